What follows belongs to an exercise in optimizing a design on an open flow for small area, a short achievable clock period and few clock cycles; a production flow would make more cautious choices.
At most, simulation tests tie the RTL to the original design; equivalence was not proved.
Order is by start time. A run may have started before the one above it ended, and the first run may already hold edits.
The series may have gaps, and a smaller design here may also do less where the tests do not look.
Function not checked in runs 5, 7, 8, 13, 14, 16 to 18 and 24: the RTL went through the layout flow alone.

===== flow/run.sh =====
#!/bin/bash
# synth_recipe.tcl (not shown) runs the flow's synth.tcl, then flattens the netlist and writes it again
# the make line also repeats each setting of config.mk as NAME=value (left out here)
make -C /OpenROAD-flow-scripts/flow DESIGN_CONFIG=/design/flow/config.mk WORK_HOME=/design/flow/orfs CLKGATE_MAP_FILE= SYNTH_SCRIPT=/design/flow/synth_recipe.tcl finish

===== flow/config.mk =====
export PLATFORM = sky130hd
export DESIGN_NAME = swu_top
export DESIGN_NICKNAME = swu_top
export VERILOG_FILES = /design/flow/design.v
export SDC_FILE = /design/flow/constraint.sdc
export NUM_CORES = 4
export LEC_CHECK = 0
export CAP_MARGIN = 20
export CORE_MARGIN = 2
export CORE_UTILIZATION = 40
export SLEW_MARGIN = 20

===== flow/constraint.sdc =====
create_clock -name core_clock -period 6.5 [get_ports {aclk}]
set_input_delay 1.3000 -clock core_clock [delete_from_list [all_inputs] [get_ports {aclk}]]
set_output_delay 1.3000 -clock core_clock [all_outputs]
set_load 0.01 [all_outputs]

===== flow/design.v =====
package swu_pkg;
   localparam int SIMD         = 2;
   localparam int IP_PRECISION = 8;
   localparam int DEF_IFM_WIDTH     = 12;
   localparam int DEF_IFM_HEIGHT    = 12;
   localparam int DEF_IFM_CHANNELS  = 8;
   localparam int DEF_KERNEL_HEIGHT = 3;
   localparam int DEF_KERNEL_WIDTH  = 3;
   localparam int DEF_STRIDE_HT     = 2;
   localparam int DEF_STRIDE_WT     = 2;
   localparam int IDX_W   = 16;
   localparam int COORD_W = 8;
   typedef logic [SIMD*IP_PRECISION-1:0] simd_word_t;
   typedef logic [IDX_W-1:0] idx_t;
   typedef struct packed {
      logic [COORD_W-1:0] out_row;
      logic [COORD_W-1:0] out_col;
      logic [COORD_W-1:0] k_row;
      logic [COORD_W-1:0] k_col;
      logic [COORD_W-1:0] fold;
   } window_pos_t;
endpackage
`timescale 1ns/1ps
module swu_line_buffer #(
   parameter int BUFFER_SIZE = 56
) (
   input  logic                aclk,
   input  logic                wr_en_i,
   input  swu_pkg::idx_t       wr_addr_i,
   input  swu_pkg::simd_word_t wr_data_i,
   input  logic                rd_en_i,
   input  swu_pkg::idx_t       rd_addr_i,
   output swu_pkg::simd_word_t rd_data_o
);
   localparam int AW = (BUFFER_SIZE > 1) ? $clog2(BUFFER_SIZE) : 1;
   swu_pkg::simd_word_t mem [BUFFER_SIZE];
   swu_pkg::simd_word_t rd_data_q;
   always_ff @(posedge aclk) begin
      if (wr_en_i) begin
         mem[wr_addr_i[AW-1:0]] <= wr_data_i;
      end
   end
   always_ff @(posedge aclk) begin
      if (rd_en_i) begin
         rd_data_q <= mem[rd_addr_i[AW-1:0]];
      end
   end
   assign rd_data_o = rd_data_q;
endmodule
`timescale 1ns/1ps
module swu_write_ctrl #(
   parameter int IFM_WIDTH    = 7,
   parameter int IFM_HEIGHT   = 7,
   parameter int EFF_CHANNELS = 2,
   parameter int BUFFER_SIZE  = 56
) (
   input  logic          aclk,
   input  logic          aresetn,
   input  logic          s_valid_i,
   output logic          s_ready_o,
   input  logic          frame_done_i,
   input  swu_pkg::idx_t oldest_idx_i,
   output logic          wr_en_o,
   output swu_pkg::idx_t wr_addr_o,
   output swu_pkg::idx_t wr_count_o
);
   localparam swu_pkg::idx_t FRAME_WORDS = swu_pkg::idx_t'(IFM_WIDTH * IFM_HEIGHT * EFF_CHANNELS);
   localparam swu_pkg::idx_t BUF_WORDS   = swu_pkg::idx_t'(BUFFER_SIZE);
   localparam swu_pkg::idx_t LAST_ADDR   = swu_pkg::idx_t'(BUFFER_SIZE - 1);
   swu_pkg::idx_t           wr_count_q;
   swu_pkg::idx_t           wr_addr_q;
   logic [swu_pkg::IDX_W:0] space_limit;
   logic           has_space;
   logic           frame_open;
   assign space_limit = {1'b0, oldest_idx_i} + {1'b0, BUF_WORDS};
   assign has_space   = {1'b0, wr_count_q} < space_limit;
   assign frame_open  = wr_count_q < FRAME_WORDS;
   assign s_ready_o = has_space && frame_open;
   assign wr_en_o   = s_valid_i && s_ready_o;
   always_ff @(posedge aclk) begin
      if (!aresetn || frame_done_i) begin
         wr_count_q <= '0;
      end else if (wr_en_o) begin
         wr_count_q <= wr_count_q + swu_pkg::idx_t'(1);
      end
   end
   always_ff @(posedge aclk) begin
      if (!aresetn || frame_done_i) begin
         wr_addr_q <= '0;
      end else if (wr_en_o) begin
         if (wr_addr_q == LAST_ADDR) begin
            wr_addr_q <= '0;
         end else begin
            wr_addr_q <= wr_addr_q + swu_pkg::idx_t'(1);
         end
      end
   end
   assign wr_addr_o  = wr_addr_q;
   assign wr_count_o = wr_count_q;
endmodule
`timescale 1ns/1ps
module swu_window_addr_gen #(
   parameter int IFM_WIDTH     = 7,
   parameter int IFM_HEIGHT    = 7,
   parameter int EFF_CHANNELS  = 2,
   parameter int KERNEL_HEIGHT = 3,
   parameter int KERNEL_WIDTH  = 3,
   parameter int STRIDE_HT     = 2,
   parameter int STRIDE_WT     = 2,
   parameter int OFM_WIDTH     = 3,
   parameter int OFM_HEIGHT    = 3,
   parameter int BUFFER_SIZE   = 56
) (
   input  logic          aclk,
   input  logic          aresetn,
   input  logic          adv_i,
   input  swu_pkg::idx_t wr_count_i,
   output logic          rd_en_o,
   output swu_pkg::idx_t rd_addr_o,
   output swu_pkg::idx_t oldest_idx_o,
   output logic          frame_done_o
);
   localparam int IDX_W   = swu_pkg::IDX_W;
   localparam int COORD_W = swu_pkg::COORD_W;
   localparam swu_pkg::idx_t ROW_WORDS   = swu_pkg::idx_t'(IFM_WIDTH * EFF_CHANNELS);
   localparam swu_pkg::idx_t FRAME_WORDS = swu_pkg::idx_t'(IFM_HEIGHT * IFM_WIDTH * EFF_CHANNELS);
   localparam swu_pkg::idx_t COL_STEP    = swu_pkg::idx_t'(STRIDE_WT * EFF_CHANNELS);
   localparam swu_pkg::idx_t ROW_STEP    = swu_pkg::idx_t'(STRIDE_HT * IFM_WIDTH * EFF_CHANNELS);
   localparam swu_pkg::idx_t BUF_WORDS   = swu_pkg::idx_t'(BUFFER_SIZE);
   swu_pkg::window_pos_t pos_q;
   swu_pkg::idx_t row_abs_q;
   swu_pkg::idx_t pix_abs_q;
   swu_pkg::idx_t row_addr_q;
   swu_pkg::idx_t pix_addr_q;
   swu_pkg::idx_t k_off;
   swu_pkg::idx_t rd_abs;
   logic last_fold;
   logic last_kcol;
   logic last_krow;
   logic last_ocol;
   logic last_orow;
   logic win_end;
   logic row_end;
   logic frame_end;
   logic word_ready;
   logic issue;
   function automatic swu_pkg::idx_t wrap_add(input swu_pkg::idx_t a, input swu_pkg::idx_t b);
      logic [IDX_W:0] sum;
      sum = {1'b0, a} + {1'b0, b};
      if (sum >= {1'b0, BUF_WORDS}) begin
         sum = sum - {1'b0, BUF_WORDS};
      end
      wrap_add = sum[IDX_W-1:0];
   endfunction
   assign last_fold = pos_q.fold    == COORD_W'(EFF_CHANNELS - 1);
   assign last_kcol = pos_q.k_col   == COORD_W'(KERNEL_WIDTH - 1);
   assign last_krow = pos_q.k_row   == COORD_W'(KERNEL_HEIGHT - 1);
   assign last_ocol = pos_q.out_col == COORD_W'(OFM_WIDTH - 1);
   assign last_orow = pos_q.out_row == COORD_W'(OFM_HEIGHT - 1);
   assign win_end   = last_fold && last_kcol && last_krow;
   assign row_end   = win_end && last_ocol;
   assign frame_end = row_end && last_orow;
   assign k_off  = swu_pkg::idx_t'(pos_q.k_row) * ROW_WORDS
                 + swu_pkg::idx_t'(pos_q.k_col) * swu_pkg::idx_t'(EFF_CHANNELS)
                 + swu_pkg::idx_t'(pos_q.fold);
   assign rd_abs = pix_abs_q + k_off;
   assign word_ready = (rd_abs < wr_count_i) && (!frame_end || wr_count_i == FRAME_WORDS);
   assign issue      = adv_i && word_ready;
   assign rd_en_o      = issue;
   assign rd_addr_o    = wrap_add(pix_addr_q, k_off);
   assign oldest_idx_o = row_abs_q;
   assign frame_done_o = issue && frame_end;
   always_ff @(posedge aclk) begin
      if (!aresetn || frame_done_o) begin
         pos_q      <= '0;
         row_abs_q  <= '0;
         pix_abs_q  <= '0;
         row_addr_q <= '0;
         pix_addr_q <= '0;
      end else if (issue) begin
         pos_q.fold <= last_fold ? '0 : pos_q.fold + 1'b1;
         if (last_fold) begin
            pos_q.k_col <= last_kcol ? '0 : pos_q.k_col + 1'b1;
            if (last_kcol) begin
               pos_q.k_row <= last_krow ? '0 : pos_q.k_row + 1'b1;
            end
         end
         if (row_end) begin
            pos_q.out_col <= '0;
            pos_q.out_row <= pos_q.out_row + 1'b1;
            row_abs_q     <= row_abs_q + ROW_STEP;
            pix_abs_q     <= row_abs_q + ROW_STEP;
            row_addr_q    <= wrap_add(row_addr_q, ROW_STEP);
            pix_addr_q    <= wrap_add(row_addr_q, ROW_STEP);
         end else if (win_end) begin
            pos_q.out_col <= pos_q.out_col + 1'b1;
            pix_abs_q     <= pix_abs_q + COL_STEP;
            pix_addr_q    <= wrap_add(pix_addr_q, COL_STEP);
         end
      end
   end
endmodule
`timescale 1ns/1ps
module swu_output_stage (
   input  logic                aclk,
   input  logic                aresetn,
   input  logic                rd_en_i,
   input  swu_pkg::simd_word_t rd_data_i,
   input  logic                m_ready_i,
   output logic                m_valid_o,
   output swu_pkg::simd_word_t m_data_o,
   output logic                adv_o
);
   logic       r_valid;
   logic       q_valid;
   swu_pkg::simd_word_t q_data;
   assign adv_o = m_ready_i || !q_valid;
   always_ff @(posedge aclk) begin
      if (!aresetn) begin
         r_valid <= 1'b0;
         q_valid <= 1'b0;
      end else if (adv_o) begin
         r_valid <= rd_en_i;
         q_valid <= r_valid;
      end
   end
   always_ff @(posedge aclk) begin
      if (adv_o) begin
         q_data <= rd_data_i;
      end
   end
   assign m_valid_o = q_valid;
   assign m_data_o  = q_data;
endmodule
`timescale 1ns/1ps
module swu_top #(
   parameter int IFM_WIDTH     = swu_pkg::DEF_IFM_WIDTH,
   parameter int IFM_HEIGHT    = swu_pkg::DEF_IFM_HEIGHT,
   parameter int IFM_CHANNELS  = swu_pkg::DEF_IFM_CHANNELS,
   parameter int KERNEL_HEIGHT = swu_pkg::DEF_KERNEL_HEIGHT,
   parameter int KERNEL_WIDTH  = swu_pkg::DEF_KERNEL_WIDTH,
   parameter int STRIDE_HT     = swu_pkg::DEF_STRIDE_HT,
   parameter int STRIDE_WT     = swu_pkg::DEF_STRIDE_WT
) (
   input  logic                aclk,
   input  logic                aresetn,
   input  swu_pkg::simd_word_t s_axis_tdata_i,
   input  logic                s_axis_tvalid_i,
   output logic                s_axis_tready_o,
   output swu_pkg::simd_word_t m_axis_tdata_o,
   output logic                m_axis_tvalid_o,
   input  logic                m_axis_tready_i
);
   localparam int EFF_CHANNELS = IFM_CHANNELS / swu_pkg::SIMD;
   localparam int OFM_WIDTH    = (IFM_WIDTH - KERNEL_WIDTH) / STRIDE_WT + 1;
   localparam int OFM_HEIGHT   = (IFM_HEIGHT - KERNEL_HEIGHT) / STRIDE_HT + 1;
   localparam int BUFFER_SIZE  = (STRIDE_HT - 1 + KERNEL_HEIGHT) * IFM_WIDTH * EFF_CHANNELS;
   logic       wr_en;
   swu_pkg::idx_t       wr_addr;
   swu_pkg::idx_t       wr_count;
   logic       rd_en;
   swu_pkg::idx_t       rd_addr;
   swu_pkg::simd_word_t rd_data;
   swu_pkg::idx_t       oldest_idx;
   logic       frame_done;
   logic       adv;
   swu_write_ctrl #(
      .IFM_WIDTH    (IFM_WIDTH),
      .IFM_HEIGHT   (IFM_HEIGHT),
      .EFF_CHANNELS (EFF_CHANNELS),
      .BUFFER_SIZE  (BUFFER_SIZE)
   ) u_write_ctrl (
      .aclk         (aclk),
      .aresetn      (aresetn),
      .s_valid_i    (s_axis_tvalid_i),
      .s_ready_o    (s_axis_tready_o),
      .frame_done_i (frame_done),
      .oldest_idx_i (oldest_idx),
      .wr_en_o      (wr_en),
      .wr_addr_o    (wr_addr),
      .wr_count_o   (wr_count)
   );
   swu_line_buffer #(
      .BUFFER_SIZE (BUFFER_SIZE)
   ) u_line_buffer (
      .aclk      (aclk),
      .wr_en_i   (wr_en),
      .wr_addr_i (wr_addr),
      .wr_data_i (s_axis_tdata_i),
      .rd_en_i   (rd_en),
      .rd_addr_i (rd_addr),
      .rd_data_o (rd_data)
   );
   swu_window_addr_gen #(
      .IFM_WIDTH     (IFM_WIDTH),
      .IFM_HEIGHT    (IFM_HEIGHT),
      .EFF_CHANNELS  (EFF_CHANNELS),
      .KERNEL_HEIGHT (KERNEL_HEIGHT),
      .KERNEL_WIDTH  (KERNEL_WIDTH),
      .STRIDE_HT     (STRIDE_HT),
      .STRIDE_WT     (STRIDE_WT),
      .OFM_WIDTH     (OFM_WIDTH),
      .OFM_HEIGHT    (OFM_HEIGHT),
      .BUFFER_SIZE   (BUFFER_SIZE)
   ) u_window_addr_gen (
      .aclk         (aclk),
      .aresetn      (aresetn),
      .adv_i        (adv),
      .wr_count_i   (wr_count),
      .rd_en_o      (rd_en),
      .rd_addr_o    (rd_addr),
      .oldest_idx_o (oldest_idx),
      .frame_done_o (frame_done)
   );
   swu_output_stage u_output_stage (
      .aclk      (aclk),
      .aresetn   (aresetn),
      .rd_en_i   (rd_en),
      .rd_data_i (rd_data),
      .m_ready_i (m_axis_tready_i),
      .m_valid_o (m_axis_tvalid_o),
      .m_data_o  (m_axis_tdata_o),
      .adv_o     (adv)
   );
endmodule

==> results of run 1 <==
[metal layers]
layer	GRT usage	vias to the layer above	wire length (um)
met2	0.337	2743	165000
met5	0	-	7
met1	0.292	35330	142000
li1	-	27435	-
met3	0.0276	551	23600
met4	0.0729	2	12900
[cells by family (layout without fill, tap and decap cells)]
| logic type | after synthesis | in the layout | share of synthesized area |
|---|---|---|---|
| xor+xnor | 136 | 136 | 0.00938 |
| simple gates | 900 | 900 | 0.0316 |
| fa+ha+maj | 105 | 105 | 0.0106 |
| compound gates | 576 | 576 | 0.0300 |
| other cells | 0 | 9 | 0 |
| buf+inv | 447 | 1152 | 0.0166 |
| mux | 1060 | 1060 | 0.158 |
| flops | 3226 | 3226 | 0.744 |
[repair_timing]
item / 4_1_cts / 5_1_grt
hold buffers: 0 / 0
setup buffers: 0 / 2
pin swaps: 0 / 7
gates resized for setup: 3 / 22
endpoints found under the setup margin: 30 / 137
[layout make-up]
cell class	instances	share of cell area
clock inverters	175	0.00962
diodes	9	0.000153
flip-flops and latches	3226	0.651
multi-input cells	2777	0.213
well taps	4305	0.0366
inverters	84	0.00220
clock buffers	426	0.0608
repair buffers	467	0.0272
[through the flow]
stage,hold slack (ns),instance area [um^2]
floorplan,0.400,129000
global placement,0.469,137000
detailed placement,0.484,137000
CTS,0.498,147000
global route,0.533,147000
finish,0.498,147000
[critical path, delay by kind of cell, from the launching register on]
| kind | cells | cell delay (ns) |
|---|---|---|
| AO/OA/AOI/OAI | 9 | 1.77 |
| flip-flops | 1 | 0.35 |
| AND/OR/NAND/NOR | 6 | 1.21 |
| buffers and inverters | 4 | 0.41 |
| adder cells (fa/ha/maj) | 6 | 1.83 |
| XOR/XNOR | 3 | 0.49 |
[cell usage in the layout (no fill, tap or decap), types with 80 or more instances in the layout]
cell	n
sky130_fd_sc_hd__buf_4	400
sky130_fd_sc_hd__nand2_1	148
sky130_fd_sc_hd__nor2_2	97
sky130_fd_sc_hd__nand3_1	96
sky130_fd_sc_hd__clkinv_1	80
sky130_fd_sc_hd__ha_1	97
sky130_fd_sc_hd__clkbuf_16	341
sky130_fd_sc_hd__dfxtp_1	120
sky130_fd_sc_hd__nor2_1	319
sky130_fd_sc_hd__mux2i_1	281
sky130_fd_sc_hd__a21oi_1	129
sky130_fd_sc_hd__mux4_2	773
sky130_fd_sc_hd__o21ai_0	117
sky130_fd_sc_hd__edfxtp_1	3104
sky130_fd_sc_hd__inv_1	82
[final timing paths]
kind | from | endpoint
max | u_window_addr_gen.pos_q[17] | u_window_addr_gen.pix_abs_q[15]
min | u_write_ctrl.wr_count_q[12] | u_write_ctrl.wr_count_q[12]
max reg2reg | u_window_addr_gen.pos_q[17] | u_window_addr_gen.pix_abs_q[15]
min reg2reg | u_write_ctrl.wr_count_q[12] | u_write_ctrl.wr_count_q[12]
[registers in the layout (all words and copies together) (netlist names)]
signal                        count
u_line_buffer.mem              3072
u_window_addr_gen.pos_q          40
u_line_buffer.rd_data_q          16
u_output_stage.q_data            16
u_write_ctrl.wr_addr_q           16
u_write_ctrl.wr_count_q          16
u_window_addr_gen.pix_abs_q      13
u_window_addr_gen.pix_addr_q     13
u_window_addr_gen.row_abs_q      11
u_window_addr_gen.row_addr_q     11
u_output_stage.q_valid            1
u_output_stage.r_valid            1
==> run summary, run 1 <==
Worst setup path:
- The worst register-to-register path has a setup slack of 0.34 ns.
- Of all nets on the critical path, the largest fanout is 5.
- The cell that appears most often on the critical path is sky130_fd_sc_hd__ha_1.
- The startpoint-to-endpoint class of the critical path is reg -> reg.
- STA classifies the critical path endpoint as a register.
- On the worst path, the slowest cell contributes a delay of 0.55 ns.
- The endpoint arrival time on the critical path is 6.94 ns.
- Data on the critical path is required at its endpoint by 7.27 ns.
- The master of the slowest instance on the critical path is sky130_fd_sc_hd__or4_4.
- Counting cells, the worst reg-to-reg path comes to 28.
- STA classifies the critical path startpoint as a register.

Synth:
- The gate count of the mapped netlist is 6450.
- Counting every net in the synthesized netlist gives 6575.
- The prevailing post-synth register cell is sky130_fd_sc_hd__edfxtp_1.
- The share of flip-flops with an asynchronous set or reset is 0.
- The number of warnings reported in the yosys synthesis log is 4.
- sky130_fd_sc_hd__edfxtp_1 is the most common cell in the netlist.
- The mean cell area of the mapped netlist is 19.9 um^2.
- The largest area contributor in the netlist is sky130_fd_sc_hd__edfxtp_1.
- The mapped netlist covers 0.129 mm^2.
- By count the netlist is led by 3104 x sky130_fd_sc_hd__edfxtp_1, 773 x sky130_fd_sc_hd__mux4_2, 420 x sky130_fd_sc_hd__nor2_1.
- The netlist uses 86 different library cells.
- In this run, synthesis produced a sequential element count of 3226.
- Sorting the synthesized cells by area gives the leading types as sky130_fd_sc_hd__edfxtp_1 72%, sky130_fd_sc_hd__mux4_2 14%, sky130_fd_sc_hd__mux2i_1 2.2%.
- The number of enable-type register cells in the synthesized netlist is 3104.
- For this run, the register share of the synthesized area comes to 0.744.
- The area share of the largest cell type after synthesis is 0.725.

Detailed routing:
- The wire length after detailed routing is 344000 um.
- For this run, design rule violations remaining after detail routing come to 0.
- Dividing the detail-routed wire length by the instance count gives 30.0 um.
- The total number of vias is 66061.
- The DRC marker count from the first detailed-route iteration is 8568.
- The via-per-instance ratio is 5.76.
- Before antenna repair, the detailed router went through 6 iterations.
- The count of nets left with antenna violations once routing finished came out at 0.

Timing:
- For the pin with the worst max-slew slack, the measured transition is 1.12 ns.
- The total of endpoints with negative setup slack in the final report is 0.
- The clock period could shrink to 6.16 ns.
- The summed negative setup slack over all endpoints is 0 ns.
- Clock skew on the completed layout was measured at 0.0721 ns.
- The top achievable clock speed is 162 MHz.
- The max-slew violation count is 0.
- The final worst slack is 0.336 ns.
- The share of the clock period used by the worst path after layout is 0.948.
- In this run the tightest slew margin relative to its limit is 0.248.
- The final hold violation count is 0.

Die:
- The die covers 0.326 mm^2.
- The core footprint is 0.320 mm^2.
- The y dimension of the die is 571 um.
- For this design the top-level I/O count stands at 38.
- The x dimension of the die is 571 um.
- For this configuration, the core starts out at a cell density of 0.401.
- The initialized floorplan defines 208 standard-cell rows.

Clock network:
- The clock-pin slew reported for the worst setup and hold paths after clock tree synthesis is 0.05 ns.
- TritonCTS built the clock tree.
- The level count of the clock H-tree is 5.
- The clock reaches the later pin of the worst-skew pair after 0.91 ns.
- The number of sinks on the clock net is 3226.
- The total clock buffers created by CTS is 335.
- The root cell of the clock tree is sky130_fd_sc_hd__clkbuf_16.
- The clock passes through at most 4 buffers.

Placement:
- The last weighted congestion value of the routability-driven placer is 0.857.
- Once placement completed, the tool counted placed cells totaling 10857.
- The setup slack after placement is -0.143 ns.
- The count of buffers added on input and output ports is 37.
- The final HPWL from detailed placement is 205000 um.

Final layout:
- Measured on the finished design, the core utilization comes to 0.459.
- In the final design database the tool counted 7016 nets.
- Relative to the synthesized area, the layout overhead comes to 14.4%.
- The final-layout fill cell count is 26721.
- In the final layout, the multi-input gates occupy 0.0313 mm^2.
- The storage element area is 0.0957 mm^2.
- In the final layout, the share of cells above drive strength 1 is 0.256.
- The finished layout holds 11469 standard cells, fillers aside.

GRT:
- The initial antenna violation count is 22.
- The wire length of the first global-routing pass is 489000 um.
- The total overflow left after global routing is 0.
- The via count of the first global-routing pass is 65748.
- The global-route usage over all layers is 0.209.
- Entering global routing, the biggest net connects 169 pins.

Run status:
- The run finished with no timing, DRC or antenna violations.

Run:
- The number of violations of the max-capacitance limit is 0.

Worst hold path:
- The number of cells traversed by the worst hold path is 2.
- The class of the most critical hold timing path is reg -> reg.
Testbench counts, summed over its fixed seeds: cycles 46,720.
Power of run 1 is not shown: the default activity estimate is doubtful for this run.
==> run 2, diff against run 1 <==
==> flow/design.v (replaced) <==
package swu_pkg;
   localparam int SIMD         = 2;
   localparam int IP_PRECISION = 8;
   localparam int DEF_IFM_WIDTH     = 12;
   localparam int DEF_IFM_HEIGHT    = 12;
   localparam int DEF_IFM_CHANNELS  = 8;
   localparam int DEF_KERNEL_HEIGHT = 3;
   localparam int DEF_KERNEL_WIDTH  = 3;
   localparam int DEF_STRIDE_HT     = 2;
   localparam int DEF_STRIDE_WT     = 2;
   localparam int IDX_W   = 16;
   localparam int COORD_W = 8;
   typedef logic [SIMD*IP_PRECISION-1:0] simd_word_t;
   typedef logic [IDX_W-1:0] idx_t;
   typedef struct packed {
      logic [COORD_W-1:0] out_row;
      logic [COORD_W-1:0] out_col;
      logic [COORD_W-1:0] k_row;
      logic [COORD_W-1:0] k_col;
      logic [COORD_W-1:0] fold;
   } window_pos_t;
endpackage
`timescale 1ns/1ps
module swu_line_buffer #(
   parameter int DEPTH = 48
) (
   input  logic                aclk,
   input  logic                shift_i,
   input  swu_pkg::simd_word_t din_i,
   output logic [DEPTH*16-1:0]  q_o
);
   swu_pkg::simd_word_t sr [DEPTH];
   always_ff @(posedge aclk) begin
      if (shift_i) begin
         for (int i = 0; i < DEPTH - 1; i++) begin
            sr[i] <= sr[i+1];
         end
         sr[DEPTH-1] <= din_i;
      end
   end
   for (genvar g = 0; g < DEPTH; g++) begin : g_q
      assign q_o[g*16 +: 16] = sr[g];
   end
endmodule
`timescale 1ns/1ps
module swu_write_ctrl (
   input  logic       aclk,
   input  logic       aresetn,
   input  logic       adv_i,
   output logic [3:0] row_o,
   output logic [3:0] px_o,
   output logic [1:0] fold_o,
   output logic       last_o,     
   output logic       drop_o,     
   output logic       row0_o,     
   output logic       odd_o,      
   output logic       even_o,     
   output logic       drop_n_o,
   output logic       row0_n_o,
   output logic       odd_n_o,
   output logic       even_n_o
);
   logic [3:0] row_q, px_q, row_n, px_n;
   logic [1:0] fold_q, fold_n;
   always_comb begin
      row_n  = row_q;
      px_n   = px_q;
      fold_n = fold_q;
      if (adv_i) begin
         fold_n = fold_q + 2'd1;
         if (fold_q == 2'd3) begin
            if (px_q == 4'd11) begin
               px_n  = 4'd0;
               row_n = (row_q == 4'd11) ? 4'd0 : row_q + 4'd1;
            end else begin
               px_n = px_q + 4'd1;
            end
         end
      end
   end
   always_ff @(posedge aclk) begin
      if (!aresetn) begin
         row_q  <= '0;
         px_q   <= '0;
         fold_q <= '0;
      end else begin
         row_q  <= row_n;
         px_q   <= px_n;
         fold_q <= fold_n;
      end
   end
   function automatic logic [3:0] classify(input logic [3:0] r, input logic [3:0] p);
      logic d;
      d = (p == 4'd11) || (r == 4'd11);
      classify = {d, !d && r == 4'd0, !d && r[0], !d && !r[0] && r != 4'd0};
   endfunction
   assign {drop_o, row0_o, odd_o, even_o}         = classify(row_q, px_q);
   assign {drop_n_o, row0_n_o, odd_n_o, even_n_o} = classify(row_n, px_n);
   assign row_o  = row_q;
   assign px_o   = px_q;
   assign fold_o = fold_q;
   assign last_o = (px_q == 4'd10) && (fold_q == 2'd3);
endmodule
`timescale 1ns/1ps
module swu_window_addr_gen (
   input  logic       aclk,
   input  logic       aresetn,
   input  logic       step_i,
   output logic [2:0] ox_o,
   output logic [1:0] kh_o,
   output logic [1:0] kw_o,
   output logic [1:0] fold_o,
   output logic       lock_o,      
   output logic       pop_o,       
   output logic       lock_n_o,    
   output logic       frame_end_o,
   output logic       odd_done_o   
);
   logic [2:0] oy_q, ox_q, oy_n, ox_n;
   logic [1:0] kh_q, kw_q, c_q, kh_n, kw_n, c_n;
   always_comb begin
      oy_n = oy_q;
      ox_n = ox_q;
      kh_n = kh_q;
      kw_n = kw_q;
      c_n  = c_q;
      if (step_i) begin
         c_n = c_q + 2'd1;
         if (c_q == 2'd3) begin
            kw_n = (kw_q == 2'd2) ? 2'd0 : kw_q + 2'd1;
            if (kw_q == 2'd2) begin
               kh_n = (kh_q == 2'd2) ? 2'd0 : kh_q + 2'd1;
               if (kh_q == 2'd2) begin
                  ox_n = (ox_q == 3'd4) ? 3'd0 : ox_q + 3'd1;
                  if (ox_q == 3'd4) begin
                     oy_n = (oy_q == 3'd4) ? 3'd0 : oy_q + 3'd1;
                  end
               end
            end
         end
      end
   end
   always_ff @(posedge aclk) begin
      if (!aresetn) begin
         oy_q <= '0;
         ox_q <= '0;
         kh_q <= '0;
         kw_q <= '0;
         c_q  <= '0;
      end else begin
         oy_q <= oy_n;
         ox_q <= ox_n;
         kh_q <= kh_n;
         kw_q <= kw_n;
         c_q  <= c_n;
      end
   end
   assign ox_o     = ox_q;
   assign kh_o     = kh_q;
   assign kw_o     = kw_q;
   assign fold_o   = c_q;
   assign lock_o   = (kh_q == 2'd0) && (ox_q == 3'd0 || kw_q != 2'd0);
   assign pop_o    = (kh_q == 2'd1) && (ox_q == 3'd0 || kw_q != 2'd0);
   assign lock_n_o = (kh_n == 2'd0) && (ox_n == 3'd0 || kw_n != 2'd0);
   assign frame_end_o = (oy_q == 3'd4) && (ox_q == 3'd4) && (kh_q == 2'd2) && (kw_q == 2'd2) && (c_q == 2'd3);
   assign odd_done_o  = (ox_q == 3'd4) && (kh_q == 2'd1) && (kw_q == 2'd2) && (c_q == 2'd3);
endmodule
`timescale 1ns/1ps
module swu_output_stage (
   input  logic                aclk,
   input  logic                aresetn,
   input  logic                push_i,
   input  swu_pkg::simd_word_t data_i,
   input  logic                m_ready_i,
   output logic                m_valid_o,
   output swu_pkg::simd_word_t m_data_o,
   output logic                skid_full_o,
   output logic                skid_full_d_o
);
   logic                out_valid;
   logic                skid_valid;
   swu_pkg::simd_word_t out_data;
   swu_pkg::simd_word_t skid_data;
   logic                out_free;
   assign out_free = !out_valid || m_ready_i;
   assign skid_full_d_o = out_free ? 1'b0 : (skid_valid || push_i);
   always_ff @(posedge aclk) begin
      if (!aresetn) begin
         out_valid  <= 1'b0;
         skid_valid <= 1'b0;
      end else begin
         skid_valid <= skid_full_d_o;
         if (out_free) begin
            out_valid <= skid_valid || push_i;
         end
      end
   end
   always_ff @(posedge aclk) begin
      if (out_free) begin
         out_data <= skid_valid ? skid_data : data_i;
      end
      if (!out_free && !skid_valid) begin
         skid_data <= data_i;
      end
   end
   assign m_valid_o   = out_valid;
   assign m_data_o    = out_data;
   assign skid_full_o = skid_valid;
endmodule
`timescale 1ns/1ps
module swu_top #(
   parameter int IFM_WIDTH     = swu_pkg::DEF_IFM_WIDTH,
   parameter int IFM_HEIGHT    = swu_pkg::DEF_IFM_HEIGHT,
   parameter int IFM_CHANNELS  = swu_pkg::DEF_IFM_CHANNELS,
   parameter int KERNEL_HEIGHT = swu_pkg::DEF_KERNEL_HEIGHT,
   parameter int KERNEL_WIDTH  = swu_pkg::DEF_KERNEL_WIDTH,
   parameter int STRIDE_HT     = swu_pkg::DEF_STRIDE_HT,
   parameter int STRIDE_WT     = swu_pkg::DEF_STRIDE_WT
) (
   input  logic                aclk,
   input  logic                aresetn,
   input  swu_pkg::simd_word_t s_axis_tdata_i,
   input  logic                s_axis_tvalid_i,
   output logic                s_axis_tready_o,
   output swu_pkg::simd_word_t m_axis_tdata_o,
   output logic                m_axis_tvalid_o,
   input  logic                m_axis_tready_i
);
   localparam int DEPTH = 48;
   logic       tready_q;
   logic       acc;
   logic       e_shift, b_shift;
   logic       seq_step;
   logic       e_ok_q, b_ok_q, e_ok_n, b_ok_n;
   logic       in_done_q;
   logic [3:0] in_row, in_px;
   logic [1:0] in_fold;
   logic       in_last;
   logic       in_drop, in_row0, in_odd, in_even;
   logic       in_drop_n, in_row0_n, in_odd_n, in_even_n;
   logic [2:0] ox;
   logic [1:0] kh, kw, fold;
   logic       lock, pop, lock_n, frame_end, odd_done;
   logic       skid_full, skid_full_d;
   logic [DEPTH*16-1:0] ev;
   logic [DEPTH*16-1:0] od;
   swu_pkg::simd_word_t rd_data;
   assign acc = s_axis_tvalid_i && tready_q;
   swu_write_ctrl u_write_ctrl (
      .aclk     (aclk),
      .aresetn  (aresetn),
      .adv_i    (acc),
      .row_o    (in_row),
      .px_o     (in_px),
      .fold_o   (in_fold),
      .last_o   (in_last),
      .drop_o   (in_drop),
      .row0_o   (in_row0),
      .odd_o    (in_odd),
      .even_o   (in_even),
      .drop_n_o (in_drop_n),
      .row0_n_o (in_row0_n),
      .odd_n_o  (in_odd_n),
      .even_n_o (in_even_n)
   );
   assign seq_step = lock ? (acc && in_even) : (!skid_full && !(frame_end && !in_done_q));
   swu_window_addr_gen u_window_addr_gen (
      .aclk        (aclk),
      .aresetn     (aresetn),
      .step_i      (seq_step),
      .ox_o        (ox),
      .kh_o        (kh),
      .kw_o        (kw),
      .fold_o      (fold),
      .lock_o      (lock),
      .pop_o       (pop),
      .lock_n_o    (lock_n),
      .frame_end_o (frame_end),
      .odd_done_o  (odd_done)
   );
   assign e_shift = acc && (in_row0 || in_even);
   assign b_shift = (acc && in_odd) || (seq_step && pop);
   swu_line_buffer #(.DEPTH(DEPTH)) u_even_buf (
      .aclk    (aclk),
      .shift_i (e_shift),
      .din_i   (s_axis_tdata_i),
      .q_o     (ev)
   );
   swu_line_buffer #(.DEPTH(DEPTH)) u_odd_buf (
      .aclk    (aclk),
      .shift_i (b_shift),
      .din_i   (s_axis_tdata_i),
      .q_o     (od)
   );
   always_comb begin
      case (kh)
         2'd0:    rd_data = lock ? ev[4*16 +: 16] : ev[{fold, 4'd0} +: 16];
         2'd1:    rd_data = pop  ? od[4*16 +: 16] : od[{fold, 4'd0} +: 16];
         default: rd_data = ev[(DEPTH - 12) * 16 + {kw, fold, 4'd0} +: 16];
      endcase
   end
   swu_output_stage u_output_stage (
      .aclk          (aclk),
      .aresetn       (aresetn),
      .push_i        (seq_step),
      .data_i        (rd_data),
      .m_ready_i     (m_axis_tready_i),
      .m_valid_o     (m_axis_tvalid_o),
      .m_data_o      (m_axis_tdata_o),
      .skid_full_o   (skid_full),
      .skid_full_d_o (skid_full_d)
   );
   assign e_ok_n = (seq_step && frame_end) || (e_ok_q && !(acc && in_row0 && in_last));
   assign b_ok_n = (seq_step && odd_done) || (b_ok_q && !(acc && in_odd && in_last));
   always_ff @(posedge aclk) begin
      if (!aresetn) begin
         e_ok_q   <= 1'b1;
         b_ok_q   <= 1'b1;
         tready_q <= 1'b1;
         in_done_q <= 1'b0;
      end else begin
         if (acc && in_row == 4'd11 && in_px == 4'd11 && in_fold == 2'd3) begin
            in_done_q <= 1'b1;
         end else if (seq_step && frame_end) begin
            in_done_q <= 1'b0;
         end
         e_ok_q   <= e_ok_n;
         b_ok_q   <= b_ok_n;
         tready_q <= in_drop_n || (in_row0_n && e_ok_n) || (in_odd_n && b_ok_n)
                  || (in_even_n && lock_n && !skid_full_d);
      end
   end
   assign s_axis_tready_o = tready_q;
endmodule
==> run 2 against run 1 <==
  * Still clean
  * Worst setup slack improved by 2.0 ns
  * Register-to-register slack improved by 2.4 ns
  * Global-route usage fell by 10 points
  * Maximum frequency rose by 49%
  * Core utilization rose by 0.23 points
  * Synthesized cell count fell by 68%
  * Clock skew fell by 0.031 ns
  * Cell area fell by 60%
  * Count of clock-buffer cells in the layout fell by 243
  * Via count fell by 71%
  * Critical path depth fell by 21
  * Non-clock buffer count fell by 385
==> run summary, run 2 <==
Run status:
- The run finished with no timing, DRC or antenna violations.

Synth:
- The number of nets in the synthesized netlist came to 2075 (-68%).
- The prevailing post-synth register cell is sky130_fd_sc_hd__edfxtp_1.
- The number of enable-type register cells in the synthesized netlist came to 1568 (-49%).
- The netlist area before placement came to 0.0518 mm^2 (-60%).
- The area share of the largest cell type after synthesis is 0.909 (+0.184).
- The number of warnings reported in the yosys synthesis log is 6 (+2).
- The share of flip-flops with an asynchronous set or reset came to 0 (unchanged).
- Ranked by instance count, the synthesized netlist is headed by 1568 x sky130_fd_sc_hd__edfxtp_1, 81 x sky130_fd_sc_hd__mux4_2, 53 x sky130_fd_sc_hd__nand2_1.
- The gate count of the mapped netlist came to 2045 (-68%).
- The distinct cell type count after synthesis is 61 (-29%).
- Ranked by total cell area, the synthesized netlist is headed by sky130_fd_sc_hd__edfxtp_1 91%, sky130_fd_sc_hd__mux4_2 3.5%, sky130_fd_sc_hd__dfxtp_1 1.1%.
- The sequential area share after synthesis is 0.920 (+0.176).
- The mean cell area of the mapped netlist is 25.3 um^2 (+27%).
- The largest area contributor in the netlist is sky130_fd_sc_hd__edfxtp_1.
- The synthesis-stage register bit count is 1596 (-51%).
- The most frequently used cell type in the post-synthesis netlist is sky130_fd_sc_hd__edfxtp_1.

Placement:
- The last weighted congestion value of the routability-driven placer is 0.771 (-10%).
- The cell area after placement is 0.0547 mm^2 (-60%).
- The port buffer count was 37 (unchanged).
- The final HPWL from detailed placement is 38100 um (-81%).
- The post-placement cell count is 3827 (-65%).

Worst setup path:
- In this run the critical register-to-register path is captured at u_odd_buf.sr[38][10].
- The number of cell instances on the worst register-to-register path is 7 (-75%).
- In this run the worst setup path terminates at u_odd_buf.sr[38][10].
- The maximum fanout encountered on the critical timing path was 105 (+100).
- STA classifies the critical path startpoint as a primary input.
- The nature of the critical path endpoint is a register.
- The critical path is of the in -> reg type.
- The endpoint arrival time on the critical path is 4.55 ns (-2.39 ns).
- The worst register-to-register path begins at u_window_addr_gen.c_q[0].
- The minimum setup slack among reg-to-reg paths is 2.72 ns (+2.38 ns).
- The critical path required time is 6.91 ns (-0.36 ns).
- The origin of the worst setup path is s_axis_tvalid_i.

GRT:
- The via count of the first global-routing pass is 19896 (-70%).
- The initial antenna violation count was 7 (-68%).
- The wire length of the first global-routing pass is 113000 um (-77%).
- The global-route usage over all layers came to 0.109 (-0.0997).
- The largest net degree at the start of global routing is 142 (-16%).
- The total congestion overflow is 0 (unchanged).

Detailed routing:
- The wire length after detailed routing is 71700 um (-79%).
- The detailed-routing iteration count for the pre-antenna-repair pass is 5 (-1).
- The wire length per cell after detailed routing is 17.5 um (-42%).
- The remaining antenna violation count after routing is 0 (unchanged).
- The DRC marker count from the first detailed-route iteration came to 2025 (-76%).
- The total number of vias is 19446 (-71%).
- The number of DRC violations after detailed routing is 0 (unchanged).
- The via-per-instance ratio came to 4.74 (-18%).

Timing:
- The headroom to the max-slew limit came to 0.288 (+0.0397).
- The share of the clock period used by the worst path after layout is 0.637 (-0.311).
- The max-slew violation count is 0 (unchanged).
- Setup repair after global routing left no endpoint under its margin.
- The transition at the pin with the smallest max-transition slack was 1.07 ns (-0.0509 ns).
- The final worst clock skew is 0.0409 ns (-0.0313 ns).
- The total of endpoints with negative setup slack in the final report is 0 (unchanged).
- The final critical delay including setup and external delays is 4.14 ns (-2.02 ns).
- The final hold violation count was 0 (unchanged).
- The top achievable clock speed came to 242 MHz (+49%).

Final layout:
- The final-layout fill cell count was 10460 (-61%).
- The final instance count without filler cells is 4103 (-64%).
- The relative area change from synthesis to final layout is 14.9%.
- The layout cell share with drive strength beyond 1 was 0.162 (-0.0938).
- In the layout the commonest cells are 1568 x sky130_fd_sc_hd__edfxtp_1, 152 x sky130_fd_sc_hd__clkbuf_16, 81 x sky130_fd_sc_hd__mux4_2, 52 x sky130_fd_sc_hd__nand2_1, 37 x sky130_fd_sc_hd__clkdlybuf4s50_1.
- The summed area of non-filler cells in the final layout came to 0.0595 mm^2 (-60%).
- The final net count is 2267 (-68%).
- The commonest non-fill, non-tap cell in the layout is sky130_fd_sc_hd__edfxtp_1.

Die:
- The initial core utilization was 0.402 (about the same).
- The floorplan die area is 0.132 mm^2 (-59%).
- The I/O pin total was 38 (unchanged).
- The x dimension of the die came to 364 um (-36%).
- The y dimension of the die was 364 um (-36%).
- The core footprint came to 0.129 mm^2 (-60%).
- The number of standard-cell rows in the floorplan is 132 (-37%).

Clock network:
- The clock tree from TritonCTS is done.
- The number of buffers inserted by post-CTS setup repair came to 0 (unchanged).
- The number of buffers inserted for hold repair after clock tree synthesis is 0 (unchanged).
- The source-to-sink clock delay at the later pin of the worst-skew pair was 0.76 ns (-0.15 ns).
- The number of instances resized during post-cts repair came to 0 (-3).
- The level count of the clock H-tree came to 4 (-1).
- The maximum buffer depth of the clock tree is 3 (-1).
- The total clock buffers created by CTS was 150 (-55%).
- The root cell of the clock tree is sky130_fd_sc_hd__clkbuf_16.
- The clock-pin slew reported for the worst setup and hold paths after clock tree synthesis came to 0.06 ns (about the same).
- The number of sinks on the clock net is 1596 (-51%).

Worst hold path:
- In this run the worst hold path is classified as reg -> reg.

Run:
- The number of violations of the max-capacitance limit came to 0 (unchanged).
[run 2: cell count changes in the layout (fill, tap and decap cells not counted), sizes merged, moves of 90 or more]
cell    before   now
dfxtp      122    28
clkbuf     426   183
mux4       773    81
buf        446    45
edfxtp    3104  1568
mux2i      282    33
o21ai      123    33
a21oi      134    22
nor2       421    30
nand2      152    55
[run 2: per-layer routing]
layer  vias up  track usage  share of wire
met5         -            0        0.00011
met1     10131        0.158           0.48
met3       134       0.0316          0.063
li1       8742            -              -
met2       437        0.156           0.44
met4         2       0.0415          0.023
[run 2: kinds of logic (layout without fill, tap and decap cells)]
| family | after synthesis | count (layout) | share of synthesized area |
|---|---|---|---|
| compound gates | 91 | 91 | 0.0117 |
| simple gates | 145 | 145 | 0.0139 |
| xor+xnor | 3 | 3 | 0.000507 |
| fa+ha+maj | 10 | 10 | 0.00242 |
| other cells | 0 | 2 | 0 |
| mux | 133 | 133 | 0.0457 |
| buf+inv | 67 | 381 | 0.00592 |
| flops | 1596 | 1596 | 0.920 |
[run 2: how the worst min path moves through the flow]
| stage | from | end | cells past startpoint |
|---|---|---|---|
| floorplan | u_even_buf.sr[11][0] | u_even_buf.sr[10][0] | 0 |
| global placement | u_even_buf.sr[14][11] | u_even_buf.sr[13][11] | 0 |
| detailed placement | u_even_buf.sr[12][7] | u_even_buf.sr[11][7] | 0 |
| CTS | u_odd_buf.sr[31][8] | u_odd_buf.sr[30][8] | 0 |
| global route | u_odd_buf.sr[31][8] | u_odd_buf.sr[30][8] | 0 |
| finish | u_odd_buf.sr[5][14] | u_odd_buf.sr[4][14] | 0 |
[run 2: worst max-delay path, cell delays in order]
cell	delay (ns)
sky130_fd_sc_hd__clkdlybuf4s50_1	0.63
sky130_fd_sc_hd__nand2_1	0.16
sky130_fd_sc_hd__a2111o_1	0.46
sky130_fd_sc_hd__o32ai_4	0.34
sky130_fd_sc_hd__nand2_1	0.29
sky130_fd_sc_hd__nand2_8	0.75
sky130_fd_sc_hd__buf_4	0.47
[run 2: final cells by class]
| cell class | instances | area (um^2) | share of cell area |
|---|---|---|---|
| flip-flops and latches | 1596 | 47700 | 0.801 |
| clock buffers | 183 | 3970 | 0.0667 |
| multi-input cells | 382 | 3900 | 0.0655 |
| well taps | 1742 | 2180 | 0.0366 |
| repair buffers | 82 | 921 | 0.0155 |
| clock inverters | 91 | 778 | 0.0131 |
| inverters | 25 | 93.8 | 0.00158 |
| diodes | 2 | 5.00 | 0.0000841 |
[run 2: metrics by stage]
stage	utilization	hold slack [ns]	setup slack [ns]	TNS [ns]
2_1_floorplan	-	0.400	-7.87	-6044.57
3_3_place_gp	0.424	0.400	1.67	0
3_5_place_dp	0.424	0.405	1.57	0
4_1_cts	0.461	0.394	2.40	0
5_1_grt	0.461	0.409	2.22	0
6_report	0.461	0.398	2.36	0
Testbench counts for the RTL of run 2, summed over its fixed seeds: cycles 56,120.
Power of run 2 is not shown: the default activity estimate is doubtful for this run.
==> run 3, diff against run 2 <==
==> flow/design.v (replaced) <==
package swu_pkg;
   localparam int SIMD         = 2;
   localparam int IP_PRECISION = 8;
   localparam int DEF_IFM_WIDTH     = 12;
   localparam int DEF_IFM_HEIGHT    = 12;
   localparam int DEF_IFM_CHANNELS  = 8;
   localparam int DEF_KERNEL_HEIGHT = 3;
   localparam int DEF_KERNEL_WIDTH  = 3;
   localparam int DEF_STRIDE_HT     = 2;
   localparam int DEF_STRIDE_WT     = 2;
   localparam int IDX_W   = 16;
   localparam int COORD_W = 8;
   typedef logic [SIMD*IP_PRECISION-1:0] simd_word_t;
   typedef logic [IDX_W-1:0] idx_t;
   typedef struct packed {
      logic [COORD_W-1:0] out_row;
      logic [COORD_W-1:0] out_col;
      logic [COORD_W-1:0] k_row;
      logic [COORD_W-1:0] k_col;
      logic [COORD_W-1:0] fold;
   } window_pos_t;
endpackage
`timescale 1ns/1ps
module swu_line_buffer #(
   parameter int DEPTH = 48
) (
   input  logic                aclk,
   input  logic                shift_i,
   input  swu_pkg::simd_word_t din_i,
   output logic [DEPTH*16-1:0]  q_o
);
   swu_pkg::simd_word_t sr [DEPTH];
   always_ff @(posedge aclk) begin
      if (shift_i) begin
         for (int i = 0; i < DEPTH - 1; i++) begin
            sr[i] <= sr[i+1];
         end
         sr[DEPTH-1] <= din_i;
      end
   end
   for (genvar g = 0; g < DEPTH; g++) begin : g_q
      assign q_o[g*16 +: 16] = sr[g];
   end
endmodule
`timescale 1ns/1ps
module swu_write_ctrl (
   input  logic       aclk,
   input  logic       aresetn,
   input  logic       adv_i,
   output logic [5:0] cls_o,      
   output logic [5:0] cls_inc_o   
);
   function automatic logic [5:0] classify(input logic [3:0] r, input logic [3:0] p, input logic [1:0] f);
      logic d;
      d = (p == 4'd11) || (r == 4'd11);
      classify = {!d && r == 4'd0, !d && r[0], !d && !r[0] && r != 4'd0,
                  p == 4'd10 && f == 2'd3, r == 4'd11 && p == 4'd11 && f == 2'd3,
                  p == 4'd0 && f == 2'd0};
   endfunction
   logic [3:0] row_q, px_q, row_i, px_i;
   logic [1:0] fold_q, fold_i;
   logic [5:0] cls_q, cls_i;
   always_comb begin
      row_i  = row_q;
      px_i   = px_q;
      fold_i = fold_q + 2'd1;
      if (fold_q == 2'd3) begin
         if (px_q == 4'd11) begin
            px_i  = 4'd0;
            row_i = (row_q == 4'd11) ? 4'd0 : row_q + 4'd1;
         end else begin
            px_i = px_q + 4'd1;
         end
      end
      cls_i = classify(row_i, px_i, fold_i);
   end
   always_ff @(posedge aclk) begin
      if (!aresetn) begin
         row_q  <= '0;
         px_q   <= '0;
         fold_q <= '0;
         cls_q  <= classify(4'd0, 4'd0, 2'd0);
      end else if (adv_i) begin
         row_q  <= row_i;
         px_q   <= px_i;
         fold_q <= fold_i;
         cls_q  <= cls_i;
      end
   end
   assign cls_o     = cls_q;
   assign cls_inc_o = cls_i;
endmodule
`timescale 1ns/1ps
module swu_window_addr_gen (
   input  logic       aclk,
   input  logic       aresetn,
   input  logic       step_i,
   output logic [3:0] pos_o,      
   output logic [3:0] pos_inc_o,  
   output logic [6:0] sel_o       
);
   function automatic logic [3:0] decode(input logic [2:0] oy, input logic [2:0] ox,
                                         input logic [1:0] kh, input logic [1:0] kw,
                                         input logic [1:0] c);
      decode = {kh == 2'd0 && (ox == 3'd0 || kw != 2'd0),
                kh == 2'd1 && (ox == 3'd0 || kw != 2'd0),
                oy == 3'd4 && ox == 3'd4 && kh == 2'd2 && kw == 2'd2 && c == 2'd3,
                ox == 3'd4 && kh == 2'd1 && kw == 2'd2 && c == 2'd3};
   endfunction
   function automatic logic [6:0] rsel(input logic [2:0] ox, input logic [1:0] kh,
                                       input logic [1:0] kw, input logic [1:0] c);
      rsel = {kh == 2'd2, kh == 2'd1, kh != 2'd2 && ox != 3'd0 && kw == 2'd0, kw, c};
   endfunction
   logic [2:0] oy_q, ox_q, oy_i, ox_i;
   logic [1:0] kh_q, kw_q, c_q, kh_i, kw_i, c_i;
   logic [3:0] pos_q, pos_i;
   logic [6:0] sel_q;
   always_comb begin
      oy_i = oy_q;
      ox_i = ox_q;
      kh_i = kh_q;
      kw_i = kw_q;
      c_i  = c_q + 2'd1;
      if (c_q == 2'd3) begin
         kw_i = (kw_q == 2'd2) ? 2'd0 : kw_q + 2'd1;
         if (kw_q == 2'd2) begin
            kh_i = (kh_q == 2'd2) ? 2'd0 : kh_q + 2'd1;
            if (kh_q == 2'd2) begin
               ox_i = (ox_q == 3'd4) ? 3'd0 : ox_q + 3'd1;
               if (ox_q == 3'd4) begin
                  oy_i = (oy_q == 3'd4) ? 3'd0 : oy_q + 3'd1;
               end
            end
         end
      end
      pos_i = decode(oy_i, ox_i, kh_i, kw_i, c_i);
   end
   always_ff @(posedge aclk) begin
      if (!aresetn) begin
         oy_q  <= '0;
         ox_q  <= '0;
         kh_q  <= '0;
         kw_q  <= '0;
         c_q   <= '0;
         pos_q <= decode(3'd0, 3'd0, 2'd0, 2'd0, 2'd0);
         sel_q <= rsel(3'd0, 2'd0, 2'd0, 2'd0);
      end else if (step_i) begin
         oy_q  <= oy_i;
         ox_q  <= ox_i;
         kh_q  <= kh_i;
         kw_q  <= kw_i;
         c_q   <= c_i;
         pos_q <= pos_i;
         sel_q <= rsel(ox_i, kh_i, kw_i, c_i);
      end
   end
   assign pos_o     = pos_q;
   assign pos_inc_o = pos_i;
   assign sel_o     = sel_q;
endmodule
`timescale 1ns/1ps
module swu_output_stage (
   input  logic                aclk,
   input  logic                aresetn,
   input  logic                push_i,
   input  swu_pkg::simd_word_t data_i,
   input  logic                m_ready_i,
   output logic                m_valid_o,
   output swu_pkg::simd_word_t m_data_o,
   output logic                skid_full_o
);
   logic                out_valid;
   logic                skid_valid;
   swu_pkg::simd_word_t out_data;
   swu_pkg::simd_word_t skid_data;
   logic                out_free;
   assign out_free = !out_valid || m_ready_i;
   always_ff @(posedge aclk) begin
      if (!aresetn) begin
         out_valid  <= 1'b0;
         skid_valid <= 1'b0;
      end else begin
         skid_valid <= !out_free && (skid_valid || push_i);
         if (out_free) begin
            out_valid <= skid_valid || push_i;
         end
      end
   end
   always_ff @(posedge aclk) begin
      if (out_free) begin
         out_data <= skid_valid ? skid_data : data_i;
      end
      if (!out_free && !skid_valid) begin
         skid_data <= data_i;
      end
   end
   assign m_valid_o   = out_valid;
   assign m_data_o    = out_data;
   assign skid_full_o = skid_valid;
endmodule
`timescale 1ns/1ps
module swu_top #(
   parameter int IFM_WIDTH     = swu_pkg::DEF_IFM_WIDTH,
   parameter int IFM_HEIGHT    = swu_pkg::DEF_IFM_HEIGHT,
   parameter int IFM_CHANNELS  = swu_pkg::DEF_IFM_CHANNELS,
   parameter int KERNEL_HEIGHT = swu_pkg::DEF_KERNEL_HEIGHT,
   parameter int KERNEL_WIDTH  = swu_pkg::DEF_KERNEL_WIDTH,
   parameter int STRIDE_HT     = swu_pkg::DEF_STRIDE_HT,
   parameter int STRIDE_WT     = swu_pkg::DEF_STRIDE_WT
) (
   input  logic                aclk,
   input  logic                aresetn,
   input  swu_pkg::simd_word_t s_axis_tdata_i,
   input  logic                s_axis_tvalid_i,
   output logic                s_axis_tready_o,
   output swu_pkg::simd_word_t m_axis_tdata_o,
   output logic                m_axis_tvalid_o,
   input  logic                m_axis_tready_i
);
   localparam int DEPTH = 48;
   typedef struct packed {
      logic tready;
      logic free;
      logic need;
      logic e_take;
      logic b_take;
      logic b_pop;
   } dec_t;
   typedef struct packed {
      logic e_ok;      
      logic b_ok;      
      logic in_done;   
   } flags_t;
   function automatic dec_t decide(input logic [5:0] cls, input logic [3:0] pos,
                                   input flags_t fl, input logic fok);
      logic row0, odd, even, first, drop, started, lock, pop, fend;
      dec_t d;
      row0    = cls[5];
      odd     = cls[4];
      even    = cls[3];
      first   = cls[0];
      drop    = !(row0 || odd || even);
      started = odd && !first;
      lock    = pos[3];
      pop     = pos[2];
      fend    = pos[1];
      d.tready = drop || (row0 && fl.e_ok) || (odd && (fl.b_ok || (pop && fok)))
               || (even && lock && fok);
      d.need   = fok && ((lock && even) || (pop && started));
      d.free   = fok && !lock && (pop ? !started : !(fend && !fl.in_done));
      d.e_take = (row0 && fl.e_ok) || (even && lock && fok);
      d.b_take = odd && (fl.b_ok || (pop && fok));
      d.b_pop  = fok && pop && !started;
      decide = d;
   endfunction
   function automatic flags_t next_flags(input flags_t fl, input logic step, input logic acc,
                                         input logic [5:0] cls, input logic [3:0] pos);
      flags_t n;
      n.e_ok    = (step && pos[1]) || (fl.e_ok && !(acc && cls[5] && cls[2]));
      n.b_ok    = (step && pos[0]) || (fl.b_ok && !(acc && cls[4] && cls[2]));
      n.in_done = (acc && cls[1]) ? 1'b1 : (step && pos[1]) ? 1'b0 : fl.in_done;
      next_flags = n;
   endfunction
   dec_t       dec_q, dec_a0, dec_a1, dec_b0, dec_b1;
   flags_t     fl_q, fl_a, fl_b;
   logic [5:0] cls, cls_inc, cls_b;
   logic [3:0] pos, pos_inc, pos_a, pos_b;
   logic [6:0] sel;
   logic       tv;
   logic       acc;
   logic       seq_step;
   logic       e_shift, b_shift;
   logic       step_a, step_b;
   logic       skid_full, out_valid, out_free, skid_a, skid_b;
   logic [DEPTH*16-1:0] ev;
   logic [DEPTH*16-1:0] od;
   swu_pkg::simd_word_t rd_data;
   swu_pkg::simd_word_t rd_low;
   assign tv       = s_axis_tvalid_i;
   assign acc      = tv && dec_q.tready;
   assign seq_step = dec_q.free || (tv && dec_q.need);
   assign e_shift  = tv && dec_q.e_take;
   assign b_shift  = dec_q.b_pop || (tv && dec_q.b_take);
   swu_write_ctrl u_write_ctrl (
      .aclk      (aclk),
      .aresetn   (aresetn),
      .adv_i     (acc),
      .cls_o     (cls),
      .cls_inc_o (cls_inc)
   );
   swu_window_addr_gen u_window_addr_gen (
      .aclk      (aclk),
      .aresetn   (aresetn),
      .step_i    (seq_step),
      .pos_o     (pos),
      .pos_inc_o (pos_inc),
      .sel_o     (sel)
   );
   swu_line_buffer #(.DEPTH(DEPTH)) u_even_buf (
      .aclk    (aclk),
      .shift_i (e_shift),
      .din_i   (s_axis_tdata_i),
      .q_o     (ev)
   );
   swu_line_buffer #(.DEPTH(DEPTH)) u_odd_buf (
      .aclk    (aclk),
      .shift_i (b_shift),
      .din_i   (s_axis_tdata_i),
      .q_o     (od)
   );
   always_comb begin
      if (sel[4]) begin
         rd_low = sel[5] ? od[{sel[1:0], 4'd0} +: 16] : ev[{sel[1:0], 4'd0} +: 16];
      end else begin
         rd_low = sel[5] ? od[4*16 +: 16] : ev[4*16 +: 16];
      end
      rd_data = sel[6] ? ev[(DEPTH - 12) * 16 + {sel[3:0], 4'd0} +: 16] : rd_low;
   end
   swu_output_stage u_output_stage (
      .aclk        (aclk),
      .aresetn     (aresetn),
      .push_i      (seq_step),
      .data_i      (rd_data),
      .m_ready_i   (m_axis_tready_i),
      .m_valid_o   (out_valid),
      .m_data_o    (m_axis_tdata_o),
      .skid_full_o (skid_full)
   );
   assign m_axis_tvalid_o = out_valid;
   assign step_a = dec_q.free;
   assign step_b = dec_q.free || dec_q.need;
   assign pos_a  = step_a ? pos_inc : pos;
   assign pos_b  = step_b ? pos_inc : pos;
   assign cls_b  = dec_q.tready ? cls_inc : cls;
   assign fl_a   = next_flags(fl_q, step_a, 1'b0, cls, pos);
   assign fl_b   = next_flags(fl_q, step_b, dec_q.tready, cls, pos);
   assign dec_a0 = decide(cls,   pos_a, fl_a, 1'b0);
   assign dec_a1 = decide(cls,   pos_a, fl_a, 1'b1);
   assign dec_b0 = decide(cls_b, pos_b, fl_b, 1'b0);
   assign dec_b1 = decide(cls_b, pos_b, fl_b, 1'b1);
   assign out_free = !out_valid || m_axis_tready_i;
   assign skid_a   = !out_free && (skid_full || step_a);
   assign skid_b   = !out_free && (skid_full || step_b);
   always_ff @(posedge aclk) begin
      if (!aresetn) begin
         fl_q  <= 3'b110;
         dec_q <= decide(6'b100001, 4'b1000, 3'b110, 1'b1);
      end else if (tv) begin
         fl_q  <= fl_b;
         dec_q <= skid_b ? dec_b0 : dec_b1;
      end else begin
         fl_q  <= fl_a;
         dec_q <= skid_a ? dec_a0 : dec_a1;
      end
   end
   assign s_axis_tready_o = dec_q.tready;
endmodule
==> run 3 against run 2 <==
  * Via count increased by 5.8%
  * Critical path depth decreased by 4
  * Hold slack is essentially flat
  * Critical endpoint is now u_odd_buf.sr[46][3]
==> run summary, run 3 <==
Synth:
- The netlist area before placement is 0.0532 mm^2 (+2.6%).
- The number of nets in the synthesized netlist was 2255 (+8.7%).
- The number of enable-type register cells in the synthesized netlist is 1568 (unchanged).
- The gate count of the mapped netlist is 2225 (+8.8%).
- Ranked by instance count, the synthesized netlist is headed by 1568 x sky130_fd_sc_hd__edfxtp_1, 80 x sky130_fd_sc_hd__mux4_2, 64 x sky130_fd_sc_hd__nand2_1.
- The synthesis-stage register bit count is 1614 (+1.1%).
- The mean cell area of the mapped netlist is 23.9 um^2 (-5.7%).
- The sequential area share after synthesis is 0.903 (-0.0166).
- The largest area contributor in the netlist is sky130_fd_sc_hd__edfxtp_1.
- The area share of the largest cell type after synthesis was 0.886 (-0.0231).
- The share of flip-flops with an asynchronous set or reset came to 0 (unchanged).
- The number of warnings reported in the yosys synthesis log was 6 (unchanged).
- The distinct cell type count after synthesis is 79 (+30%).
- The most frequently used cell type in the post-synthesis netlist is sky130_fd_sc_hd__edfxtp_1.
- For this run, the leading register cell type out of synthesis is sky130_fd_sc_hd__edfxtp_1.
- By area the synthesized netlist is led by sky130_fd_sc_hd__edfxtp_1 89%, sky130_fd_sc_hd__mux4_2 3.4%, sky130_fd_sc_hd__dfxtp_1 1.7%.

Detailed routing:
- The wire length after detailed routing is 75500 um (+5.3%).
- The DRC marker count from the first detailed-route iteration is 1975 (-2.5%).
- The via-per-instance ratio came to 4.82 (+1.7%).
- The total number of vias came to 20578 (+5.8%).
- The remaining antenna violation count after routing came to 0 (unchanged).
- The detailed-routing iteration count for the pre-antenna-repair pass was 7 (+2).
- The wire length per cell after detailed routing was 17.7 um (+1.2%).
- The number of DRC violations after detailed routing is 0 (unchanged).

Final layout:
- The final-layout fill cell count came to 10620 (+1.5%).
- The relative area change from synthesis to final layout is 14.1%.
- In the layout the commonest cells are 1568 x sky130_fd_sc_hd__edfxtp_1, 159 x sky130_fd_sc_hd__clkbuf_16, 80 x sky130_fd_sc_hd__mux4_2, 64 x sky130_fd_sc_hd__nand2_1, 55 x sky130_fd_sc_hd__nor2_1.
- The layout cell share with drive strength beyond 1 is 0.151 (-0.0112).
- The final net count is 2423 (+6.9%).
- The number of diodes is 0 (-2).
- Leaving out fill and tap cells, the most frequent cell in the layout is sky130_fd_sc_hd__edfxtp_1.
- The total area of multi-input combinational cells was 0.00475 mm^2 (+22%).
- The storage element area was 0.0480 mm^2 (+0.75%).

Run status:
- The run finished with no timing, DRC or antenna violations.

Worst setup path:
- The endpoint arrival time on the critical path is 3.91 ns (-0.64 ns).
- STA classifies the critical path endpoint as a register.
- The element type at the critical path start is a primary input.
- The critical path required time is 6.86 ns (-0.05 ns).
- The startpoint-to-endpoint class of the critical path is in -> reg.
- The maximum fanout encountered on the critical timing path is 63 (-40%).

Clock network:
- The clock-pin slew reported for the worst setup and hold paths after clock tree synthesis is 0.06 ns (about the same).
- Clock tree synthesis selected as its root buffer the cell sky130_fd_sc_hd__clkbuf_16.
- The number of instances resized during post-cts repair is 0 (unchanged).
- The level count of the clock H-tree is 4 (unchanged).
- The total clock buffers created by CTS is 156 (+4.0%).
- The number of sinks on the clock net is 1614 (+1.1%).
- The clock tree from TritonCTS is done.
- The source-to-sink clock delay at the later pin of the worst-skew pair is 0.75 ns (about the same).
- The number of buffers inserted for hold repair after clock tree synthesis is 0 (unchanged).
- The maximum buffer depth of the clock tree is 3 (unchanged).
- The number of buffers inserted by post-CTS setup repair is 0 (unchanged).

Worst hold path:
- The path class of the tightest hold or removal check is reg -> reg.

Timing:
- The total of endpoints with negative setup slack in the final report is 0 (unchanged).
- The share of the clock period used by the worst path after layout is 0.547 (-0.0904).
- The top achievable clock speed is 281 MHz (+17%).
- The final critical delay including setup and external delays is 3.55 ns (-0.588 ns).
- The final worst slack came to 2.95 ns (+0.588 ns).
- The headroom to the max-slew limit was 0.247 (-0.0409).
- The transition at the pin with the smallest max-transition slack is 1.13 ns (+0.0614 ns).
- Setup repair after global routing left no endpoint under its margin.
- The final worst clock skew came to 0.0276 ns (-0.0133 ns).
- The final hold violation count is 0 (unchanged).
- The max-slew violation count is 0 (unchanged).

Die:
- The x dimension of the die is 369 um (+1.3%).
- The y dimension of the die is 369 um (+1.3%).
- The I/O pin total came to 38 (unchanged).
- The floorplan die area is 0.136 mm^2 (+2.6%).
- The core footprint is 0.132 mm^2 (+2.0%).
- The number of standard-cell rows in the floorplan is 133 (+0.76%).
- The initial core utilization came to 0.404 (+0.00220).

Placement:
- The last weighted congestion value of the routability-driven placer is 0.767 (-0.47%).
- The setup slack after placement came to 2.20 ns (+0.623 ns).
- The port buffer count was 37 (unchanged).
- The final HPWL from detailed placement was 40200 um (+5.5%).

GRT:
- The initial antenna violation count is 1 (-6).
- The global-route usage over all layers was 0.109 (+0.000538).
- The total congestion overflow is 0 (unchanged).
- The largest net degree at the start of global routing is 141 (-0.70%).
- The via count of the first global-routing pass is 20781 (+4.4%).
- The wire length of the first global-routing pass was 117000 um (+4.2%).

Run:
- The number of violations of the max-capacitance limit is 0 (unchanged).
==> run 3: cell types whose count changed after synthesis, sizes merged, moves of 5 or more <==
cell / previous run / this run
buf: 20 / 34
a22oi: 0 / 5
nand2: 55 / 64
nor2: 30 / 56
o22ai: 4 / 18
mux2: 19 / 33
a21oi: 22 / 52
a211oi: 2 / 8
clkbuf: 22 / 29
nor3: 7 / 12
dfxtp: 28 / 46
o221ai: 12 / 1
==> run 3: logic make-up after synthesis <==
logic type                 after synthesis  synth area share
DFF                                   1614             0.903
and+or+nand+nor                        202            0.0190
AOI/OAI and AO/OA                      155            0.0194
muxes                                  149            0.0477
buffers and inverters                   91           0.00772
adders and majority gates               11           0.00254
xor gates and xnor gates                 3          0.000494
==> run 3: path summary, 6_finish.rpt <==
kind,start,end,slack [ns],depth (start not counted)
setup / recovery,s_axis_tvalid_i,u_odd_buf.sr[46][3],2.95,3
hold / removal,u_odd_buf.sr[8][6],u_odd_buf.sr[7][6],0.40,0
setup reg to reg,u_window_addr_gen.sel_q[1],dec_q[4],3.06,8
hold reg to reg,u_odd_buf.sr[8][6],u_odd_buf.sr[7][6],0.40,0
==> run 3: metal layers <==
layer	vias to the layer above	part of all wire	track usage
met5	-	0	0
met4	0	0.023	0.0403
met3	140	0.049	0.0243
met2	500	0.44	0.158
met1	10600	0.49	0.163
li1	9338	-	-
==> run 3: critical path, stage by stage <==
cell	delay (ns)
sky130_fd_sc_hd__clkdlybuf4s50_1	0.93
sky130_fd_sc_hd__a21o_4	0.84
sky130_fd_sc_hd__buf_4	0.75
==> run 3: stage by stage <==
step | util | setup TNS, ns | instance area, um^2 | hold slack [ns] | instances
global placement | 0.424 | 0 | 55800 | 0.401 | 3990
detailed placement | 0.424 | 0 | 55800 | 0.405 | 3990
finish | 0.461 | 0 | 60600 | 0.398 | 4269
floorplan | - | -1023.22 | 53200 | 0.400 | 2225
CTS | 0.461 | 0 | 60600 | 0.396 | 4269
global route | 0.461 | 0 | 60600 | 0.406 | 4269
==> run 3: final cells by class <==
class	instances	area share
Tap cell	1755	0.0362
Clock buffer	190	0.0679
Multi-Input combinational cell	520	0.0783
Inverter	28	0.00173
Sequential cell	1614	0.792
Timing Repair Buffer	73	0.0126
Clock inverter	89	0.0113
Testbench counts for the RTL of run 3, summed over its fixed seeds: cycles 54,584.
Power of run 3 is not shown: the default activity estimate is doubtful for this run.
==> run 4, diff against run 3 <==
--- a/flow/config.mk
+++ b/flow/config.mk
@@ -6,6 +6,8 @@
 export NUM_CORES = 4
 export LEC_CHECK = 0
+export ABC_CLOCK_PERIOD_IN_PS = 2700
 export CAP_MARGIN = 20
 export CORE_MARGIN = 2
-export CORE_UTILIZATION = 40
+export CORE_UTILIZATION = 55
+export SETUP_SLACK_MARGIN = 3.8
 export SLEW_MARGIN = 20
==> run 4 against run 3 <==
  * Largest cell class unchanged
  * Synthesized cell count did not move
  * Worst setup slack improved by 0.80 ns
  * First-iteration DRC count rose by 8.6%
  * Critical path type is now reg -> out
  * Maximum frequency increased by 29%
  * Wire length up 2.9%
  * Die area fell by 27%
==> run summary, run 4 <==
Synth:
- The proportion of synthesized area in mux cells is 0.0477 (unchanged).
- The distinct cell type count after synthesis is 79 (unchanged).
- The number of nets in the synthesized netlist is 2255 (unchanged).
- The most used flip-flop cell after synthesis is sky130_fd_sc_hd__edfxtp_1.
- The number of enable-type register cells in the synthesized netlist is 1568 (unchanged).
- The share of flip-flops with an asynchronous set or reset is 0 (unchanged).
- The sequential area share after synthesis is 0.903 (unchanged).
- The gate count of the mapped netlist is 2225 (unchanged).
- The post-synthesis compound-gate area fraction was 0.0194 (unchanged).
- The mean cell area of the mapped netlist is 23.9 um^2 (unchanged).
- After synthesis, the largest family of logic cells by area is multiplexers.
- By area the synthesized netlist is led by sky130_fd_sc_hd__edfxtp_1 89%, sky130_fd_sc_hd__mux4_2 3.4%, sky130_fd_sc_hd__dfxtp_1 1.7%.
- The most frequently used cell type in the post-synthesis netlist is sky130_fd_sc_hd__edfxtp_1.
- The largest area contributor in the netlist is sky130_fd_sc_hd__edfxtp_1.
- After synthesis, the most frequently instantiated cells are 1568 x sky130_fd_sc_hd__edfxtp_1, 80 x sky130_fd_sc_hd__mux4_2, 64 x sky130_fd_sc_hd__nand2_1.
- The fraction of the mapped netlist area in simple logic gates is 0.0190 (unchanged).
- The xor and xnor fraction of the mapped netlist area came to 0.000494 (unchanged).
- The synthesized-area fraction occupied by adder cells is 0.00254 (unchanged).
- The number of warnings reported in the yosys synthesis log is 6 (unchanged).
- The netlist area before placement is 0.0532 mm^2 (unchanged).
- The area share of the largest cell type after synthesis came to 0.886 (unchanged).
- The synthesis-stage register bit count is 1614 (unchanged).

GRT:
- The wire length of the first global-routing pass is 119000 um (+1.9%).
- The global-route usage over all layers is 0.158 (+0.0483).
- The total congestion overflow came to 0 (unchanged).
- The via count of the first global-routing pass was 20771 (-0.048%).
- The initial antenna violation count is 2 (+1).
- The largest net degree at the start of global routing was 129 (-8.5%).

Final layout:
- The summed area of non-filler cells in the final layout is 0.0604 mm^2 (-0.29%).
- The final net count was 2441 (+0.74%).
- The commonest non-fill, non-tap cell in the layout is sky130_fd_sc_hd__edfxtp_1.
- Leaving out fill and tap cells, the most frequent cells in the layout are 1568 x sky130_fd_sc_hd__edfxtp_1, 160 x sky130_fd_sc_hd__clkbuf_16, 80 x sky130_fd_sc_hd__mux4_2, 64 x sky130_fd_sc_hd__nand2_1, 54 x sky130_fd_sc_hd__nor2_1.
- The layout cell share with drive strength beyond 1 is 0.172 (+0.0215).
- The number of diodes is 0 (unchanged).
- The relative area change from synthesis to final layout is 13.7%.

Worst setup path:
- Walking the worst path, the cells encountered are buf_6.
- The maximum cell stage delay along the critical path is 0.52 ns (-0.41 ns).
- The reg-to-reg critical path startpoint is u_window_addr_gen.sel_q[2].
- The maximum fanout encountered on the critical timing path is 1 (-98%).
- The end of the worst register-to-register path is dec_q[5].
- The endpoint arrival time on the critical path is 1.45 ns (-2.46 ns).
- The worst setup path is captured at an output port.
- In this design, the largest share of critical-path delay is due to flip-flops.
- The critical path required time is 5.20 ns (-1.66 ns).
- The master of the slowest instance on the critical path is sky130_fd_sc_hd__edfxtp_1.
- The minimum setup slack among reg-to-reg paths is 3.93 ns (+0.87 ns).
- The combined buffer and inverter count along the critical path was 1 (-1).
- The startpoint-to-endpoint class of the critical path is reg -> out.
- The number of cell instances on the worst register-to-register path is 8 (unchanged).
- The element type at the critical path start is a register.

Worst hold path:
- The number of cells traversed by the worst hold path came to 0 (unchanged).
- The endpoint of the worst hold-timing path is u_odd_buf.sr[13][0].
- The worst min-delay path startpoint is u_odd_buf.sr[14][0].
- The class of the most critical hold timing path is reg -> reg.

Run:
- The number of violations of the max-capacitance limit was 0 (unchanged).

Die:
- The x dimension of the die is 315 um (-15%).
- The core footprint is 0.0963 mm^2 (-27%).
- The floorplan die area is 0.0991 mm^2 (-27%).
- The number of standard-cell rows in the floorplan was 114 (-14%).
- The y dimension of the die is 315 um (-15%).
- The I/O pin total is 38 (unchanged).
- The initial core utilization is 0.552 (+0.148).

Detailed routing:
- The detailed-routing iteration count for the pre-antenna-repair pass came to 7 (unchanged).
- The DRC marker count from the first detailed-route iteration is 2145 (+8.6%).
- The number of DRC violations after detailed routing was 0 (unchanged).
- The via-per-instance ratio came to 5.46 (+13%).
- The wire length after detailed routing was 77700 um (+2.9%).
- The wire length per cell after detailed routing came to 20.4 um (+15%).
- The total number of vias is 20805 (+1.1%).
- The remaining antenna violation count after routing is 0 (unchanged).

Placement:
- The final HPWL from detailed placement is 38600 um (-4.0%).
- The last weighted congestion value of the routability-driven placer is 0.771 (+0.56%).
- The cell area after placement is 0.0553 mm^2 (-1.0%).
- The port buffer count is 37 (unchanged).

Clock network:
- The maximum buffer depth of the clock tree is 3 (unchanged).
- The level count of the clock H-tree was 4 (unchanged).
- The total clock buffers created by CTS is 157 (+0.64%).
- The clock tree from TritonCTS is done.
- The clock-pin slew reported for the worst setup and hold paths after clock tree synthesis is 0.06 ns (about the same).
- The number of sinks on the clock net came to 1614 (unchanged).
- The source-to-sink clock delay at the later pin of the worst-skew pair is 0.75 ns (about the same).
- The cell sitting at the root of the clock tree is a sky130_fd_sc_hd__clkbuf_16.

Timing:
- The final worst clock skew is 0.0284 ns (+0.000885 ns).
- The smallest hold slack is 0.397 ns (-0.000820 ns).
- The headroom to the max-slew limit was 0.438 (+0.191).
- The total of endpoints with negative setup slack in the final report is 0 (unchanged).
- The transition at the pin with the smallest max-transition slack is 0.844 ns (-0.286 ns).
- The final hold violation count is 0 (unchanged).
- The share of the clock period used by the worst path after layout is 0.423 (-0.123).
- Setup repair after global routing could not meet its margin everywhere.
- The max-slew violation count is 0 (unchanged).
- The top achievable clock speed is 364 MHz (+29%).
- The final critical delay including setup and external delays is 2.75 ns (-0.802 ns).

Run status:
- The flow ran to the end and the layout has no timing, DRC or antenna violations.
## run 4: worst max-delay path by stage
stage | start | end | cells after the start
floorplan | s_axis_tvalid_i | u_even_buf.sr[0][0] | 3
global placement | s_axis_tvalid_i | u_odd_buf.sr[37][12] | 3
detailed placement | s_axis_tvalid_i | u_odd_buf.sr[47][4] | 3
CTS | u_output_stage.out_data[3] | m_axis_tdata_o[3] | 1
global route | u_output_stage.out_data[3] | m_axis_tdata_o[3] | 1
finish | u_output_stage.out_data[15] | m_axis_tdata_o[15] | 1
## run 4: stage by stage
step	TNS, ns	worst slack [ns]	utilization	std cells
after floorplan	-1023.22	-0.814	-	2225
after global placement	0	2.37	0.574	3508
after detailed placement	0	2.29	0.574	3508
after CTS	0	3.64	0.626	3807
after global routing	0	3.67	0.628	3813
final	0	3.75	0.628	3813
## run 4: logic make-up (layout without fill, tap and decap cells)
group                      count (synthesis)  after routing
muxes                                    149            149
and+or+nand+nor                          202            204
buffers and inverters                     91            399
DFF                                     1614           1614
AOI/OAI and AO/OA                        155            157
adders and majority gates                 11             11
xor gates and xnor gates                   3              3
## run 4: worst reg2reg max path, delay by kind of cell (launching register included)
| family | cells | cell delay [ns] |
|---|---|---|
| and+or+nand+nor | 2 | 0.37 |
| AOI/OAI and AO/OA | 4 | 1.28 |
| buffers and inverters | 2 | 0.45 |
| DFF | 1 | 0.32 |
## run 4: repair_timing
item	in CTS	in global routing
setup buffers	10	6
gates resized for setup	94	27
hold buffers	0	0
pin swaps	2	3
gates cloned	4	0
endpoints found under the setup margin	1571	288
## run 4: cell type report
| cell class | instances | area, um^2 |
|---|---|---|
| clock buffer | 192 | 4120 |
| tap | 1276 | 1600 |
| timing repair buffer | 86 | 977 |
| clock inverter | 93 | 751 |
| fill | 6414 | 35800 |
| inverter | 28 | 105 |
| sequential | 1614 | 48000 |
| multi-input combinational | 524 | 4860 |
## run 4: routing by layer
| metal | vias to the layer above | global-route usage | share of wire |
|---|---|---|---|
| met5 | - | 0 | 0.00017 |
| met4 | 2 | 0.0568 | 0.025 |
| met3 | 171 | 0.0339 | 0.046 |
| met2 | 487 | 0.224 | 0.44 |
| met1 | 10754 | 0.245 | 0.49 |
| li1 | 9391 | - | - |
Power of run 4 is not shown: the default activity estimate is doubtful for this run.
==> run 5, diff against run 4 <==
--- a/flow/design.v
+++ b/flow/design.v
@@ -188,7 +188,11 @@
    end
    always_ff @(posedge aclk) begin
-      if (out_free) begin
+      if (!aresetn) begin
+         out_data <= '0;
+      end else if (out_free) begin
          out_data <= skid_valid ? skid_data : data_i;
       end
+   end
+   always_ff @(posedge aclk) begin
       if (!out_free && !skid_valid) begin
          skid_data <= data_i;
--- a/flow/config.mk
+++ b/flow/config.mk
@@ -6,8 +6,8 @@
 export NUM_CORES = 4
 export LEC_CHECK = 0
-export ABC_CLOCK_PERIOD_IN_PS = 2700
+export ABC_CLOCK_PERIOD_IN_PS = 2500
 export CAP_MARGIN = 20
 export CORE_MARGIN = 2
-export CORE_UTILIZATION = 55
-export SETUP_SLACK_MARGIN = 3.8
+export CORE_UTILIZATION = 60
+export SETUP_SLACK_MARGIN = 4.3
 export SLEW_MARGIN = 20
==> run 5 against run 4 <==
  * Final cell count fell by 0.50%
  * Critical path depth did not move
  * Worst setup slack improved by 0.21 ns
==> run summary, run 5 <==
Run status:
- The flow ran to the end and the layout has no timing, DRC or antenna violations.

Synth:
- The netlist area before placement is 0.0532 mm^2 (about the same).
- The post-synthesis compound-gate area fraction is 0.0279 (+0.00854).
- The number of warnings reported in the yosys synthesis log is 6 (unchanged).
- By area the synthesized netlist is led by sky130_fd_sc_hd__edfxtp_1 88%, sky130_fd_sc_hd__mux4_2 3.4%, sky130_fd_sc_hd__dfxtp_1 2.3%.
- Sorting the synthesized cells by how often they occur yields 1552 x sky130_fd_sc_hd__edfxtp_1, 90 x sky130_fd_sc_hd__a21oi_1, 80 x sky130_fd_sc_hd__mux4_2.
- By instance count, the leading cell after synthesis is sky130_fd_sc_hd__edfxtp_1.
- The xor and xnor fraction of the mapped netlist area came to 0.000329 (-0.000165).
- The area share of the largest cell type after synthesis is 0.876 (-0.00991).
- For this run, the leading register cell type out of synthesis is sky130_fd_sc_hd__edfxtp_1.
- The proportion of synthesized area in mux cells is 0.0408 (-0.00682).
- The share of flip-flops with an asynchronous set or reset is 0 (unchanged).
- By area, the combinational part of the netlist is dominated by multiplexers.
- The synthesized design spends more area on one cell type than any other, namely sky130_fd_sc_hd__edfxtp_1.
- The fraction of the mapped netlist area in simple logic gates is 0.0214 (+0.00236).
- The synthesized-area fraction occupied by adder cells came to 0.00235 (-0.000191).
- The distinct cell type count after synthesis came to 72 (-8.9%).
- The sequential area share after synthesis came to 0.899 (-0.00390).
- The number of nets in the synthesized netlist came to 2309 (+2.4%).
- The number of enable-type register cells in the synthesized netlist is 1552 (-1.0%).
- The mean cell area of the mapped netlist is 23.3 um^2 (-2.3%).
- The synthesis-stage register bit count is 1614 (unchanged).
- The gate count of the mapped netlist was 2279 (+2.4%).

Detailed routing:
- The detailed-routing iteration count for the pre-antenna-repair pass was 7 (unchanged).
- The DRC marker count from the first detailed-route iteration is 2231 (+4.0%).
- The total number of vias is 21452 (+3.1%).
- The remaining antenna violation count after routing was 0 (unchanged).
- The wire length per cell after detailed routing is 21.3 um (+4.4%).
- The number of DRC violations after detailed routing came to 0 (unchanged).
- The via-per-instance ratio is 5.65 (+3.6%).
- The wire length after detailed routing is 80700 um (+3.8%).

GRT:
- The via count of the first global-routing pass was 21123 (+1.7%).
- The global-route usage over all layers is 0.179 (+0.0214).
- The total congestion overflow is 0 (unchanged).
- The initial antenna violation count is 0 (-2).
- The wire length of the first global-routing pass was 123000 um (+3.3%).
- The largest net degree at the start of global routing is 124 (-3.9%).

Timing:
- The top achievable clock speed came to 393 MHz (+8.1%).
- The final hold violation count came to 0 (unchanged).
- The final critical delay including setup and external delays is 2.54 ns (-0.207 ns).
- Setup repair after global routing could not meet its margin everywhere.
- The final worst clock skew is 0.0215 ns (-0.00692 ns).
- The share of the clock period used by the worst path after layout is 0.391 (-0.0318).
- The headroom to the max-slew limit is 0.461 (+0.0229).
- The smallest hold slack is 0.402 ns (+0.00474 ns).
- The total of endpoints with negative setup slack in the final report was 0 (unchanged).
- The max-slew violation count is 0 (unchanged).
- The transition at the pin with the smallest max-transition slack was 0.809 ns (-0.0344 ns).

Final layout:
- The final net count is 2536 (+3.9%).
- In the layout the commonest cells are 1552 x sky130_fd_sc_hd__edfxtp_1, 167 x sky130_fd_sc_hd__clkbuf_16, 81 x sky130_fd_sc_hd__a21oi_1, 80 x sky130_fd_sc_hd__mux4_2.
- The final-layout fill cell count was 5343 (-17%).
- The relative area change from synthesis to final layout is 16.4%.
- The layout cell share with drive strength beyond 1 is 0.207 (+0.0351).
- The commonest non-fill, non-tap cell in the layout is sky130_fd_sc_hd__edfxtp_1.
- The number of diodes was 0 (unchanged).

Clock network:
- The total clock buffers created by CTS is 157 (unchanged).
- The clock tree from TritonCTS is done.
- The source-to-sink clock delay at the later pin of the worst-skew pair is 0.74 ns (about the same).
- The root buffer cell chosen for the clock tree is sky130_fd_sc_hd__clkbuf_16.
- The number of sinks on the clock net was 1614 (unchanged).
- The level count of the clock H-tree is 4 (unchanged).
- The clock-pin slew reported for the worst setup and hold paths after clock tree synthesis is 0.06 ns (about the same).
- The maximum buffer depth of the clock tree was 3 (unchanged).
- The number of buffers inserted for hold repair after clock tree synthesis is 0 (unchanged).

Worst setup path:
- The origin of the worst setup path is u_output_stage.out_data[8].
- The reg-to-reg critical path startpoint is u_window_addr_gen.ox_q[1].
- The maximum fanout encountered on the critical timing path is 2 (+1).
- The critical path required time came to 5.20 ns (about the same).
- The endpoint arrival time on the critical path is 1.24 ns (-0.21 ns).
- The maximum cell stage delay along the critical path is 0.39 ns (-0.13 ns).
- The nature of the critical path endpoint is an output port.
- The master of the slowest instance on the critical path is sky130_fd_sc_hd__dfxtp_4.
- The combined buffer and inverter count along the critical path is 1 (unchanged).
- STA classifies the critical path startpoint as a register.
- By startpoint and endpoint, the worst setup path is classified as reg -> out.
- The gate family responsible for the most delay along the worst path is flip-flops.
- Walking the worst path, the cells encountered are buf_6.

Placement:
- The port buffer count is 37 (unchanged).
- The last weighted congestion value of the routability-driven placer came to 0.767 (-0.52%).
- The final HPWL from detailed placement is 39300 um (+1.8%).

Die:
- The initial core utilization was 0.604 (+0.0518).
- The I/O pin total is 38 (unchanged).
- The x dimension of the die came to 302 um (-4.2%).
- The y dimension of the die is 302 um (-4.2%).
- The core footprint is 0.0881 mm^2 (-8.5%).
- The floorplan die area is 0.0911 mm^2 (-8.1%).
- The number of standard-cell rows in the floorplan is 109 (-4.4%).

Run:
- The number of violations of the max-capacitance limit is 0 (unchanged).

Worst hold path:
- The class of the most critical hold timing path is reg -> reg.
- The worst min-delay path startpoint is u_even_buf.sr[23][12].
-- run 5: cell count changes after synthesis, moves of 15 or more --
cell | before | now
sky130_fd_sc_hd__nor2b_1 | 6 | 24
sky130_fd_sc_hd__nor2_1 | 56 | 34
sky130_fd_sc_hd__mux2_2 | 33 | 1
sky130_fd_sc_hd__dfxtp_1 | 46 | 62
sky130_fd_sc_hd__o221ai_1 | 1 | 16
sky130_fd_sc_hd__nand2b_1 | 6 | 24
sky130_fd_sc_hd__edfxtp_1 | 1568 | 1552
sky130_fd_sc_hd__o22ai_1 | 18 | 0
sky130_fd_sc_hd__nand2_1 | 64 | 49
sky130_fd_sc_hd__a21oi_1 | 51 | 90
sky130_fd_sc_hd__a211oi_1 | 7 | 22
sky130_fd_sc_hd__o21a_1 | 0 | 17
-- run 5: per-stage QoR --
stage,util,TNS [ns],area (um^2),cells,worst slack [ns]
5_1_grt,0.703,0,61900,3794,3.90
3_3_place_gp,0.625,0,55100,3438,2.52
2_1_floorplan,-,-822.36,53200,2279,-0.680
3_5_place_dp,0.625,0,55100,3438,2.52
6_report,0.703,0,61900,3794,3.96
4_1_cts,0.698,0,61500,3778,3.89
-- run 5: path summary, 6_finish.rpt --
path,end,slack [ns],depth (start not counted)
max reg2reg,dec_q[4],4.18,8
min reg2reg,u_even_buf.sr[22][12],0.40,0
min,u_even_buf.sr[22][12],0.40,0
max,m_axis_tdata_o[8],3.96,1
-- run 5: logic make-up after synthesis --
| group | count (synthesis) |
|---|---|
| XOR/XNOR | 2 |
| buffers and inverters | 99 |
| multiplexers | 117 |
| AND/OR/NAND/NOR | 209 |
| adder cells (fa/ha/maj) | 10 |
| flip-flops | 1614 |
| AO/OA/AOI/OAI | 228 |
-- run 5: final cells by class --
cell class / count / area, um^2 / area share
tap: 1165 / 1460 / 0.0235
clock buffer: 206 / 4290 / 0.0693
multi-input combinational: 568 / 5510 / 0.0890
inverter: 30 / 115 / 0.00186
timing repair buffer: 135 / 1880 / 0.0304
sequential: 1614 / 47900 / 0.774
clock inverter: 76 / 728 / 0.0118
-- run 5: timing repair --
action	in CTS	in global routing
setup buffers	45	14
cloned	13	2
pin swaps	21	20
setup endpoints to repair	1636	608
resized for setup	228	54
-- run 5: layer usage --
layer  global-route usage  share of wire  vias to the layer above
li1                     -              -                     9698
met4               0.0579          0.021                        0
met3               0.0357          0.045                      141
met2                0.253           0.44                      489
met5                    0              0                        -
met1                0.287           0.49                    11124
Power of run 5 is not shown: the default activity estimate is doubtful for this run.
==> run 6, diff against run 5 <==
==> flow/design.v (replaced) <==
package swu_pkg;
   localparam int SIMD         = 2;
   localparam int IP_PRECISION = 8;
   localparam int DEF_IFM_WIDTH     = 12;
   localparam int DEF_IFM_HEIGHT    = 12;
   localparam int DEF_IFM_CHANNELS  = 8;
   localparam int DEF_KERNEL_HEIGHT = 3;
   localparam int DEF_KERNEL_WIDTH  = 3;
   localparam int DEF_STRIDE_HT     = 2;
   localparam int DEF_STRIDE_WT     = 2;
   localparam int IDX_W   = 16;
   localparam int COORD_W = 8;
   typedef logic [SIMD*IP_PRECISION-1:0] simd_word_t;
   typedef logic [IDX_W-1:0] idx_t;
   typedef struct packed {
      logic [COORD_W-1:0] out_row;
      logic [COORD_W-1:0] out_col;
      logic [COORD_W-1:0] k_row;
      logic [COORD_W-1:0] k_col;
      logic [COORD_W-1:0] fold;
   } window_pos_t;
endpackage
`timescale 1ns/1ps
module swu_line_buffer #(
   parameter int DEPTH = 48
) (
   input  logic                aclk,
   input  logic                shift_i,
   input  swu_pkg::simd_word_t din_i,
   output logic [DEPTH*16-1:0]  q_o
);
   swu_pkg::simd_word_t sr [DEPTH];
   always_ff @(posedge aclk) begin
      if (shift_i) begin
         for (int i = 0; i < DEPTH - 1; i++) begin
            sr[i] <= sr[i+1];
         end
         sr[DEPTH-1] <= din_i;
      end
   end
   for (genvar g = 0; g < DEPTH; g++) begin : g_q
      assign q_o[g*16 +: 16] = sr[g];
   end
endmodule
module swu_ring_buffer #(
   parameter int DEPTH = 56
) (
   input  logic                aclk,
   input  logic                load_i,    
   input  logic                load_h_i,  
   input  swu_pkg::simd_word_t din_i,
   output logic [DEPTH*16-1:0] q_o
);
   localparam int HALF = DEPTH / 2;
   swu_pkg::simd_word_t r [DEPTH];
   always_ff @(posedge aclk) begin
      for (int i = 0; i < DEPTH; i++) begin
         if (i == DEPTH - 1) begin
            r[i] <= load_i ? din_i : r[0];
         end else if (i == HALF - 1) begin
            r[i] <= load_h_i ? din_i : r[i+1];
         end else begin
            r[i] <= r[i+1];
         end
      end
   end
   for (genvar g = 0; g < DEPTH; g++) begin : g_q
      assign q_o[g*16 +: 16] = r[g];
   end
endmodule
`timescale 1ns/1ps
module swu_write_ctrl (
   input  logic       aclk,
   input  logic       aresetn,
   input  logic       adv_i,
   output logic [6:0] cls_o,      
   output logic [6:0] cls_inc_o   
);
   function automatic logic [6:0] classify(input logic [3:0] r, input logic [3:0] p, input logic [1:0] f);
      logic d;
      d = p == 4'd11;
      classify = {r == 4'd11, !d && r == 4'd0, !d && r[0], !d && !r[0] && r != 4'd0,
                  p == 4'd10 && f == 2'd3, r == 4'd11 && p == 4'd11 && f == 2'd3,
                  p == 4'd0 && f == 2'd0};
   endfunction
   logic [3:0] row_q, px_q, row_i, px_i;
   logic [1:0] fold_q, fold_i;
   logic [6:0] cls_q, cls_i;
   always_comb begin
      row_i  = row_q;
      px_i   = px_q;
      fold_i = fold_q + 2'd1;
      if (fold_q == 2'd3) begin
         if (px_q == 4'd11) begin
            px_i  = 4'd0;
            row_i = (row_q == 4'd11) ? 4'd0 : row_q + 4'd1;
         end else begin
            px_i = px_q + 4'd1;
         end
      end
      cls_i = classify(row_i, px_i, fold_i);
   end
   always_ff @(posedge aclk) begin
      if (!aresetn) begin
         row_q  <= '0;
         px_q   <= '0;
         fold_q <= '0;
         cls_q  <= classify(4'd0, 4'd0, 2'd0);
      end else if (adv_i) begin
         row_q  <= row_i;
         px_q   <= px_i;
         fold_q <= fold_i;
         cls_q  <= cls_i;
      end
   end
   assign cls_o     = cls_q;
   assign cls_inc_o = cls_i;
endmodule
`timescale 1ns/1ps
module swu_window_addr_gen (
   input  logic        aclk,
   input  logic        aresetn,
   input  logic        step_i,
   output logic [16:0] pos_o,      
   output logic [16:0] pos_inc_o,  
   output logic [3:0]  sel_o       
);
   function automatic logic [16:0] decode(input logic [2:0] oy, input logic [2:0] ox,
                                          input logic [1:0] kh, input logic [1:0] kw,
                                          input logic [1:0] c);
      logic       lk;
      logic [4:0] req;
      logic [5:0] w;
      logic [6:0] wb;
      logic [6:0] wm;
      lk  = kh == 2'd0 && (ox == 3'd0 || kw != 2'd0);
      req = lk ? 5'd0 : (kh == 2'd0) ? 5'd24 + {3'd0, c} : 5'd12 + {1'b0, kw, c};
      w   = {ox, 3'b000} + {2'b00, kw, c};
      wb  = {1'b0, w} + 7'd20;
      wm  = (wb >= 7'd56) ? wb - 7'd56 : (wb >= 7'd28) ? wb - 7'd28 : wb;
      decode = {req, kh != 2'd1, lk, kh == 2'd1,
                oy == 3'd4 && ox == 3'd4 && kh == 2'd2 && kw == 2'd2 && c == 2'd3,
                ox == 3'd4 && kh == 2'd1 && kw == 2'd2 && c == 2'd3,
                wm[4:0],
                (wb >= 7'd28) && (wb < 7'd56),
                ox == 3'd4 && kh == 2'd1 && kw != 2'd0};
   endfunction
   function automatic logic [3:0] rsel(input logic [16:0] d, input logic [2:0] ox,
                                       input logic [1:0] kh, input logic [1:0] kw);
      rsel = {kh == 2'd2, kh == 2'd1, kh == 2'd0 && ox != 3'd0 && kw == 2'd0, d[1]};
   endfunction
   logic [2:0]  oy_q, ox_q, oy_i, ox_i;
   logic [1:0]  kh_q, kw_q, c_q, kh_i, kw_i, c_i;
   logic [16:0] pos_q, pos_i;
   logic [3:0]  sel_q;
   always_comb begin
      oy_i = oy_q;
      ox_i = ox_q;
      kh_i = kh_q;
      kw_i = kw_q;
      c_i  = c_q + 2'd1;
      if (c_q == 2'd3) begin
         kw_i = (kw_q == 2'd2) ? 2'd0 : kw_q + 2'd1;
         if (kw_q == 2'd2) begin
            kh_i = (kh_q == 2'd2) ? 2'd0 : kh_q + 2'd1;
            if (kh_q == 2'd2) begin
               ox_i = (ox_q == 3'd4) ? 3'd0 : ox_q + 3'd1;
               if (ox_q == 3'd4) begin
                  oy_i = (oy_q == 3'd4) ? 3'd0 : oy_q + 3'd1;
               end
            end
         end
      end
      pos_i = decode(oy_i, ox_i, kh_i, kw_i, c_i);
   end
   always_ff @(posedge aclk) begin
      if (!aresetn) begin
         oy_q  <= '0;
         ox_q  <= '0;
         kh_q  <= '0;
         kw_q  <= '0;
         c_q   <= '0;
         pos_q <= decode(3'd0, 3'd0, 2'd0, 2'd0, 2'd0);
         sel_q <= rsel(decode(3'd0, 3'd0, 2'd0, 2'd0, 2'd0), 3'd0, 2'd0, 2'd0);
      end else if (step_i) begin
         oy_q  <= oy_i;
         ox_q  <= ox_i;
         kh_q  <= kh_i;
         kw_q  <= kw_i;
         c_q   <= c_i;
         pos_q <= pos_i;
         sel_q <= rsel(pos_i, ox_i, kh_i, kw_i);
      end
   end
   assign pos_o     = pos_q;
   assign pos_inc_o = pos_i;
   assign sel_o     = sel_q;
endmodule
`timescale 1ns/1ps
module swu_output_stage (
   input  logic                aclk,
   input  logic                aresetn,
   input  logic                push_i,
   input  logic                last_i,    
   input  logic                done_i,    
   input  swu_pkg::simd_word_t data_i,
   input  logic                m_ready_i,
   output logic                m_valid_o,
   output swu_pkg::simd_word_t m_data_o,
   output logic                skid_full_o,
   output logic                release_o,  
   output logic                out_free_o  
);
   logic                out_valid;
   logic                out_wait;
   logic                skid_valid;
   logic                skid_wait;
   swu_pkg::simd_word_t out_data;
   swu_pkg::simd_word_t skid_data;
   logic                out_free;
   logic                in_wait;
   assign out_free  = out_valid ? m_ready_i : !out_wait;
   assign in_wait   = last_i && !done_i;
   assign release_o = out_wait && done_i;
   always_ff @(posedge aclk) begin
      if (!aresetn) begin
         out_valid  <= 1'b0;
         out_wait   <= 1'b0;
         skid_valid <= 1'b0;
         skid_wait  <= 1'b0;
      end else begin
         skid_valid <= !out_free && (skid_valid || push_i);
         if (!out_free && !skid_valid) begin
            skid_wait <= in_wait;
         end
         if (out_free) begin
            if (skid_valid) begin
               out_valid <= !skid_wait;
               out_wait  <= skid_wait;
            end else begin
               out_valid <= push_i && !in_wait;
               out_wait  <= push_i && in_wait;
            end
         end else if (release_o) begin
            out_valid <= 1'b1;
            out_wait  <= 1'b0;
         end
      end
   end
   always_ff @(posedge aclk) begin
      if (!aresetn) begin
         out_data <= '0;
      end else if (out_free) begin
         out_data <= skid_valid ? skid_data : data_i;
      end
   end
   always_ff @(posedge aclk) begin
      if (!out_free && !skid_valid) begin
         skid_data <= data_i;
      end
   end
   assign m_valid_o   = out_valid;
   assign m_data_o    = out_data;
   assign skid_full_o = skid_valid;
   assign out_free_o  = out_free;
endmodule
`timescale 1ns/1ps
module swu_top #(
   parameter int IFM_WIDTH     = swu_pkg::DEF_IFM_WIDTH,
   parameter int IFM_HEIGHT    = swu_pkg::DEF_IFM_HEIGHT,
   parameter int IFM_CHANNELS  = swu_pkg::DEF_IFM_CHANNELS,
   parameter int KERNEL_HEIGHT = swu_pkg::DEF_KERNEL_HEIGHT,
   parameter int KERNEL_WIDTH  = swu_pkg::DEF_KERNEL_WIDTH,
   parameter int STRIDE_HT     = swu_pkg::DEF_STRIDE_HT,
   parameter int STRIDE_WT     = swu_pkg::DEF_STRIDE_WT
) (
   input  logic                aclk,
   input  logic                aresetn,
   input  swu_pkg::simd_word_t s_axis_tdata_i,
   input  logic                s_axis_tvalid_i,
   output logic                s_axis_tready_o,
   output swu_pkg::simd_word_t m_axis_tdata_o,
   output logic                m_axis_tvalid_o,
   input  logic                m_axis_tready_i
);
   localparam int RDEPTH = 56;    
   typedef struct packed {
      logic tready;
      logic free;
      logic need;
      logic e_take;
      logic b_take;
   } dec_t;
   typedef struct packed {
      logic e_ok;      
      logic b_ok;      
      logic in_done;   
   } flags_t;
   function automatic dec_t decide(input logic [6:0] cls, input logic [16:0] pos,
                                   input logic [4:0] phe, input logic [4:0] phb,
                                   input flags_t fl, input logic fok);
      logic row0, odd, even, first, drop, started, lock, bread, lockable;
      logic ale, pale, alb, b0;
      dec_t d;
      row0     = cls[5];
      odd      = cls[4];
      even     = cls[3];
      first    = cls[0];
      drop     = !(row0 || odd || even);
      started  = odd && !first;
      lock     = pos[10];
      bread    = pos[9];
      lockable = pos[0];
      ale      = !pos[11] || (phe == pos[16:12]);
      pale     = phe == 5'd0;
      alb      = phb == pos[6:2];
      b0       = phb == 5'd0;
      d.e_take = (row0 && fl.e_ok && pale) || (even && lock && fok && ale);
      d.b_take = odd && b0 && (fl.b_ok || (bread && lockable && fok && (started || alb)));
      d.tready = drop || d.e_take || d.b_take;
      d.need   = fok && ((lock && even && ale) || (bread && started && b0));
      d.free   = fok && !lock && ale && !(bread && (started || !alb));
      decide = d;
   endfunction
   function automatic flags_t next_flags(input flags_t fl, input logic step, input logic acc,
                                         input logic rel, input logic [6:0] cls,
                                         input logic [16:0] pos);
      flags_t n;
      n.e_ok    = (step && pos[8]) || (fl.e_ok && !(acc && cls[5] && cls[2]));
      n.b_ok    = (step && pos[7]) || (fl.b_ok && !(acc && cls[4] && cls[2] && !cls[6]));
      n.in_done = (acc && cls[1]) ? 1'b1 : (rel || (step && pos[8])) ? 1'b0 : fl.in_done;
      next_flags = n;
   endfunction
   dec_t        dec_q, dec_a0, dec_a1, dec_b0, dec_b1;
   flags_t      fl_q, fl_a, fl_b;
   logic [6:0]  cls, cls_inc, cls_b;
   logic [16:0] pos, pos_inc, pos_a, pos_b;
   logic [3:0]  sel;
   logic [4:0]  phe_q, phe_inc, phe_b, phb_q, phb_inc, phb_b;
   logic        hfe_q, hfe_inc, hfe_b, hfb_q, hfb_inc, hfb_b;
   logic        tv;
   logic        acc;
   logic        seq_step;
   logic        e_shift, b_shift;
   logic        step_a, step_b;
   logic        skid_full, out_valid, out_free, skid_a, skid_b;
   logic        released;
   logic [RDEPTH*16-1:0] ev;
   logic [RDEPTH*16-1:0] od;
   swu_pkg::simd_word_t  rd_data;
   swu_pkg::simd_word_t  rd_e0, rd_e2, rd_b;
   assign tv       = s_axis_tvalid_i;
   assign acc      = tv && dec_q.tready;
   assign seq_step = dec_q.free || (tv && dec_q.need);
   assign e_shift  = tv && dec_q.e_take;
   assign b_shift  = tv && dec_q.b_take;
   swu_write_ctrl u_write_ctrl (
      .aclk      (aclk),
      .aresetn   (aresetn),
      .adv_i     (acc),
      .cls_o     (cls),
      .cls_inc_o (cls_inc)
   );
   swu_window_addr_gen u_window_addr_gen (
      .aclk      (aclk),
      .aresetn   (aresetn),
      .step_i    (seq_step),
      .pos_o     (pos),
      .pos_inc_o (pos_inc),
      .sel_o     (sel)
   );
   swu_ring_buffer #(.DEPTH(RDEPTH)) u_even_buf (
      .aclk     (aclk),
      .load_i   (e_shift && !hfe_q),
      .load_h_i (e_shift && hfe_q),
      .din_i    (s_axis_tdata_i),
      .q_o      (ev)
   );
   swu_ring_buffer #(.DEPTH(RDEPTH)) u_odd_buf (
      .aclk     (aclk),
      .load_i   (b_shift && !hfb_q),
      .load_h_i (b_shift && hfb_q),
      .din_i    (s_axis_tdata_i),
      .q_o      (od)
   );
   assign rd_e0   = (sel[1] ^ hfe_q) ? ev[40*16 +: 16] : ev[12*16 +: 16];
   assign rd_e2   = hfe_q ? ev[4*16 +: 16] : ev[32*16 +: 16];
   assign rd_b    = (sel[0] == hfb_q) ? od[48*16 +: 16] : od[20*16 +: 16];
   assign rd_data = sel[3] ? rd_e2 : sel[2] ? rd_b : rd_e0;
   swu_output_stage u_output_stage (
      .aclk        (aclk),
      .aresetn     (aresetn),
      .push_i      (seq_step),
      .last_i      (pos[8]),
      .done_i      (fl_q.in_done),
      .data_i      (rd_data),
      .m_ready_i   (m_axis_tready_i),
      .m_valid_o   (out_valid),
      .m_data_o    (m_axis_tdata_o),
      .skid_full_o (skid_full),
      .release_o   (released),
      .out_free_o  (out_free)
   );
   assign m_axis_tvalid_o = out_valid;
   assign step_a = dec_q.free;
   assign step_b = dec_q.free || dec_q.need;
   assign pos_a  = step_a ? pos_inc : pos;
   assign pos_b  = step_b ? pos_inc : pos;
   assign cls_b  = dec_q.tready ? cls_inc : cls;
   assign fl_a   = next_flags(fl_q, step_a, 1'b0, released, cls, pos);
   assign fl_b   = next_flags(fl_q, step_b, dec_q.tready, released, cls, pos);
   assign phe_inc = (phe_q == 5'd27) ? 5'd0 : phe_q + 5'd1;
   assign hfe_inc = (phe_q == 5'd27) ? !hfe_q : hfe_q;
   assign phe_b   = dec_q.e_take ? phe_q : phe_inc;
   assign hfe_b   = dec_q.e_take ? hfe_q : hfe_inc;
   assign phb_inc = (phb_q == 5'd27) ? 5'd0 : phb_q + 5'd1;
   assign hfb_inc = (phb_q == 5'd27) ? !hfb_q : hfb_q;
   assign phb_b   = dec_q.b_take ? phb_q : phb_inc;
   assign hfb_b   = dec_q.b_take ? hfb_q : hfb_inc;
   assign dec_a0 = decide(cls,   pos_a, phe_inc, phb_inc, fl_a, 1'b0);
   assign dec_a1 = decide(cls,   pos_a, phe_inc, phb_inc, fl_a, 1'b1);
   assign dec_b0 = decide(cls_b, pos_b, phe_b,   phb_b,   fl_b, 1'b0);
   assign dec_b1 = decide(cls_b, pos_b, phe_b,   phb_b,   fl_b, 1'b1);
   assign skid_a = !out_free && (skid_full || step_a);
   assign skid_b = !out_free && (skid_full || step_b);
   always_ff @(posedge aclk) begin
      if (!aresetn) begin
         fl_q  <= 3'b110;
         phe_q <= 5'd0;
         hfe_q <= 1'b0;
         phb_q <= 5'd8;
         hfb_q <= 1'b0;
         dec_q <= decide(7'b0100001, 17'b00000_1_1_0_0_0_10100_0_0, 5'd0, 5'd8, 3'b110, 1'b1);
      end else if (tv) begin
         fl_q  <= fl_b;
         phe_q <= phe_b;
         hfe_q <= hfe_b;
         phb_q <= phb_b;
         hfb_q <= hfb_b;
         dec_q <= skid_b ? dec_b0 : dec_b1;
      end else begin
         fl_q  <= fl_a;
         phe_q <= phe_inc;
         hfe_q <= hfe_inc;
         phb_q <= phb_inc;
         hfb_q <= hfb_inc;
         dec_q <= skid_a ? dec_a0 : dec_a1;
      end
   end
   assign s_axis_tready_o = dec_q.tready;
endmodule
==> run 6 against run 5 <==
  * First-iteration DRC count shrank 47%
  * Largest cell class unchanged
  * Hold slack lost 0.11 ns
  * Clock skew grew 0.021 ns
  * Register-to-register slack lost 1.4 ns
  * Wire length shrank 12%
  * Still clean on timing, DRC and antenna
  * Critical path depth grew 19
  * Critical path type is now reg -> reg
  * Via count shrank 8.5%
  * Flip-flop and latch count grew 280
  * Core utilization grew 2.3 points
==> run summary, run 6 <==
Synth:
- The synthesis-stage register bit count is 1894 (+17%).
- The most frequently used cell type in the post-synthesis netlist is sky130_fd_sc_hd__dfxtp_1.
- The gate count of the mapped netlist is 2804 (+23%).
- sky130_fd_sc_hd__dfxtp_1 takes more of the synthesized area than any other cell.
- Sorting the synthesized cells by area gives the leading types as sky130_fd_sc_hd__dfxtp_1 85%, sky130_fd_sc_hd__mux2_2 2.1%, sky130_fd_sc_hd__mux2i_1 1.7%.
- In the synthesized netlist the dominant register cell turns out to be sky130_fd_sc_hd__dfxtp_1.
- The number of enable-type register cells in the synthesized netlist is 16 (-99%).
- The netlist area before placement is 0.0440 mm^2 (-17%).
- The sequential area share after synthesis is 0.865 (-0.0347).
- The number of warnings reported in the yosys synthesis log is 6 (unchanged).
- The mean cell area of the mapped netlist is 15.7 um^2 (-33%).
- The distinct cell type count after synthesis is 75 (+4.2%).
- The share of flip-flops with an asynchronous set or reset is 0 (unchanged).
- Counting instances in the post-synthesis netlist gives the leading cell types as 1878 x sky130_fd_sc_hd__dfxtp_1, 123 x sky130_fd_sc_hd__nor2_1, 87 x sky130_fd_sc_hd__a21oi_1.
- The area share of the largest cell type after synthesis is 0.854 (-0.0223).
- The number of nets in the synthesized netlist was 2847 (+23%).

Clock network:
- The maximum buffer depth of the clock tree is 3 (unchanged).
- TritonCTS built the clock tree.
- The source-to-sink clock delay at the later pin of the worst-skew pair was 0.75 ns (about the same).
- The total clock buffers created by CTS is 163 (+3.8%).
- The clock-pin slew reported for the worst setup and hold paths after clock tree synthesis came to 0.06 ns (about the same).
- The root cell of the clock tree is sky130_fd_sc_hd__clkbuf_16.
- The level count of the clock H-tree is 4 (unchanged).
- The number of sinks on the clock net came to 1894 (+17%).
- The number of buffers inserted for hold repair after clock tree synthesis is 0 (unchanged).

GRT:
- The total congestion overflow is 0 (unchanged).
- The largest net degree at the start of global routing was 43 (-65%).
- The via count of the first global-routing pass is 19964 (-5.5%).
- The initial antenna violation count was 1 (+1).
- The global-route usage over all layers is 0.192 (+0.0132).
- The wire length of the first global-routing pass is 111000 um (-9.7%).

Detailed routing:
- The detailed-routing iteration count for the pre-antenna-repair pass is 5 (-2).
- The remaining antenna violation count after routing is 0 (unchanged).
- The number of DRC violations after detailed routing is 0 (unchanged).
- The wire length after detailed routing was 71000 um (-12%).
- The DRC marker count from the first detailed-route iteration is 1187 (-47%).
- The via-per-instance ratio is 4.77 (-16%).
- The wire length per cell after detailed routing is 17.2 um (-19%).
- The total number of vias is 19628 (-8.5%).

Timing:
- The final critical delay including setup and external delays is 3.75 ns (+1.20 ns).
- The top achievable clock speed is 267 MHz (-32%).
- The headroom to the max-slew limit came to 0.439 (-0.0213).
- The max-slew violation count is 0 (unchanged).
- The share of the clock period used by the worst path after layout was 0.576 (+0.185).
- Setup repair after global routing could not meet its margin everywhere.
- The final hold violation count was 0 (unchanged).
- The total of endpoints with negative setup slack in the final report is 0 (unchanged).
- The transition at the pin with the smallest max-transition slack is 0.841 ns (+0.0320 ns).
- The summed negative setup slack over all endpoints is 0 ns (unchanged).
- The final worst clock skew is 0.0430 ns (+0.0214 ns).

Placement:
- The port buffer count came to 37 (unchanged).
- The final HPWL from detailed placement is 38200 um (-2.9%).
- The last weighted congestion value of the routability-driven placer is 0.861 (+12%).

Die:
- The I/O pin total is 38 (unchanged).
- The y dimension of the die was 275 um (-8.9%).
- The floorplan die area is 0.0756 mm^2 (-17%).
- The core footprint is 0.0728 mm^2 (-17%).
- The initial core utilization is 0.605 (+0.000784).
- The x dimension of the die is 275 um (-8.9%).
- The number of standard-cell rows in the floorplan is 99 (-9.2%).

Final layout:
- The library cell used most frequently in the layout, excluding fill and tap cells, is sky130_fd_sc_hd__dfxtp_1.
- The relative area change from synthesis to final layout is 20.1%.
- In the layout the commonest cells are 1844 x sky130_fd_sc_hd__dfxtp_1, 164 x sky130_fd_sc_hd__clkbuf_16, 118 x sky130_fd_sc_hd__nor2_1, 78 x sky130_fd_sc_hd__nand2_1, 76 x sky130_fd_sc_hd__a21oi_1.
- The final net count is 3073 (+21%).
- The number of diodes is 0 (unchanged).
- The layout cell share with drive strength beyond 1 was 0.192 (-0.0152).
- The final-layout fill cell count is 4564 (-15%).
- The total area of multi-input combinational cells was 0.00644 mm^2 (+17%).
- The storage element area came to 0.0382 mm^2 (-20%).

Worst hold path:
- The number of cells traversed by the worst hold path is 0 (unchanged).
- The class of the most critical hold timing path is reg -> reg.

Worst setup path:
- The cell depth of the worst setup path was 20 (+19).
- The gate family responsible for the most delay along the worst path is adder cells.
- The maximum fanout encountered on the critical timing path is 7 (+5).
- Traced cell by cell, the critical path runs through ha_4 -> nand4b_4 -> nor2_4 -> nand3_2 -> o21ai_4 -> ha_4 -> ha_4 -> clkinvlp_4 -> ha_4 -> a32o_2 -> o22ai_2 -> mux2i_1 -> buf_4 -> xnor2_4 -> nor2b_1 -> o211ai_1 -> buf_4 -> nor3_2 -> o21ai_0 -> a21oi_1.
- The element type at the critical path start is a register.
- The critical path required time is 7.15 ns (+1.95 ns).
- The combined buffer and inverter count along the critical path came to 3 (+2).
- The maximum cell stage delay along the critical path came to 0.37 ns (-0.02 ns).
- The cell type with the highest occurrence count on the critical path is sky130_fd_sc_hd__ha_4.
- The number of cell instances on the worst register-to-register path is 20 (+12).
- The master of the slowest instance on the critical path is sky130_fd_sc_hd__dfxtp_4.
- STA classifies the critical path endpoint as a register.
- The endpoint arrival time on the critical path was 4.40 ns (+3.16 ns).
- The setup path with the least slack is of type reg -> reg.

Run status:
- The run finished with no timing, DRC or antenna violations.

Run:
- The number of violations of the max-capacitance limit is 0 (unchanged).
-- run 6: worst reg2reg max path, delay by kind of cell (launching register included) --
kind | cells | cell delay (ns)
AOI/OAI and AO/OA | 6 | 0.90
xor gates and xnor gates | 1 | 0.16
adders and majority gates | 4 | 0.95
buffers and inverters | 3 | 0.43
DFF | 1 | 0.37
muxes | 1 | 0.10
and+or+nand+nor | 5 | 0.77
-- run 6: cell type report --
class | count | share of cell area
sequential | 1894 | 0.722
multi-input combinational | 815 | 0.122
clock buffer | 243 | 0.0898
timing repair buffer | 135 | 0.0260
tap | 959 | 0.0227
clock inverter | 51 | 0.0163
inverter | 21 | 0.00196
-- run 6: cell families (layout without fill, tap and decap cells) --
group / Yosys count / after routing / synth area share
adder cells (fa/ha/maj): 23 / 23 / 0.00653
multiplexers: 158 / 158 / 0.0384
AO/OA/AOI/OAI: 255 / 256 / 0.0375
flip-flops: 1894 / 1894 / 0.865
AND/OR/NAND/NOR: 347 / 347 / 0.0383
buffers and inverters: 96 / 450 / 0.00858
XOR/XNOR: 31 / 31 / 0.00616
-- run 6: worst paths after layout --
check	slack, ns	end	from
min reg2reg	0.29	u_odd_buf.r[8][10]	u_odd_buf.r[9][10]
max reg2reg	2.75	dec_q[3]	u_window_addr_gen.pos_q[3]
max	2.75	dec_q[3]	u_window_addr_gen.pos_q[3]
min	0.29	u_odd_buf.r[8][10]	u_odd_buf.r[9][10]
-- run 6: layer usage --
metal	wire length (um)	track usage	vias up
met5	0	0	-
met4	1810	0.0755	0
met3	2510	0.0367	141
met2	31500	0.292	358
met1	35200	0.275	9448
li1	-	-	9681
-- run 6: metrics by stage --
step / util / hold slack [ns] / area [um^2] / worst slack [ns] / cells
2_1_floorplan: - / 0.310 / 44600 / 2.77 / 2804
3_3_place_gp: 0.628 / 0.310 / 45700 / 2.15 / 3736
3_5_place_dp: 0.628 / 0.312 / 45700 / 2.13 / 3736
4_1_cts: 0.720 / 0.287 / 52400 / 2.83 / 4089
5_1_grt: 0.726 / 0.292 / 52900 / 2.59 / 4118
6_report: 0.726 / 0.292 / 52900 / 2.75 / 4118
-- run 6: what timing repair did --
action / CTS / global route
setup buffers: 57 / 28
gates resized for setup: 217 / 56
pin swaps: 24 / 29
endpoints found under the setup margin: 197 / 51
gates cloned: 2 / 1
endpoints found under the hold margin: 0 / 0
Testbench counts for the RTL of run 6, summed over its fixed seeds: cycles 55,664.
Power of run 6 is not shown: the default activity estimate is doubtful for this run.
==> run 7, diff against run 6 <==
--- a/flow/design.v
+++ b/flow/design.v
@@ -86,5 +86,5 @@
    logic [3:0] row_q, px_q, row_i, px_i;
    logic [1:0] fold_q, fold_i;
-   logic [6:0] cls_q, cls_i;
+   logic [6:0] cls_q, cls_n_q;
    always_comb begin
       row_i  = row_q;
@@ -99,21 +99,22 @@
          end
       end
-      cls_i = classify(row_i, px_i, fold_i);
    end
    always_ff @(posedge aclk) begin
       if (!aresetn) begin
-         row_q  <= '0;
-         px_q   <= '0;
-         fold_q <= '0;
-         cls_q  <= classify(4'd0, 4'd0, 2'd0);
+         row_q   <= '0;
+         px_q    <= '0;
+         fold_q  <= 2'd1;
+         cls_q   <= classify(4'd0, 4'd0, 2'd0);
+         cls_n_q <= classify(4'd0, 4'd0, 2'd1);
       end else if (adv_i) begin
-         row_q  <= row_i;
-         px_q   <= px_i;
-         fold_q <= fold_i;
-         cls_q  <= cls_i;
+         row_q   <= row_i;
+         px_q    <= px_i;
+         fold_q  <= fold_i;
+         cls_q   <= cls_n_q;
+         cls_n_q <= classify(row_i, px_i, fold_i);
       end
    end
    assign cls_o     = cls_q;
-   assign cls_inc_o = cls_i;
+   assign cls_inc_o = cls_n_q;
 endmodule
 `timescale 1ns/1ps
@@ -152,6 +153,6 @@
    logic [2:0]  oy_q, ox_q, oy_i, ox_i;
    logic [1:0]  kh_q, kw_q, c_q, kh_i, kw_i, c_i;
-   logic [16:0] pos_q, pos_i;
-   logic [3:0]  sel_q;
+   logic [16:0] pos_q, pos_n_q;
+   logic [3:0]  sel_q, sel_n_q;
    always_comb begin
       oy_i = oy_q;
@@ -172,27 +173,30 @@
          end
       end
-      pos_i = decode(oy_i, ox_i, kh_i, kw_i, c_i);
    end
    always_ff @(posedge aclk) begin
       if (!aresetn) begin
-         oy_q  <= '0;
-         ox_q  <= '0;
-         kh_q  <= '0;
-         kw_q  <= '0;
-         c_q   <= '0;
-         pos_q <= decode(3'd0, 3'd0, 2'd0, 2'd0, 2'd0);
-         sel_q <= rsel(decode(3'd0, 3'd0, 2'd0, 2'd0, 2'd0), 3'd0, 2'd0, 2'd0);
+         oy_q    <= '0;
+         ox_q    <= '0;
+         kh_q    <= '0;
+         kw_q    <= '0;
+         c_q     <= 2'd1;
+         pos_q   <= decode(3'd0, 3'd0, 2'd0, 2'd0, 2'd0);
+         sel_q   <= rsel(decode(3'd0, 3'd0, 2'd0, 2'd0, 2'd0), 3'd0, 2'd0, 2'd0);
+         pos_n_q <= decode(3'd0, 3'd0, 2'd0, 2'd0, 2'd1);
+         sel_n_q <= rsel(decode(3'd0, 3'd0, 2'd0, 2'd0, 2'd1), 3'd0, 2'd0, 2'd0);
       end else if (step_i) begin
-         oy_q  <= oy_i;
-         ox_q  <= ox_i;
-         kh_q  <= kh_i;
-         kw_q  <= kw_i;
-         c_q   <= c_i;
-         pos_q <= pos_i;
-         sel_q <= rsel(pos_i, ox_i, kh_i, kw_i);
+         oy_q    <= oy_i;
+         ox_q    <= ox_i;
+         kh_q    <= kh_i;
+         kw_q    <= kw_i;
+         c_q     <= c_i;
+         pos_q   <= pos_n_q;
+         sel_q   <= sel_n_q;
+         pos_n_q <= decode(oy_i, ox_i, kh_i, kw_i, c_i);
+         sel_n_q <= rsel(decode(oy_i, ox_i, kh_i, kw_i, c_i), ox_i, kh_i, kw_i);
       end
    end
    assign pos_o     = pos_q;
-   assign pos_inc_o = pos_i;
+   assign pos_inc_o = pos_n_q;
    assign sel_o     = sel_q;
 endmodule
==> run 7 against run 6 <==
  * Still clean
  * Maximum frequency grew 36%
  * Worst setup slack better by 0.98 ns
  * Via count grew 1.1%
  * Critical path depth decreased by 6
  * Non-clock buffer count down 26
  * Area after synthesis grew 2.0%
  * Hold slack better by 0.0078 ns
  * Critical endpoint is now u_window_addr_gen.pos_n_q[6]
  * Highest routed layer unchanged
==> run summary, run 7 <==
Run status:
- The flow ran to the end and the layout has no timing, DRC or antenna violations.

Timing:
- The final critical delay including setup and external delays is 2.76 ns (-0.983 ns).
- The transition at the pin with the smallest max-transition slack is 0.863 ns (+0.0217 ns).
- The final worst slack came to 3.74 ns (+0.983 ns).
- The total of endpoints with negative setup slack in the final report came to 0 (unchanged).
- The final hold violation count came to 0 (unchanged).
- The smallest hold slack came to 0.299 ns (+0.00785 ns).
- The headroom to the max-slew limit is 0.417 (-0.0220).
- The summed negative setup slack over all endpoints is 0 ns (unchanged).
- The max-slew violation count is 0 (unchanged).
- The share of the clock period used by the worst path after layout is 0.425 (-0.151).
- Setup repair after global routing could not meet its margin everywhere.
- The final worst clock skew is 0.0453 ns (+0.00237 ns).
- The top achievable clock speed is 362 MHz (+36%).

Synth:
- The xor and xnor fraction of the mapped netlist area is 0.00660 (+0.000437).
- The fraction of the mapped netlist area in simple logic gates is 0.0453 (+0.00705).
- The post-synthesis compound-gate area fraction is 0.0413 (+0.00378).
- The largest family of logic cells by synthesized area is simple AND/OR/NAND/NOR gates.
- The number of enable-type register cells in the synthesized netlist is 16 (unchanged).
- The share of flip-flops with an asynchronous set or reset is 0 (unchanged).
- The area share of the largest cell type after synthesis is 0.849 (-0.00506).
- The largest area contributor in the netlist is sky130_fd_sc_hd__dfxtp_1.
- The proportion of synthesized area in mux cells is 0.0313 (-0.00704).
- The gate count of the mapped netlist is 2878 (+2.6%).
- The synthesis-stage register bit count is 1920 (+1.4%).
- The netlist area before placement was 0.0449 mm^2 (+2.0%).
- Sorting the synthesized cells by area gives the leading types as sky130_fd_sc_hd__dfxtp_1 85%, sky130_fd_sc_hd__mux2_2 1.8%, sky130_fd_sc_hd__nand2_1 1.3%.
- The distinct cell type count after synthesis is 80 (+6.7%).
- After synthesis, the most frequently instantiated cells are 1904 x sky130_fd_sc_hd__dfxtp_1, 161 x sky130_fd_sc_hd__nand2_1, 75 x sky130_fd_sc_hd__nor2_1.
- The number of nets in the synthesized netlist is 2921 (+2.6%).
- The synthesized-area fraction occupied by adder cells came to 0.00641 (-0.000127).
- The sequential area share after synthesis is 0.859 (-0.00527).
- The most used flip-flop cell after synthesis is sky130_fd_sc_hd__dfxtp_1.
- The number of warnings reported in the yosys synthesis log is 6 (unchanged).
- The mean cell area of the mapped netlist came to 15.6 um^2 (-0.63%).
- Among all cell types in the netlist, the one instantiated most often is sky130_fd_sc_hd__dfxtp_1.

Worst hold path:
- The endpoint of the worst hold-timing path is u_even_buf.r[5][1].
- In this run the most critical hold path is launched from u_even_buf.r[6][1].
- In this run the worst hold path is classified as reg -> reg.
- The number of cells traversed by the worst hold path is 0 (unchanged).

Clock network:
- The root cell of the clock tree is sky130_fd_sc_hd__clkbuf_16.
- The total clock buffers created by CTS was 168 (+3.1%).
- The clock-pin slew reported for the worst setup and hold paths after clock tree synthesis is 0.06 ns (about the same).
- The number of sinks on the clock net is 1920 (+1.4%).
- The maximum buffer depth of the clock tree was 3 (unchanged).
- TritonCTS built the clock tree.
- The source-to-sink clock delay at the later pin of the worst-skew pair came to 0.75 ns (about the same).
- The level count of the clock H-tree is 4 (unchanged).

Placement:
- The setup slack after placement was 2.84 ns (+0.714 ns).
- The post-placement cell count is 3822 (+2.3%).
- The final HPWL from detailed placement is 38400 um (+0.51%).
- The port buffer count was 37 (unchanged).
- The last weighted congestion value of the routability-driven placer is 0.813 (-5.6%).

Worst setup path:
- The setup path with the least slack is of type reg -> reg.
- Traced cell by cell, the critical path runs through ha_4 -> nand3b_4 -> nor2_4 -> nand2_1 -> o21ai_2 -> ha_4 -> ha_4 -> xor2_4 -> inv_2 -> ha_4 -> o2bb2ai_2 -> a2111oi_0 -> o21ai_1 -> a32oi_1.
- The end of the worst register-to-register path is u_window_addr_gen.pos_n_q[6].
- The combined buffer and inverter count along the critical path is 1 (-2).
- The cell type with the highest occurrence count on the critical path is sky130_fd_sc_hd__ha_4.
- The number of cell instances on the worst register-to-register path was 14 (-30%).
- The minimum setup slack among reg-to-reg paths is 3.74 ns (+0.98 ns).
- The endpoint arrival time on the critical path is 3.39 ns (-1.01 ns).
- The maximum fanout encountered on the critical timing path is 6 (-1).
- The maximum cell stage delay along the critical path was 0.42 ns (+0.05 ns).
- The critical path required time is 7.13 ns (-0.02 ns).
- The reg-to-reg critical path startpoint is u_window_addr_gen.pos_n_q[3].
- The master of the slowest instance on the critical path is sky130_fd_sc_hd__a2111oi_0.
- The gate family responsible for the most delay along the worst path is compound AO/OA/AOI/OAI gates.
- The worst setup path is launched from a register.
- STA classifies the critical path endpoint as a register.

GRT:
- The wire length of the first global-routing pass is 113000 um (+1.8%).
- The largest net degree at the start of global routing was 56 (+30%).
- The via count of the first global-routing pass is 20731 (+3.8%).
- The initial antenna violation count is 0 (-1).
- The global-route usage over all layers came to 0.189 (-0.00358).
- The total congestion overflow is 0 (unchanged).

Die:
- The floorplan die area is 0.0771 mm^2 (+2.0%).
- The core footprint was 0.0743 mm^2 (+2.0%).
- The I/O pin total is 38 (unchanged).
- The initial core utilization is 0.604 (about the same).
- The y dimension of the die is 278 um (+0.98%).
- The number of standard-cell rows in the floorplan was 100 (+1.0%).
- The x dimension of the die came to 278 um (+0.98%).

Detailed routing:
- The remaining antenna violation count after routing is 0 (unchanged).
- The number of DRC violations after detailed routing is 0 (unchanged).
- The wire length per cell after detailed routing came to 16.9 um (-2.0%).
- The detailed-routing iteration count for the pre-antenna-repair pass is 4 (-1).
- The via-per-instance ratio is 4.75 (-0.40%).
- The wire length after detailed routing was 70700 um (-0.46%).
- The DRC marker count from the first detailed-route iteration is 978 (-18%).
- The total number of vias is 19853 (+1.1%).

Final layout:
- The final net count was 3125 (+1.7%).
- The final instance count without filler cells came to 4182 (+1.6%).
- The layout cell share with drive strength beyond 1 came to 0.179 (-0.0128).
- The top cell types in the final layout, fill and taps aside, are 1860 x sky130_fd_sc_hd__dfxtp_1, 170 x sky130_fd_sc_hd__clkbuf_16, 157 x sky130_fd_sc_hd__nand2_1, 72 x sky130_fd_sc_hd__mux2_2, 72 x sky130_fd_sc_hd__nor2_1.
- Leaving out fill and tap cells, the most frequent cell in the layout is sky130_fd_sc_hd__dfxtp_1.
- The relative area change from synthesis to final layout is 19.2%.

Run:
- The number of violations of the max-capacitance limit is 0 (unchanged).
## run 7: logic make-up (layout without fill, tap and decap cells)
group | Yosys count | in the layout
AOI/OAI and AO/OA | 262 | 264
adders and majority gates | 23 | 23
DFF | 1920 | 1920
other | 0 | 1
buffers and inverters | 99 | 431
xor gates and xnor gates | 30 | 30
muxes | 130 | 130
and+or+nand+nor | 414 | 414
## run 7: timing repair
action                                  CTS  global route
endpoints found under the setup margin  196            58
gates resized for setup                 204            60
hold buffers                              0             0
cloned                                    4             0
setup buffers                            40            15
pin swaps                                21            15
## run 7: layer usage
metal	global-route usage	part of all wire
met5	0	0
met4	0.0687	0.023
met3	0.0408	0.039
met2	0.286	0.44
met1	0.269	0.50
## run 7: final cells by class
class / instances / area [um^2]
clock inverter: 56 / 917
fill: 4843 / 20800
timing repair buffer: 109 / 1110
sequential: 1920 / 38700
inverter: 22 / 82.6
clock buffer: 244 / 4970
multi-input combinational: 861 / 6530
antenna: 1 / 2.50
tap: 969 / 1210
## run 7: metrics by stage
step	instance area [um^2]	utilization
global placement	46500	0.625
detailed placement	46500	0.625
finish	53500	0.720
floorplan	45300	-
CTS	53200	0.716
global route	53500	0.720
## run 7: how the worst max path moves through the flow
stage,startpoint,to,depth (start not counted)
after detailed placement,s_axis_tvalid_i,u_output_stage.out_wait,7
final,u_window_addr_gen.pos_n_q[3],u_window_addr_gen.pos_n_q[6],14
after CTS,u_window_addr_gen.pos_n_q[3],u_window_addr_gen.pos_n_q[5],15
after floorplan,u_window_addr_gen.pos_n_q[3],u_window_addr_gen.pos_n_q[5],15
after global routing,u_window_addr_gen.pos_n_q[3],u_window_addr_gen.pos_n_q[5],15
after global placement,s_axis_tvalid_i,u_window_addr_gen.ox_q[2],7
## run 7: worst register-to-register path: stages, from the launching register on
cell	delay, ns
sky130_fd_sc_hd__dfxtp_4	0.36
sky130_fd_sc_hd__ha_4	0.18
sky130_fd_sc_hd__nand3b_4	0.10
sky130_fd_sc_hd__nor2_4	0.14
sky130_fd_sc_hd__nand2_1	0.08
sky130_fd_sc_hd__o21ai_2	0.09
sky130_fd_sc_hd__ha_4	0.25
sky130_fd_sc_hd__ha_4	0.18
sky130_fd_sc_hd__xor2_4	0.14
sky130_fd_sc_hd__inv_2	0.07
sky130_fd_sc_hd__ha_4	0.18
sky130_fd_sc_hd__o2bb2ai_2	0.15
sky130_fd_sc_hd__a2111oi_0	0.42
sky130_fd_sc_hd__o21ai_1	0.15
sky130_fd_sc_hd__a32oi_1	0.21
Power of run 7 is not shown: the default activity estimate is doubtful for this run.
==> run 8, diff against run 7 <==
--- a/flow/config.mk
+++ b/flow/config.mk
@@ -10,4 +10,7 @@
 export CORE_MARGIN = 2
 export CORE_UTILIZATION = 60
+export CTS_BUF_LIST = sky130_fd_sc_hd__clkbuf_8
+export CTS_CLUSTER_DIAMETER = 50
+export CTS_CLUSTER_SIZE = 20
 export SETUP_SLACK_MARGIN = 4.3
 export SLEW_MARGIN = 20
==> run 8 against run 7 <==
  * Flip-flop and latch count stayed put
  * Area after synthesis is the same
  * Via count shrank 2.0%
  * Critical path depth is 1 higher
  * Final cell count shrank 2.4%
  * Core utilization shrank 4.5 points
  * Hold slack improved by 0.0041 ns
  * Highest routed layer unchanged
==> run summary, run 8 <==
Final layout:
- The top cell types in the final layout, fill and taps aside, are 1860 x sky130_fd_sc_hd__dfxtp_1, 156 x sky130_fd_sc_hd__nand2_1, 128 x sky130_fd_sc_hd__clkbuf_8, 72 x sky130_fd_sc_hd__mux2_2, 72 x sky130_fd_sc_hd__nor2_1.
- The layout cell share with drive strength beyond 1 was 0.157 (-0.0221).
- The final-layout fill cell count is 5254 (+8.5%).
- The final net count is 3081 (-1.4%).
- Leaving out fill and tap cells, the most frequent cell in the layout is sky130_fd_sc_hd__dfxtp_1.
- The summed area of non-filler cells in the final layout is 0.0502 mm^2 (-6.2%).
- The relative area change from synthesis to final layout is 11.8%.

GRT:
- The largest net degree at the start of global routing came to 56 (unchanged).
- The initial antenna violation count was 1 (+1).
- The global-route usage over all layers is 0.178 (-0.0102).
- The wire length of the first global-routing pass is 108000 um (-4.9%).
- The via count of the first global-routing pass was 19697 (-5.0%).
- The total congestion overflow is 0 (unchanged).

Synth:
- The number of enable-type register cells in the synthesized netlist came to 16 (unchanged).
- The most frequently used cell type in the post-synthesis netlist is sky130_fd_sc_hd__dfxtp_1.
- The netlist area before placement is 0.0449 mm^2 (unchanged).
- The gate count of the mapped netlist was 2878 (unchanged).
- The mean cell area of the mapped netlist is 15.6 um^2 (unchanged).
- The number of nets in the synthesized netlist is 2921 (unchanged).
- The synthesis-stage register bit count is 1920 (unchanged).
- The distinct cell type count after synthesis is 80 (unchanged).
- Yosys attributes the largest share of cell area to sky130_fd_sc_hd__dfxtp_1 85%, sky130_fd_sc_hd__mux2_2 1.8%, sky130_fd_sc_hd__nand2_1 1.3%.
- For this run, the leading register cell type out of synthesis is sky130_fd_sc_hd__dfxtp_1.
- The commonest cells after synthesis are 1904 x sky130_fd_sc_hd__dfxtp_1, 161 x sky130_fd_sc_hd__nand2_1, 75 x sky130_fd_sc_hd__nor2_1.
- The share of flip-flops with an asynchronous set or reset came to 0 (unchanged).
- The sequential area share after synthesis is 0.859 (unchanged).
- The area share of the largest cell type after synthesis came to 0.849 (unchanged).
- The largest area contributor in the netlist is sky130_fd_sc_hd__dfxtp_1.
- The number of warnings reported in the yosys synthesis log is 6 (unchanged).

Die:
- The y dimension of the die is 278 um (unchanged).
- The core footprint is 0.0743 mm^2 (unchanged).
- The I/O pin total is 38 (unchanged).
- The x dimension of the die is 278 um (unchanged).
- The initial core utilization is 0.604 (unchanged).
- The number of standard-cell rows in the floorplan is 100 (unchanged).
- The floorplan die area was 0.0771 mm^2 (unchanged).

Detailed routing:
- The detailed-routing iteration count for the pre-antenna-repair pass was 5 (+1).
- The wire length after detailed routing is 67600 um (-4.4%).
- The number of DRC violations after detailed routing is 0 (unchanged).
- The DRC marker count from the first detailed-route iteration came to 973 (-0.51%).
- The total number of vias is 19454 (-2.0%).
- The wire length per cell after detailed routing was 16.6 um (-2.0%).
- The via-per-instance ratio is 4.77 (+0.39%).
- The remaining antenna violation count after routing came to 0 (unchanged).

Timing:
- The headroom to the max-slew limit is 0.504 (+0.0865).
- The max-slew violation count came to 0 (unchanged).
- The final critical delay including setup and external delays is 2.82 ns (+0.0627 ns).
- The total of endpoints with negative setup slack in the final report was 0 (unchanged).
- Setup repair after global routing could not meet its margin everywhere.
- The final worst slack is 3.68 ns (-0.0627 ns).
- The final hold violation count came to 0 (unchanged).
- The smallest hold slack is 0.304 ns (+0.00410 ns).
- The transition at the pin with the smallest max-transition slack was 0.735 ns (-0.128 ns).
- The summed negative setup slack over all endpoints is 0 ns (unchanged).
- The share of the clock period used by the worst path after layout is 0.435 (+0.00964).
- The final worst clock skew is 0.0357 ns (-0.00959 ns).
- The top achievable clock speed is 354 MHz (-2.2%).

Placement:
- The setup slack after placement is 2.84 ns (unchanged).
- The cell area after placement was 0.0465 mm^2 (unchanged).
- The port buffer count is 37 (unchanged).
- The final HPWL from detailed placement is 38400 um (unchanged).
- The last weighted congestion value of the routability-driven placer is 0.813 (unchanged).

Clock network:
- The source-to-sink clock delay at the later pin of the worst-skew pair is 0.76 ns (about the same).
- The clock-pin slew reported for the worst setup and hold paths after clock tree synthesis is 0.11 ns (+0.05 ns).
- The maximum buffer depth of the clock tree is 3 (unchanged).
- The clock tree from TritonCTS is done.
- The level count of the clock H-tree is 3 (-1).
- The number of buffers inserted for hold repair after clock tree synthesis is 0 (unchanged).
- Clock tree synthesis selected as its root buffer the cell sky130_fd_sc_hd__clkbuf_8.
- The total clock buffers created by CTS is 121 (-28%).
- The number of sinks on the clock net is 1920 (unchanged).

Worst setup path:
- The critical path required time was 7.14 ns (about the same).
- The startpoint-to-endpoint class of the critical path is reg -> reg.
- The nature of the critical path endpoint is a register.
- The element type at the critical path start is a register.
- The maximum fanout encountered on the critical timing path is 6 (unchanged).
- The endpoint arrival time on the critical path came to 3.46 ns (+0.07 ns).

Run:
- The number of violations of the max-capacitance limit is 0 (unchanged).

Worst hold path:
- In this run the worst hold path is classified as reg -> reg.

Run status:
- The run finished with no timing, DRC or antenna violations.
-- run 8: changes by cell type in the layout (fill, tap and decap cells not counted), sizes merged, moves of 4 or more --
| cell | before | now |
|---|---|---|
| clkbuf | 244 | 130 |
| inv | 26 | 49 |
| clkinv | 36 | 30 |
| bufinv | 13 | 9 |
-- run 8: kinds of logic (layout without fill, tap and decap cells) --
kind of cell | after synthesis | in the layout | share of synthesized area
other | 0 | 2 | 0
adders and majority gates | 23 | 23 | 0.00641
and+or+nand+nor | 414 | 415 | 0.0453
muxes | 130 | 130 | 0.0313
DFF | 1920 | 1920 | 0.859
xor gates and xnor gates | 30 | 30 | 0.00660
buffers and inverters | 99 | 329 | 0.00975
AOI/OAI and AO/OA | 262 | 264 | 0.0413
-- run 8: path summary, 6_finish.rpt --
check             slack, ns                    startpoint                           end  depth (start not counted)
setup reg to reg       3.68  u_window_addr_gen.pos_n_q[3]  u_window_addr_gen.pos_n_q[5]                         15
setup / recovery       3.68  u_window_addr_gen.pos_n_q[3]  u_window_addr_gen.pos_n_q[5]                         15
hold / removal         0.30           u_even_buf.r[34][7]           u_even_buf.r[33][7]                          0
hold reg to reg        0.30           u_even_buf.r[34][7]           u_even_buf.r[33][7]                          0
-- run 8: cell type report --
| class | instances | area, um^2 | share of cell area |
|---|---|---|---|
| clock inverters | 69 | 727 | 0.0145 |
| repair buffers | 111 | 1160 | 0.0231 |
| multi-input cells | 862 | 6560 | 0.131 |
| flip-flops and latches | 1920 | 38700 | 0.771 |
| clock buffers | 127 | 1750 | 0.0348 |
| diodes | 2 | 5.00 | 0.0000997 |
| well taps | 969 | 1210 | 0.0241 |
| inverters | 22 | 85.1 | 0.00169 |
-- run 8: what timing repair did --
| item | in CTS | in global routing |
|---|---|---|
| pin swaps | 20 | 25 |
| setup buffers | 38 | 18 |
| gates resized for setup | 213 | 57 |
| cloned | 4 | 2 |
| endpoints found under the setup margin | 185 | 58 |
-- run 8: metal layers --
layer  vias to the layer above  wire length [um]  GRT usage
met5                         -                 0          0
met4                         0              1550     0.0513
met3                       123              2110     0.0314
met2                       263             29500      0.272
met1                      9367             34500      0.263
li1                       9701                 -          -
-- run 8: critical path, cell delays in order (launching register included) --
cell and delay [ns]:
sky130_fd_sc_hd__dfxtp_4 0.37, sky130_fd_sc_hd__ha_4 0.18, sky130_fd_sc_hd__nand3b_4 0.10, sky130_fd_sc_hd__nor2_4 0.16
sky130_fd_sc_hd__nand2_2 0.08, sky130_fd_sc_hd__o21ai_2 0.09, sky130_fd_sc_hd__ha_4 0.24, sky130_fd_sc_hd__ha_4 0.18
sky130_fd_sc_hd__xor2_4 0.14, sky130_fd_sc_hd__inv_2 0.08, sky130_fd_sc_hd__ha_4 0.19, sky130_fd_sc_hd__a31oi_4 0.19
sky130_fd_sc_hd__nor2_1 0.08, sky130_fd_sc_hd__mux2i_2 0.24, sky130_fd_sc_hd__a21oi_1 0.11, sky130_fd_sc_hd__o311a_1 0.29
-- run 8: stage by stage --
step,cells,utilization
detailed placement,3822,0.625
global placement,3822,0.625
floorplan,2878,-
finish,4082,0.676
CTS,4060,0.670
global route,4081,0.676
Power of run 8 is not shown: the default activity estimate is doubtful for this run.
==> run 9, diff against run 8 <==
--- a/flow/design.v
+++ b/flow/design.v
@@ -180,5 +180,5 @@
          kh_q    <= '0;
          kw_q    <= '0;
-         c_q     <= 2'd1;
+         c_q     <= 2'd2;
          pos_q   <= decode(3'd0, 3'd0, 2'd0, 2'd0, 2'd0);
          sel_q   <= rsel(decode(3'd0, 3'd0, 2'd0, 2'd0, 2'd0), 3'd0, 2'd0, 2'd0);
@@ -193,6 +193,6 @@
          pos_q   <= pos_n_q;
          sel_q   <= sel_n_q;
-         pos_n_q <= decode(oy_i, ox_i, kh_i, kw_i, c_i);
-         sel_n_q <= rsel(decode(oy_i, ox_i, kh_i, kw_i, c_i), ox_i, kh_i, kw_i);
+         pos_n_q <= decode(oy_q, ox_q, kh_q, kw_q, c_q);
+         sel_n_q <= rsel(decode(oy_q, ox_q, kh_q, kw_q, c_q), ox_q, kh_q, kw_q);
       end
    end
--- a/flow/config.mk
+++ b/flow/config.mk
@@ -9,5 +9,5 @@
 export CAP_MARGIN = 20
 export CORE_MARGIN = 2
-export CORE_UTILIZATION = 60
+export CORE_UTILIZATION = 72
 export CTS_BUF_LIST = sky130_fd_sc_hd__clkbuf_8
 export CTS_CLUSTER_DIAMETER = 50
==> run 9 against run 8 <==
  * Global-route usage up 3.9 points
  * Critical path type is now reg -> out
  * Hold slack better by 0.011 ns
  * Maximum frequency up 9.8%
  * Sequential share of layout area up 1.5 points
  * Register-to-register slack better by 0.60 ns
  * Clock skew up 0.0014 ns
  * First-iteration DRC count up 11%
  * Worst setup slack better by 0.25 ns
  * Largest cell class unchanged
  * Still clean on timing, DRC and antenna
  * Via count down 1.1%
  * Flip-flop and latch count up 2
  * Critical endpoint is now m_axis_tdata_o[10]
==> run summary, run 9 <==
Run status:
- The run finished with no timing, DRC or antenna violations.

Detailed routing:
- The DRC marker count from the first detailed-route iteration came to 1082 (+11%).
- The remaining antenna violation count after routing is 0 (unchanged).
- The total number of vias is 19242 (-1.1%).
- The number of DRC violations after detailed routing is 0 (unchanged).
- The detailed-routing iteration count for the pre-antenna-repair pass came to 5 (unchanged).
- The via-per-instance ratio is 4.99 (+4.6%).
- The wire length per cell after detailed routing is 17.9 um (+8.1%).
- The wire length after detailed routing is 69100 um (+2.2%).

Clock network:
- The number of buffers inserted for hold repair after clock tree synthesis is 0 (unchanged).
- The total clock buffers created by CTS is 116 (-4.1%).
- TritonCTS built the clock tree.
- The clock-pin slew reported for the worst setup and hold paths after clock tree synthesis is 0.11 ns (about the same).
- The number of sinks on the clock net is 1922 (+0.10%).
- The level count of the clock H-tree is 3 (unchanged).
- The root cell of the clock tree is sky130_fd_sc_hd__clkbuf_8.
- The source-to-sink clock delay at the later pin of the worst-skew pair is 0.77 ns (about the same).
- The maximum buffer depth of the clock tree came to 3 (unchanged).

GRT:
- The initial antenna violation count is 3 (+2).
- The largest net degree at the start of global routing was 55 (-1.8%).
- The global-route usage over all layers is 0.218 (+0.0395).
- The total congestion overflow is 0 (unchanged).
- The wire length of the first global-routing pass came to 108000 um (-0.32%).
- The via count of the first global-routing pass is 19461 (-1.2%).

Final layout:
- The layout cell share with drive strength beyond 1 is 0.156 (-0.000730).
- Leaving out fill and tap cells, the most frequent cell in the layout is sky130_fd_sc_hd__dfxtp_1.
- The final net count was 3058 (-0.75%).
- The relative area change from synthesis to final layout is 10.3%.
- The library cells used most frequently in the layout, excluding fill and tap cells, are 1866 x sky130_fd_sc_hd__dfxtp_1, 144 x sky130_fd_sc_hd__nand2_1, 130 x sky130_fd_sc_hd__clkbuf_8, 108 x sky130_fd_sc_hd__a21oi_1, 91 x sky130_fd_sc_hd__mux2_2.

Worst setup path:
- The combined buffer and inverter count along the critical path is 1 (unchanged).
- The maximum cell stage delay along the critical path was 0.38 ns (about the same).
- The gate family responsible for the most delay along the worst path is flip-flops.
- The nature of the critical path endpoint is an output port.
- The element type at the critical path start is a register.
- The startpoint-to-endpoint class of the critical path is reg -> out.
- The endpoint arrival time on the critical path is 1.27 ns (-2.19 ns).
- The critical path required time is 5.20 ns (-1.94 ns).
- In this run the critical register-to-register path is launched from dec_q[3].
- On the critical path, the stage with the largest delay is an instance of sky130_fd_sc_hd__dfxtp_4.
- The critical path goes through buf_6.
- The maximum fanout encountered on the critical timing path is 2 (-4).
- The critical path starts at u_output_stage.out_data[10].

Synth:
- The number of enable-type register cells in the synthesized netlist is 16 (unchanged).
- The gate count of the mapped netlist came to 2863 (-0.52%).
- The most frequently used cell type in the post-synthesis netlist is sky130_fd_sc_hd__dfxtp_1.
- By count the netlist is led by 1906 x sky130_fd_sc_hd__dfxtp_1, 149 x sky130_fd_sc_hd__nand2_1, 117 x sky130_fd_sc_hd__a21oi_1.
- The share of flip-flops with an asynchronous set or reset is 0 (unchanged).
- The prevailing post-synth register cell is sky130_fd_sc_hd__dfxtp_1.
- The sequential area share after synthesis was 0.865 (+0.00537).
- The netlist area before placement is 0.0447 mm^2 (-0.52%).
- The area share of the largest cell type after synthesis is 0.854 (+0.00532).
- The number of nets in the synthesized netlist came to 2907 (-0.48%).
- By area the synthesized netlist is led by sky130_fd_sc_hd__dfxtp_1 85%, sky130_fd_sc_hd__mux2_2 2.6%, sky130_fd_sc_hd__a21oi_1 1.3%.
- The mean cell area of the mapped netlist was 15.6 um^2 (about the same).
- sky130_fd_sc_hd__dfxtp_1 takes more of the synthesized area than any other cell.
- The synthesis-stage register bit count came to 1922 (+0.10%).
- The distinct cell type count after synthesis is 74 (-7.5%).
- The number of warnings reported in the yosys synthesis log was 6 (unchanged).

Timing:
- The summed negative setup slack over all endpoints is 0 ns (unchanged).
- The transition at the pin with the smallest max-transition slack is 0.871 ns (+0.137 ns).
- The top achievable clock speed is 389 MHz (+9.8%).
- The final hold violation count came to 0 (unchanged).
- The share of the clock period used by the worst path after layout was 0.396 (-0.0386).
- The max-slew violation count is 0 (unchanged).
- The final worst clock skew was 0.0371 ns (+0.00139 ns).
- The final critical delay including setup and external delays came to 2.57 ns (-0.251 ns).
- The headroom to the max-slew limit was 0.419 (-0.0847).
- Setup repair after global routing could not meet its margin everywhere.
- The total of endpoints with negative setup slack in the final report is 0 (unchanged).

Die:
- The core footprint was 0.0615 mm^2 (-17%).
- The x dimension of the die was 253 um (-8.8%).
- The I/O pin total is 38 (unchanged).
- The initial core utilization came to 0.727 (+0.122).
- The floorplan die area is 0.0641 mm^2 (-17%).
- The number of standard-cell rows in the floorplan is 91 (-9.0%).
- The y dimension of the die is 253 um (-8.8%).

Placement:
- The last weighted congestion value of the routability-driven placer came to 0.863 (+6.2%).
- The port buffer count came to 37 (unchanged).
- The final HPWL from detailed placement is 38900 um (+1.4%).

Run:
- The number of violations of the max-capacitance limit is 0 (unchanged).

Worst hold path:
- In this run the worst hold path is classified as reg -> reg.
- The worst min-delay path startpoint is u_even_buf.r[52][10].
run 9: changes by cell type after synthesis, moves of 13 or more:
cell | before | now
sky130_fd_sc_hd__o211a_1 | 24 | 0
sky130_fd_sc_hd__and2_1 | 24 | 3
sky130_fd_sc_hd__a21boi_0 | 39 | 2
sky130_fd_sc_hd__a211oi_1 | 21 | 6
sky130_fd_sc_hd__nand2b_1 | 12 | 28
sky130_fd_sc_hd__nand3_1 | 41 | 28
sky130_fd_sc_hd__a31oi_1 | 21 | 4
sky130_fd_sc_hd__mux2_2 | 72 | 103
sky130_fd_sc_hd__o211ai_1 | 3 | 24
sky130_fd_sc_hd__nor2b_1 | 39 | 12
sky130_fd_sc_hd__a21oi_1 | 37 | 117
run 9: cells by family after synthesis:
logic type	after synthesis	synth area share
and+or+nand+nor	368	0.0390
buffers and inverters	98	0.00882
DFF	1922	0.865
xor gates and xnor gates	27	0.00580
AOI/OAI and AO/OA	262	0.0353
adders and majority gates	24	0.00672
muxes	162	0.0396
run 9: routing by layer:
layer | global-route usage | vias to the layer above | wire length, um
met5 | 0 | - | 0
met4 | 0.0614 | 0 | 1640
met3 | 0.0357 | 122 | 2480
met2 | 0.343 | 329 | 31600
met1 | 0.316 | 9206 | 33400
li1 | - | 9585 | -
run 9: worst paths after layout:
kind,endpoint,slack [ns],cells after the start
max reg2reg,dec_q[2],4.28,8
max,m_axis_tdata_o[10],3.93,1
min,u_even_buf.r[51][10],0.31,0
min reg2reg,u_even_buf.r[51][10],0.31,0
run 9: cell type report:
cell class	count	area, um^2
Sequential cell	1922	38700
Fill cell	3118	12200
Multi-Input combinational cell	845	6170
Clock buffer	129	1780
Timing Repair Buffer	107	1080
Tap cell	790	988
Clock inverter	43	447
Inverter	22	98.8
Antenna cell	1	2.50
run 9: per-stage QoR:
stage / setup slack, ns / util / instance area [um^2] / instances / hold WS [ns]
after floorplan: 3.88 / - / 44900 / 2863 / 0.310
after global placement: 2.42 / 0.747 / 46000 / 3625 / 0.310
after detailed placement: 2.38 / 0.747 / 46000 / 3625 / 0.312
after CTS: 3.87 / 0.795 / 48900 / 3833 / 0.313
after global routing: 3.87 / 0.802 / 49300 / 3859 / 0.318
final: 3.93 / 0.802 / 49300 / 3859 / 0.314
run 9: what timing repair did:
action / in CTS / in global routing
pin swaps: 24 / 35
resized for setup: 204 / 68
gates cloned: 5 / 0
setup buffers: 31 / 25
endpoints found under the setup margin: 222 / 73
Testbench counts for the RTL of run 9, summed over its fixed seeds: cycles 55,664.
Power of run 9 is not shown: the default activity estimate is doubtful for this run.
==> run 10, diff against run 9 <==
--- a/flow/config.mk
+++ b/flow/config.mk
@@ -9,5 +9,5 @@
 export CAP_MARGIN = 20
 export CORE_MARGIN = 2
-export CORE_UTILIZATION = 72
+export CORE_UTILIZATION = 60
 export CTS_BUF_LIST = sky130_fd_sc_hd__clkbuf_8
 export CTS_CLUSTER_DIAMETER = 50
==> run 10 against run 9 <==
  * Synthesized cell count did not move
  * Still clean
  * Via count shrank 1.3%
  * Area after synthesis unchanged
  * Die area rose by 20%
  * Critical endpoint is now m_axis_tdata_o[4]
  * Worst setup slack lost 0.029 ns
  * Maximum frequency shrank 1.1%
==> run summary, run 10 <==
Timing:
- The headroom to the max-slew limit is 0.426 (+0.00703).
- The final worst clock skew is 0.0337 ns (-0.00343 ns).
- The final hold violation count is 0 (unchanged).
- The top achievable clock speed was 384 MHz (-1.1%).
- The final critical delay including setup and external delays was 2.60 ns (+0.0292 ns).
- The max-slew violation count is 0 (unchanged).
- Setup repair after global routing could not meet its margin everywhere.
- The smallest hold slack is 0.314 ns (-0.000793 ns).
- The summed negative setup slack over all endpoints is 0 ns (unchanged).
- The transition at the pin with the smallest max-transition slack came to 0.861 ns (-0.0105 ns).
- The share of the clock period used by the worst path after layout was 0.400 (+0.00450).
- The total of endpoints with negative setup slack in the final report is 0 (unchanged).

Clock network:
- The level count of the clock H-tree is 4 (+1).
- Clock tree synthesis selected as its root buffer the cell sky130_fd_sc_hd__clkbuf_8.
- The clock tree from TritonCTS is done.
- The maximum buffer depth of the clock tree came to 3 (unchanged).
- The total clock buffers created by CTS is 131 (+13%).
- The number of sinks on the clock net is 1922 (unchanged).
- The clock-pin slew reported for the worst setup and hold paths after clock tree synthesis is 0.11 ns (about the same).
- The source-to-sink clock delay at the later pin of the worst-skew pair is 0.79 ns (+0.02 ns).

Detailed routing:
- The total number of vias is 19001 (-1.3%).
- The detailed-routing iteration count for the pre-antenna-repair pass is 5 (unchanged).
- The via-per-instance ratio is 4.69 (-6.0%).
- The wire length per cell after detailed routing is 16.0 um (-11%).
- The remaining antenna violation count after routing is 0 (unchanged).
- The DRC marker count from the first detailed-route iteration is 913 (-16%).
- The wire length after detailed routing is 64900 um (-6.1%).
- The number of DRC violations after detailed routing is 0 (unchanged).

Worst hold path:
- The worst hold path belongs to the class reg -> reg.
- The number of cells traversed by the worst hold path is 0 (unchanged).
- The worst hold path begins at u_even_buf.r[7][1].
- The path with the worst hold slack has its endpoint at u_even_buf.r[6][1].

Die:
- The I/O pin total is 38 (unchanged).
- The initial core utilization is 0.603 (-0.124).
- The y dimension of the die is 277 um (+9.4%).
- The core footprint was 0.0741 mm^2 (+20%).
- The x dimension of the die is 277 um (+9.4%).
- The floorplan die area was 0.0767 mm^2 (+20%).
- The number of standard-cell rows in the floorplan was 100 (+9.9%).

Placement:
- The port buffer count is 37 (unchanged).
- The post-placement cell count is 3806 (+5.0%).
- The cell area after placement is 0.0462 mm^2 (+0.52%).
- The final HPWL from detailed placement is 36600 um (-5.8%).
- The last weighted congestion value of the routability-driven placer is 0.837 (-3.0%).

Synth:
- The area share of the largest cell type after synthesis is 0.854 (unchanged).
- The gate count of the mapped netlist is 2863 (unchanged).
- The synthesis-stage register bit count is 1922 (unchanged).
- The sequential area share after synthesis is 0.865 (unchanged).
- The most frequently used cell type in the post-synthesis netlist is sky130_fd_sc_hd__dfxtp_1.
- The mean cell area of the mapped netlist is 15.6 um^2 (unchanged).
- In the post-synthesis netlist, the biggest area contributors are sky130_fd_sc_hd__dfxtp_1 85%, sky130_fd_sc_hd__mux2_2 2.6%, sky130_fd_sc_hd__a21oi_1 1.3%.
- The biggest area contributor in the post-synthesis netlist is sky130_fd_sc_hd__dfxtp_1.
- In the synthesized netlist, the cells that appear most often are 1906 x sky130_fd_sc_hd__dfxtp_1, 149 x sky130_fd_sc_hd__nand2_1, 117 x sky130_fd_sc_hd__a21oi_1.
- The netlist area before placement was 0.0447 mm^2 (unchanged).
- The distinct cell type count after synthesis is 74 (unchanged).
- The share of flip-flops with an asynchronous set or reset is 0 (unchanged).
- The number of warnings reported in the yosys synthesis log was 6 (unchanged).
- The number of enable-type register cells in the synthesized netlist was 16 (unchanged).
- The number of nets in the synthesized netlist is 2907 (unchanged).
- The prevailing post-synth register cell is sky130_fd_sc_hd__dfxtp_1.

Final layout:
- The summed area of non-filler cells in the final layout is 0.0496 mm^2 (+0.69%).
- From synthesis to final layout, the design area changed by 11.1%.
- The final instance count without filler cells is 4053 (+5.0%).
- The layout cell share with drive strength beyond 1 is 0.154 (-0.00271).
- The final net count is 3052 (-0.20%).
- The commonest non-fill, non-tap cell in the layout is sky130_fd_sc_hd__dfxtp_1.
- The top cell types in the final layout, fill and taps aside, are 1868 x sky130_fd_sc_hd__dfxtp_1, 145 x sky130_fd_sc_hd__nand2_1, 140 x sky130_fd_sc_hd__clkbuf_8, 113 x sky130_fd_sc_hd__a21oi_1, 93 x sky130_fd_sc_hd__mux2_2.

Run:
- The number of violations of the max-capacitance limit was 0 (unchanged).

GRT:
- The via count of the first global-routing pass was 18860 (-3.1%).
- The largest net degree at the start of global routing is 42 (-24%).
- The initial antenna violation count came to 4 (+1).
- The total congestion overflow was 0 (unchanged).
- The wire length of the first global-routing pass is 103000 um (-3.9%).
- The global-route usage over all layers is 0.172 (-0.0458).

Worst setup path:
- The cell depth of the worst setup path is 1 (unchanged).
- The maximum fanout encountered on the critical timing path is 2 (unchanged).
- In this run the critical register-to-register path is launched from dec_q[3].
- The minimum setup slack among reg-to-reg paths is 4.26 ns (-0.02 ns).
- The endpoint arrival time on the critical path is 1.30 ns (+0.03 ns).
- The number of cell instances on the worst register-to-register path is 8 (unchanged).
- The critical path required time was 5.20 ns (about the same).
- The combined buffer and inverter count along the critical path came to 1 (unchanged).
- STA classifies the critical path startpoint as a register.
- The maximum cell stage delay along the critical path is 0.41 ns (+0.03 ns).
- The gate family responsible for the most delay along the worst path is flip-flops.
- The end of the worst register-to-register path is dec_q[2].
- The signal on the critical path passes through buf_6.
- The master of the slowest instance on the critical path is sky130_fd_sc_hd__dfxtp_4.
- The worst setup path is of the reg -> out kind.
- The worst setup path is captured at an output port.

Run status:
- The flow ran to the end and the layout has no timing, DRC or antenna violations.
## run 10: cell counts after synthesis
No cell type changed its count.
## run 10: metal layers
metal,wire length [um],part of all wire,global-route usage
met4,1820,0.028,0.0698
met5,0,0,0
met2,27700,0.43,0.252
met1,33400,0.52,0.254
met3,1930,0.030,0.0322
## run 10: cells by family (layout without fill, tap and decap cells)
logic type	Yosys count	count (layout)	synth area share
flops	1922	1922	0.865
simple gates	368	368	0.0390
compound gates	262	264	0.0353
mux	162	162	0.0396
buf+inv	98	316	0.00882
xor+xnor	27	27	0.00580
fa+ha+maj	24	24	0.00672
other cells	0	1	0
## run 10: repair_timing
action                     CTS  global route
pin swaps                   22            20
hold endpoints to repair     0             0
resized for setup          196            34
gates cloned                 3             0
setup buffers               28             7
setup endpoints to repair  208            51
hold buffers                 0             0
## run 10: worst max-delay path by stage
stage / start / to
floorplan: m_axis_tready_i / dec_q[4]
finish: u_output_stage.out_data[4] / m_axis_tdata_o[4]
global placement: aresetn / u_window_addr_gen.pos_n_q[6]
detailed placement: aresetn / u_window_addr_gen.pos_n_q[6]
CTS: u_output_stage.out_data[4] / m_axis_tdata_o[4]
global route: u_output_stage.out_data[4] / m_axis_tdata_o[4]
## run 10: area by class of cell
type                    instances  area, um^2
clock inverters                69         746
fillers                      5243       24400
multi-input cells             845        6060
repair buffers                 86         887
inverters                      22        85.1
clock buffers                 139        1910
diodes                          1        2.50
flip-flops and latches       1922       38700
well taps                     969        1210
## run 10: metrics by stage
stage          setup WS, ns  utilization
3_3_place_gp           2.77        0.624
5_1_grt                3.83        0.670
6_report               3.90        0.670
2_1_floorplan          3.88            -
4_1_cts                3.81        0.668
3_5_place_dp           2.71        0.624
Power of run 10 is not shown: the default activity estimate is doubtful for this run.
==> run 11, diff against run 10 <==
--- a/flow/config.mk
+++ b/flow/config.mk
@@ -10,5 +10,5 @@
 export CORE_MARGIN = 2
 export CORE_UTILIZATION = 60
-export CTS_BUF_LIST = sky130_fd_sc_hd__clkbuf_8
+export CTS_BUF_LIST = sky130_fd_sc_hd__clkbuf_8 sky130_fd_sc_hd__clkbuf_16
 export CTS_CLUSTER_DIAMETER = 50
 export CTS_CLUSTER_SIZE = 20
==> run 11 against run 10 <==
  * Non-clock buffer count is 15 higher
  * Die area stayed put
  * Wire length is 1.7% higher
==> run summary, run 11 <==
Synth:
- The area share of the largest cell type after synthesis is 0.854 (unchanged).
- The mean cell area of the mapped netlist came to 15.6 um^2 (unchanged).
- The netlist area before placement is 0.0447 mm^2 (unchanged).
- By area the synthesized netlist is led by sky130_fd_sc_hd__dfxtp_1 85%, sky130_fd_sc_hd__mux2_2 2.6%, sky130_fd_sc_hd__a21oi_1 1.3%.
- The synthesis-stage register bit count is 1922 (unchanged).
- The distinct cell type count after synthesis is 74 (unchanged).
- The biggest area contributor in the post-synthesis netlist is sky130_fd_sc_hd__dfxtp_1.
- The number of nets in the synthesized netlist came to 2907 (unchanged).
- The number of enable-type register cells in the synthesized netlist was 16 (unchanged).
- The share of flip-flops with an asynchronous set or reset is 0 (unchanged).
- The sequential area share after synthesis is 0.865 (unchanged).
- In the synthesized netlist, the cells that appear most often are 1906 x sky130_fd_sc_hd__dfxtp_1, 149 x sky130_fd_sc_hd__nand2_1, 117 x sky130_fd_sc_hd__a21oi_1.
- For this run, the leading register cell type out of synthesis is sky130_fd_sc_hd__dfxtp_1.
- The most common cell in the synthesized netlist is sky130_fd_sc_hd__dfxtp_1.
- The number of warnings reported in the yosys synthesis log is 6 (unchanged).
- The gate count of the mapped netlist is 2863 (unchanged).

Detailed routing:
- The wire length per cell after detailed routing is 16.2 um (+1.3%).
- The DRC marker count from the first detailed-route iteration was 1060 (+16%).
- The total number of vias is 19148 (+0.77%).
- The remaining antenna violation count after routing is 0 (unchanged).
- The via-per-instance ratio is 4.71 (+0.43%).
- The wire length after detailed routing came to 66000 um (+1.7%).
- The number of DRC violations after detailed routing was 0 (unchanged).
- The detailed-routing iteration count for the pre-antenna-repair pass is 5 (unchanged).

Worst setup path:
- For this design, the slowest cell found on the critical path is sky130_fd_sc_hd__dfxtp_4.
- The number of cell instances on the worst register-to-register path is 8 (unchanged).
- The maximum fanout encountered on the critical timing path is 2 (unchanged).
- The maximum cell stage delay along the critical path came to 0.40 ns (about the same).
- The worst setup path is captured at an output port.
- The endpoint identified for the worst register-to-register timing path is dec_q[2].
- The combined buffer and inverter count along the critical path is 1 (unchanged).
- The startpoint-to-endpoint class of the critical path is reg -> out.
- The startpoint identified for the worst register-to-register timing path is dec_q[3].
- The cell family contributing the most delay on the critical path is flip-flops.
- The critical path required time is 5.20 ns (about the same).
- The endpoint arrival time on the critical path is 1.21 ns (-0.09 ns).
- STA classifies the critical path startpoint as a register.
- The minimum setup slack among reg-to-reg paths is 4.27 ns (about the same).
- The signal on the critical path passes through buf_6.

Run status:
- The flow ran to the end and the layout has no timing, DRC or antenna violations.

Timing:
- The total of endpoints with negative setup slack in the final report is 0 (unchanged).
- The final critical delay including setup and external delays is 2.51 ns (-0.0915 ns).
- The top achievable clock speed is 398 MHz (+3.6%).
- The headroom to the max-slew limit is 0.438 (+0.0115).
- The max-slew violation count is 0 (unchanged).
- The summed negative setup slack over all endpoints was 0 ns (unchanged).
- The final worst clock skew is 0.0288 ns (-0.00496 ns).
- The transition at the pin with the smallest max-transition slack is 0.844 ns (-0.0172 ns).
- The share of the clock period used by the worst path after layout is 0.386 (-0.0141).
- Setup repair after global routing could not meet its margin everywhere.
- The final hold violation count is 0 (unchanged).

Clock network:
- The clock-pin slew reported for the worst setup and hold paths after clock tree synthesis is 0.08 ns (-0.03 ns).
- The source-to-sink clock delay at the later pin of the worst-skew pair came to 0.71 ns (-0.08 ns).
- Clock tree synthesis selected as its root buffer the cell sky130_fd_sc_hd__clkbuf_16.
- The total clock buffers created by CTS is 131 (unchanged).
- The level count of the clock H-tree came to 4 (unchanged).
- The maximum buffer depth of the clock tree is 3 (unchanged).
- The number of buffers inserted for hold repair after clock tree synthesis is 0 (unchanged).
- The clock tree from TritonCTS is done.
- The number of sinks on the clock net is 1922 (unchanged).

GRT:
- The total congestion overflow is 0 (unchanged).
- The largest net degree at the start of global routing is 42 (unchanged).
- The via count of the first global-routing pass is 19025 (+0.87%).
- The initial antenna violation count is 3 (-1).
- The wire length of the first global-routing pass is 105000 um (+1.8%).
- The global-route usage over all layers is 0.175 (+0.00328).

Placement:
- The port buffer count is 37 (unchanged).
- The final HPWL from detailed placement is 36600 um (unchanged).
- The cell area after placement is 0.0462 mm^2 (unchanged).
- The last weighted congestion value of the routability-driven placer was 0.837 (unchanged).

Die:
- The x dimension of the die was 277 um (unchanged).
- The y dimension of the die is 277 um (unchanged).
- The number of standard-cell rows in the floorplan is 100 (unchanged).
- The I/O pin total is 38 (unchanged).
- The initial core utilization was 0.603 (unchanged).
- The floorplan die area is 0.0767 mm^2 (unchanged).
- The core footprint is 0.0741 mm^2 (unchanged).

Final layout:
- The layout cell share with drive strength beyond 1 is 0.159 (+0.00507).
- The summed area of non-filler cells in the final layout is 0.0514 mm^2 (+3.5%).
- In the layout the commonest cells are 1869 x sky130_fd_sc_hd__dfxtp_1, 145 x sky130_fd_sc_hd__nand2_1, 132 x sky130_fd_sc_hd__clkbuf_16, 113 x sky130_fd_sc_hd__a21oi_1, 92 x sky130_fd_sc_hd__mux2_2.
- The relative area change from synthesis to final layout is 15.0%.
- The commonest non-fill, non-tap cell in the layout is sky130_fd_sc_hd__dfxtp_1.
- The final net count is 3067 (+0.49%).
- The storage element area was 0.0387 mm^2 (about the same).
- The number of diodes is 0 (-1).
- The final-layout fill cell count was 5034 (-4.0%).
- The total area of multi-input combinational cells is 0.00609 mm^2 (+0.43%).

Worst hold path:
- The worst min-delay path startpoint is u_even_buf.r[7][1].
- For hold timing, the worst endpoint is u_even_buf.r[6][1].
- The worst hold path belongs to the class reg -> reg.
- The number of cells traversed by the worst hold path is 0 (unchanged).

Run:
- The number of violations of the max-capacitance limit is 0 (unchanged).
run 11: cell counts after synthesis:
Identical to the previous run, type by type.
run 11: timing repair:
item	CTS	global route
setup buffers	30	19
gates resized for setup	196	45
setup endpoints to repair	220	97
gates cloned	3	1
pin swaps	19	23
run 11: worst max path at each step:
stage	start	endpoint	slack, ns	depth (start not counted)
final	u_output_stage.out_data[4]	m_axis_tdata_o[4]	3.99	1
after global routing	u_output_stage.out_data[4]	m_axis_tdata_o[4]	3.95	1
after CTS	u_output_stage.out_data[4]	m_axis_tdata_o[4]	3.93	1
after detailed placement	aresetn	u_window_addr_gen.pos_n_q[6]	2.71	5
after global placement	aresetn	u_window_addr_gen.pos_n_q[6]	2.77	5
after floorplan	m_axis_tready_i	dec_q[4]	3.88	8
run 11: per-layer routing:
layer  wire length (um)  part of all wire  GRT usage
met4               1700             0.026     0.0670
met1              33500              0.51      0.257
met2              28500              0.43      0.259
met3               2290             0.035     0.0349
met5                  0                 0          0
run 11: layout make-up:
type	count	share of cell area
clock buffers	139	0.0660
clock inverters	69	0.0157
inverters	22	0.00170
multi-input cells	845	0.119
flip-flops and latches	1922	0.754
well taps	969	0.0236
repair buffers	101	0.0206
run 11: through the flow:
| stage | utilization | std cells | hold WS, ns | setup slack, ns |
|---|---|---|---|---|
| after floorplan | - | 2863 | 0.310 | 3.88 |
| after global placement | 0.624 | 3806 | 0.310 | 2.77 |
| after detailed placement | 0.624 | 3806 | 0.312 | 2.71 |
| after CTS | 0.689 | 4047 | 0.309 | 3.93 |
| after global routing | 0.694 | 4067 | 0.321 | 3.95 |
| final | 0.694 | 4067 | 0.313 | 3.99 |
run 11: kinds of logic after synthesis:
family | synth area share
xor gates and xnor gates | 0.00580
DFF | 0.865
buffers and inverters | 0.00882
AOI/OAI and AO/OA | 0.0353
and+or+nand+nor | 0.0390
adders and majority gates | 0.00672
muxes | 0.0396
Power of run 11 is not shown: the default activity estimate is doubtful for this run.
==> run 12, diff against run 11 <==
--- a/flow/config.mk
+++ b/flow/config.mk
@@ -10,7 +10,7 @@
 export CORE_MARGIN = 2
 export CORE_UTILIZATION = 60
-export CTS_BUF_LIST = sky130_fd_sc_hd__clkbuf_8 sky130_fd_sc_hd__clkbuf_16
-export CTS_CLUSTER_DIAMETER = 50
-export CTS_CLUSTER_SIZE = 20
+export CTS_BUF_LIST = sky130_fd_sc_hd__clkbuf_16
+export CTS_CLUSTER_DIAMETER = 60
+export CTS_CLUSTER_SIZE = 32
 export SETUP_SLACK_MARGIN = 4.3
 export SLEW_MARGIN = 20
==> run 12 against run 11 <==
  * Maximum frequency grew 1.4%
  * Critical endpoint unchanged
  * Critical path type unchanged
  * Largest cell class unchanged
  * Area after synthesis stayed put
  * Critical path depth is the same
  * Register-to-register slack about the same
  * Synthesized cell count unchanged
  * Core utilization shrank 1.6 points
  * Sequential share of layout area increased by 1.8 points
  * Die area did not move
  * Count of clock-buffer cells in the layout decreased by 52
==> run summary, run 12 <==
Final layout:
- Leaving out fill and tap cells, the most frequent cell in the layout is sky130_fd_sc_hd__dfxtp_1.
- The final net count came to 3026 (-1.3%).
- The final cell utilization of the core is 0.677 (-0.0164).
- The final instance count without filler cells was 4001 (-1.6%).
- The number of diodes is 0 (unchanged).
- The library cells used most frequently in the layout, excluding fill and tap cells, are 1869 x sky130_fd_sc_hd__dfxtp_1, 144 x sky130_fd_sc_hd__nand2_1, 113 x sky130_fd_sc_hd__a21oi_1, 92 x sky130_fd_sc_hd__mux2_2, 88 x sky130_fd_sc_hd__clkbuf_16.
- The layout cell share with drive strength beyond 1 came to 0.142 (-0.0167).
- The final-layout fill cell count was 5123 (+1.8%).
- The relative area change from synthesis to final layout is 12.3%.

Timing:
- The summed negative setup slack over all endpoints came to 0 ns (unchanged).
- The final critical delay including setup and external delays came to 2.48 ns (-0.0343 ns).
- The share of the clock period used by the worst path after layout is 0.381 (-0.00527).
- The top achievable clock speed is 404 MHz (+1.4%).
- The transition at the pin with the smallest max-transition slack is 0.847 ns (+0.00364 ns).
- The max-slew violation count is 0 (unchanged).
- The final hold violation count is 0 (unchanged).
- The final worst clock skew is 0.0354 ns (+0.00663 ns).
- The headroom to the max-slew limit is 0.435 (-0.00242).
- The total of endpoints with negative setup slack in the final report was 0 (unchanged).
- Setup repair after global routing could not meet its margin everywhere.

Clock network:
- The source-to-sink clock delay at the later pin of the worst-skew pair came to 0.66 ns (-0.05 ns).
- The root cell of the clock tree is sky130_fd_sc_hd__clkbuf_16.
- The level count of the clock H-tree is 3 (-1).
- The number of sinks on the clock net was 1922 (unchanged).
- TritonCTS built the clock tree.
- The clock-pin slew reported for the worst setup and hold paths after clock tree synthesis is 0.11 ns (+0.03 ns).
- The maximum buffer depth of the clock tree is 3 (unchanged).
- The total clock buffers created by CTS was 85 (-35%).

Detailed routing:
- The via-per-instance ratio is 4.70 (about the same).
- The wire length per cell after detailed routing is 16.2 um (about the same).
- The remaining antenna violation count after routing is 0 (unchanged).
- The wire length after detailed routing is 64900 um (-1.6%).
- The DRC marker count from the first detailed-route iteration is 962 (-9.2%).
- The total number of vias is 18822 (-1.7%).
- The number of DRC violations after detailed routing is 0 (unchanged).
- The detailed-routing iteration count for the pre-antenna-repair pass was 5 (unchanged).

Synth:
- The mean cell area of the mapped netlist is 15.6 um^2 (unchanged).
- The synthesis-stage register bit count is 1922 (unchanged).
- The number of nets in the synthesized netlist came to 2907 (unchanged).
- The number of enable-type register cells in the synthesized netlist came to 16 (unchanged).
- The gate count of the mapped netlist was 2863 (unchanged).
- The distinct cell type count after synthesis is 74 (unchanged).
- The number of warnings reported in the yosys synthesis log is 6 (unchanged).
- The area share of the largest cell type after synthesis is 0.854 (unchanged).
- The netlist area before placement is 0.0447 mm^2 (unchanged).
- The share of flip-flops with an asynchronous set or reset is 0 (unchanged).
- The sequential area share after synthesis came to 0.865 (unchanged).
- The most frequently used cell type in the post-synthesis netlist is sky130_fd_sc_hd__dfxtp_1.
- Sorting the synthesized cells by area gives the leading types as sky130_fd_sc_hd__dfxtp_1 85%, sky130_fd_sc_hd__mux2_2 2.6%, sky130_fd_sc_hd__a21oi_1 1.3%.
- After synthesis, the most frequently instantiated cells are 1906 x sky130_fd_sc_hd__dfxtp_1, 149 x sky130_fd_sc_hd__nand2_1, 117 x sky130_fd_sc_hd__a21oi_1.
- The prevailing post-synth register cell is sky130_fd_sc_hd__dfxtp_1.
- sky130_fd_sc_hd__dfxtp_1 takes more of the synthesized area than any other cell.

Worst setup path:
- The combined buffer and inverter count along the critical path was 1 (unchanged).
- The critical path required time is 5.20 ns (about the same).
- The element type at the critical path start is a register.
- The startpoint-to-endpoint class of the critical path is reg -> out.
- The master of the slowest instance on the critical path is sky130_fd_sc_hd__dfxtp_4.
- The signal on the critical path passes through buf_6.
- The maximum fanout encountered on the critical timing path is 2 (unchanged).
- The gate family responsible for the most delay along the worst path is flip-flops.
- STA classifies the critical path endpoint as an output port.
- The endpoint arrival time on the critical path is 1.18 ns (-0.03 ns).
- The maximum cell stage delay along the critical path is 0.41 ns (about the same).

Die:
- The initial core utilization is 0.603 (unchanged).
- The floorplan die area is 0.0767 mm^2 (unchanged).
- The I/O pin total was 38 (unchanged).
- The number of standard-cell rows in the floorplan is 100 (unchanged).
- The x dimension of the die is 277 um (unchanged).
- The y dimension of the die is 277 um (unchanged).
- The core footprint is 0.0741 mm^2 (unchanged).

GRT:
- The largest net degree at the start of global routing is 42 (unchanged).
- The wire length of the first global-routing pass is 103000 um (-2.1%).
- The via count of the first global-routing pass is 18355 (-3.5%).
- The global-route usage over all layers is 0.171 (-0.00476).
- The total congestion overflow is 0 (unchanged).
- The initial antenna violation count is 3 (unchanged).

Run status:
- The flow ran to the end and the layout has no timing, DRC or antenna violations.

Worst hold path:
- The worst hold path belongs to the class reg -> reg.

Placement:
- The post-placement cell count is 3806 (unchanged).
- The port buffer count is 37 (unchanged).
- The final HPWL from detailed placement is 36600 um (unchanged).
- The last weighted congestion value of the routability-driven placer is 0.837 (unchanged).

Run:
- The number of violations of the max-capacitance limit is 0 (unchanged).
[run 12: area by class of cell]
type | instances | area [um^2] | area share
multi-input combinational | 845 | 6100 | 0.122
tap | 969 | 1210 | 0.0242
sequential | 1922 | 38700 | 0.772
timing repair buffer | 106 | 1120 | 0.0223
clock buffer | 87 | 2180 | 0.0434
inverter | 22 | 87.6 | 0.00175
clock inverter | 50 | 731 | 0.0146
[run 12: path summary, 6_finish.rpt]
path,from,end,slack (ns),cells past startpoint
max,u_output_stage.out_data[4],m_axis_tdata_o[4],4.02,1
min,u_odd_buf.r[13][15],u_odd_buf.r[12][15],0.31,0
max reg2reg,u_window_addr_gen.kw_q[1],u_window_addr_gen.pos_n_q[5],4.26,10
min reg2reg,u_odd_buf.r[13][15],u_odd_buf.r[12][15],0.31,0
[run 12: repair_timing]
item	in CTS	in global routing
endpoints found under the hold margin	0	0
endpoints found under the setup margin	220	98
resized for setup	201	50
hold buffers	0	0
pin swaps	22	26
setup buffers	31	22
cloned	4	1
[run 12: logic make-up after synthesis]
family          count (synthesis)  share of synthesized area
buf+inv                        98                    0.00882
mux                           162                     0.0396
xor+xnor                       27                    0.00580
compound gates                262                     0.0353
flops                        1922                      0.865
fa+ha+maj                      24                    0.00672
simple gates                  368                     0.0390
[run 12: routing by layer]
metal | wire (um) | global-route usage | up-vias
met3 | 1820 | 0.0278 | 111
met4 | 1700 | 0.0546 | 0
met5 | 0 | 0 | -
li1 | - | - | 9508
met1 | 33500 | 0.258 | 9023
met2 | 27900 | 0.252 | 180
[run 12: metrics by stage]
step           setup WS [ns]  area [um^2]  hold WS [ns]
5_1_grt                 3.98        50200         0.313
6_report                4.02        50200         0.311
2_1_floorplan           3.88        44900         0.310
4_1_cts                 3.97        49800         0.309
3_3_place_gp            2.77        46200         0.310
3_5_place_dp            2.71        46200         0.312
Power of run 12 is not shown: the default activity estimate is doubtful for this run.
==> run 13, diff against run 12 <==
--- a/flow/design.v
+++ b/flow/design.v
@@ -44,22 +44,18 @@
 endmodule
 module swu_ring_buffer #(
-   parameter int DEPTH = 56
+   parameter int DEPTH = 48
 ) (
-   input  logic                aclk,
-   input  logic                load_i,    
-   input  logic                load_h_i,  
-   input  swu_pkg::simd_word_t din_i,
-   output logic [DEPTH*16-1:0] q_o
+   input  logic                 aclk,
+   input  logic [DEPTH/4-1:0]   load_i,    
+   input  swu_pkg::simd_word_t  din_i,
+   output logic [DEPTH*16-1:0]  q_o
 );
-   localparam int HALF = DEPTH / 2;
    swu_pkg::simd_word_t r [DEPTH];
    always_ff @(posedge aclk) begin
       for (int i = 0; i < DEPTH; i++) begin
-         if (i == DEPTH - 1) begin
-            r[i] <= load_i ? din_i : r[0];
-         end else if (i == HALF - 1) begin
-            r[i] <= load_h_i ? din_i : r[i+1];
+         if (i % 4 == 3) begin
+            r[i] <= load_i[i/4] ? din_i : r[(i+1) % DEPTH];
          end else begin
-            r[i] <= r[i+1];
+            r[i] <= r[(i+1) % DEPTH];
          end
       end
@@ -79,5 +75,5 @@
    function automatic logic [6:0] classify(input logic [3:0] r, input logic [3:0] p, input logic [1:0] f);
       logic d;
-      d = p == 4'd11;
+      d = (p == 4'd11) || (r == 4'd11);
       classify = {r == 4'd11, !d && r == 4'd0, !d && r[0], !d && !r[0] && r != 4'd0,
                   p == 4'd10 && f == 2'd3, r == 4'd11 && p == 4'd11 && f == 2'd3,
@@ -123,36 +119,24 @@
    input  logic        aresetn,
    input  logic        step_i,
-   output logic [16:0] pos_o,      
-   output logic [16:0] pos_inc_o,  
-   output logic [3:0]  sel_o       
+   output logic [11:0] pos_o,      
+   output logic [11:0] pos_inc_o   
 );
-   function automatic logic [16:0] decode(input logic [2:0] oy, input logic [2:0] ox,
+   function automatic logic [11:0] decode(input logic [2:0] oy, input logic [2:0] ox,
                                           input logic [1:0] kh, input logic [1:0] kw,
                                           input logic [1:0] c);
       logic       lk;
-      logic [4:0] req;
-      logic [5:0] w;
-      logic [6:0] wb;
-      logic [6:0] wm;
-      lk  = kh == 2'd0 && (ox == 3'd0 || kw != 2'd0);
-      req = lk ? 5'd0 : (kh == 2'd0) ? 5'd24 + {3'd0, c} : 5'd12 + {1'b0, kw, c};
-      w   = {ox, 3'b000} + {2'b00, kw, c};
-      wb  = {1'b0, w} + 7'd20;
-      wm  = (wb >= 7'd56) ? wb - 7'd56 : (wb >= 7'd28) ? wb - 7'd28 : wb;
-      decode = {req, kh != 2'd1, lk, kh == 2'd1,
+      logic [3:0] q4;
+      lk = kh == 2'd0 && (ox == 3'd0 || kw != 2'd0);
+      q4 = (kh == 2'd1) ? {ox, 1'b0} + {2'b00, kw}
+         : (kh == 2'd2) ? 4'd9 + {2'b00, kw}
+         : lk ? 4'd1 : 4'd0;
+      decode = {q4, lk ? 2'd0 : c, kh != 2'd1, lk, kh == 2'd1,
                 oy == 3'd4 && ox == 3'd4 && kh == 2'd2 && kw == 2'd2 && c == 2'd3,
                 ox == 3'd4 && kh == 2'd1 && kw == 2'd2 && c == 2'd3,
-                wm[4:0],
-                (wb >= 7'd28) && (wb < 7'd56),
-                ox == 3'd4 && kh == 2'd1 && kw != 2'd0};
-   endfunction
-   function automatic logic [3:0] rsel(input logic [16:0] d, input logic [2:0] ox,
-                                       input logic [1:0] kh, input logic [1:0] kw);
-      rsel = {kh == 2'd2, kh == 2'd1, kh == 2'd0 && ox != 3'd0 && kw == 2'd0, d[1]};
+                ox == 3'd4 && kh == 2'd1 && kw == 2'd1 && c == 2'd0};
    endfunction
    logic [2:0]  oy_q, ox_q, oy_i, ox_i;
    logic [1:0]  kh_q, kw_q, c_q, kh_i, kw_i, c_i;
-   logic [16:0] pos_q, pos_n_q;
-   logic [3:0]  sel_q, sel_n_q;
+   logic [11:0] pos_q, pos_n_q;
    always_comb begin
       oy_i = oy_q;
@@ -182,7 +166,5 @@
          c_q     <= 2'd2;
          pos_q   <= decode(3'd0, 3'd0, 2'd0, 2'd0, 2'd0);
-         sel_q   <= rsel(decode(3'd0, 3'd0, 2'd0, 2'd0, 2'd0), 3'd0, 2'd0, 2'd0);
          pos_n_q <= decode(3'd0, 3'd0, 2'd0, 2'd0, 2'd1);
-         sel_n_q <= rsel(decode(3'd0, 3'd0, 2'd0, 2'd0, 2'd1), 3'd0, 2'd0, 2'd0);
       end else if (step_i) begin
          oy_q    <= oy_i;
@@ -192,12 +174,9 @@
          c_q     <= c_i;
          pos_q   <= pos_n_q;
-         sel_q   <= sel_n_q;
          pos_n_q <= decode(oy_q, ox_q, kh_q, kw_q, c_q);
-         sel_n_q <= rsel(decode(oy_q, ox_q, kh_q, kw_q, c_q), ox_q, kh_q, kw_q);
       end
    end
    assign pos_o     = pos_q;
    assign pos_inc_o = pos_n_q;
-   assign sel_o     = sel_q;
 endmodule
 `timescale 1ns/1ps
@@ -288,5 +267,6 @@
    input  logic                m_axis_tready_i
 );
-   localparam int RDEPTH = 56;    
+   localparam int EDEPTH = 48;    
+   localparam int BDEPTH = 44;    
    typedef struct packed {
       logic tready;
@@ -301,6 +281,10 @@
       logic in_done;   
    } flags_t;
-   function automatic dec_t decide(input logic [6:0] cls, input logic [16:0] pos,
-                                   input logic [4:0] phe, input logic [4:0] phb,
+   typedef struct packed {
+      logic [3:0] blk;
+      logic [1:0] ph;
+   } phase_t;
+   function automatic dec_t decide(input logic [6:0] cls, input logic [11:0] pos,
+                                   input logic [1:0] phe, input logic [1:0] phb,
                                    input flags_t fl, input logic fok);
       logic row0, odd, even, first, drop, started, lock, bread, lockable;
@@ -313,13 +297,13 @@
       drop     = !(row0 || odd || even);
       started  = odd && !first;
-      lock     = pos[10];
-      bread    = pos[9];
+      lock     = pos[4];
+      bread    = pos[3];
       lockable = pos[0];
-      ale      = !pos[11] || (phe == pos[16:12]);
-      pale     = phe == 5'd0;
-      alb      = phb == pos[6:2];
-      b0       = phb == 5'd0;
+      ale      = !pos[5] || (phe == pos[7:6]);
+      pale     = phe == 2'd0;
+      alb      = phb == pos[7:6];
+      b0       = phb == 2'd0;
       d.e_take = (row0 && fl.e_ok && pale) || (even && lock && fok && ale);
-      d.b_take = odd && b0 && (fl.b_ok || (bread && lockable && fok && (started || alb)));
+      d.b_take = odd && b0 && (fl.b_ok || (bread && fok && (started || lockable)));
       d.tready = drop || d.e_take || d.b_take;
       d.need   = fok && ((lock && even && ale) || (bread && started && b0));
@@ -329,18 +313,35 @@
    function automatic flags_t next_flags(input flags_t fl, input logic step, input logic acc,
                                          input logic rel, input logic [6:0] cls,
-                                         input logic [16:0] pos);
+                                         input logic [11:0] pos);
       flags_t n;
-      n.e_ok    = (step && pos[8]) || (fl.e_ok && !(acc && cls[5] && cls[2]));
-      n.b_ok    = (step && pos[7]) || (fl.b_ok && !(acc && cls[4] && cls[2] && !cls[6]));
-      n.in_done = (acc && cls[1]) ? 1'b1 : (rel || (step && pos[8])) ? 1'b0 : fl.in_done;
+      n.e_ok    = (step && pos[2]) || (fl.e_ok && !(acc && cls[5] && cls[2]));
+      n.b_ok    = (step && pos[1]) || (fl.b_ok && !(acc && cls[4] && cls[2]));
+      n.in_done = (acc && cls[1]) ? 1'b1 : (rel || (step && pos[2])) ? 1'b0 : fl.in_done;
       next_flags = n;
    endfunction
+   function automatic phase_t adv_phase(input phase_t p, input logic load, input logic [3:0] nblk);
+      phase_t n;
+      n = p;
+      if (!load) begin
+         n.ph = p.ph + 2'd1;
+         if (p.ph == 2'd3) begin
+            n.blk = (p.blk == nblk - 4'd1) ? 4'd0 : p.blk + 4'd1;
+         end
+      end
+      adv_phase = n;
+   endfunction
+   function automatic logic [3:0] tap(input logic [3:0] q4, input logic [3:0] blk,
+                                      input logic [3:0] nblk);
+      logic [4:0] t;
+      t = {1'b0, q4} - {1'b0, blk};
+      tap = t[4] ? t[3:0] + nblk : t[3:0];
+   endfunction
    dec_t        dec_q, dec_a0, dec_a1, dec_b0, dec_b1;
    flags_t      fl_q, fl_a, fl_b;
+   phase_t      pe_q, pe_a, pe_b, pb_q, pb_a, pb_b;
    logic [6:0]  cls, cls_inc, cls_b;
-   logic [16:0] pos, pos_inc, pos_a, pos_b;
-   logic [3:0]  sel;
-   logic [4:0]  phe_q, phe_inc, phe_b, phb_q, phb_inc, phb_b;
-   logic        hfe_q, hfe_inc, hfe_b, hfb_q, hfb_inc, hfb_b;
+   logic [11:0] pos, pos_inc, pos_a, pos_b;
+   logic [3:0]  te_q, tb_q, te_a, te_b, tb_a, tb_b;
+   logic        kh1_q, kh1_a, kh1_b;
    logic        tv;
    logic        acc;
@@ -350,8 +351,9 @@
    logic        skid_full, out_valid, out_free, skid_a, skid_b;
    logic        released;
-   logic [RDEPTH*16-1:0] ev;
-   logic [RDEPTH*16-1:0] od;
+   logic [11:0] e_load;
+   logic [10:0] b_load;
+   logic [EDEPTH*16-1:0] ev;
+   logic [BDEPTH*16-1:0] od;
    swu_pkg::simd_word_t  rd_data;
-   swu_pkg::simd_word_t  rd_e0, rd_e2, rd_b;
    assign tv       = s_axis_tvalid_i;
    assign acc      = tv && dec_q.tready;
@@ -371,30 +373,30 @@
       .step_i    (seq_step),
       .pos_o     (pos),
-      .pos_inc_o (pos_inc),
-      .sel_o     (sel)
+      .pos_inc_o (pos_inc)
    );
-   swu_ring_buffer #(.DEPTH(RDEPTH)) u_even_buf (
-      .aclk     (aclk),
-      .load_i   (e_shift && !hfe_q),
-      .load_h_i (e_shift && hfe_q),
-      .din_i    (s_axis_tdata_i),
-      .q_o      (ev)
+   for (genvar k = 0; k < EDEPTH / 4; k++) begin : g_eload
+      assign e_load[k] = e_shift && (pe_q.blk == 4'(EDEPTH / 4 - 1 - k));
+   end
+   for (genvar k = 0; k < BDEPTH / 4; k++) begin : g_bload
+      assign b_load[k] = b_shift && (pb_q.blk == 4'(BDEPTH / 4 - 1 - k));
+   end
+   swu_ring_buffer #(.DEPTH(EDEPTH)) u_even_buf (
+      .aclk   (aclk),
+      .load_i (e_load),
+      .din_i  (s_axis_tdata_i),
+      .q_o    (ev)
    );
-   swu_ring_buffer #(.DEPTH(RDEPTH)) u_odd_buf (
-      .aclk     (aclk),
-      .load_i   (b_shift && !hfb_q),
-      .load_h_i (b_shift && hfb_q),
-      .din_i    (s_axis_tdata_i),
-      .q_o      (od)
+   swu_ring_buffer #(.DEPTH(BDEPTH)) u_odd_buf (
+      .aclk   (aclk),
+      .load_i (b_load),
+      .din_i  (s_axis_tdata_i),
+      .q_o    (od)
    );
-   assign rd_e0   = (sel[1] ^ hfe_q) ? ev[40*16 +: 16] : ev[12*16 +: 16];
-   assign rd_e2   = hfe_q ? ev[4*16 +: 16] : ev[32*16 +: 16];
-   assign rd_b    = (sel[0] == hfb_q) ? od[48*16 +: 16] : od[20*16 +: 16];
-   assign rd_data = sel[3] ? rd_e2 : sel[2] ? rd_b : rd_e0;
+   assign rd_data = kh1_q ? od[{tb_q, 2'b00} * 16 +: 16] : ev[{te_q, 2'b00} * 16 +: 16];
    swu_output_stage u_output_stage (
       .aclk        (aclk),
       .aresetn     (aresetn),
       .push_i      (seq_step),
-      .last_i      (pos[8]),
+      .last_i      (pos[2]),
       .done_i      (fl_q.in_done),
       .data_i      (rd_data),
@@ -414,16 +416,18 @@
    assign fl_a   = next_flags(fl_q, step_a, 1'b0, released, cls, pos);
    assign fl_b   = next_flags(fl_q, step_b, dec_q.tready, released, cls, pos);
-   assign phe_inc = (phe_q == 5'd27) ? 5'd0 : phe_q + 5'd1;
-   assign hfe_inc = (phe_q == 5'd27) ? !hfe_q : hfe_q;
-   assign phe_b   = dec_q.e_take ? phe_q : phe_inc;
-   assign hfe_b   = dec_q.e_take ? hfe_q : hfe_inc;
-   assign phb_inc = (phb_q == 5'd27) ? 5'd0 : phb_q + 5'd1;
-   assign hfb_inc = (phb_q == 5'd27) ? !hfb_q : hfb_q;
-   assign phb_b   = dec_q.b_take ? phb_q : phb_inc;
-   assign hfb_b   = dec_q.b_take ? hfb_q : hfb_inc;
-   assign dec_a0 = decide(cls,   pos_a, phe_inc, phb_inc, fl_a, 1'b0);
-   assign dec_a1 = decide(cls,   pos_a, phe_inc, phb_inc, fl_a, 1'b1);
-   assign dec_b0 = decide(cls_b, pos_b, phe_b,   phb_b,   fl_b, 1'b0);
-   assign dec_b1 = decide(cls_b, pos_b, phe_b,   phb_b,   fl_b, 1'b1);
+   assign pe_a = adv_phase(pe_q, 1'b0, 4'(EDEPTH / 4));
+   assign pe_b = adv_phase(pe_q, dec_q.e_take, 4'(EDEPTH / 4));
+   assign pb_a = adv_phase(pb_q, 1'b0, 4'(BDEPTH / 4));
+   assign pb_b = adv_phase(pb_q, dec_q.b_take, 4'(BDEPTH / 4));
+   assign te_a  = tap(pos_a[11:8], pe_a.blk, 4'(EDEPTH / 4));
+   assign te_b  = tap(pos_b[11:8], pe_b.blk, 4'(EDEPTH / 4));
+   assign tb_a  = tap((cls[4] && !cls[0])     ? 4'd9 : pos_a[11:8], pb_a.blk, 4'(BDEPTH / 4));
+   assign tb_b  = tap((cls_b[4] && !cls_b[0]) ? 4'd9 : pos_b[11:8], pb_b.blk, 4'(BDEPTH / 4));
+   assign kh1_a = pos_a[3];
+   assign kh1_b = pos_b[3];
+   assign dec_a0 = decide(cls,   pos_a, pe_a.ph, pb_a.ph, fl_a, 1'b0);
+   assign dec_a1 = decide(cls,   pos_a, pe_a.ph, pb_a.ph, fl_a, 1'b1);
+   assign dec_b0 = decide(cls_b, pos_b, pe_b.ph, pb_b.ph, fl_b, 1'b0);
+   assign dec_b1 = decide(cls_b, pos_b, pe_b.ph, pb_b.ph, fl_b, 1'b1);
    assign skid_a = !out_free && (skid_full || step_a);
    assign skid_b = !out_free && (skid_full || step_b);
@@ -431,22 +435,25 @@
       if (!aresetn) begin
          fl_q  <= 3'b110;
-         phe_q <= 5'd0;
-         hfe_q <= 1'b0;
-         phb_q <= 5'd8;
-         hfb_q <= 1'b0;
-         dec_q <= decide(7'b0100001, 17'b00000_1_1_0_0_0_10100_0_0, 5'd0, 5'd8, 3'b110, 1'b1);
+         pe_q  <= '0;
+         pb_q  <= '0;
+         te_q  <= 4'd1;
+         tb_q  <= 4'd0;
+         kh1_q <= 1'b0;
+         dec_q <= decide(7'b0100001, 12'b0001_00_1_1_0_0_0_0, 2'd0, 2'd0, 3'b110, 1'b1);
       end else if (tv) begin
          fl_q  <= fl_b;
-         phe_q <= phe_b;
-         hfe_q <= hfe_b;
-         phb_q <= phb_b;
-         hfb_q <= hfb_b;
+         pe_q  <= pe_b;
+         pb_q  <= pb_b;
+         te_q  <= te_b;
+         tb_q  <= tb_b;
+         kh1_q <= kh1_b;
          dec_q <= skid_b ? dec_b0 : dec_b1;
       end else begin
          fl_q  <= fl_a;
-         phe_q <= phe_inc;
-         hfe_q <= hfe_inc;
-         phb_q <= phb_inc;
-         hfb_q <= hfb_inc;
+         pe_q  <= pe_a;
+         pb_q  <= pb_a;
+         te_q  <= te_a;
+         tb_q  <= tb_a;
+         kh1_q <= kh1_a;
          dec_q <= skid_a ? dec_a0 : dec_a1;
       end
==> run 13 against run 12 <==
  * Still clean
  * Core utilization up 1.3 points
  * Critical path depth up 9
  * Maximum frequency down 6.2%
  * Synthesized cell count up 5.7%
  * Via count up 18%
  * Wire length up 40%
  * Worst setup slack worse by 0.16 ns
  * Die area down 1.0%
  * Final cell count up 2.8%
  * Count of clock-buffer cells in the layout down 9
  * Global-route usage up 6.8 points
  * First-iteration DRC count up 53%
  * Critical endpoint is now tb_q[3]
  * Largest cell class unchanged
==> run summary, run 13 <==
Clock network:
- The source-to-sink clock delay at the later pin of the worst-skew pair is 0.66 ns (about the same).
- The number of buffers inserted for hold repair after clock tree synthesis is 0 (unchanged).
- The maximum buffer depth of the clock tree is 3 (unchanged).
- The clock tree from TritonCTS is done.
- The total clock buffers created by CTS is 74 (-13%).
- The clock-pin slew reported for the worst setup and hold paths after clock tree synthesis is 0.11 ns (about the same).
- The level count of the clock H-tree is 3 (unchanged).
- The tree is rooted in a sky130_fd_sc_hd__clkbuf_16.
- The number of sinks on the clock net is 1595 (-17%).

Final layout:
- Compared with the post-synthesis result, the final layout area differs by 13.8%.
- The number of flip-flops under the largest register name is 768.
- The final net count is 3168 (+4.7%).
- The final instance count without filler cells is 4113 (+2.8%).
- The number of diodes came to 0 (unchanged).
- In the layout the commonest cells are 1536 x sky130_fd_sc_hd__dfxtp_1, 284 x sky130_fd_sc_hd__mux2_2, 108 x sky130_fd_sc_hd__nand2_1, 96 x sky130_fd_sc_hd__mux2_4, 84 x sky130_fd_sc_hd__mux2i_1.
- The layout cell share with drive strength beyond 1 came to 0.272 (+0.130).
- Leaving out fill and tap cells, the most frequent cell in the layout is sky130_fd_sc_hd__dfxtp_1.

Synth:
- The commonest cells after synthesis are 1579 x sky130_fd_sc_hd__dfxtp_1, 378 x sky130_fd_sc_hd__mux2_2, 113 x sky130_fd_sc_hd__nand2_1.
- The sequential area share after synthesis came to 0.726 (-0.139).
- Of all cell types, the one taking the most synthesized area is sky130_fd_sc_hd__dfxtp_1.
- The mean cell area of the mapped netlist is 14.6 um^2 (-6.4%).
- The most frequently used cell type in the post-synthesis netlist is sky130_fd_sc_hd__dfxtp_1.
- The share of flip-flops with an asynchronous set or reset is 0 (unchanged).
- The number of enable-type register cells in the synthesized netlist is 16 (unchanged).
- The area share of the largest cell type after synthesis is 0.715 (-0.139).
- The netlist area before placement came to 0.0442 mm^2 (-1.0%).
- The number of warnings reported in the yosys synthesis log is 8 (+2).
- The gate count of the mapped netlist is 3027 (+5.7%).
- The number of nets in the synthesized netlist is 3092 (+6.4%).
- The distinct cell type count after synthesis is 75 (+1.4%).
- By area the synthesized netlist is led by sky130_fd_sc_hd__dfxtp_1 71%, sky130_fd_sc_hd__mux2_2 9.6%, sky130_fd_sc_hd__mux4_2 2.5%.
- The synthesis-stage register bit count is 1595 (-17%).
- In the synthesized netlist the dominant register cell turns out to be sky130_fd_sc_hd__dfxtp_1.

Detailed routing:
- The detailed-routing iteration count for the pre-antenna-repair pass is 8 (+3).
- The wire length per cell after detailed routing is 22.1 um (+36%).
- The remaining antenna violation count after routing came to 0 (unchanged).
- The wire length after detailed routing is 91100 um (+40%).
- The total number of vias is 22272 (+18%).
- The number of DRC violations after detailed routing came to 0 (unchanged).
- The DRC marker count from the first detailed-route iteration is 1469 (+53%).
- The via-per-instance ratio was 5.42 (+15%).

Worst setup path:
- For this design, the slowest cell found on the critical path is sky130_fd_sc_hd__fa_2.
- The gate family responsible for the most delay along the worst path is simple AND/OR/NAND/NOR gates.
- The critical path goes through buf_8 -> or3b_4 -> and2_4 -> and2_4 -> ha_4 -> fa_2 -> a21oi_2 -> nor3_2 -> xnor3_1 -> a22o_1.
- The element type at the critical path start is a register.
- The maximum cell stage delay along the critical path is 0.58 ns (+0.17 ns).
- The combined buffer and inverter count along the critical path came to 1 (unchanged).
- The worst setup path is of the reg -> reg kind.
- The nature of the critical path endpoint is a register.
- The endpoint arrival time on the critical path is 3.17 ns (+1.99 ns).
- The cell type with the highest occurrence count on the critical path is sky130_fd_sc_hd__and2_4.
- The critical path required time came to 7.03 ns (+1.83 ns).
- The maximum fanout encountered on the critical timing path is 4 (+2).

Placement:
- The port buffer count is 37 (unchanged).
- The final HPWL from detailed placement is 52500 um (+43%).
- The post-placement cell count came to 3899 (+2.4%).
- The last weighted congestion value of the routability-driven placer is 0.811 (-3.1%).

Timing:
- The final critical delay including setup and external delays was 2.64 ns (+0.162 ns).
- Setup repair after global routing could not meet its margin everywhere.
- The headroom to the max-slew limit is 0.255 (-0.180).
- The total of endpoints with negative setup slack in the final report was 0 (unchanged).
- The summed negative setup slack over all endpoints is 0 ns (unchanged).
- The final worst clock skew is 0.0371 ns (+0.00169 ns).
- The share of the clock period used by the worst path after layout is 0.406 (+0.0250).
- The max-slew violation count came to 0 (unchanged).
- The final hold violation count is 0 (unchanged).
- The top achievable clock speed is 379 MHz (-6.2%).
- The transition at the pin with the smallest max-transition slack was 1.12 ns (+0.269 ns).

GRT:
- The via count of the first global-routing pass is 22492 (+23%).
- The initial antenna violation count was 2 (-1).
- The largest net degree at the start of global routing came to 54 (+29%).
- The global-route usage over all layers was 0.239 (+0.0681).
- The wire length of the first global-routing pass is 136000 um (+32%).
- The total congestion overflow was 0 (unchanged).

Die:
- The number of standard-cell rows in the floorplan is 99 (-1.0%).
- The initial core utilization is 0.606 (+0.00292).
- The x dimension of the die is 275 um (-0.51%).
- The I/O pin total is 38 (unchanged).
- The floorplan die area is 0.0759 mm^2 (-1.0%).
- The core footprint is 0.0730 mm^2 (-1.5%).
- The y dimension of the die is 275 um (-0.51%).

Run status:
- The run finished with no timing, DRC or antenna violations.

Worst hold path:
- The class of the most critical hold timing path is reg -> reg.

Run:
- The number of violations of the max-capacitance limit is 0 (unchanged).
-- run 13: cell types whose count changed in the layout (fill, tap and decap cells not counted), sizes merged, moves of 20 or more --
cell	before	now
mux2i	58	101
a21oi	117	72
nand2b	28	8
nand2	149	126
mux2	104	380
dfxtp	1906	1579
mux4	0	64
buf	86	127
o211ai	24	4
-- run 13: layout make-up --
class,instances,area [um^2]
clock inverter,49,678
fill,4984,22600
clock buffer,78,1950
timing repair buffer,144,1620
multi-input combinational,1249,12500
tap,959,1200
sequential,1595,32200
inverter,39,151
-- run 13: cell families (layout without fill, tap and decap cells) --
logic type | after synthesis | count (layout) | share of synthesized area
adders and majority gates | 45 | 45 | 0.0134
DFF | 1595 | 1595 | 0.726
muxes | 545 | 545 | 0.153
AOI/OAI and AO/OA | 297 | 297 | 0.0448
and+or+nand+nor | 338 | 339 | 0.0380
buffers and inverters | 184 | 310 | 0.0195
xor gates and xnor gates | 23 | 23 | 0.00518
-- run 13: final timing paths --
check / startpoint / to / slack, ns / cells after the start
setup / recovery: dec_q[4] / tb_q[3] / 3.86 / 10
hold / removal: u_odd_buf.r[42][0] / u_odd_buf.r[41][0] / 0.31 / 0
setup reg to reg: dec_q[4] / tb_q[3] / 3.86 / 10
hold reg to reg: u_odd_buf.r[42][0] / u_odd_buf.r[41][0] / 0.31 / 0
-- run 13: repair_timing --
action,CTS,global route
setup endpoints to repair,521,203
resized for setup,248,66
pin swaps,28,21
cloned,1,3
setup buffers,56,26
-- run 13: stage by stage --
| stage | setup WS (ns) | util | hold slack (ns) | area [um^2] |
|---|---|---|---|---|
| 2_1_floorplan | 3.98 | - | 0.310 | 45100 |
| 4_1_cts | 3.91 | 0.681 | 0.309 | 49700 |
| 6_report | 3.86 | 0.690 | 0.313 | 50300 |
| 5_1_grt | 3.74 | 0.690 | 0.309 | 50300 |
| 3_5_place_dp | 2.18 | 0.629 | 0.312 | 45900 |
| 3_3_place_gp | 2.25 | 0.629 | 0.309 | 45900 |
-- run 13: routing by layer --
metal / wire length, um / track usage / part of all wire
met1: 43900 / 0.340 / 0.48
met3: 3130 / 0.0307 / 0.034
met2: 41400 / 0.385 / 0.45
met4: 2590 / 0.0681 / 0.028
met5: 20 / 0 / 0.00022
Power of run 13 is not shown: the default activity estimate is doubtful for this run.
==> run 14, diff against run 13 <==
--- a/flow/design.v
+++ b/flow/design.v
@@ -343,4 +343,8 @@
    logic [11:0] pos, pos_inc, pos_a, pos_b;
    logic [3:0]  te_q, tb_q, te_a, te_b, tb_a, tb_b;
+   logic [3:0]  te_c [4];
+   logic [3:0]  tb_c [6];
+   logic [3:0]  pe_blk_n, pb_blk_n;
+   logic        we_a, we_b, wb_a, wb_b, st_a, st_b;
    logic        kh1_q, kh1_a, kh1_b;
    logic        tv;
@@ -420,8 +424,26 @@
    assign pb_a = adv_phase(pb_q, 1'b0, 4'(BDEPTH / 4));
    assign pb_b = adv_phase(pb_q, dec_q.b_take, 4'(BDEPTH / 4));
-   assign te_a  = tap(pos_a[11:8], pe_a.blk, 4'(EDEPTH / 4));
-   assign te_b  = tap(pos_b[11:8], pe_b.blk, 4'(EDEPTH / 4));
-   assign tb_a  = tap((cls[4] && !cls[0])     ? 4'd9 : pos_a[11:8], pb_a.blk, 4'(BDEPTH / 4));
-   assign tb_b  = tap((cls_b[4] && !cls_b[0]) ? 4'd9 : pos_b[11:8], pb_b.blk, 4'(BDEPTH / 4));
+   assign pe_blk_n = (pe_q.blk == 4'(EDEPTH / 4 - 1)) ? 4'd0 : pe_q.blk + 4'd1;
+   assign pb_blk_n = (pb_q.blk == 4'(BDEPTH / 4 - 1)) ? 4'd0 : pb_q.blk + 4'd1;
+   assign te_c[0] = tap(pos[11:8],     pe_q.blk, 4'(EDEPTH / 4));
+   assign te_c[1] = tap(pos[11:8],     pe_blk_n, 4'(EDEPTH / 4));
+   assign te_c[2] = tap(pos_inc[11:8], pe_q.blk, 4'(EDEPTH / 4));
+   assign te_c[3] = tap(pos_inc[11:8], pe_blk_n, 4'(EDEPTH / 4));
+   assign tb_c[0] = tap(pos[11:8],     pb_q.blk, 4'(BDEPTH / 4));
+   assign tb_c[1] = tap(pos[11:8],     pb_blk_n, 4'(BDEPTH / 4));
+   assign tb_c[2] = tap(pos_inc[11:8], pb_q.blk, 4'(BDEPTH / 4));
+   assign tb_c[3] = tap(pos_inc[11:8], pb_blk_n, 4'(BDEPTH / 4));
+   assign tb_c[4] = tap(4'd9,          pb_q.blk, 4'(BDEPTH / 4));
+   assign tb_c[5] = tap(4'd9,          pb_blk_n, 4'(BDEPTH / 4));
+   assign we_a = pe_q.ph == 2'd3;
+   assign we_b = (pe_q.ph == 2'd3) && !dec_q.e_take;
+   assign wb_a = pb_q.ph == 2'd3;
+   assign wb_b = (pb_q.ph == 2'd3) && !dec_q.b_take;
+   assign st_a = cls[4] && !cls[0];
+   assign st_b = cls_b[4] && !cls_b[0];
+   assign te_a = te_c[{step_a, we_a}];
+   assign te_b = te_c[{step_b, we_b}];
+   assign tb_a = st_a ? tb_c[{2'b10, wb_a}] : tb_c[{1'b0, step_a, wb_a}];
+   assign tb_b = st_b ? tb_c[{2'b10, wb_b}] : tb_c[{1'b0, step_b, wb_b}];
    assign kh1_a = pos_a[3];
    assign kh1_b = pos_b[3];
--- a/flow/config.mk
+++ b/flow/config.mk
@@ -9,5 +9,5 @@
 export CAP_MARGIN = 20
 export CORE_MARGIN = 2
-export CORE_UTILIZATION = 60
+export CORE_UTILIZATION = 72
 export CTS_BUF_LIST = sky130_fd_sc_hd__clkbuf_16
 export CTS_CLUSTER_DIAMETER = 60
==> run 14 against run 13 <==
  * Final cell count grew 1.4%
  * Global-route usage rose by 8.6 points
  * Maximum frequency is 17% lower
  * Clock skew decreased by 0.0050 ns
  * Core utilization rose by 15 points
  * Hold slack improved by 0.0085 ns
  * Area after synthesis increased by 1.9%
  * Synthesized cell count increased by 4.2%
==> run summary, run 14 <==
GRT:
- The total congestion overflow is 0 (unchanged).
- The largest net degree at the start of global routing came to 68 (+26%).
- The global-route usage over all layers is 0.325 (+0.0860).
- The wire length of the first global-routing pass is 156000 um (+15%).
- The initial antenna violation count is 0 (-2).
- The via count of the first global-routing pass is 25167 (+12%).

Worst setup path:
- The master of the slowest instance on the critical path is sky130_fd_sc_hd__fa_2.
- The worst register-to-register path begins at pb_q[2].
- The combined buffer and inverter count along the critical path is 3 (+2).
- In this run the critical register-to-register path is captured at tb_q[2].
- The number of cell instances on the worst register-to-register path is 14 (+4).
- The most numerous cell type found on the critical path is sky130_fd_sc_hd__ha_4.
- The nature of the critical path endpoint is a register.
- The minimum setup slack among reg-to-reg paths is 3.30 ns (-0.56 ns).
- The endpoint arrival time on the critical path is 3.72 ns (+0.55 ns).
- The critical path required time was 7.02 ns (about the same).
- The startpoint-to-endpoint class of the critical path is reg -> reg.
- The maximum cell stage delay along the critical path came to 0.53 ns (-0.05 ns).
- The maximum fanout encountered on the critical timing path is 3 (-1).
- The worst setup path is launched from a register.
- The gate family responsible for the most delay along the worst path is adder cells.
- Traced cell by cell, the critical path runs through inv_6 -> ha_4 -> and3b_2 -> nor2_4 -> ha_4 -> inv_2 -> fa_2 -> inv_2 -> ha_4 -> o31ai_4 -> o31ai_4 -> mux4_2 -> o31ai_2 -> a311oi_1.

Final layout:
- The library cell used most frequently in the layout, excluding fill and tap cells, is sky130_fd_sc_hd__dfxtp_1.
- The layout cell share with drive strength beyond 1 is 0.297 (+0.0246).
- The storage element area was 0.0322 mm^2 (-0.14%).
- The total area of multi-input combinational cells is 0.0143 mm^2 (+14%).
- The final cell utilization of the core was 0.845 (+0.155).
- The library cells used most frequently in the layout, excluding fill and tap cells, are 1541 x sky130_fd_sc_hd__dfxtp_1, 189 x sky130_fd_sc_hd__mux2_4, 184 x sky130_fd_sc_hd__mux2_2, 140 x sky130_fd_sc_hd__nand2_1, 110 x sky130_fd_sc_hd__buf_4.
- Relative to the synthesized area, the layout overhead comes to 15.9%.
- The final net count is 3403 (+7.4%).
- The number of flip-flops under the largest register name was 768 (unchanged).
- The final-layout fill cell count is 2882 (-42%).

Synth:
- The share of flip-flops with an asynchronous set or reset was 0 (unchanged).
- The number of enable-type register cells in the synthesized netlist was 16 (unchanged).
- Among all cell types in the netlist, the one instantiated most often is sky130_fd_sc_hd__dfxtp_1.
- The gate count of the mapped netlist is 3155 (+4.2%).
- The synthesis-stage register bit count came to 1595 (unchanged).
- The sequential area share after synthesis came to 0.712 (-0.0137).
- The number of nets in the synthesized netlist was 3257 (+5.3%).
- The area share of the largest cell type after synthesis is 0.701 (-0.0135).
- Ranked by instance count, the synthesized netlist is headed by 1579 x sky130_fd_sc_hd__dfxtp_1, 373 x sky130_fd_sc_hd__mux2_2, 155 x sky130_fd_sc_hd__nand2_1.
- The prevailing post-synth register cell is sky130_fd_sc_hd__dfxtp_1.
- The distinct cell type count after synthesis is 73 (-2.7%).
- Ranked by total cell area, the synthesized netlist is headed by sky130_fd_sc_hd__dfxtp_1 70%, sky130_fd_sc_hd__mux2_2 9.3%, sky130_fd_sc_hd__mux4_2 4.3%.
- The number of warnings reported in the yosys synthesis log is 10 (+2).
- The mean cell area of the mapped netlist came to 14.3 um^2 (-2.2%).
- The largest area contributor in the netlist is sky130_fd_sc_hd__dfxtp_1.
- The netlist area before placement is 0.0451 mm^2 (+1.9%).

Detailed routing:
- The wire length per cell after detailed routing is 25.6 um (+16%).
- The via-per-instance ratio is 5.93 (+9.6%).
- The DRC marker count from the first detailed-route iteration came to 2202 (+50%).
- The total number of vias is 24733 (+11%).
- The detailed-routing iteration count for the pre-antenna-repair pass is 5 (-3).
- The wire length after detailed routing is 107000 um (+17%).
- The number of DRC violations after detailed routing is 0 (unchanged).
- The remaining antenna violation count after routing is 0 (unchanged).

Clock network:
- The number of buffers inserted for hold repair after clock tree synthesis came to 0 (unchanged).
- The level count of the clock H-tree is 3 (unchanged).
- The clock-pin slew reported for the worst setup and hold paths after clock tree synthesis is 0.12 ns (about the same).
- The root cell of the clock tree is sky130_fd_sc_hd__clkbuf_16.
- The source-to-sink clock delay at the later pin of the worst-skew pair is 0.65 ns (about the same).
- The total clock buffers created by CTS is 66 (-11%).
- The clock tree from TritonCTS is done.
- The maximum buffer depth of the clock tree is 3 (unchanged).
- The number of sinks on the clock net is 1595 (unchanged).

Die:
- The I/O pin total is 38 (unchanged).
- The x dimension of the die was 254 um (-7.7%).
- The number of standard-cell rows in the floorplan was 91 (-8.1%).
- The floorplan die area is 0.0646 mm^2 (-15%).
- The core footprint is 0.0618 mm^2 (-15%).
- The y dimension of the die is 254 um (-7.7%).
- The initial core utilization is 0.729 (+0.123).

Timing:
- The final critical delay including setup and external delays was 3.20 ns (+0.556 ns).
- The max-slew violation count is 0 (unchanged).
- The top achievable clock speed came to 313 MHz (-17%).
- The share of the clock period used by the worst path after layout is 0.492 (+0.0855).
- The headroom to the max-slew limit was 0.234 (-0.0213).
- Setup repair after global routing could not meet its margin everywhere.
- The transition at the pin with the smallest max-transition slack is 1.15 ns (+0.0332 ns).
- The final worst clock skew came to 0.0320 ns (-0.00504 ns).
- The final hold violation count is 0 (unchanged).
- The summed negative setup slack over all endpoints came to 0 ns (unchanged).
- The total of endpoints with negative setup slack in the final report came to 0 (unchanged).

Worst hold path:
- The class of the most critical hold timing path is reg -> reg.
- The number of cells traversed by the worst hold path is 0 (unchanged).
- The path with the worst hold slack has its endpoint at u_even_buf.r[5][11].
- The worst min-delay path startpoint is u_even_buf.r[6][11].

Placement:
- The final HPWL from detailed placement is 57000 um (+8.7%).
- The last weighted congestion value of the routability-driven placer is 0.923 (+14%).
- The port buffer count was 37 (unchanged).

Run status:
- The run finished with no timing, DRC or antenna violations.

Run:
- The number of violations of the max-capacitance limit is 0 (unchanged).
[run 14: changes by cell type after synthesis, sizes merged, moves of 17 or more]
| cell | change |
|---|---|
| o21ai | +24 |
| clkbuf | +25 |
| mux4 | +23 |
| a21oi | +23 |
| nand2 | +29 |
| a211oi | +17 |
| ha | +33 |
| mux2i | -42 |
| o311ai | -17 |
| buf | -28 |
| a22oi | +19 |
[run 14: area by class of cell]
class,count,area share
diodes,1,0.0000479
clock buffers,68,0.0326
clock inverters,30,0.00767
inverters,51,0.00417
multi-input cells,1367,0.274
flip-flops and latches,1595,0.616
well taps,837,0.0201
repair buffers,220,0.0456
[run 14: metrics by stage]
stage               cells  setup slack, ns  instance area, um^2  hold WS, ns
floorplan            3155             3.25                46600        0.310
global placement     3917             2.49                47300        0.310
detailed placement   3917             2.47                47300        0.312
CTS                  4133             3.36                51600        0.323
global route         4168             3.22                52200        0.328
finish               4169             3.30                52200        0.322
[run 14: metal layers]
layer | global-route usage | up-vias | wire (um)
li1 | - | 11129 | -
met1 | 0.449 | 12497 | 46300
met2 | 0.542 | 889 | 51600
met3 | 0.0479 | 218 | 5940
met4 | 0.0872 | 0 | 3020
met5 | 0 | - | 0
[run 14: logic make-up after synthesis]
logic type | after synthesis | synth area share
adder cells (fa/ha/maj) | 82 | 0.0241
buffers and inverters | 193 | 0.0174
XOR/XNOR | 39 | 0.00788
multiplexers | 519 | 0.150
AO/OA/AOI/OAI | 365 | 0.0527
flip-flops | 1595 | 0.712
AND/OR/NAND/NOR | 362 | 0.0359
[run 14: repair_timing]
action	CTS	global route
setup buffers	117	33
endpoints found under the setup margin	523	166
resized for setup	337	84
gates cloned	1	2
pin swaps	71	49
[run 14: worst max-delay path by stage]
stage                          from             endpoint  depth (start not counted)
floorplan                   pb_q[2]              tb_q[2]                         16
global placement    s_axis_tvalid_i   u_odd_buf.r[19][9]                          5
global route                pb_q[2]              tb_q[2]                         14
detailed placement  s_axis_tvalid_i  u_odd_buf.r[19][14]                          5
CTS                         pb_q[2]              tb_q[2]                         14
finish                      pb_q[2]              tb_q[2]                         14
Power of run 14 is not shown: the default activity estimate is doubtful for this run.
==> run 15, diff against run 14 <==
==> flow/design.v: back to that of run 9 <==
==> run 15 against run 14 <==
  * Die area down 0.85%
  * Area after synthesis down 0.87%
  * Non-clock buffer count down 113
==> run summary, run 15 <==
Run status:
- The flow ran to the end and the layout has no timing, DRC or antenna violations.

Worst setup path:
- The worst setup path is launched from a register.
- The gate family responsible for the most delay along the worst path is flip-flops.
- The critical path starts at u_output_stage.out_data[8].
- The nature of the critical path endpoint is an output port.
- The combined buffer and inverter count along the critical path came to 1 (-2).
- The endpoint arrival time on the critical path is 1.15 ns (-2.57 ns).
- The reg-to-reg critical path startpoint is dec_q[3].
- The maximum cell stage delay along the critical path is 0.38 ns (-0.15 ns).
- The critical path is of the reg -> out type.
- The critical path goes through buf_6.
- The maximum fanout encountered on the critical timing path is 2 (-1).
- The critical path required time is 5.20 ns (-1.82 ns).
- The master of the slowest instance on the critical path is sky130_fd_sc_hd__dfxtp_4.

GRT:
- The total congestion overflow is 0 (unchanged).
- The global-route usage over all layers is 0.244 (-0.0810).
- The largest net degree at the start of global routing came to 55 (-19%).
- The wire length of the first global-routing pass is 118000 um (-24%).
- The via count of the first global-routing pass was 20261 (-19%).
- The initial antenna violation count was 3 (+3).

Detailed routing:
- The number of DRC violations after detailed routing is 0 (unchanged).
- The wire length after detailed routing came to 76700 um (-28%).
- The detailed-routing iteration count for the pre-antenna-repair pass was 5 (unchanged).
- The remaining antenna violation count after routing is 0 (unchanged).
- The DRC marker count from the first detailed-route iteration is 1092 (-50%).
- The via-per-instance ratio is 5.10 (-14%).
- The wire length per cell after detailed routing is 20.3 um (-21%).
- The total number of vias is 19303 (-22%).

Worst hold path:
- The startpoint identified for the worst hold timing path is u_even_buf.r[35][8].
- The class of the most critical hold timing path is reg -> reg.

Synth:
- The area share of the largest cell type after synthesis was 0.854 (+0.153).
- The number of enable-type register cells in the synthesized netlist is 16 (unchanged).
- By count the netlist is led by 1906 x sky130_fd_sc_hd__dfxtp_1, 149 x sky130_fd_sc_hd__nand2_1, 117 x sky130_fd_sc_hd__a21oi_1.
- The gate count of the mapped netlist is 2863 (-9.3%).
- The most frequently used cell type in the post-synthesis netlist is sky130_fd_sc_hd__dfxtp_1.
- The synthesis-stage register bit count is 1922 (+21%).
- The number of nets in the synthesized netlist is 2907 (-11%).
- The share of flip-flops with an asynchronous set or reset is 0 (unchanged).
- The number of warnings reported in the yosys synthesis log is 6 (-4).
- The sequential area share after synthesis came to 0.865 (+0.153).
- By area the synthesized netlist is led by sky130_fd_sc_hd__dfxtp_1 85%, sky130_fd_sc_hd__mux2_2 2.6%, sky130_fd_sc_hd__a21oi_1 1.3%.
- The prevailing post-synth register cell is sky130_fd_sc_hd__dfxtp_1.
- The largest area contributor in the netlist is sky130_fd_sc_hd__dfxtp_1.
- The mean cell area of the mapped netlist is 15.6 um^2 (+9.2%).
- The distinct cell type count after synthesis is 74 (+1.4%).
- The netlist area before placement was 0.0447 mm^2 (-0.87%).

Clock network:
- The total clock buffers created by CTS is 74 (+12%).
- The clock tree from TritonCTS is done.
- The number of sinks on the clock net came to 1922 (+21%).
- The level count of the clock H-tree was 3 (unchanged).
- The clock-pin slew reported for the worst setup and hold paths after clock tree synthesis is 0.12 ns (about the same).
- The number of buffers inserted for hold repair after clock tree synthesis is 0 (unchanged).
- The maximum buffer depth of the clock tree is 3 (unchanged).
- The source-to-sink clock delay at the later pin of the worst-skew pair is 0.66 ns (about the same).
- The root cell of the clock tree is sky130_fd_sc_hd__clkbuf_16.

Timing:
- The final critical delay including setup and external delays came to 2.45 ns (-0.742 ns).
- The top achievable clock speed is 408 MHz (+30%).
- The headroom to the max-slew limit is 0.402 (+0.168).
- The transition at the pin with the smallest max-transition slack is 0.897 ns (-0.252 ns).
- The final worst clock skew was 0.0277 ns (-0.00433 ns).
- The summed negative setup slack over all endpoints is 0 ns (unchanged).
- The max-slew violation count is 0 (unchanged).
- Setup repair after global routing could not meet its margin everywhere.
- The final hold violation count is 0 (unchanged).
- The share of the clock period used by the worst path after layout is 0.377 (-0.114).
- The total of endpoints with negative setup slack in the final report was 0 (unchanged).

Final layout:
- The number of diodes came to 0 (-1).
- The layout cell share with drive strength beyond 1 is 0.135 (-0.162).
- The final net count came to 3016 (-11%).
- From synthesis to final layout, the design area changed by 10.4%.
- The library cell used most frequently in the layout, excluding fill and tap cells, is sky130_fd_sc_hd__dfxtp_1.
- In the layout the commonest cells are 1868 x sky130_fd_sc_hd__dfxtp_1, 144 x sky130_fd_sc_hd__nand2_1, 110 x sky130_fd_sc_hd__a21oi_1, 93 x sky130_fd_sc_hd__mux2_2, 81 x sky130_fd_sc_hd__nor2_1.
- The final-layout fill cell count is 3025 (+5.0%).
- The final cell utilization of the core is 0.802 (-0.0424).

Die:
- The number of standard-cell rows in the floorplan is 91 (unchanged).
- The initial core utilization came to 0.727 (-0.00230).
- The x dimension of the die is 253 um (-0.43%).
- The core footprint is 0.0615 mm^2 (-0.55%).
- The floorplan die area is 0.0641 mm^2 (-0.85%).
- The y dimension of the die came to 253 um (-0.43%).
- The I/O pin total is 38 (unchanged).

Placement:
- The last weighted congestion value of the routability-driven placer is 0.863 (-6.5%).
- The final HPWL from detailed placement is 38900 um (-32%).
- The port buffer count is 37 (unchanged).

Run:
- The number of violations of the max-capacitance limit came to 0 (unchanged).
[run 15: per-layer routing]
layer	up-vias	GRT usage	wire length, um
li1	9458	-	-
met1	9464	0.338	35400
met2	291	0.412	37700
met3	90	0.0334	2230
met4	0	0.0577	1390
met5	-	0	0
[run 15: worst paths after layout]
kind | to | slack, ns | cells past startpoint
setup / recovery | m_axis_tdata_o[8] | 4.05 | 1
hold / removal | u_even_buf.r[34][8] | 0.33 | 0
setup reg to reg | dec_q[2] | 4.27 | 8
hold reg to reg | u_even_buf.r[34][8] | 0.33 | 0
[run 15: what timing repair did]
item	CTS	global route
setup endpoints to repair	222	73
pin swaps	32	29
cloned	5	1
setup buffers	38	17
resized for setup	211	50
[run 15: kinds of logic (layout without fill, tap and decap cells)]
kind of cell	Yosys count	count (layout)	synth area share
DFF	1922	1922	0.865
and+or+nand+nor	368	368	0.0390
AOI/OAI and AO/OA	262	264	0.0353
muxes	162	162	0.0396
buffers and inverters	98	229	0.00882
xor gates and xnor gates	27	27	0.00580
adders and majority gates	24	24	0.00672
[run 15: cell type report]
class / instances / area [um^2] / area share
clock buffers: 77 / 1930 / 0.0391
clock inverters: 23 / 305 / 0.00619
inverters: 22 / 95.1 / 0.00193
multi-input cells: 845 / 6160 / 0.125
flip-flops and latches: 1922 / 38700 / 0.785
well taps: 790 / 988 / 0.0200
repair buffers: 107 / 1140 / 0.0231
[run 15: worst register-to-register path: stages (launching register included)]
cell and delay [ns]:
sky130_fd_sc_hd__dfxtp_4 0.37, sky130_fd_sc_hd__buf_12 0.15, sky130_fd_sc_hd__mux2i_4 0.28, sky130_fd_sc_hd__mux2_4 0.33, sky130_fd_sc_hd__o311ai_4 0.23, sky130_fd_sc_hd__nor2_2 0.08
sky130_fd_sc_hd__a2111oi_4 0.35, sky130_fd_sc_hd__a311oi_2 0.20, sky130_fd_sc_hd__a31oi_1 0.18
[run 15: stage by stage]
step | hold slack (ns) | worst slack (ns) | std cells | instance area [um^2]
finish | 0.326 | 4.05 | 3786 | 49300
global route | 0.326 | 4.00 | 3786 | 49300
CTS | 0.318 | 4.01 | 3768 | 49000
detailed placement | 0.312 | 2.38 | 3625 | 46000
global placement | 0.310 | 2.42 | 3625 | 46000
floorplan | 0.310 | 3.88 | 2863 | 44900
Testbench counts for the RTL of run 15, summed over its fixed seeds: cycles 55,664.
Power of run 15 is not shown: the default activity estimate is doubtful for this run.
==> run 16, diff against run 15 <==
--- a/flow/design.v
+++ b/flow/design.v
@@ -44,22 +44,18 @@
 endmodule
 module swu_ring_buffer #(
-   parameter int DEPTH = 56
+   parameter int DEPTH = 48
 ) (
-   input  logic                aclk,
-   input  logic                load_i,    
-   input  logic                load_h_i,  
-   input  swu_pkg::simd_word_t din_i,
-   output logic [DEPTH*16-1:0] q_o
+   input  logic                 aclk,
+   input  logic [DEPTH/4-1:0]   load_i,    
+   input  swu_pkg::simd_word_t  din_i,
+   output logic [DEPTH*16-1:0]  q_o
 );
-   localparam int HALF = DEPTH / 2;
    swu_pkg::simd_word_t r [DEPTH];
    always_ff @(posedge aclk) begin
       for (int i = 0; i < DEPTH; i++) begin
-         if (i == DEPTH - 1) begin
-            r[i] <= load_i ? din_i : r[0];
-         end else if (i == HALF - 1) begin
-            r[i] <= load_h_i ? din_i : r[i+1];
+         if (i % 4 == 3) begin
+            r[i] <= load_i[i/4] ? din_i : r[(i+1) % DEPTH];
          end else begin
-            r[i] <= r[i+1];
+            r[i] <= r[(i+1) % DEPTH];
          end
       end
@@ -74,11 +70,12 @@
    input  logic       aresetn,
    input  logic       adv_i,
-   output logic [6:0] cls_o,      
-   output logic [6:0] cls_inc_o   
+   output logic [7:0] cls_o,      
+   output logic [7:0] cls_inc_o   
 );
-   function automatic logic [6:0] classify(input logic [3:0] r, input logic [3:0] p, input logic [1:0] f);
-      logic d;
-      d = p == 4'd11;
-      classify = {r == 4'd11, !d && r == 4'd0, !d && r[0], !d && !r[0] && r != 4'd0,
+   function automatic logic [7:0] classify(input logic [3:0] r, input logic [3:0] p, input logic [1:0] f);
+      logic d, ev;
+      d  = (p == 4'd11) || (r == 4'd11);
+      ev = !d && !r[0] && r != 4'd0;
+      classify = {ev && p <= 4'd2, r == 4'd11, !d && r == 4'd0, !d && r[0], ev,
                   p == 4'd10 && f == 2'd3, r == 4'd11 && p == 4'd11 && f == 2'd3,
                   p == 4'd0 && f == 2'd0};
@@ -86,5 +83,5 @@
    logic [3:0] row_q, px_q, row_i, px_i;
    logic [1:0] fold_q, fold_i;
-   logic [6:0] cls_q, cls_n_q;
+   logic [7:0] cls_q, cls_n_q;
    always_comb begin
       row_i  = row_q;
@@ -123,36 +120,26 @@
    input  logic        aresetn,
    input  logic        step_i,
-   output logic [16:0] pos_o,      
-   output logic [16:0] pos_inc_o,  
-   output logic [3:0]  sel_o       
+   output logic [14:0] pos_o,      
+   output logic [14:0] pos_inc_o   
 );
-   function automatic logic [16:0] decode(input logic [2:0] oy, input logic [2:0] ox,
+   function automatic logic [14:0] decode(input logic [2:0] oy, input logic [2:0] ox,
                                           input logic [1:0] kh, input logic [1:0] kw,
                                           input logic [1:0] c);
       logic       lk;
-      logic [4:0] req;
-      logic [5:0] w;
-      logic [6:0] wb;
-      logic [6:0] wm;
-      lk  = kh == 2'd0 && (ox == 3'd0 || kw != 2'd0);
-      req = lk ? 5'd0 : (kh == 2'd0) ? 5'd24 + {3'd0, c} : 5'd12 + {1'b0, kw, c};
-      w   = {ox, 3'b000} + {2'b00, kw, c};
-      wb  = {1'b0, w} + 7'd20;
-      wm  = (wb >= 7'd56) ? wb - 7'd56 : (wb >= 7'd28) ? wb - 7'd28 : wb;
-      decode = {req, kh != 2'd1, lk, kh == 2'd1,
+      logic [3:0] q4;
+      lk = kh == 2'd0 && ox != 3'd0 && kw != 2'd0;
+      q4 = (kh == 2'd1) ? {ox, 1'b0} + {2'b00, kw}
+         : (kh == 2'd2) ? 4'd9 + {2'b00, kw}
+         : (ox == 3'd0) ? 4'd1 + {2'b00, kw}
+         : lk ? 4'd1 : 4'd0;
+      decode = {q4, lk ? 2'd0 : c, kh != 2'd1, lk, kh == 2'd1,
                 oy == 3'd4 && ox == 3'd4 && kh == 2'd2 && kw == 2'd2 && c == 2'd3,
                 ox == 3'd4 && kh == 2'd1 && kw == 2'd2 && c == 2'd3,
-                wm[4:0],
-                (wb >= 7'd28) && (wb < 7'd56),
-                ox == 3'd4 && kh == 2'd1 && kw != 2'd0};
-   endfunction
-   function automatic logic [3:0] rsel(input logic [16:0] d, input logic [2:0] ox,
-                                       input logic [1:0] kh, input logic [1:0] kw);
-      rsel = {kh == 2'd2, kh == 2'd1, kh == 2'd0 && ox != 3'd0 && kw == 2'd0, d[1]};
+                ox == 3'd4 && kh == 2'd1 && kw == 2'd1 && c == 2'd0,
+                ox == 3'd0 && kh != 2'd0, ox == 3'd0 && kh == 2'd2, kh == 2'd0};
    endfunction
    logic [2:0]  oy_q, ox_q, oy_i, ox_i;
    logic [1:0]  kh_q, kw_q, c_q, kh_i, kw_i, c_i;
-   logic [16:0] pos_q, pos_n_q;
-   logic [3:0]  sel_q, sel_n_q;
+   logic [14:0] pos_q, pos_n_q;
    always_comb begin
       oy_i = oy_q;
@@ -182,7 +169,5 @@
          c_q     <= 2'd2;
          pos_q   <= decode(3'd0, 3'd0, 2'd0, 2'd0, 2'd0);
-         sel_q   <= rsel(decode(3'd0, 3'd0, 2'd0, 2'd0, 2'd0), 3'd0, 2'd0, 2'd0);
          pos_n_q <= decode(3'd0, 3'd0, 2'd0, 2'd0, 2'd1);
-         sel_n_q <= rsel(decode(3'd0, 3'd0, 2'd0, 2'd0, 2'd1), 3'd0, 2'd0, 2'd0);
       end else if (step_i) begin
          oy_q    <= oy_i;
@@ -192,12 +177,9 @@
          c_q     <= c_i;
          pos_q   <= pos_n_q;
-         sel_q   <= sel_n_q;
          pos_n_q <= decode(oy_q, ox_q, kh_q, kw_q, c_q);
-         sel_n_q <= rsel(decode(oy_q, ox_q, kh_q, kw_q, c_q), ox_q, kh_q, kw_q);
       end
    end
    assign pos_o     = pos_q;
    assign pos_inc_o = pos_n_q;
-   assign sel_o     = sel_q;
 endmodule
 `timescale 1ns/1ps
@@ -288,5 +270,6 @@
    input  logic                m_axis_tready_i
 );
-   localparam int RDEPTH = 56;    
+   localparam int EDEPTH = 48;    
+   localparam int BDEPTH = 44;    
    typedef struct packed {
       logic tready;
@@ -301,10 +284,15 @@
       logic in_done;   
    } flags_t;
-   function automatic dec_t decide(input logic [6:0] cls, input logic [16:0] pos,
-                                   input logic [4:0] phe, input logic [4:0] phb,
+   typedef struct packed {
+      logic [3:0] blk;
+      logic [1:0] ph;
+   } phase_t;
+   function automatic dec_t decide(input logic [7:0] cls, input logic [14:0] pos,
+                                   input logic [1:0] phe, input logic [1:0] phb,
                                    input flags_t fl, input logic fok);
-      logic row0, odd, even, first, drop, started, lock, bread, lockable;
-      logic ale, pale, alb, b0;
+      logic row0, odd, even, early, first, drop, started, lock, bread, lockable;
+      logic w0ld, w0k2, kh0, ale, pale, alb, b0, rdy;
       dec_t d;
+      early    = cls[7];
       row0     = cls[5];
       odd      = cls[4];
@@ -313,34 +301,60 @@
       drop     = !(row0 || odd || even);
       started  = odd && !first;
-      lock     = pos[10];
-      bread    = pos[9];
-      lockable = pos[0];
-      ale      = !pos[11] || (phe == pos[16:12]);
-      pale     = phe == 5'd0;
-      alb      = phb == pos[6:2];
-      b0       = phb == 5'd0;
-      d.e_take = (row0 && fl.e_ok && pale) || (even && lock && fok && ale);
-      d.b_take = odd && b0 && (fl.b_ok || (bread && lockable && fok && (started || alb)));
+      lock     = pos[7];
+      bread    = pos[6];
+      lockable = pos[3];
+      w0ld     = pos[2];
+      w0k2     = pos[1];
+      kh0      = pos[0];
+      ale      = !pos[8] || (phe == pos[10:9]);
+      pale     = phe == 2'd0;
+      alb      = phb == pos[10:9];
+      b0       = phb == 2'd0;
+      rdy      = !(kh0 && fl.e_ok) && !(bread && fl.b_ok) && !(w0k2 && (!even || early));
+      d.e_take = (row0 && fl.e_ok && pale) || (even && lock && fok && ale)
+               || (early && w0ld && pale);
+      d.b_take = odd && b0 && (fl.b_ok || (bread && fok && (started || lockable)));
       d.tready = drop || d.e_take || d.b_take;
-      d.need   = fok && ((lock && even && ale) || (bread && started && b0));
-      d.free   = fok && !lock && ale && !(bread && (started || !alb));
+      d.need   = fok && ((lock && even && ale) || (bread && started && b0 && !fl.b_ok));
+      d.free   = fok && !lock && ale && rdy && !(bread && (started || !alb));
       decide = d;
    endfunction
    function automatic flags_t next_flags(input flags_t fl, input logic step, input logic acc,
-                                         input logic rel, input logic [6:0] cls,
-                                         input logic [16:0] pos);
+                                         input logic rel, input logic [7:0] cls,
+                                         input logic [14:0] pos);
       flags_t n;
-      n.e_ok    = (step && pos[8]) || (fl.e_ok && !(acc && cls[5] && cls[2]));
-      n.b_ok    = (step && pos[7]) || (fl.b_ok && !(acc && cls[4] && cls[2] && !cls[6]));
-      n.in_done = (acc && cls[1]) ? 1'b1 : (rel || (step && pos[8])) ? 1'b0 : fl.in_done;
+      n.e_ok    = (step && pos[5]) || (fl.e_ok && !(acc && cls[5] && cls[2]));
+      n.b_ok    = (step && pos[4]) || (fl.b_ok && !(acc && cls[4] && cls[2]));
+      n.in_done = (acc && cls[1]) ? 1'b1 : (rel || (step && pos[5])) ? 1'b0 : fl.in_done;
       next_flags = n;
    endfunction
+   function automatic phase_t adv_phase(input phase_t p, input logic load, input logic [3:0] nblk);
+      phase_t n;
+      n = p;
+      if (!load) begin
+         n.ph = p.ph + 2'd1;
+         if (p.ph == 2'd3) begin
+            n.blk = (p.blk == nblk - 4'd1) ? 4'd0 : p.blk + 4'd1;
+         end
+      end
+      adv_phase = n;
+   endfunction
+   function automatic logic [3:0] tap(input logic [3:0] q4, input logic [3:0] blk,
+                                      input logic [3:0] nblk);
+      logic [4:0] t;
+      t = {1'b0, q4} - {1'b0, blk};
+      tap = t[4] ? t[3:0] + nblk : t[3:0];
+   endfunction
    dec_t        dec_q, dec_a0, dec_a1, dec_b0, dec_b1;
    flags_t      fl_q, fl_a, fl_b;
-   logic [6:0]  cls, cls_inc, cls_b;
-   logic [16:0] pos, pos_inc, pos_a, pos_b;
-   logic [3:0]  sel;
-   logic [4:0]  phe_q, phe_inc, phe_b, phb_q, phb_inc, phb_b;
-   logic        hfe_q, hfe_inc, hfe_b, hfb_q, hfb_inc, hfb_b;
+   phase_t      pe_q, pe_a, pe_b, pb_q, pb_a, pb_b;
+   logic [7:0]  cls, cls_inc, cls_b;
+   logic [14:0] pos, pos_inc, pos_a, pos_b;
+   logic [3:0]  te_q, tb_q, te_a, te_b, tb_a, tb_b;
+   logic [3:0]  te_c [4];
+   logic [3:0]  tb_c [6];
+   logic [3:0]  pe_blk_n, pb_blk_n;
+   logic        we_a, we_b, wb_a, wb_b, st_a, st_b;
+   logic        kh1_q, kh1_a, kh1_b;
    logic        tv;
    logic        acc;
@@ -350,8 +364,9 @@
    logic        skid_full, out_valid, out_free, skid_a, skid_b;
    logic        released;
-   logic [RDEPTH*16-1:0] ev;
-   logic [RDEPTH*16-1:0] od;
+   logic [11:0] e_load;
+   logic [10:0] b_load;
+   logic [EDEPTH*16-1:0] ev;
+   logic [BDEPTH*16-1:0] od;
    swu_pkg::simd_word_t  rd_data;
-   swu_pkg::simd_word_t  rd_e0, rd_e2, rd_b;
    assign tv       = s_axis_tvalid_i;
    assign acc      = tv && dec_q.tready;
@@ -371,30 +386,30 @@
       .step_i    (seq_step),
       .pos_o     (pos),
-      .pos_inc_o (pos_inc),
-      .sel_o     (sel)
+      .pos_inc_o (pos_inc)
    );
-   swu_ring_buffer #(.DEPTH(RDEPTH)) u_even_buf (
-      .aclk     (aclk),
-      .load_i   (e_shift && !hfe_q),
-      .load_h_i (e_shift && hfe_q),
-      .din_i    (s_axis_tdata_i),
-      .q_o      (ev)
+   for (genvar k = 0; k < EDEPTH / 4; k++) begin : g_eload
+      assign e_load[k] = e_shift && (pe_q.blk == 4'(EDEPTH / 4 - 1 - k));
+   end
+   for (genvar k = 0; k < BDEPTH / 4; k++) begin : g_bload
+      assign b_load[k] = b_shift && (pb_q.blk == 4'(BDEPTH / 4 - 1 - k));
+   end
+   swu_ring_buffer #(.DEPTH(EDEPTH)) u_even_buf (
+      .aclk   (aclk),
+      .load_i (e_load),
+      .din_i  (s_axis_tdata_i),
+      .q_o    (ev)
    );
-   swu_ring_buffer #(.DEPTH(RDEPTH)) u_odd_buf (
-      .aclk     (aclk),
-      .load_i   (b_shift && !hfb_q),
-      .load_h_i (b_shift && hfb_q),
-      .din_i    (s_axis_tdata_i),
-      .q_o      (od)
+   swu_ring_buffer #(.DEPTH(BDEPTH)) u_odd_buf (
+      .aclk   (aclk),
+      .load_i (b_load),
+      .din_i  (s_axis_tdata_i),
+      .q_o    (od)
    );
-   assign rd_e0   = (sel[1] ^ hfe_q) ? ev[40*16 +: 16] : ev[12*16 +: 16];
-   assign rd_e2   = hfe_q ? ev[4*16 +: 16] : ev[32*16 +: 16];
-   assign rd_b    = (sel[0] == hfb_q) ? od[48*16 +: 16] : od[20*16 +: 16];
-   assign rd_data = sel[3] ? rd_e2 : sel[2] ? rd_b : rd_e0;
+   assign rd_data = kh1_q ? od[{tb_q, 2'b00} * 16 +: 16] : ev[{te_q, 2'b00} * 16 +: 16];
    swu_output_stage u_output_stage (
       .aclk        (aclk),
       .aresetn     (aresetn),
       .push_i      (seq_step),
-      .last_i      (pos[8]),
+      .last_i      (pos[5]),
       .done_i      (fl_q.in_done),
       .data_i      (rd_data),
@@ -414,16 +429,36 @@
    assign fl_a   = next_flags(fl_q, step_a, 1'b0, released, cls, pos);
    assign fl_b   = next_flags(fl_q, step_b, dec_q.tready, released, cls, pos);
-   assign phe_inc = (phe_q == 5'd27) ? 5'd0 : phe_q + 5'd1;
-   assign hfe_inc = (phe_q == 5'd27) ? !hfe_q : hfe_q;
-   assign phe_b   = dec_q.e_take ? phe_q : phe_inc;
-   assign hfe_b   = dec_q.e_take ? hfe_q : hfe_inc;
-   assign phb_inc = (phb_q == 5'd27) ? 5'd0 : phb_q + 5'd1;
-   assign hfb_inc = (phb_q == 5'd27) ? !hfb_q : hfb_q;
-   assign phb_b   = dec_q.b_take ? phb_q : phb_inc;
-   assign hfb_b   = dec_q.b_take ? hfb_q : hfb_inc;
-   assign dec_a0 = decide(cls,   pos_a, phe_inc, phb_inc, fl_a, 1'b0);
-   assign dec_a1 = decide(cls,   pos_a, phe_inc, phb_inc, fl_a, 1'b1);
-   assign dec_b0 = decide(cls_b, pos_b, phe_b,   phb_b,   fl_b, 1'b0);
-   assign dec_b1 = decide(cls_b, pos_b, phe_b,   phb_b,   fl_b, 1'b1);
+   assign pe_a = adv_phase(pe_q, 1'b0, 4'(EDEPTH / 4));
+   assign pe_b = adv_phase(pe_q, dec_q.e_take, 4'(EDEPTH / 4));
+   assign pb_a = adv_phase(pb_q, 1'b0, 4'(BDEPTH / 4));
+   assign pb_b = adv_phase(pb_q, dec_q.b_take, 4'(BDEPTH / 4));
+   assign pe_blk_n = (pe_q.blk == 4'(EDEPTH / 4 - 1)) ? 4'd0 : pe_q.blk + 4'd1;
+   assign pb_blk_n = (pb_q.blk == 4'(BDEPTH / 4 - 1)) ? 4'd0 : pb_q.blk + 4'd1;
+   assign te_c[0] = tap(pos[14:11],     pe_q.blk, 4'(EDEPTH / 4));
+   assign te_c[1] = tap(pos[14:11],     pe_blk_n, 4'(EDEPTH / 4));
+   assign te_c[2] = tap(pos_inc[14:11], pe_q.blk, 4'(EDEPTH / 4));
+   assign te_c[3] = tap(pos_inc[14:11], pe_blk_n, 4'(EDEPTH / 4));
+   assign tb_c[0] = tap(pos[14:11],     pb_q.blk, 4'(BDEPTH / 4));
+   assign tb_c[1] = tap(pos[14:11],     pb_blk_n, 4'(BDEPTH / 4));
+   assign tb_c[2] = tap(pos_inc[14:11], pb_q.blk, 4'(BDEPTH / 4));
+   assign tb_c[3] = tap(pos_inc[14:11], pb_blk_n, 4'(BDEPTH / 4));
+   assign tb_c[4] = tap(4'd9,          pb_q.blk, 4'(BDEPTH / 4));
+   assign tb_c[5] = tap(4'd9,          pb_blk_n, 4'(BDEPTH / 4));
+   assign we_a = pe_q.ph == 2'd3;
+   assign we_b = (pe_q.ph == 2'd3) && !dec_q.e_take;
+   assign wb_a = pb_q.ph == 2'd3;
+   assign wb_b = (pb_q.ph == 2'd3) && !dec_q.b_take;
+   assign st_a = cls[4] && !cls[0];
+   assign st_b = cls_b[4] && !cls_b[0];
+   assign te_a = te_c[{step_a, we_a}];
+   assign te_b = te_c[{step_b, we_b}];
+   assign tb_a = st_a ? tb_c[{2'b10, wb_a}] : tb_c[{1'b0, step_a, wb_a}];
+   assign tb_b = st_b ? tb_c[{2'b10, wb_b}] : tb_c[{1'b0, step_b, wb_b}];
+   assign kh1_a = pos_a[6];
+   assign kh1_b = pos_b[6];
+   assign dec_a0 = decide(cls,   pos_a, pe_a.ph, pb_a.ph, fl_a, 1'b0);
+   assign dec_a1 = decide(cls,   pos_a, pe_a.ph, pb_a.ph, fl_a, 1'b1);
+   assign dec_b0 = decide(cls_b, pos_b, pe_b.ph, pb_b.ph, fl_b, 1'b0);
+   assign dec_b1 = decide(cls_b, pos_b, pe_b.ph, pb_b.ph, fl_b, 1'b1);
    assign skid_a = !out_free && (skid_full || step_a);
    assign skid_b = !out_free && (skid_full || step_b);
@@ -431,22 +466,25 @@
       if (!aresetn) begin
          fl_q  <= 3'b110;
-         phe_q <= 5'd0;
-         hfe_q <= 1'b0;
-         phb_q <= 5'd8;
-         hfb_q <= 1'b0;
-         dec_q <= decide(7'b0100001, 17'b00000_1_1_0_0_0_10100_0_0, 5'd0, 5'd8, 3'b110, 1'b1);
+         pe_q  <= '0;
+         pb_q  <= '0;
+         te_q  <= 4'd1;
+         tb_q  <= 4'd0;
+         kh1_q <= 1'b0;
+         dec_q <= decide(8'b00100001, 15'b0001_00_1_0_0_0_0_0_0_0_1, 2'd0, 2'd0, 3'b110, 1'b1);
       end else if (tv) begin
          fl_q  <= fl_b;
-         phe_q <= phe_b;
-         hfe_q <= hfe_b;
-         phb_q <= phb_b;
-         hfb_q <= hfb_b;
+         pe_q  <= pe_b;
+         pb_q  <= pb_b;
+         te_q  <= te_b;
+         tb_q  <= tb_b;
+         kh1_q <= kh1_b;
          dec_q <= skid_b ? dec_b0 : dec_b1;
       end else begin
          fl_q  <= fl_a;
-         phe_q <= phe_inc;
-         hfe_q <= hfe_inc;
-         phb_q <= phb_inc;
-         hfb_q <= hfb_inc;
+         pe_q  <= pe_a;
+         pb_q  <= pb_a;
+         te_q  <= te_a;
+         tb_q  <= tb_a;
+         kh1_q <= kh1_a;
          dec_q <= skid_a ? dec_a0 : dec_a1;
       end
==> run 16 against run 15 <==
  * Count of clock-buffer cells in the layout decreased by 8
  * Hold slack got worse by 0.0054 ns
  * First-iteration DRC count increased by 120%
  * Still clean
  * Register-to-register slack got worse by 1.0 ns
  * Highest routed layer unchanged
  * Flip-flop and latch count decreased by 319
  * Via count increased by 32%
  * Critical endpoint is now tb_q[1]
  * Synthesized cell count increased by 14%
  * Core utilization increased by 3.6 points
==> run summary, run 16 <==
Run status:
- The flow ran to the end and the layout has no timing, DRC or antenna violations.

Die:
- The floorplan die area was 0.0658 mm^2 (+2.7%).
- The I/O pin total is 38 (unchanged).
- The core footprint is 0.0631 mm^2 (+2.6%).
- The x dimension of the die is 256 um (+1.3%).
- The initial core utilization is 0.728 (+0.000925).
- The number of standard-cell rows in the floorplan is 92 (+1.1%).
- The y dimension of the die is 256 um (+1.3%).

Worst setup path:
- Following the worst setup path forward leads to its endpoint at tb_q[1].
- The element type at the critical path start is a register.
- The cell depth of the worst setup path was 14 (+13).
- The endpoint arrival time on the critical path came to 3.81 ns (+2.66 ns).
- The maximum cell stage delay along the critical path is 0.48 ns (+0.10 ns).
- The most critical setup path has its startpoint at pb_q[2].
- The nature of the critical path endpoint is a register.
- The combined buffer and inverter count along the critical path is 2 (+1).
- The critical path required time came to 7.05 ns (+1.85 ns).
- The gate family responsible for the most delay along the worst path is multiplexers.
- In this run the critical register-to-register path is launched from pb_q[2].
- The most numerous cell type found on the critical path is sky130_fd_sc_hd__a21oi_2.
- The number of cell instances on the worst register-to-register path is 14 (+6).
- The end of the worst register-to-register path is tb_q[1].
- The maximum fanout encountered on the critical timing path is 5 (+3).
- The minimum setup slack among reg-to-reg paths is 3.24 ns (-1.03 ns).
- Walking the worst path, the cells encountered are inv_6 -> ha_4 -> and3b_2 -> nor2_4 -> ha_2 -> inv_2 -> fa_2 -> a21o_1 -> a21oi_2 -> mux2_4 -> mux4_2 -> nor2_2 -> a21oi_2 -> o22ai_1.
- The startpoint-to-endpoint class of the critical path is reg -> reg.
- The master of the slowest instance on the critical path is sky130_fd_sc_hd__mux4_2.

Synth:
- The synthesis-stage register bit count is 1603 (-17%).
- By area, the combinational part of the netlist is dominated by multiplexers.
- The gate count of the mapped netlist is 3277 (+14%).
- The mean cell area of the mapped netlist came to 14.0 um^2 (-10%).
- The number of warnings reported in the yosys synthesis log is 10 (+4).
- The xor and xnor fraction of the mapped netlist area was 0.00687 (+0.00107).
- The sequential area share after synthesis is 0.703 (-0.162).
- The proportion of synthesized area in mux cells is 0.152 (+0.112).
- The most used flip-flop cell after synthesis is sky130_fd_sc_hd__dfxtp_1.
- The number of nets in the synthesized netlist is 3377 (+16%).
- The number of enable-type register cells in the synthesized netlist is 16 (unchanged).
- The commonest cells after synthesis are 1587 x sky130_fd_sc_hd__dfxtp_1, 360 x sky130_fd_sc_hd__mux2_2, 142 x sky130_fd_sc_hd__nor2_1.
- The most frequently used cell type in the post-synthesis netlist is sky130_fd_sc_hd__dfxtp_1.
- The netlist area before placement is 0.0459 mm^2 (+2.7%).
- The distinct cell type count after synthesis is 76 (+2.7%).
- By area the synthesized netlist is led by sky130_fd_sc_hd__dfxtp_1 69%, sky130_fd_sc_hd__mux2_2 8.8%, sky130_fd_sc_hd__mux4_2 4.6%.
- The synthesized-area fraction occupied by adder cells is 0.0231 (+0.0164).
- The area share of the largest cell type after synthesis came to 0.692 (-0.162).
- The share of flip-flops with an asynchronous set or reset was 0 (unchanged).
- The largest area contributor in the netlist is sky130_fd_sc_hd__dfxtp_1.
- The fraction of the mapped netlist area in simple logic gates is 0.0545 (+0.0155).
- The post-synthesis compound-gate area fraction came to 0.0425 (+0.00724).

Placement:
- The port buffer count was 37 (unchanged).
- The post-placement cell count was 4034 (+11%).
- The final HPWL from detailed placement is 62100 um (+60%).
- The last weighted congestion value of the routability-driven placer is 0.870 (+0.83%).

Timing:
- The headroom to the max-slew limit is 0.351 (-0.0508).
- The final hold violation count is 0 (unchanged).
- The final critical delay including setup and external delays is 3.26 ns (+0.811 ns).
- The share of the clock period used by the worst path after layout is 0.502 (+0.125).
- The total of endpoints with negative setup slack in the final report is 0 (unchanged).
- The final worst clock skew is 0.0471 ns (+0.0194 ns).
- The summed negative setup slack over all endpoints is 0 ns (unchanged).
- The top achievable clock speed is 306 MHz (-25%).
- Setup repair after global routing could not meet its margin everywhere.
- The transition at the pin with the smallest max-transition slack is 0.974 ns (+0.0761 ns).
- The max-slew violation count came to 0 (unchanged).

Clock network:
- The clock-pin slew reported for the worst setup and hold paths after clock tree synthesis is 0.12 ns (about the same).
- TritonCTS built the clock tree.
- The source-to-sink clock delay at the later pin of the worst-skew pair is 0.67 ns (about the same).
- The maximum buffer depth of the clock tree is 3 (unchanged).
- The level count of the clock H-tree is 3 (unchanged).
- The number of sinks on the clock net is 1603 (-17%).
- The root buffer cell chosen for the clock tree is sky130_fd_sc_hd__clkbuf_16.
- The total clock buffers created by CTS is 67 (-9.5%).

Detailed routing:
- The number of DRC violations after detailed routing is 0 (unchanged).
- The detailed-routing iteration count for the pre-antenna-repair pass is 5 (unchanged).
- The wire length after detailed routing was 112000 um (+46%).
- The remaining antenna violation count after routing is 0 (unchanged).
- The total number of vias came to 25511 (+32%).
- The wire length per cell after detailed routing is 26.4 um (+30%).
- The via-per-instance ratio is 6.00 (+18%).
- The DRC marker count from the first detailed-route iteration is 2456 (+120%).

GRT:
- The global-route usage over all layers is 0.334 (+0.0903).
- The layer flagged by global routing as most heavily used is met2.
- The met1 demand-to-capacity share in global routing came to 0.448 (+0.110).
- The total congestion overflow came to 0 (unchanged).
- The met2 demand-to-capacity share in global routing was 0.553 (+0.141).
- The global-route track usage on met3 was 0.0476 (+0.0142).
- The largest net degree at the start of global routing was 52 (-5.5%).
- The initial antenna violation count is 1 (-2).
- The wire length of the first global-routing pass was 165000 um (+40%).
- The via count of the first global-routing pass is 26474 (+31%).

Worst hold path:
- The tightest min-delay check is of the reg -> reg type.

Run:
- The number of violations of the max-capacitance limit is 0 (unchanged).

Final layout:
- The register with the most flip-flops in the layout has 768 of them.
- The number of diodes is 0 (unchanged).
- The final instance count without filler cells came to 4250 (+12%).
- The relative area change from synthesis to final layout is 15.2%.
- The commonest non-fill, non-tap cell in the layout is sky130_fd_sc_hd__dfxtp_1.
- In the layout the commonest cells are 1545 x sky130_fd_sc_hd__dfxtp_1, 190 x sky130_fd_sc_hd__mux2_4, 187 x sky130_fd_sc_hd__mux2_2, 114 x sky130_fd_sc_hd__nor2_1, 113 x sky130_fd_sc_hd__nand2_1.
- The final net count came to 3478 (+15%).
- The layout cell share with drive strength beyond 1 was 0.293 (+0.158).
==> run 16: repair_timing <==
item,in CTS,in global routing
hold buffers,0,0
setup buffers,92,26
pin swaps,70,45
setup endpoints to repair,531,239
resized for setup,369,96
gates cloned,2,1
==> run 16: logic make-up (layout without fill, tap and decap cells) <==
group | count (synthesis) | in the layout
flops | 1603 | 1603
simple gates | 510 | 511
buf+inv | 211 | 337
fa+ha+maj | 80 | 80
compound gates | 303 | 303
xor+xnor | 36 | 36
mux | 534 | 534
==> run 16: final cells by class <==
cell class                 instances  area, um^2
clock buffer                      69        1730
clock inverter                    26         360
timing repair buffer             192        2040
fill                            3029       10200
inverter                          50         214
multi-input combinational       1464       15100
sequential                      1603       32400
tap                              846        1060
==> run 16: routing by layer <==
layer	share of wire	vias up
met4	0.048	0
met3	0.055	261
li1	-	11465
met5	0	-
met2	0.48	931
met1	0.42	12854
==> run 16: how the worst min path moves through the flow <==
stage | start | to | depth (start not counted)
after floorplan | u_even_buf.r[1][0] | u_even_buf.r[0][0] | 0
after CTS | u_odd_buf.r[31][13] | u_odd_buf.r[30][13] | 0
after global placement | u_even_buf.r[17][6] | u_even_buf.r[16][6] | 0
after detailed placement | u_even_buf.r[1][4] | u_even_buf.r[0][4] | 0
after global routing | u_even_buf.r[7][3] | u_even_buf.r[6][3] | 0
final | u_even_buf.r[15][13] | u_even_buf.r[14][13] | 0
==> run 16: through the flow <==
stage          utilization  worst slack (ns)  hold WS, ns  area (um^2)
6_report             0.838              3.24        0.321        52900
3_3_place_gp         0.762              2.49        0.310        48100
4_1_cts              0.828              3.32        0.321        52300
5_1_grt              0.838              3.17        0.327        52900
2_1_floorplan            -              3.21        0.310        47300
3_5_place_dp         0.762              2.44        0.312        48100
Power of run 16 is not shown: the default activity estimate is doubtful for this run.
==> run 17, diff against run 16 <==
--- a/flow/design.v
+++ b/flow/design.v
@@ -70,12 +70,13 @@
    input  logic       aresetn,
    input  logic       adv_i,
-   output logic [7:0] cls_o,      
-   output logic [7:0] cls_inc_o   
+   output logic [8:0] cls_o,      
+   output logic [8:0] cls_inc_o   
 );
-   function automatic logic [7:0] classify(input logic [3:0] r, input logic [3:0] p, input logic [1:0] f);
-      logic d, ev;
+   function automatic logic [8:0] classify(input logic [3:0] r, input logic [3:0] p, input logic [1:0] f);
+      logic d, ev, od;
       d  = (p == 4'd11) || (r == 4'd11);
       ev = !d && !r[0] && r != 4'd0;
-      classify = {ev && p <= 4'd2, r == 4'd11, !d && r == 4'd0, !d && r[0], ev,
+      od = !d && r[0];
+      classify = {od && p >= 4'd3, ev && p <= 4'd2, r == 4'd11, !d && r == 4'd0, od, ev,
                   p == 4'd10 && f == 2'd3, r == 4'd11 && p == 4'd11 && f == 2'd3,
                   p == 4'd0 && f == 2'd0};
@@ -83,5 +84,5 @@
    logic [3:0] row_q, px_q, row_i, px_i;
    logic [1:0] fold_q, fold_i;
-   logic [7:0] cls_q, cls_n_q;
+   logic [8:0] cls_q, cls_n_q;
    always_comb begin
       row_i  = row_q;
@@ -120,26 +121,28 @@
    input  logic        aresetn,
    input  logic        step_i,
-   output logic [14:0] pos_o,      
-   output logic [14:0] pos_inc_o   
+   output logic [15:0] pos_o,      
+   output logic [15:0] pos_inc_o   
 );
-   function automatic logic [14:0] decode(input logic [2:0] oy, input logic [2:0] ox,
+   function automatic logic [15:0] decode(input logic [2:0] oy, input logic [2:0] ox,
                                           input logic [1:0] kh, input logic [1:0] kw,
                                           input logic [1:0] c);
       logic       lk;
       logic [3:0] q4;
+      logic [1:0] dw;
       lk = kh == 2'd0 && ox != 3'd0 && kw != 2'd0;
-      q4 = (kh == 2'd1) ? {ox, 1'b0} + {2'b00, kw}
-         : (kh == 2'd2) ? 4'd9 + {2'b00, kw}
+      q4 = (kh == 2'd2) ? 4'd9 + {2'b00, kw}
          : (ox == 3'd0) ? 4'd1 + {2'b00, kw}
          : lk ? 4'd1 : 4'd0;
-      decode = {q4, lk ? 2'd0 : c, kh != 2'd1, lk, kh == 2'd1,
+      dw = (kh != 2'd1) ? 2'd0
+         : (kw == 2'd2 && c == 2'd3 && ox != 3'd4) ? 2'd2 : 2'd1;
+      decode = {dw, q4, lk ? 2'd0 : c, kh != 2'd1 && !(kh == 2'd2 && ox == 3'd0), lk, kh == 2'd1,
                 oy == 3'd4 && ox == 3'd4 && kh == 2'd2 && kw == 2'd2 && c == 2'd3,
                 ox == 3'd4 && kh == 2'd1 && kw == 2'd2 && c == 2'd3,
                 ox == 3'd4 && kh == 2'd1 && kw == 2'd1 && c == 2'd0,
-                ox == 3'd0 && kh != 2'd0, ox == 3'd0 && kh == 2'd2, kh == 2'd0};
+                ox == 3'd0 && kh == 2'd2, kh == 2'd0};
    endfunction
    logic [2:0]  oy_q, ox_q, oy_i, ox_i;
    logic [1:0]  kh_q, kw_q, c_q, kh_i, kw_i, c_i;
-   logic [14:0] pos_q, pos_n_q;
+   logic [15:0] pos_q, pos_n_q;
    always_comb begin
       oy_i = oy_q;
@@ -288,10 +291,11 @@
       logic [1:0] ph;
    } phase_t;
-   function automatic dec_t decide(input logic [7:0] cls, input logic [14:0] pos,
+   function automatic dec_t decide(input logic [8:0] cls, input logic [15:0] pos,
                                    input logic [1:0] phe, input logic [1:0] phb,
-                                   input flags_t fl, input logic fok);
-      logic row0, odd, even, early, first, drop, started, lock, bread, lockable;
-      logic w0ld, w0k2, kh0, ale, pale, alb, b0, rdy;
+                                   input logic [1:0] pbl, input flags_t fl, input logic fok);
+      logic row0, odd, even, early, odd3, first, drop, started, coupled;
+      logic lock, bread, lockable, lock2, kh0, ale, pale, alb, b0, rdy;
       dec_t d;
+      odd3     = cls[8];
       early    = cls[7];
       row0     = cls[5];
@@ -301,30 +305,31 @@
       drop     = !(row0 || odd || even);
       started  = odd && !first;
-      lock     = pos[7];
-      bread    = pos[6];
-      lockable = pos[3];
-      w0ld     = pos[2];
-      w0k2     = pos[1];
+      lock     = pos[6];
+      bread    = pos[5];
+      lockable = pos[2];
+      lock2    = pos[1];
       kh0      = pos[0];
-      ale      = !pos[8] || (phe == pos[10:9]);
+      ale      = !pos[7] || (phe == pos[9:8]);
       pale     = phe == 2'd0;
-      alb      = phb == pos[10:9];
+      alb      = pbl == 2'd0;
       b0       = phb == 2'd0;
-      rdy      = !(kh0 && fl.e_ok) && !(bread && fl.b_ok) && !(w0k2 && (!even || early));
+      coupled  = started && !fl.b_ok;
+      rdy      = !(kh0 && fl.e_ok) && !(bread && fl.b_ok && !odd3);
       d.e_take = (row0 && fl.e_ok && pale) || (even && lock && fok && ale)
-               || (early && w0ld && pale);
-      d.b_take = odd && b0 && (fl.b_ok || (bread && fok && (started || lockable)));
+               || (early && lock2 && fok && pale);
+      d.b_take = odd && b0 && (fl.b_ok || (bread && fok && alb && (started || lockable)));
       d.tready = drop || d.e_take || d.b_take;
-      d.need   = fok && ((lock && even && ale) || (bread && started && b0 && !fl.b_ok));
-      d.free   = fok && !lock && ale && rdy && !(bread && (started || !alb));
+      d.need   = fok && ((lock && even && ale) || (bread && coupled && b0 && alb)
+                         || (lock2 && early && pale));
+      d.free   = fok && !lock && !lock2 && ale && rdy && !(bread && (coupled || !alb));
       decide = d;
    endfunction
    function automatic flags_t next_flags(input flags_t fl, input logic step, input logic acc,
-                                         input logic rel, input logic [7:0] cls,
-                                         input logic [14:0] pos);
+                                         input logic rel, input logic [8:0] cls,
+                                         input logic [15:0] pos);
       flags_t n;
-      n.e_ok    = (step && pos[5]) || (fl.e_ok && !(acc && cls[5] && cls[2]));
-      n.b_ok    = (step && pos[4]) || (fl.b_ok && !(acc && cls[4] && cls[2]));
-      n.in_done = (acc && cls[1]) ? 1'b1 : (rel || (step && pos[5])) ? 1'b0 : fl.in_done;
+      n.e_ok    = (step && pos[4]) || (fl.e_ok && !(acc && cls[5] && cls[2]));
+      n.b_ok    = (step && pos[3]) || (fl.b_ok && !(acc && cls[4] && cls[2]));
+      n.in_done = (acc && cls[1]) ? 1'b1 : (rel || (step && pos[4])) ? 1'b0 : fl.in_done;
       next_flags = n;
    endfunction
@@ -349,11 +354,12 @@
    flags_t      fl_q, fl_a, fl_b;
    phase_t      pe_q, pe_a, pe_b, pb_q, pb_a, pb_b;
-   logic [7:0]  cls, cls_inc, cls_b;
-   logic [14:0] pos, pos_inc, pos_a, pos_b;
-   logic [3:0]  te_q, tb_q, te_a, te_b, tb_a, tb_b;
+   logic [8:0]  cls, cls_inc, cls_b;
+   logic [15:0] pos, pos_inc, pos_a, pos_b;
+   logic [3:0]  te_q, te_a, te_b;
    logic [3:0]  te_c [4];
-   logic [3:0]  tb_c [6];
-   logic [3:0]  pe_blk_n, pb_blk_n;
-   logic        we_a, we_b, wb_a, wb_b, st_a, st_b;
+   logic [3:0]  pe_blk_n;
+   logic        we_a, we_b;
+   logic [5:0]  pb_idx_q, pb_m1, pb_m4, pb_st, pbi_a, pbi_b;
+   logic        l2_q, l2_a, l2_b;
    logic        kh1_q, kh1_a, kh1_b;
    logic        tv;
@@ -406,10 +412,12 @@
       .q_o    (od)
    );
-   assign rd_data = kh1_q ? od[{tb_q, 2'b00} * 16 +: 16] : ev[{te_q, 2'b00} * 16 +: 16];
+   assign rd_data = kh1_q ? od[{pb_idx_q[5:2], 2'b00} * 16 +: 16]
+                  : l2_q  ? s_axis_tdata_i
+                  :         ev[{te_q, 2'b00} * 16 +: 16];
    swu_output_stage u_output_stage (
       .aclk        (aclk),
       .aresetn     (aresetn),
       .push_i      (seq_step),
-      .last_i      (pos[5]),
+      .last_i      (pos[4]),
       .done_i      (fl_q.in_done),
       .data_i      (rd_data),
@@ -434,31 +442,25 @@
    assign pb_b = adv_phase(pb_q, dec_q.b_take, 4'(BDEPTH / 4));
    assign pe_blk_n = (pe_q.blk == 4'(EDEPTH / 4 - 1)) ? 4'd0 : pe_q.blk + 4'd1;
-   assign pb_blk_n = (pb_q.blk == 4'(BDEPTH / 4 - 1)) ? 4'd0 : pb_q.blk + 4'd1;
-   assign te_c[0] = tap(pos[14:11],     pe_q.blk, 4'(EDEPTH / 4));
-   assign te_c[1] = tap(pos[14:11],     pe_blk_n, 4'(EDEPTH / 4));
-   assign te_c[2] = tap(pos_inc[14:11], pe_q.blk, 4'(EDEPTH / 4));
-   assign te_c[3] = tap(pos_inc[14:11], pe_blk_n, 4'(EDEPTH / 4));
-   assign tb_c[0] = tap(pos[14:11],     pb_q.blk, 4'(BDEPTH / 4));
-   assign tb_c[1] = tap(pos[14:11],     pb_blk_n, 4'(BDEPTH / 4));
-   assign tb_c[2] = tap(pos_inc[14:11], pb_q.blk, 4'(BDEPTH / 4));
-   assign tb_c[3] = tap(pos_inc[14:11], pb_blk_n, 4'(BDEPTH / 4));
-   assign tb_c[4] = tap(4'd9,          pb_q.blk, 4'(BDEPTH / 4));
-   assign tb_c[5] = tap(4'd9,          pb_blk_n, 4'(BDEPTH / 4));
+   assign te_c[0] = tap(pos[13:10],     pe_q.blk, 4'(EDEPTH / 4));
+   assign te_c[1] = tap(pos[13:10],     pe_blk_n, 4'(EDEPTH / 4));
+   assign te_c[2] = tap(pos_inc[13:10], pe_q.blk, 4'(EDEPTH / 4));
+   assign te_c[3] = tap(pos_inc[13:10], pe_blk_n, 4'(EDEPTH / 4));
    assign we_a = pe_q.ph == 2'd3;
    assign we_b = (pe_q.ph == 2'd3) && !dec_q.e_take;
-   assign wb_a = pb_q.ph == 2'd3;
-   assign wb_b = (pb_q.ph == 2'd3) && !dec_q.b_take;
-   assign st_a = cls[4] && !cls[0];
-   assign st_b = cls_b[4] && !cls_b[0];
    assign te_a = te_c[{step_a, we_a}];
    assign te_b = te_c[{step_b, we_b}];
-   assign tb_a = st_a ? tb_c[{2'b10, wb_a}] : tb_c[{1'b0, step_a, wb_a}];
-   assign tb_b = st_b ? tb_c[{2'b10, wb_b}] : tb_c[{1'b0, step_b, wb_b}];
-   assign kh1_a = pos_a[6];
-   assign kh1_b = pos_b[6];
-   assign dec_a0 = decide(cls,   pos_a, pe_a.ph, pb_a.ph, fl_a, 1'b0);
-   assign dec_a1 = decide(cls,   pos_a, pe_a.ph, pb_a.ph, fl_a, 1'b1);
-   assign dec_b0 = decide(cls_b, pos_b, pe_b.ph, pb_b.ph, fl_b, 1'b0);
-   assign dec_b1 = decide(cls_b, pos_b, pe_b.ph, pb_b.ph, fl_b, 1'b1);
+   assign pb_m1 = (pb_idx_q == 6'd0) ? 6'd43 : pb_idx_q - 6'd1;
+   assign pb_m4 = (pb_idx_q < 6'd4) ? pb_idx_q + 6'd40 : pb_idx_q - 6'd4;
+   assign pb_st = (pos[15:14] == 2'd1) ? pb_idx_q : (pos[15:14] == 2'd2) ? pb_m4 : pb_m1;
+   assign pbi_a = step_a ? pb_st : pb_m1;
+   assign pbi_b = step_b ? pb_st : pb_m1;
+   assign kh1_a = pos_a[5];
+   assign kh1_b = pos_b[5];
+   assign l2_a  = pos_a[1];
+   assign l2_b  = pos_b[1];
+   assign dec_a0 = decide(cls,   pos_a, pe_a.ph, pb_a.ph, pbi_a[1:0], fl_a, 1'b0);
+   assign dec_a1 = decide(cls,   pos_a, pe_a.ph, pb_a.ph, pbi_a[1:0], fl_a, 1'b1);
+   assign dec_b0 = decide(cls_b, pos_b, pe_b.ph, pb_b.ph, pbi_b[1:0], fl_b, 1'b0);
+   assign dec_b1 = decide(cls_b, pos_b, pe_b.ph, pb_b.ph, pbi_b[1:0], fl_b, 1'b1);
    assign skid_a = !out_free && (skid_full || step_a);
    assign skid_b = !out_free && (skid_full || step_b);
@@ -468,15 +470,18 @@
          pe_q  <= '0;
          pb_q  <= '0;
-         te_q  <= 4'd1;
-         tb_q  <= 4'd0;
-         kh1_q <= 1'b0;
-         dec_q <= decide(8'b00100001, 15'b0001_00_1_0_0_0_0_0_0_0_1, 2'd0, 2'd0, 3'b110, 1'b1);
+         te_q     <= 4'd1;
+         pb_idx_q <= 6'd0;
+         kh1_q    <= 1'b0;
+         l2_q     <= 1'b0;
+         dec_q    <= decide(9'b000100001, 16'b00_0001_00_1_0_0_0_0_0_0_1, 2'd0, 2'd0, 2'd0,
+                            3'b110, 1'b1);
       end else if (tv) begin
          fl_q  <= fl_b;
          pe_q  <= pe_b;
          pb_q  <= pb_b;
-         te_q  <= te_b;
-         tb_q  <= tb_b;
-         kh1_q <= kh1_b;
+         te_q     <= te_b;
+         pb_idx_q <= pbi_b;
+         kh1_q    <= kh1_b;
+         l2_q     <= l2_b;
          dec_q <= skid_b ? dec_b0 : dec_b1;
       end else begin
@@ -484,7 +489,8 @@
          pe_q  <= pe_a;
          pb_q  <= pb_a;
-         te_q  <= te_a;
-         tb_q  <= tb_a;
-         kh1_q <= kh1_a;
+         te_q     <= te_a;
+         pb_idx_q <= pbi_a;
+         kh1_q    <= kh1_a;
+         l2_q     <= l2_a;
          dec_q <= skid_a ? dec_a0 : dec_a1;
       end
==> run 17 against run 16 <==
  * Still clean on timing, DRC and antenna
  * Flip-flop and latch count grew 7
  * Clock skew shrank 0.010 ns
  * Hold slack got worse by 0.0089 ns
  * Die area fell by 2.4%
  * Area after synthesis is 2.4% lower
  * Worst setup slack improved by 0.54 ns
  * Non-clock buffer count is 23 lower
  * Via count fell by 8.8%
  * Register-to-register slack better by 0.54 ns
  * Global-route usage fell by 4.2 points
==> run summary, run 17 <==
Synth:
- The netlist area before placement is 0.0448 mm^2 (-2.4%).
- The area share of the largest cell type after synthesis was 0.712 (+0.0201).
- The synthesis-stage register bit count came to 1610 (+0.44%).
- The mean cell area of the mapped netlist came to 14.4 um^2 (+2.7%).
- The number of enable-type register cells in the synthesized netlist was 16 (unchanged).
- The number of nets in the synthesized netlist is 3182 (-5.8%).
- The prevailing post-synth register cell is sky130_fd_sc_hd__dfxtp_1.
- Yosys instantiated no cell more often than sky130_fd_sc_hd__dfxtp_1.
- After synthesis, the cell types taking the most area are sky130_fd_sc_hd__dfxtp_1 71%, sky130_fd_sc_hd__mux2_2 9.5%, sky130_fd_sc_hd__mux4_2 4.2%.
- The gate count of the mapped netlist is 3116 (-4.9%).
- The sequential area share after synthesis is 0.723 (+0.0203).
- The share of flip-flops with an asynchronous set or reset is 0 (unchanged).
- The number of warnings reported in the yosys synthesis log is 9 (-1).
- By count the netlist is led by 1594 x sky130_fd_sc_hd__dfxtp_1, 378 x sky130_fd_sc_hd__mux2_2, 150 x sky130_fd_sc_hd__nand2_1.
- The distinct cell type count after synthesis was 76 (unchanged).
- The largest area contributor in the netlist is sky130_fd_sc_hd__dfxtp_1.

Clock network:
- The clock tree from TritonCTS is done.
- The clock-pin slew reported for the worst setup and hold paths after clock tree synthesis was 0.12 ns (about the same).
- The maximum buffer depth of the clock tree is 3 (unchanged).
- The number of buffers inserted for hold repair after clock tree synthesis is 0 (unchanged).
- The total clock buffers created by CTS is 67 (unchanged).
- The number of sinks on the clock net is 1610 (+0.44%).
- The level count of the clock H-tree is 3 (unchanged).
- The source-to-sink clock delay at the later pin of the worst-skew pair is 0.64 ns (-0.03 ns).
- The root buffer cell chosen for the clock tree is sky130_fd_sc_hd__clkbuf_16.

Timing:
- The share of the clock period used by the worst path after layout is 0.419 (-0.0833).
- The final critical delay including setup and external delays is 2.72 ns (-0.542 ns).
- The smallest hold slack came to 0.312 ns (-0.00892 ns).
- Setup repair after global routing could not meet its margin everywhere.
- The total of endpoints with negative setup slack in the final report is 0 (unchanged).
- The final worst clock skew is 0.0371 ns (-0.0101 ns).
- The max-slew violation count is 0 (unchanged).
- The summed negative setup slack over all endpoints was 0 ns (unchanged).
- The transition at the pin with the smallest max-transition slack was 0.722 ns (-0.251 ns).
- The top achievable clock speed is 367 MHz (+20%).
- The final hold violation count is 0 (unchanged).
- The final worst slack is 3.78 ns (+0.542 ns).
- The headroom to the max-slew limit is 0.518 (+0.167).

GRT:
- The largest net degree at the start of global routing is 51 (-1.9%).
- The initial antenna violation count was 2 (+1).
- The global-route usage over all layers was 0.292 (-0.0425).
- The wire length of the first global-routing pass is 141000 um (-15%).
- The via count of the first global-routing pass is 23908 (-9.7%).
- The total congestion overflow is 0 (unchanged).

Final layout:
- The number of flip-flops under the largest register name is 768 (unchanged).
- The layout cell share with drive strength beyond 1 is 0.276 (-0.0169).
- The final net count is 3269 (-6.0%).
- The final cell utilization of the core was 0.817 (-0.0216).
- The library cell used most frequently in the layout, excluding fill and tap cells, is sky130_fd_sc_hd__dfxtp_1.
- Relative to the synthesized area, the layout overhead comes to 12.3%.
- The top cell types in the final layout, fill and taps aside, are 1562 x sky130_fd_sc_hd__dfxtp_1, 335 x sky130_fd_sc_hd__mux2_2, 137 x sky130_fd_sc_hd__nand2_1, 104 x sky130_fd_sc_hd__a21oi_1, 98 x sky130_fd_sc_hd__nor2_1.

Detailed routing:
- The detailed-routing iteration count for the pre-antenna-repair pass is 5 (unchanged).
- The DRC marker count from the first detailed-route iteration is 1677 (-32%).
- The detailed route wirelength on metal3 is 4370 um (-29%).
- The number of DRC violations after detailed routing is 0 (unchanged).
- The total number of vias is 23261 (-8.8%).
- The wire length per cell after detailed routing is 23.0 um (-13%).
- The routed wire length on met2 is 44000 um (-18%).
- The routed length on met1 was 42300 um (-9.6%).
- The via-per-instance ratio was 5.71 (-4.9%).
- The wire length after detailed routing came to 93800 um (-16%).
- The remaining antenna violation count after routing was 0 (unchanged).
- The uppermost signal routing layer after detailed routing is met4.

Die:
- The initial core utilization is 0.727 (about the same).
- The floorplan die area is 0.0642 mm^2 (-2.4%).
- The core footprint is 0.0616 mm^2 (-2.4%).
- The y dimension of the die was 253 um (-1.2%).
- The number of standard-cell rows in the floorplan is 91 (-1.1%).
- The x dimension of the die was 253 um (-1.2%).
- The I/O pin total was 38 (unchanged).

Worst setup path:
- Tracing the worst setup path back leads to its startpoint at pe_q[3].
- The worst register-to-register path ends at te_q[3].
- The number of cell instances on the worst register-to-register path is 12 (-2).
- STA classifies the critical path endpoint as a register.
- The element type at the critical path start is a register.
- The startpoint-to-endpoint class of the critical path is reg -> reg.
- The endpoint arrival time on the critical path came to 3.28 ns (-0.53 ns).
- The minimum setup slack among reg-to-reg paths came to 3.78 ns (+0.54 ns).
- The critical path required time is 7.06 ns (about the same).
- The reg-to-reg critical path startpoint is pe_q[3].
- The maximum fanout encountered on the critical timing path is 5 (unchanged).
- The last element of the critical path is te_q[3].

Worst hold path:
- The class of the most critical hold timing path is reg -> reg.
- The number of cells traversed by the worst hold path is 0 (unchanged).

Placement:
- The port buffer count was 37 (unchanged).
- The last weighted congestion value of the routability-driven placer is 0.874 (+0.41%).
- The final HPWL from detailed placement is 54900 um (-12%).
- The setup slack after placement came to 2.10 ns (-0.338 ns).

Run status:
- The run finished with no timing, DRC or antenna violations.

Run:
- The number of violations of the max-capacitance limit is 0 (unchanged).
run 17: changes by cell type in the layout (fill, tap and decap cells not counted), sizes merged, moves of 19 or more:
cell / delta
nand3: -23
ha: -30
nor3: -22
nor2: -23
a31oi: -23
o21ai: +27
buf: -29
nand2: +19
run 17: worst max-delay path: stages, from the launching register on:
cell                         delay [ns]
sky130_fd_sc_hd__dfxtp_4           0.42
sky130_fd_sc_hd__clkinvlp_4        0.18
sky130_fd_sc_hd__buf_4             0.19
sky130_fd_sc_hd__buf_12            0.12
sky130_fd_sc_hd__buf_4             0.12
sky130_fd_sc_hd__ha_1              0.28
sky130_fd_sc_hd__nor2b_1           0.16
sky130_fd_sc_hd__o311ai_0          0.44
sky130_fd_sc_hd__a21o_1            0.21
sky130_fd_sc_hd__o311ai_2          0.13
sky130_fd_sc_hd__mux2i_1           0.17
sky130_fd_sc_hd__mux2i_1           0.10
sky130_fd_sc_hd__o22ai_1           0.14
run 17: cells by family after synthesis:
family                     count (synthesis)  synth area share
buffers and inverters                    191            0.0182
AOI/OAI and AO/OA                        309            0.0450
adders and majority gates                 46            0.0135
and+or+nand+nor                          391            0.0395
DFF                                     1610             0.723
muxes                                    552             0.158
xor gates and xnor gates                  17           0.00332
run 17: per-layer routing:
| metal | global-route usage | up-vias |
|---|---|---|
| met1 | 0.399 | 11603 |
| met5 | 0 | - |
| li1 | - | 10850 |
| met3 | 0.0475 | 187 |
| met2 | 0.477 | 621 |
| met4 | 0.0996 | 0 |
run 17: stage by stage:
| stage | instance area [um^2] | cells |
|---|---|---|
| detailed placement | 46300 | 3878 |
| floorplan | 45500 | 3116 |
| global placement | 46300 | 3878 |
| finish | 50300 | 4074 |
| global route | 50300 | 4073 |
| CTS | 49800 | 4052 |
run 17: final cells by class:
class                   count  area, um^2
flip-flops and latches   1610       32500
multi-input cells        1315       12500
fillers                  3181       11300
repair buffers            169        2030
clock buffers              69        1730
well taps                 837        1050
clock inverters            33         310
inverters                  40         169
diodes                      1        2.50
run 17: worst min-delay path by stage:
| stage | start | end | slack (ns) |
|---|---|---|---|
| 2_1_floorplan | u_even_buf.r[1][0] | u_even_buf.r[0][0] | 0.31 |
| 3_3_place_gp | u_odd_buf.r[15][6] | u_odd_buf.r[14][6] | 0.31 |
| 3_5_place_dp | u_even_buf.r[13][5] | u_even_buf.r[12][5] | 0.31 |
| 4_1_cts | u_even_buf.r[34][2] | u_even_buf.r[33][2] | 0.32 |
| 5_1_grt | u_even_buf.r[34][2] | u_even_buf.r[33][2] | 0.31 |
| 6_report | u_even_buf.r[34][2] | u_even_buf.r[33][2] | 0.31 |
run 17: timing repair:
item | 4_1_cts | 5_1_grt
pin swaps | 31 | 48
endpoints found under the setup margin | 539 | 111
cloned | 10 | 0
resized for setup | 238 | 87
setup buffers | 62 | 21
hold endpoints to repair | 0 | 0
Power of run 17 is not shown: the default activity estimate is doubtful for this run.
==> run 18, diff against run 17 <==
--- a/flow/design.v
+++ b/flow/design.v
@@ -121,20 +121,20 @@
    input  logic        aresetn,
    input  logic        step_i,
-   output logic [15:0] pos_o,      
-   output logic [15:0] pos_inc_o   
+   output logic [11:0] pos_o,      
+   output logic [11:0] pos_inc_o   
 );
-   function automatic logic [15:0] decode(input logic [2:0] oy, input logic [2:0] ox,
+   function automatic logic [11:0] decode(input logic [2:0] oy, input logic [2:0] ox,
                                           input logic [1:0] kh, input logic [1:0] kw,
                                           input logic [1:0] c);
-      logic       lk;
-      logic [3:0] q4;
-      logic [1:0] dw;
-      lk = kh == 2'd0 && ox != 3'd0 && kw != 2'd0;
-      q4 = (kh == 2'd2) ? 4'd9 + {2'b00, kw}
-         : (ox == 3'd0) ? 4'd1 + {2'b00, kw}
-         : lk ? 4'd1 : 4'd0;
-      dw = (kh != 2'd1) ? 2'd0
-         : (kw == 2'd2 && c == 2'd3 && ox != 3'd4) ? 2'd2 : 2'd1;
-      decode = {dw, q4, lk ? 2'd0 : c, kh != 2'd1 && !(kh == 2'd2 && ox == 3'd0), lk, kh == 2'd1,
+      logic       lk, lst;
+      logic [1:0] dw, de;
+      lk  = kh == 2'd0 && ox != 3'd0 && kw != 2'd0;
+      lst = kw == 2'd2 && c == 2'd3;
+      dw  = (kh != 2'd1) ? 2'd0 : (lst && ox != 3'd4) ? 2'd2 : 2'd1;
+      de  = (kh == 2'd1) ? 2'd0
+          : !lst ? 2'd1
+          : (kh == 2'd0) ? 2'd3
+          : (ox == 3'd4 && oy != 3'd4) ? 2'd2 : 2'd1;
+      decode = {dw, de, kh != 2'd1 && !(kh == 2'd2 && ox == 3'd0), lk, kh == 2'd1,
                 oy == 3'd4 && ox == 3'd4 && kh == 2'd2 && kw == 2'd2 && c == 2'd3,
                 ox == 3'd4 && kh == 2'd1 && kw == 2'd2 && c == 2'd3,
@@ -144,5 +144,5 @@
    logic [2:0]  oy_q, ox_q, oy_i, ox_i;
    logic [1:0]  kh_q, kw_q, c_q, kh_i, kw_i, c_i;
-   logic [15:0] pos_q, pos_n_q;
+   logic [11:0] pos_q, pos_n_q;
    always_comb begin
       oy_i = oy_q;
@@ -291,7 +291,8 @@
       logic [1:0] ph;
    } phase_t;
-   function automatic dec_t decide(input logic [8:0] cls, input logic [15:0] pos,
+   function automatic dec_t decide(input logic [8:0] cls, input logic [11:0] pos,
                                    input logic [1:0] phe, input logic [1:0] phb,
-                                   input logic [1:0] pbl, input flags_t fl, input logic fok);
+                                   input logic [1:0] pel, input logic [1:0] pbl,
+                                   input flags_t fl, input logic fok);
       logic row0, odd, even, early, odd3, first, drop, started, coupled;
       logic lock, bread, lockable, lock2, kh0, ale, pale, alb, b0, rdy;
@@ -310,5 +311,5 @@
       lock2    = pos[1];
       kh0      = pos[0];
-      ale      = !pos[7] || (phe == pos[9:8]);
+      ale      = !pos[7] || (pel == 2'd0);
       pale     = phe == 2'd0;
       alb      = pbl == 2'd0;
@@ -327,5 +328,5 @@
    function automatic flags_t next_flags(input flags_t fl, input logic step, input logic acc,
                                          input logic rel, input logic [8:0] cls,
-                                         input logic [15:0] pos);
+                                         input logic [11:0] pos);
       flags_t n;
       n.e_ok    = (step && pos[4]) || (fl.e_ok && !(acc && cls[5] && cls[2]));
@@ -355,9 +356,6 @@
    phase_t      pe_q, pe_a, pe_b, pb_q, pb_a, pb_b;
    logic [8:0]  cls, cls_inc, cls_b;
-   logic [15:0] pos, pos_inc, pos_a, pos_b;
-   logic [3:0]  te_q, te_a, te_b;
-   logic [3:0]  te_c [4];
-   logic [3:0]  pe_blk_n;
-   logic        we_a, we_b;
+   logic [11:0] pos, pos_inc, pos_a, pos_b;
+   logic [5:0]  pe_idx_q, pe_m1, pe_p4, pe_p32, pe_st, pei_a, pei_b;
    logic [5:0]  pb_idx_q, pb_m1, pb_m4, pb_st, pbi_a, pbi_b;
    logic        l2_q, l2_a, l2_b;
@@ -414,5 +412,5 @@
    assign rd_data = kh1_q ? od[{pb_idx_q[5:2], 2'b00} * 16 +: 16]
                   : l2_q  ? s_axis_tdata_i
-                  :         ev[{te_q, 2'b00} * 16 +: 16];
+                  :         ev[{pe_idx_q[5:2], 2'b00} * 16 +: 16];
    swu_output_stage u_output_stage (
       .aclk        (aclk),
@@ -441,16 +439,14 @@
    assign pb_a = adv_phase(pb_q, 1'b0, 4'(BDEPTH / 4));
    assign pb_b = adv_phase(pb_q, dec_q.b_take, 4'(BDEPTH / 4));
-   assign pe_blk_n = (pe_q.blk == 4'(EDEPTH / 4 - 1)) ? 4'd0 : pe_q.blk + 4'd1;
-   assign te_c[0] = tap(pos[13:10],     pe_q.blk, 4'(EDEPTH / 4));
-   assign te_c[1] = tap(pos[13:10],     pe_blk_n, 4'(EDEPTH / 4));
-   assign te_c[2] = tap(pos_inc[13:10], pe_q.blk, 4'(EDEPTH / 4));
-   assign te_c[3] = tap(pos_inc[13:10], pe_blk_n, 4'(EDEPTH / 4));
-   assign we_a = pe_q.ph == 2'd3;
-   assign we_b = (pe_q.ph == 2'd3) && !dec_q.e_take;
-   assign te_a = te_c[{step_a, we_a}];
-   assign te_b = te_c[{step_b, we_b}];
+   assign pe_m1 = (pe_idx_q == 6'd0) ? 6'd47 : pe_idx_q - 6'd1;
+   assign pe_p4 = (pe_idx_q >= 6'd44) ? pe_idx_q - 6'd44 : pe_idx_q + 6'd4;
+   assign pe_p32 = (pe_idx_q >= 6'd16) ? pe_idx_q - 6'd16 : pe_idx_q + 6'd32;
+   assign pe_st = (pos[9:8] == 2'd1) ? pe_idx_q : (pos[9:8] == 2'd2) ? pe_p4
+                : (pos[9:8] == 2'd3) ? pe_p32 : pe_m1;
+   assign pei_a = step_a ? pe_st : pe_m1;
+   assign pei_b = step_b ? pe_st : pe_m1;
    assign pb_m1 = (pb_idx_q == 6'd0) ? 6'd43 : pb_idx_q - 6'd1;
    assign pb_m4 = (pb_idx_q < 6'd4) ? pb_idx_q + 6'd40 : pb_idx_q - 6'd4;
-   assign pb_st = (pos[15:14] == 2'd1) ? pb_idx_q : (pos[15:14] == 2'd2) ? pb_m4 : pb_m1;
+   assign pb_st = (pos[11:10] == 2'd1) ? pb_idx_q : (pos[11:10] == 2'd2) ? pb_m4 : pb_m1;
    assign pbi_a = step_a ? pb_st : pb_m1;
    assign pbi_b = step_b ? pb_st : pb_m1;
@@ -459,8 +455,8 @@
    assign l2_a  = pos_a[1];
    assign l2_b  = pos_b[1];
-   assign dec_a0 = decide(cls,   pos_a, pe_a.ph, pb_a.ph, pbi_a[1:0], fl_a, 1'b0);
-   assign dec_a1 = decide(cls,   pos_a, pe_a.ph, pb_a.ph, pbi_a[1:0], fl_a, 1'b1);
-   assign dec_b0 = decide(cls_b, pos_b, pe_b.ph, pb_b.ph, pbi_b[1:0], fl_b, 1'b0);
-   assign dec_b1 = decide(cls_b, pos_b, pe_b.ph, pb_b.ph, pbi_b[1:0], fl_b, 1'b1);
+   assign dec_a0 = decide(cls,   pos_a, pe_a.ph, pb_a.ph, pei_a[1:0], pbi_a[1:0], fl_a, 1'b0);
+   assign dec_a1 = decide(cls,   pos_a, pe_a.ph, pb_a.ph, pei_a[1:0], pbi_a[1:0], fl_a, 1'b1);
+   assign dec_b0 = decide(cls_b, pos_b, pe_b.ph, pb_b.ph, pei_b[1:0], pbi_b[1:0], fl_b, 1'b0);
+   assign dec_b1 = decide(cls_b, pos_b, pe_b.ph, pb_b.ph, pei_b[1:0], pbi_b[1:0], fl_b, 1'b1);
    assign skid_a = !out_free && (skid_full || step_a);
    assign skid_b = !out_free && (skid_full || step_b);
@@ -470,9 +466,9 @@
          pe_q  <= '0;
          pb_q  <= '0;
-         te_q     <= 4'd1;
+         pe_idx_q <= 6'd0;
          pb_idx_q <= 6'd0;
          kh1_q    <= 1'b0;
          l2_q     <= 1'b0;
-         dec_q    <= decide(9'b000100001, 16'b00_0001_00_1_0_0_0_0_0_0_1, 2'd0, 2'd0, 2'd0,
+         dec_q    <= decide(9'b000100001, 12'b00_01_1_0_0_0_0_0_0_1, 2'd0, 2'd0, 2'd0, 2'd0,
                             3'b110, 1'b1);
       end else if (tv) begin
@@ -480,5 +476,5 @@
          pe_q  <= pe_b;
          pb_q  <= pb_b;
-         te_q     <= te_b;
+         pe_idx_q <= pei_b;
          pb_idx_q <= pbi_b;
          kh1_q    <= kh1_b;
@@ -489,5 +485,5 @@
          pe_q  <= pe_a;
          pb_q  <= pb_a;
-         te_q     <= te_a;
+         pe_idx_q <= pei_a;
          pb_idx_q <= pbi_a;
          kh1_q    <= kh1_a;
==> run 18 against run 17 <==
  * Still clean
  * Wire length grew 0.13%
  * Count of clock-buffer cells in the layout fell by 6
  * First-iteration DRC count is 3.9% higher
  * Die area down 1.1%
  * Core utilization up 0.66 points
  * Maximum frequency grew 9.6%
  * Flip-flop and latch count down 6
  * Area after synthesis shrank 1.1%
  * Critical path type is now reg -> out
  * Highest routed layer unchanged
==> run summary, run 18 <==
Placement:
- The port buffer count was 37 (unchanged).
- The final HPWL from detailed placement came to 50100 um (-8.7%).
- The last weighted congestion value of the routability-driven placer is 0.882 (+0.88%).

Run status:
- The run finished with no timing, DRC or antenna violations.

Detailed routing:
- The remaining antenna violation count after routing was 0 (unchanged).
- The wire length after detailed routing is 94000 um (+0.13%).
- The wire length per cell after detailed routing came to 23.9 um (+3.7%).
- The DRC marker count from the first detailed-route iteration was 1742 (+3.9%).
- The via-per-instance ratio is 5.78 (+1.3%).
- The number of DRC violations after detailed routing was 0 (unchanged).
- The detailed-routing iteration count for the pre-antenna-repair pass is 5 (unchanged).
- The total number of vias is 22755 (-2.2%).

Timing:
- The total of endpoints with negative setup slack in the final report is 0 (unchanged).
- The final hold violation count is 0 (unchanged).
- The top achievable clock speed was 403 MHz (+9.6%).
- The headroom to the max-slew limit came to 0.363 (-0.155).
- The transition at the pin with the smallest max-transition slack was 0.952 ns (+0.230 ns).
- The final critical delay including setup and external delays is 2.48 ns (-0.240 ns).
- The share of the clock period used by the worst path after layout was 0.382 (-0.0369).
- The final worst clock skew came to 0.0324 ns (-0.00467 ns).
- Setup repair after global routing could not meet its margin everywhere.
- The summed negative setup slack over all endpoints is 0 ns (unchanged).
- The max-slew violation count is 0 (unchanged).

Synth:
- By count the netlist is led by 1588 x sky130_fd_sc_hd__dfxtp_1, 240 x sky130_fd_sc_hd__mux2_2, 166 x sky130_fd_sc_hd__mux2_1.
- The post-synthesis compound-gate area fraction was 0.0525 (+0.00754).
- The netlist area before placement is 0.0443 mm^2 (-1.1%).
- The number of enable-type register cells in the synthesized netlist came to 16 (unchanged).
- The number of nets in the synthesized netlist is 3104 (-2.5%).
- The prevailing post-synth register cell is sky130_fd_sc_hd__dfxtp_1.
- The proportion of synthesized area in mux cells is 0.146 (-0.0120).
- The fraction of the mapped netlist area in simple logic gates is 0.0434 (+0.00393).
- The share of flip-flops with an asynchronous set or reset came to 0 (unchanged).
- The largest area contributor in the netlist is sky130_fd_sc_hd__dfxtp_1.
- The sequential area share after synthesis is 0.728 (+0.00511).
- The gate count of the mapped netlist is 3054 (-2.0%).
- The number of warnings reported in the yosys synthesis log is 8 (-1).
- The distinct cell type count after synthesis is 77 (+1.3%).
- The xor and xnor fraction of the mapped netlist area is 0.00257 (-0.000754).
- Ranked by total cell area, the synthesized netlist is headed by sky130_fd_sc_hd__dfxtp_1 72%, sky130_fd_sc_hd__mux2_2 6.1%, sky130_fd_sc_hd__mux2_1 4.2%.
- The synthesized-area fraction occupied by adder cells is 0.00869 (-0.00482).
- After synthesis, the largest family of logic cells by area is multiplexers.
- The synthesis-stage register bit count is 1604 (-0.37%).
- The area share of the largest cell type after synthesis is 0.717 (+0.00499).
- The mean cell area of the mapped netlist came to 14.5 um^2 (+0.94%).
- The most common cell in the synthesized netlist is sky130_fd_sc_hd__dfxtp_1.

GRT:
- The initial antenna violation count came to 1 (-1).
- The via count of the first global-routing pass is 23363 (-2.3%).
- The total congestion overflow is 0 (unchanged).
- The largest net degree at the start of global routing was 64 (+25%).
- The global-route usage over all layers came to 0.293 (+0.00170).
- The wire length of the first global-routing pass is 141000 um (+0.25%).

Worst setup path:
- The startpoint-to-endpoint class of the critical path is reg -> out.
- Traced cell by cell, the critical path runs through buf_6.
- The maximum cell stage delay along the critical path came to 0.38 ns (-0.06 ns).
- STA classifies the critical path startpoint as a register.
- The critical path required time is 5.20 ns (-1.86 ns).
- Grouping stages by cell kind, the critical path spends the most delay in flip-flops.
- STA classifies the critical path endpoint as an output port.
- The endpoint arrival time on the critical path is 1.18 ns (-2.10 ns).
- The minimum setup slack among reg-to-reg paths was 4.28 ns (+0.50 ns).
- The maximum fanout encountered on the critical timing path is 2 (-3).
- For this design, the slowest cell found on the critical path is sky130_fd_sc_hd__dfxtp_4.
- The combined buffer and inverter count along the critical path is 1 (-3).

Final layout:
- The number of diodes is 0 (-1).
- In the layout the commonest cells are 1557 x sky130_fd_sc_hd__dfxtp_1, 171 x sky130_fd_sc_hd__mux2_4, 163 x sky130_fd_sc_hd__mux2_2, 134 x sky130_fd_sc_hd__nand2_1, 72 x sky130_fd_sc_hd__mux2_1.
- The final-layout fill cell count came to 3116 (-2.0%).
- The layout cell share with drive strength beyond 1 was 0.242 (-0.0343).
- The final net count is 3178 (-2.8%).
- The number of flip-flops under the largest register name is 768 (unchanged).
- The library cell used most frequently in the layout, excluding fill and tap cells, is sky130_fd_sc_hd__dfxtp_1.
- The relative area change from synthesis to final layout is 12.5%.

Die:
- The I/O pin total is 38 (unchanged).
- The y dimension of the die came to 252 um (-0.53%).
- The core footprint is 0.0606 mm^2 (-1.6%).
- The initial core utilization is 0.732 (+0.00427).
- The x dimension of the die is 252 um (-0.53%).
- The number of standard-cell rows in the floorplan is 90 (-1.1%).
- The floorplan die area is 0.0636 mm^2 (-1.1%).

Clock network:
- The number of buffers inserted for hold repair after clock tree synthesis came to 0 (unchanged).
- The clock-pin slew reported for the worst setup and hold paths after clock tree synthesis was 0.12 ns (about the same).
- The source-to-sink clock delay at the later pin of the worst-skew pair came to 0.68 ns (+0.04 ns).
- The number of sinks on the clock net is 1604 (-0.37%).
- Clock tree synthesis selected as its root buffer the cell sky130_fd_sc_hd__clkbuf_16.
- TritonCTS built the clock tree.
- The maximum buffer depth of the clock tree was 3 (unchanged).
- The total clock buffers created by CTS was 61 (-9.0%).
- The level count of the clock H-tree is 2 (-1).

Run:
- The number of violations of the max-capacitance limit is 0 (unchanged).

Worst hold path:
- The min-delay analysis places its worst path in the category reg -> reg.
run 18: changes by cell type in the layout (fill, tap and decap cells not counted), moves of 20 or more:
cell | previous run | this run
sky130_fd_sc_hd__a21boi_0 | 0 | 37
sky130_fd_sc_hd__mux4_2 | 84 | 64
sky130_fd_sc_hd__mux2_4 | 43 | 171
sky130_fd_sc_hd__a21oi_1 | 104 | 60
sky130_fd_sc_hd__mux2_1 | 10 | 72
sky130_fd_sc_hd__mux2i_1 | 72 | 40
sky130_fd_sc_hd__mux2_2 | 335 | 163
sky130_fd_sc_hd__nand2b_1 | 7 | 28
sky130_fd_sc_hd__nor2_1 | 98 | 53
run 18: path summary, 6_finish.rpt:
path | from | to | cells past startpoint
worst max-delay path | u_output_stage.out_data[12] | m_axis_tdata_o[12] | 1
worst min-delay path | u_even_buf.r[37][14] | u_even_buf.r[36][14] | 0
worst max register to register | pb_idx_q[2] | u_output_stage.out_data[2] | 9
worst min register to register | u_even_buf.r[37][14] | u_even_buf.r[36][14] | 0
run 18: through the flow:
step | setup slack [ns] | util | hold WS [ns] | std cells | cell area [um^2]
floorplan | 3.90 | - | 0.310 | 3054 | 45400
global placement | 2.68 | 0.759 | 0.310 | 3750 | 46000
detailed placement | 2.62 | 0.759 | 0.312 | 3750 | 46000
CTS | 4.00 | 0.816 | 0.322 | 3917 | 49400
global route | 3.99 | 0.823 | 0.325 | 3935 | 49900
finish | 4.02 | 0.823 | 0.323 | 3935 | 49900
run 18: kinds of logic after synthesis:
logic type | count (synthesis)
DFF | 1604
muxes | 514
and+or+nand+nor | 384
AOI/OAI and AO/OA | 328
buffers and inverters | 180
adders and majority gates | 31
xor gates and xnor gates | 13
run 18: area by class of cell:
type	count	area, um^2	share of cell area
Clock inverter	25	256	0.00514
Multi-Input combinational cell	1271	12400	0.248
Tap cell	782	978	0.0196
Timing Repair Buffer	162	2230	0.0447
Inverter	27	134	0.00268
Clock buffer	63	1580	0.0316
Sequential cell	1604	32300	0.648
Timing Repair inverter	1	8.76	0.000176
run 18: repair_timing:
item | 4_1_cts | 5_1_grt
endpoints found under the setup margin | 521 | 169
endpoints found under the hold margin | 0 | 0
gates cloned | 11 | 4
setup buffers | 68 | 14
pin swaps | 22 | 8
resized for setup | 236 | 66
run 18: per-layer routing:
| metal | track usage | up-vias | wire length (um) | share of wire |
|---|---|---|---|---|
| li1 | - | 10623 | - | - |
| met1 | 0.402 | 11290 | 41800 | 0.45 |
| met2 | 0.492 | 644 | 44600 | 0.48 |
| met3 | 0.0380 | 198 | 4550 | 0.048 |
| met4 | 0.0893 | 0 | 2920 | 0.031 |
| met5 | 0 | - | 0 | 0 |
run 18: worst register-to-register path: cells and delay by family (launching register included):
kind	cells	cell delay [ns]
simple gates	1	0.10
flops	1	0.39
compound gates	3	0.48
mux	2	0.72
buf+inv	3	0.41
Power of run 18 is not shown: the default activity estimate is doubtful for this run.
==> run 19, diff against run 18 <==
--- a/flow/design.v
+++ b/flow/design.v
@@ -346,10 +346,4 @@
       adv_phase = n;
    endfunction
-   function automatic logic [3:0] tap(input logic [3:0] q4, input logic [3:0] blk,
-                                      input logic [3:0] nblk);
-      logic [4:0] t;
-      t = {1'b0, q4} - {1'b0, blk};
-      tap = t[4] ? t[3:0] + nblk : t[3:0];
-   endfunction
    dec_t        dec_q, dec_a0, dec_a1, dec_b0, dec_b1;
    flags_t      fl_q, fl_a, fl_b;
==> run 19 against run 18 <==
  * Worst setup slack unchanged
  * Maximum frequency unchanged
  * Cell area is the same
  * Hold slack unchanged
  * Critical path type unchanged
  * Still clean on timing, DRC and antenna
==> run summary, run 19 <==
Worst setup path:
- The gate family responsible for the most delay along the worst path is flip-flops.
- The number of cell instances on the worst register-to-register path is 9 (unchanged).
- The end of the worst register-to-register path is u_output_stage.out_data[2].
- The worst setup path is captured at an output port.
- The maximum cell stage delay along the critical path is 0.38 ns (about the same).
- The combined buffer and inverter count along the critical path was 1 (unchanged).
- The reg-to-reg critical path startpoint is pb_idx_q[2].
- The signal on the critical path passes through buf_6.
- The worst setup path is launched from a register.
- The setup path with the least slack is of type reg -> out.
- The endpoint arrival time on the critical path is 1.18 ns (about the same).
- The maximum fanout encountered on the critical timing path is 2 (unchanged).
- The minimum setup slack among reg-to-reg paths came to 4.28 ns (about the same).
- The slowest stage of the critical path is the sky130_fd_sc_hd__dfxtp_4 cell.
- The cell depth of the worst setup path came to 1 (unchanged).
- The critical path required time was 5.20 ns (about the same).

Placement:
- The last weighted congestion value of the routability-driven placer came to 0.882 (unchanged).
- The final HPWL from detailed placement is 50100 um (unchanged).
- The setup slack after placement was 2.62 ns (unchanged).
- The cell area after placement is 0.0460 mm^2 (unchanged).
- The port buffer count is 37 (unchanged).

Synth:
- The number of nets in the synthesized netlist was 3104 (unchanged).
- The commonest cells after synthesis are 1588 x sky130_fd_sc_hd__dfxtp_1, 240 x sky130_fd_sc_hd__mux2_2, 166 x sky130_fd_sc_hd__mux2_1.
- For this run, the leading register cell type out of synthesis is sky130_fd_sc_hd__dfxtp_1.
- The number of warnings reported in the yosys synthesis log is 8 (unchanged).
- The most frequently used cell type in the post-synthesis netlist is sky130_fd_sc_hd__dfxtp_1.
- The area share of the largest cell type after synthesis is 0.717 (unchanged).
- In the post-synthesis netlist, the biggest area contributors are sky130_fd_sc_hd__dfxtp_1 72%, sky130_fd_sc_hd__mux2_2 6.1%, sky130_fd_sc_hd__mux2_1 4.2%.
- The synthesis-stage register bit count was 1604 (unchanged).
- The mean cell area of the mapped netlist was 14.5 um^2 (unchanged).
- The number of enable-type register cells in the synthesized netlist was 16 (unchanged).
- The gate count of the mapped netlist is 3054 (unchanged).
- The sequential area share after synthesis is 0.728 (unchanged).
- The largest area contributor in the netlist is sky130_fd_sc_hd__dfxtp_1.
- The share of flip-flops with an asynchronous set or reset is 0 (unchanged).
- The netlist area before placement came to 0.0443 mm^2 (unchanged).
- The distinct cell type count after synthesis was 77 (unchanged).

Clock network:
- The maximum buffer depth of the clock tree came to 3 (unchanged).
- The total clock buffers created by CTS is 61 (unchanged).
- TritonCTS built the clock tree.
- The root cell of the clock tree is sky130_fd_sc_hd__clkbuf_16.
- The level count of the clock H-tree was 2 (unchanged).
- The source-to-sink clock delay at the later pin of the worst-skew pair is 0.68 ns (about the same).
- The clock-pin slew reported for the worst setup and hold paths after clock tree synthesis came to 0.12 ns (about the same).
- The number of sinks on the clock net is 1604 (unchanged).
- The number of buffers inserted for hold repair after clock tree synthesis came to 0 (unchanged).

Timing:
- The max-slew violation count is 0 (unchanged).
- The summed negative setup slack over all endpoints is 0 ns (unchanged).
- The transition at the pin with the smallest max-transition slack came to 0.952 ns (unchanged).
- The final worst clock skew is 0.0324 ns (unchanged).
- Setup repair after global routing could not meet its margin everywhere.
- The headroom to the max-slew limit is 0.363 (unchanged).
- The share of the clock period used by the worst path after layout is 0.382 (unchanged).
- The final critical delay including setup and external delays came to 2.48 ns (unchanged).
- The final worst slack came to 4.02 ns (unchanged).
- The top achievable clock speed is 403 MHz (unchanged).
- The total of endpoints with negative setup slack in the final report came to 0 (unchanged).
- The final hold violation count was 0 (unchanged).
- The smallest hold slack came to 0.323 ns (unchanged).

GRT:
- The global-route usage over all layers is 0.293 (unchanged).
- The largest net degree at the start of global routing is 64 (unchanged).
- The wire length of the first global-routing pass came to 141000 um (unchanged).
- The via count of the first global-routing pass came to 23363 (unchanged).
- The total congestion overflow is 0 (unchanged).
- The initial antenna violation count is 1 (unchanged).

Die:
- The y dimension of the die is 252 um (unchanged).
- The number of standard-cell rows in the floorplan was 90 (unchanged).
- The floorplan die area came to 0.0636 mm^2 (unchanged).
- The core footprint is 0.0606 mm^2 (unchanged).
- The initial core utilization was 0.732 (unchanged).
- The x dimension of the die is 252 um (unchanged).
- The I/O pin total came to 38 (unchanged).

Final layout:
- The final-layout fill cell count is 3116 (unchanged).
- The relative area change from synthesis to final layout is 12.5% (unchanged).
- In the layout the commonest cells are 1557 x sky130_fd_sc_hd__dfxtp_1, 171 x sky130_fd_sc_hd__mux2_4, 163 x sky130_fd_sc_hd__mux2_2, 134 x sky130_fd_sc_hd__nand2_1, 72 x sky130_fd_sc_hd__mux2_1.
- The number of diodes came to 0 (unchanged).
- The layout cell share with drive strength beyond 1 is 0.242 (unchanged).
- The number of flip-flops under the largest register name is 768 (unchanged).
- Leaving out fill and tap cells, the most frequent cell in the layout is sky130_fd_sc_hd__dfxtp_1.
- The final net count was 3178 (unchanged).
- The summed area of non-filler cells in the final layout is 0.0499 mm^2 (unchanged).

Detailed routing:
- The wire length after detailed routing is 94000 um (unchanged).
- The remaining antenna violation count after routing is 0 (unchanged).
- The number of DRC violations after detailed routing is 0 (unchanged).
- The detailed-routing iteration count for the pre-antenna-repair pass is 5 (unchanged).
- The total number of vias is 22755 (unchanged).
- The via-per-instance ratio is 5.78 (unchanged).
- The DRC marker count from the first detailed-route iteration is 1742 (unchanged).
- The wire length per cell after detailed routing is 23.9 um (unchanged).

Worst hold path:
- The worst hold path terminates at u_even_buf.r[36][14].
- The worst min-delay path startpoint is u_even_buf.r[37][14].
- The class of the most critical hold timing path is reg -> reg.
- The number of cells traversed by the worst hold path came to 0 (unchanged).

Run status:
- The flow ran to the end and the layout has no timing, DRC or antenna violations.

Run:
- The number of violations of the max-capacitance limit is 0 (unchanged).
==> run 19: cell counts after synthesis <==
No cell type changed its count.
==> run 19: cell type report <==
class	count	area (um^2)	share of cell area
multi-input combinational	1271	12400	0.248
timing repair inverter	1	8.76	0.000176
inverter	27	134	0.00268
timing repair buffer	162	2230	0.0447
tap	782	978	0.0196
clock buffer	63	1580	0.0316
clock inverter	25	256	0.00514
sequential	1604	32300	0.648
==> run 19: metal layers <==
layer	global-route usage	wire (um)
met3	0.0380	4550
met4	0.0893	2920
met5	0	0
met2	0.492	44600
met1	0.402	41800
==> run 19: logic make-up after synthesis <==
logic type               after synthesis  synth area share
flip-flops                          1604             0.728
multiplexers                         514             0.146
AND/OR/NAND/NOR                      384            0.0434
AO/OA/AOI/OAI                        328            0.0525
buffers and inverters                180            0.0192
adder cells (fa/ha/maj)               31           0.00869
XOR/XNOR                              13           0.00257
==> run 19: what timing repair did <==
action,4_1_cts,5_1_grt
gates cloned,11,4
setup buffers,68,14
setup endpoints to repair,521,169
resized for setup,236,66
pin swaps,22,8
==> run 19: worst max path at each step <==
stage                           startpoint  slack, ns                   end
6_report       u_output_stage.out_data[12]       4.02    m_axis_tdata_o[12]
4_1_cts        u_output_stage.out_data[12]       4.00    m_axis_tdata_o[12]
2_1_floorplan              s_axis_tvalid_i       3.90    u_odd_buf.r[3][10]
3_5_place_dp               s_axis_tvalid_i       2.62  u_even_buf.r[43][12]
3_3_place_gp               s_axis_tvalid_i       2.68  u_even_buf.r[19][10]
5_1_grt         u_output_stage.out_data[4]       3.99     m_axis_tdata_o[4]
==> run 19: stage by stage <==
step,cells,util
finish,3935,0.823
global route,3935,0.823
CTS,3917,0.816
detailed placement,3750,0.759
global placement,3750,0.759
floorplan,3054,-
Testbench counts for the RTL of run 19, summed over its fixed seeds: cycles 48,784.
Power of run 19 is not shown: the default activity estimate is doubtful for this run.
==> run 20, diff against run 19 <==
--- a/flow/design.v
+++ b/flow/design.v
@@ -54,5 +54,5 @@
    always_ff @(posedge aclk) begin
       for (int i = 0; i < DEPTH; i++) begin
-         if (i % 4 == 3) begin
+         if (i % 4 == 2) begin
             r[i] <= load_i[i/4] ? din_i : r[(i+1) % DEPTH];
          end else begin
@@ -362,6 +362,7 @@
    logic        skid_full, out_valid, out_free, skid_a, skid_b;
    logic        released;
-   logic [11:0] e_load;
-   logic [10:0] b_load;
+   logic [11:0] e_load, e_load_q;
+   logic [10:0] b_load, b_load_q;
+   swu_pkg::simd_word_t din_q;
    logic [EDEPTH*16-1:0] ev;
    logic [BDEPTH*16-1:0] od;
@@ -392,14 +393,19 @@
       assign b_load[k] = b_shift && (pb_q.blk == 4'(BDEPTH / 4 - 1 - k));
    end
+   always_ff @(posedge aclk) begin
+      e_load_q <= e_load;
+      b_load_q <= b_load;
+      din_q    <= s_axis_tdata_i;
+   end
    swu_ring_buffer #(.DEPTH(EDEPTH)) u_even_buf (
       .aclk   (aclk),
-      .load_i (e_load),
-      .din_i  (s_axis_tdata_i),
+      .load_i (e_load_q),
+      .din_i  (din_q),
       .q_o    (ev)
    );
    swu_ring_buffer #(.DEPTH(BDEPTH)) u_odd_buf (
       .aclk   (aclk),
-      .load_i (b_load),
-      .din_i  (s_axis_tdata_i),
+      .load_i (b_load_q),
+      .din_i  (din_q),
       .q_o    (od)
    );
==> run 20 against run 19 <==
  * Count of clock-buffer cells in the layout increased by 8
  * Register-to-register slack worse by 0.12 ns
  * Core utilization fell by 1.7 points
  * Highest routed layer unchanged
  * Maximum frequency up 1.2%
  * Cell area decreased by 0.26%
  * Critical path depth did not move
  * Non-clock buffer count fell by 32
  * Sequential share of layout area increased by 1.8 points
==> run summary, run 20 <==
Timing:
- The share of the clock period used by the worst path after layout came to 0.377 (-0.00468).
- The total of endpoints with negative setup slack in the final report is 0 (unchanged).
- The final worst clock skew is 0.0247 ns (-0.00768 ns).
- The transition at the pin with the smallest max-transition slack is 1.14 ns (+0.185 ns).
- Setup repair after global routing could not meet its margin everywhere.
- The summed negative setup slack over all endpoints is 0 ns (unchanged).
- The max-slew violation count is 0 (unchanged).
- The top achievable clock speed was 408 MHz (+1.2%).
- The final worst slack is 4.05 ns (+0.0304 ns).
- The final hold violation count came to 0 (unchanged).
- The headroom to the max-slew limit is 0.241 (-0.122).
- The final critical delay including setup and external delays came to 2.45 ns (-0.0304 ns).

Clock network:
- The root cell of the clock tree is sky130_fd_sc_hd__clkbuf_16.
- The number of sinks on the clock net is 1643 (+2.4%).
- The source-to-sink clock delay at the later pin of the worst-skew pair is 0.65 ns (-0.03 ns).
- The number of buffers inserted for hold repair after clock tree synthesis is 0 (unchanged).
- The total clock buffers created by CTS is 66 (+8.2%).
- The level count of the clock H-tree is 3 (+1).
- The clock-pin slew reported for the worst setup and hold paths after clock tree synthesis came to 0.11 ns (about the same).
- The maximum buffer depth of the clock tree is 3 (unchanged).
- The clock tree from TritonCTS is done.

Detailed routing:
- The number of DRC violations after detailed routing is 0 (unchanged).
- The remaining antenna violation count after routing is 0 (unchanged).
- The wire length after detailed routing is 95400 um (+1.6%).
- The detailed-routing iteration count for the pre-antenna-repair pass came to 8 (+3).
- The total number of vias was 23548 (+3.5%).
- The via-per-instance ratio was 5.75 (-0.53%).
- The DRC marker count from the first detailed-route iteration is 1799 (+3.3%).
- The wire length per cell after detailed routing is 23.3 um (-2.4%).

Worst setup path:
- The signal on the critical path passes through buf_6.
- The startpoint-to-endpoint class of the critical path is reg -> out.
- The endpoint arrival time on the critical path is 1.15 ns (-0.03 ns).
- The maximum fanout encountered on the critical timing path is 2 (unchanged).
- The number of cell instances on the worst register-to-register path is 8 (-1).
- In this run the critical register-to-register path is captured at u_output_stage.out_data[15].
- The element type at the critical path start is a register.
- The critical path ends at m_axis_tdata_o[10].
- The minimum setup slack among reg-to-reg paths is 4.16 ns (-0.12 ns).
- The combined buffer and inverter count along the critical path is 1 (unchanged).
- The critical path required time is 5.20 ns (about the same).
- The cell depth of the worst setup path was 1 (unchanged).
- The master of the slowest instance on the critical path is sky130_fd_sc_hd__dfxtp_2.
- The gate family responsible for the most delay along the worst path is flip-flops.
- The worst register-to-register path begins at pe_idx_q[2].
- STA classifies the critical path endpoint as an output port.
- The maximum cell stage delay along the critical path is 0.39 ns (about the same).
- The origin of the worst setup path is u_output_stage.out_data[10].

Synth:
- The number of enable-type register cells in the synthesized netlist is 16 (unchanged).
- The netlist area before placement was 0.0450 mm^2 (+1.5%).
- The sequential area share after synthesis is 0.734 (+0.00644).
- By count the netlist is led by 1627 x sky130_fd_sc_hd__dfxtp_1, 385 x sky130_fd_sc_hd__mux2_2, 150 x sky130_fd_sc_hd__nand2_1.
- The most frequently used cell type in the post-synthesis netlist is sky130_fd_sc_hd__dfxtp_1.
- The share of flip-flops with an asynchronous set or reset is 0 (unchanged).
- The synthesis-stage register bit count is 1643 (+2.4%).
- The mean cell area of the mapped netlist is 14.0 um^2 (-3.4%).
- The gate count of the mapped netlist was 3208 (+5.0%).
- The distinct cell type count after synthesis is 84 (+9.1%).
- Yosys attributes the largest share of cell area to sky130_fd_sc_hd__dfxtp_1 72%, sky130_fd_sc_hd__mux2_2 9.6%, sky130_fd_sc_hd__mux4_2 2.4%.
- The number of nets in the synthesized netlist came to 3259 (+5.0%).
- The area share of the largest cell type after synthesis came to 0.724 (+0.00660).
- The most used flip-flop cell after synthesis is sky130_fd_sc_hd__dfxtp_1.
- The largest area contributor in the netlist is sky130_fd_sc_hd__dfxtp_1.
- The number of warnings reported in the yosys synthesis log is 8 (unchanged).

Final layout:
- The summed area of non-filler cells in the final layout is 0.0497 mm^2 (-0.26%).
- The total area of multi-input combinational cells is 0.0119 mm^2 (-3.7%).
- The final net count came to 3272 (+3.0%).
- The number of flip-flops under the largest register name is 768 (unchanged).
- Relative to the synthesized area, the layout overhead comes to 10.5%.
- Leaving out fill and tap cells, the most frequent cell in the layout is sky130_fd_sc_hd__dfxtp_1.
- The storage element area was 0.0332 mm^2 (+2.5%).
- The final-layout fill cell count is 3376 (+8.3%).
- The layout cell share with drive strength beyond 1 was 0.240 (-0.00207).
- The final instance count without filler cells was 4094 (+4.0%).
- In the layout the commonest cells are 1589 x sky130_fd_sc_hd__dfxtp_1, 385 x sky130_fd_sc_hd__mux2_2, 144 x sky130_fd_sc_hd__nand2_1, 116 x sky130_fd_sc_hd__nor2_1, 86 x sky130_fd_sc_hd__a21oi_1.

Die:
- The y dimension of the die came to 254 um (+0.75%).
- The I/O pin total came to 38 (unchanged).
- The number of standard-cell rows in the floorplan is 91 (+1.1%).
- The floorplan die area is 0.0645 mm^2 (+1.5%).
- The x dimension of the die is 254 um (+0.75%).
- The core footprint came to 0.0617 mm^2 (+1.9%).
- The initial core utilization is 0.729 (-0.00245).

Worst hold path:
- The tightest min-delay check is of the reg -> reg type.

GRT:
- The wire length of the first global-routing pass came to 144000 um (+2.0%).
- The largest net degree at the start of global routing is 82 (+28%).
- The via count of the first global-routing pass is 23727 (+1.6%).
- The total congestion overflow is 0 (unchanged).
- The global-route usage over all layers is 0.299 (+0.00540).
- The initial antenna violation count was 0 (-1).

Run status:
- The run finished with no timing, DRC or antenna violations.

Placement:
- The port buffer count came to 37 (unchanged).
- The final HPWL from detailed placement is 52100 um (+4.0%).
- The post-placement cell count is 3938 (+5.0%).
- The last weighted congestion value of the routability-driven placer is 0.831 (-5.8%).
- The setup slack after placement is 2.47 ns (-0.151 ns).
- The cell area after placement is 0.0461 mm^2 (+0.13%).

Run:
- The number of violations of the max-capacitance limit was 0 (unchanged).
-- run 20: cell count changes after synthesis, sizes merged, moves of 17 or more --
| cell | previous run | this run |
|---|---|---|
| nor4 | 3 | 25 |
| mux2 | 406 | 386 |
| clkbuf | 80 | 126 |
| o221ai | 18 | 1 |
| mux2i | 44 | 27 |
| nor2 | 68 | 119 |
| nor2b | 26 | 72 |
| a21boi | 40 | 7 |
| dfxtp | 1588 | 1627 |
| a211oi | 6 | 80 |
| o21a | 1 | 18 |
-- run 20: logic make-up after synthesis --
kind of cell,Yosys count,synth area share
AOI/OAI and AO/OA,357,0.0536
xor gates and xnor gates,14,0.00289
muxes,461,0.127
adders and majority gates,32,0.00884
and+or+nand+nor,488,0.0537
DFF,1643,0.734
buffers and inverters,213,0.0199
-- run 20: worst min path at each step --
stage	start	to	depth (start not counted)
after floorplan	u_even_buf.r[1][0]	u_even_buf.r[0][0]	0
after global placement	u_odd_buf.r[18][15]	u_odd_buf.r[17][15]	0
after detailed placement	u_even_buf.r[5][10]	u_even_buf.r[4][10]	0
after CTS	u_even_buf.r[17][14]	u_even_buf.r[16][14]	0
after global routing	u_odd_buf.r[29][14]	u_odd_buf.r[28][14]	0
final	u_even_buf.r[17][14]	u_even_buf.r[16][14]	0
-- run 20: area by class of cell --
type                            count  area share
Clock inverter                     27     0.00609
Inverter                           28     0.00241
Clock buffer                       71      0.0357
Antenna cell                        6    0.000302
Timing Repair Buffer              130      0.0285
Multi-Input combinational cell   1352       0.239
Tap cell                          837      0.0211
Sequential cell                  1643       0.667
-- run 20: routing by layer --
metal / vias to the layer above / GRT usage / routed length (um)
met3: 156 / 0.0369 / 4190
li1: 10951 / - / -
met1: 11804 / 0.424 / 43700
met2: 637 / 0.490 / 45300
met5: - / 0 / 0
met4: 0 / 0.0787 / 2260
-- run 20: stage by stage --
step,util,hold slack [ns]
global route,0.806,0.323
CTS,0.801,0.328
global placement,0.746,0.310
floorplan,-,0.310
finish,0.806,0.327
detailed placement,0.746,0.312
-- run 20: repair_timing --
action                                  4_1_cts  5_1_grt
gates cloned                                  7        0
resized for setup                           265       38
pin swaps                                    25       19
endpoints found under the setup margin      185       56
setup buffers                                32       13
Testbench counts for the RTL of run 20, summed over its fixed seeds: cycles 48,784.
Power of run 20 is not shown: the default activity estimate is doubtful for this run.
==> run 21, diff against run 20 <==
--- a/flow/config.mk
+++ b/flow/config.mk
@@ -13,4 +13,4 @@
 export CTS_CLUSTER_DIAMETER = 60
 export CTS_CLUSTER_SIZE = 32
-export SETUP_SLACK_MARGIN = 4.3
+export SETUP_SLACK_MARGIN = 4.1
 export SLEW_MARGIN = 20
==> run 21 against run 20 <==
  * Still clean on timing, DRC and antenna
  * Register-to-register slack lost 0.04 ns
  * Global-route usage is 1.2 points lower
  * Wire length down 2.4%
  * Via count decreased by 1.9%
  * Non-clock buffer count is 20 lower
  * Critical path type unchanged
  * Critical endpoint is now m_axis_tvalid_o
==> run summary, run 21 <==
Run status:
- The flow ran to the end and the layout has no timing, DRC or antenna violations.

Worst setup path:
- The maximum cell stage delay along the critical path was 0.38 ns (about the same).
- The endpoint arrival time on the critical path came to 1.15 ns (about the same).
- The slowest stage of the critical path belongs to the cell sky130_fd_sc_hd__dfxtp_4.
- In this design, the largest share of critical-path delay is due to flip-flops.
- The nature of the critical path endpoint is an output port.
- The origin of the worst setup path is u_output_stage.out_valid.
- The combined buffer and inverter count along the critical path is 1 (unchanged).
- Walking the worst path, the cells encountered are buf_6.
- The maximum fanout encountered on the critical timing path is 2 (unchanged).
- STA classifies the critical path startpoint as a register.
- The critical path required time was 5.20 ns (about the same).
- The startpoint-to-endpoint class of the critical path is reg -> out.
- The reg-to-reg critical path startpoint is dec_q[3].

Die:
- The core footprint was 0.0617 mm^2 (unchanged).
- The y dimension of the die is 254 um (unchanged).
- The I/O pin total is 38 (unchanged).
- The x dimension of the die is 254 um (unchanged).
- The floorplan die area came to 0.0645 mm^2 (unchanged).
- The number of standard-cell rows in the floorplan came to 91 (unchanged).
- The initial core utilization is 0.729 (unchanged).

Timing:
- The transition at the pin with the smallest max-transition slack is 1.05 ns (-0.0908 ns).
- The summed negative setup slack over all endpoints is 0 ns (unchanged).
- The final hold violation count is 0 (unchanged).
- The total of endpoints with negative setup slack in the final report is 0 (unchanged).
- The top achievable clock speed was 408 MHz (about the same).
- The final critical delay including setup and external delays is 2.45 ns (+0.000510 ns).
- Setup repair after global routing could not meet its margin everywhere.
- The final worst clock skew came to 0.0413 ns (+0.0166 ns).
- The max-slew violation count is 0 (unchanged).
- The share of the clock period used by the worst path after layout came to 0.377 (about the same).
- The headroom to the max-slew limit was 0.302 (+0.0606).

Placement:
- The post-placement cell count is 3944 (+0.15%).
- The last weighted congestion value of the routability-driven placer is 0.810 (-2.5%).
- The final HPWL from detailed placement came to 52400 um (+0.46%).
- The port buffer count came to 37 (unchanged).

Detailed routing:
- The wire length after detailed routing is 93100 um (-2.4%).
- The DRC marker count from the first detailed-route iteration is 1815 (+0.89%).
- The via-per-instance ratio was 5.68 (-1.2%).
- The detailed-routing iteration count for the pre-antenna-repair pass is 5 (-3).
- The total number of vias is 23096 (-1.9%).
- The number of DRC violations after detailed routing was 0 (unchanged).
- The remaining antenna violation count after routing is 0 (unchanged).
- The wire length per cell after detailed routing is 22.9 um (-1.8%).

GRT:
- The total congestion overflow is 0 (unchanged).
- The largest net degree at the start of global routing is 46 (-44%).
- The wire length of the first global-routing pass is 139000 um (-3.5%).
- The initial antenna violation count came to 1 (+1).
- The via count of the first global-routing pass was 23095 (-2.7%).
- The global-route usage over all layers came to 0.287 (-0.0119).

Synth:
- The sequential area share after synthesis came to 0.734 (unchanged).
- The prevailing post-synth register cell is sky130_fd_sc_hd__dfxtp_1.
- The distinct cell type count after synthesis is 84 (unchanged).
- The number of enable-type register cells in the synthesized netlist is 16 (unchanged).
- The most frequently used cell type in the post-synthesis netlist is sky130_fd_sc_hd__dfxtp_1.
- The mean cell area of the mapped netlist is 14.0 um^2 (unchanged).
- The netlist area before placement is 0.0450 mm^2 (unchanged).
- The gate count of the mapped netlist is 3208 (unchanged).
- The number of warnings reported in the yosys synthesis log came to 8 (unchanged).
- The number of nets in the synthesized netlist came to 3259 (unchanged).
- In the post-synthesis netlist, the biggest area contributors are sky130_fd_sc_hd__dfxtp_1 72%, sky130_fd_sc_hd__mux2_2 9.6%, sky130_fd_sc_hd__mux4_2 2.4%.
- The synthesis-stage register bit count is 1643 (unchanged).
- The share of flip-flops with an asynchronous set or reset is 0 (unchanged).
- The largest area contributor in the netlist is sky130_fd_sc_hd__dfxtp_1.
- The area share of the largest cell type after synthesis is 0.724 (unchanged).
- The commonest cells after synthesis are 1627 x sky130_fd_sc_hd__dfxtp_1, 385 x sky130_fd_sc_hd__mux2_2, 150 x sky130_fd_sc_hd__nand2_1.

Clock network:
- The root cell of the clock tree is sky130_fd_sc_hd__clkbuf_16.
- The source-to-sink clock delay at the later pin of the worst-skew pair is 0.66 ns (about the same).
- The total clock buffers created by CTS is 67 (+1.5%).
- The number of buffers inserted for hold repair after clock tree synthesis is 0 (unchanged).
- The level count of the clock H-tree is 3 (unchanged).
- The clock-pin slew reported for the worst setup and hold paths after clock tree synthesis was 0.12 ns (about the same).
- The maximum buffer depth of the clock tree is 3 (unchanged).
- The number of sinks on the clock net is 1643 (unchanged).
- TritonCTS built the clock tree.

Final layout:
- Leaving out fill and tap cells, the most frequent cell in the layout is sky130_fd_sc_hd__dfxtp_1.
- The number of diodes is 0 (-6).
- The number of flip-flops under the largest register name is 768 (unchanged).
- Leaving out fill and tap cells, the most frequent cells in the layout are 1601 x sky130_fd_sc_hd__dfxtp_1, 385 x sky130_fd_sc_hd__mux2_2, 146 x sky130_fd_sc_hd__nand2_1, 116 x sky130_fd_sc_hd__nor2_1, 88 x sky130_fd_sc_hd__a21oi_1.
- The final net count is 3253 (-0.58%).
- The layout cell share with drive strength beyond 1 is 0.223 (-0.0169).
- The final instance count without filler cells is 4066 (-0.68%).
- The relative area change from synthesis to final layout is 9.22%.

Worst hold path:
- The worst hold path begins at u_odd_buf.r[13][1].
- The tightest min-delay check is of the reg -> reg type.

Run:
- The number of violations of the max-capacitance limit is 0 (unchanged).
## run 21: path summary, 6_finish.rpt
kind / slack, ns / to / depth (start not counted)
max: 4.05 / m_axis_tvalid_o / 1
min: 0.30 / u_odd_buf.r[12][1] / 0
max reg2reg: 4.12 / dec_q[4] / 6
min reg2reg: 0.30 / u_odd_buf.r[12][1] / 0
## run 21: stage by stage
step,hold WS [ns],utilization,area (um^2),setup WS [ns]
floorplan,0.310,-,45100,4.04
global placement,0.310,0.746,46000,2.54
detailed placement,0.312,0.746,46000,2.50
CTS,0.300,0.793,48900,4.02
global route,0.309,0.796,49100,4.01
finish,0.297,0.796,49100,4.05
## run 21: logic make-up (layout without fill, tap and decap cells)
family,count (synthesis),count (layout),synth area share
AO/OA/AOI/OAI,357,357,0.0536
XOR/XNOR,14,14,0.00289
adder cells (fa/ha/maj),32,32,0.00884
buffers and inverters,213,234,0.0199
flip-flops,1643,1643,0.734
multiplexers,461,461,0.127
AND/OR/NAND/NOR,488,488,0.0537
## run 21: timing repair
item | 4_1_cts | 5_1_grt
resized for setup | 212 | 30
cloned | 3 | 2
endpoints found under the hold margin | 0 | 0
endpoints found under the setup margin | 170 | 48
pin swaps | 3 | 6
setup buffers | 18 | 3
## run 21: area by class of cell
type	count	area [um^2]
Timing Repair Buffer	110	1210
Clock inverter	25	256
Tap cell	837	1050
Fill cell	3462	12600
Sequential cell	1643	33100
Inverter	28	113
Clock buffer	71	1780
Multi-Input combinational cell	1352	11600
## run 21: metal layers
layer / vias to the layer above / routed length [um] / share of wire / GRT usage
met4: 2 / 2160 / 0.023 / 0.0708
met3: 138 / 3740 / 0.040 / 0.0375
met1: 11544 / 43200 / 0.46 / 0.407
met5: - / 12 / 0.00013 / 0
met2: 507 / 44000 / 0.47 / 0.471
li1: 10905 / - / - / -
Power of run 21 is not shown: the default activity estimate is doubtful for this run.
==> run 22, diff against run 21 <==
--- a/flow/config.mk
+++ b/flow/config.mk
@@ -6,5 +6,5 @@
 export NUM_CORES = 4
 export LEC_CHECK = 0
-export ABC_CLOCK_PERIOD_IN_PS = 2500
+export ABC_CLOCK_PERIOD_IN_PS = 4000
 export CAP_MARGIN = 20
 export CORE_MARGIN = 2
==> run 22 against run 21 <==
  * Cell area unchanged
  * Area after synthesis unchanged
  * Worst setup slack unchanged
  * Via count unchanged
  * Non-clock buffer count unchanged
  * Die area unchanged
  * Largest cell class unchanged
==> run summary, run 22 <==
Timing:
- The headroom to the max-slew limit is 0.302 (unchanged).
- The final worst clock skew was 0.0413 ns (unchanged).
- Setup repair after global routing could not meet its margin everywhere.
- The smallest hold slack is 0.297 ns (unchanged).
- The final worst slack is 4.05 ns (unchanged).
- The summed negative setup slack over all endpoints came to 0 ns (unchanged).
- The final critical delay including setup and external delays is 2.45 ns (unchanged).
- The final hold violation count was 0 (unchanged).
- The top achievable clock speed is 408 MHz (unchanged).
- The max-slew violation count is 0 (unchanged).
- The share of the clock period used by the worst path after layout came to 0.377 (unchanged).
- The total of endpoints with negative setup slack in the final report was 0 (unchanged).
- The transition at the pin with the smallest max-transition slack is 1.05 ns (unchanged).

Synth:
- The number of warnings reported in the yosys synthesis log came to 8 (unchanged).
- The gate count of the mapped netlist is 3208 (unchanged).
- The proportion of synthesized area in mux cells is 0.127 (unchanged).
- The mean cell area of the mapped netlist is 14.0 um^2 (unchanged).
- For this run, the leading register cell type out of synthesis is sky130_fd_sc_hd__dfxtp_1.
- The number of nets in the synthesized netlist is 3259 (unchanged).
- The number of enable-type register cells in the synthesized netlist is 16 (unchanged).
- The largest area contributor in the netlist is sky130_fd_sc_hd__dfxtp_1.
- By area the synthesized netlist is led by sky130_fd_sc_hd__dfxtp_1 72%, sky130_fd_sc_hd__mux2_2 9.6%, sky130_fd_sc_hd__mux4_2 2.4%.
- The netlist area before placement is 0.0450 mm^2 (unchanged).
- The most frequently used cell type in the post-synthesis netlist is sky130_fd_sc_hd__dfxtp_1.
- The synthesis-stage register bit count is 1643 (unchanged).
- The sequential area share after synthesis came to 0.734 (unchanged).
- The synthesized-area fraction occupied by adder cells was 0.00884 (unchanged).
- The share of flip-flops with an asynchronous set or reset came to 0 (unchanged).
- The fraction of the mapped netlist area in simple logic gates is 0.0537 (unchanged).
- Sorting the synthesized cells by how often they occur yields 1627 x sky130_fd_sc_hd__dfxtp_1, 385 x sky130_fd_sc_hd__mux2_2, 150 x sky130_fd_sc_hd__nand2_1.
- The distinct cell type count after synthesis came to 84 (unchanged).
- The post-synthesis compound-gate area fraction was 0.0536 (unchanged).
- The area share of the largest cell type after synthesis is 0.724 (unchanged).
- After synthesis, the largest family of logic cells by area is multiplexers.
- The xor and xnor fraction of the mapped netlist area is 0.00289 (unchanged).

Worst hold path:
- The class of the most critical hold timing path is reg -> reg.
- The startpoint identified for the worst hold timing path is u_odd_buf.r[13][1].

Clock network:
- The number of sinks on the clock net is 1643 (unchanged).
- The source-to-sink clock delay at the later pin of the worst-skew pair is 0.66 ns (about the same).
- The total clock buffers created by CTS is 67 (unchanged).
- The root cell of the clock tree is sky130_fd_sc_hd__clkbuf_16.
- The clock-pin slew reported for the worst setup and hold paths after clock tree synthesis is 0.12 ns (about the same).
- TritonCTS built the clock tree.
- The maximum buffer depth of the clock tree is 3 (unchanged).
- The level count of the clock H-tree is 3 (unchanged).
- The number of buffers inserted for hold repair after clock tree synthesis is 0 (unchanged).

Die:
- The floorplan die area came to 0.0645 mm^2 (unchanged).
- The y dimension of the die is 254 um (unchanged).
- The x dimension of the die was 254 um (unchanged).
- The initial core utilization is 0.729 (unchanged).
- The number of standard-cell rows in the floorplan is 91 (unchanged).
- The I/O pin total is 38 (unchanged).
- The core footprint is 0.0617 mm^2 (unchanged).

Detailed routing:
- The remaining antenna violation count after routing is 0 (unchanged).
- The DRC marker count from the first detailed-route iteration came to 1815 (unchanged).
- The wire length after detailed routing is 93100 um (unchanged).
- The wire length per cell after detailed routing is 22.9 um (unchanged).
- The detailed-routing iteration count for the pre-antenna-repair pass was 5 (unchanged).
- The via-per-instance ratio was 5.68 (unchanged).
- The total number of vias is 23096 (unchanged).
- The number of DRC violations after detailed routing was 0 (unchanged).

Placement:
- The port buffer count is 37 (unchanged).
- The final HPWL from detailed placement was 52400 um (unchanged).
- The post-placement cell count was 3944 (unchanged).
- The last weighted congestion value of the routability-driven placer is 0.810 (unchanged).
- The setup slack after placement is 2.50 ns (unchanged).

Worst setup path:
- The setup path with the least slack is of type reg -> out.
- The combined buffer and inverter count along the critical path is 1 (unchanged).
- The nature of the critical path endpoint is an output port.
- The critical path required time is 5.20 ns (about the same).
- The reg-to-reg critical path startpoint is dec_q[3].
- The gate family responsible for the most delay along the worst path is flip-flops.
- The element type at the critical path start is a register.
- Among all stages on the critical path, the largest delay is contributed by sky130_fd_sc_hd__dfxtp_4.
- The maximum cell stage delay along the critical path is 0.38 ns (about the same).
- The critical path starts at u_output_stage.out_valid.
- The endpoint arrival time on the critical path is 1.15 ns (about the same).
- The maximum fanout encountered on the critical timing path is 2 (unchanged).
- The minimum setup slack among reg-to-reg paths is 4.12 ns (about the same).
- The signal on the critical path passes through buf_6.

GRT:
- The via count of the first global-routing pass is 23095 (unchanged).
- The largest net degree at the start of global routing is 46 (unchanged).
- The global-route usage over all layers was 0.287 (unchanged).
- The total congestion overflow is 0 (unchanged).
- The initial antenna violation count is 1 (unchanged).
- The wire length of the first global-routing pass is 139000 um (unchanged).

Run status:
- The flow ran to the end and the layout has no timing, DRC or antenna violations.

Final layout:
- The relative area change from synthesis to final layout was 9.22% (unchanged).
- The total area of multi-input combinational cells is 0.0116 mm^2 (unchanged).
- The layout cell share with drive strength beyond 1 is 0.223 (unchanged).
- The final-layout fill cell count is 3462 (unchanged).
- The final net count is 3253 (unchanged).
- The commonest non-fill, non-tap cell in the layout is sky130_fd_sc_hd__dfxtp_1.
- The library cells used most frequently in the layout, excluding fill and tap cells, are 1601 x sky130_fd_sc_hd__dfxtp_1, 385 x sky130_fd_sc_hd__mux2_2, 146 x sky130_fd_sc_hd__nand2_1, 116 x sky130_fd_sc_hd__nor2_1, 88 x sky130_fd_sc_hd__a21oi_1.
- The number of diodes is 0 (unchanged).
- The number of flip-flops under the largest register name was 768 (unchanged).
- The final instance count without filler cells is 4066 (unchanged).
- The storage element area is 0.0331 mm^2 (unchanged).

Run:
- The number of violations of the max-capacitance limit came to 0 (unchanged).
-- run 22: cell counts after synthesis --
Identical to the previous run, type by type.
-- run 22: worst reg2reg max path: stages, from the launching register on --
cell and delay (ns):
sky130_fd_sc_hd__dfxtp_2 0.62, sky130_fd_sc_hd__or2_1 0.40, sky130_fd_sc_hd__a211oi_1 0.13, sky130_fd_sc_hd__a31oi_1 0.26, sky130_fd_sc_hd__nor3_1 0.14, sky130_fd_sc_hd__a211oi_2 0.26, sky130_fd_sc_hd__or4b_1 0.44
-- run 22: worst paths after layout --
check	end	cells after the start
max	m_axis_tvalid_o	1
min	u_odd_buf.r[12][1]	0
max reg2reg	dec_q[4]	6
min reg2reg	u_odd_buf.r[12][1]	0
-- run 22: logic make-up after synthesis --
group | count (synthesis)
and+or+nand+nor | 488
adders and majority gates | 32
muxes | 461
DFF | 1643
xor gates and xnor gates | 14
buffers and inverters | 213
AOI/OAI and AO/OA | 357
-- run 22: timing repair --
item	4_1_cts	5_1_grt
setup endpoints to repair	170	48
resized for setup	212	30
setup buffers	18	3
pin swaps	3	6
cloned	3	2
-- run 22: per-stage QoR --
step	instance area, um^2	util
5_1_grt	49100	0.796
6_report	49100	0.796
2_1_floorplan	45100	-
4_1_cts	48900	0.793
3_5_place_dp	46000	0.746
3_3_place_gp	46000	0.746
-- run 22: final cells by class --
cell class	instances	share of cell area
Clock inverter	25	0.00522
Clock buffer	71	0.0361
Timing Repair Buffer	110	0.0246
Inverter	28	0.00229
Multi-Input combinational cell	1352	0.237
Tap cell	837	0.0213
Sequential cell	1643	0.674
-- run 22: metal layers --
metal,vias up,global-route usage,routed length [um]
met5,-,0,12
met4,2,0.0708,2160
met3,138,0.0375,3740
met2,507,0.471,44000
met1,11544,0.407,43200
li1,10905,-,-
Power of run 22 is not shown: the default activity estimate is doubtful for this run.
==> run 23, diff against run 22 <==
--- a/flow/config.mk
+++ b/flow/config.mk
@@ -6,11 +6,11 @@
 export NUM_CORES = 4
 export LEC_CHECK = 0
-export ABC_CLOCK_PERIOD_IN_PS = 4000
+export ABC_CLOCK_PERIOD_IN_PS = 2500
 export CAP_MARGIN = 20
 export CORE_MARGIN = 2
 export CORE_UTILIZATION = 72
 export CTS_BUF_LIST = sky130_fd_sc_hd__clkbuf_16
-export CTS_CLUSTER_DIAMETER = 60
-export CTS_CLUSTER_SIZE = 32
+export CTS_CLUSTER_DIAMETER = 45
+export CTS_CLUSTER_SIZE = 40
 export SETUP_SLACK_MARGIN = 4.1
 export SLEW_MARGIN = 20
==> run 23 against run 22 <==
  * Die area unchanged
  * Non-clock buffer count up 10
  * Area after synthesis unchanged
  * Register-to-register slack worse by 0.03 ns
  * Critical path depth unchanged
  * Core utilization up 4.5 points
  * Highest routed layer unchanged
==> run summary, run 23 <==
Synth:
- By count the netlist is led by 1627 x sky130_fd_sc_hd__dfxtp_1, 385 x sky130_fd_sc_hd__mux2_2, 150 x sky130_fd_sc_hd__nand2_1.
- Of all cell types, the one taking the most synthesized area is sky130_fd_sc_hd__dfxtp_1.
- The gate count of the mapped netlist is 3208 (unchanged).
- The most common cell in the synthesized netlist is sky130_fd_sc_hd__dfxtp_1.
- The share of flip-flops with an asynchronous set or reset came to 0 (unchanged).
- The sequential area share after synthesis is 0.734 (unchanged).
- The area share of the largest cell type after synthesis is 0.724 (unchanged).
- For this run, the leading register cell type out of synthesis is sky130_fd_sc_hd__dfxtp_1.
- The number of warnings reported in the yosys synthesis log is 8 (unchanged).
- The mean cell area of the mapped netlist is 14.0 um^2 (unchanged).
- The distinct cell type count after synthesis came to 84 (unchanged).
- The synthesis-stage register bit count is 1643 (unchanged).
- The number of enable-type register cells in the synthesized netlist is 16 (unchanged).
- The number of nets in the synthesized netlist is 3259 (unchanged).
- The netlist area before placement was 0.0450 mm^2 (unchanged).
- In the post-synthesis netlist, the biggest area contributors are sky130_fd_sc_hd__dfxtp_1 72%, sky130_fd_sc_hd__mux2_2 9.6%, sky130_fd_sc_hd__mux4_2 2.4%.

Clock network:
- The source-to-sink clock delay at the later pin of the worst-skew pair is 0.75 ns (+0.09 ns).
- The level count of the clock H-tree is 4 (+1).
- TritonCTS built the clock tree.
- The total clock buffers created by CTS is 133 (+99%).
- The number of sinks on the clock net is 1643 (unchanged).
- The clock-pin slew reported for the worst setup and hold paths after clock tree synthesis is 0.12 ns (about the same).
- The maximum buffer depth of the clock tree is 3 (unchanged).
- The root cell of the clock tree is sky130_fd_sc_hd__clkbuf_16.

Final layout:
- The summed area of non-filler cells in the final layout is 0.0519 mm^2 (+5.7%).
- Leaving out fill and tap cells, the most frequent cells in the layout are 1600 x sky130_fd_sc_hd__dfxtp_1, 385 x sky130_fd_sc_hd__mux2_2, 146 x sky130_fd_sc_hd__nand2_1, 138 x sky130_fd_sc_hd__clkbuf_16, 116 x sky130_fd_sc_hd__nor2_1.
- The total area of multi-input combinational cells was 0.0118 mm^2 (+1.1%).
- The layout cell share with drive strength beyond 1 is 0.256 (+0.0332).
- The relative area change from synthesis to final layout is 15.4%.
- The final-layout fill cell count was 2979 (-14%).
- The final instance count without filler cells was 4213 (+3.6%).
- The number of flip-flops under the largest register name is 768 (unchanged).
- The storage element area is 0.0331 mm^2 (about the same).
- The final net count is 3329 (+2.3%).
- The number of diodes came to 0 (unchanged).
- The library cell used most frequently in the layout, excluding fill and tap cells, is sky130_fd_sc_hd__dfxtp_1.

Worst setup path:
- The gate family responsible for the most delay along the worst path is flip-flops.
- The endpoint arrival time on the critical path is 1.22 ns (+0.07 ns).
- The critical path required time is 5.20 ns (about the same).
- The combined buffer and inverter count along the critical path is 1 (unchanged).
- The maximum cell stage delay along the critical path is 0.38 ns (about the same).
- The worst setup path is captured at an output port.
- For this design, the slowest cell found on the critical path is sky130_fd_sc_hd__dfxtp_4.
- The maximum fanout encountered on the critical timing path is 2 (unchanged).
- The startpoint-to-endpoint class of the critical path is reg -> out.
- Walking the worst path, the cells encountered are buf_6.
- STA classifies the critical path startpoint as a register.
- The minimum setup slack among reg-to-reg paths came to 4.09 ns (-0.03 ns).

Timing:
- The max-slew violation count is 0 (unchanged).
- The transition at the pin with the smallest max-transition slack came to 1.10 ns (+0.0514 ns).
- The headroom to the max-slew limit is 0.267 (-0.0343).
- The summed negative setup slack over all endpoints is 0 ns (unchanged).
- The final worst clock skew is 0.0424 ns (+0.00102 ns).
- The final hold violation count is 0 (unchanged).
- The share of the clock period used by the worst path after layout is 0.388 (+0.0105).
- Setup repair after global routing could not meet its margin everywhere.
- The final critical delay including setup and external delays was 2.52 ns (+0.0682 ns).
- The top achievable clock speed is 397 MHz (-2.7%).
- The smallest hold slack was 0.303 ns (+0.00579 ns).
- The total of endpoints with negative setup slack in the final report was 0 (unchanged).

Die:
- The floorplan die area came to 0.0645 mm^2 (unchanged).
- The initial core utilization is 0.729 (unchanged).
- The core footprint is 0.0617 mm^2 (unchanged).
- The number of standard-cell rows in the floorplan is 91 (unchanged).
- The I/O pin total is 38 (unchanged).
- The y dimension of the die is 254 um (unchanged).
- The x dimension of the die was 254 um (unchanged).

GRT:
- The total congestion overflow is 0 (unchanged).
- The via count of the first global-routing pass is 24823 (+7.5%).
- The initial antenna violation count is 3 (+2).
- The wire length of the first global-routing pass is 150000 um (+8.0%).
- The largest net degree at the start of global routing is 46 (unchanged).
- The global-route usage over all layers was 0.312 (+0.0253).

Worst hold path:
- The class of the most critical hold timing path is reg -> reg.

Detailed routing:
- The via-per-instance ratio is 5.75 (+1.2%).
- The wire length per cell after detailed routing is 24.0 um (+4.8%).
- The remaining antenna violation count after routing is 0 (unchanged).
- The total number of vias is 24210 (+4.8%).
- The detailed-routing iteration count for the pre-antenna-repair pass was 5 (unchanged).
- The number of DRC violations after detailed routing came to 0 (unchanged).
- The DRC marker count from the first detailed-route iteration is 1860 (+2.5%).
- The wire length after detailed routing is 101000 um (+8.5%).

Placement:
- The last weighted congestion value of the routability-driven placer was 0.810 (unchanged).
- The final HPWL from detailed placement is 52400 um (unchanged).
- The post-placement cell count came to 3944 (unchanged).
- The cell area after placement was 0.0460 mm^2 (unchanged).
- The port buffer count was 37 (unchanged).

Run:
- The number of violations of the max-capacitance limit was 0 (unchanged).

Run status:
- The flow ran to the end and the layout has no timing, DRC or antenna violations.
-- run 23: repair_timing --
| action | in CTS | in global routing |
|---|---|---|
| gates resized for setup | 222 | 39 |
| endpoints found under the setup margin | 167 | 57 |
| gates cloned | 5 | 1 |
| setup buffers | 23 | 7 |
| pin swaps | 12 | 14 |
| hold buffers | 0 | 0 |
-- run 23: cells by family after synthesis --
family,count (synthesis),synth area share
adders and majority gates,32,0.00884
muxes,461,0.127
xor gates and xnor gates,14,0.00289
and+or+nand+nor,488,0.0537
AOI/OAI and AO/OA,357,0.0536
buffers and inverters,213,0.0199
DFF,1643,0.734
-- run 23: final cells by class --
cell class / count / share of cell area
multi-input cells: 1352 / 0.226
well taps: 837 / 0.0202
flip-flops and latches: 1643 / 0.638
clock buffers: 137 / 0.0660
clock inverters: 96 / 0.0219
repair buffers: 120 / 0.0256
inverters: 28 / 0.00231
-- run 23: final timing paths --
kind | endpoint | depth (start not counted) | from
max reg2reg | u_output_stage.out_data[3] | 9 | pe_idx_q[2]
min reg2reg | u_even_buf.r[29][9] | 0 | u_even_buf.r[30][9]
min | u_even_buf.r[29][9] | 0 | u_even_buf.r[30][9]
max | m_axis_tdata_o[12] | 1 | u_output_stage.out_data[12]
-- run 23: stage by stage --
step	utilization	setup WS (ns)
2_1_floorplan	-	4.04
3_3_place_gp	0.746	2.54
3_5_place_dp	0.746	2.50
4_1_cts	0.837	3.95
5_1_grt	0.842	3.94
6_report	0.842	3.98
-- run 23: metal layers --
| metal | global-route usage | routed length (um) | vias up |
|---|---|---|---|
| li1 | - | - | 11155 |
| met1 | 0.421 | 44400 | 12151 |
| met2 | 0.513 | 48800 | 705 |
| met3 | 0.0510 | 4950 | 197 |
| met4 | 0.112 | 2850 | 2 |
| met5 | 0 | 13 | - |
Power of run 23 is not shown: the default activity estimate is doubtful for this run.
==> run 24, diff against run 23 <==
--- a/flow/design.v
+++ b/flow/design.v
@@ -362,6 +362,7 @@
    logic        skid_full, out_valid, out_free, skid_a, skid_b;
    logic        released;
-   logic [11:0] e_load, e_load_q;
-   logic [10:0] b_load, b_load_q;
+   logic [11:0] e_load;
+   logic [10:0] b_load;
+   logic        e_shift_q, b_shift_q;
    swu_pkg::simd_word_t din_q;
    logic [EDEPTH*16-1:0] ev;
@@ -387,18 +388,18 @@
       .pos_inc_o (pos_inc)
    );
+   always_ff @(posedge aclk) begin
+      e_shift_q <= e_shift;
+      b_shift_q <= b_shift;
+      din_q     <= s_axis_tdata_i;
+   end
    for (genvar k = 0; k < EDEPTH / 4; k++) begin : g_eload
-      assign e_load[k] = e_shift && (pe_q.blk == 4'(EDEPTH / 4 - 1 - k));
+      assign e_load[k] = e_shift_q && (pe_q.blk == 4'(EDEPTH / 4 - 1 - k));
    end
    for (genvar k = 0; k < BDEPTH / 4; k++) begin : g_bload
-      assign b_load[k] = b_shift && (pb_q.blk == 4'(BDEPTH / 4 - 1 - k));
-   end
-   always_ff @(posedge aclk) begin
-      e_load_q <= e_load;
-      b_load_q <= b_load;
-      din_q    <= s_axis_tdata_i;
+      assign b_load[k] = b_shift_q && (pb_q.blk == 4'(BDEPTH / 4 - 1 - k));
    end
    swu_ring_buffer #(.DEPTH(EDEPTH)) u_even_buf (
       .aclk   (aclk),
-      .load_i (e_load_q),
+      .load_i (e_load),
       .din_i  (din_q),
       .q_o    (ev)
@@ -406,5 +407,5 @@
    swu_ring_buffer #(.DEPTH(BDEPTH)) u_odd_buf (
       .aclk   (aclk),
-      .load_i (b_load_q),
+      .load_i (b_load),
       .din_i  (din_q),
       .q_o    (od)
--- a/flow/config.mk
+++ b/flow/config.mk
@@ -11,6 +11,6 @@
 export CORE_UTILIZATION = 72
 export CTS_BUF_LIST = sky130_fd_sc_hd__clkbuf_16
-export CTS_CLUSTER_DIAMETER = 45
-export CTS_CLUSTER_SIZE = 40
+export CTS_CLUSTER_DIAMETER = 60
+export CTS_CLUSTER_SIZE = 32
 export SETUP_SLACK_MARGIN = 4.1
 export SLEW_MARGIN = 20
==> run 24 against run 23 <==
  * Still clean on timing, DRC and antenna
  * Wire length fell by 10%
  * Final cell count fell by 6.6%
  * Register-to-register slack got worse by 0.07 ns
  * Non-clock buffer count fell by 12
  * Die area fell by 0.68%
  * Flip-flop and latch count fell by 21
  * Core utilization fell by 4.8 points
  * Cell area fell by 6.0%
  * Area after synthesis fell by 0.69%
  * Largest cell class unchanged
==> run summary, run 24 <==
Run status:
- The run finished with no timing, DRC or antenna violations.

Clock network:
- The tree is rooted in a sky130_fd_sc_hd__clkbuf_16.
- The maximum buffer depth of the clock tree is 3 (unchanged).
- The clock tree from TritonCTS is done.
- The clock-pin slew reported for the worst setup and hold paths after clock tree synthesis is 0.11 ns (about the same).
- The number of sinks on the clock net was 1622 (-1.3%).
- The source-to-sink clock delay at the later pin of the worst-skew pair came to 0.64 ns (-0.11 ns).
- The total clock buffers created by CTS is 66 (-50%).
- The level count of the clock H-tree is 3 (-1).

Timing:
- The final worst clock skew came to 0.0364 ns (-0.00598 ns).
- The max-slew violation count came to 0 (unchanged).
- The final hold violation count is 0 (unchanged).
- The top achievable clock speed came to 402 MHz (+1.5%).
- The final worst slack is 4.02 ns (+0.0372 ns).
- The final critical delay including setup and external delays is 2.48 ns (-0.0372 ns).
- Setup repair after global routing could not meet its margin everywhere.
- The summed negative setup slack over all endpoints is 0 ns (unchanged).
- The total of endpoints with negative setup slack in the final report is 0 (unchanged).
- The transition at the pin with the smallest max-transition slack is 1.16 ns (+0.0630 ns).
- The share of the clock period used by the worst path after layout is 0.382 (-0.00572).
- The headroom to the max-slew limit is 0.226 (-0.0410).

Synth:
- The synthesized-area fraction occupied by adder cells is 0.00890 (+0.0000611).
- After synthesis, the largest family of logic cells by area is multiplexers.
- The number of nets in the synthesized netlist is 3151 (-3.3%).
- The gate count of the mapped netlist is 3100 (-3.4%).
- After synthesis, the most frequently instantiated cells are 1606 x sky130_fd_sc_hd__dfxtp_1, 388 x sky130_fd_sc_hd__mux2_2, 155 x sky130_fd_sc_hd__nand2_1.
- In the post-synthesis netlist, the biggest area contributors are sky130_fd_sc_hd__dfxtp_1 72%, sky130_fd_sc_hd__mux2_2 9.8%, sky130_fd_sc_hd__mux4_2 4.0%.
- The proportion of synthesized area in mux cells is 0.147 (+0.0206).
- The synthesis-stage register bit count is 1622 (-1.3%).
- The distinct cell type count after synthesis is 80 (-4.8%).
- The post-synthesis compound-gate area fraction came to 0.0437 (-0.00996).
- The fraction of the mapped netlist area in simple logic gates is 0.0498 (-0.00388).
- The mean cell area of the mapped netlist is 14.4 um^2 (+2.8%).
- The sequential area share after synthesis is 0.730 (-0.00433).
- The area share of the largest cell type after synthesis is 0.719 (-0.00440).
- The number of enable-type register cells in the synthesized netlist is 16 (unchanged).
- The prevailing post-synth register cell is sky130_fd_sc_hd__dfxtp_1.
- By instance count, the leading cell after synthesis is sky130_fd_sc_hd__dfxtp_1.
- The netlist area before placement is 0.0447 mm^2 (-0.69%).
- The xor and xnor fraction of the mapped netlist area is 0.00252 (-0.000372).
- The share of flip-flops with an asynchronous set or reset is 0 (unchanged).
- The largest area contributor in the netlist is sky130_fd_sc_hd__dfxtp_1.
- The number of warnings reported in the yosys synthesis log is 8 (unchanged).

Die:
- The core footprint was 0.0615 mm^2 (-0.37%).
- The x dimension of the die came to 253 um (-0.34%).
- The I/O pin total is 38 (unchanged).
- The number of standard-cell rows in the floorplan is 91 (unchanged).
- The initial core utilization was 0.727 (-0.00233).
- The floorplan die area is 0.0641 mm^2 (-0.68%).
- The y dimension of the die is 253 um (-0.34%).

Worst setup path:
- The startpoint-to-endpoint class of the critical path is reg -> reg.
- The maximum fanout encountered on the critical timing path is 4 (+2).
- The endpoint arrival time on the critical path is 3.00 ns (+1.78 ns).
- The element type at the critical path start is a register.
- STA classifies the critical path endpoint as a register.
- The minimum setup slack among reg-to-reg paths is 4.02 ns (-0.07 ns).
- The end of the worst register-to-register path is u_output_stage.out_data[1].
- The number of cell instances on the worst register-to-register path is 9 (unchanged).
- The worst register-to-register path begins at pb_idx_q[2].
- The critical path required time is 7.01 ns (+1.81 ns).

Final layout:
- The layout cell share with drive strength beyond 1 was 0.235 (-0.0210).
- Leaving out fill and tap cells, the most frequent cell in the layout is sky130_fd_sc_hd__dfxtp_1.
- The summed area of non-filler cells in the final layout was 0.0488 mm^2 (-6.0%).
- Relative to the synthesized area, the layout overhead comes to 9.23%.
- The final instance count without filler cells is 3936 (-6.6%).
- The number of flip-flops under the largest register name came to 768 (unchanged).
- Leaving out fill and tap cells, the most frequent cells in the layout are 1581 x sky130_fd_sc_hd__dfxtp_1, 388 x sky130_fd_sc_hd__mux2_2, 150 x sky130_fd_sc_hd__nand2_1, 80 x sky130_fd_sc_hd__mux4_2, 75 x sky130_fd_sc_hd__nand3_1.
- The final net count is 3170 (-4.8%).
- The number of diodes is 0 (unchanged).

Placement:
- The setup slack after placement was 2.70 ns (+0.205 ns).
- The final HPWL from detailed placement was 51600 um (-1.5%).
- The post-placement cell count is 3804 (-3.5%).
- The port buffer count came to 37 (unchanged).
- The cell area after placement is 0.0457 mm^2 (-0.69%).
- The last weighted congestion value of the routability-driven placer is 0.844 (+4.2%).

Run:
- The number of violations of the max-capacitance limit was 0 (unchanged).

GRT:
- The total congestion overflow is 0 (unchanged).
- The global-route usage over all layers came to 0.284 (-0.0282).
- The via count of the first global-routing pass is 23132 (-6.8%).
- The largest net degree at the start of global routing is 117 (+150%).
- The wire length of the first global-routing pass was 137000 um (-8.6%).
- The initial antenna violation count is 0 (-3).

Detailed routing:
- The number of DRC violations after detailed routing came to 0 (unchanged).
- The total number of vias was 22593 (-6.7%).
- The remaining antenna violation count after routing is 0 (unchanged).
- The wire length after detailed routing was 91000 um (-10%).
- The DRC marker count from the first detailed-route iteration is 1738 (-6.6%).
- The wire length per cell after detailed routing is 23.1 um (-3.7%).
- The via-per-instance ratio is 5.74 (-0.11%).
- The detailed-routing iteration count for the pre-antenna-repair pass is 5 (unchanged).

Worst hold path:
- The number of cells traversed by the worst hold path came to 0 (unchanged).
- In this run the most critical hold path is launched from u_even_buf.r[42][9].
- The path with the worst hold slack has its endpoint at u_even_buf.r[41][9].
- The worst hold path belongs to the class reg -> reg.
-- run 24: how the worst max path moves through the flow --
stage / from / depth (start not counted) / endpoint
CTS: dec_q[4] / 1 / s_axis_tready_o
detailed placement: s_axis_tvalid_i / 8 / pb_idx_q[2]
finish: pb_idx_q[2] / 9 / u_output_stage.out_data[1]
floorplan: s_axis_tvalid_i / 6 / u_window_addr_gen.oy_q[2]
global placement: s_axis_tvalid_i / 8 / pb_idx_q[2]
global route: u_output_stage.out_data[5] / 1 / m_axis_tdata_o[5]
-- run 24: critical path, stage by stage, from the launching register on --
cell	delay, ns
sky130_fd_sc_hd__dfxtp_4	0.40
sky130_fd_sc_hd__buf_4	0.14
sky130_fd_sc_hd__clkbuf_16	0.15
sky130_fd_sc_hd__buf_4	0.11
sky130_fd_sc_hd__mux4_2	0.49
sky130_fd_sc_hd__mux2i_1	0.28
sky130_fd_sc_hd__o22ai_1	0.16
sky130_fd_sc_hd__nand2_1	0.19
sky130_fd_sc_hd__a21oi_1	0.11
sky130_fd_sc_hd__a311o_1	0.33
-- run 24: area by class of cell --
type	instances	area, um^2
well taps	790	988
clock inverters	23	289
multi-input cells	1290	11600
fillers	3439	12700
repair buffers	108	1310
flip-flops and latches	1622	32700
inverters	31	153
clock buffers	72	1800
-- run 24: kinds of logic (layout without fill, tap and decap cells) --
logic type      after synthesis  in the layout
xor+xnor                     12             12
fa+ha+maj                    32             32
buf+inv                     189            234
flops                      1622           1622
compound gates              287            288
mux                         509            509
simple gates                449            449
-- run 24: through the flow --
step | hold WS (ns) | utilization
6_report | 0.325 | 0.794
3_3_place_gp | 0.310 | 0.744
3_5_place_dp | 0.312 | 0.744
5_1_grt | 0.333 | 0.794
4_1_cts | 0.323 | 0.789
2_1_floorplan | 0.310 | -
-- run 24: layer usage --
metal | share of wire | track usage | wire length (um)
met5 | 0 | 0 | 0
met4 | 0.025 | 0.0823 | 2230
met3 | 0.042 | 0.0358 | 3850
met2 | 0.47 | 0.457 | 42700
met1 | 0.46 | 0.408 | 42200
-- run 24: what timing repair did --
item,4_1_cts,5_1_grt
resized for setup,187,38
hold buffers,0,0
pin swaps,5,7
setup buffers,20,8
setup endpoints to repair,176,77
gates cloned,7,2
Power of run 24 is not shown: the default activity estimate is doubtful for this run.

[afterwards: timing with drivers on the ports]
The flow's constraints put no driver on any port. The routed layouts listed below were extracted and timed again, unchanged, in two steps. Step 1, drivers: a clkbuf_16 drives aclk and a buf_2 each remaining input, both assumed. Step 2, shift: input delay + t, output delay - t, t = (earliest + latest rising clock arrival at the registers) / 2. This alone moves slack from input paths to output paths. a / b / c = ideal / step 1 / step 2; a / b = the first two.
run | shift t [ns] | slack for setup (ns) | hold slack, ns | clock arrival spread, ns | slew at the worst register clock pin (ns)
run 1 | 0.988 | 0.336 / 0.336 / 0.336 | 0.498 / 0.498 / 0.498 | 0.082 / 0.083 | 0.07 / 0.07
run 2 | 0.802 | 2.360 / 2.348 / 1.546 | 0.398 / 0.398 / 0.398 | 0.043 / 0.043 | 0.07 / 0.07
run 3 | 0.803 | 2.947 / 2.944 / 2.140 | 0.398 / 0.398 / 0.398 | 0.028 / 0.029 | 0.06 / 0.06
run 4 | 0.797 | 3.749 / 3.681 / 3.090 | 0.397 / 0.397 / 0.397 | 0.033 / 0.033 | 0.06 / 0.06
run 5 | 0.798 | 3.956 / 3.890 / 3.521 | 0.402 / 0.402 / 0.402 | 0.025 / 0.025 | 0.06 / 0.06
run 6 | 0.797 | 2.755 / 2.755 / 2.750 | 0.292 / 0.292 / 0.292 | 0.053 / 0.053 | 0.07 / 0.07
run 7 | 0.788 | 3.738 / 3.738 / 3.523 | 0.299 / 0.299 / 0.299 | 0.051 / 0.052 | 0.07 / 0.07
run 8 | 0.806 | 3.675 / 3.675 / 3.498 | 0.304 / 0.304 / 0.304 | 0.046 / 0.046 | 0.12 / 0.12
run 9 | 0.817 | 3.927 / 3.865 / 3.480 | 0.314 / 0.314 / 0.314 | 0.041 / 0.041 | 0.12 / 0.12
run 10 | 0.839 | 3.897 / 3.832 / 3.513 | 0.314 / 0.314 / 0.314 | 0.042 / 0.042 | 0.11 / 0.11
run 11 | 0.762 | 3.989 / 3.922 / 3.589 | 0.313 / 0.313 / 0.313 | 0.033 / 0.032 | 0.08 / 0.08
run 12 | 0.711 | 4.023 / 3.958 / 3.582 | 0.311 / 0.311 / 0.311 | 0.038 / 0.038 | 0.11 / 0.11
run 13 | 0.708 | 3.861 / 3.861 / 3.588 | 0.313 / 0.313 / 0.313 | 0.038 / 0.038 | 0.11 / 0.11
run 14 | 0.706 | 3.305 / 3.305 / 3.305 | 0.322 / 0.322 / 0.322 | 0.036 / 0.035 | 0.12 / 0.12
run 15 | 0.709 | 4.046 / 3.984 / 3.507 | 0.326 / 0.326 / 0.326 | 0.030 / 0.030 | 0.12 / 0.12
run 16 | 0.710 | 3.235 / 3.235 / 3.235 | 0.321 / 0.321 / 0.321 | 0.049 / 0.049 | 0.12 / 0.12
run 17 | 0.689 | 3.777 / 3.777 / 3.614 | 0.312 / 0.312 / 0.312 | 0.039 / 0.038 | 0.12 / 0.12
run 18 | 0.728 | 4.016 / 3.952 / 3.559 | 0.323 / 0.323 / 0.323 | 0.035 / 0.035 | 0.12 / 0.12
run 19 | 0.728 | 4.016 / 3.952 / 3.559 | 0.323 / 0.323 / 0.323 | 0.035 / 0.035 | 0.12 / 0.12
run 20 | 0.703 | 4.047 / 3.981 / 3.516 | 0.327 / 0.327 / 0.327 | 0.030 / 0.030 | 0.12 / 0.12
run 21 | 0.706 | 4.046 / 3.984 / 3.501 | 0.297 / 0.297 / 0.297 | 0.042 / 0.041 | 0.12 / 0.12
run 22 | 0.706 | 4.046 / 3.984 / 3.501 | 0.297 / 0.297 / 0.297 | 0.042 / 0.041 | 0.12 / 0.12
run 23 | 0.789 | 3.978 / 3.911 / 3.406 | 0.303 / 0.303 / 0.303 | 0.064 / 0.063 | 0.12 / 0.12
run 24 | 0.685 | 4.015 / 3.970 / 3.456 | 0.325 / 0.325 / 0.325 | 0.043 / 0.042 | 0.12 / 0.12
After both steps setup and hold are still met in every run listed. The setup slack of run 2, which loses most, moves by -0.012 ns with the drivers and by -0.814 ns with both steps.
